From an optimization exercise on the open Yosys and OpenROAD flow, aimed at small area; shortcuts taken in it are not production practice.
At most, simulation tests tie the RTL to the original design; equivalence was not proved.
Order is by start time. A run may have started before the one above it ended, and the first run may already hold edits.
The series may have gaps, and a smaller design here may also do less where the tests do not look.
The RTL of runs 1 and 5 to 7 was laid out without a check of its function.
Power figures rest on the tool's default switching activity, not on a simulated workload.

==> flow/design.v <==
package valu_op_pkg;
    typedef enum logic [6-1:0] {
        VAND   = 6'd1,   
        VOR    = 6'd2,   
        VXOR   = 6'd3,   
        VNOT   = 6'd4,   
        VADD   = 6'd6,   
        VSUB   = 6'd7,   
        VMULEU = 6'd8,   
        VMULOU = 6'd9,   
        VSLL   = 6'd10,  
        VSRL   = 6'd11,  
        VRTTH  = 6'd13,  
        VNOP   = 6'd23   
    } valu_op_e;
    typedef enum logic [2-1:0] {
        W_BYTE  = 2'd0,  
        W_HALF  = 2'd1,  
        W_WORD  = 2'd2,  
        W_DWORD = 2'd3   
    } elem_width_e;
endpackage
package valu_lane_pkg;
    typedef logic [0:64-1] dword_t;
    function automatic integer lane_bits(input logic [1:0] w);
        case (w)
            2'd0:    lane_bits = 8;   
            2'd1:    lane_bits = 16;  
            2'd2:    lane_bits = 32;  
            default: lane_bits = 64;  
        endcase
    endfunction
    function automatic integer lane_count(input logic [1:0] w);
        lane_count = 64 / lane_bits(w);
    endfunction
    function automatic integer mul_slots(input logic [1:0] w);
        mul_slots = lane_count(w) / 2;
    endfunction
    function automatic logic [5:0] shamt_mask(input logic [1:0] w);
        shamt_mask = 6'(lane_bits(w) - 1);
    endfunction
endpackage
`timescale 1ns/1ns
module simd_arith
(
    input  logic [5:0]  alu_op,
    input  logic [1:0]  width,
    input  logic [63:0] a,         
    input  logic [63:0] b,
    output logic [63:0] arith_result
);
    logic is_mul, odd, as, sub;
    assign is_mul = (alu_op == 6'd8) || (alu_op == 6'd9);
    assign odd    = alu_op[0];
    assign as     = (alu_op == 6'd6) || (alu_op == 6'd7);
    assign sub    = (alu_op == 6'd7);
    logic sb_e, sb_o, sh_e, sh_o, sw_e, sw_o;
    assign sb_e = is_mul & ~odd & (width == 2'd0);
    assign sb_o = is_mul &  odd & (width == 2'd0);
    assign sh_e = is_mul & ~odd & (width == 2'd1);
    assign sh_o = is_mul &  odd & (width == 2'd1);
    assign sw_e = is_mul & ~odd & (width == 2'd2);
    assign sw_o = is_mul &  odd & (width == 2'd2);
    logic [31:0] x, y;
    assign x[7:0] = ({8{(sb_o | sh_o | sw_o)}} & a[7:0])
        | ({8{sb_e}} & a[15:8])
        | ({8{sh_e}} & a[23:16])
        | ({8{sw_e}} & a[39:32]);
    assign x[15:8] = ({8{(sh_o | sw_o)}} & a[15:8])
        | ({8{sb_o}} & a[23:16])
        | ({8{(sb_e | sh_e)}} & a[31:24])
        | ({8{sw_e}} & a[47:40]);
    assign x[23:16] = ({8{sw_o}} & a[23:16])
        | ({8{(sb_o | sh_o)}} & a[39:32])
        | ({8{sb_e}} & a[47:40])
        | ({8{(sh_e | sw_e)}} & a[55:48]);
    assign x[31:24] = ({8{sw_o}} & a[31:24])
        | ({8{sh_o}} & a[47:40])
        | ({8{sb_o}} & a[55:48])
        | ({8{(sb_e | sh_e | sw_e)}} & a[63:56]);
    assign y[7:0] = ({8{(sb_o | sh_o | sw_o)}} & b[7:0])
        | ({8{sb_e}} & b[15:8])
        | ({8{sh_e}} & b[23:16])
        | ({8{sw_e}} & b[39:32]);
    assign y[15:8] = ({8{(sh_o | sw_o)}} & b[15:8])
        | ({8{sb_o}} & b[23:16])
        | ({8{(sb_e | sh_e)}} & b[31:24])
        | ({8{sw_e}} & b[47:40]);
    assign y[23:16] = ({8{sw_o}} & b[23:16])
        | ({8{(sb_o | sh_o)}} & b[39:32])
        | ({8{sb_e}} & b[47:40])
        | ({8{(sh_e | sw_e)}} & b[55:48]);
    assign y[31:24] = ({8{sw_o}} & b[31:24])
        | ({8{sh_o}} & b[47:40])
        | ({8{sb_o}} & b[55:48])
        | ({8{(sb_e | sh_e | sw_e)}} & b[63:56]);
    logic [31:0] yh, yw;
    assign yh = y & {32{width != 2'd0}};
    assign yw = y & {32{width == 2'd2}};
    wire pp_0_0 = x[0] & y[0];
    wire pp_0_1 = x[0] & y[1];
    wire pp_0_2 = x[0] & y[2];
    wire pp_0_3 = x[0] & y[3];
    wire pp_0_4 = x[0] & y[4];
    wire pp_0_5 = x[0] & y[5];
    wire pp_0_6 = x[0] & y[6];
    wire pp_0_7 = x[0] & y[7];
    wire pp_0_8 = x[0] & yh[8];
    wire pp_0_9 = x[0] & yh[9];
    wire pp_0_10 = x[0] & yh[10];
    wire pp_0_11 = x[0] & yh[11];
    wire pp_0_12 = x[0] & yh[12];
    wire pp_0_13 = x[0] & yh[13];
    wire pp_0_14 = x[0] & yh[14];
    wire pp_0_15 = x[0] & yh[15];
    wire pp_0_16 = x[0] & yw[16];
    wire pp_0_17 = x[0] & yw[17];
    wire pp_0_18 = x[0] & yw[18];
    wire pp_0_19 = x[0] & yw[19];
    wire pp_0_20 = x[0] & yw[20];
    wire pp_0_21 = x[0] & yw[21];
    wire pp_0_22 = x[0] & yw[22];
    wire pp_0_23 = x[0] & yw[23];
    wire pp_0_24 = x[0] & yw[24];
    wire pp_0_25 = x[0] & yw[25];
    wire pp_0_26 = x[0] & yw[26];
    wire pp_0_27 = x[0] & yw[27];
    wire pp_0_28 = x[0] & yw[28];
    wire pp_0_29 = x[0] & yw[29];
    wire pp_0_30 = x[0] & yw[30];
    wire pp_0_31 = x[0] & yw[31];
    wire pp_1_0 = x[1] & y[0];
    wire pp_1_1 = x[1] & y[1];
    wire pp_1_2 = x[1] & y[2];
    wire pp_1_3 = x[1] & y[3];
    wire pp_1_4 = x[1] & y[4];
    wire pp_1_5 = x[1] & y[5];
    wire pp_1_6 = x[1] & y[6];
    wire pp_1_7 = x[1] & y[7];
    wire pp_1_8 = x[1] & yh[8];
    wire pp_1_9 = x[1] & yh[9];
    wire pp_1_10 = x[1] & yh[10];
    wire pp_1_11 = x[1] & yh[11];
    wire pp_1_12 = x[1] & yh[12];
    wire pp_1_13 = x[1] & yh[13];
    wire pp_1_14 = x[1] & yh[14];
    wire pp_1_15 = x[1] & yh[15];
    wire pp_1_16 = x[1] & yw[16];
    wire pp_1_17 = x[1] & yw[17];
    wire pp_1_18 = x[1] & yw[18];
    wire pp_1_19 = x[1] & yw[19];
    wire pp_1_20 = x[1] & yw[20];
    wire pp_1_21 = x[1] & yw[21];
    wire pp_1_22 = x[1] & yw[22];
    wire pp_1_23 = x[1] & yw[23];
    wire pp_1_24 = x[1] & yw[24];
    wire pp_1_25 = x[1] & yw[25];
    wire pp_1_26 = x[1] & yw[26];
    wire pp_1_27 = x[1] & yw[27];
    wire pp_1_28 = x[1] & yw[28];
    wire pp_1_29 = x[1] & yw[29];
    wire pp_1_30 = x[1] & yw[30];
    wire pp_1_31 = x[1] & yw[31];
    wire pp_2_0 = x[2] & y[0];
    wire pp_2_1 = x[2] & y[1];
    wire pp_2_2 = x[2] & y[2];
    wire pp_2_3 = x[2] & y[3];
    wire pp_2_4 = x[2] & y[4];
    wire pp_2_5 = x[2] & y[5];
    wire pp_2_6 = x[2] & y[6];
    wire pp_2_7 = x[2] & y[7];
    wire pp_2_8 = x[2] & yh[8];
    wire pp_2_9 = x[2] & yh[9];
    wire pp_2_10 = x[2] & yh[10];
    wire pp_2_11 = x[2] & yh[11];
    wire pp_2_12 = x[2] & yh[12];
    wire pp_2_13 = x[2] & yh[13];
    wire pp_2_14 = x[2] & yh[14];
    wire pp_2_15 = x[2] & yh[15];
    wire pp_2_16 = x[2] & yw[16];
    wire pp_2_17 = x[2] & yw[17];
    wire pp_2_18 = x[2] & yw[18];
    wire pp_2_19 = x[2] & yw[19];
    wire pp_2_20 = x[2] & yw[20];
    wire pp_2_21 = x[2] & yw[21];
    wire pp_2_22 = x[2] & yw[22];
    wire pp_2_23 = x[2] & yw[23];
    wire pp_2_24 = x[2] & yw[24];
    wire pp_2_25 = x[2] & yw[25];
    wire pp_2_26 = x[2] & yw[26];
    wire pp_2_27 = x[2] & yw[27];
    wire pp_2_28 = x[2] & yw[28];
    wire pp_2_29 = x[2] & yw[29];
    wire pp_2_30 = x[2] & yw[30];
    wire pp_2_31 = x[2] & yw[31];
    wire pp_3_0 = x[3] & y[0];
    wire pp_3_1 = x[3] & y[1];
    wire pp_3_2 = x[3] & y[2];
    wire pp_3_3 = x[3] & y[3];
    wire pp_3_4 = x[3] & y[4];
    wire pp_3_5 = x[3] & y[5];
    wire pp_3_6 = x[3] & y[6];
    wire pp_3_7 = x[3] & y[7];
    wire pp_3_8 = x[3] & yh[8];
    wire pp_3_9 = x[3] & yh[9];
    wire pp_3_10 = x[3] & yh[10];
    wire pp_3_11 = x[3] & yh[11];
    wire pp_3_12 = x[3] & yh[12];
    wire pp_3_13 = x[3] & yh[13];
    wire pp_3_14 = x[3] & yh[14];
    wire pp_3_15 = x[3] & yh[15];
    wire pp_3_16 = x[3] & yw[16];
    wire pp_3_17 = x[3] & yw[17];
    wire pp_3_18 = x[3] & yw[18];
    wire pp_3_19 = x[3] & yw[19];
    wire pp_3_20 = x[3] & yw[20];
    wire pp_3_21 = x[3] & yw[21];
    wire pp_3_22 = x[3] & yw[22];
    wire pp_3_23 = x[3] & yw[23];
    wire pp_3_24 = x[3] & yw[24];
    wire pp_3_25 = x[3] & yw[25];
    wire pp_3_26 = x[3] & yw[26];
    wire pp_3_27 = x[3] & yw[27];
    wire pp_3_28 = x[3] & yw[28];
    wire pp_3_29 = x[3] & yw[29];
    wire pp_3_30 = x[3] & yw[30];
    wire pp_3_31 = x[3] & yw[31];
    wire pp_4_0 = x[4] & y[0];
    wire pp_4_1 = x[4] & y[1];
    wire pp_4_2 = x[4] & y[2];
    wire pp_4_3 = x[4] & y[3];
    wire pp_4_4 = x[4] & y[4];
    wire pp_4_5 = x[4] & y[5];
    wire pp_4_6 = x[4] & y[6];
    wire pp_4_7 = x[4] & y[7];
    wire pp_4_8 = x[4] & yh[8];
    wire pp_4_9 = x[4] & yh[9];
    wire pp_4_10 = x[4] & yh[10];
    wire pp_4_11 = x[4] & yh[11];
    wire pp_4_12 = x[4] & yh[12];
    wire pp_4_13 = x[4] & yh[13];
    wire pp_4_14 = x[4] & yh[14];
    wire pp_4_15 = x[4] & yh[15];
    wire pp_4_16 = x[4] & yw[16];
    wire pp_4_17 = x[4] & yw[17];
    wire pp_4_18 = x[4] & yw[18];
    wire pp_4_19 = x[4] & yw[19];
    wire pp_4_20 = x[4] & yw[20];
    wire pp_4_21 = x[4] & yw[21];
    wire pp_4_22 = x[4] & yw[22];
    wire pp_4_23 = x[4] & yw[23];
    wire pp_4_24 = x[4] & yw[24];
    wire pp_4_25 = x[4] & yw[25];
    wire pp_4_26 = x[4] & yw[26];
    wire pp_4_27 = x[4] & yw[27];
    wire pp_4_28 = x[4] & yw[28];
    wire pp_4_29 = x[4] & yw[29];
    wire pp_4_30 = x[4] & yw[30];
    wire pp_4_31 = x[4] & yw[31];
    wire pp_5_0 = x[5] & y[0];
    wire pp_5_1 = x[5] & y[1];
    wire pp_5_2 = x[5] & y[2];
    wire pp_5_3 = x[5] & y[3];
    wire pp_5_4 = x[5] & y[4];
    wire pp_5_5 = x[5] & y[5];
    wire pp_5_6 = x[5] & y[6];
    wire pp_5_7 = x[5] & y[7];
    wire pp_5_8 = x[5] & yh[8];
    wire pp_5_9 = x[5] & yh[9];
    wire pp_5_10 = x[5] & yh[10];
    wire pp_5_11 = x[5] & yh[11];
    wire pp_5_12 = x[5] & yh[12];
    wire pp_5_13 = x[5] & yh[13];
    wire pp_5_14 = x[5] & yh[14];
    wire pp_5_15 = x[5] & yh[15];
    wire pp_5_16 = x[5] & yw[16];
    wire pp_5_17 = x[5] & yw[17];
    wire pp_5_18 = x[5] & yw[18];
    wire pp_5_19 = x[5] & yw[19];
    wire pp_5_20 = x[5] & yw[20];
    wire pp_5_21 = x[5] & yw[21];
    wire pp_5_22 = x[5] & yw[22];
    wire pp_5_23 = x[5] & yw[23];
    wire pp_5_24 = x[5] & yw[24];
    wire pp_5_25 = x[5] & yw[25];
    wire pp_5_26 = x[5] & yw[26];
    wire pp_5_27 = x[5] & yw[27];
    wire pp_5_28 = x[5] & yw[28];
    wire pp_5_29 = x[5] & yw[29];
    wire pp_5_30 = x[5] & yw[30];
    wire pp_5_31 = x[5] & yw[31];
    wire pp_6_0 = x[6] & y[0];
    wire pp_6_1 = x[6] & y[1];
    wire pp_6_2 = x[6] & y[2];
    wire pp_6_3 = x[6] & y[3];
    wire pp_6_4 = x[6] & y[4];
    wire pp_6_5 = x[6] & y[5];
    wire pp_6_6 = x[6] & y[6];
    wire pp_6_7 = x[6] & y[7];
    wire pp_6_8 = x[6] & yh[8];
    wire pp_6_9 = x[6] & yh[9];
    wire pp_6_10 = x[6] & yh[10];
    wire pp_6_11 = x[6] & yh[11];
    wire pp_6_12 = x[6] & yh[12];
    wire pp_6_13 = x[6] & yh[13];
    wire pp_6_14 = x[6] & yh[14];
    wire pp_6_15 = x[6] & yh[15];
    wire pp_6_16 = x[6] & yw[16];
    wire pp_6_17 = x[6] & yw[17];
    wire pp_6_18 = x[6] & yw[18];
    wire pp_6_19 = x[6] & yw[19];
    wire pp_6_20 = x[6] & yw[20];
    wire pp_6_21 = x[6] & yw[21];
    wire pp_6_22 = x[6] & yw[22];
    wire pp_6_23 = x[6] & yw[23];
    wire pp_6_24 = x[6] & yw[24];
    wire pp_6_25 = x[6] & yw[25];
    wire pp_6_26 = x[6] & yw[26];
    wire pp_6_27 = x[6] & yw[27];
    wire pp_6_28 = x[6] & yw[28];
    wire pp_6_29 = x[6] & yw[29];
    wire pp_6_30 = x[6] & yw[30];
    wire pp_6_31 = x[6] & yw[31];
    wire pp_7_0 = x[7] & y[0];
    wire pp_7_1 = x[7] & y[1];
    wire pp_7_2 = x[7] & y[2];
    wire pp_7_3 = x[7] & y[3];
    wire pp_7_4 = x[7] & y[4];
    wire pp_7_5 = x[7] & y[5];
    wire pp_7_6 = x[7] & y[6];
    wire pp_7_7 = x[7] & y[7];
    wire pp_7_8 = x[7] & yh[8];
    wire pp_7_9 = x[7] & yh[9];
    wire pp_7_10 = x[7] & yh[10];
    wire pp_7_11 = x[7] & yh[11];
    wire pp_7_12 = x[7] & yh[12];
    wire pp_7_13 = x[7] & yh[13];
    wire pp_7_14 = x[7] & yh[14];
    wire pp_7_15 = x[7] & yh[15];
    wire pp_7_16 = x[7] & yw[16];
    wire pp_7_17 = x[7] & yw[17];
    wire pp_7_18 = x[7] & yw[18];
    wire pp_7_19 = x[7] & yw[19];
    wire pp_7_20 = x[7] & yw[20];
    wire pp_7_21 = x[7] & yw[21];
    wire pp_7_22 = x[7] & yw[22];
    wire pp_7_23 = x[7] & yw[23];
    wire pp_7_24 = x[7] & yw[24];
    wire pp_7_25 = x[7] & yw[25];
    wire pp_7_26 = x[7] & yw[26];
    wire pp_7_27 = x[7] & yw[27];
    wire pp_7_28 = x[7] & yw[28];
    wire pp_7_29 = x[7] & yw[29];
    wire pp_7_30 = x[7] & yw[30];
    wire pp_7_31 = x[7] & yw[31];
    wire pp_8_0 = x[8] & yh[0];
    wire pp_8_1 = x[8] & yh[1];
    wire pp_8_2 = x[8] & yh[2];
    wire pp_8_3 = x[8] & yh[3];
    wire pp_8_4 = x[8] & yh[4];
    wire pp_8_5 = x[8] & yh[5];
    wire pp_8_6 = x[8] & yh[6];
    wire pp_8_7 = x[8] & yh[7];
    wire pp_8_8 = x[8] & y[8];
    wire pp_8_9 = x[8] & y[9];
    wire pp_8_10 = x[8] & y[10];
    wire pp_8_11 = x[8] & y[11];
    wire pp_8_12 = x[8] & y[12];
    wire pp_8_13 = x[8] & y[13];
    wire pp_8_14 = x[8] & y[14];
    wire pp_8_15 = x[8] & y[15];
    wire pp_8_16 = x[8] & yw[16];
    wire pp_8_17 = x[8] & yw[17];
    wire pp_8_18 = x[8] & yw[18];
    wire pp_8_19 = x[8] & yw[19];
    wire pp_8_20 = x[8] & yw[20];
    wire pp_8_21 = x[8] & yw[21];
    wire pp_8_22 = x[8] & yw[22];
    wire pp_8_23 = x[8] & yw[23];
    wire pp_8_24 = x[8] & yw[24];
    wire pp_8_25 = x[8] & yw[25];
    wire pp_8_26 = x[8] & yw[26];
    wire pp_8_27 = x[8] & yw[27];
    wire pp_8_28 = x[8] & yw[28];
    wire pp_8_29 = x[8] & yw[29];
    wire pp_8_30 = x[8] & yw[30];
    wire pp_8_31 = x[8] & yw[31];
    wire pp_9_0 = x[9] & yh[0];
    wire pp_9_1 = x[9] & yh[1];
    wire pp_9_2 = x[9] & yh[2];
    wire pp_9_3 = x[9] & yh[3];
    wire pp_9_4 = x[9] & yh[4];
    wire pp_9_5 = x[9] & yh[5];
    wire pp_9_6 = x[9] & yh[6];
    wire pp_9_7 = x[9] & yh[7];
    wire pp_9_8 = x[9] & y[8];
    wire pp_9_9 = x[9] & y[9];
    wire pp_9_10 = x[9] & y[10];
    wire pp_9_11 = x[9] & y[11];
    wire pp_9_12 = x[9] & y[12];
    wire pp_9_13 = x[9] & y[13];
    wire pp_9_14 = x[9] & y[14];
    wire pp_9_15 = x[9] & y[15];
    wire pp_9_16 = x[9] & yw[16];
    wire pp_9_17 = x[9] & yw[17];
    wire pp_9_18 = x[9] & yw[18];
    wire pp_9_19 = x[9] & yw[19];
    wire pp_9_20 = x[9] & yw[20];
    wire pp_9_21 = x[9] & yw[21];
    wire pp_9_22 = x[9] & yw[22];
    wire pp_9_23 = x[9] & yw[23];
    wire pp_9_24 = x[9] & yw[24];
    wire pp_9_25 = x[9] & yw[25];
    wire pp_9_26 = x[9] & yw[26];
    wire pp_9_27 = x[9] & yw[27];
    wire pp_9_28 = x[9] & yw[28];
    wire pp_9_29 = x[9] & yw[29];
    wire pp_9_30 = x[9] & yw[30];
    wire pp_9_31 = x[9] & yw[31];
    wire pp_10_0 = x[10] & yh[0];
    wire pp_10_1 = x[10] & yh[1];
    wire pp_10_2 = x[10] & yh[2];
    wire pp_10_3 = x[10] & yh[3];
    wire pp_10_4 = x[10] & yh[4];
    wire pp_10_5 = x[10] & yh[5];
    wire pp_10_6 = x[10] & yh[6];
    wire pp_10_7 = x[10] & yh[7];
    wire pp_10_8 = x[10] & y[8];
    wire pp_10_9 = x[10] & y[9];
    wire pp_10_10 = x[10] & y[10];
    wire pp_10_11 = x[10] & y[11];
    wire pp_10_12 = x[10] & y[12];
    wire pp_10_13 = x[10] & y[13];
    wire pp_10_14 = x[10] & y[14];
    wire pp_10_15 = x[10] & y[15];
    wire pp_10_16 = x[10] & yw[16];
    wire pp_10_17 = x[10] & yw[17];
    wire pp_10_18 = x[10] & yw[18];
    wire pp_10_19 = x[10] & yw[19];
    wire pp_10_20 = x[10] & yw[20];
    wire pp_10_21 = x[10] & yw[21];
    wire pp_10_22 = x[10] & yw[22];
    wire pp_10_23 = x[10] & yw[23];
    wire pp_10_24 = x[10] & yw[24];
    wire pp_10_25 = x[10] & yw[25];
    wire pp_10_26 = x[10] & yw[26];
    wire pp_10_27 = x[10] & yw[27];
    wire pp_10_28 = x[10] & yw[28];
    wire pp_10_29 = x[10] & yw[29];
    wire pp_10_30 = x[10] & yw[30];
    wire pp_10_31 = x[10] & yw[31];
    wire pp_11_0 = x[11] & yh[0];
    wire pp_11_1 = x[11] & yh[1];
    wire pp_11_2 = x[11] & yh[2];
    wire pp_11_3 = x[11] & yh[3];
    wire pp_11_4 = x[11] & yh[4];
    wire pp_11_5 = x[11] & yh[5];
    wire pp_11_6 = x[11] & yh[6];
    wire pp_11_7 = x[11] & yh[7];
    wire pp_11_8 = x[11] & y[8];
    wire pp_11_9 = x[11] & y[9];
    wire pp_11_10 = x[11] & y[10];
    wire pp_11_11 = x[11] & y[11];
    wire pp_11_12 = x[11] & y[12];
    wire pp_11_13 = x[11] & y[13];
    wire pp_11_14 = x[11] & y[14];
    wire pp_11_15 = x[11] & y[15];
    wire pp_11_16 = x[11] & yw[16];
    wire pp_11_17 = x[11] & yw[17];
    wire pp_11_18 = x[11] & yw[18];
    wire pp_11_19 = x[11] & yw[19];
    wire pp_11_20 = x[11] & yw[20];
    wire pp_11_21 = x[11] & yw[21];
    wire pp_11_22 = x[11] & yw[22];
    wire pp_11_23 = x[11] & yw[23];
    wire pp_11_24 = x[11] & yw[24];
    wire pp_11_25 = x[11] & yw[25];
    wire pp_11_26 = x[11] & yw[26];
    wire pp_11_27 = x[11] & yw[27];
    wire pp_11_28 = x[11] & yw[28];
    wire pp_11_29 = x[11] & yw[29];
    wire pp_11_30 = x[11] & yw[30];
    wire pp_11_31 = x[11] & yw[31];
    wire pp_12_0 = x[12] & yh[0];
    wire pp_12_1 = x[12] & yh[1];
    wire pp_12_2 = x[12] & yh[2];
    wire pp_12_3 = x[12] & yh[3];
    wire pp_12_4 = x[12] & yh[4];
    wire pp_12_5 = x[12] & yh[5];
    wire pp_12_6 = x[12] & yh[6];
    wire pp_12_7 = x[12] & yh[7];
    wire pp_12_8 = x[12] & y[8];
    wire pp_12_9 = x[12] & y[9];
    wire pp_12_10 = x[12] & y[10];
    wire pp_12_11 = x[12] & y[11];
    wire pp_12_12 = x[12] & y[12];
    wire pp_12_13 = x[12] & y[13];
    wire pp_12_14 = x[12] & y[14];
    wire pp_12_15 = x[12] & y[15];
    wire pp_12_16 = x[12] & yw[16];
    wire pp_12_17 = x[12] & yw[17];
    wire pp_12_18 = x[12] & yw[18];
    wire pp_12_19 = x[12] & yw[19];
    wire pp_12_20 = x[12] & yw[20];
    wire pp_12_21 = x[12] & yw[21];
    wire pp_12_22 = x[12] & yw[22];
    wire pp_12_23 = x[12] & yw[23];
    wire pp_12_24 = x[12] & yw[24];
    wire pp_12_25 = x[12] & yw[25];
    wire pp_12_26 = x[12] & yw[26];
    wire pp_12_27 = x[12] & yw[27];
    wire pp_12_28 = x[12] & yw[28];
    wire pp_12_29 = x[12] & yw[29];
    wire pp_12_30 = x[12] & yw[30];
    wire pp_12_31 = x[12] & yw[31];
    wire pp_13_0 = x[13] & yh[0];
    wire pp_13_1 = x[13] & yh[1];
    wire pp_13_2 = x[13] & yh[2];
    wire pp_13_3 = x[13] & yh[3];
    wire pp_13_4 = x[13] & yh[4];
    wire pp_13_5 = x[13] & yh[5];
    wire pp_13_6 = x[13] & yh[6];
    wire pp_13_7 = x[13] & yh[7];
    wire pp_13_8 = x[13] & y[8];
    wire pp_13_9 = x[13] & y[9];
    wire pp_13_10 = x[13] & y[10];
    wire pp_13_11 = x[13] & y[11];
    wire pp_13_12 = x[13] & y[12];
    wire pp_13_13 = x[13] & y[13];
    wire pp_13_14 = x[13] & y[14];
    wire pp_13_15 = x[13] & y[15];
    wire pp_13_16 = x[13] & yw[16];
    wire pp_13_17 = x[13] & yw[17];
    wire pp_13_18 = x[13] & yw[18];
    wire pp_13_19 = x[13] & yw[19];
    wire pp_13_20 = x[13] & yw[20];
    wire pp_13_21 = x[13] & yw[21];
    wire pp_13_22 = x[13] & yw[22];
    wire pp_13_23 = x[13] & yw[23];
    wire pp_13_24 = x[13] & yw[24];
    wire pp_13_25 = x[13] & yw[25];
    wire pp_13_26 = x[13] & yw[26];
    wire pp_13_27 = x[13] & yw[27];
    wire pp_13_28 = x[13] & yw[28];
    wire pp_13_29 = x[13] & yw[29];
    wire pp_13_30 = x[13] & yw[30];
    wire pp_13_31 = x[13] & yw[31];
    wire pp_14_0 = x[14] & yh[0];
    wire pp_14_1 = x[14] & yh[1];
    wire pp_14_2 = x[14] & yh[2];
    wire pp_14_3 = x[14] & yh[3];
    wire pp_14_4 = x[14] & yh[4];
    wire pp_14_5 = x[14] & yh[5];
    wire pp_14_6 = x[14] & yh[6];
    wire pp_14_7 = x[14] & yh[7];
    wire pp_14_8 = x[14] & y[8];
    wire pp_14_9 = x[14] & y[9];
    wire pp_14_10 = x[14] & y[10];
    wire pp_14_11 = x[14] & y[11];
    wire pp_14_12 = x[14] & y[12];
    wire pp_14_13 = x[14] & y[13];
    wire pp_14_14 = x[14] & y[14];
    wire pp_14_15 = x[14] & y[15];
    wire pp_14_16 = x[14] & yw[16];
    wire pp_14_17 = x[14] & yw[17];
    wire pp_14_18 = x[14] & yw[18];
    wire pp_14_19 = x[14] & yw[19];
    wire pp_14_20 = x[14] & yw[20];
    wire pp_14_21 = x[14] & yw[21];
    wire pp_14_22 = x[14] & yw[22];
    wire pp_14_23 = x[14] & yw[23];
    wire pp_14_24 = x[14] & yw[24];
    wire pp_14_25 = x[14] & yw[25];
    wire pp_14_26 = x[14] & yw[26];
    wire pp_14_27 = x[14] & yw[27];
    wire pp_14_28 = x[14] & yw[28];
    wire pp_14_29 = x[14] & yw[29];
    wire pp_14_30 = x[14] & yw[30];
    wire pp_14_31 = x[14] & yw[31];
    wire pp_15_0 = x[15] & yh[0];
    wire pp_15_1 = x[15] & yh[1];
    wire pp_15_2 = x[15] & yh[2];
    wire pp_15_3 = x[15] & yh[3];
    wire pp_15_4 = x[15] & yh[4];
    wire pp_15_5 = x[15] & yh[5];
    wire pp_15_6 = x[15] & yh[6];
    wire pp_15_7 = x[15] & yh[7];
    wire pp_15_8 = x[15] & y[8];
    wire pp_15_9 = x[15] & y[9];
    wire pp_15_10 = x[15] & y[10];
    wire pp_15_11 = x[15] & y[11];
    wire pp_15_12 = x[15] & y[12];
    wire pp_15_13 = x[15] & y[13];
    wire pp_15_14 = x[15] & y[14];
    wire pp_15_15 = x[15] & y[15];
    wire pp_15_16 = x[15] & yw[16];
    wire pp_15_17 = x[15] & yw[17];
    wire pp_15_18 = x[15] & yw[18];
    wire pp_15_19 = x[15] & yw[19];
    wire pp_15_20 = x[15] & yw[20];
    wire pp_15_21 = x[15] & yw[21];
    wire pp_15_22 = x[15] & yw[22];
    wire pp_15_23 = x[15] & yw[23];
    wire pp_15_24 = x[15] & yw[24];
    wire pp_15_25 = x[15] & yw[25];
    wire pp_15_26 = x[15] & yw[26];
    wire pp_15_27 = x[15] & yw[27];
    wire pp_15_28 = x[15] & yw[28];
    wire pp_15_29 = x[15] & yw[29];
    wire pp_15_30 = x[15] & yw[30];
    wire pp_15_31 = x[15] & yw[31];
    wire pp_16_0 = x[16] & yw[0];
    wire pp_16_1 = x[16] & yw[1];
    wire pp_16_2 = x[16] & yw[2];
    wire pp_16_3 = x[16] & yw[3];
    wire pp_16_4 = x[16] & yw[4];
    wire pp_16_5 = x[16] & yw[5];
    wire pp_16_6 = x[16] & yw[6];
    wire pp_16_7 = x[16] & yw[7];
    wire pp_16_8 = x[16] & yw[8];
    wire pp_16_9 = x[16] & yw[9];
    wire pp_16_10 = x[16] & yw[10];
    wire pp_16_11 = x[16] & yw[11];
    wire pp_16_12 = x[16] & yw[12];
    wire pp_16_13 = x[16] & yw[13];
    wire pp_16_14 = x[16] & yw[14];
    wire pp_16_15 = x[16] & yw[15];
    wire pp_16_16 = x[16] & y[16];
    wire pp_16_17 = x[16] & y[17];
    wire pp_16_18 = x[16] & y[18];
    wire pp_16_19 = x[16] & y[19];
    wire pp_16_20 = x[16] & y[20];
    wire pp_16_21 = x[16] & y[21];
    wire pp_16_22 = x[16] & y[22];
    wire pp_16_23 = x[16] & y[23];
    wire pp_16_24 = x[16] & yh[24];
    wire pp_16_25 = x[16] & yh[25];
    wire pp_16_26 = x[16] & yh[26];
    wire pp_16_27 = x[16] & yh[27];
    wire pp_16_28 = x[16] & yh[28];
    wire pp_16_29 = x[16] & yh[29];
    wire pp_16_30 = x[16] & yh[30];
    wire pp_16_31 = x[16] & yh[31];
    wire pp_17_0 = x[17] & yw[0];
    wire pp_17_1 = x[17] & yw[1];
    wire pp_17_2 = x[17] & yw[2];
    wire pp_17_3 = x[17] & yw[3];
    wire pp_17_4 = x[17] & yw[4];
    wire pp_17_5 = x[17] & yw[5];
    wire pp_17_6 = x[17] & yw[6];
    wire pp_17_7 = x[17] & yw[7];
    wire pp_17_8 = x[17] & yw[8];
    wire pp_17_9 = x[17] & yw[9];
    wire pp_17_10 = x[17] & yw[10];
    wire pp_17_11 = x[17] & yw[11];
    wire pp_17_12 = x[17] & yw[12];
    wire pp_17_13 = x[17] & yw[13];
    wire pp_17_14 = x[17] & yw[14];
    wire pp_17_15 = x[17] & yw[15];
    wire pp_17_16 = x[17] & y[16];
    wire pp_17_17 = x[17] & y[17];
    wire pp_17_18 = x[17] & y[18];
    wire pp_17_19 = x[17] & y[19];
    wire pp_17_20 = x[17] & y[20];
    wire pp_17_21 = x[17] & y[21];
    wire pp_17_22 = x[17] & y[22];
    wire pp_17_23 = x[17] & y[23];
    wire pp_17_24 = x[17] & yh[24];
    wire pp_17_25 = x[17] & yh[25];
    wire pp_17_26 = x[17] & yh[26];
    wire pp_17_27 = x[17] & yh[27];
    wire pp_17_28 = x[17] & yh[28];
    wire pp_17_29 = x[17] & yh[29];
    wire pp_17_30 = x[17] & yh[30];
    wire pp_17_31 = x[17] & yh[31];
    wire pp_18_0 = x[18] & yw[0];
    wire pp_18_1 = x[18] & yw[1];
    wire pp_18_2 = x[18] & yw[2];
    wire pp_18_3 = x[18] & yw[3];
    wire pp_18_4 = x[18] & yw[4];
    wire pp_18_5 = x[18] & yw[5];
    wire pp_18_6 = x[18] & yw[6];
    wire pp_18_7 = x[18] & yw[7];
    wire pp_18_8 = x[18] & yw[8];
    wire pp_18_9 = x[18] & yw[9];
    wire pp_18_10 = x[18] & yw[10];
    wire pp_18_11 = x[18] & yw[11];
    wire pp_18_12 = x[18] & yw[12];
    wire pp_18_13 = x[18] & yw[13];
    wire pp_18_14 = x[18] & yw[14];
    wire pp_18_15 = x[18] & yw[15];
    wire pp_18_16 = x[18] & y[16];
    wire pp_18_17 = x[18] & y[17];
    wire pp_18_18 = x[18] & y[18];
    wire pp_18_19 = x[18] & y[19];
    wire pp_18_20 = x[18] & y[20];
    wire pp_18_21 = x[18] & y[21];
    wire pp_18_22 = x[18] & y[22];
    wire pp_18_23 = x[18] & y[23];
    wire pp_18_24 = x[18] & yh[24];
    wire pp_18_25 = x[18] & yh[25];
    wire pp_18_26 = x[18] & yh[26];
    wire pp_18_27 = x[18] & yh[27];
    wire pp_18_28 = x[18] & yh[28];
    wire pp_18_29 = x[18] & yh[29];
    wire pp_18_30 = x[18] & yh[30];
    wire pp_18_31 = x[18] & yh[31];
    wire pp_19_0 = x[19] & yw[0];
    wire pp_19_1 = x[19] & yw[1];
    wire pp_19_2 = x[19] & yw[2];
    wire pp_19_3 = x[19] & yw[3];
    wire pp_19_4 = x[19] & yw[4];
    wire pp_19_5 = x[19] & yw[5];
    wire pp_19_6 = x[19] & yw[6];
    wire pp_19_7 = x[19] & yw[7];
    wire pp_19_8 = x[19] & yw[8];
    wire pp_19_9 = x[19] & yw[9];
    wire pp_19_10 = x[19] & yw[10];
    wire pp_19_11 = x[19] & yw[11];
    wire pp_19_12 = x[19] & yw[12];
    wire pp_19_13 = x[19] & yw[13];
    wire pp_19_14 = x[19] & yw[14];
    wire pp_19_15 = x[19] & yw[15];
    wire pp_19_16 = x[19] & y[16];
    wire pp_19_17 = x[19] & y[17];
    wire pp_19_18 = x[19] & y[18];
    wire pp_19_19 = x[19] & y[19];
    wire pp_19_20 = x[19] & y[20];
    wire pp_19_21 = x[19] & y[21];
    wire pp_19_22 = x[19] & y[22];
    wire pp_19_23 = x[19] & y[23];
    wire pp_19_24 = x[19] & yh[24];
    wire pp_19_25 = x[19] & yh[25];
    wire pp_19_26 = x[19] & yh[26];
    wire pp_19_27 = x[19] & yh[27];
    wire pp_19_28 = x[19] & yh[28];
    wire pp_19_29 = x[19] & yh[29];
    wire pp_19_30 = x[19] & yh[30];
    wire pp_19_31 = x[19] & yh[31];
    wire pp_20_0 = x[20] & yw[0];
    wire pp_20_1 = x[20] & yw[1];
    wire pp_20_2 = x[20] & yw[2];
    wire pp_20_3 = x[20] & yw[3];
    wire pp_20_4 = x[20] & yw[4];
    wire pp_20_5 = x[20] & yw[5];
    wire pp_20_6 = x[20] & yw[6];
    wire pp_20_7 = x[20] & yw[7];
    wire pp_20_8 = x[20] & yw[8];
    wire pp_20_9 = x[20] & yw[9];
    wire pp_20_10 = x[20] & yw[10];
    wire pp_20_11 = x[20] & yw[11];
    wire pp_20_12 = x[20] & yw[12];
    wire pp_20_13 = x[20] & yw[13];
    wire pp_20_14 = x[20] & yw[14];
    wire pp_20_15 = x[20] & yw[15];
    wire pp_20_16 = x[20] & y[16];
    wire pp_20_17 = x[20] & y[17];
    wire pp_20_18 = x[20] & y[18];
    wire pp_20_19 = x[20] & y[19];
    wire pp_20_20 = x[20] & y[20];
    wire pp_20_21 = x[20] & y[21];
    wire pp_20_22 = x[20] & y[22];
    wire pp_20_23 = x[20] & y[23];
    wire pp_20_24 = x[20] & yh[24];
    wire pp_20_25 = x[20] & yh[25];
    wire pp_20_26 = x[20] & yh[26];
    wire pp_20_27 = x[20] & yh[27];
    wire pp_20_28 = x[20] & yh[28];
    wire pp_20_29 = x[20] & yh[29];
    wire pp_20_30 = x[20] & yh[30];
    wire pp_20_31 = x[20] & yh[31];
    wire pp_21_0 = x[21] & yw[0];
    wire pp_21_1 = x[21] & yw[1];
    wire pp_21_2 = x[21] & yw[2];
    wire pp_21_3 = x[21] & yw[3];
    wire pp_21_4 = x[21] & yw[4];
    wire pp_21_5 = x[21] & yw[5];
    wire pp_21_6 = x[21] & yw[6];
    wire pp_21_7 = x[21] & yw[7];
    wire pp_21_8 = x[21] & yw[8];
    wire pp_21_9 = x[21] & yw[9];
    wire pp_21_10 = x[21] & yw[10];
    wire pp_21_11 = x[21] & yw[11];
    wire pp_21_12 = x[21] & yw[12];
    wire pp_21_13 = x[21] & yw[13];
    wire pp_21_14 = x[21] & yw[14];
    wire pp_21_15 = x[21] & yw[15];
    wire pp_21_16 = x[21] & y[16];
    wire pp_21_17 = x[21] & y[17];
    wire pp_21_18 = x[21] & y[18];
    wire pp_21_19 = x[21] & y[19];
    wire pp_21_20 = x[21] & y[20];
    wire pp_21_21 = x[21] & y[21];
    wire pp_21_22 = x[21] & y[22];
    wire pp_21_23 = x[21] & y[23];
    wire pp_21_24 = x[21] & yh[24];
    wire pp_21_25 = x[21] & yh[25];
    wire pp_21_26 = x[21] & yh[26];
    wire pp_21_27 = x[21] & yh[27];
    wire pp_21_28 = x[21] & yh[28];
    wire pp_21_29 = x[21] & yh[29];
    wire pp_21_30 = x[21] & yh[30];
    wire pp_21_31 = x[21] & yh[31];
    wire pp_22_0 = x[22] & yw[0];
    wire pp_22_1 = x[22] & yw[1];
    wire pp_22_2 = x[22] & yw[2];
    wire pp_22_3 = x[22] & yw[3];
    wire pp_22_4 = x[22] & yw[4];
    wire pp_22_5 = x[22] & yw[5];
    wire pp_22_6 = x[22] & yw[6];
    wire pp_22_7 = x[22] & yw[7];
    wire pp_22_8 = x[22] & yw[8];
    wire pp_22_9 = x[22] & yw[9];
    wire pp_22_10 = x[22] & yw[10];
    wire pp_22_11 = x[22] & yw[11];
    wire pp_22_12 = x[22] & yw[12];
    wire pp_22_13 = x[22] & yw[13];
    wire pp_22_14 = x[22] & yw[14];
    wire pp_22_15 = x[22] & yw[15];
    wire pp_22_16 = x[22] & y[16];
    wire pp_22_17 = x[22] & y[17];
    wire pp_22_18 = x[22] & y[18];
    wire pp_22_19 = x[22] & y[19];
    wire pp_22_20 = x[22] & y[20];
    wire pp_22_21 = x[22] & y[21];
    wire pp_22_22 = x[22] & y[22];
    wire pp_22_23 = x[22] & y[23];
    wire pp_22_24 = x[22] & yh[24];
    wire pp_22_25 = x[22] & yh[25];
    wire pp_22_26 = x[22] & yh[26];
    wire pp_22_27 = x[22] & yh[27];
    wire pp_22_28 = x[22] & yh[28];
    wire pp_22_29 = x[22] & yh[29];
    wire pp_22_30 = x[22] & yh[30];
    wire pp_22_31 = x[22] & yh[31];
    wire pp_23_0 = x[23] & yw[0];
    wire pp_23_1 = x[23] & yw[1];
    wire pp_23_2 = x[23] & yw[2];
    wire pp_23_3 = x[23] & yw[3];
    wire pp_23_4 = x[23] & yw[4];
    wire pp_23_5 = x[23] & yw[5];
    wire pp_23_6 = x[23] & yw[6];
    wire pp_23_7 = x[23] & yw[7];
    wire pp_23_8 = x[23] & yw[8];
    wire pp_23_9 = x[23] & yw[9];
    wire pp_23_10 = x[23] & yw[10];
    wire pp_23_11 = x[23] & yw[11];
    wire pp_23_12 = x[23] & yw[12];
    wire pp_23_13 = x[23] & yw[13];
    wire pp_23_14 = x[23] & yw[14];
    wire pp_23_15 = x[23] & yw[15];
    wire pp_23_16 = x[23] & y[16];
    wire pp_23_17 = x[23] & y[17];
    wire pp_23_18 = x[23] & y[18];
    wire pp_23_19 = x[23] & y[19];
    wire pp_23_20 = x[23] & y[20];
    wire pp_23_21 = x[23] & y[21];
    wire pp_23_22 = x[23] & y[22];
    wire pp_23_23 = x[23] & y[23];
    wire pp_23_24 = x[23] & yh[24];
    wire pp_23_25 = x[23] & yh[25];
    wire pp_23_26 = x[23] & yh[26];
    wire pp_23_27 = x[23] & yh[27];
    wire pp_23_28 = x[23] & yh[28];
    wire pp_23_29 = x[23] & yh[29];
    wire pp_23_30 = x[23] & yh[30];
    wire pp_23_31 = x[23] & yh[31];
    wire pp_24_0 = x[24] & yw[0];
    wire pp_24_1 = x[24] & yw[1];
    wire pp_24_2 = x[24] & yw[2];
    wire pp_24_3 = x[24] & yw[3];
    wire pp_24_4 = x[24] & yw[4];
    wire pp_24_5 = x[24] & yw[5];
    wire pp_24_6 = x[24] & yw[6];
    wire pp_24_7 = x[24] & yw[7];
    wire pp_24_8 = x[24] & yw[8];
    wire pp_24_9 = x[24] & yw[9];
    wire pp_24_10 = x[24] & yw[10];
    wire pp_24_11 = x[24] & yw[11];
    wire pp_24_12 = x[24] & yw[12];
    wire pp_24_13 = x[24] & yw[13];
    wire pp_24_14 = x[24] & yw[14];
    wire pp_24_15 = x[24] & yw[15];
    wire pp_24_16 = x[24] & yh[16];
    wire pp_24_17 = x[24] & yh[17];
    wire pp_24_18 = x[24] & yh[18];
    wire pp_24_19 = x[24] & yh[19];
    wire pp_24_20 = x[24] & yh[20];
    wire pp_24_21 = x[24] & yh[21];
    wire pp_24_22 = x[24] & yh[22];
    wire pp_24_23 = x[24] & yh[23];
    wire pp_24_24 = x[24] & y[24];
    wire pp_24_25 = x[24] & y[25];
    wire pp_24_26 = x[24] & y[26];
    wire pp_24_27 = x[24] & y[27];
    wire pp_24_28 = x[24] & y[28];
    wire pp_24_29 = x[24] & y[29];
    wire pp_24_30 = x[24] & y[30];
    wire pp_24_31 = x[24] & y[31];
    wire pp_25_0 = x[25] & yw[0];
    wire pp_25_1 = x[25] & yw[1];
    wire pp_25_2 = x[25] & yw[2];
    wire pp_25_3 = x[25] & yw[3];
    wire pp_25_4 = x[25] & yw[4];
    wire pp_25_5 = x[25] & yw[5];
    wire pp_25_6 = x[25] & yw[6];
    wire pp_25_7 = x[25] & yw[7];
    wire pp_25_8 = x[25] & yw[8];
    wire pp_25_9 = x[25] & yw[9];
    wire pp_25_10 = x[25] & yw[10];
    wire pp_25_11 = x[25] & yw[11];
    wire pp_25_12 = x[25] & yw[12];
    wire pp_25_13 = x[25] & yw[13];
    wire pp_25_14 = x[25] & yw[14];
    wire pp_25_15 = x[25] & yw[15];
    wire pp_25_16 = x[25] & yh[16];
    wire pp_25_17 = x[25] & yh[17];
    wire pp_25_18 = x[25] & yh[18];
    wire pp_25_19 = x[25] & yh[19];
    wire pp_25_20 = x[25] & yh[20];
    wire pp_25_21 = x[25] & yh[21];
    wire pp_25_22 = x[25] & yh[22];
    wire pp_25_23 = x[25] & yh[23];
    wire pp_25_24 = x[25] & y[24];
    wire pp_25_25 = x[25] & y[25];
    wire pp_25_26 = x[25] & y[26];
    wire pp_25_27 = x[25] & y[27];
    wire pp_25_28 = x[25] & y[28];
    wire pp_25_29 = x[25] & y[29];
    wire pp_25_30 = x[25] & y[30];
    wire pp_25_31 = x[25] & y[31];
    wire pp_26_0 = x[26] & yw[0];
    wire pp_26_1 = x[26] & yw[1];
    wire pp_26_2 = x[26] & yw[2];
    wire pp_26_3 = x[26] & yw[3];
    wire pp_26_4 = x[26] & yw[4];
    wire pp_26_5 = x[26] & yw[5];
    wire pp_26_6 = x[26] & yw[6];
    wire pp_26_7 = x[26] & yw[7];
    wire pp_26_8 = x[26] & yw[8];
    wire pp_26_9 = x[26] & yw[9];
    wire pp_26_10 = x[26] & yw[10];
    wire pp_26_11 = x[26] & yw[11];
    wire pp_26_12 = x[26] & yw[12];
    wire pp_26_13 = x[26] & yw[13];
    wire pp_26_14 = x[26] & yw[14];
    wire pp_26_15 = x[26] & yw[15];
    wire pp_26_16 = x[26] & yh[16];
    wire pp_26_17 = x[26] & yh[17];
    wire pp_26_18 = x[26] & yh[18];
    wire pp_26_19 = x[26] & yh[19];
    wire pp_26_20 = x[26] & yh[20];
    wire pp_26_21 = x[26] & yh[21];
    wire pp_26_22 = x[26] & yh[22];
    wire pp_26_23 = x[26] & yh[23];
    wire pp_26_24 = x[26] & y[24];
    wire pp_26_25 = x[26] & y[25];
    wire pp_26_26 = x[26] & y[26];
    wire pp_26_27 = x[26] & y[27];
    wire pp_26_28 = x[26] & y[28];
    wire pp_26_29 = x[26] & y[29];
    wire pp_26_30 = x[26] & y[30];
    wire pp_26_31 = x[26] & y[31];
    wire pp_27_0 = x[27] & yw[0];
    wire pp_27_1 = x[27] & yw[1];
    wire pp_27_2 = x[27] & yw[2];
    wire pp_27_3 = x[27] & yw[3];
    wire pp_27_4 = x[27] & yw[4];
    wire pp_27_5 = x[27] & yw[5];
    wire pp_27_6 = x[27] & yw[6];
    wire pp_27_7 = x[27] & yw[7];
    wire pp_27_8 = x[27] & yw[8];
    wire pp_27_9 = x[27] & yw[9];
    wire pp_27_10 = x[27] & yw[10];
    wire pp_27_11 = x[27] & yw[11];
    wire pp_27_12 = x[27] & yw[12];
    wire pp_27_13 = x[27] & yw[13];
    wire pp_27_14 = x[27] & yw[14];
    wire pp_27_15 = x[27] & yw[15];
    wire pp_27_16 = x[27] & yh[16];
    wire pp_27_17 = x[27] & yh[17];
    wire pp_27_18 = x[27] & yh[18];
    wire pp_27_19 = x[27] & yh[19];
    wire pp_27_20 = x[27] & yh[20];
    wire pp_27_21 = x[27] & yh[21];
    wire pp_27_22 = x[27] & yh[22];
    wire pp_27_23 = x[27] & yh[23];
    wire pp_27_24 = x[27] & y[24];
    wire pp_27_25 = x[27] & y[25];
    wire pp_27_26 = x[27] & y[26];
    wire pp_27_27 = x[27] & y[27];
    wire pp_27_28 = x[27] & y[28];
    wire pp_27_29 = x[27] & y[29];
    wire pp_27_30 = x[27] & y[30];
    wire pp_27_31 = x[27] & y[31];
    wire pp_28_0 = x[28] & yw[0];
    wire pp_28_1 = x[28] & yw[1];
    wire pp_28_2 = x[28] & yw[2];
    wire pp_28_3 = x[28] & yw[3];
    wire pp_28_4 = x[28] & yw[4];
    wire pp_28_5 = x[28] & yw[5];
    wire pp_28_6 = x[28] & yw[6];
    wire pp_28_7 = x[28] & yw[7];
    wire pp_28_8 = x[28] & yw[8];
    wire pp_28_9 = x[28] & yw[9];
    wire pp_28_10 = x[28] & yw[10];
    wire pp_28_11 = x[28] & yw[11];
    wire pp_28_12 = x[28] & yw[12];
    wire pp_28_13 = x[28] & yw[13];
    wire pp_28_14 = x[28] & yw[14];
    wire pp_28_15 = x[28] & yw[15];
    wire pp_28_16 = x[28] & yh[16];
    wire pp_28_17 = x[28] & yh[17];
    wire pp_28_18 = x[28] & yh[18];
    wire pp_28_19 = x[28] & yh[19];
    wire pp_28_20 = x[28] & yh[20];
    wire pp_28_21 = x[28] & yh[21];
    wire pp_28_22 = x[28] & yh[22];
    wire pp_28_23 = x[28] & yh[23];
    wire pp_28_24 = x[28] & y[24];
    wire pp_28_25 = x[28] & y[25];
    wire pp_28_26 = x[28] & y[26];
    wire pp_28_27 = x[28] & y[27];
    wire pp_28_28 = x[28] & y[28];
    wire pp_28_29 = x[28] & y[29];
    wire pp_28_30 = x[28] & y[30];
    wire pp_28_31 = x[28] & y[31];
    wire pp_29_0 = x[29] & yw[0];
    wire pp_29_1 = x[29] & yw[1];
    wire pp_29_2 = x[29] & yw[2];
    wire pp_29_3 = x[29] & yw[3];
    wire pp_29_4 = x[29] & yw[4];
    wire pp_29_5 = x[29] & yw[5];
    wire pp_29_6 = x[29] & yw[6];
    wire pp_29_7 = x[29] & yw[7];
    wire pp_29_8 = x[29] & yw[8];
    wire pp_29_9 = x[29] & yw[9];
    wire pp_29_10 = x[29] & yw[10];
    wire pp_29_11 = x[29] & yw[11];
    wire pp_29_12 = x[29] & yw[12];
    wire pp_29_13 = x[29] & yw[13];
    wire pp_29_14 = x[29] & yw[14];
    wire pp_29_15 = x[29] & yw[15];
    wire pp_29_16 = x[29] & yh[16];
    wire pp_29_17 = x[29] & yh[17];
    wire pp_29_18 = x[29] & yh[18];
    wire pp_29_19 = x[29] & yh[19];
    wire pp_29_20 = x[29] & yh[20];
    wire pp_29_21 = x[29] & yh[21];
    wire pp_29_22 = x[29] & yh[22];
    wire pp_29_23 = x[29] & yh[23];
    wire pp_29_24 = x[29] & y[24];
    wire pp_29_25 = x[29] & y[25];
    wire pp_29_26 = x[29] & y[26];
    wire pp_29_27 = x[29] & y[27];
    wire pp_29_28 = x[29] & y[28];
    wire pp_29_29 = x[29] & y[29];
    wire pp_29_30 = x[29] & y[30];
    wire pp_29_31 = x[29] & y[31];
    wire pp_30_0 = x[30] & yw[0];
    wire pp_30_1 = x[30] & yw[1];
    wire pp_30_2 = x[30] & yw[2];
    wire pp_30_3 = x[30] & yw[3];
    wire pp_30_4 = x[30] & yw[4];
    wire pp_30_5 = x[30] & yw[5];
    wire pp_30_6 = x[30] & yw[6];
    wire pp_30_7 = x[30] & yw[7];
    wire pp_30_8 = x[30] & yw[8];
    wire pp_30_9 = x[30] & yw[9];
    wire pp_30_10 = x[30] & yw[10];
    wire pp_30_11 = x[30] & yw[11];
    wire pp_30_12 = x[30] & yw[12];
    wire pp_30_13 = x[30] & yw[13];
    wire pp_30_14 = x[30] & yw[14];
    wire pp_30_15 = x[30] & yw[15];
    wire pp_30_16 = x[30] & yh[16];
    wire pp_30_17 = x[30] & yh[17];
    wire pp_30_18 = x[30] & yh[18];
    wire pp_30_19 = x[30] & yh[19];
    wire pp_30_20 = x[30] & yh[20];
    wire pp_30_21 = x[30] & yh[21];
    wire pp_30_22 = x[30] & yh[22];
    wire pp_30_23 = x[30] & yh[23];
    wire pp_30_24 = x[30] & y[24];
    wire pp_30_25 = x[30] & y[25];
    wire pp_30_26 = x[30] & y[26];
    wire pp_30_27 = x[30] & y[27];
    wire pp_30_28 = x[30] & y[28];
    wire pp_30_29 = x[30] & y[29];
    wire pp_30_30 = x[30] & y[30];
    wire pp_30_31 = x[30] & y[31];
    wire pp_31_0 = x[31] & yw[0];
    wire pp_31_1 = x[31] & yw[1];
    wire pp_31_2 = x[31] & yw[2];
    wire pp_31_3 = x[31] & yw[3];
    wire pp_31_4 = x[31] & yw[4];
    wire pp_31_5 = x[31] & yw[5];
    wire pp_31_6 = x[31] & yw[6];
    wire pp_31_7 = x[31] & yw[7];
    wire pp_31_8 = x[31] & yw[8];
    wire pp_31_9 = x[31] & yw[9];
    wire pp_31_10 = x[31] & yw[10];
    wire pp_31_11 = x[31] & yw[11];
    wire pp_31_12 = x[31] & yw[12];
    wire pp_31_13 = x[31] & yw[13];
    wire pp_31_14 = x[31] & yw[14];
    wire pp_31_15 = x[31] & yw[15];
    wire pp_31_16 = x[31] & yh[16];
    wire pp_31_17 = x[31] & yh[17];
    wire pp_31_18 = x[31] & yh[18];
    wire pp_31_19 = x[31] & yh[19];
    wire pp_31_20 = x[31] & yh[20];
    wire pp_31_21 = x[31] & yh[21];
    wire pp_31_22 = x[31] & yh[22];
    wire pp_31_23 = x[31] & yh[23];
    wire pp_31_24 = x[31] & y[24];
    wire pp_31_25 = x[31] & y[25];
    wire pp_31_26 = x[31] & y[26];
    wire pp_31_27 = x[31] & y[27];
    wire pp_31_28 = x[31] & y[28];
    wire pp_31_29 = x[31] & y[29];
    wire pp_31_30 = x[31] & y[30];
    wire pp_31_31 = x[31] & y[31];
    wire hs0, hc0;
    valu_ha u_hs0 (.a(pp_0_28), .b(pp_1_27), .s(hs0), .co(hc0));
    wire fs0, fc0;
    valu_fa u_fs0 (.a(pp_0_29), .b(pp_1_28), .c(pp_2_27), .s(fs0), .co(fc0));
    wire hs1, hc1;
    valu_ha u_hs1 (.a(pp_3_26), .b(pp_4_25), .s(hs1), .co(hc1));
    wire fs1, fc1;
    valu_fa u_fs1 (.a(pp_0_30), .b(pp_1_29), .c(pp_2_28), .s(fs1), .co(fc1));
    wire fs2, fc2;
    valu_fa u_fs2 (.a(pp_3_27), .b(pp_4_26), .c(pp_5_25), .s(fs2), .co(fc2));
    wire hs2, hc2;
    valu_ha u_hs2 (.a(pp_6_24), .b(pp_7_23), .s(hs2), .co(hc2));
    wire fs3, fc3;
    valu_fa u_fs3 (.a(pp_0_31), .b(pp_1_30), .c(pp_2_29), .s(fs3), .co(fc3));
    wire fs4, fc4;
    valu_fa u_fs4 (.a(pp_3_28), .b(pp_4_27), .c(pp_5_26), .s(fs4), .co(fc4));
    wire fs5, fc5;
    valu_fa u_fs5 (.a(pp_6_25), .b(pp_7_24), .c(pp_8_23), .s(fs5), .co(fc5));
    wire hs3, hc3;
    valu_ha u_hs3 (.a(pp_9_22), .b(pp_10_21), .s(hs3), .co(hc3));
    wire fs6, fc6;
    valu_fa u_fs6 (.a(pp_1_31), .b(pp_2_30), .c(pp_3_29), .s(fs6), .co(fc6));
    wire fs7, fc7;
    valu_fa u_fs7 (.a(pp_4_28), .b(pp_5_27), .c(pp_6_26), .s(fs7), .co(fc7));
    wire fs8, fc8;
    valu_fa u_fs8 (.a(pp_7_25), .b(pp_8_24), .c(pp_9_23), .s(fs8), .co(fc8));
    wire hs4, hc4;
    valu_ha u_hs4 (.a(pp_10_22), .b(pp_11_21), .s(hs4), .co(hc4));
    wire fs9, fc9;
    valu_fa u_fs9 (.a(pp_2_31), .b(pp_3_30), .c(pp_4_29), .s(fs9), .co(fc9));
    wire fs10, fc10;
    valu_fa u_fs10 (.a(pp_5_28), .b(pp_6_27), .c(pp_7_26), .s(fs10), .co(fc10));
    wire fs11, fc11;
    valu_fa u_fs11 (.a(pp_8_25), .b(pp_9_24), .c(pp_10_23), .s(fs11), .co(fc11));
    wire fs12, fc12;
    valu_fa u_fs12 (.a(pp_3_31), .b(pp_4_30), .c(pp_5_29), .s(fs12), .co(fc12));
    wire fs13, fc13;
    valu_fa u_fs13 (.a(pp_6_28), .b(pp_7_27), .c(pp_8_26), .s(fs13), .co(fc13));
    wire fs14, fc14;
    valu_fa u_fs14 (.a(pp_4_31), .b(pp_5_30), .c(pp_6_29), .s(fs14), .co(fc14));
    wire hs5, hc5;
    valu_ha u_hs5 (.a(pp_0_19), .b(pp_1_18), .s(hs5), .co(hc5));
    wire fs15, fc15;
    valu_fa u_fs15 (.a(pp_0_20), .b(pp_1_19), .c(pp_2_18), .s(fs15), .co(fc15));
    wire hs6, hc6;
    valu_ha u_hs6 (.a(pp_3_17), .b(pp_4_16), .s(hs6), .co(hc6));
    wire fs16, fc16;
    valu_fa u_fs16 (.a(pp_0_21), .b(pp_1_20), .c(pp_2_19), .s(fs16), .co(fc16));
    wire fs17, fc17;
    valu_fa u_fs17 (.a(pp_3_18), .b(pp_4_17), .c(pp_5_16), .s(fs17), .co(fc17));
    wire hs7, hc7;
    valu_ha u_hs7 (.a(pp_6_15), .b(pp_7_14), .s(hs7), .co(hc7));
    wire fs18, fc18;
    valu_fa u_fs18 (.a(pp_0_22), .b(pp_1_21), .c(pp_2_20), .s(fs18), .co(fc18));
    wire fs19, fc19;
    valu_fa u_fs19 (.a(pp_3_19), .b(pp_4_18), .c(pp_5_17), .s(fs19), .co(fc19));
    wire fs20, fc20;
    valu_fa u_fs20 (.a(pp_6_16), .b(pp_7_15), .c(pp_8_14), .s(fs20), .co(fc20));
    wire hs8, hc8;
    valu_ha u_hs8 (.a(pp_9_13), .b(pp_10_12), .s(hs8), .co(hc8));
    wire fs21, fc21;
    valu_fa u_fs21 (.a(pp_0_23), .b(pp_1_22), .c(pp_2_21), .s(fs21), .co(fc21));
    wire fs22, fc22;
    valu_fa u_fs22 (.a(pp_3_20), .b(pp_4_19), .c(pp_5_18), .s(fs22), .co(fc22));
    wire fs23, fc23;
    valu_fa u_fs23 (.a(pp_6_17), .b(pp_7_16), .c(pp_8_15), .s(fs23), .co(fc23));
    wire fs24, fc24;
    valu_fa u_fs24 (.a(pp_9_14), .b(pp_10_13), .c(pp_11_12), .s(fs24), .co(fc24));
    wire hs9, hc9;
    valu_ha u_hs9 (.a(pp_12_11), .b(pp_13_10), .s(hs9), .co(hc9));
    wire fs25, fc25;
    valu_fa u_fs25 (.a(pp_0_24), .b(pp_1_23), .c(pp_2_22), .s(fs25), .co(fc25));
    wire fs26, fc26;
    valu_fa u_fs26 (.a(pp_3_21), .b(pp_4_20), .c(pp_5_19), .s(fs26), .co(fc26));
    wire fs27, fc27;
    valu_fa u_fs27 (.a(pp_6_18), .b(pp_7_17), .c(pp_8_16), .s(fs27), .co(fc27));
    wire fs28, fc28;
    valu_fa u_fs28 (.a(pp_9_15), .b(pp_10_14), .c(pp_11_13), .s(fs28), .co(fc28));
    wire fs29, fc29;
    valu_fa u_fs29 (.a(pp_12_12), .b(pp_13_11), .c(pp_14_10), .s(fs29), .co(fc29));
    wire hs10, hc10;
    valu_ha u_hs10 (.a(pp_15_9), .b(pp_16_8), .s(hs10), .co(hc10));
    wire fs30, fc30;
    valu_fa u_fs30 (.a(pp_0_25), .b(pp_1_24), .c(pp_2_23), .s(fs30), .co(fc30));
    wire fs31, fc31;
    valu_fa u_fs31 (.a(pp_3_22), .b(pp_4_21), .c(pp_5_20), .s(fs31), .co(fc31));
    wire fs32, fc32;
    valu_fa u_fs32 (.a(pp_6_19), .b(pp_7_18), .c(pp_8_17), .s(fs32), .co(fc32));
    wire fs33, fc33;
    valu_fa u_fs33 (.a(pp_9_16), .b(pp_10_15), .c(pp_11_14), .s(fs33), .co(fc33));
    wire fs34, fc34;
    valu_fa u_fs34 (.a(pp_12_13), .b(pp_13_12), .c(pp_14_11), .s(fs34), .co(fc34));
    wire fs35, fc35;
    valu_fa u_fs35 (.a(pp_15_10), .b(pp_16_9), .c(pp_17_8), .s(fs35), .co(fc35));
    wire hs11, hc11;
    valu_ha u_hs11 (.a(pp_18_7), .b(pp_19_6), .s(hs11), .co(hc11));
    wire fs36, fc36;
    valu_fa u_fs36 (.a(pp_0_26), .b(pp_1_25), .c(pp_2_24), .s(fs36), .co(fc36));
    wire fs37, fc37;
    valu_fa u_fs37 (.a(pp_3_23), .b(pp_4_22), .c(pp_5_21), .s(fs37), .co(fc37));
    wire fs38, fc38;
    valu_fa u_fs38 (.a(pp_6_20), .b(pp_7_19), .c(pp_8_18), .s(fs38), .co(fc38));
    wire fs39, fc39;
    valu_fa u_fs39 (.a(pp_9_17), .b(pp_10_16), .c(pp_11_15), .s(fs39), .co(fc39));
    wire fs40, fc40;
    valu_fa u_fs40 (.a(pp_12_14), .b(pp_13_13), .c(pp_14_12), .s(fs40), .co(fc40));
    wire fs41, fc41;
    valu_fa u_fs41 (.a(pp_15_11), .b(pp_16_10), .c(pp_17_9), .s(fs41), .co(fc41));
    wire fs42, fc42;
    valu_fa u_fs42 (.a(pp_18_8), .b(pp_19_7), .c(pp_20_6), .s(fs42), .co(fc42));
    wire hs12, hc12;
    valu_ha u_hs12 (.a(pp_21_5), .b(pp_22_4), .s(hs12), .co(hc12));
    wire fs43, fc43;
    valu_fa u_fs43 (.a(pp_0_27), .b(pp_1_26), .c(pp_2_25), .s(fs43), .co(fc43));
    wire fs44, fc44;
    valu_fa u_fs44 (.a(pp_3_24), .b(pp_4_23), .c(pp_5_22), .s(fs44), .co(fc44));
    wire fs45, fc45;
    valu_fa u_fs45 (.a(pp_6_21), .b(pp_7_20), .c(pp_8_19), .s(fs45), .co(fc45));
    wire fs46, fc46;
    valu_fa u_fs46 (.a(pp_9_18), .b(pp_10_17), .c(pp_11_16), .s(fs46), .co(fc46));
    wire fs47, fc47;
    valu_fa u_fs47 (.a(pp_12_15), .b(pp_13_14), .c(pp_14_13), .s(fs47), .co(fc47));
    wire fs48, fc48;
    valu_fa u_fs48 (.a(pp_15_12), .b(pp_16_11), .c(pp_17_10), .s(fs48), .co(fc48));
    wire fs49, fc49;
    valu_fa u_fs49 (.a(pp_18_9), .b(pp_19_8), .c(pp_20_7), .s(fs49), .co(fc49));
    wire fs50, fc50;
    valu_fa u_fs50 (.a(pp_21_6), .b(pp_22_5), .c(pp_23_4), .s(fs50), .co(fc50));
    wire hs13, hc13;
    valu_ha u_hs13 (.a(pp_24_3), .b(pp_25_2), .s(hs13), .co(hc13));
    wire fs51, fc51;
    valu_fa u_fs51 (.a(pp_2_26), .b(pp_3_25), .c(pp_4_24), .s(fs51), .co(fc51));
    wire fs52, fc52;
    valu_fa u_fs52 (.a(pp_5_23), .b(pp_6_22), .c(pp_7_21), .s(fs52), .co(fc52));
    wire fs53, fc53;
    valu_fa u_fs53 (.a(pp_8_20), .b(pp_9_19), .c(pp_10_18), .s(fs53), .co(fc53));
    wire fs54, fc54;
    valu_fa u_fs54 (.a(pp_11_17), .b(pp_12_16), .c(pp_13_15), .s(fs54), .co(fc54));
    wire fs55, fc55;
    valu_fa u_fs55 (.a(pp_14_14), .b(pp_15_13), .c(pp_16_12), .s(fs55), .co(fc55));
    wire fs56, fc56;
    valu_fa u_fs56 (.a(pp_17_11), .b(pp_18_10), .c(pp_19_9), .s(fs56), .co(fc56));
    wire fs57, fc57;
    valu_fa u_fs57 (.a(pp_20_8), .b(pp_21_7), .c(pp_22_6), .s(fs57), .co(fc57));
    wire fs58, fc58;
    valu_fa u_fs58 (.a(pp_23_5), .b(pp_24_4), .c(pp_25_3), .s(fs58), .co(fc58));
    wire fs59, fc59;
    valu_fa u_fs59 (.a(pp_26_2), .b(pp_27_1), .c(pp_28_0), .s(fs59), .co(fc59));
    wire fs60, fc60;
    valu_fa u_fs60 (.a(pp_5_24), .b(pp_6_23), .c(pp_7_22), .s(fs60), .co(fc60));
    wire fs61, fc61;
    valu_fa u_fs61 (.a(pp_8_21), .b(pp_9_20), .c(pp_10_19), .s(fs61), .co(fc61));
    wire fs62, fc62;
    valu_fa u_fs62 (.a(pp_11_18), .b(pp_12_17), .c(pp_13_16), .s(fs62), .co(fc62));
    wire fs63, fc63;
    valu_fa u_fs63 (.a(pp_14_15), .b(pp_15_14), .c(pp_16_13), .s(fs63), .co(fc63));
    wire fs64, fc64;
    valu_fa u_fs64 (.a(pp_17_12), .b(pp_18_11), .c(pp_19_10), .s(fs64), .co(fc64));
    wire fs65, fc65;
    valu_fa u_fs65 (.a(pp_20_9), .b(pp_21_8), .c(pp_22_7), .s(fs65), .co(fc65));
    wire fs66, fc66;
    valu_fa u_fs66 (.a(pp_23_6), .b(pp_24_5), .c(pp_25_4), .s(fs66), .co(fc66));
    wire fs67, fc67;
    valu_fa u_fs67 (.a(pp_26_3), .b(pp_27_2), .c(pp_28_1), .s(fs67), .co(fc67));
    wire fs68, fc68;
    valu_fa u_fs68 (.a(pp_29_0), .b(hc0), .c(hs1), .s(fs68), .co(fc68));
    wire fs69, fc69;
    valu_fa u_fs69 (.a(pp_8_22), .b(pp_9_21), .c(pp_10_20), .s(fs69), .co(fc69));
    wire fs70, fc70;
    valu_fa u_fs70 (.a(pp_11_19), .b(pp_12_18), .c(pp_13_17), .s(fs70), .co(fc70));
    wire fs71, fc71;
    valu_fa u_fs71 (.a(pp_14_16), .b(pp_15_15), .c(pp_16_14), .s(fs71), .co(fc71));
    wire fs72, fc72;
    valu_fa u_fs72 (.a(pp_17_13), .b(pp_18_12), .c(pp_19_11), .s(fs72), .co(fc72));
    wire fs73, fc73;
    valu_fa u_fs73 (.a(pp_20_10), .b(pp_21_9), .c(pp_22_8), .s(fs73), .co(fc73));
    wire fs74, fc74;
    valu_fa u_fs74 (.a(pp_23_7), .b(pp_24_6), .c(pp_25_5), .s(fs74), .co(fc74));
    wire fs75, fc75;
    valu_fa u_fs75 (.a(pp_26_4), .b(pp_27_3), .c(pp_28_2), .s(fs75), .co(fc75));
    wire fs76, fc76;
    valu_fa u_fs76 (.a(pp_29_1), .b(pp_30_0), .c(hc1), .s(fs76), .co(fc76));
    wire fs77, fc77;
    valu_fa u_fs77 (.a(hs2), .b(fc0), .c(fs1), .s(fs77), .co(fc77));
    wire fs78, fc78;
    valu_fa u_fs78 (.a(pp_11_20), .b(pp_12_19), .c(pp_13_18), .s(fs78), .co(fc78));
    wire fs79, fc79;
    valu_fa u_fs79 (.a(pp_14_17), .b(pp_15_16), .c(pp_16_15), .s(fs79), .co(fc79));
    wire fs80, fc80;
    valu_fa u_fs80 (.a(pp_17_14), .b(pp_18_13), .c(pp_19_12), .s(fs80), .co(fc80));
    wire fs81, fc81;
    valu_fa u_fs81 (.a(pp_20_11), .b(pp_21_10), .c(pp_22_9), .s(fs81), .co(fc81));
    wire fs82, fc82;
    valu_fa u_fs82 (.a(pp_23_8), .b(pp_24_7), .c(pp_25_6), .s(fs82), .co(fc82));
    wire fs83, fc83;
    valu_fa u_fs83 (.a(pp_26_5), .b(pp_27_4), .c(pp_28_3), .s(fs83), .co(fc83));
    wire fs84, fc84;
    valu_fa u_fs84 (.a(pp_29_2), .b(pp_30_1), .c(pp_31_0), .s(fs84), .co(fc84));
    wire fs85, fc85;
    valu_fa u_fs85 (.a(hc2), .b(hs3), .c(fc1), .s(fs85), .co(fc85));
    wire fs86, fc86;
    valu_fa u_fs86 (.a(fc2), .b(fs3), .c(fs4), .s(fs86), .co(fc86));
    wire fs87, fc87;
    valu_fa u_fs87 (.a(pp_12_20), .b(pp_13_19), .c(pp_14_18), .s(fs87), .co(fc87));
    wire fs88, fc88;
    valu_fa u_fs88 (.a(pp_15_17), .b(pp_16_16), .c(pp_17_15), .s(fs88), .co(fc88));
    wire fs89, fc89;
    valu_fa u_fs89 (.a(pp_18_14), .b(pp_19_13), .c(pp_20_12), .s(fs89), .co(fc89));
    wire fs90, fc90;
    valu_fa u_fs90 (.a(pp_21_11), .b(pp_22_10), .c(pp_23_9), .s(fs90), .co(fc90));
    wire fs91, fc91;
    valu_fa u_fs91 (.a(pp_24_8), .b(pp_25_7), .c(pp_26_6), .s(fs91), .co(fc91));
    wire fs92, fc92;
    valu_fa u_fs92 (.a(pp_27_5), .b(pp_28_4), .c(pp_29_3), .s(fs92), .co(fc92));
    wire fs93, fc93;
    valu_fa u_fs93 (.a(pp_30_2), .b(pp_31_1), .c(hc3), .s(fs93), .co(fc93));
    wire fs94, fc94;
    valu_fa u_fs94 (.a(hs4), .b(fc3), .c(fc4), .s(fs94), .co(fc94));
    wire fs95, fc95;
    valu_fa u_fs95 (.a(fc5), .b(fs6), .c(fs7), .s(fs95), .co(fc95));
    wire fs96, fc96;
    valu_fa u_fs96 (.a(pp_11_22), .b(pp_12_21), .c(pp_13_20), .s(fs96), .co(fc96));
    wire fs97, fc97;
    valu_fa u_fs97 (.a(pp_14_19), .b(pp_15_18), .c(pp_16_17), .s(fs97), .co(fc97));
    wire fs98, fc98;
    valu_fa u_fs98 (.a(pp_17_16), .b(pp_18_15), .c(pp_19_14), .s(fs98), .co(fc98));
    wire fs99, fc99;
    valu_fa u_fs99 (.a(pp_20_13), .b(pp_21_12), .c(pp_22_11), .s(fs99), .co(fc99));
    wire fs100, fc100;
    valu_fa u_fs100 (.a(pp_23_10), .b(pp_24_9), .c(pp_25_8), .s(fs100), .co(fc100));
    wire fs101, fc101;
    valu_fa u_fs101 (.a(pp_26_7), .b(pp_27_6), .c(pp_28_5), .s(fs101), .co(fc101));
    wire fs102, fc102;
    valu_fa u_fs102 (.a(pp_29_4), .b(pp_30_3), .c(pp_31_2), .s(fs102), .co(fc102));
    wire fs103, fc103;
    valu_fa u_fs103 (.a(hc4), .b(fc6), .c(fc7), .s(fs103), .co(fc103));
    wire fs104, fc104;
    valu_fa u_fs104 (.a(fc8), .b(fs9), .c(fs10), .s(fs104), .co(fc104));
    wire fs105, fc105;
    valu_fa u_fs105 (.a(pp_9_25), .b(pp_10_24), .c(pp_11_23), .s(fs105), .co(fc105));
    wire fs106, fc106;
    valu_fa u_fs106 (.a(pp_12_22), .b(pp_13_21), .c(pp_14_20), .s(fs106), .co(fc106));
    wire fs107, fc107;
    valu_fa u_fs107 (.a(pp_15_19), .b(pp_16_18), .c(pp_17_17), .s(fs107), .co(fc107));
    wire fs108, fc108;
    valu_fa u_fs108 (.a(pp_18_16), .b(pp_19_15), .c(pp_20_14), .s(fs108), .co(fc108));
    wire fs109, fc109;
    valu_fa u_fs109 (.a(pp_21_13), .b(pp_22_12), .c(pp_23_11), .s(fs109), .co(fc109));
    wire fs110, fc110;
    valu_fa u_fs110 (.a(pp_24_10), .b(pp_25_9), .c(pp_26_8), .s(fs110), .co(fc110));
    wire fs111, fc111;
    valu_fa u_fs111 (.a(pp_27_7), .b(pp_28_6), .c(pp_29_5), .s(fs111), .co(fc111));
    wire fs112, fc112;
    valu_fa u_fs112 (.a(pp_30_4), .b(pp_31_3), .c(fc9), .s(fs112), .co(fc112));
    wire fs113, fc113;
    valu_fa u_fs113 (.a(fc10), .b(fc11), .c(fs12), .s(fs113), .co(fc113));
    wire fs114, fc114;
    valu_fa u_fs114 (.a(pp_7_28), .b(pp_8_27), .c(pp_9_26), .s(fs114), .co(fc114));
    wire fs115, fc115;
    valu_fa u_fs115 (.a(pp_10_25), .b(pp_11_24), .c(pp_12_23), .s(fs115), .co(fc115));
    wire fs116, fc116;
    valu_fa u_fs116 (.a(pp_13_22), .b(pp_14_21), .c(pp_15_20), .s(fs116), .co(fc116));
    wire fs117, fc117;
    valu_fa u_fs117 (.a(pp_16_19), .b(pp_17_18), .c(pp_18_17), .s(fs117), .co(fc117));
    wire fs118, fc118;
    valu_fa u_fs118 (.a(pp_19_16), .b(pp_20_15), .c(pp_21_14), .s(fs118), .co(fc118));
    wire fs119, fc119;
    valu_fa u_fs119 (.a(pp_22_13), .b(pp_23_12), .c(pp_24_11), .s(fs119), .co(fc119));
    wire fs120, fc120;
    valu_fa u_fs120 (.a(pp_25_10), .b(pp_26_9), .c(pp_27_8), .s(fs120), .co(fc120));
    wire fs121, fc121;
    valu_fa u_fs121 (.a(pp_28_7), .b(pp_29_6), .c(pp_30_5), .s(fs121), .co(fc121));
    wire fs122, fc122;
    valu_fa u_fs122 (.a(pp_31_4), .b(fc12), .c(fc13), .s(fs122), .co(fc122));
    wire fs123, fc123;
    valu_fa u_fs123 (.a(pp_5_31), .b(pp_6_30), .c(pp_7_29), .s(fs123), .co(fc123));
    wire fs124, fc124;
    valu_fa u_fs124 (.a(pp_8_28), .b(pp_9_27), .c(pp_10_26), .s(fs124), .co(fc124));
    wire fs125, fc125;
    valu_fa u_fs125 (.a(pp_11_25), .b(pp_12_24), .c(pp_13_23), .s(fs125), .co(fc125));
    wire fs126, fc126;
    valu_fa u_fs126 (.a(pp_14_22), .b(pp_15_21), .c(pp_16_20), .s(fs126), .co(fc126));
    wire fs127, fc127;
    valu_fa u_fs127 (.a(pp_17_19), .b(pp_18_18), .c(pp_19_17), .s(fs127), .co(fc127));
    wire fs128, fc128;
    valu_fa u_fs128 (.a(pp_20_16), .b(pp_21_15), .c(pp_22_14), .s(fs128), .co(fc128));
    wire fs129, fc129;
    valu_fa u_fs129 (.a(pp_23_13), .b(pp_24_12), .c(pp_25_11), .s(fs129), .co(fc129));
    wire fs130, fc130;
    valu_fa u_fs130 (.a(pp_26_10), .b(pp_27_9), .c(pp_28_8), .s(fs130), .co(fc130));
    wire fs131, fc131;
    valu_fa u_fs131 (.a(pp_29_7), .b(pp_30_6), .c(pp_31_5), .s(fs131), .co(fc131));
    wire fs132, fc132;
    valu_fa u_fs132 (.a(pp_6_31), .b(pp_7_30), .c(pp_8_29), .s(fs132), .co(fc132));
    wire fs133, fc133;
    valu_fa u_fs133 (.a(pp_9_28), .b(pp_10_27), .c(pp_11_26), .s(fs133), .co(fc133));
    wire fs134, fc134;
    valu_fa u_fs134 (.a(pp_12_25), .b(pp_13_24), .c(pp_14_23), .s(fs134), .co(fc134));
    wire fs135, fc135;
    valu_fa u_fs135 (.a(pp_15_22), .b(pp_16_21), .c(pp_17_20), .s(fs135), .co(fc135));
    wire fs136, fc136;
    valu_fa u_fs136 (.a(pp_18_19), .b(pp_19_18), .c(pp_20_17), .s(fs136), .co(fc136));
    wire fs137, fc137;
    valu_fa u_fs137 (.a(pp_21_16), .b(pp_22_15), .c(pp_23_14), .s(fs137), .co(fc137));
    wire fs138, fc138;
    valu_fa u_fs138 (.a(pp_24_13), .b(pp_25_12), .c(pp_26_11), .s(fs138), .co(fc138));
    wire fs139, fc139;
    valu_fa u_fs139 (.a(pp_27_10), .b(pp_28_9), .c(pp_29_8), .s(fs139), .co(fc139));
    wire fs140, fc140;
    valu_fa u_fs140 (.a(pp_7_31), .b(pp_8_30), .c(pp_9_29), .s(fs140), .co(fc140));
    wire fs141, fc141;
    valu_fa u_fs141 (.a(pp_10_28), .b(pp_11_27), .c(pp_12_26), .s(fs141), .co(fc141));
    wire fs142, fc142;
    valu_fa u_fs142 (.a(pp_13_25), .b(pp_14_24), .c(pp_15_23), .s(fs142), .co(fc142));
    wire fs143, fc143;
    valu_fa u_fs143 (.a(pp_16_22), .b(pp_17_21), .c(pp_18_20), .s(fs143), .co(fc143));
    wire fs144, fc144;
    valu_fa u_fs144 (.a(pp_19_19), .b(pp_20_18), .c(pp_21_17), .s(fs144), .co(fc144));
    wire fs145, fc145;
    valu_fa u_fs145 (.a(pp_22_16), .b(pp_23_15), .c(pp_24_14), .s(fs145), .co(fc145));
    wire fs146, fc146;
    valu_fa u_fs146 (.a(pp_25_13), .b(pp_26_12), .c(pp_27_11), .s(fs146), .co(fc146));
    wire fs147, fc147;
    valu_fa u_fs147 (.a(pp_8_31), .b(pp_9_30), .c(pp_10_29), .s(fs147), .co(fc147));
    wire fs148, fc148;
    valu_fa u_fs148 (.a(pp_11_28), .b(pp_12_27), .c(pp_13_26), .s(fs148), .co(fc148));
    wire fs149, fc149;
    valu_fa u_fs149 (.a(pp_14_25), .b(pp_15_24), .c(pp_16_23), .s(fs149), .co(fc149));
    wire fs150, fc150;
    valu_fa u_fs150 (.a(pp_17_22), .b(pp_18_21), .c(pp_19_20), .s(fs150), .co(fc150));
    wire fs151, fc151;
    valu_fa u_fs151 (.a(pp_20_19), .b(pp_21_18), .c(pp_22_17), .s(fs151), .co(fc151));
    wire fs152, fc152;
    valu_fa u_fs152 (.a(pp_23_16), .b(pp_24_15), .c(pp_25_14), .s(fs152), .co(fc152));
    wire fs153, fc153;
    valu_fa u_fs153 (.a(pp_9_31), .b(pp_10_30), .c(pp_11_29), .s(fs153), .co(fc153));
    wire fs154, fc154;
    valu_fa u_fs154 (.a(pp_12_28), .b(pp_13_27), .c(pp_14_26), .s(fs154), .co(fc154));
    wire fs155, fc155;
    valu_fa u_fs155 (.a(pp_15_25), .b(pp_16_24), .c(pp_17_23), .s(fs155), .co(fc155));
    wire fs156, fc156;
    valu_fa u_fs156 (.a(pp_18_22), .b(pp_19_21), .c(pp_20_20), .s(fs156), .co(fc156));
    wire fs157, fc157;
    valu_fa u_fs157 (.a(pp_21_19), .b(pp_22_18), .c(pp_23_17), .s(fs157), .co(fc157));
    wire fs158, fc158;
    valu_fa u_fs158 (.a(pp_10_31), .b(pp_11_30), .c(pp_12_29), .s(fs158), .co(fc158));
    wire fs159, fc159;
    valu_fa u_fs159 (.a(pp_13_28), .b(pp_14_27), .c(pp_15_26), .s(fs159), .co(fc159));
    wire fs160, fc160;
    valu_fa u_fs160 (.a(pp_16_25), .b(pp_17_24), .c(pp_18_23), .s(fs160), .co(fc160));
    wire fs161, fc161;
    valu_fa u_fs161 (.a(pp_19_22), .b(pp_20_21), .c(pp_21_20), .s(fs161), .co(fc161));
    wire fs162, fc162;
    valu_fa u_fs162 (.a(pp_11_31), .b(pp_12_30), .c(pp_13_29), .s(fs162), .co(fc162));
    wire fs163, fc163;
    valu_fa u_fs163 (.a(pp_14_28), .b(pp_15_27), .c(pp_16_26), .s(fs163), .co(fc163));
    wire fs164, fc164;
    valu_fa u_fs164 (.a(pp_17_25), .b(pp_18_24), .c(pp_19_23), .s(fs164), .co(fc164));
    wire fs165, fc165;
    valu_fa u_fs165 (.a(pp_12_31), .b(pp_13_30), .c(pp_14_29), .s(fs165), .co(fc165));
    wire fs166, fc166;
    valu_fa u_fs166 (.a(pp_15_28), .b(pp_16_27), .c(pp_17_26), .s(fs166), .co(fc166));
    wire fs167, fc167;
    valu_fa u_fs167 (.a(pp_13_31), .b(pp_14_30), .c(pp_15_29), .s(fs167), .co(fc167));
    wire hs14, hc14;
    valu_ha u_hs14 (.a(pp_0_13), .b(pp_1_12), .s(hs14), .co(hc14));
    wire fs168, fc168;
    valu_fa u_fs168 (.a(pp_0_14), .b(pp_1_13), .c(pp_2_12), .s(fs168), .co(fc168));
    wire hs15, hc15;
    valu_ha u_hs15 (.a(pp_3_11), .b(pp_4_10), .s(hs15), .co(hc15));
    wire fs169, fc169;
    valu_fa u_fs169 (.a(pp_0_15), .b(pp_1_14), .c(pp_2_13), .s(fs169), .co(fc169));
    wire fs170, fc170;
    valu_fa u_fs170 (.a(pp_3_12), .b(pp_4_11), .c(pp_5_10), .s(fs170), .co(fc170));
    wire hs16, hc16;
    valu_ha u_hs16 (.a(pp_6_9), .b(pp_7_8), .s(hs16), .co(hc16));
    wire fs171, fc171;
    valu_fa u_fs171 (.a(pp_0_16), .b(pp_1_15), .c(pp_2_14), .s(fs171), .co(fc171));
    wire fs172, fc172;
    valu_fa u_fs172 (.a(pp_3_13), .b(pp_4_12), .c(pp_5_11), .s(fs172), .co(fc172));
    wire fs173, fc173;
    valu_fa u_fs173 (.a(pp_6_10), .b(pp_7_9), .c(pp_8_8), .s(fs173), .co(fc173));
    wire hs17, hc17;
    valu_ha u_hs17 (.a(pp_9_7), .b(pp_10_6), .s(hs17), .co(hc17));
    wire fs174, fc174;
    valu_fa u_fs174 (.a(pp_0_17), .b(pp_1_16), .c(pp_2_15), .s(fs174), .co(fc174));
    wire fs175, fc175;
    valu_fa u_fs175 (.a(pp_3_14), .b(pp_4_13), .c(pp_5_12), .s(fs175), .co(fc175));
    wire fs176, fc176;
    valu_fa u_fs176 (.a(pp_6_11), .b(pp_7_10), .c(pp_8_9), .s(fs176), .co(fc176));
    wire fs177, fc177;
    valu_fa u_fs177 (.a(pp_9_8), .b(pp_10_7), .c(pp_11_6), .s(fs177), .co(fc177));
    wire hs18, hc18;
    valu_ha u_hs18 (.a(pp_12_5), .b(pp_13_4), .s(hs18), .co(hc18));
    wire fs178, fc178;
    valu_fa u_fs178 (.a(pp_0_18), .b(pp_1_17), .c(pp_2_16), .s(fs178), .co(fc178));
    wire fs179, fc179;
    valu_fa u_fs179 (.a(pp_3_15), .b(pp_4_14), .c(pp_5_13), .s(fs179), .co(fc179));
    wire fs180, fc180;
    valu_fa u_fs180 (.a(pp_6_12), .b(pp_7_11), .c(pp_8_10), .s(fs180), .co(fc180));
    wire fs181, fc181;
    valu_fa u_fs181 (.a(pp_9_9), .b(pp_10_8), .c(pp_11_7), .s(fs181), .co(fc181));
    wire fs182, fc182;
    valu_fa u_fs182 (.a(pp_12_6), .b(pp_13_5), .c(pp_14_4), .s(fs182), .co(fc182));
    wire hs19, hc19;
    valu_ha u_hs19 (.a(pp_15_3), .b(pp_16_2), .s(hs19), .co(hc19));
    wire fs183, fc183;
    valu_fa u_fs183 (.a(pp_2_17), .b(pp_3_16), .c(pp_4_15), .s(fs183), .co(fc183));
    wire fs184, fc184;
    valu_fa u_fs184 (.a(pp_5_14), .b(pp_6_13), .c(pp_7_12), .s(fs184), .co(fc184));
    wire fs185, fc185;
    valu_fa u_fs185 (.a(pp_8_11), .b(pp_9_10), .c(pp_10_9), .s(fs185), .co(fc185));
    wire fs186, fc186;
    valu_fa u_fs186 (.a(pp_11_8), .b(pp_12_7), .c(pp_13_6), .s(fs186), .co(fc186));
    wire fs187, fc187;
    valu_fa u_fs187 (.a(pp_14_5), .b(pp_15_4), .c(pp_16_3), .s(fs187), .co(fc187));
    wire fs188, fc188;
    valu_fa u_fs188 (.a(pp_17_2), .b(pp_18_1), .c(pp_19_0), .s(fs188), .co(fc188));
    wire fs189, fc189;
    valu_fa u_fs189 (.a(pp_5_15), .b(pp_6_14), .c(pp_7_13), .s(fs189), .co(fc189));
    wire fs190, fc190;
    valu_fa u_fs190 (.a(pp_8_12), .b(pp_9_11), .c(pp_10_10), .s(fs190), .co(fc190));
    wire fs191, fc191;
    valu_fa u_fs191 (.a(pp_11_9), .b(pp_12_8), .c(pp_13_7), .s(fs191), .co(fc191));
    wire fs192, fc192;
    valu_fa u_fs192 (.a(pp_14_6), .b(pp_15_5), .c(pp_16_4), .s(fs192), .co(fc192));
    wire fs193, fc193;
    valu_fa u_fs193 (.a(pp_17_3), .b(pp_18_2), .c(pp_19_1), .s(fs193), .co(fc193));
    wire fs194, fc194;
    valu_fa u_fs194 (.a(pp_20_0), .b(hc5), .c(hs6), .s(fs194), .co(fc194));
    wire fs195, fc195;
    valu_fa u_fs195 (.a(pp_8_13), .b(pp_9_12), .c(pp_10_11), .s(fs195), .co(fc195));
    wire fs196, fc196;
    valu_fa u_fs196 (.a(pp_11_10), .b(pp_12_9), .c(pp_13_8), .s(fs196), .co(fc196));
    wire fs197, fc197;
    valu_fa u_fs197 (.a(pp_14_7), .b(pp_15_6), .c(pp_16_5), .s(fs197), .co(fc197));
    wire fs198, fc198;
    valu_fa u_fs198 (.a(pp_17_4), .b(pp_18_3), .c(pp_19_2), .s(fs198), .co(fc198));
    wire fs199, fc199;
    valu_fa u_fs199 (.a(pp_20_1), .b(pp_21_0), .c(hc6), .s(fs199), .co(fc199));
    wire fs200, fc200;
    valu_fa u_fs200 (.a(hs7), .b(fc15), .c(fs16), .s(fs200), .co(fc200));
    wire fs201, fc201;
    valu_fa u_fs201 (.a(pp_11_11), .b(pp_12_10), .c(pp_13_9), .s(fs201), .co(fc201));
    wire fs202, fc202;
    valu_fa u_fs202 (.a(pp_14_8), .b(pp_15_7), .c(pp_16_6), .s(fs202), .co(fc202));
    wire fs203, fc203;
    valu_fa u_fs203 (.a(pp_17_5), .b(pp_18_4), .c(pp_19_3), .s(fs203), .co(fc203));
    wire fs204, fc204;
    valu_fa u_fs204 (.a(pp_20_2), .b(pp_21_1), .c(pp_22_0), .s(fs204), .co(fc204));
    wire fs205, fc205;
    valu_fa u_fs205 (.a(hc7), .b(hs8), .c(fc16), .s(fs205), .co(fc205));
    wire fs206, fc206;
    valu_fa u_fs206 (.a(fc17), .b(fs18), .c(fs19), .s(fs206), .co(fc206));
    wire fs207, fc207;
    valu_fa u_fs207 (.a(pp_14_9), .b(pp_15_8), .c(pp_16_7), .s(fs207), .co(fc207));
    wire fs208, fc208;
    valu_fa u_fs208 (.a(pp_17_6), .b(pp_18_5), .c(pp_19_4), .s(fs208), .co(fc208));
    wire fs209, fc209;
    valu_fa u_fs209 (.a(pp_20_3), .b(pp_21_2), .c(pp_22_1), .s(fs209), .co(fc209));
    wire fs210, fc210;
    valu_fa u_fs210 (.a(pp_23_0), .b(hc8), .c(hs9), .s(fs210), .co(fc210));
    wire fs211, fc211;
    valu_fa u_fs211 (.a(fc18), .b(fc19), .c(fc20), .s(fs211), .co(fc211));
    wire fs212, fc212;
    valu_fa u_fs212 (.a(fs21), .b(fs22), .c(fs23), .s(fs212), .co(fc212));
    wire fs213, fc213;
    valu_fa u_fs213 (.a(pp_17_7), .b(pp_18_6), .c(pp_19_5), .s(fs213), .co(fc213));
    wire fs214, fc214;
    valu_fa u_fs214 (.a(pp_20_4), .b(pp_21_3), .c(pp_22_2), .s(fs214), .co(fc214));
    wire fs215, fc215;
    valu_fa u_fs215 (.a(pp_23_1), .b(pp_24_0), .c(hc9), .s(fs215), .co(fc215));
    wire fs216, fc216;
    valu_fa u_fs216 (.a(hs10), .b(fc21), .c(fc22), .s(fs216), .co(fc216));
    wire fs217, fc217;
    valu_fa u_fs217 (.a(fc23), .b(fc24), .c(fs25), .s(fs217), .co(fc217));
    wire fs218, fc218;
    valu_fa u_fs218 (.a(fs26), .b(fs27), .c(fs28), .s(fs218), .co(fc218));
    wire fs219, fc219;
    valu_fa u_fs219 (.a(pp_20_5), .b(pp_21_4), .c(pp_22_3), .s(fs219), .co(fc219));
    wire fs220, fc220;
    valu_fa u_fs220 (.a(pp_23_2), .b(pp_24_1), .c(pp_25_0), .s(fs220), .co(fc220));
    wire fs221, fc221;
    valu_fa u_fs221 (.a(hc10), .b(hs11), .c(fc25), .s(fs221), .co(fc221));
    wire fs222, fc222;
    valu_fa u_fs222 (.a(fc26), .b(fc27), .c(fc28), .s(fs222), .co(fc222));
    wire fs223, fc223;
    valu_fa u_fs223 (.a(fc29), .b(fs30), .c(fs31), .s(fs223), .co(fc223));
    wire fs224, fc224;
    valu_fa u_fs224 (.a(fs32), .b(fs33), .c(fs34), .s(fs224), .co(fc224));
    wire fs225, fc225;
    valu_fa u_fs225 (.a(pp_23_3), .b(pp_24_2), .c(pp_25_1), .s(fs225), .co(fc225));
    wire fs226, fc226;
    valu_fa u_fs226 (.a(pp_26_0), .b(hc11), .c(hs12), .s(fs226), .co(fc226));
    wire fs227, fc227;
    valu_fa u_fs227 (.a(fc30), .b(fc31), .c(fc32), .s(fs227), .co(fc227));
    wire fs228, fc228;
    valu_fa u_fs228 (.a(fc33), .b(fc34), .c(fc35), .s(fs228), .co(fc228));
    wire fs229, fc229;
    valu_fa u_fs229 (.a(fs36), .b(fs37), .c(fs38), .s(fs229), .co(fc229));
    wire fs230, fc230;
    valu_fa u_fs230 (.a(fs39), .b(fs40), .c(fs41), .s(fs230), .co(fc230));
    wire fs231, fc231;
    valu_fa u_fs231 (.a(pp_26_1), .b(pp_27_0), .c(hc12), .s(fs231), .co(fc231));
    wire fs232, fc232;
    valu_fa u_fs232 (.a(hs13), .b(fc36), .c(fc37), .s(fs232), .co(fc232));
    wire fs233, fc233;
    valu_fa u_fs233 (.a(fc38), .b(fc39), .c(fc40), .s(fs233), .co(fc233));
    wire fs234, fc234;
    valu_fa u_fs234 (.a(fc41), .b(fc42), .c(fs43), .s(fs234), .co(fc234));
    wire fs235, fc235;
    valu_fa u_fs235 (.a(fs44), .b(fs45), .c(fs46), .s(fs235), .co(fc235));
    wire fs236, fc236;
    valu_fa u_fs236 (.a(fs47), .b(fs48), .c(fs49), .s(fs236), .co(fc236));
    wire fs237, fc237;
    valu_fa u_fs237 (.a(hc13), .b(hs0), .c(fc43), .s(fs237), .co(fc237));
    wire fs238, fc238;
    valu_fa u_fs238 (.a(fc44), .b(fc45), .c(fc46), .s(fs238), .co(fc238));
    wire fs239, fc239;
    valu_fa u_fs239 (.a(fc47), .b(fc48), .c(fc49), .s(fs239), .co(fc239));
    wire fs240, fc240;
    valu_fa u_fs240 (.a(fc50), .b(fs51), .c(fs52), .s(fs240), .co(fc240));
    wire fs241, fc241;
    valu_fa u_fs241 (.a(fs53), .b(fs54), .c(fs55), .s(fs241), .co(fc241));
    wire fs242, fc242;
    valu_fa u_fs242 (.a(fs56), .b(fs57), .c(fs58), .s(fs242), .co(fc242));
    wire fs243, fc243;
    valu_fa u_fs243 (.a(fc51), .b(fc52), .c(fc53), .s(fs243), .co(fc243));
    wire fs244, fc244;
    valu_fa u_fs244 (.a(fc54), .b(fc55), .c(fc56), .s(fs244), .co(fc244));
    wire fs245, fc245;
    valu_fa u_fs245 (.a(fc57), .b(fc58), .c(fc59), .s(fs245), .co(fc245));
    wire fs246, fc246;
    valu_fa u_fs246 (.a(fs0), .b(fs60), .c(fs61), .s(fs246), .co(fc246));
    wire fs247, fc247;
    valu_fa u_fs247 (.a(fs62), .b(fs63), .c(fs64), .s(fs247), .co(fc247));
    wire fs248, fc248;
    valu_fa u_fs248 (.a(fs65), .b(fs66), .c(fs67), .s(fs248), .co(fc248));
    wire fs249, fc249;
    valu_fa u_fs249 (.a(fc60), .b(fc61), .c(fc62), .s(fs249), .co(fc249));
    wire fs250, fc250;
    valu_fa u_fs250 (.a(fc63), .b(fc64), .c(fc65), .s(fs250), .co(fc250));
    wire fs251, fc251;
    valu_fa u_fs251 (.a(fc66), .b(fc67), .c(fs2), .s(fs251), .co(fc251));
    wire fs252, fc252;
    valu_fa u_fs252 (.a(fs69), .b(fs70), .c(fs71), .s(fs252), .co(fc252));
    wire fs253, fc253;
    valu_fa u_fs253 (.a(fs72), .b(fs73), .c(fs74), .s(fs253), .co(fc253));
    wire fs254, fc254;
    valu_fa u_fs254 (.a(fs75), .b(fc68), .c(fs76), .s(fs254), .co(fc254));
    wire fs255, fc255;
    valu_fa u_fs255 (.a(fc69), .b(fc70), .c(fc71), .s(fs255), .co(fc255));
    wire fs256, fc256;
    valu_fa u_fs256 (.a(fc72), .b(fc73), .c(fc74), .s(fs256), .co(fc256));
    wire fs257, fc257;
    valu_fa u_fs257 (.a(fc75), .b(fs5), .c(fs78), .s(fs257), .co(fc257));
    wire fs258, fc258;
    valu_fa u_fs258 (.a(fs79), .b(fs80), .c(fs81), .s(fs258), .co(fc258));
    wire fs259, fc259;
    valu_fa u_fs259 (.a(fs82), .b(fs83), .c(fs84), .s(fs259), .co(fc259));
    wire fs260, fc260;
    valu_fa u_fs260 (.a(fc76), .b(fs85), .c(fc77), .s(fs260), .co(fc260));
    wire fs261, fc261;
    valu_fa u_fs261 (.a(fc78), .b(fc79), .c(fc80), .s(fs261), .co(fc261));
    wire fs262, fc262;
    valu_fa u_fs262 (.a(fc81), .b(fc82), .c(fc83), .s(fs262), .co(fc262));
    wire fs263, fc263;
    valu_fa u_fs263 (.a(fc84), .b(fs8), .c(fs87), .s(fs263), .co(fc263));
    wire fs264, fc264;
    valu_fa u_fs264 (.a(fs88), .b(fs89), .c(fs90), .s(fs264), .co(fc264));
    wire fs265, fc265;
    valu_fa u_fs265 (.a(fs91), .b(fs92), .c(fs93), .s(fs265), .co(fc265));
    wire fs266, fc266;
    valu_fa u_fs266 (.a(fc85), .b(fs94), .c(fc86), .s(fs266), .co(fc266));
    wire fs267, fc267;
    valu_fa u_fs267 (.a(fc87), .b(fc88), .c(fc89), .s(fs267), .co(fc267));
    wire fs268, fc268;
    valu_fa u_fs268 (.a(fc90), .b(fc91), .c(fc92), .s(fs268), .co(fc268));
    wire fs269, fc269;
    valu_fa u_fs269 (.a(fs11), .b(fs96), .c(fs97), .s(fs269), .co(fc269));
    wire fs270, fc270;
    valu_fa u_fs270 (.a(fs98), .b(fs99), .c(fs100), .s(fs270), .co(fc270));
    wire fs271, fc271;
    valu_fa u_fs271 (.a(fs101), .b(fs102), .c(fc93), .s(fs271), .co(fc271));
    wire fs272, fc272;
    valu_fa u_fs272 (.a(fc94), .b(fs103), .c(fc95), .s(fs272), .co(fc272));
    wire fs273, fc273;
    valu_fa u_fs273 (.a(fc96), .b(fc97), .c(fc98), .s(fs273), .co(fc273));
    wire fs274, fc274;
    valu_fa u_fs274 (.a(fc99), .b(fc100), .c(fc101), .s(fs274), .co(fc274));
    wire fs275, fc275;
    valu_fa u_fs275 (.a(fc102), .b(fs13), .c(fs105), .s(fs275), .co(fc275));
    wire fs276, fc276;
    valu_fa u_fs276 (.a(fs106), .b(fs107), .c(fs108), .s(fs276), .co(fc276));
    wire fs277, fc277;
    valu_fa u_fs277 (.a(fs109), .b(fs110), .c(fs111), .s(fs277), .co(fc277));
    wire fs278, fc278;
    valu_fa u_fs278 (.a(fc103), .b(fs112), .c(fc104), .s(fs278), .co(fc278));
    wire fs279, fc279;
    valu_fa u_fs279 (.a(fc105), .b(fc106), .c(fc107), .s(fs279), .co(fc279));
    wire fs280, fc280;
    valu_fa u_fs280 (.a(fc108), .b(fc109), .c(fc110), .s(fs280), .co(fc280));
    wire fs281, fc281;
    valu_fa u_fs281 (.a(fc111), .b(fs14), .c(fs114), .s(fs281), .co(fc281));
    wire fs282, fc282;
    valu_fa u_fs282 (.a(fs115), .b(fs116), .c(fs117), .s(fs282), .co(fc282));
    wire fs283, fc283;
    valu_fa u_fs283 (.a(fs118), .b(fs119), .c(fs120), .s(fs283), .co(fc283));
    wire fs284, fc284;
    valu_fa u_fs284 (.a(fs121), .b(fc112), .c(fs122), .s(fs284), .co(fc284));
    wire fs285, fc285;
    valu_fa u_fs285 (.a(fc14), .b(fc114), .c(fc115), .s(fs285), .co(fc285));
    wire fs286, fc286;
    valu_fa u_fs286 (.a(fc116), .b(fc117), .c(fc118), .s(fs286), .co(fc286));
    wire fs287, fc287;
    valu_fa u_fs287 (.a(fc119), .b(fc120), .c(fc121), .s(fs287), .co(fc287));
    wire fs288, fc288;
    valu_fa u_fs288 (.a(fs123), .b(fs124), .c(fs125), .s(fs288), .co(fc288));
    wire fs289, fc289;
    valu_fa u_fs289 (.a(fs126), .b(fs127), .c(fs128), .s(fs289), .co(fc289));
    wire fs290, fc290;
    valu_fa u_fs290 (.a(fs129), .b(fs130), .c(fs131), .s(fs290), .co(fc290));
    wire fs291, fc291;
    valu_fa u_fs291 (.a(pp_30_7), .b(pp_31_6), .c(fc123), .s(fs291), .co(fc291));
    wire fs292, fc292;
    valu_fa u_fs292 (.a(fc124), .b(fc125), .c(fc126), .s(fs292), .co(fc292));
    wire fs293, fc293;
    valu_fa u_fs293 (.a(fc127), .b(fc128), .c(fc129), .s(fs293), .co(fc293));
    wire fs294, fc294;
    valu_fa u_fs294 (.a(fc130), .b(fc131), .c(fs132), .s(fs294), .co(fc294));
    wire fs295, fc295;
    valu_fa u_fs295 (.a(fs133), .b(fs134), .c(fs135), .s(fs295), .co(fc295));
    wire fs296, fc296;
    valu_fa u_fs296 (.a(fs136), .b(fs137), .c(fs138), .s(fs296), .co(fc296));
    wire fs297, fc297;
    valu_fa u_fs297 (.a(pp_28_10), .b(pp_29_9), .c(pp_30_8), .s(fs297), .co(fc297));
    wire fs298, fc298;
    valu_fa u_fs298 (.a(pp_31_7), .b(fc132), .c(fc133), .s(fs298), .co(fc298));
    wire fs299, fc299;
    valu_fa u_fs299 (.a(fc134), .b(fc135), .c(fc136), .s(fs299), .co(fc299));
    wire fs300, fc300;
    valu_fa u_fs300 (.a(fc137), .b(fc138), .c(fc139), .s(fs300), .co(fc300));
    wire fs301, fc301;
    valu_fa u_fs301 (.a(fs140), .b(fs141), .c(fs142), .s(fs301), .co(fc301));
    wire fs302, fc302;
    valu_fa u_fs302 (.a(fs143), .b(fs144), .c(fs145), .s(fs302), .co(fc302));
    wire fs303, fc303;
    valu_fa u_fs303 (.a(pp_26_13), .b(pp_27_12), .c(pp_28_11), .s(fs303), .co(fc303));
    wire fs304, fc304;
    valu_fa u_fs304 (.a(pp_29_10), .b(pp_30_9), .c(pp_31_8), .s(fs304), .co(fc304));
    wire fs305, fc305;
    valu_fa u_fs305 (.a(fc140), .b(fc141), .c(fc142), .s(fs305), .co(fc305));
    wire fs306, fc306;
    valu_fa u_fs306 (.a(fc143), .b(fc144), .c(fc145), .s(fs306), .co(fc306));
    wire fs307, fc307;
    valu_fa u_fs307 (.a(fc146), .b(fs147), .c(fs148), .s(fs307), .co(fc307));
    wire fs308, fc308;
    valu_fa u_fs308 (.a(fs149), .b(fs150), .c(fs151), .s(fs308), .co(fc308));
    wire fs309, fc309;
    valu_fa u_fs309 (.a(pp_24_16), .b(pp_25_15), .c(pp_26_14), .s(fs309), .co(fc309));
    wire fs310, fc310;
    valu_fa u_fs310 (.a(pp_27_13), .b(pp_28_12), .c(pp_29_11), .s(fs310), .co(fc310));
    wire fs311, fc311;
    valu_fa u_fs311 (.a(pp_30_10), .b(pp_31_9), .c(fc147), .s(fs311), .co(fc311));
    wire fs312, fc312;
    valu_fa u_fs312 (.a(fc148), .b(fc149), .c(fc150), .s(fs312), .co(fc312));
    wire fs313, fc313;
    valu_fa u_fs313 (.a(fc151), .b(fc152), .c(fs153), .s(fs313), .co(fc313));
    wire fs314, fc314;
    valu_fa u_fs314 (.a(fs154), .b(fs155), .c(fs156), .s(fs314), .co(fc314));
    wire fs315, fc315;
    valu_fa u_fs315 (.a(pp_22_19), .b(pp_23_18), .c(pp_24_17), .s(fs315), .co(fc315));
    wire fs316, fc316;
    valu_fa u_fs316 (.a(pp_25_16), .b(pp_26_15), .c(pp_27_14), .s(fs316), .co(fc316));
    wire fs317, fc317;
    valu_fa u_fs317 (.a(pp_28_13), .b(pp_29_12), .c(pp_30_11), .s(fs317), .co(fc317));
    wire fs318, fc318;
    valu_fa u_fs318 (.a(pp_31_10), .b(fc153), .c(fc154), .s(fs318), .co(fc318));
    wire fs319, fc319;
    valu_fa u_fs319 (.a(fc155), .b(fc156), .c(fc157), .s(fs319), .co(fc319));
    wire fs320, fc320;
    valu_fa u_fs320 (.a(fs158), .b(fs159), .c(fs160), .s(fs320), .co(fc320));
    wire fs321, fc321;
    valu_fa u_fs321 (.a(pp_20_22), .b(pp_21_21), .c(pp_22_20), .s(fs321), .co(fc321));
    wire fs322, fc322;
    valu_fa u_fs322 (.a(pp_23_19), .b(pp_24_18), .c(pp_25_17), .s(fs322), .co(fc322));
    wire fs323, fc323;
    valu_fa u_fs323 (.a(pp_26_16), .b(pp_27_15), .c(pp_28_14), .s(fs323), .co(fc323));
    wire fs324, fc324;
    valu_fa u_fs324 (.a(pp_29_13), .b(pp_30_12), .c(pp_31_11), .s(fs324), .co(fc324));
    wire fs325, fc325;
    valu_fa u_fs325 (.a(fc158), .b(fc159), .c(fc160), .s(fs325), .co(fc325));
    wire fs326, fc326;
    valu_fa u_fs326 (.a(fc161), .b(fs162), .c(fs163), .s(fs326), .co(fc326));
    wire fs327, fc327;
    valu_fa u_fs327 (.a(pp_18_25), .b(pp_19_24), .c(pp_20_23), .s(fs327), .co(fc327));
    wire fs328, fc328;
    valu_fa u_fs328 (.a(pp_21_22), .b(pp_22_21), .c(pp_23_20), .s(fs328), .co(fc328));
    wire fs329, fc329;
    valu_fa u_fs329 (.a(pp_24_19), .b(pp_25_18), .c(pp_26_17), .s(fs329), .co(fc329));
    wire fs330, fc330;
    valu_fa u_fs330 (.a(pp_27_16), .b(pp_28_15), .c(pp_29_14), .s(fs330), .co(fc330));
    wire fs331, fc331;
    valu_fa u_fs331 (.a(pp_30_13), .b(pp_31_12), .c(fc162), .s(fs331), .co(fc331));
    wire fs332, fc332;
    valu_fa u_fs332 (.a(fc163), .b(fc164), .c(fs165), .s(fs332), .co(fc332));
    wire fs333, fc333;
    valu_fa u_fs333 (.a(pp_16_28), .b(pp_17_27), .c(pp_18_26), .s(fs333), .co(fc333));
    wire fs334, fc334;
    valu_fa u_fs334 (.a(pp_19_25), .b(pp_20_24), .c(pp_21_23), .s(fs334), .co(fc334));
    wire fs335, fc335;
    valu_fa u_fs335 (.a(pp_22_22), .b(pp_23_21), .c(pp_24_20), .s(fs335), .co(fc335));
    wire fs336, fc336;
    valu_fa u_fs336 (.a(pp_25_19), .b(pp_26_18), .c(pp_27_17), .s(fs336), .co(fc336));
    wire fs337, fc337;
    valu_fa u_fs337 (.a(pp_28_16), .b(pp_29_15), .c(pp_30_14), .s(fs337), .co(fc337));
    wire fs338, fc338;
    valu_fa u_fs338 (.a(pp_31_13), .b(fc165), .c(fc166), .s(fs338), .co(fc338));
    wire fs339, fc339;
    valu_fa u_fs339 (.a(pp_14_31), .b(pp_15_30), .c(pp_16_29), .s(fs339), .co(fc339));
    wire fs340, fc340;
    valu_fa u_fs340 (.a(pp_17_28), .b(pp_18_27), .c(pp_19_26), .s(fs340), .co(fc340));
    wire fs341, fc341;
    valu_fa u_fs341 (.a(pp_20_25), .b(pp_21_24), .c(pp_22_23), .s(fs341), .co(fc341));
    wire fs342, fc342;
    valu_fa u_fs342 (.a(pp_23_22), .b(pp_24_21), .c(pp_25_20), .s(fs342), .co(fc342));
    wire fs343, fc343;
    valu_fa u_fs343 (.a(pp_26_19), .b(pp_27_18), .c(pp_28_17), .s(fs343), .co(fc343));
    wire fs344, fc344;
    valu_fa u_fs344 (.a(pp_29_16), .b(pp_30_15), .c(pp_31_14), .s(fs344), .co(fc344));
    wire fs345, fc345;
    valu_fa u_fs345 (.a(pp_15_31), .b(pp_16_30), .c(pp_17_29), .s(fs345), .co(fc345));
    wire fs346, fc346;
    valu_fa u_fs346 (.a(pp_18_28), .b(pp_19_27), .c(pp_20_26), .s(fs346), .co(fc346));
    wire fs347, fc347;
    valu_fa u_fs347 (.a(pp_21_25), .b(pp_22_24), .c(pp_23_23), .s(fs347), .co(fc347));
    wire fs348, fc348;
    valu_fa u_fs348 (.a(pp_24_22), .b(pp_25_21), .c(pp_26_20), .s(fs348), .co(fc348));
    wire fs349, fc349;
    valu_fa u_fs349 (.a(pp_27_19), .b(pp_28_18), .c(pp_29_17), .s(fs349), .co(fc349));
    wire fs350, fc350;
    valu_fa u_fs350 (.a(pp_16_31), .b(pp_17_30), .c(pp_18_29), .s(fs350), .co(fc350));
    wire fs351, fc351;
    valu_fa u_fs351 (.a(pp_19_28), .b(pp_20_27), .c(pp_21_26), .s(fs351), .co(fc351));
    wire fs352, fc352;
    valu_fa u_fs352 (.a(pp_22_25), .b(pp_23_24), .c(pp_24_23), .s(fs352), .co(fc352));
    wire fs353, fc353;
    valu_fa u_fs353 (.a(pp_25_22), .b(pp_26_21), .c(pp_27_20), .s(fs353), .co(fc353));
    wire fs354, fc354;
    valu_fa u_fs354 (.a(pp_17_31), .b(pp_18_30), .c(pp_19_29), .s(fs354), .co(fc354));
    wire fs355, fc355;
    valu_fa u_fs355 (.a(pp_20_28), .b(pp_21_27), .c(pp_22_26), .s(fs355), .co(fc355));
    wire fs356, fc356;
    valu_fa u_fs356 (.a(pp_23_25), .b(pp_24_24), .c(pp_25_23), .s(fs356), .co(fc356));
    wire fs357, fc357;
    valu_fa u_fs357 (.a(pp_18_31), .b(pp_19_30), .c(pp_20_29), .s(fs357), .co(fc357));
    wire fs358, fc358;
    valu_fa u_fs358 (.a(pp_21_28), .b(pp_22_27), .c(pp_23_26), .s(fs358), .co(fc358));
    wire fs359, fc359;
    valu_fa u_fs359 (.a(pp_19_31), .b(pp_20_30), .c(pp_21_29), .s(fs359), .co(fc359));
    wire hs20, hc20;
    valu_ha u_hs20 (.a(pp_0_9), .b(pp_1_8), .s(hs20), .co(hc20));
    wire fs360, fc360;
    valu_fa u_fs360 (.a(pp_0_10), .b(pp_1_9), .c(pp_2_8), .s(fs360), .co(fc360));
    wire hs21, hc21;
    valu_ha u_hs21 (.a(pp_3_7), .b(pp_4_6), .s(hs21), .co(hc21));
    wire fs361, fc361;
    valu_fa u_fs361 (.a(pp_0_11), .b(pp_1_10), .c(pp_2_9), .s(fs361), .co(fc361));
    wire fs362, fc362;
    valu_fa u_fs362 (.a(pp_3_8), .b(pp_4_7), .c(pp_5_6), .s(fs362), .co(fc362));
    wire hs22, hc22;
    valu_ha u_hs22 (.a(pp_6_5), .b(pp_7_4), .s(hs22), .co(hc22));
    wire fs363, fc363;
    valu_fa u_fs363 (.a(pp_0_12), .b(pp_1_11), .c(pp_2_10), .s(fs363), .co(fc363));
    wire fs364, fc364;
    valu_fa u_fs364 (.a(pp_3_9), .b(pp_4_8), .c(pp_5_7), .s(fs364), .co(fc364));
    wire fs365, fc365;
    valu_fa u_fs365 (.a(pp_6_6), .b(pp_7_5), .c(pp_8_4), .s(fs365), .co(fc365));
    wire hs23, hc23;
    valu_ha u_hs23 (.a(pp_9_3), .b(pp_10_2), .s(hs23), .co(hc23));
    wire fs366, fc366;
    valu_fa u_fs366 (.a(pp_2_11), .b(pp_3_10), .c(pp_4_9), .s(fs366), .co(fc366));
    wire fs367, fc367;
    valu_fa u_fs367 (.a(pp_5_8), .b(pp_6_7), .c(pp_7_6), .s(fs367), .co(fc367));
    wire fs368, fc368;
    valu_fa u_fs368 (.a(pp_8_5), .b(pp_9_4), .c(pp_10_3), .s(fs368), .co(fc368));
    wire fs369, fc369;
    valu_fa u_fs369 (.a(pp_11_2), .b(pp_12_1), .c(pp_13_0), .s(fs369), .co(fc369));
    wire fs370, fc370;
    valu_fa u_fs370 (.a(pp_5_9), .b(pp_6_8), .c(pp_7_7), .s(fs370), .co(fc370));
    wire fs371, fc371;
    valu_fa u_fs371 (.a(pp_8_6), .b(pp_9_5), .c(pp_10_4), .s(fs371), .co(fc371));
    wire fs372, fc372;
    valu_fa u_fs372 (.a(pp_11_3), .b(pp_12_2), .c(pp_13_1), .s(fs372), .co(fc372));
    wire fs373, fc373;
    valu_fa u_fs373 (.a(pp_14_0), .b(hc14), .c(hs15), .s(fs373), .co(fc373));
    wire fs374, fc374;
    valu_fa u_fs374 (.a(pp_8_7), .b(pp_9_6), .c(pp_10_5), .s(fs374), .co(fc374));
    wire fs375, fc375;
    valu_fa u_fs375 (.a(pp_11_4), .b(pp_12_3), .c(pp_13_2), .s(fs375), .co(fc375));
    wire fs376, fc376;
    valu_fa u_fs376 (.a(pp_14_1), .b(pp_15_0), .c(hc15), .s(fs376), .co(fc376));
    wire fs377, fc377;
    valu_fa u_fs377 (.a(hs16), .b(fc168), .c(fs169), .s(fs377), .co(fc377));
    wire fs378, fc378;
    valu_fa u_fs378 (.a(pp_11_5), .b(pp_12_4), .c(pp_13_3), .s(fs378), .co(fc378));
    wire fs379, fc379;
    valu_fa u_fs379 (.a(pp_14_2), .b(pp_15_1), .c(pp_16_0), .s(fs379), .co(fc379));
    wire fs380, fc380;
    valu_fa u_fs380 (.a(hc16), .b(hs17), .c(fc169), .s(fs380), .co(fc380));
    wire fs381, fc381;
    valu_fa u_fs381 (.a(fc170), .b(fs171), .c(fs172), .s(fs381), .co(fc381));
    wire fs382, fc382;
    valu_fa u_fs382 (.a(pp_14_3), .b(pp_15_2), .c(pp_16_1), .s(fs382), .co(fc382));
    wire fs383, fc383;
    valu_fa u_fs383 (.a(pp_17_0), .b(hc17), .c(hs18), .s(fs383), .co(fc383));
    wire fs384, fc384;
    valu_fa u_fs384 (.a(fc171), .b(fc172), .c(fc173), .s(fs384), .co(fc384));
    wire fs385, fc385;
    valu_fa u_fs385 (.a(fs174), .b(fs175), .c(fs176), .s(fs385), .co(fc385));
    wire fs386, fc386;
    valu_fa u_fs386 (.a(pp_17_1), .b(pp_18_0), .c(hc18), .s(fs386), .co(fc386));
    wire fs387, fc387;
    valu_fa u_fs387 (.a(hs19), .b(fc174), .c(fc175), .s(fs387), .co(fc387));
    wire fs388, fc388;
    valu_fa u_fs388 (.a(fc176), .b(fc177), .c(fs178), .s(fs388), .co(fc388));
    wire fs389, fc389;
    valu_fa u_fs389 (.a(fs179), .b(fs180), .c(fs181), .s(fs389), .co(fc389));
    wire fs390, fc390;
    valu_fa u_fs390 (.a(hc19), .b(hs5), .c(fc178), .s(fs390), .co(fc390));
    wire fs391, fc391;
    valu_fa u_fs391 (.a(fc179), .b(fc180), .c(fc181), .s(fs391), .co(fc391));
    wire fs392, fc392;
    valu_fa u_fs392 (.a(fc182), .b(fs183), .c(fs184), .s(fs392), .co(fc392));
    wire fs393, fc393;
    valu_fa u_fs393 (.a(fs185), .b(fs186), .c(fs187), .s(fs393), .co(fc393));
    wire fs394, fc394;
    valu_fa u_fs394 (.a(fc183), .b(fc184), .c(fc185), .s(fs394), .co(fc394));
    wire fs395, fc395;
    valu_fa u_fs395 (.a(fc186), .b(fc187), .c(fc188), .s(fs395), .co(fc395));
    wire fs396, fc396;
    valu_fa u_fs396 (.a(fs15), .b(fs189), .c(fs190), .s(fs396), .co(fc396));
    wire fs397, fc397;
    valu_fa u_fs397 (.a(fs191), .b(fs192), .c(fs193), .s(fs397), .co(fc397));
    wire fs398, fc398;
    valu_fa u_fs398 (.a(fc189), .b(fc190), .c(fc191), .s(fs398), .co(fc398));
    wire fs399, fc399;
    valu_fa u_fs399 (.a(fc192), .b(fc193), .c(fs17), .s(fs399), .co(fc399));
    wire fs400, fc400;
    valu_fa u_fs400 (.a(fs195), .b(fs196), .c(fs197), .s(fs400), .co(fc400));
    wire fs401, fc401;
    valu_fa u_fs401 (.a(fs198), .b(fc194), .c(fs199), .s(fs401), .co(fc401));
    wire fs402, fc402;
    valu_fa u_fs402 (.a(fc195), .b(fc196), .c(fc197), .s(fs402), .co(fc402));
    wire fs403, fc403;
    valu_fa u_fs403 (.a(fc198), .b(fs20), .c(fs201), .s(fs403), .co(fc403));
    wire fs404, fc404;
    valu_fa u_fs404 (.a(fs202), .b(fs203), .c(fs204), .s(fs404), .co(fc404));
    wire fs405, fc405;
    valu_fa u_fs405 (.a(fc199), .b(fs205), .c(fc200), .s(fs405), .co(fc405));
    wire fs406, fc406;
    valu_fa u_fs406 (.a(fc201), .b(fc202), .c(fc203), .s(fs406), .co(fc406));
    wire fs407, fc407;
    valu_fa u_fs407 (.a(fc204), .b(fs24), .c(fs207), .s(fs407), .co(fc407));
    wire fs408, fc408;
    valu_fa u_fs408 (.a(fs208), .b(fs209), .c(fc205), .s(fs408), .co(fc408));
    wire fs409, fc409;
    valu_fa u_fs409 (.a(fs210), .b(fs211), .c(fc206), .s(fs409), .co(fc409));
    wire fs410, fc410;
    valu_fa u_fs410 (.a(fc207), .b(fc208), .c(fc209), .s(fs410), .co(fc410));
    wire fs411, fc411;
    valu_fa u_fs411 (.a(fs29), .b(fs213), .c(fs214), .s(fs411), .co(fc411));
    wire fs412, fc412;
    valu_fa u_fs412 (.a(fc210), .b(fs215), .c(fc211), .s(fs412), .co(fc412));
    wire fs413, fc413;
    valu_fa u_fs413 (.a(fs216), .b(fc212), .c(fs217), .s(fs413), .co(fc413));
    wire fs414, fc414;
    valu_fa u_fs414 (.a(fc213), .b(fc214), .c(fs35), .s(fs414), .co(fc414));
    wire fs415, fc415;
    valu_fa u_fs415 (.a(fs219), .b(fs220), .c(fc215), .s(fs415), .co(fc415));
    wire fs416, fc416;
    valu_fa u_fs416 (.a(fc216), .b(fs221), .c(fs222), .s(fs416), .co(fc416));
    wire fs417, fc417;
    valu_fa u_fs417 (.a(fc217), .b(fc218), .c(fs223), .s(fs417), .co(fc417));
    wire fs418, fc418;
    valu_fa u_fs418 (.a(fc219), .b(fc220), .c(fs42), .s(fs418), .co(fc418));
    wire fs419, fc419;
    valu_fa u_fs419 (.a(fs225), .b(fc221), .c(fc222), .s(fs419), .co(fc419));
    wire fs420, fc420;
    valu_fa u_fs420 (.a(fs226), .b(fs227), .c(fs228), .s(fs420), .co(fc420));
    wire fs421, fc421;
    valu_fa u_fs421 (.a(fc223), .b(fc224), .c(fs229), .s(fs421), .co(fc421));
    wire fs422, fc422;
    valu_fa u_fs422 (.a(fc225), .b(fs50), .c(fc226), .s(fs422), .co(fc422));
    wire fs423, fc423;
    valu_fa u_fs423 (.a(fs231), .b(fc227), .c(fc228), .s(fs423), .co(fc423));
    wire fs424, fc424;
    valu_fa u_fs424 (.a(fs232), .b(fs233), .c(fc229), .s(fs424), .co(fc424));
    wire fs425, fc425;
    valu_fa u_fs425 (.a(fc230), .b(fs234), .c(fs235), .s(fs425), .co(fc425));
    wire fs426, fc426;
    valu_fa u_fs426 (.a(fs59), .b(fc231), .c(fc232), .s(fs426), .co(fc426));
    wire fs427, fc427;
    valu_fa u_fs427 (.a(fc233), .b(fs237), .c(fs238), .s(fs427), .co(fc427));
    wire fs428, fc428;
    valu_fa u_fs428 (.a(fs239), .b(fc234), .c(fc235), .s(fs428), .co(fc428));
    wire fs429, fc429;
    valu_fa u_fs429 (.a(fc236), .b(fs240), .c(fs241), .s(fs429), .co(fc429));
    wire fs430, fc430;
    valu_fa u_fs430 (.a(fc237), .b(fc238), .c(fc239), .s(fs430), .co(fc430));
    wire fs431, fc431;
    valu_fa u_fs431 (.a(fs68), .b(fs243), .c(fs244), .s(fs431), .co(fc431));
    wire fs432, fc432;
    valu_fa u_fs432 (.a(fs245), .b(fc240), .c(fc241), .s(fs432), .co(fc432));
    wire fs433, fc433;
    valu_fa u_fs433 (.a(fc242), .b(fs246), .c(fs247), .s(fs433), .co(fc433));
    wire fs434, fc434;
    valu_fa u_fs434 (.a(fc243), .b(fc244), .c(fc245), .s(fs434), .co(fc434));
    wire fs435, fc435;
    valu_fa u_fs435 (.a(fs249), .b(fs250), .c(fc246), .s(fs435), .co(fc435));
    wire fs436, fc436;
    valu_fa u_fs436 (.a(fc247), .b(fc248), .c(fs77), .s(fs436), .co(fc436));
    wire fs437, fc437;
    valu_fa u_fs437 (.a(fs251), .b(fs252), .c(fs253), .s(fs437), .co(fc437));
    wire fs438, fc438;
    valu_fa u_fs438 (.a(fc249), .b(fc250), .c(fs255), .s(fs438), .co(fc438));
    wire fs439, fc439;
    valu_fa u_fs439 (.a(fs256), .b(fc251), .c(fc252), .s(fs439), .co(fc439));
    wire fs440, fc440;
    valu_fa u_fs440 (.a(fc253), .b(fs86), .c(fs257), .s(fs440), .co(fc440));
    wire fs441, fc441;
    valu_fa u_fs441 (.a(fs258), .b(fs259), .c(fc254), .s(fs441), .co(fc441));
    wire fs442, fc442;
    valu_fa u_fs442 (.a(fc255), .b(fc256), .c(fs261), .s(fs442), .co(fc442));
    wire fs443, fc443;
    valu_fa u_fs443 (.a(fs262), .b(fc257), .c(fc258), .s(fs443), .co(fc443));
    wire fs444, fc444;
    valu_fa u_fs444 (.a(fc259), .b(fs95), .c(fs263), .s(fs444), .co(fc444));
    wire fs445, fc445;
    valu_fa u_fs445 (.a(fs264), .b(fs265), .c(fc260), .s(fs445), .co(fc445));
    wire fs446, fc446;
    valu_fa u_fs446 (.a(fc261), .b(fc262), .c(fs267), .s(fs446), .co(fc446));
    wire fs447, fc447;
    valu_fa u_fs447 (.a(fs268), .b(fc263), .c(fc264), .s(fs447), .co(fc447));
    wire fs448, fc448;
    valu_fa u_fs448 (.a(fs104), .b(fs269), .c(fs270), .s(fs448), .co(fc448));
    wire fs449, fc449;
    valu_fa u_fs449 (.a(fc265), .b(fs271), .c(fc266), .s(fs449), .co(fc449));
    wire fs450, fc450;
    valu_fa u_fs450 (.a(fc267), .b(fc268), .c(fs273), .s(fs450), .co(fc450));
    wire fs451, fc451;
    valu_fa u_fs451 (.a(fs274), .b(fc269), .c(fc270), .s(fs451), .co(fc451));
    wire fs452, fc452;
    valu_fa u_fs452 (.a(fs113), .b(fs275), .c(fs276), .s(fs452), .co(fc452));
    wire fs453, fc453;
    valu_fa u_fs453 (.a(fs277), .b(fc271), .c(fc272), .s(fs453), .co(fc453));
    wire fs454, fc454;
    valu_fa u_fs454 (.a(fc273), .b(fc274), .c(fs279), .s(fs454), .co(fc454));
    wire fs455, fc455;
    valu_fa u_fs455 (.a(fs280), .b(fc113), .c(fc275), .s(fs455), .co(fc455));
    wire fs456, fc456;
    valu_fa u_fs456 (.a(fc276), .b(fc277), .c(fs281), .s(fs456), .co(fc456));
    wire fs457, fc457;
    valu_fa u_fs457 (.a(fs282), .b(fs283), .c(fc278), .s(fs457), .co(fc457));
    wire fs458, fc458;
    valu_fa u_fs458 (.a(fc122), .b(fc279), .c(fc280), .s(fs458), .co(fc458));
    wire fs459, fc459;
    valu_fa u_fs459 (.a(fs285), .b(fs286), .c(fs287), .s(fs459), .co(fc459));
    wire fs460, fc460;
    valu_fa u_fs460 (.a(fc281), .b(fc282), .c(fc283), .s(fs460), .co(fc460));
    wire fs461, fc461;
    valu_fa u_fs461 (.a(fs288), .b(fs289), .c(fs290), .s(fs461), .co(fc461));
    wire fs462, fc462;
    valu_fa u_fs462 (.a(fs139), .b(fc285), .c(fc286), .s(fs462), .co(fc462));
    wire fs463, fc463;
    valu_fa u_fs463 (.a(fc287), .b(fs291), .c(fs292), .s(fs463), .co(fc463));
    wire fs464, fc464;
    valu_fa u_fs464 (.a(fs293), .b(fc288), .c(fc289), .s(fs464), .co(fc464));
    wire fs465, fc465;
    valu_fa u_fs465 (.a(fc290), .b(fs294), .c(fs295), .s(fs465), .co(fc465));
    wire fs466, fc466;
    valu_fa u_fs466 (.a(fs146), .b(fs297), .c(fc291), .s(fs466), .co(fc466));
    wire fs467, fc467;
    valu_fa u_fs467 (.a(fc292), .b(fc293), .c(fs298), .s(fs467), .co(fc467));
    wire fs468, fc468;
    valu_fa u_fs468 (.a(fs299), .b(fs300), .c(fc294), .s(fs468), .co(fc468));
    wire fs469, fc469;
    valu_fa u_fs469 (.a(fc295), .b(fc296), .c(fs301), .s(fs469), .co(fc469));
    wire fs470, fc470;
    valu_fa u_fs470 (.a(fc297), .b(fs152), .c(fs303), .s(fs470), .co(fc470));
    wire fs471, fc471;
    valu_fa u_fs471 (.a(fs304), .b(fc298), .c(fc299), .s(fs471), .co(fc471));
    wire fs472, fc472;
    valu_fa u_fs472 (.a(fc300), .b(fs305), .c(fs306), .s(fs472), .co(fc472));
    wire fs473, fc473;
    valu_fa u_fs473 (.a(fc301), .b(fc302), .c(fs307), .s(fs473), .co(fc473));
    wire fs474, fc474;
    valu_fa u_fs474 (.a(fc303), .b(fc304), .c(fs157), .s(fs474), .co(fc474));
    wire fs475, fc475;
    valu_fa u_fs475 (.a(fs309), .b(fs310), .c(fc305), .s(fs475), .co(fc475));
    wire fs476, fc476;
    valu_fa u_fs476 (.a(fc306), .b(fs311), .c(fs312), .s(fs476), .co(fc476));
    wire fs477, fc477;
    valu_fa u_fs477 (.a(fc307), .b(fc308), .c(fs313), .s(fs477), .co(fc477));
    wire fs478, fc478;
    valu_fa u_fs478 (.a(fc309), .b(fc310), .c(fs161), .s(fs478), .co(fc478));
    wire fs479, fc479;
    valu_fa u_fs479 (.a(fs315), .b(fs316), .c(fs317), .s(fs479), .co(fc479));
    wire fs480, fc480;
    valu_fa u_fs480 (.a(fc311), .b(fc312), .c(fs318), .s(fs480), .co(fc480));
    wire fs481, fc481;
    valu_fa u_fs481 (.a(fs319), .b(fc313), .c(fc314), .s(fs481), .co(fc481));
    wire fs482, fc482;
    valu_fa u_fs482 (.a(fc315), .b(fc316), .c(fc317), .s(fs482), .co(fc482));
    wire fs483, fc483;
    valu_fa u_fs483 (.a(fs164), .b(fs321), .c(fs322), .s(fs483), .co(fc483));
    wire fs484, fc484;
    valu_fa u_fs484 (.a(fs323), .b(fs324), .c(fc318), .s(fs484), .co(fc484));
    wire fs485, fc485;
    valu_fa u_fs485 (.a(fc319), .b(fs325), .c(fc320), .s(fs485), .co(fc485));
    wire fs486, fc486;
    valu_fa u_fs486 (.a(fc321), .b(fc322), .c(fc323), .s(fs486), .co(fc486));
    wire fs487, fc487;
    valu_fa u_fs487 (.a(fc324), .b(fs166), .c(fs327), .s(fs487), .co(fc487));
    wire fs488, fc488;
    valu_fa u_fs488 (.a(fs328), .b(fs329), .c(fs330), .s(fs488), .co(fc488));
    wire fs489, fc489;
    valu_fa u_fs489 (.a(fc325), .b(fs331), .c(fc326), .s(fs489), .co(fc489));
    wire fs490, fc490;
    valu_fa u_fs490 (.a(fc327), .b(fc328), .c(fc329), .s(fs490), .co(fc490));
    wire fs491, fc491;
    valu_fa u_fs491 (.a(fc330), .b(fs167), .c(fs333), .s(fs491), .co(fc491));
    wire fs492, fc492;
    valu_fa u_fs492 (.a(fs334), .b(fs335), .c(fs336), .s(fs492), .co(fc492));
    wire fs493, fc493;
    valu_fa u_fs493 (.a(fs337), .b(fc331), .c(fs338), .s(fs493), .co(fc493));
    wire fs494, fc494;
    valu_fa u_fs494 (.a(fc167), .b(fc333), .c(fc334), .s(fs494), .co(fc494));
    wire fs495, fc495;
    valu_fa u_fs495 (.a(fc335), .b(fc336), .c(fc337), .s(fs495), .co(fc495));
    wire fs496, fc496;
    valu_fa u_fs496 (.a(fs339), .b(fs340), .c(fs341), .s(fs496), .co(fc496));
    wire fs497, fc497;
    valu_fa u_fs497 (.a(fs342), .b(fs343), .c(fs344), .s(fs497), .co(fc497));
    wire fs498, fc498;
    valu_fa u_fs498 (.a(pp_30_16), .b(pp_31_15), .c(fc339), .s(fs498), .co(fc498));
    wire fs499, fc499;
    valu_fa u_fs499 (.a(fc340), .b(fc341), .c(fc342), .s(fs499), .co(fc499));
    wire fs500, fc500;
    valu_fa u_fs500 (.a(fc343), .b(fc344), .c(fs345), .s(fs500), .co(fc500));
    wire fs501, fc501;
    valu_fa u_fs501 (.a(fs346), .b(fs347), .c(fs348), .s(fs501), .co(fc501));
    wire fs502, fc502;
    valu_fa u_fs502 (.a(pp_28_19), .b(pp_29_18), .c(pp_30_17), .s(fs502), .co(fc502));
    wire fs503, fc503;
    valu_fa u_fs503 (.a(pp_31_16), .b(fc345), .c(fc346), .s(fs503), .co(fc503));
    wire fs504, fc504;
    valu_fa u_fs504 (.a(fc347), .b(fc348), .c(fc349), .s(fs504), .co(fc504));
    wire fs505, fc505;
    valu_fa u_fs505 (.a(fs350), .b(fs351), .c(fs352), .s(fs505), .co(fc505));
    wire fs506, fc506;
    valu_fa u_fs506 (.a(pp_26_22), .b(pp_27_21), .c(pp_28_20), .s(fs506), .co(fc506));
    wire fs507, fc507;
    valu_fa u_fs507 (.a(pp_29_19), .b(pp_30_18), .c(pp_31_17), .s(fs507), .co(fc507));
    wire fs508, fc508;
    valu_fa u_fs508 (.a(fc350), .b(fc351), .c(fc352), .s(fs508), .co(fc508));
    wire fs509, fc509;
    valu_fa u_fs509 (.a(fc353), .b(fs354), .c(fs355), .s(fs509), .co(fc509));
    wire fs510, fc510;
    valu_fa u_fs510 (.a(pp_24_25), .b(pp_25_24), .c(pp_26_23), .s(fs510), .co(fc510));
    wire fs511, fc511;
    valu_fa u_fs511 (.a(pp_27_22), .b(pp_28_21), .c(pp_29_20), .s(fs511), .co(fc511));
    wire fs512, fc512;
    valu_fa u_fs512 (.a(pp_30_19), .b(pp_31_18), .c(fc354), .s(fs512), .co(fc512));
    wire fs513, fc513;
    valu_fa u_fs513 (.a(fc355), .b(fc356), .c(fs357), .s(fs513), .co(fc513));
    wire fs514, fc514;
    valu_fa u_fs514 (.a(pp_22_28), .b(pp_23_27), .c(pp_24_26), .s(fs514), .co(fc514));
    wire fs515, fc515;
    valu_fa u_fs515 (.a(pp_25_25), .b(pp_26_24), .c(pp_27_23), .s(fs515), .co(fc515));
    wire fs516, fc516;
    valu_fa u_fs516 (.a(pp_28_22), .b(pp_29_21), .c(pp_30_20), .s(fs516), .co(fc516));
    wire fs517, fc517;
    valu_fa u_fs517 (.a(pp_31_19), .b(fc357), .c(fc358), .s(fs517), .co(fc517));
    wire fs518, fc518;
    valu_fa u_fs518 (.a(pp_20_31), .b(pp_21_30), .c(pp_22_29), .s(fs518), .co(fc518));
    wire fs519, fc519;
    valu_fa u_fs519 (.a(pp_23_28), .b(pp_24_27), .c(pp_25_26), .s(fs519), .co(fc519));
    wire fs520, fc520;
    valu_fa u_fs520 (.a(pp_26_25), .b(pp_27_24), .c(pp_28_23), .s(fs520), .co(fc520));
    wire fs521, fc521;
    valu_fa u_fs521 (.a(pp_29_22), .b(pp_30_21), .c(pp_31_20), .s(fs521), .co(fc521));
    wire fs522, fc522;
    valu_fa u_fs522 (.a(pp_21_31), .b(pp_22_30), .c(pp_23_29), .s(fs522), .co(fc522));
    wire fs523, fc523;
    valu_fa u_fs523 (.a(pp_24_28), .b(pp_25_27), .c(pp_26_26), .s(fs523), .co(fc523));
    wire fs524, fc524;
    valu_fa u_fs524 (.a(pp_27_25), .b(pp_28_24), .c(pp_29_23), .s(fs524), .co(fc524));
    wire fs525, fc525;
    valu_fa u_fs525 (.a(pp_22_31), .b(pp_23_30), .c(pp_24_29), .s(fs525), .co(fc525));
    wire fs526, fc526;
    valu_fa u_fs526 (.a(pp_25_28), .b(pp_26_27), .c(pp_27_26), .s(fs526), .co(fc526));
    wire fs527, fc527;
    valu_fa u_fs527 (.a(pp_23_31), .b(pp_24_30), .c(pp_25_29), .s(fs527), .co(fc527));
    wire hs24, hc24;
    valu_ha u_hs24 (.a(pp_0_6), .b(pp_1_5), .s(hs24), .co(hc24));
    wire fs528, fc528;
    valu_fa u_fs528 (.a(pp_0_7), .b(pp_1_6), .c(pp_2_5), .s(fs528), .co(fc528));
    wire hs25, hc25;
    valu_ha u_hs25 (.a(pp_3_4), .b(pp_4_3), .s(hs25), .co(hc25));
    wire fs529, fc529;
    valu_fa u_fs529 (.a(pp_0_8), .b(pp_1_7), .c(pp_2_6), .s(fs529), .co(fc529));
    wire fs530, fc530;
    valu_fa u_fs530 (.a(pp_3_5), .b(pp_4_4), .c(pp_5_3), .s(fs530), .co(fc530));
    wire hs26, hc26;
    valu_ha u_hs26 (.a(pp_6_2), .b(pp_7_1), .s(hs26), .co(hc26));
    wire fs531, fc531;
    valu_fa u_fs531 (.a(pp_2_7), .b(pp_3_6), .c(pp_4_5), .s(fs531), .co(fc531));
    wire fs532, fc532;
    valu_fa u_fs532 (.a(pp_5_4), .b(pp_6_3), .c(pp_7_2), .s(fs532), .co(fc532));
    wire fs533, fc533;
    valu_fa u_fs533 (.a(pp_8_1), .b(pp_9_0), .c(hs20), .s(fs533), .co(fc533));
    wire fs534, fc534;
    valu_fa u_fs534 (.a(pp_5_5), .b(pp_6_4), .c(pp_7_3), .s(fs534), .co(fc534));
    wire fs535, fc535;
    valu_fa u_fs535 (.a(pp_8_2), .b(pp_9_1), .c(pp_10_0), .s(fs535), .co(fc535));
    wire fs536, fc536;
    valu_fa u_fs536 (.a(hc20), .b(hs21), .c(fs360), .s(fs536), .co(fc536));
    wire fs537, fc537;
    valu_fa u_fs537 (.a(pp_8_3), .b(pp_9_2), .c(pp_10_1), .s(fs537), .co(fc537));
    wire fs538, fc538;
    valu_fa u_fs538 (.a(pp_11_0), .b(hc21), .c(hs22), .s(fs538), .co(fc538));
    wire fs539, fc539;
    valu_fa u_fs539 (.a(fc360), .b(fs361), .c(fs362), .s(fs539), .co(fc539));
    wire fs540, fc540;
    valu_fa u_fs540 (.a(pp_11_1), .b(pp_12_0), .c(hc22), .s(fs540), .co(fc540));
    wire fs541, fc541;
    valu_fa u_fs541 (.a(hs23), .b(fc361), .c(fc362), .s(fs541), .co(fc541));
    wire fs542, fc542;
    valu_fa u_fs542 (.a(fs363), .b(fs364), .c(fs365), .s(fs542), .co(fc542));
    wire fs543, fc543;
    valu_fa u_fs543 (.a(hc23), .b(hs14), .c(fc363), .s(fs543), .co(fc543));
    wire fs544, fc544;
    valu_fa u_fs544 (.a(fc364), .b(fc365), .c(fs366), .s(fs544), .co(fc544));
    wire fs545, fc545;
    valu_fa u_fs545 (.a(fs367), .b(fs368), .c(fs369), .s(fs545), .co(fc545));
    wire fs546, fc546;
    valu_fa u_fs546 (.a(fc366), .b(fc367), .c(fc368), .s(fs546), .co(fc546));
    wire fs547, fc547;
    valu_fa u_fs547 (.a(fc369), .b(fs168), .c(fs370), .s(fs547), .co(fc547));
    wire fs548, fc548;
    valu_fa u_fs548 (.a(fs371), .b(fs372), .c(fs373), .s(fs548), .co(fc548));
    wire fs549, fc549;
    valu_fa u_fs549 (.a(fc370), .b(fc371), .c(fc372), .s(fs549), .co(fc549));
    wire fs550, fc550;
    valu_fa u_fs550 (.a(fs170), .b(fs374), .c(fs375), .s(fs550), .co(fc550));
    wire fs551, fc551;
    valu_fa u_fs551 (.a(fc373), .b(fs376), .c(fs377), .s(fs551), .co(fc551));
    wire fs552, fc552;
    valu_fa u_fs552 (.a(fc374), .b(fc375), .c(fs173), .s(fs552), .co(fc552));
    wire fs553, fc553;
    valu_fa u_fs553 (.a(fs378), .b(fs379), .c(fc376), .s(fs553), .co(fc553));
    wire fs554, fc554;
    valu_fa u_fs554 (.a(fs380), .b(fc377), .c(fs381), .s(fs554), .co(fc554));
    wire fs555, fc555;
    valu_fa u_fs555 (.a(fc378), .b(fc379), .c(fs177), .s(fs555), .co(fc555));
    wire fs556, fc556;
    valu_fa u_fs556 (.a(fs382), .b(fc380), .c(fs383), .s(fs556), .co(fc556));
    wire fs557, fc557;
    valu_fa u_fs557 (.a(fs384), .b(fc381), .c(fs385), .s(fs557), .co(fc557));
    wire fs558, fc558;
    valu_fa u_fs558 (.a(fc382), .b(fs182), .c(fc383), .s(fs558), .co(fc558));
    wire fs559, fc559;
    valu_fa u_fs559 (.a(fs386), .b(fc384), .c(fs387), .s(fs559), .co(fc559));
    wire fs560, fc560;
    valu_fa u_fs560 (.a(fc385), .b(fs388), .c(fs389), .s(fs560), .co(fc560));
    wire fs561, fc561;
    valu_fa u_fs561 (.a(fs188), .b(fc386), .c(fc387), .s(fs561), .co(fc561));
    wire fs562, fc562;
    valu_fa u_fs562 (.a(fs390), .b(fs391), .c(fc388), .s(fs562), .co(fc562));
    wire fs563, fc563;
    valu_fa u_fs563 (.a(fc389), .b(fs392), .c(fs393), .s(fs563), .co(fc563));
    wire fs564, fc564;
    valu_fa u_fs564 (.a(fc390), .b(fc391), .c(fs194), .s(fs564), .co(fc564));
    wire fs565, fc565;
    valu_fa u_fs565 (.a(fs394), .b(fs395), .c(fc392), .s(fs565), .co(fc565));
    wire fs566, fc566;
    valu_fa u_fs566 (.a(fc393), .b(fs396), .c(fs397), .s(fs566), .co(fc566));
    wire fs567, fc567;
    valu_fa u_fs567 (.a(fc394), .b(fc395), .c(fs398), .s(fs567), .co(fc567));
    wire fs568, fc568;
    valu_fa u_fs568 (.a(fc396), .b(fc397), .c(fs200), .s(fs568), .co(fc568));
    wire fs569, fc569;
    valu_fa u_fs569 (.a(fs399), .b(fs400), .c(fs401), .s(fs569), .co(fc569));
    wire fs570, fc570;
    valu_fa u_fs570 (.a(fc398), .b(fs402), .c(fc399), .s(fs570), .co(fc570));
    wire fs571, fc571;
    valu_fa u_fs571 (.a(fc400), .b(fs206), .c(fs403), .s(fs571), .co(fc571));
    wire fs572, fc572;
    valu_fa u_fs572 (.a(fs404), .b(fc401), .c(fs405), .s(fs572), .co(fc572));
    wire fs573, fc573;
    valu_fa u_fs573 (.a(fc402), .b(fs406), .c(fc403), .s(fs573), .co(fc573));
    wire fs574, fc574;
    valu_fa u_fs574 (.a(fc404), .b(fs212), .c(fs407), .s(fs574), .co(fc574));
    wire fs575, fc575;
    valu_fa u_fs575 (.a(fc405), .b(fs408), .c(fs409), .s(fs575), .co(fc575));
    wire fs576, fc576;
    valu_fa u_fs576 (.a(fc406), .b(fs410), .c(fc407), .s(fs576), .co(fc576));
    wire fs577, fc577;
    valu_fa u_fs577 (.a(fs218), .b(fs411), .c(fc408), .s(fs577), .co(fc577));
    wire fs578, fc578;
    valu_fa u_fs578 (.a(fc409), .b(fs412), .c(fs413), .s(fs578), .co(fc578));
    wire fs579, fc579;
    valu_fa u_fs579 (.a(fc410), .b(fc411), .c(fs224), .s(fs579), .co(fc579));
    wire fs580, fc580;
    valu_fa u_fs580 (.a(fs414), .b(fs415), .c(fc412), .s(fs580), .co(fc580));
    wire fs581, fc581;
    valu_fa u_fs581 (.a(fc413), .b(fs416), .c(fs417), .s(fs581), .co(fc581));
    wire fs582, fc582;
    valu_fa u_fs582 (.a(fc414), .b(fs230), .c(fs418), .s(fs582), .co(fc582));
    wire fs583, fc583;
    valu_fa u_fs583 (.a(fc415), .b(fc416), .c(fs419), .s(fs583), .co(fc583));
    wire fs584, fc584;
    valu_fa u_fs584 (.a(fc417), .b(fs420), .c(fs421), .s(fs584), .co(fc584));
    wire fs585, fc585;
    valu_fa u_fs585 (.a(fc418), .b(fs236), .c(fc419), .s(fs585), .co(fc585));
    wire fs586, fc586;
    valu_fa u_fs586 (.a(fs422), .b(fc420), .c(fs423), .s(fs586), .co(fc586));
    wire fs587, fc587;
    valu_fa u_fs587 (.a(fc421), .b(fs424), .c(fs425), .s(fs587), .co(fc587));
    wire fs588, fc588;
    valu_fa u_fs588 (.a(fs242), .b(fc422), .c(fc423), .s(fs588), .co(fc588));
    wire fs589, fc589;
    valu_fa u_fs589 (.a(fc424), .b(fs426), .c(fc425), .s(fs589), .co(fc589));
    wire fs590, fc590;
    valu_fa u_fs590 (.a(fs427), .b(fs428), .c(fs429), .s(fs590), .co(fc590));
    wire fs591, fc591;
    valu_fa u_fs591 (.a(fs248), .b(fc426), .c(fc427), .s(fs591), .co(fc591));
    wire fs592, fc592;
    valu_fa u_fs592 (.a(fc428), .b(fs430), .c(fc429), .s(fs592), .co(fc592));
    wire fs593, fc593;
    valu_fa u_fs593 (.a(fs431), .b(fs432), .c(fs433), .s(fs593), .co(fc593));
    wire fs594, fc594;
    valu_fa u_fs594 (.a(fc430), .b(fs254), .c(fc431), .s(fs594), .co(fc594));
    wire fs595, fc595;
    valu_fa u_fs595 (.a(fc432), .b(fs434), .c(fc433), .s(fs595), .co(fc595));
    wire fs596, fc596;
    valu_fa u_fs596 (.a(fs435), .b(fs436), .c(fs437), .s(fs596), .co(fc596));
    wire fs597, fc597;
    valu_fa u_fs597 (.a(fc434), .b(fc435), .c(fc436), .s(fs597), .co(fc597));
    wire fs598, fc598;
    valu_fa u_fs598 (.a(fc437), .b(fs438), .c(fs260), .s(fs598), .co(fc598));
    wire fs599, fc599;
    valu_fa u_fs599 (.a(fs439), .b(fs440), .c(fs441), .s(fs599), .co(fc599));
    wire fs600, fc600;
    valu_fa u_fs600 (.a(fc438), .b(fc439), .c(fc440), .s(fs600), .co(fc600));
    wire fs601, fc601;
    valu_fa u_fs601 (.a(fs442), .b(fs266), .c(fs443), .s(fs601), .co(fc601));
    wire fs602, fc602;
    valu_fa u_fs602 (.a(fs444), .b(fc441), .c(fs445), .s(fs602), .co(fc602));
    wire fs603, fc603;
    valu_fa u_fs603 (.a(fc442), .b(fc443), .c(fc444), .s(fs603), .co(fc603));
    wire fs604, fc604;
    valu_fa u_fs604 (.a(fs446), .b(fs272), .c(fs447), .s(fs604), .co(fc604));
    wire fs605, fc605;
    valu_fa u_fs605 (.a(fs448), .b(fc445), .c(fs449), .s(fs605), .co(fc605));
    wire fs606, fc606;
    valu_fa u_fs606 (.a(fc446), .b(fc447), .c(fc448), .s(fs606), .co(fc606));
    wire fs607, fc607;
    valu_fa u_fs607 (.a(fs450), .b(fs278), .c(fs451), .s(fs607), .co(fc607));
    wire fs608, fc608;
    valu_fa u_fs608 (.a(fs452), .b(fc449), .c(fs453), .s(fs608), .co(fc608));
    wire fs609, fc609;
    valu_fa u_fs609 (.a(fc450), .b(fc451), .c(fs284), .s(fs609), .co(fc609));
    wire fs610, fc610;
    valu_fa u_fs610 (.a(fc452), .b(fs454), .c(fs455), .s(fs610), .co(fc610));
    wire fs611, fc611;
    valu_fa u_fs611 (.a(fs456), .b(fc453), .c(fs457), .s(fs611), .co(fc611));
    wire fs612, fc612;
    valu_fa u_fs612 (.a(fc284), .b(fc454), .c(fc455), .s(fs612), .co(fc612));
    wire fs613, fc613;
    valu_fa u_fs613 (.a(fs458), .b(fc456), .c(fs459), .s(fs613), .co(fc613));
    wire fs614, fc614;
    valu_fa u_fs614 (.a(fs460), .b(fs461), .c(fc457), .s(fs614), .co(fc614));
    wire fs615, fc615;
    valu_fa u_fs615 (.a(fs296), .b(fc458), .c(fc459), .s(fs615), .co(fc615));
    wire fs616, fc616;
    valu_fa u_fs616 (.a(fc460), .b(fs462), .c(fc461), .s(fs616), .co(fc616));
    wire fs617, fc617;
    valu_fa u_fs617 (.a(fs463), .b(fs464), .c(fs465), .s(fs617), .co(fc617));
    wire fs618, fc618;
    valu_fa u_fs618 (.a(fs302), .b(fc462), .c(fc463), .s(fs618), .co(fc618));
    wire fs619, fc619;
    valu_fa u_fs619 (.a(fc464), .b(fs466), .c(fc465), .s(fs619), .co(fc619));
    wire fs620, fc620;
    valu_fa u_fs620 (.a(fs467), .b(fs468), .c(fs469), .s(fs620), .co(fc620));
    wire fs621, fc621;
    valu_fa u_fs621 (.a(fs308), .b(fs470), .c(fc466), .s(fs621), .co(fc621));
    wire fs622, fc622;
    valu_fa u_fs622 (.a(fc467), .b(fc468), .c(fs471), .s(fs622), .co(fc622));
    wire fs623, fc623;
    valu_fa u_fs623 (.a(fc469), .b(fs472), .c(fs473), .s(fs623), .co(fc623));
    wire fs624, fc624;
    valu_fa u_fs624 (.a(fc470), .b(fs314), .c(fs474), .s(fs624), .co(fc624));
    wire fs625, fc625;
    valu_fa u_fs625 (.a(fc471), .b(fc472), .c(fs475), .s(fs625), .co(fc625));
    wire fs626, fc626;
    valu_fa u_fs626 (.a(fc473), .b(fs476), .c(fs477), .s(fs626), .co(fc626));
    wire fs627, fc627;
    valu_fa u_fs627 (.a(fc474), .b(fs320), .c(fs478), .s(fs627), .co(fc627));
    wire fs628, fc628;
    valu_fa u_fs628 (.a(fs479), .b(fc475), .c(fc476), .s(fs628), .co(fc628));
    wire fs629, fc629;
    valu_fa u_fs629 (.a(fc477), .b(fs480), .c(fs481), .s(fs629), .co(fc629));
    wire fs630, fc630;
    valu_fa u_fs630 (.a(fs482), .b(fc478), .c(fc479), .s(fs630), .co(fc630));
    wire fs631, fc631;
    valu_fa u_fs631 (.a(fs326), .b(fs483), .c(fc480), .s(fs631), .co(fc631));
    wire fs632, fc632;
    valu_fa u_fs632 (.a(fc481), .b(fs484), .c(fs485), .s(fs632), .co(fc632));
    wire fs633, fc633;
    valu_fa u_fs633 (.a(fc482), .b(fs486), .c(fc483), .s(fs633), .co(fc633));
    wire fs634, fc634;
    valu_fa u_fs634 (.a(fs332), .b(fs487), .c(fs488), .s(fs634), .co(fc634));
    wire fs635, fc635;
    valu_fa u_fs635 (.a(fc484), .b(fc485), .c(fs489), .s(fs635), .co(fc635));
    wire fs636, fc636;
    valu_fa u_fs636 (.a(fc486), .b(fs490), .c(fc332), .s(fs636), .co(fc636));
    wire fs637, fc637;
    valu_fa u_fs637 (.a(fc487), .b(fc488), .c(fs491), .s(fs637), .co(fc637));
    wire fs638, fc638;
    valu_fa u_fs638 (.a(fs492), .b(fc489), .c(fs493), .s(fs638), .co(fc638));
    wire fs639, fc639;
    valu_fa u_fs639 (.a(fc338), .b(fc490), .c(fs494), .s(fs639), .co(fc639));
    wire fs640, fc640;
    valu_fa u_fs640 (.a(fs495), .b(fc491), .c(fc492), .s(fs640), .co(fc640));
    wire fs641, fc641;
    valu_fa u_fs641 (.a(fs496), .b(fs497), .c(fc493), .s(fs641), .co(fc641));
    wire fs642, fc642;
    valu_fa u_fs642 (.a(fs349), .b(fc494), .c(fc495), .s(fs642), .co(fc642));
    wire fs643, fc643;
    valu_fa u_fs643 (.a(fs498), .b(fs499), .c(fc496), .s(fs643), .co(fc643));
    wire fs644, fc644;
    valu_fa u_fs644 (.a(fc497), .b(fs500), .c(fs501), .s(fs644), .co(fc644));
    wire fs645, fc645;
    valu_fa u_fs645 (.a(fs353), .b(fs502), .c(fc498), .s(fs645), .co(fc645));
    wire fs646, fc646;
    valu_fa u_fs646 (.a(fc499), .b(fs503), .c(fs504), .s(fs646), .co(fc646));
    wire fs647, fc647;
    valu_fa u_fs647 (.a(fc500), .b(fc501), .c(fs505), .s(fs647), .co(fc647));
    wire fs648, fc648;
    valu_fa u_fs648 (.a(fc502), .b(fs356), .c(fs506), .s(fs648), .co(fc648));
    wire fs649, fc649;
    valu_fa u_fs649 (.a(fs507), .b(fc503), .c(fc504), .s(fs649), .co(fc649));
    wire fs650, fc650;
    valu_fa u_fs650 (.a(fs508), .b(fc505), .c(fs509), .s(fs650), .co(fc650));
    wire fs651, fc651;
    valu_fa u_fs651 (.a(fc506), .b(fc507), .c(fs358), .s(fs651), .co(fc651));
    wire fs652, fc652;
    valu_fa u_fs652 (.a(fs510), .b(fs511), .c(fc508), .s(fs652), .co(fc652));
    wire fs653, fc653;
    valu_fa u_fs653 (.a(fs512), .b(fc509), .c(fs513), .s(fs653), .co(fc653));
    wire fs654, fc654;
    valu_fa u_fs654 (.a(fc510), .b(fc511), .c(fs359), .s(fs654), .co(fc654));
    wire fs655, fc655;
    valu_fa u_fs655 (.a(fs514), .b(fs515), .c(fs516), .s(fs655), .co(fc655));
    wire fs656, fc656;
    valu_fa u_fs656 (.a(fc512), .b(fs517), .c(fc513), .s(fs656), .co(fc656));
    wire fs657, fc657;
    valu_fa u_fs657 (.a(fc359), .b(fc514), .c(fc515), .s(fs657), .co(fc657));
    wire fs658, fc658;
    valu_fa u_fs658 (.a(fc516), .b(fs518), .c(fs519), .s(fs658), .co(fc658));
    wire fs659, fc659;
    valu_fa u_fs659 (.a(fs520), .b(fs521), .c(fc517), .s(fs659), .co(fc659));
    wire fs660, fc660;
    valu_fa u_fs660 (.a(pp_30_22), .b(pp_31_21), .c(fc518), .s(fs660), .co(fc660));
    wire fs661, fc661;
    valu_fa u_fs661 (.a(fc519), .b(fc520), .c(fc521), .s(fs661), .co(fc661));
    wire fs662, fc662;
    valu_fa u_fs662 (.a(fs522), .b(fs523), .c(fs524), .s(fs662), .co(fc662));
    wire fs663, fc663;
    valu_fa u_fs663 (.a(pp_28_25), .b(pp_29_24), .c(pp_30_23), .s(fs663), .co(fc663));
    wire fs664, fc664;
    valu_fa u_fs664 (.a(pp_31_22), .b(fc522), .c(fc523), .s(fs664), .co(fc664));
    wire fs665, fc665;
    valu_fa u_fs665 (.a(fc524), .b(fs525), .c(fs526), .s(fs665), .co(fc665));
    wire fs666, fc666;
    valu_fa u_fs666 (.a(pp_26_28), .b(pp_27_27), .c(pp_28_26), .s(fs666), .co(fc666));
    wire fs667, fc667;
    valu_fa u_fs667 (.a(pp_29_25), .b(pp_30_24), .c(pp_31_23), .s(fs667), .co(fc667));
    wire fs668, fc668;
    valu_fa u_fs668 (.a(fc525), .b(fc526), .c(fs527), .s(fs668), .co(fc668));
    wire fs669, fc669;
    valu_fa u_fs669 (.a(pp_24_31), .b(pp_25_30), .c(pp_26_29), .s(fs669), .co(fc669));
    wire fs670, fc670;
    valu_fa u_fs670 (.a(pp_27_28), .b(pp_28_27), .c(pp_29_26), .s(fs670), .co(fc670));
    wire fs671, fc671;
    valu_fa u_fs671 (.a(pp_30_25), .b(pp_31_24), .c(fc527), .s(fs671), .co(fc671));
    wire fs672, fc672;
    valu_fa u_fs672 (.a(pp_25_31), .b(pp_26_30), .c(pp_27_29), .s(fs672), .co(fc672));
    wire fs673, fc673;
    valu_fa u_fs673 (.a(pp_28_28), .b(pp_29_27), .c(pp_30_26), .s(fs673), .co(fc673));
    wire fs674, fc674;
    valu_fa u_fs674 (.a(pp_26_31), .b(pp_27_30), .c(pp_28_29), .s(fs674), .co(fc674));
    wire hs27, hc27;
    valu_ha u_hs27 (.a(pp_0_4), .b(pp_1_3), .s(hs27), .co(hc27));
    wire fs675, fc675;
    valu_fa u_fs675 (.a(pp_0_5), .b(pp_1_4), .c(pp_2_3), .s(fs675), .co(fc675));
    wire hs28, hc28;
    valu_ha u_hs28 (.a(pp_3_2), .b(pp_4_1), .s(hs28), .co(hc28));
    wire fs676, fc676;
    valu_fa u_fs676 (.a(pp_2_4), .b(pp_3_3), .c(pp_4_2), .s(fs676), .co(fc676));
    wire fs677, fc677;
    valu_fa u_fs677 (.a(pp_5_1), .b(pp_6_0), .c(hs24), .s(fs677), .co(fc677));
    wire fs678, fc678;
    valu_fa u_fs678 (.a(pp_5_2), .b(pp_6_1), .c(pp_7_0), .s(fs678), .co(fc678));
    wire fs679, fc679;
    valu_fa u_fs679 (.a(hc24), .b(hs25), .c(fs528), .s(fs679), .co(fc679));
    wire fs680, fc680;
    valu_fa u_fs680 (.a(pp_8_0), .b(hc25), .c(hs26), .s(fs680), .co(fc680));
    wire fs681, fc681;
    valu_fa u_fs681 (.a(fc528), .b(fs529), .c(fs530), .s(fs681), .co(fc681));
    wire fs682, fc682;
    valu_fa u_fs682 (.a(hc26), .b(fc529), .c(fc530), .s(fs682), .co(fc682));
    wire fs683, fc683;
    valu_fa u_fs683 (.a(fs531), .b(fs532), .c(fs533), .s(fs683), .co(fc683));
    wire fs684, fc684;
    valu_fa u_fs684 (.a(fc531), .b(fc532), .c(fs534), .s(fs684), .co(fc684));
    wire fs685, fc685;
    valu_fa u_fs685 (.a(fs535), .b(fc533), .c(fs536), .s(fs685), .co(fc685));
    wire fs686, fc686;
    valu_fa u_fs686 (.a(fc534), .b(fc535), .c(fs537), .s(fs686), .co(fc686));
    wire fs687, fc687;
    valu_fa u_fs687 (.a(fs538), .b(fc536), .c(fs539), .s(fs687), .co(fc687));
    wire fs688, fc688;
    valu_fa u_fs688 (.a(fc537), .b(fc538), .c(fs540), .s(fs688), .co(fc688));
    wire fs689, fc689;
    valu_fa u_fs689 (.a(fs541), .b(fc539), .c(fs542), .s(fs689), .co(fc689));
    wire fs690, fc690;
    valu_fa u_fs690 (.a(fc540), .b(fc541), .c(fs543), .s(fs690), .co(fc690));
    wire fs691, fc691;
    valu_fa u_fs691 (.a(fc542), .b(fs544), .c(fs545), .s(fs691), .co(fc691));
    wire fs692, fc692;
    valu_fa u_fs692 (.a(fc543), .b(fs546), .c(fc544), .s(fs692), .co(fc692));
    wire fs693, fc693;
    valu_fa u_fs693 (.a(fc545), .b(fs547), .c(fs548), .s(fs693), .co(fc693));
    wire fs694, fc694;
    valu_fa u_fs694 (.a(fc546), .b(fs549), .c(fc547), .s(fs694), .co(fc694));
    wire fs695, fc695;
    valu_fa u_fs695 (.a(fs550), .b(fc548), .c(fs551), .s(fs695), .co(fc695));
    wire fs696, fc696;
    valu_fa u_fs696 (.a(fc549), .b(fc550), .c(fs552), .s(fs696), .co(fc696));
    wire fs697, fc697;
    valu_fa u_fs697 (.a(fs553), .b(fc551), .c(fs554), .s(fs697), .co(fc697));
    wire fs698, fc698;
    valu_fa u_fs698 (.a(fc552), .b(fs555), .c(fc553), .s(fs698), .co(fc698));
    wire fs699, fc699;
    valu_fa u_fs699 (.a(fs556), .b(fc554), .c(fs557), .s(fs699), .co(fc699));
    wire fs700, fc700;
    valu_fa u_fs700 (.a(fc555), .b(fc556), .c(fs558), .s(fs700), .co(fc700));
    wire fs701, fc701;
    valu_fa u_fs701 (.a(fc557), .b(fs559), .c(fs560), .s(fs701), .co(fc701));
    wire fs702, fc702;
    valu_fa u_fs702 (.a(fc558), .b(fc559), .c(fs561), .s(fs702), .co(fc702));
    wire fs703, fc703;
    valu_fa u_fs703 (.a(fc560), .b(fs562), .c(fs563), .s(fs703), .co(fc703));
    wire fs704, fc704;
    valu_fa u_fs704 (.a(fc561), .b(fc562), .c(fs564), .s(fs704), .co(fc704));
    wire fs705, fc705;
    valu_fa u_fs705 (.a(fc563), .b(fs565), .c(fs566), .s(fs705), .co(fc705));
    wire fs706, fc706;
    valu_fa u_fs706 (.a(fc564), .b(fc565), .c(fc566), .s(fs706), .co(fc706));
    wire fs707, fc707;
    valu_fa u_fs707 (.a(fs567), .b(fs568), .c(fs569), .s(fs707), .co(fc707));
    wire fs708, fc708;
    valu_fa u_fs708 (.a(fc567), .b(fc568), .c(fs570), .s(fs708), .co(fc708));
    wire fs709, fc709;
    valu_fa u_fs709 (.a(fs571), .b(fc569), .c(fs572), .s(fs709), .co(fc709));
    wire fs710, fc710;
    valu_fa u_fs710 (.a(fc570), .b(fc571), .c(fs573), .s(fs710), .co(fc710));
    wire fs711, fc711;
    valu_fa u_fs711 (.a(fs574), .b(fc572), .c(fs575), .s(fs711), .co(fc711));
    wire fs712, fc712;
    valu_fa u_fs712 (.a(fc573), .b(fc574), .c(fs576), .s(fs712), .co(fc712));
    wire fs713, fc713;
    valu_fa u_fs713 (.a(fs577), .b(fc575), .c(fs578), .s(fs713), .co(fc713));
    wire fs714, fc714;
    valu_fa u_fs714 (.a(fc576), .b(fs579), .c(fc577), .s(fs714), .co(fc714));
    wire fs715, fc715;
    valu_fa u_fs715 (.a(fs580), .b(fc578), .c(fs581), .s(fs715), .co(fc715));
    wire fs716, fc716;
    valu_fa u_fs716 (.a(fc579), .b(fs582), .c(fc580), .s(fs716), .co(fc716));
    wire fs717, fc717;
    valu_fa u_fs717 (.a(fs583), .b(fc581), .c(fs584), .s(fs717), .co(fc717));
    wire fs718, fc718;
    valu_fa u_fs718 (.a(fc582), .b(fc583), .c(fs585), .s(fs718), .co(fc718));
    wire fs719, fc719;
    valu_fa u_fs719 (.a(fs586), .b(fc584), .c(fs587), .s(fs719), .co(fc719));
    wire fs720, fc720;
    valu_fa u_fs720 (.a(fc585), .b(fc586), .c(fs588), .s(fs720), .co(fc720));
    wire fs721, fc721;
    valu_fa u_fs721 (.a(fc587), .b(fs589), .c(fs590), .s(fs721), .co(fc721));
    wire fs722, fc722;
    valu_fa u_fs722 (.a(fc588), .b(fc589), .c(fs591), .s(fs722), .co(fc722));
    wire fs723, fc723;
    valu_fa u_fs723 (.a(fc590), .b(fs592), .c(fs593), .s(fs723), .co(fc723));
    wire fs724, fc724;
    valu_fa u_fs724 (.a(fc591), .b(fc592), .c(fs594), .s(fs724), .co(fc724));
    wire fs725, fc725;
    valu_fa u_fs725 (.a(fc593), .b(fs595), .c(fs596), .s(fs725), .co(fc725));
    wire fs726, fc726;
    valu_fa u_fs726 (.a(fc594), .b(fc595), .c(fc596), .s(fs726), .co(fc726));
    wire fs727, fc727;
    valu_fa u_fs727 (.a(fs597), .b(fs598), .c(fs599), .s(fs727), .co(fc727));
    wire fs728, fc728;
    valu_fa u_fs728 (.a(fc597), .b(fc598), .c(fs600), .s(fs728), .co(fc728));
    wire fs729, fc729;
    valu_fa u_fs729 (.a(fs601), .b(fc599), .c(fs602), .s(fs729), .co(fc729));
    wire fs730, fc730;
    valu_fa u_fs730 (.a(fc600), .b(fc601), .c(fs603), .s(fs730), .co(fc730));
    wire fs731, fc731;
    valu_fa u_fs731 (.a(fs604), .b(fc602), .c(fs605), .s(fs731), .co(fc731));
    wire fs732, fc732;
    valu_fa u_fs732 (.a(fc603), .b(fc604), .c(fs606), .s(fs732), .co(fc732));
    wire fs733, fc733;
    valu_fa u_fs733 (.a(fs607), .b(fc605), .c(fs608), .s(fs733), .co(fc733));
    wire fs734, fc734;
    valu_fa u_fs734 (.a(fc606), .b(fc607), .c(fs609), .s(fs734), .co(fc734));
    wire fs735, fc735;
    valu_fa u_fs735 (.a(fs610), .b(fc608), .c(fs611), .s(fs735), .co(fc735));
    wire fs736, fc736;
    valu_fa u_fs736 (.a(fc609), .b(fc610), .c(fs612), .s(fs736), .co(fc736));
    wire fs737, fc737;
    valu_fa u_fs737 (.a(fs613), .b(fc611), .c(fs614), .s(fs737), .co(fc737));
    wire fs738, fc738;
    valu_fa u_fs738 (.a(fc612), .b(fc613), .c(fs615), .s(fs738), .co(fc738));
    wire fs739, fc739;
    valu_fa u_fs739 (.a(fs616), .b(fs617), .c(fc614), .s(fs739), .co(fc739));
    wire fs740, fc740;
    valu_fa u_fs740 (.a(fc615), .b(fc616), .c(fs618), .s(fs740), .co(fc740));
    wire fs741, fc741;
    valu_fa u_fs741 (.a(fc617), .b(fs619), .c(fs620), .s(fs741), .co(fc741));
    wire fs742, fc742;
    valu_fa u_fs742 (.a(fc618), .b(fs621), .c(fc619), .s(fs742), .co(fc742));
    wire fs743, fc743;
    valu_fa u_fs743 (.a(fs622), .b(fc620), .c(fs623), .s(fs743), .co(fc743));
    wire fs744, fc744;
    valu_fa u_fs744 (.a(fs624), .b(fc621), .c(fc622), .s(fs744), .co(fc744));
    wire fs745, fc745;
    valu_fa u_fs745 (.a(fs625), .b(fc623), .c(fs626), .s(fs745), .co(fc745));
    wire fs746, fc746;
    valu_fa u_fs746 (.a(fc624), .b(fs627), .c(fc625), .s(fs746), .co(fc746));
    wire fs747, fc747;
    valu_fa u_fs747 (.a(fs628), .b(fc626), .c(fs629), .s(fs747), .co(fc747));
    wire fs748, fc748;
    valu_fa u_fs748 (.a(fc627), .b(fs630), .c(fc628), .s(fs748), .co(fc748));
    wire fs749, fc749;
    valu_fa u_fs749 (.a(fs631), .b(fc629), .c(fs632), .s(fs749), .co(fc749));
    wire fs750, fc750;
    valu_fa u_fs750 (.a(fc630), .b(fs633), .c(fs634), .s(fs750), .co(fc750));
    wire fs751, fc751;
    valu_fa u_fs751 (.a(fc631), .b(fc632), .c(fs635), .s(fs751), .co(fc751));
    wire fs752, fc752;
    valu_fa u_fs752 (.a(fc633), .b(fc634), .c(fs636), .s(fs752), .co(fc752));
    wire fs753, fc753;
    valu_fa u_fs753 (.a(fs637), .b(fc635), .c(fs638), .s(fs753), .co(fc753));
    wire fs754, fc754;
    valu_fa u_fs754 (.a(fc636), .b(fc637), .c(fs639), .s(fs754), .co(fc754));
    wire fs755, fc755;
    valu_fa u_fs755 (.a(fs640), .b(fc638), .c(fs641), .s(fs755), .co(fc755));
    wire fs756, fc756;
    valu_fa u_fs756 (.a(fc639), .b(fc640), .c(fs642), .s(fs756), .co(fc756));
    wire fs757, fc757;
    valu_fa u_fs757 (.a(fs643), .b(fs644), .c(fc641), .s(fs757), .co(fc757));
    wire fs758, fc758;
    valu_fa u_fs758 (.a(fc642), .b(fc643), .c(fs645), .s(fs758), .co(fc758));
    wire fs759, fc759;
    valu_fa u_fs759 (.a(fc644), .b(fs646), .c(fs647), .s(fs759), .co(fc759));
    wire fs760, fc760;
    valu_fa u_fs760 (.a(fs648), .b(fc645), .c(fc646), .s(fs760), .co(fc760));
    wire fs761, fc761;
    valu_fa u_fs761 (.a(fs649), .b(fc647), .c(fs650), .s(fs761), .co(fc761));
    wire fs762, fc762;
    valu_fa u_fs762 (.a(fc648), .b(fs651), .c(fc649), .s(fs762), .co(fc762));
    wire fs763, fc763;
    valu_fa u_fs763 (.a(fs652), .b(fc650), .c(fs653), .s(fs763), .co(fc763));
    wire fs764, fc764;
    valu_fa u_fs764 (.a(fc651), .b(fs654), .c(fs655), .s(fs764), .co(fc764));
    wire fs765, fc765;
    valu_fa u_fs765 (.a(fc652), .b(fc653), .c(fs656), .s(fs765), .co(fc765));
    wire fs766, fc766;
    valu_fa u_fs766 (.a(fs657), .b(fc654), .c(fc655), .s(fs766), .co(fc766));
    wire fs767, fc767;
    valu_fa u_fs767 (.a(fs658), .b(fc656), .c(fs659), .s(fs767), .co(fc767));
    wire fs768, fc768;
    valu_fa u_fs768 (.a(fc657), .b(fs660), .c(fs661), .s(fs768), .co(fc768));
    wire fs769, fc769;
    valu_fa u_fs769 (.a(fc658), .b(fs662), .c(fc659), .s(fs769), .co(fc769));
    wire fs770, fc770;
    valu_fa u_fs770 (.a(fs663), .b(fc660), .c(fc661), .s(fs770), .co(fc770));
    wire fs771, fc771;
    valu_fa u_fs771 (.a(fs664), .b(fc662), .c(fs665), .s(fs771), .co(fc771));
    wire fs772, fc772;
    valu_fa u_fs772 (.a(fc663), .b(fs666), .c(fs667), .s(fs772), .co(fc772));
    wire fs773, fc773;
    valu_fa u_fs773 (.a(fc664), .b(fc665), .c(fs668), .s(fs773), .co(fc773));
    wire fs774, fc774;
    valu_fa u_fs774 (.a(fc666), .b(fc667), .c(fs669), .s(fs774), .co(fc774));
    wire fs775, fc775;
    valu_fa u_fs775 (.a(fs670), .b(fs671), .c(fc668), .s(fs775), .co(fc775));
    wire fs776, fc776;
    valu_fa u_fs776 (.a(pp_31_25), .b(fc669), .c(fc670), .s(fs776), .co(fc776));
    wire fs777, fc777;
    valu_fa u_fs777 (.a(fs672), .b(fs673), .c(fc671), .s(fs777), .co(fc777));
    wire fs778, fc778;
    valu_fa u_fs778 (.a(pp_29_28), .b(pp_30_27), .c(pp_31_26), .s(fs778), .co(fc778));
    wire fs779, fc779;
    valu_fa u_fs779 (.a(fc672), .b(fc673), .c(fs674), .s(fs779), .co(fc779));
    wire fs780, fc780;
    valu_fa u_fs780 (.a(pp_27_31), .b(pp_28_30), .c(pp_29_29), .s(fs780), .co(fc780));
    wire fs781, fc781;
    valu_fa u_fs781 (.a(pp_30_28), .b(pp_31_27), .c(fc674), .s(fs781), .co(fc781));
    wire fs782, fc782;
    valu_fa u_fs782 (.a(pp_28_31), .b(pp_29_30), .c(pp_30_29), .s(fs782), .co(fc782));
    wire hs29, hc29;
    valu_ha u_hs29 (.a(pp_0_3), .b(pp_1_2), .s(hs29), .co(hc29));
    wire fs783, fc783;
    valu_fa u_fs783 (.a(pp_2_2), .b(pp_3_1), .c(pp_4_0), .s(fs783), .co(fc783));
    wire fs784, fc784;
    valu_fa u_fs784 (.a(pp_5_0), .b(hc27), .c(hs28), .s(fs784), .co(fc784));
    wire fs785, fc785;
    valu_fa u_fs785 (.a(hc28), .b(fc675), .c(fs676), .s(fs785), .co(fc785));
    wire fs786, fc786;
    valu_fa u_fs786 (.a(fc676), .b(fs678), .c(fc677), .s(fs786), .co(fc786));
    wire fs787, fc787;
    valu_fa u_fs787 (.a(fc678), .b(fs680), .c(fc679), .s(fs787), .co(fc787));
    wire fs788, fc788;
    valu_fa u_fs788 (.a(fc680), .b(fs682), .c(fc681), .s(fs788), .co(fc788));
    wire fs789, fc789;
    valu_fa u_fs789 (.a(fc682), .b(fs684), .c(fc683), .s(fs789), .co(fc789));
    wire fs790, fc790;
    valu_fa u_fs790 (.a(fc684), .b(fs686), .c(fc685), .s(fs790), .co(fc790));
    wire fs791, fc791;
    valu_fa u_fs791 (.a(fc686), .b(fs688), .c(fc687), .s(fs791), .co(fc791));
    wire fs792, fc792;
    valu_fa u_fs792 (.a(fc688), .b(fc689), .c(fs690), .s(fs792), .co(fc792));
    wire fs793, fc793;
    valu_fa u_fs793 (.a(fc690), .b(fc691), .c(fs692), .s(fs793), .co(fc793));
    wire fs794, fc794;
    valu_fa u_fs794 (.a(fc692), .b(fs694), .c(fc693), .s(fs794), .co(fc794));
    wire fs795, fc795;
    valu_fa u_fs795 (.a(fc694), .b(fs696), .c(fc695), .s(fs795), .co(fc795));
    wire fs796, fc796;
    valu_fa u_fs796 (.a(fc696), .b(fs698), .c(fc697), .s(fs796), .co(fc796));
    wire fs797, fc797;
    valu_fa u_fs797 (.a(fc698), .b(fs700), .c(fc699), .s(fs797), .co(fc797));
    wire fs798, fc798;
    valu_fa u_fs798 (.a(fc700), .b(fs702), .c(fc701), .s(fs798), .co(fc798));
    wire fs799, fc799;
    valu_fa u_fs799 (.a(fc702), .b(fs704), .c(fc703), .s(fs799), .co(fc799));
    wire fs800, fc800;
    valu_fa u_fs800 (.a(fc704), .b(fc705), .c(fs706), .s(fs800), .co(fc800));
    wire fs801, fc801;
    valu_fa u_fs801 (.a(fc706), .b(fs708), .c(fc707), .s(fs801), .co(fc801));
    wire fs802, fc802;
    valu_fa u_fs802 (.a(fc708), .b(fs710), .c(fc709), .s(fs802), .co(fc802));
    wire fs803, fc803;
    valu_fa u_fs803 (.a(fc710), .b(fs712), .c(fc711), .s(fs803), .co(fc803));
    wire fs804, fc804;
    valu_fa u_fs804 (.a(fc712), .b(fs714), .c(fc713), .s(fs804), .co(fc804));
    wire fs805, fc805;
    valu_fa u_fs805 (.a(fc714), .b(fs716), .c(fc715), .s(fs805), .co(fc805));
    wire fs806, fc806;
    valu_fa u_fs806 (.a(fc716), .b(fs718), .c(fc717), .s(fs806), .co(fc806));
    wire fs807, fc807;
    valu_fa u_fs807 (.a(fc718), .b(fs720), .c(fc719), .s(fs807), .co(fc807));
    wire fs808, fc808;
    valu_fa u_fs808 (.a(fc720), .b(fs722), .c(fc721), .s(fs808), .co(fc808));
    wire fs809, fc809;
    valu_fa u_fs809 (.a(fc722), .b(fs724), .c(fc723), .s(fs809), .co(fc809));
    wire fs810, fc810;
    valu_fa u_fs810 (.a(fc724), .b(fc725), .c(fs726), .s(fs810), .co(fc810));
    wire fs811, fc811;
    valu_fa u_fs811 (.a(fc726), .b(fs728), .c(fc727), .s(fs811), .co(fc811));
    wire fs812, fc812;
    valu_fa u_fs812 (.a(fc728), .b(fs730), .c(fc729), .s(fs812), .co(fc812));
    wire fs813, fc813;
    valu_fa u_fs813 (.a(fc730), .b(fs732), .c(fc731), .s(fs813), .co(fc813));
    wire fs814, fc814;
    valu_fa u_fs814 (.a(fc732), .b(fs734), .c(fc733), .s(fs814), .co(fc814));
    wire fs815, fc815;
    valu_fa u_fs815 (.a(fc734), .b(fs736), .c(fc735), .s(fs815), .co(fc815));
    wire fs816, fc816;
    valu_fa u_fs816 (.a(fc736), .b(fs738), .c(fc737), .s(fs816), .co(fc816));
    wire fs817, fc817;
    valu_fa u_fs817 (.a(fc738), .b(fs740), .c(fs741), .s(fs817), .co(fc817));
    wire fs818, fc818;
    valu_fa u_fs818 (.a(fc740), .b(fs742), .c(fc741), .s(fs818), .co(fc818));
    wire fs819, fc819;
    valu_fa u_fs819 (.a(fc742), .b(fs744), .c(fc743), .s(fs819), .co(fc819));
    wire fs820, fc820;
    valu_fa u_fs820 (.a(fc744), .b(fs746), .c(fc745), .s(fs820), .co(fc820));
    wire fs821, fc821;
    valu_fa u_fs821 (.a(fc746), .b(fs748), .c(fc747), .s(fs821), .co(fc821));
    wire fs822, fc822;
    valu_fa u_fs822 (.a(fs750), .b(fc748), .c(fc749), .s(fs822), .co(fc822));
    wire fs823, fc823;
    valu_fa u_fs823 (.a(fc750), .b(fs752), .c(fc751), .s(fs823), .co(fc823));
    wire fs824, fc824;
    valu_fa u_fs824 (.a(fc752), .b(fs754), .c(fc753), .s(fs824), .co(fc824));
    wire fs825, fc825;
    valu_fa u_fs825 (.a(fc754), .b(fs756), .c(fc755), .s(fs825), .co(fc825));
    wire fs826, fc826;
    valu_fa u_fs826 (.a(fc756), .b(fs758), .c(fs759), .s(fs826), .co(fc826));
    wire fs827, fc827;
    valu_fa u_fs827 (.a(fc758), .b(fs760), .c(fc759), .s(fs827), .co(fc827));
    wire fs828, fc828;
    valu_fa u_fs828 (.a(fc760), .b(fs762), .c(fc761), .s(fs828), .co(fc828));
    wire fs829, fc829;
    valu_fa u_fs829 (.a(fs764), .b(fc762), .c(fc763), .s(fs829), .co(fc829));
    wire fs830, fc830;
    valu_fa u_fs830 (.a(fc764), .b(fs766), .c(fc765), .s(fs830), .co(fc830));
    wire fs831, fc831;
    valu_fa u_fs831 (.a(fc766), .b(fs768), .c(fc767), .s(fs831), .co(fc831));
    wire fs832, fc832;
    valu_fa u_fs832 (.a(fc768), .b(fs770), .c(fs771), .s(fs832), .co(fc832));
    wire fs833, fc833;
    valu_fa u_fs833 (.a(fs772), .b(fc770), .c(fc771), .s(fs833), .co(fc833));
    wire fs834, fc834;
    valu_fa u_fs834 (.a(fc772), .b(fs774), .c(fc773), .s(fs834), .co(fc834));
    wire fs835, fc835;
    valu_fa u_fs835 (.a(fs776), .b(fc774), .c(fc775), .s(fs835), .co(fc835));
    wire fs836, fc836;
    valu_fa u_fs836 (.a(fs778), .b(fc776), .c(fs779), .s(fs836), .co(fc836));
    wire fs837, fc837;
    valu_fa u_fs837 (.a(fc778), .b(fs780), .c(fs781), .s(fs837), .co(fc837));
    wire fs838, fc838;
    valu_fa u_fs838 (.a(pp_31_28), .b(fc780), .c(fs782), .s(fs838), .co(fc838));
    wire fs839, fc839;
    valu_fa u_fs839 (.a(pp_29_31), .b(pp_30_30), .c(pp_31_29), .s(fs839), .co(fc839));
    wire hs30, hc30;
    valu_ha u_hs30 (.a(pp_0_2), .b(pp_1_1), .s(hs30), .co(hc30));
    wire fs840, fc840;
    valu_fa u_fs840 (.a(pp_2_1), .b(pp_3_0), .c(hs29), .s(fs840), .co(fc840));
    wire fs841, fc841;
    valu_fa u_fs841 (.a(hc29), .b(hs27), .c(fs783), .s(fs841), .co(fc841));
    wire fs842, fc842;
    valu_fa u_fs842 (.a(fc783), .b(fs675), .c(fs784), .s(fs842), .co(fc842));
    wire fs843, fc843;
    valu_fa u_fs843 (.a(fc784), .b(fs677), .c(fs785), .s(fs843), .co(fc843));
    wire fs844, fc844;
    valu_fa u_fs844 (.a(fc785), .b(fs679), .c(fs786), .s(fs844), .co(fc844));
    wire fs845, fc845;
    valu_fa u_fs845 (.a(fs681), .b(fc786), .c(fs787), .s(fs845), .co(fc845));
    wire fs846, fc846;
    valu_fa u_fs846 (.a(fc787), .b(fs683), .c(fs788), .s(fs846), .co(fc846));
    wire fs847, fc847;
    valu_fa u_fs847 (.a(fc788), .b(fs685), .c(fs789), .s(fs847), .co(fc847));
    wire fs848, fc848;
    valu_fa u_fs848 (.a(fs687), .b(fc789), .c(fs790), .s(fs848), .co(fc848));
    wire fs849, fc849;
    valu_fa u_fs849 (.a(fs689), .b(fc790), .c(fs791), .s(fs849), .co(fc849));
    wire fs850, fc850;
    valu_fa u_fs850 (.a(fs691), .b(fc791), .c(fs792), .s(fs850), .co(fc850));
    wire fs851, fc851;
    valu_fa u_fs851 (.a(fc792), .b(fs693), .c(fs793), .s(fs851), .co(fc851));
    wire fs852, fc852;
    valu_fa u_fs852 (.a(fc793), .b(fs695), .c(fs794), .s(fs852), .co(fc852));
    wire fs853, fc853;
    valu_fa u_fs853 (.a(fs697), .b(fc794), .c(fs795), .s(fs853), .co(fc853));
    wire fs854, fc854;
    valu_fa u_fs854 (.a(fs699), .b(fc795), .c(fs796), .s(fs854), .co(fc854));
    wire fs855, fc855;
    valu_fa u_fs855 (.a(fs701), .b(fc796), .c(fs797), .s(fs855), .co(fc855));
    wire fs856, fc856;
    valu_fa u_fs856 (.a(fs703), .b(fc797), .c(fs798), .s(fs856), .co(fc856));
    wire fs857, fc857;
    valu_fa u_fs857 (.a(fs705), .b(fc798), .c(fs799), .s(fs857), .co(fc857));
    wire fs858, fc858;
    valu_fa u_fs858 (.a(fs707), .b(fc799), .c(fs800), .s(fs858), .co(fc858));
    wire fs859, fc859;
    valu_fa u_fs859 (.a(fc800), .b(fs709), .c(fs801), .s(fs859), .co(fc859));
    wire fs860, fc860;
    valu_fa u_fs860 (.a(fs711), .b(fc801), .c(fs802), .s(fs860), .co(fc860));
    wire fs861, fc861;
    valu_fa u_fs861 (.a(fs713), .b(fc802), .c(fs803), .s(fs861), .co(fc861));
    wire fs862, fc862;
    valu_fa u_fs862 (.a(fs715), .b(fc803), .c(fs804), .s(fs862), .co(fc862));
    wire fs863, fc863;
    valu_fa u_fs863 (.a(fs717), .b(fc804), .c(fs805), .s(fs863), .co(fc863));
    wire fs864, fc864;
    valu_fa u_fs864 (.a(fs719), .b(fc805), .c(fs806), .s(fs864), .co(fc864));
    wire fs865, fc865;
    valu_fa u_fs865 (.a(fs721), .b(fc806), .c(fs807), .s(fs865), .co(fc865));
    wire fs866, fc866;
    valu_fa u_fs866 (.a(fs723), .b(fc807), .c(fs808), .s(fs866), .co(fc866));
    wire fs867, fc867;
    valu_fa u_fs867 (.a(fs725), .b(fc808), .c(fs809), .s(fs867), .co(fc867));
    wire fs868, fc868;
    valu_fa u_fs868 (.a(fs727), .b(fc809), .c(fs810), .s(fs868), .co(fc868));
    wire fs869, fc869;
    valu_fa u_fs869 (.a(fc810), .b(fs729), .c(fs811), .s(fs869), .co(fc869));
    wire fs870, fc870;
    valu_fa u_fs870 (.a(fs731), .b(fc811), .c(fs812), .s(fs870), .co(fc870));
    wire fs871, fc871;
    valu_fa u_fs871 (.a(fs733), .b(fc812), .c(fs813), .s(fs871), .co(fc871));
    wire fs872, fc872;
    valu_fa u_fs872 (.a(fs735), .b(fc813), .c(fs814), .s(fs872), .co(fc872));
    wire fs873, fc873;
    valu_fa u_fs873 (.a(fs737), .b(fc814), .c(fs815), .s(fs873), .co(fc873));
    wire fs874, fc874;
    valu_fa u_fs874 (.a(fs739), .b(fc815), .c(fs816), .s(fs874), .co(fc874));
    wire fs875, fc875;
    valu_fa u_fs875 (.a(fc739), .b(fs817), .c(fc816), .s(fs875), .co(fc875));
    wire fs876, fc876;
    valu_fa u_fs876 (.a(fs743), .b(fc817), .c(fs818), .s(fs876), .co(fc876));
    wire fs877, fc877;
    valu_fa u_fs877 (.a(fs745), .b(fc818), .c(fs819), .s(fs877), .co(fc877));
    wire fs878, fc878;
    valu_fa u_fs878 (.a(fs747), .b(fc819), .c(fs820), .s(fs878), .co(fc878));
    wire fs879, fc879;
    valu_fa u_fs879 (.a(fs749), .b(fc820), .c(fs821), .s(fs879), .co(fc879));
    wire fs880, fc880;
    valu_fa u_fs880 (.a(fs751), .b(fc821), .c(fs822), .s(fs880), .co(fc880));
    wire fs881, fc881;
    valu_fa u_fs881 (.a(fs753), .b(fc822), .c(fs823), .s(fs881), .co(fc881));
    wire fs882, fc882;
    valu_fa u_fs882 (.a(fs755), .b(fc823), .c(fs824), .s(fs882), .co(fc882));
    wire fs883, fc883;
    valu_fa u_fs883 (.a(fs757), .b(fc824), .c(fs825), .s(fs883), .co(fc883));
    wire fs884, fc884;
    valu_fa u_fs884 (.a(fc757), .b(fs826), .c(fc825), .s(fs884), .co(fc884));
    wire fs885, fc885;
    valu_fa u_fs885 (.a(fs761), .b(fc826), .c(fs827), .s(fs885), .co(fc885));
    wire fs886, fc886;
    valu_fa u_fs886 (.a(fs763), .b(fc827), .c(fs828), .s(fs886), .co(fc886));
    wire fs887, fc887;
    valu_fa u_fs887 (.a(fs765), .b(fc828), .c(fs829), .s(fs887), .co(fc887));
    wire fs888, fc888;
    valu_fa u_fs888 (.a(fs767), .b(fc829), .c(fs830), .s(fs888), .co(fc888));
    wire fs889, fc889;
    valu_fa u_fs889 (.a(fs769), .b(fc830), .c(fs831), .s(fs889), .co(fc889));
    wire fs890, fc890;
    valu_fa u_fs890 (.a(fc769), .b(fs832), .c(fc831), .s(fs890), .co(fc890));
    wire fs891, fc891;
    valu_fa u_fs891 (.a(fs773), .b(fc832), .c(fs833), .s(fs891), .co(fc891));
    wire fs892, fc892;
    valu_fa u_fs892 (.a(fs775), .b(fc833), .c(fs834), .s(fs892), .co(fc892));
    wire fs893, fc893;
    valu_fa u_fs893 (.a(fs777), .b(fc834), .c(fs835), .s(fs893), .co(fc893));
    wire fs894, fc894;
    valu_fa u_fs894 (.a(fc777), .b(fs836), .c(fc835), .s(fs894), .co(fc894));
    wire fs895, fc895;
    valu_fa u_fs895 (.a(fc779), .b(fc836), .c(fs837), .s(fs895), .co(fc895));
    wire fs896, fc896;
    valu_fa u_fs896 (.a(fc781), .b(fs838), .c(fc837), .s(fs896), .co(fc896));
    wire fs897, fc897;
    valu_fa u_fs897 (.a(fc782), .b(fs839), .c(fc838), .s(fs897), .co(fc897));
    wire fs898, fc898;
    valu_fa u_fs898 (.a(pp_30_31), .b(pp_31_30), .c(fc839), .s(fs898), .co(fc898));
    logic [63:0] aa, bb, fx, fy;
    assign aa = a & {64{as}};
    assign bb = (b ^ {64{sub}}) & {64{as}};
    assign fx[0] = pp_0_0 | aa[0];
    assign fy[0] = bb[0];
    assign fx[1] = pp_0_1 | aa[1];
    assign fy[1] = pp_1_0 | bb[1];
    assign fx[2] = pp_2_0 | aa[2];
    assign fy[2] = hs30 | bb[2];
    assign fx[3] = hc30 | aa[3];
    assign fy[3] = fs840 | bb[3];
    assign fx[4] = fc840 | aa[4];
    assign fy[4] = fs841 | bb[4];
    assign fx[5] = fc841 | aa[5];
    assign fy[5] = fs842 | bb[5];
    assign fx[6] = fc842 | aa[6];
    assign fy[6] = fs843 | bb[6];
    assign fx[7] = fc843 | aa[7];
    assign fy[7] = fs844 | bb[7];
    assign fx[8] = fc844 | aa[8];
    assign fy[8] = fs845 | bb[8];
    assign fx[9] = fc845 | aa[9];
    assign fy[9] = fs846 | bb[9];
    assign fx[10] = fc846 | aa[10];
    assign fy[10] = fs847 | bb[10];
    assign fx[11] = fc847 | aa[11];
    assign fy[11] = fs848 | bb[11];
    assign fx[12] = fc848 | aa[12];
    assign fy[12] = fs849 | bb[12];
    assign fx[13] = fc849 | aa[13];
    assign fy[13] = fs850 | bb[13];
    assign fx[14] = fc850 | aa[14];
    assign fy[14] = fs851 | bb[14];
    assign fx[15] = fc851 | aa[15];
    assign fy[15] = fs852 | bb[15];
    assign fx[16] = fc852 | aa[16];
    assign fy[16] = fs853 | bb[16];
    assign fx[17] = fc853 | aa[17];
    assign fy[17] = fs854 | bb[17];
    assign fx[18] = fc854 | aa[18];
    assign fy[18] = fs855 | bb[18];
    assign fx[19] = fc855 | aa[19];
    assign fy[19] = fs856 | bb[19];
    assign fx[20] = fc856 | aa[20];
    assign fy[20] = fs857 | bb[20];
    assign fx[21] = fc857 | aa[21];
    assign fy[21] = fs858 | bb[21];
    assign fx[22] = fc858 | aa[22];
    assign fy[22] = fs859 | bb[22];
    assign fx[23] = fc859 | aa[23];
    assign fy[23] = fs860 | bb[23];
    assign fx[24] = fc860 | aa[24];
    assign fy[24] = fs861 | bb[24];
    assign fx[25] = fc861 | aa[25];
    assign fy[25] = fs862 | bb[25];
    assign fx[26] = fc862 | aa[26];
    assign fy[26] = fs863 | bb[26];
    assign fx[27] = fc863 | aa[27];
    assign fy[27] = fs864 | bb[27];
    assign fx[28] = fc864 | aa[28];
    assign fy[28] = fs865 | bb[28];
    assign fx[29] = fc865 | aa[29];
    assign fy[29] = fs866 | bb[29];
    assign fx[30] = fc866 | aa[30];
    assign fy[30] = fs867 | bb[30];
    assign fx[31] = fc867 | aa[31];
    assign fy[31] = fs868 | bb[31];
    assign fx[32] = fc868 | aa[32];
    assign fy[32] = fs869 | bb[32];
    assign fx[33] = fc869 | aa[33];
    assign fy[33] = fs870 | bb[33];
    assign fx[34] = fc870 | aa[34];
    assign fy[34] = fs871 | bb[34];
    assign fx[35] = fc871 | aa[35];
    assign fy[35] = fs872 | bb[35];
    assign fx[36] = fc872 | aa[36];
    assign fy[36] = fs873 | bb[36];
    assign fx[37] = fc873 | aa[37];
    assign fy[37] = fs874 | bb[37];
    assign fx[38] = fc874 | aa[38];
    assign fy[38] = fs875 | bb[38];
    assign fx[39] = fc875 | aa[39];
    assign fy[39] = fs876 | bb[39];
    assign fx[40] = fc876 | aa[40];
    assign fy[40] = fs877 | bb[40];
    assign fx[41] = fc877 | aa[41];
    assign fy[41] = fs878 | bb[41];
    assign fx[42] = fc878 | aa[42];
    assign fy[42] = fs879 | bb[42];
    assign fx[43] = fc879 | aa[43];
    assign fy[43] = fs880 | bb[43];
    assign fx[44] = fc880 | aa[44];
    assign fy[44] = fs881 | bb[44];
    assign fx[45] = fc881 | aa[45];
    assign fy[45] = fs882 | bb[45];
    assign fx[46] = fc882 | aa[46];
    assign fy[46] = fs883 | bb[46];
    assign fx[47] = fc883 | aa[47];
    assign fy[47] = fs884 | bb[47];
    assign fx[48] = fc884 | aa[48];
    assign fy[48] = fs885 | bb[48];
    assign fx[49] = fc885 | aa[49];
    assign fy[49] = fs886 | bb[49];
    assign fx[50] = fc886 | aa[50];
    assign fy[50] = fs887 | bb[50];
    assign fx[51] = fc887 | aa[51];
    assign fy[51] = fs888 | bb[51];
    assign fx[52] = fc888 | aa[52];
    assign fy[52] = fs889 | bb[52];
    assign fx[53] = fc889 | aa[53];
    assign fy[53] = fs890 | bb[53];
    assign fx[54] = fc890 | aa[54];
    assign fy[54] = fs891 | bb[54];
    assign fx[55] = fc891 | aa[55];
    assign fy[55] = fs892 | bb[55];
    assign fx[56] = fc892 | aa[56];
    assign fy[56] = fs893 | bb[56];
    assign fx[57] = fc893 | aa[57];
    assign fy[57] = fs894 | bb[57];
    assign fx[58] = fc894 | aa[58];
    assign fy[58] = fs895 | bb[58];
    assign fx[59] = fc895 | aa[59];
    assign fy[59] = fs896 | bb[59];
    assign fx[60] = fc896 | aa[60];
    assign fy[60] = fs897 | bb[60];
    assign fx[61] = fc897 | aa[61];
    assign fy[61] = fs898 | bb[61];
    assign fx[62] = pp_31_31 | aa[62];
    assign fy[62] = fc898 | bb[62];
    assign fx[63] = aa[63];
    assign fy[63] = bb[63];
    logic [7:0] kill;
    assign kill[0] = 1'b1;
    assign kill[1] = as & (width == 2'd0);
    assign kill[2] = as & (width[1] == 1'b0);
    assign kill[3] = as & (width == 2'd0);
    assign kill[4] = as & (width != 2'd3);
    assign kill[5] = as & (width == 2'd0);
    assign kill[6] = as & (width[1] == 1'b0);
    assign kill[7] = as & (width == 2'd0);
    logic [64:0] cy;
    logic [63:0] sum;
    assign cy[0] = sub;
    wire rco0;
    valu_fa u_add0 (.a(fx[0]), .b(fy[0]), .c(cy[0]), .s(sum[0]), .co(rco0));
    assign cy[1] = rco0;
    wire rco1;
    valu_fa u_add1 (.a(fx[1]), .b(fy[1]), .c(cy[1]), .s(sum[1]), .co(rco1));
    assign cy[2] = rco1;
    wire rco2;
    valu_fa u_add2 (.a(fx[2]), .b(fy[2]), .c(cy[2]), .s(sum[2]), .co(rco2));
    assign cy[3] = rco2;
    wire rco3;
    valu_fa u_add3 (.a(fx[3]), .b(fy[3]), .c(cy[3]), .s(sum[3]), .co(rco3));
    assign cy[4] = rco3;
    wire rco4;
    valu_fa u_add4 (.a(fx[4]), .b(fy[4]), .c(cy[4]), .s(sum[4]), .co(rco4));
    assign cy[5] = rco4;
    wire rco5;
    valu_fa u_add5 (.a(fx[5]), .b(fy[5]), .c(cy[5]), .s(sum[5]), .co(rco5));
    assign cy[6] = rco5;
    wire rco6;
    valu_fa u_add6 (.a(fx[6]), .b(fy[6]), .c(cy[6]), .s(sum[6]), .co(rco6));
    assign cy[7] = rco6;
    wire rco7;
    valu_fa u_add7 (.a(fx[7]), .b(fy[7]), .c(cy[7]), .s(sum[7]), .co(rco7));
    wire rc7 = rco7;
    assign cy[8] = kill[1] ? sub : rc7;
    logic [63:8] pg_g, pg_p, hp;
    assign hp[8] = fx[8] ^ fy[8];
    assign pg_g[8] = fx[8] & fy[8];
    assign pg_p[8] = hp[8];
    assign hp[9] = fx[9] ^ fy[9];
    assign pg_g[9] = fx[9] & fy[9];
    assign pg_p[9] = hp[9];
    assign hp[10] = fx[10] ^ fy[10];
    assign pg_g[10] = fx[10] & fy[10];
    assign pg_p[10] = hp[10];
    assign hp[11] = fx[11] ^ fy[11];
    assign pg_g[11] = fx[11] & fy[11];
    assign pg_p[11] = hp[11];
    assign hp[12] = fx[12] ^ fy[12];
    assign pg_g[12] = fx[12] & fy[12];
    assign pg_p[12] = hp[12];
    assign hp[13] = fx[13] ^ fy[13];
    assign pg_g[13] = fx[13] & fy[13];
    assign pg_p[13] = hp[13];
    assign hp[14] = fx[14] ^ fy[14];
    assign pg_g[14] = fx[14] & fy[14];
    assign pg_p[14] = hp[14];
    assign hp[15] = fx[15] ^ fy[15];
    assign pg_g[15] = (kill[2] ? sub : (fx[15] & fy[15]));
    assign pg_p[15] = (hp[15] & ~kill[2]);
    assign hp[16] = fx[16] ^ fy[16];
    assign pg_g[16] = fx[16] & fy[16];
    assign pg_p[16] = hp[16];
    assign hp[17] = fx[17] ^ fy[17];
    assign pg_g[17] = fx[17] & fy[17];
    assign pg_p[17] = hp[17];
    assign hp[18] = fx[18] ^ fy[18];
    assign pg_g[18] = fx[18] & fy[18];
    assign pg_p[18] = hp[18];
    assign hp[19] = fx[19] ^ fy[19];
    assign pg_g[19] = fx[19] & fy[19];
    assign pg_p[19] = hp[19];
    assign hp[20] = fx[20] ^ fy[20];
    assign pg_g[20] = fx[20] & fy[20];
    assign pg_p[20] = hp[20];
    assign hp[21] = fx[21] ^ fy[21];
    assign pg_g[21] = fx[21] & fy[21];
    assign pg_p[21] = hp[21];
    assign hp[22] = fx[22] ^ fy[22];
    assign pg_g[22] = fx[22] & fy[22];
    assign pg_p[22] = hp[22];
    assign hp[23] = fx[23] ^ fy[23];
    assign pg_g[23] = (kill[3] ? sub : (fx[23] & fy[23]));
    assign pg_p[23] = (hp[23] & ~kill[3]);
    assign hp[24] = fx[24] ^ fy[24];
    assign pg_g[24] = fx[24] & fy[24];
    assign pg_p[24] = hp[24];
    assign hp[25] = fx[25] ^ fy[25];
    assign pg_g[25] = fx[25] & fy[25];
    assign pg_p[25] = hp[25];
    assign hp[26] = fx[26] ^ fy[26];
    assign pg_g[26] = fx[26] & fy[26];
    assign pg_p[26] = hp[26];
    assign hp[27] = fx[27] ^ fy[27];
    assign pg_g[27] = fx[27] & fy[27];
    assign pg_p[27] = hp[27];
    assign hp[28] = fx[28] ^ fy[28];
    assign pg_g[28] = fx[28] & fy[28];
    assign pg_p[28] = hp[28];
    assign hp[29] = fx[29] ^ fy[29];
    assign pg_g[29] = fx[29] & fy[29];
    assign pg_p[29] = hp[29];
    assign hp[30] = fx[30] ^ fy[30];
    assign pg_g[30] = fx[30] & fy[30];
    assign pg_p[30] = hp[30];
    assign hp[31] = fx[31] ^ fy[31];
    assign pg_g[31] = (kill[4] ? sub : (fx[31] & fy[31]));
    assign pg_p[31] = (hp[31] & ~kill[4]);
    assign hp[32] = fx[32] ^ fy[32];
    assign pg_g[32] = fx[32] & fy[32];
    assign pg_p[32] = hp[32];
    assign hp[33] = fx[33] ^ fy[33];
    assign pg_g[33] = fx[33] & fy[33];
    assign pg_p[33] = hp[33];
    assign hp[34] = fx[34] ^ fy[34];
    assign pg_g[34] = fx[34] & fy[34];
    assign pg_p[34] = hp[34];
    assign hp[35] = fx[35] ^ fy[35];
    assign pg_g[35] = fx[35] & fy[35];
    assign pg_p[35] = hp[35];
    assign hp[36] = fx[36] ^ fy[36];
    assign pg_g[36] = fx[36] & fy[36];
    assign pg_p[36] = hp[36];
    assign hp[37] = fx[37] ^ fy[37];
    assign pg_g[37] = fx[37] & fy[37];
    assign pg_p[37] = hp[37];
    assign hp[38] = fx[38] ^ fy[38];
    assign pg_g[38] = fx[38] & fy[38];
    assign pg_p[38] = hp[38];
    assign hp[39] = fx[39] ^ fy[39];
    assign pg_g[39] = (kill[5] ? sub : (fx[39] & fy[39]));
    assign pg_p[39] = (hp[39] & ~kill[5]);
    assign hp[40] = fx[40] ^ fy[40];
    assign pg_g[40] = fx[40] & fy[40];
    assign pg_p[40] = hp[40];
    assign hp[41] = fx[41] ^ fy[41];
    assign pg_g[41] = fx[41] & fy[41];
    assign pg_p[41] = hp[41];
    assign hp[42] = fx[42] ^ fy[42];
    assign pg_g[42] = fx[42] & fy[42];
    assign pg_p[42] = hp[42];
    assign hp[43] = fx[43] ^ fy[43];
    assign pg_g[43] = fx[43] & fy[43];
    assign pg_p[43] = hp[43];
    assign hp[44] = fx[44] ^ fy[44];
    assign pg_g[44] = fx[44] & fy[44];
    assign pg_p[44] = hp[44];
    assign hp[45] = fx[45] ^ fy[45];
    assign pg_g[45] = fx[45] & fy[45];
    assign pg_p[45] = hp[45];
    assign hp[46] = fx[46] ^ fy[46];
    assign pg_g[46] = fx[46] & fy[46];
    assign pg_p[46] = hp[46];
    assign hp[47] = fx[47] ^ fy[47];
    assign pg_g[47] = (kill[6] ? sub : (fx[47] & fy[47]));
    assign pg_p[47] = (hp[47] & ~kill[6]);
    assign hp[48] = fx[48] ^ fy[48];
    assign pg_g[48] = fx[48] & fy[48];
    assign pg_p[48] = hp[48];
    assign hp[49] = fx[49] ^ fy[49];
    assign pg_g[49] = fx[49] & fy[49];
    assign pg_p[49] = hp[49];
    assign hp[50] = fx[50] ^ fy[50];
    assign pg_g[50] = fx[50] & fy[50];
    assign pg_p[50] = hp[50];
    assign hp[51] = fx[51] ^ fy[51];
    assign pg_g[51] = fx[51] & fy[51];
    assign pg_p[51] = hp[51];
    assign hp[52] = fx[52] ^ fy[52];
    assign pg_g[52] = fx[52] & fy[52];
    assign pg_p[52] = hp[52];
    assign hp[53] = fx[53] ^ fy[53];
    assign pg_g[53] = fx[53] & fy[53];
    assign pg_p[53] = hp[53];
    assign hp[54] = fx[54] ^ fy[54];
    assign pg_g[54] = fx[54] & fy[54];
    assign pg_p[54] = hp[54];
    assign hp[55] = fx[55] ^ fy[55];
    assign pg_g[55] = (kill[7] ? sub : (fx[55] & fy[55]));
    assign pg_p[55] = (hp[55] & ~kill[7]);
    assign hp[56] = fx[56] ^ fy[56];
    assign pg_g[56] = fx[56] & fy[56];
    assign pg_p[56] = hp[56];
    assign hp[57] = fx[57] ^ fy[57];
    assign pg_g[57] = fx[57] & fy[57];
    assign pg_p[57] = hp[57];
    assign hp[58] = fx[58] ^ fy[58];
    assign pg_g[58] = fx[58] & fy[58];
    assign pg_p[58] = hp[58];
    assign hp[59] = fx[59] ^ fy[59];
    assign pg_g[59] = fx[59] & fy[59];
    assign pg_p[59] = hp[59];
    assign hp[60] = fx[60] ^ fy[60];
    assign pg_g[60] = fx[60] & fy[60];
    assign pg_p[60] = hp[60];
    assign hp[61] = fx[61] ^ fy[61];
    assign pg_g[61] = fx[61] & fy[61];
    assign pg_p[61] = hp[61];
    assign hp[62] = fx[62] ^ fy[62];
    assign pg_g[62] = fx[62] & fy[62];
    assign pg_p[62] = hp[62];
    assign hp[63] = fx[63] ^ fy[63];
    assign pg_g[63] = fx[63] & fy[63];
    assign pg_p[63] = hp[63];
    wire gg1 = pg_g[9] | (pg_p[9] & pg_g[8]);
    wire gp1 = pg_p[9] & pg_p[8];
    wire gg2 = pg_g[11] | (pg_p[11] & pg_g[10]);
    wire gp2 = pg_p[11] & pg_p[10];
    wire gg3 = pg_g[13] | (pg_p[13] & pg_g[12]);
    wire gp3 = pg_p[13] & pg_p[12];
    wire gg4 = pg_g[15] | (pg_p[15] & pg_g[14]);
    wire gp4 = pg_p[15] & pg_p[14];
    wire gg5 = pg_g[17] | (pg_p[17] & pg_g[16]);
    wire gp5 = pg_p[17] & pg_p[16];
    wire gg6 = pg_g[19] | (pg_p[19] & pg_g[18]);
    wire gp6 = pg_p[19] & pg_p[18];
    wire gg7 = pg_g[21] | (pg_p[21] & pg_g[20]);
    wire gp7 = pg_p[21] & pg_p[20];
    wire gg8 = pg_g[23] | (pg_p[23] & pg_g[22]);
    wire gp8 = pg_p[23] & pg_p[22];
    wire gg9 = pg_g[25] | (pg_p[25] & pg_g[24]);
    wire gp9 = pg_p[25] & pg_p[24];
    wire gg10 = pg_g[27] | (pg_p[27] & pg_g[26]);
    wire gp10 = pg_p[27] & pg_p[26];
    wire gg11 = pg_g[29] | (pg_p[29] & pg_g[28]);
    wire gp11 = pg_p[29] & pg_p[28];
    wire gg12 = pg_g[31] | (pg_p[31] & pg_g[30]);
    wire gp12 = pg_p[31] & pg_p[30];
    wire gg13 = pg_g[33] | (pg_p[33] & pg_g[32]);
    wire gp13 = pg_p[33] & pg_p[32];
    wire gg14 = pg_g[35] | (pg_p[35] & pg_g[34]);
    wire gp14 = pg_p[35] & pg_p[34];
    wire gg15 = pg_g[37] | (pg_p[37] & pg_g[36]);
    wire gp15 = pg_p[37] & pg_p[36];
    wire gg16 = pg_g[39] | (pg_p[39] & pg_g[38]);
    wire gp16 = pg_p[39] & pg_p[38];
    wire gg17 = pg_g[41] | (pg_p[41] & pg_g[40]);
    wire gp17 = pg_p[41] & pg_p[40];
    wire gg18 = pg_g[43] | (pg_p[43] & pg_g[42]);
    wire gp18 = pg_p[43] & pg_p[42];
    wire gg19 = pg_g[45] | (pg_p[45] & pg_g[44]);
    wire gp19 = pg_p[45] & pg_p[44];
    wire gg20 = pg_g[47] | (pg_p[47] & pg_g[46]);
    wire gp20 = pg_p[47] & pg_p[46];
    wire gg21 = pg_g[49] | (pg_p[49] & pg_g[48]);
    wire gp21 = pg_p[49] & pg_p[48];
    wire gg22 = pg_g[51] | (pg_p[51] & pg_g[50]);
    wire gp22 = pg_p[51] & pg_p[50];
    wire gg23 = pg_g[53] | (pg_p[53] & pg_g[52]);
    wire gp23 = pg_p[53] & pg_p[52];
    wire gg24 = pg_g[55] | (pg_p[55] & pg_g[54]);
    wire gp24 = pg_p[55] & pg_p[54];
    wire gg25 = pg_g[57] | (pg_p[57] & pg_g[56]);
    wire gp25 = pg_p[57] & pg_p[56];
    wire gg26 = pg_g[59] | (pg_p[59] & pg_g[58]);
    wire gp26 = pg_p[59] & pg_p[58];
    wire gg27 = pg_g[61] | (pg_p[61] & pg_g[60]);
    wire gp27 = pg_p[61] & pg_p[60];
    wire gg28 = pg_g[63] | (pg_p[63] & pg_g[62]);
    wire gp28 = pg_p[63] & pg_p[62];
    wire gg29 = gg2 | (gp2 & gg1);
    wire gp29 = gp2 & gp1;
    wire gg30 = gg4 | (gp4 & gg3);
    wire gp30 = gp4 & gp3;
    wire gg31 = gg6 | (gp6 & gg5);
    wire gp31 = gp6 & gp5;
    wire gg32 = gg8 | (gp8 & gg7);
    wire gp32 = gp8 & gp7;
    wire gg33 = gg10 | (gp10 & gg9);
    wire gp33 = gp10 & gp9;
    wire gg34 = gg12 | (gp12 & gg11);
    wire gp34 = gp12 & gp11;
    wire gg35 = gg14 | (gp14 & gg13);
    wire gp35 = gp14 & gp13;
    wire gg36 = gg16 | (gp16 & gg15);
    wire gp36 = gp16 & gp15;
    wire gg37 = gg18 | (gp18 & gg17);
    wire gp37 = gp18 & gp17;
    wire gg38 = gg20 | (gp20 & gg19);
    wire gp38 = gp20 & gp19;
    wire gg39 = gg22 | (gp22 & gg21);
    wire gp39 = gp22 & gp21;
    wire gg40 = gg24 | (gp24 & gg23);
    wire gp40 = gp24 & gp23;
    wire gg41 = gg26 | (gp26 & gg25);
    wire gp41 = gp26 & gp25;
    wire gg42 = gg28 | (gp28 & gg27);
    wire gp42 = gp28 & gp27;
    wire gg43 = gg30 | (gp30 & gg29);
    wire gp43 = gp30 & gp29;
    wire gg44 = gg32 | (gp32 & gg31);
    wire gp44 = gp32 & gp31;
    wire gg45 = gg34 | (gp34 & gg33);
    wire gp45 = gp34 & gp33;
    wire gg46 = gg36 | (gp36 & gg35);
    wire gp46 = gp36 & gp35;
    wire gg47 = gg38 | (gp38 & gg37);
    wire gp47 = gp38 & gp37;
    wire gg48 = gg40 | (gp40 & gg39);
    wire gp48 = gp40 & gp39;
    wire gg49 = gg42 | (gp42 & gg41);
    wire gp49 = gp42 & gp41;
    wire gg50 = gg44 | (gp44 & gg43);
    wire gp50 = gp44 & gp43;
    wire gg51 = gg46 | (gp46 & gg45);
    wire gp51 = gp46 & gp45;
    wire gg52 = gg48 | (gp48 & gg47);
    wire gp52 = gp48 & gp47;
    wire gg53 = gg51 | (gp51 & gg50);
    wire gp53 = gp51 & gp50;
    wire gg54 = gg52 | (gp52 & gg53);
    wire gp54 = gp52 & gp53;
    wire gg55 = gg45 | (gp45 & gg50);
    wire gp55 = gp45 & gp50;
    wire gg56 = gg47 | (gp47 & gg53);
    wire gp56 = gp47 & gp53;
    wire gg57 = gg49 | (gp49 & gg54);
    wire gp57 = gp49 & gp54;
    wire gg58 = gg31 | (gp31 & gg43);
    wire gp58 = gp31 & gp43;
    wire gg59 = gg33 | (gp33 & gg50);
    wire gp59 = gp33 & gp50;
    wire gg60 = gg35 | (gp35 & gg55);
    wire gp60 = gp35 & gp55;
    wire gg61 = gg37 | (gp37 & gg53);
    wire gp61 = gp37 & gp53;
    wire gg62 = gg39 | (gp39 & gg56);
    wire gp62 = gp39 & gp56;
    wire gg63 = gg41 | (gp41 & gg54);
    wire gp63 = gp41 & gp54;
    wire gg64 = gg3 | (gp3 & gg29);
    wire gp64 = gp3 & gp29;
    wire gg65 = gg5 | (gp5 & gg43);
    wire gp65 = gp5 & gp43;
    wire gg66 = gg7 | (gp7 & gg58);
    wire gp66 = gp7 & gp58;
    wire gg67 = gg9 | (gp9 & gg50);
    wire gp67 = gp9 & gp50;
    wire gg68 = gg11 | (gp11 & gg59);
    wire gp68 = gp11 & gp59;
    wire gg69 = gg13 | (gp13 & gg55);
    wire gp69 = gp13 & gp55;
    wire gg70 = gg15 | (gp15 & gg60);
    wire gp70 = gp15 & gp60;
    wire gg71 = gg17 | (gp17 & gg53);
    wire gp71 = gp17 & gp53;
    wire gg72 = gg19 | (gp19 & gg61);
    wire gp72 = gp19 & gp61;
    wire gg73 = gg21 | (gp21 & gg56);
    wire gp73 = gp21 & gp56;
    wire gg74 = gg23 | (gp23 & gg62);
    wire gp74 = gp23 & gp62;
    wire gg75 = gg25 | (gp25 & gg54);
    wire gp75 = gp25 & gp54;
    wire gg76 = gg27 | (gp27 & gg63);
    wire gp76 = gp27 & gp63;
    wire gg77 = pg_g[10] | (pg_p[10] & gg1);
    wire gp77 = pg_p[10] & gp1;
    wire gg78 = pg_g[12] | (pg_p[12] & gg29);
    wire gp78 = pg_p[12] & gp29;
    wire gg79 = pg_g[14] | (pg_p[14] & gg64);
    wire gp79 = pg_p[14] & gp64;
    wire gg80 = pg_g[16] | (pg_p[16] & gg43);
    wire gp80 = pg_p[16] & gp43;
    wire gg81 = pg_g[18] | (pg_p[18] & gg65);
    wire gp81 = pg_p[18] & gp65;
    wire gg82 = pg_g[20] | (pg_p[20] & gg58);
    wire gp82 = pg_p[20] & gp58;
    wire gg83 = pg_g[22] | (pg_p[22] & gg66);
    wire gp83 = pg_p[22] & gp66;
    wire gg84 = pg_g[24] | (pg_p[24] & gg50);
    wire gp84 = pg_p[24] & gp50;
    wire gg85 = pg_g[26] | (pg_p[26] & gg67);
    wire gp85 = pg_p[26] & gp67;
    wire gg86 = pg_g[28] | (pg_p[28] & gg59);
    wire gp86 = pg_p[28] & gp59;
    wire gg87 = pg_g[30] | (pg_p[30] & gg68);
    wire gp87 = pg_p[30] & gp68;
    wire gg88 = pg_g[32] | (pg_p[32] & gg55);
    wire gp88 = pg_p[32] & gp55;
    wire gg89 = pg_g[34] | (pg_p[34] & gg69);
    wire gp89 = pg_p[34] & gp69;
    wire gg90 = pg_g[36] | (pg_p[36] & gg60);
    wire gp90 = pg_p[36] & gp60;
    wire gg91 = pg_g[38] | (pg_p[38] & gg70);
    wire gp91 = pg_p[38] & gp70;
    wire gg92 = pg_g[40] | (pg_p[40] & gg53);
    wire gp92 = pg_p[40] & gp53;
    wire gg93 = pg_g[42] | (pg_p[42] & gg71);
    wire gp93 = pg_p[42] & gp71;
    wire gg94 = pg_g[44] | (pg_p[44] & gg61);
    wire gp94 = pg_p[44] & gp61;
    wire gg95 = pg_g[46] | (pg_p[46] & gg72);
    wire gp95 = pg_p[46] & gp72;
    wire gg96 = pg_g[48] | (pg_p[48] & gg56);
    wire gp96 = pg_p[48] & gp56;
    wire gg97 = pg_g[50] | (pg_p[50] & gg73);
    wire gp97 = pg_p[50] & gp73;
    wire gg98 = pg_g[52] | (pg_p[52] & gg62);
    wire gp98 = pg_p[52] & gp62;
    wire gg99 = pg_g[54] | (pg_p[54] & gg74);
    wire gp99 = pg_p[54] & gp74;
    wire gg100 = pg_g[56] | (pg_p[56] & gg54);
    wire gp100 = pg_p[56] & gp54;
    wire gg101 = pg_g[58] | (pg_p[58] & gg75);
    wire gp101 = pg_p[58] & gp75;
    wire gg102 = pg_g[60] | (pg_p[60] & gg63);
    wire gp102 = pg_p[60] & gp63;
    wire gg103 = pg_g[62] | (pg_p[62] & gg76);
    wire gp103 = pg_p[62] & gp76;
    assign cy[9] = pg_g[8] | (pg_p[8] & cy[8]);
    assign cy[10] = gg1 | (gp1 & cy[8]);
    assign cy[11] = gg77 | (gp77 & cy[8]);
    assign cy[12] = gg29 | (gp29 & cy[8]);
    assign cy[13] = gg78 | (gp78 & cy[8]);
    assign cy[14] = gg64 | (gp64 & cy[8]);
    assign cy[15] = gg79 | (gp79 & cy[8]);
    assign cy[16] = gg43 | (gp43 & cy[8]);
    assign cy[17] = gg80 | (gp80 & cy[8]);
    assign cy[18] = gg65 | (gp65 & cy[8]);
    assign cy[19] = gg81 | (gp81 & cy[8]);
    assign cy[20] = gg58 | (gp58 & cy[8]);
    assign cy[21] = gg82 | (gp82 & cy[8]);
    assign cy[22] = gg66 | (gp66 & cy[8]);
    assign cy[23] = gg83 | (gp83 & cy[8]);
    assign cy[24] = gg50 | (gp50 & cy[8]);
    assign cy[25] = gg84 | (gp84 & cy[8]);
    assign cy[26] = gg67 | (gp67 & cy[8]);
    assign cy[27] = gg85 | (gp85 & cy[8]);
    assign cy[28] = gg59 | (gp59 & cy[8]);
    assign cy[29] = gg86 | (gp86 & cy[8]);
    assign cy[30] = gg68 | (gp68 & cy[8]);
    assign cy[31] = gg87 | (gp87 & cy[8]);
    assign cy[32] = gg55 | (gp55 & cy[8]);
    assign cy[33] = gg88 | (gp88 & cy[8]);
    assign cy[34] = gg69 | (gp69 & cy[8]);
    assign cy[35] = gg89 | (gp89 & cy[8]);
    assign cy[36] = gg60 | (gp60 & cy[8]);
    assign cy[37] = gg90 | (gp90 & cy[8]);
    assign cy[38] = gg70 | (gp70 & cy[8]);
    assign cy[39] = gg91 | (gp91 & cy[8]);
    assign cy[40] = gg53 | (gp53 & cy[8]);
    assign cy[41] = gg92 | (gp92 & cy[8]);
    assign cy[42] = gg71 | (gp71 & cy[8]);
    assign cy[43] = gg93 | (gp93 & cy[8]);
    assign cy[44] = gg61 | (gp61 & cy[8]);
    assign cy[45] = gg94 | (gp94 & cy[8]);
    assign cy[46] = gg72 | (gp72 & cy[8]);
    assign cy[47] = gg95 | (gp95 & cy[8]);
    assign cy[48] = gg56 | (gp56 & cy[8]);
    assign cy[49] = gg96 | (gp96 & cy[8]);
    assign cy[50] = gg73 | (gp73 & cy[8]);
    assign cy[51] = gg97 | (gp97 & cy[8]);
    assign cy[52] = gg62 | (gp62 & cy[8]);
    assign cy[53] = gg98 | (gp98 & cy[8]);
    assign cy[54] = gg74 | (gp74 & cy[8]);
    assign cy[55] = gg99 | (gp99 & cy[8]);
    assign cy[56] = gg54 | (gp54 & cy[8]);
    assign cy[57] = gg100 | (gp100 & cy[8]);
    assign cy[58] = gg75 | (gp75 & cy[8]);
    assign cy[59] = gg101 | (gp101 & cy[8]);
    assign cy[60] = gg63 | (gp63 & cy[8]);
    assign cy[61] = gg102 | (gp102 & cy[8]);
    assign cy[62] = gg76 | (gp76 & cy[8]);
    assign cy[63] = gg103 | (gp103 & cy[8]);
    assign cy[64] = gg57 | (gp57 & cy[8]);
    assign sum[8] = hp[8] ^ cy[8];
    assign sum[9] = hp[9] ^ cy[9];
    assign sum[10] = hp[10] ^ cy[10];
    assign sum[11] = hp[11] ^ cy[11];
    assign sum[12] = hp[12] ^ cy[12];
    assign sum[13] = hp[13] ^ cy[13];
    assign sum[14] = hp[14] ^ cy[14];
    assign sum[15] = hp[15] ^ cy[15];
    assign sum[16] = hp[16] ^ cy[16];
    assign sum[17] = hp[17] ^ cy[17];
    assign sum[18] = hp[18] ^ cy[18];
    assign sum[19] = hp[19] ^ cy[19];
    assign sum[20] = hp[20] ^ cy[20];
    assign sum[21] = hp[21] ^ cy[21];
    assign sum[22] = hp[22] ^ cy[22];
    assign sum[23] = hp[23] ^ cy[23];
    assign sum[24] = hp[24] ^ cy[24];
    assign sum[25] = hp[25] ^ cy[25];
    assign sum[26] = hp[26] ^ cy[26];
    assign sum[27] = hp[27] ^ cy[27];
    assign sum[28] = hp[28] ^ cy[28];
    assign sum[29] = hp[29] ^ cy[29];
    assign sum[30] = hp[30] ^ cy[30];
    assign sum[31] = hp[31] ^ cy[31];
    assign sum[32] = hp[32] ^ cy[32];
    assign sum[33] = hp[33] ^ cy[33];
    assign sum[34] = hp[34] ^ cy[34];
    assign sum[35] = hp[35] ^ cy[35];
    assign sum[36] = hp[36] ^ cy[36];
    assign sum[37] = hp[37] ^ cy[37];
    assign sum[38] = hp[38] ^ cy[38];
    assign sum[39] = hp[39] ^ cy[39];
    assign sum[40] = hp[40] ^ cy[40];
    assign sum[41] = hp[41] ^ cy[41];
    assign sum[42] = hp[42] ^ cy[42];
    assign sum[43] = hp[43] ^ cy[43];
    assign sum[44] = hp[44] ^ cy[44];
    assign sum[45] = hp[45] ^ cy[45];
    assign sum[46] = hp[46] ^ cy[46];
    assign sum[47] = hp[47] ^ cy[47];
    assign sum[48] = hp[48] ^ cy[48];
    assign sum[49] = hp[49] ^ cy[49];
    assign sum[50] = hp[50] ^ cy[50];
    assign sum[51] = hp[51] ^ cy[51];
    assign sum[52] = hp[52] ^ cy[52];
    assign sum[53] = hp[53] ^ cy[53];
    assign sum[54] = hp[54] ^ cy[54];
    assign sum[55] = hp[55] ^ cy[55];
    assign sum[56] = hp[56] ^ cy[56];
    assign sum[57] = hp[57] ^ cy[57];
    assign sum[58] = hp[58] ^ cy[58];
    assign sum[59] = hp[59] ^ cy[59];
    assign sum[60] = hp[60] ^ cy[60];
    assign sum[61] = hp[61] ^ cy[61];
    assign sum[62] = hp[62] ^ cy[62];
    assign sum[63] = hp[63] ^ cy[63];
    assign arith_result = sum;
endmodule
module valu_fa (input logic a, input logic b, input logic c, output logic s, output logic co);
    assign s  = a ^ b ^ c;
    assign co = (a & b) | (a & c) | (b & c);
endmodule
module valu_ha (input logic a, input logic b, output logic s, output logic co);
    assign s  = a ^ b;
    assign co = a & b;
endmodule
`timescale 1ns/1ns
module simd_bitmanip
(
    input  logic [5:0]  alu_op,
    input  logic [1:0]  width,
    input  logic [63:0] a,         
    input  logic [63:0] b,
    output logic [63:0] sh_out,    
    output logic        srl
);
    logic op_and, op_or, op_xor, op_not, sll, rot, shl;
    assign op_and = (alu_op == 6'd1);
    assign op_or  = (alu_op == 6'd2);
    assign op_xor = (alu_op == 6'd3);
    assign op_not = (alu_op == 6'd4);
    assign sll    = (alu_op == 6'd10);
    assign srl    = (alu_op == 6'd11);
    assign rot    = (alu_op == 6'd13);
    assign shl    = sll | rot;
    logic u11, u10, u01, u00;
    assign u11 = shl | op_and | op_or;
    assign u10 = shl | op_or | op_xor;
    assign u01 = op_or | op_xor | op_not;
    assign u00 = op_not;
    logic [63:0] m1, m0, st0;
    assign m1 = (b & {64{u11}}) | (~b & {64{u10}});
    assign m0 = (b & {64{u01}}) | (~b & {64{u00}});
    assign st0 = (a & m1) | (~a & m0) | ({64{srl}} & {a[0], a[1], a[2], a[3], a[4], a[5], a[6], a[7], a[8], a[9], a[10], a[11], a[12], a[13], a[14], a[15], a[16], a[17], a[18], a[19], a[20], a[21], a[22], a[23], a[24], a[25], a[26], a[27], a[28], a[29], a[30], a[31], a[32], a[33], a[34], a[35], a[36], a[37], a[38], a[39], a[40], a[41], a[42], a[43], a[44], a[45], a[46], a[47], a[48], a[49], a[50], a[51], a[52], a[53], a[54], a[55], a[56], a[57], a[58], a[59], a[60], a[61], a[62], a[63]});
    logic [7:0] amt [0:5];
    assign amt[0][0] = ((width == 2'd0) & b[0]) | ((width == 2'd1) & b[0]) | ((width == 2'd2) & b[0]) | ((width == 2'd3) & b[0]);
    assign amt[0][1] = ((width == 2'd0) & b[8]) | ((width == 2'd1) & b[0]) | ((width == 2'd2) & b[0]) | ((width == 2'd3) & b[0]);
    assign amt[0][2] = ((width == 2'd0) & b[16]) | ((width == 2'd1) & b[16]) | ((width == 2'd2) & b[0]) | ((width == 2'd3) & b[0]);
    assign amt[0][3] = ((width == 2'd0) & b[24]) | ((width == 2'd1) & b[16]) | ((width == 2'd2) & b[0]) | ((width == 2'd3) & b[0]);
    assign amt[0][4] = ((width == 2'd0) & b[32]) | ((width == 2'd1) & b[32]) | ((width == 2'd2) & b[32]) | ((width == 2'd3) & b[0]);
    assign amt[0][5] = ((width == 2'd0) & b[40]) | ((width == 2'd1) & b[32]) | ((width == 2'd2) & b[32]) | ((width == 2'd3) & b[0]);
    assign amt[0][6] = ((width == 2'd0) & b[48]) | ((width == 2'd1) & b[48]) | ((width == 2'd2) & b[32]) | ((width == 2'd3) & b[0]);
    assign amt[0][7] = ((width == 2'd0) & b[56]) | ((width == 2'd1) & b[48]) | ((width == 2'd2) & b[32]) | ((width == 2'd3) & b[0]);
    assign amt[1][0] = ((width == 2'd0) & b[1]) | ((width == 2'd1) & b[1]) | ((width == 2'd2) & b[1]) | ((width == 2'd3) & b[1]);
    assign amt[1][1] = ((width == 2'd0) & b[9]) | ((width == 2'd1) & b[1]) | ((width == 2'd2) & b[1]) | ((width == 2'd3) & b[1]);
    assign amt[1][2] = ((width == 2'd0) & b[17]) | ((width == 2'd1) & b[17]) | ((width == 2'd2) & b[1]) | ((width == 2'd3) & b[1]);
    assign amt[1][3] = ((width == 2'd0) & b[25]) | ((width == 2'd1) & b[17]) | ((width == 2'd2) & b[1]) | ((width == 2'd3) & b[1]);
    assign amt[1][4] = ((width == 2'd0) & b[33]) | ((width == 2'd1) & b[33]) | ((width == 2'd2) & b[33]) | ((width == 2'd3) & b[1]);
    assign amt[1][5] = ((width == 2'd0) & b[41]) | ((width == 2'd1) & b[33]) | ((width == 2'd2) & b[33]) | ((width == 2'd3) & b[1]);
    assign amt[1][6] = ((width == 2'd0) & b[49]) | ((width == 2'd1) & b[49]) | ((width == 2'd2) & b[33]) | ((width == 2'd3) & b[1]);
    assign amt[1][7] = ((width == 2'd0) & b[57]) | ((width == 2'd1) & b[49]) | ((width == 2'd2) & b[33]) | ((width == 2'd3) & b[1]);
    assign amt[2][0] = ((width == 2'd0) & b[2]) | ((width == 2'd1) & b[2]) | ((width == 2'd2) & b[2]) | ((width == 2'd3) & b[2]);
    assign amt[2][1] = ((width == 2'd0) & b[10]) | ((width == 2'd1) & b[2]) | ((width == 2'd2) & b[2]) | ((width == 2'd3) & b[2]);
    assign amt[2][2] = ((width == 2'd0) & b[18]) | ((width == 2'd1) & b[18]) | ((width == 2'd2) & b[2]) | ((width == 2'd3) & b[2]);
    assign amt[2][3] = ((width == 2'd0) & b[26]) | ((width == 2'd1) & b[18]) | ((width == 2'd2) & b[2]) | ((width == 2'd3) & b[2]);
    assign amt[2][4] = ((width == 2'd0) & b[34]) | ((width == 2'd1) & b[34]) | ((width == 2'd2) & b[34]) | ((width == 2'd3) & b[2]);
    assign amt[2][5] = ((width == 2'd0) & b[42]) | ((width == 2'd1) & b[34]) | ((width == 2'd2) & b[34]) | ((width == 2'd3) & b[2]);
    assign amt[2][6] = ((width == 2'd0) & b[50]) | ((width == 2'd1) & b[50]) | ((width == 2'd2) & b[34]) | ((width == 2'd3) & b[2]);
    assign amt[2][7] = ((width == 2'd0) & b[58]) | ((width == 2'd1) & b[50]) | ((width == 2'd2) & b[34]) | ((width == 2'd3) & b[2]);
    assign amt[3][0] = ((width == 2'd1) & b[3]) | ((width == 2'd2) & b[3]) | ((width == 2'd3) & b[3]);
    assign amt[3][1] = ((width == 2'd1) & b[3]) | ((width == 2'd2) & b[3]) | ((width == 2'd3) & b[3]);
    assign amt[3][2] = ((width == 2'd1) & b[19]) | ((width == 2'd2) & b[3]) | ((width == 2'd3) & b[3]);
    assign amt[3][3] = ((width == 2'd1) & b[19]) | ((width == 2'd2) & b[3]) | ((width == 2'd3) & b[3]);
    assign amt[3][4] = ((width == 2'd1) & b[35]) | ((width == 2'd2) & b[35]) | ((width == 2'd3) & b[3]);
    assign amt[3][5] = ((width == 2'd1) & b[35]) | ((width == 2'd2) & b[35]) | ((width == 2'd3) & b[3]);
    assign amt[3][6] = ((width == 2'd1) & b[51]) | ((width == 2'd2) & b[35]) | ((width == 2'd3) & b[3]);
    assign amt[3][7] = ((width == 2'd1) & b[51]) | ((width == 2'd2) & b[35]) | ((width == 2'd3) & b[3]);
    assign amt[4][0] = ((width == 2'd2) & b[4]) | ((width == 2'd3) & b[4]);
    assign amt[4][1] = ((width == 2'd2) & b[4]) | ((width == 2'd3) & b[4]);
    assign amt[4][2] = ((width == 2'd2) & b[4]) | ((width == 2'd3) & b[4]);
    assign amt[4][3] = ((width == 2'd2) & b[4]) | ((width == 2'd3) & b[4]);
    assign amt[4][4] = ((width == 2'd2) & b[36]) | ((width == 2'd3) & b[4]);
    assign amt[4][5] = ((width == 2'd2) & b[36]) | ((width == 2'd3) & b[4]);
    assign amt[4][6] = ((width == 2'd2) & b[36]) | ((width == 2'd3) & b[4]);
    assign amt[4][7] = ((width == 2'd2) & b[36]) | ((width == 2'd3) & b[4]);
    assign amt[5][0] = ((width == 2'd3) & b[5]);
    assign amt[5][1] = ((width == 2'd3) & b[5]);
    assign amt[5][2] = ((width == 2'd3) & b[5]);
    assign amt[5][3] = ((width == 2'd3) & b[5]);
    assign amt[5][4] = ((width == 2'd3) & b[5]);
    assign amt[5][5] = ((width == 2'd3) & b[5]);
    assign amt[5][6] = ((width == 2'd3) & b[5]);
    assign amt[5][7] = ((width == 2'd3) & b[5]);
    logic [7:0] sel [0:5], nsel [0:5], seln [0:5], nseln [0:5];
    logic [5:0] rt, nrt;    
    assign rt[0] = 1'b0;
    assign nrt[0] = ~rt[0];
    assign sel[0][0] = (sll & amt[0][0]) | (srl & amt[0][7]) | rt[0];
    assign nsel[0][0] = ~sel[0][0];
    assign seln[0][0] = sel[0][0] & ~((width == 2'd0) | (width == 2'd1) | (width == 2'd2) | (width == 2'd3));
    assign nseln[0][0] = ~seln[0][0];
    assign sel[0][1] = (sll & amt[0][1]) | (srl & amt[0][6]) | rt[0];
    assign nsel[0][1] = ~sel[0][1];
    assign seln[0][1] = sel[0][1] & ~((width == 2'd0));
    assign nseln[0][1] = ~seln[0][1];
    assign sel[0][2] = (sll & amt[0][2]) | (srl & amt[0][5]) | rt[0];
    assign nsel[0][2] = ~sel[0][2];
    assign seln[0][2] = sel[0][2] & ~((width == 2'd0) | (width == 2'd1));
    assign nseln[0][2] = ~seln[0][2];
    assign sel[0][3] = (sll & amt[0][3]) | (srl & amt[0][4]) | rt[0];
    assign nsel[0][3] = ~sel[0][3];
    assign seln[0][3] = sel[0][3] & ~((width == 2'd0));
    assign nseln[0][3] = ~seln[0][3];
    assign sel[0][4] = (sll & amt[0][4]) | (srl & amt[0][3]) | rt[0];
    assign nsel[0][4] = ~sel[0][4];
    assign seln[0][4] = sel[0][4] & ~((width == 2'd0) | (width == 2'd1) | (width == 2'd2));
    assign nseln[0][4] = ~seln[0][4];
    assign sel[0][5] = (sll & amt[0][5]) | (srl & amt[0][2]) | rt[0];
    assign nsel[0][5] = ~sel[0][5];
    assign seln[0][5] = sel[0][5] & ~((width == 2'd0));
    assign nseln[0][5] = ~seln[0][5];
    assign sel[0][6] = (sll & amt[0][6]) | (srl & amt[0][1]) | rt[0];
    assign nsel[0][6] = ~sel[0][6];
    assign seln[0][6] = sel[0][6] & ~((width == 2'd0) | (width == 2'd1));
    assign nseln[0][6] = ~seln[0][6];
    assign sel[0][7] = (sll & amt[0][7]) | (srl & amt[0][0]) | rt[0];
    assign nsel[0][7] = ~sel[0][7];
    assign seln[0][7] = sel[0][7] & ~((width == 2'd0));
    assign nseln[0][7] = ~seln[0][7];
    assign rt[1] = 1'b0;
    assign nrt[1] = ~rt[1];
    assign sel[1][0] = (sll & amt[1][0]) | (srl & amt[1][7]) | rt[1];
    assign nsel[1][0] = ~sel[1][0];
    assign seln[1][0] = sel[1][0] & ~((width == 2'd0) | (width == 2'd1) | (width == 2'd2) | (width == 2'd3));
    assign nseln[1][0] = ~seln[1][0];
    assign sel[1][1] = (sll & amt[1][1]) | (srl & amt[1][6]) | rt[1];
    assign nsel[1][1] = ~sel[1][1];
    assign seln[1][1] = sel[1][1] & ~((width == 2'd0));
    assign nseln[1][1] = ~seln[1][1];
    assign sel[1][2] = (sll & amt[1][2]) | (srl & amt[1][5]) | rt[1];
    assign nsel[1][2] = ~sel[1][2];
    assign seln[1][2] = sel[1][2] & ~((width == 2'd0) | (width == 2'd1));
    assign nseln[1][2] = ~seln[1][2];
    assign sel[1][3] = (sll & amt[1][3]) | (srl & amt[1][4]) | rt[1];
    assign nsel[1][3] = ~sel[1][3];
    assign seln[1][3] = sel[1][3] & ~((width == 2'd0));
    assign nseln[1][3] = ~seln[1][3];
    assign sel[1][4] = (sll & amt[1][4]) | (srl & amt[1][3]) | rt[1];
    assign nsel[1][4] = ~sel[1][4];
    assign seln[1][4] = sel[1][4] & ~((width == 2'd0) | (width == 2'd1) | (width == 2'd2));
    assign nseln[1][4] = ~seln[1][4];
    assign sel[1][5] = (sll & amt[1][5]) | (srl & amt[1][2]) | rt[1];
    assign nsel[1][5] = ~sel[1][5];
    assign seln[1][5] = sel[1][5] & ~((width == 2'd0));
    assign nseln[1][5] = ~seln[1][5];
    assign sel[1][6] = (sll & amt[1][6]) | (srl & amt[1][1]) | rt[1];
    assign nsel[1][6] = ~sel[1][6];
    assign seln[1][6] = sel[1][6] & ~((width == 2'd0) | (width == 2'd1));
    assign nseln[1][6] = ~seln[1][6];
    assign sel[1][7] = (sll & amt[1][7]) | (srl & amt[1][0]) | rt[1];
    assign nsel[1][7] = ~sel[1][7];
    assign seln[1][7] = sel[1][7] & ~((width == 2'd0));
    assign nseln[1][7] = ~seln[1][7];
    assign rt[2] = rot & (width == 2'd0);
    assign nrt[2] = ~rt[2];
    assign sel[2][0] = (sll & amt[2][0]) | (srl & amt[2][7]) | rt[2];
    assign nsel[2][0] = ~sel[2][0];
    assign seln[2][0] = sel[2][0] & ~((width == 2'd0) | (width == 2'd1) | (width == 2'd2) | (width == 2'd3));
    assign nseln[2][0] = ~seln[2][0];
    assign sel[2][1] = (sll & amt[2][1]) | (srl & amt[2][6]) | rt[2];
    assign nsel[2][1] = ~sel[2][1];
    assign seln[2][1] = sel[2][1] & ~((width == 2'd0));
    assign nseln[2][1] = ~seln[2][1];
    assign sel[2][2] = (sll & amt[2][2]) | (srl & amt[2][5]) | rt[2];
    assign nsel[2][2] = ~sel[2][2];
    assign seln[2][2] = sel[2][2] & ~((width == 2'd0) | (width == 2'd1));
    assign nseln[2][2] = ~seln[2][2];
    assign sel[2][3] = (sll & amt[2][3]) | (srl & amt[2][4]) | rt[2];
    assign nsel[2][3] = ~sel[2][3];
    assign seln[2][3] = sel[2][3] & ~((width == 2'd0));
    assign nseln[2][3] = ~seln[2][3];
    assign sel[2][4] = (sll & amt[2][4]) | (srl & amt[2][3]) | rt[2];
    assign nsel[2][4] = ~sel[2][4];
    assign seln[2][4] = sel[2][4] & ~((width == 2'd0) | (width == 2'd1) | (width == 2'd2));
    assign nseln[2][4] = ~seln[2][4];
    assign sel[2][5] = (sll & amt[2][5]) | (srl & amt[2][2]) | rt[2];
    assign nsel[2][5] = ~sel[2][5];
    assign seln[2][5] = sel[2][5] & ~((width == 2'd0));
    assign nseln[2][5] = ~seln[2][5];
    assign sel[2][6] = (sll & amt[2][6]) | (srl & amt[2][1]) | rt[2];
    assign nsel[2][6] = ~sel[2][6];
    assign seln[2][6] = sel[2][6] & ~((width == 2'd0) | (width == 2'd1));
    assign nseln[2][6] = ~seln[2][6];
    assign sel[2][7] = (sll & amt[2][7]) | (srl & amt[2][0]) | rt[2];
    assign nsel[2][7] = ~sel[2][7];
    assign seln[2][7] = sel[2][7] & ~((width == 2'd0));
    assign nseln[2][7] = ~seln[2][7];
    assign rt[3] = rot & (width == 2'd1);
    assign nrt[3] = ~rt[3];
    assign sel[3][0] = (sll & amt[3][0]) | (srl & amt[3][7]) | rt[3];
    assign nsel[3][0] = ~sel[3][0];
    assign seln[3][0] = sel[3][0] & ~((width == 2'd1) | (width == 2'd2) | (width == 2'd3));
    assign nseln[3][0] = ~seln[3][0];
    assign sel[3][1] = (sll & amt[3][1]) | (srl & amt[3][6]) | rt[3];
    assign nsel[3][1] = ~sel[3][1];
    assign seln[3][1] = sel[3][1] & ~(1'b0);
    assign nseln[3][1] = ~seln[3][1];
    assign sel[3][2] = (sll & amt[3][2]) | (srl & amt[3][5]) | rt[3];
    assign nsel[3][2] = ~sel[3][2];
    assign seln[3][2] = sel[3][2] & ~((width == 2'd1));
    assign nseln[3][2] = ~seln[3][2];
    assign sel[3][3] = (sll & amt[3][3]) | (srl & amt[3][4]) | rt[3];
    assign nsel[3][3] = ~sel[3][3];
    assign seln[3][3] = sel[3][3] & ~(1'b0);
    assign nseln[3][3] = ~seln[3][3];
    assign sel[3][4] = (sll & amt[3][4]) | (srl & amt[3][3]) | rt[3];
    assign nsel[3][4] = ~sel[3][4];
    assign seln[3][4] = sel[3][4] & ~((width == 2'd1) | (width == 2'd2));
    assign nseln[3][4] = ~seln[3][4];
    assign sel[3][5] = (sll & amt[3][5]) | (srl & amt[3][2]) | rt[3];
    assign nsel[3][5] = ~sel[3][5];
    assign seln[3][5] = sel[3][5] & ~(1'b0);
    assign nseln[3][5] = ~seln[3][5];
    assign sel[3][6] = (sll & amt[3][6]) | (srl & amt[3][1]) | rt[3];
    assign nsel[3][6] = ~sel[3][6];
    assign seln[3][6] = sel[3][6] & ~((width == 2'd1));
    assign nseln[3][6] = ~seln[3][6];
    assign sel[3][7] = (sll & amt[3][7]) | (srl & amt[3][0]) | rt[3];
    assign nsel[3][7] = ~sel[3][7];
    assign seln[3][7] = sel[3][7] & ~(1'b0);
    assign nseln[3][7] = ~seln[3][7];
    assign rt[4] = rot & (width == 2'd2);
    assign nrt[4] = ~rt[4];
    assign sel[4][0] = (sll & amt[4][0]) | (srl & amt[4][7]) | rt[4];
    assign nsel[4][0] = ~sel[4][0];
    assign seln[4][0] = sel[4][0] & ~((width == 2'd2) | (width == 2'd3));
    assign nseln[4][0] = ~seln[4][0];
    assign sel[4][1] = (sll & amt[4][1]) | (srl & amt[4][6]) | rt[4];
    assign nsel[4][1] = ~sel[4][1];
    assign seln[4][1] = sel[4][1] & ~((width == 2'd2) | (width == 2'd3));
    assign nseln[4][1] = ~seln[4][1];
    assign sel[4][2] = (sll & amt[4][2]) | (srl & amt[4][5]) | rt[4];
    assign nsel[4][2] = ~sel[4][2];
    assign seln[4][2] = sel[4][2] & ~(1'b0);
    assign nseln[4][2] = ~seln[4][2];
    assign sel[4][3] = (sll & amt[4][3]) | (srl & amt[4][4]) | rt[4];
    assign nsel[4][3] = ~sel[4][3];
    assign seln[4][3] = sel[4][3] & ~(1'b0);
    assign nseln[4][3] = ~seln[4][3];
    assign sel[4][4] = (sll & amt[4][4]) | (srl & amt[4][3]) | rt[4];
    assign nsel[4][4] = ~sel[4][4];
    assign seln[4][4] = sel[4][4] & ~((width == 2'd2));
    assign nseln[4][4] = ~seln[4][4];
    assign sel[4][5] = (sll & amt[4][5]) | (srl & amt[4][2]) | rt[4];
    assign nsel[4][5] = ~sel[4][5];
    assign seln[4][5] = sel[4][5] & ~((width == 2'd2));
    assign nseln[4][5] = ~seln[4][5];
    assign sel[4][6] = (sll & amt[4][6]) | (srl & amt[4][1]) | rt[4];
    assign nsel[4][6] = ~sel[4][6];
    assign seln[4][6] = sel[4][6] & ~(1'b0);
    assign nseln[4][6] = ~seln[4][6];
    assign sel[4][7] = (sll & amt[4][7]) | (srl & amt[4][0]) | rt[4];
    assign nsel[4][7] = ~sel[4][7];
    assign seln[4][7] = sel[4][7] & ~(1'b0);
    assign nseln[4][7] = ~seln[4][7];
    assign rt[5] = rot & (width == 2'd3);
    assign nrt[5] = ~rt[5];
    assign sel[5][0] = (sll & amt[5][0]) | (srl & amt[5][7]) | rt[5];
    assign nsel[5][0] = ~sel[5][0];
    assign seln[5][0] = sel[5][0] & ~((width == 2'd3));
    assign nseln[5][0] = ~seln[5][0];
    assign sel[5][1] = (sll & amt[5][1]) | (srl & amt[5][6]) | rt[5];
    assign nsel[5][1] = ~sel[5][1];
    assign seln[5][1] = sel[5][1] & ~((width == 2'd3));
    assign nseln[5][1] = ~seln[5][1];
    assign sel[5][2] = (sll & amt[5][2]) | (srl & amt[5][5]) | rt[5];
    assign nsel[5][2] = ~sel[5][2];
    assign seln[5][2] = sel[5][2] & ~((width == 2'd3));
    assign nseln[5][2] = ~seln[5][2];
    assign sel[5][3] = (sll & amt[5][3]) | (srl & amt[5][4]) | rt[5];
    assign nsel[5][3] = ~sel[5][3];
    assign seln[5][3] = sel[5][3] & ~((width == 2'd3));
    assign nseln[5][3] = ~seln[5][3];
    assign sel[5][4] = (sll & amt[5][4]) | (srl & amt[5][3]) | rt[5];
    assign nsel[5][4] = ~sel[5][4];
    assign seln[5][4] = sel[5][4] & ~(1'b0);
    assign nseln[5][4] = ~seln[5][4];
    assign sel[5][5] = (sll & amt[5][5]) | (srl & amt[5][2]) | rt[5];
    assign nsel[5][5] = ~sel[5][5];
    assign seln[5][5] = sel[5][5] & ~(1'b0);
    assign nseln[5][5] = ~seln[5][5];
    assign sel[5][6] = (sll & amt[5][6]) | (srl & amt[5][1]) | rt[5];
    assign nsel[5][6] = ~sel[5][6];
    assign seln[5][6] = sel[5][6] & ~(1'b0);
    assign nseln[5][6] = ~seln[5][6];
    assign sel[5][7] = (sll & amt[5][7]) | (srl & amt[5][0]) | rt[5];
    assign nsel[5][7] = ~sel[5][7];
    assign seln[5][7] = sel[5][7] & ~(1'b0);
    assign nseln[5][7] = ~seln[5][7];
    logic [63:0] st [0:6];
    assign st[0] = st0;
    valu_aoi22 u_aoi22_1 (.a(rt[2]), .b(st[0][4]), .c(nsel[2][0]), .d(st[0][0]), .y(st[1][0]));
    valu_aoi22 u_aoi22_2 (.a(rt[2]), .b(st[0][5]), .c(nsel[2][0]), .d(st[0][1]), .y(st[1][1]));
    valu_aoi22 u_aoi22_3 (.a(rt[2]), .b(st[0][6]), .c(nsel[2][0]), .d(st[0][2]), .y(st[1][2]));
    valu_aoi22 u_aoi22_4 (.a(rt[2]), .b(st[0][7]), .c(nsel[2][0]), .d(st[0][3]), .y(st[1][3]));
    valu_aoi22 u_aoi22_5 (.a(sel[2][0]), .b(st[0][0]), .c(nsel[2][0]), .d(st[0][4]), .y(st[1][4]));
    valu_aoi22 u_aoi22_6 (.a(sel[2][0]), .b(st[0][1]), .c(nsel[2][0]), .d(st[0][5]), .y(st[1][5]));
    valu_aoi22 u_aoi22_7 (.a(sel[2][0]), .b(st[0][2]), .c(nsel[2][0]), .d(st[0][6]), .y(st[1][6]));
    valu_aoi22 u_aoi22_8 (.a(sel[2][0]), .b(st[0][3]), .c(nsel[2][0]), .d(st[0][7]), .y(st[1][7]));
    valu_aoi222 u_aoi222_1 (.a(seln[2][1]), .b(st[0][4]), .c(rt[2]), .d(st[0][12]), .e(nsel[2][1]), .f(st[0][8]), .y(st[1][8]));
    valu_aoi222 u_aoi222_2 (.a(seln[2][1]), .b(st[0][5]), .c(rt[2]), .d(st[0][13]), .e(nsel[2][1]), .f(st[0][9]), .y(st[1][9]));
    valu_aoi222 u_aoi222_3 (.a(seln[2][1]), .b(st[0][6]), .c(rt[2]), .d(st[0][14]), .e(nsel[2][1]), .f(st[0][10]), .y(st[1][10]));
    valu_aoi222 u_aoi222_4 (.a(seln[2][1]), .b(st[0][7]), .c(rt[2]), .d(st[0][15]), .e(nsel[2][1]), .f(st[0][11]), .y(st[1][11]));
    valu_aoi22 u_aoi22_9 (.a(sel[2][1]), .b(st[0][8]), .c(nsel[2][1]), .d(st[0][12]), .y(st[1][12]));
    valu_aoi22 u_aoi22_10 (.a(sel[2][1]), .b(st[0][9]), .c(nsel[2][1]), .d(st[0][13]), .y(st[1][13]));
    valu_aoi22 u_aoi22_11 (.a(sel[2][1]), .b(st[0][10]), .c(nsel[2][1]), .d(st[0][14]), .y(st[1][14]));
    valu_aoi22 u_aoi22_12 (.a(sel[2][1]), .b(st[0][11]), .c(nsel[2][1]), .d(st[0][15]), .y(st[1][15]));
    valu_aoi222 u_aoi222_5 (.a(seln[2][2]), .b(st[0][12]), .c(rt[2]), .d(st[0][20]), .e(nsel[2][2]), .f(st[0][16]), .y(st[1][16]));
    valu_aoi222 u_aoi222_6 (.a(seln[2][2]), .b(st[0][13]), .c(rt[2]), .d(st[0][21]), .e(nsel[2][2]), .f(st[0][17]), .y(st[1][17]));
    valu_aoi222 u_aoi222_7 (.a(seln[2][2]), .b(st[0][14]), .c(rt[2]), .d(st[0][22]), .e(nsel[2][2]), .f(st[0][18]), .y(st[1][18]));
    valu_aoi222 u_aoi222_8 (.a(seln[2][2]), .b(st[0][15]), .c(rt[2]), .d(st[0][23]), .e(nsel[2][2]), .f(st[0][19]), .y(st[1][19]));
    valu_aoi22 u_aoi22_13 (.a(sel[2][2]), .b(st[0][16]), .c(nsel[2][2]), .d(st[0][20]), .y(st[1][20]));
    valu_aoi22 u_aoi22_14 (.a(sel[2][2]), .b(st[0][17]), .c(nsel[2][2]), .d(st[0][21]), .y(st[1][21]));
    valu_aoi22 u_aoi22_15 (.a(sel[2][2]), .b(st[0][18]), .c(nsel[2][2]), .d(st[0][22]), .y(st[1][22]));
    valu_aoi22 u_aoi22_16 (.a(sel[2][2]), .b(st[0][19]), .c(nsel[2][2]), .d(st[0][23]), .y(st[1][23]));
    valu_aoi222 u_aoi222_9 (.a(seln[2][3]), .b(st[0][20]), .c(rt[2]), .d(st[0][28]), .e(nsel[2][3]), .f(st[0][24]), .y(st[1][24]));
    valu_aoi222 u_aoi222_10 (.a(seln[2][3]), .b(st[0][21]), .c(rt[2]), .d(st[0][29]), .e(nsel[2][3]), .f(st[0][25]), .y(st[1][25]));
    valu_aoi222 u_aoi222_11 (.a(seln[2][3]), .b(st[0][22]), .c(rt[2]), .d(st[0][30]), .e(nsel[2][3]), .f(st[0][26]), .y(st[1][26]));
    valu_aoi222 u_aoi222_12 (.a(seln[2][3]), .b(st[0][23]), .c(rt[2]), .d(st[0][31]), .e(nsel[2][3]), .f(st[0][27]), .y(st[1][27]));
    valu_aoi22 u_aoi22_17 (.a(sel[2][3]), .b(st[0][24]), .c(nsel[2][3]), .d(st[0][28]), .y(st[1][28]));
    valu_aoi22 u_aoi22_18 (.a(sel[2][3]), .b(st[0][25]), .c(nsel[2][3]), .d(st[0][29]), .y(st[1][29]));
    valu_aoi22 u_aoi22_19 (.a(sel[2][3]), .b(st[0][26]), .c(nsel[2][3]), .d(st[0][30]), .y(st[1][30]));
    valu_aoi22 u_aoi22_20 (.a(sel[2][3]), .b(st[0][27]), .c(nsel[2][3]), .d(st[0][31]), .y(st[1][31]));
    valu_aoi222 u_aoi222_13 (.a(seln[2][4]), .b(st[0][28]), .c(rt[2]), .d(st[0][36]), .e(nsel[2][4]), .f(st[0][32]), .y(st[1][32]));
    valu_aoi222 u_aoi222_14 (.a(seln[2][4]), .b(st[0][29]), .c(rt[2]), .d(st[0][37]), .e(nsel[2][4]), .f(st[0][33]), .y(st[1][33]));
    valu_aoi222 u_aoi222_15 (.a(seln[2][4]), .b(st[0][30]), .c(rt[2]), .d(st[0][38]), .e(nsel[2][4]), .f(st[0][34]), .y(st[1][34]));
    valu_aoi222 u_aoi222_16 (.a(seln[2][4]), .b(st[0][31]), .c(rt[2]), .d(st[0][39]), .e(nsel[2][4]), .f(st[0][35]), .y(st[1][35]));
    valu_aoi22 u_aoi22_21 (.a(sel[2][4]), .b(st[0][32]), .c(nsel[2][4]), .d(st[0][36]), .y(st[1][36]));
    valu_aoi22 u_aoi22_22 (.a(sel[2][4]), .b(st[0][33]), .c(nsel[2][4]), .d(st[0][37]), .y(st[1][37]));
    valu_aoi22 u_aoi22_23 (.a(sel[2][4]), .b(st[0][34]), .c(nsel[2][4]), .d(st[0][38]), .y(st[1][38]));
    valu_aoi22 u_aoi22_24 (.a(sel[2][4]), .b(st[0][35]), .c(nsel[2][4]), .d(st[0][39]), .y(st[1][39]));
    valu_aoi222 u_aoi222_17 (.a(seln[2][5]), .b(st[0][36]), .c(rt[2]), .d(st[0][44]), .e(nsel[2][5]), .f(st[0][40]), .y(st[1][40]));
    valu_aoi222 u_aoi222_18 (.a(seln[2][5]), .b(st[0][37]), .c(rt[2]), .d(st[0][45]), .e(nsel[2][5]), .f(st[0][41]), .y(st[1][41]));
    valu_aoi222 u_aoi222_19 (.a(seln[2][5]), .b(st[0][38]), .c(rt[2]), .d(st[0][46]), .e(nsel[2][5]), .f(st[0][42]), .y(st[1][42]));
    valu_aoi222 u_aoi222_20 (.a(seln[2][5]), .b(st[0][39]), .c(rt[2]), .d(st[0][47]), .e(nsel[2][5]), .f(st[0][43]), .y(st[1][43]));
    valu_aoi22 u_aoi22_25 (.a(sel[2][5]), .b(st[0][40]), .c(nsel[2][5]), .d(st[0][44]), .y(st[1][44]));
    valu_aoi22 u_aoi22_26 (.a(sel[2][5]), .b(st[0][41]), .c(nsel[2][5]), .d(st[0][45]), .y(st[1][45]));
    valu_aoi22 u_aoi22_27 (.a(sel[2][5]), .b(st[0][42]), .c(nsel[2][5]), .d(st[0][46]), .y(st[1][46]));
    valu_aoi22 u_aoi22_28 (.a(sel[2][5]), .b(st[0][43]), .c(nsel[2][5]), .d(st[0][47]), .y(st[1][47]));
    valu_aoi222 u_aoi222_21 (.a(seln[2][6]), .b(st[0][44]), .c(rt[2]), .d(st[0][52]), .e(nsel[2][6]), .f(st[0][48]), .y(st[1][48]));
    valu_aoi222 u_aoi222_22 (.a(seln[2][6]), .b(st[0][45]), .c(rt[2]), .d(st[0][53]), .e(nsel[2][6]), .f(st[0][49]), .y(st[1][49]));
    valu_aoi222 u_aoi222_23 (.a(seln[2][6]), .b(st[0][46]), .c(rt[2]), .d(st[0][54]), .e(nsel[2][6]), .f(st[0][50]), .y(st[1][50]));
    valu_aoi222 u_aoi222_24 (.a(seln[2][6]), .b(st[0][47]), .c(rt[2]), .d(st[0][55]), .e(nsel[2][6]), .f(st[0][51]), .y(st[1][51]));
    valu_aoi22 u_aoi22_29 (.a(sel[2][6]), .b(st[0][48]), .c(nsel[2][6]), .d(st[0][52]), .y(st[1][52]));
    valu_aoi22 u_aoi22_30 (.a(sel[2][6]), .b(st[0][49]), .c(nsel[2][6]), .d(st[0][53]), .y(st[1][53]));
    valu_aoi22 u_aoi22_31 (.a(sel[2][6]), .b(st[0][50]), .c(nsel[2][6]), .d(st[0][54]), .y(st[1][54]));
    valu_aoi22 u_aoi22_32 (.a(sel[2][6]), .b(st[0][51]), .c(nsel[2][6]), .d(st[0][55]), .y(st[1][55]));
    valu_aoi222 u_aoi222_25 (.a(seln[2][7]), .b(st[0][52]), .c(rt[2]), .d(st[0][60]), .e(nsel[2][7]), .f(st[0][56]), .y(st[1][56]));
    valu_aoi222 u_aoi222_26 (.a(seln[2][7]), .b(st[0][53]), .c(rt[2]), .d(st[0][61]), .e(nsel[2][7]), .f(st[0][57]), .y(st[1][57]));
    valu_aoi222 u_aoi222_27 (.a(seln[2][7]), .b(st[0][54]), .c(rt[2]), .d(st[0][62]), .e(nsel[2][7]), .f(st[0][58]), .y(st[1][58]));
    valu_aoi222 u_aoi222_28 (.a(seln[2][7]), .b(st[0][55]), .c(rt[2]), .d(st[0][63]), .e(nsel[2][7]), .f(st[0][59]), .y(st[1][59]));
    valu_aoi22 u_aoi22_33 (.a(sel[2][7]), .b(st[0][56]), .c(nsel[2][7]), .d(st[0][60]), .y(st[1][60]));
    valu_aoi22 u_aoi22_34 (.a(sel[2][7]), .b(st[0][57]), .c(nsel[2][7]), .d(st[0][61]), .y(st[1][61]));
    valu_aoi22 u_aoi22_35 (.a(sel[2][7]), .b(st[0][58]), .c(nsel[2][7]), .d(st[0][62]), .y(st[1][62]));
    valu_aoi22 u_aoi22_36 (.a(sel[2][7]), .b(st[0][59]), .c(nsel[2][7]), .d(st[0][63]), .y(st[1][63]));
    valu_nor2 u_nor2_1 (.a(st[1][0]), .b(sel[0][0]), .y(st[2][0]));
    valu_oai22 u_oai22_1 (.a(st[1][0]), .b(nsel[0][0]), .c(st[1][1]), .d(sel[0][0]), .y(st[2][1]));
    valu_oai22 u_oai22_2 (.a(st[1][1]), .b(nsel[0][0]), .c(st[1][2]), .d(sel[0][0]), .y(st[2][2]));
    valu_oai22 u_oai22_3 (.a(st[1][2]), .b(nsel[0][0]), .c(st[1][3]), .d(sel[0][0]), .y(st[2][3]));
    valu_oai22 u_oai22_4 (.a(st[1][3]), .b(nsel[0][0]), .c(st[1][4]), .d(sel[0][0]), .y(st[2][4]));
    valu_oai22 u_oai22_5 (.a(st[1][4]), .b(nsel[0][0]), .c(st[1][5]), .d(sel[0][0]), .y(st[2][5]));
    valu_oai22 u_oai22_6 (.a(st[1][5]), .b(nsel[0][0]), .c(st[1][6]), .d(sel[0][0]), .y(st[2][6]));
    valu_oai22 u_oai22_7 (.a(st[1][6]), .b(nsel[0][0]), .c(st[1][7]), .d(sel[0][0]), .y(st[2][7]));
    valu_oai22 u_oai22_8 (.a(st[1][7]), .b(nseln[0][1]), .c(st[1][8]), .d(sel[0][1]), .y(st[2][8]));
    valu_oai22 u_oai22_9 (.a(st[1][8]), .b(nsel[0][1]), .c(st[1][9]), .d(sel[0][1]), .y(st[2][9]));
    valu_oai22 u_oai22_10 (.a(st[1][9]), .b(nsel[0][1]), .c(st[1][10]), .d(sel[0][1]), .y(st[2][10]));
    valu_oai22 u_oai22_11 (.a(st[1][10]), .b(nsel[0][1]), .c(st[1][11]), .d(sel[0][1]), .y(st[2][11]));
    valu_oai22 u_oai22_12 (.a(st[1][11]), .b(nsel[0][1]), .c(st[1][12]), .d(sel[0][1]), .y(st[2][12]));
    valu_oai22 u_oai22_13 (.a(st[1][12]), .b(nsel[0][1]), .c(st[1][13]), .d(sel[0][1]), .y(st[2][13]));
    valu_oai22 u_oai22_14 (.a(st[1][13]), .b(nsel[0][1]), .c(st[1][14]), .d(sel[0][1]), .y(st[2][14]));
    valu_oai22 u_oai22_15 (.a(st[1][14]), .b(nsel[0][1]), .c(st[1][15]), .d(sel[0][1]), .y(st[2][15]));
    valu_oai22 u_oai22_16 (.a(st[1][15]), .b(nseln[0][2]), .c(st[1][16]), .d(sel[0][2]), .y(st[2][16]));
    valu_oai22 u_oai22_17 (.a(st[1][16]), .b(nsel[0][2]), .c(st[1][17]), .d(sel[0][2]), .y(st[2][17]));
    valu_oai22 u_oai22_18 (.a(st[1][17]), .b(nsel[0][2]), .c(st[1][18]), .d(sel[0][2]), .y(st[2][18]));
    valu_oai22 u_oai22_19 (.a(st[1][18]), .b(nsel[0][2]), .c(st[1][19]), .d(sel[0][2]), .y(st[2][19]));
    valu_oai22 u_oai22_20 (.a(st[1][19]), .b(nsel[0][2]), .c(st[1][20]), .d(sel[0][2]), .y(st[2][20]));
    valu_oai22 u_oai22_21 (.a(st[1][20]), .b(nsel[0][2]), .c(st[1][21]), .d(sel[0][2]), .y(st[2][21]));
    valu_oai22 u_oai22_22 (.a(st[1][21]), .b(nsel[0][2]), .c(st[1][22]), .d(sel[0][2]), .y(st[2][22]));
    valu_oai22 u_oai22_23 (.a(st[1][22]), .b(nsel[0][2]), .c(st[1][23]), .d(sel[0][2]), .y(st[2][23]));
    valu_oai22 u_oai22_24 (.a(st[1][23]), .b(nseln[0][3]), .c(st[1][24]), .d(sel[0][3]), .y(st[2][24]));
    valu_oai22 u_oai22_25 (.a(st[1][24]), .b(nsel[0][3]), .c(st[1][25]), .d(sel[0][3]), .y(st[2][25]));
    valu_oai22 u_oai22_26 (.a(st[1][25]), .b(nsel[0][3]), .c(st[1][26]), .d(sel[0][3]), .y(st[2][26]));
    valu_oai22 u_oai22_27 (.a(st[1][26]), .b(nsel[0][3]), .c(st[1][27]), .d(sel[0][3]), .y(st[2][27]));
    valu_oai22 u_oai22_28 (.a(st[1][27]), .b(nsel[0][3]), .c(st[1][28]), .d(sel[0][3]), .y(st[2][28]));
    valu_oai22 u_oai22_29 (.a(st[1][28]), .b(nsel[0][3]), .c(st[1][29]), .d(sel[0][3]), .y(st[2][29]));
    valu_oai22 u_oai22_30 (.a(st[1][29]), .b(nsel[0][3]), .c(st[1][30]), .d(sel[0][3]), .y(st[2][30]));
    valu_oai22 u_oai22_31 (.a(st[1][30]), .b(nsel[0][3]), .c(st[1][31]), .d(sel[0][3]), .y(st[2][31]));
    valu_oai22 u_oai22_32 (.a(st[1][31]), .b(nseln[0][4]), .c(st[1][32]), .d(sel[0][4]), .y(st[2][32]));
    valu_oai22 u_oai22_33 (.a(st[1][32]), .b(nsel[0][4]), .c(st[1][33]), .d(sel[0][4]), .y(st[2][33]));
    valu_oai22 u_oai22_34 (.a(st[1][33]), .b(nsel[0][4]), .c(st[1][34]), .d(sel[0][4]), .y(st[2][34]));
    valu_oai22 u_oai22_35 (.a(st[1][34]), .b(nsel[0][4]), .c(st[1][35]), .d(sel[0][4]), .y(st[2][35]));
    valu_oai22 u_oai22_36 (.a(st[1][35]), .b(nsel[0][4]), .c(st[1][36]), .d(sel[0][4]), .y(st[2][36]));
    valu_oai22 u_oai22_37 (.a(st[1][36]), .b(nsel[0][4]), .c(st[1][37]), .d(sel[0][4]), .y(st[2][37]));
    valu_oai22 u_oai22_38 (.a(st[1][37]), .b(nsel[0][4]), .c(st[1][38]), .d(sel[0][4]), .y(st[2][38]));
    valu_oai22 u_oai22_39 (.a(st[1][38]), .b(nsel[0][4]), .c(st[1][39]), .d(sel[0][4]), .y(st[2][39]));
    valu_oai22 u_oai22_40 (.a(st[1][39]), .b(nseln[0][5]), .c(st[1][40]), .d(sel[0][5]), .y(st[2][40]));
    valu_oai22 u_oai22_41 (.a(st[1][40]), .b(nsel[0][5]), .c(st[1][41]), .d(sel[0][5]), .y(st[2][41]));
    valu_oai22 u_oai22_42 (.a(st[1][41]), .b(nsel[0][5]), .c(st[1][42]), .d(sel[0][5]), .y(st[2][42]));
    valu_oai22 u_oai22_43 (.a(st[1][42]), .b(nsel[0][5]), .c(st[1][43]), .d(sel[0][5]), .y(st[2][43]));
    valu_oai22 u_oai22_44 (.a(st[1][43]), .b(nsel[0][5]), .c(st[1][44]), .d(sel[0][5]), .y(st[2][44]));
    valu_oai22 u_oai22_45 (.a(st[1][44]), .b(nsel[0][5]), .c(st[1][45]), .d(sel[0][5]), .y(st[2][45]));
    valu_oai22 u_oai22_46 (.a(st[1][45]), .b(nsel[0][5]), .c(st[1][46]), .d(sel[0][5]), .y(st[2][46]));
    valu_oai22 u_oai22_47 (.a(st[1][46]), .b(nsel[0][5]), .c(st[1][47]), .d(sel[0][5]), .y(st[2][47]));
    valu_oai22 u_oai22_48 (.a(st[1][47]), .b(nseln[0][6]), .c(st[1][48]), .d(sel[0][6]), .y(st[2][48]));
    valu_oai22 u_oai22_49 (.a(st[1][48]), .b(nsel[0][6]), .c(st[1][49]), .d(sel[0][6]), .y(st[2][49]));
    valu_oai22 u_oai22_50 (.a(st[1][49]), .b(nsel[0][6]), .c(st[1][50]), .d(sel[0][6]), .y(st[2][50]));
    valu_oai22 u_oai22_51 (.a(st[1][50]), .b(nsel[0][6]), .c(st[1][51]), .d(sel[0][6]), .y(st[2][51]));
    valu_oai22 u_oai22_52 (.a(st[1][51]), .b(nsel[0][6]), .c(st[1][52]), .d(sel[0][6]), .y(st[2][52]));
    valu_oai22 u_oai22_53 (.a(st[1][52]), .b(nsel[0][6]), .c(st[1][53]), .d(sel[0][6]), .y(st[2][53]));
    valu_oai22 u_oai22_54 (.a(st[1][53]), .b(nsel[0][6]), .c(st[1][54]), .d(sel[0][6]), .y(st[2][54]));
    valu_oai22 u_oai22_55 (.a(st[1][54]), .b(nsel[0][6]), .c(st[1][55]), .d(sel[0][6]), .y(st[2][55]));
    valu_oai22 u_oai22_56 (.a(st[1][55]), .b(nseln[0][7]), .c(st[1][56]), .d(sel[0][7]), .y(st[2][56]));
    valu_oai22 u_oai22_57 (.a(st[1][56]), .b(nsel[0][7]), .c(st[1][57]), .d(sel[0][7]), .y(st[2][57]));
    valu_oai22 u_oai22_58 (.a(st[1][57]), .b(nsel[0][7]), .c(st[1][58]), .d(sel[0][7]), .y(st[2][58]));
    valu_oai22 u_oai22_59 (.a(st[1][58]), .b(nsel[0][7]), .c(st[1][59]), .d(sel[0][7]), .y(st[2][59]));
    valu_oai22 u_oai22_60 (.a(st[1][59]), .b(nsel[0][7]), .c(st[1][60]), .d(sel[0][7]), .y(st[2][60]));
    valu_oai22 u_oai22_61 (.a(st[1][60]), .b(nsel[0][7]), .c(st[1][61]), .d(sel[0][7]), .y(st[2][61]));
    valu_oai22 u_oai22_62 (.a(st[1][61]), .b(nsel[0][7]), .c(st[1][62]), .d(sel[0][7]), .y(st[2][62]));
    valu_oai22 u_oai22_63 (.a(st[1][62]), .b(nsel[0][7]), .c(st[1][63]), .d(sel[0][7]), .y(st[2][63]));
    valu_aoi22 u_aoi22_37 (.a(rt[3]), .b(st[2][8]), .c(nsel[3][0]), .d(st[2][0]), .y(st[3][0]));
    valu_aoi22 u_aoi22_38 (.a(rt[3]), .b(st[2][9]), .c(nsel[3][0]), .d(st[2][1]), .y(st[3][1]));
    valu_aoi22 u_aoi22_39 (.a(rt[3]), .b(st[2][10]), .c(nsel[3][0]), .d(st[2][2]), .y(st[3][2]));
    valu_aoi22 u_aoi22_40 (.a(rt[3]), .b(st[2][11]), .c(nsel[3][0]), .d(st[2][3]), .y(st[3][3]));
    valu_aoi22 u_aoi22_41 (.a(rt[3]), .b(st[2][12]), .c(nsel[3][0]), .d(st[2][4]), .y(st[3][4]));
    valu_aoi22 u_aoi22_42 (.a(rt[3]), .b(st[2][13]), .c(nsel[3][0]), .d(st[2][5]), .y(st[3][5]));
    valu_aoi22 u_aoi22_43 (.a(rt[3]), .b(st[2][14]), .c(nsel[3][0]), .d(st[2][6]), .y(st[3][6]));
    valu_aoi22 u_aoi22_44 (.a(rt[3]), .b(st[2][15]), .c(nsel[3][0]), .d(st[2][7]), .y(st[3][7]));
    valu_aoi22 u_aoi22_45 (.a(sel[3][1]), .b(st[2][0]), .c(nsel[3][1]), .d(st[2][8]), .y(st[3][8]));
    valu_aoi22 u_aoi22_46 (.a(sel[3][1]), .b(st[2][1]), .c(nsel[3][1]), .d(st[2][9]), .y(st[3][9]));
    valu_aoi22 u_aoi22_47 (.a(sel[3][1]), .b(st[2][2]), .c(nsel[3][1]), .d(st[2][10]), .y(st[3][10]));
    valu_aoi22 u_aoi22_48 (.a(sel[3][1]), .b(st[2][3]), .c(nsel[3][1]), .d(st[2][11]), .y(st[3][11]));
    valu_aoi22 u_aoi22_49 (.a(sel[3][1]), .b(st[2][4]), .c(nsel[3][1]), .d(st[2][12]), .y(st[3][12]));
    valu_aoi22 u_aoi22_50 (.a(sel[3][1]), .b(st[2][5]), .c(nsel[3][1]), .d(st[2][13]), .y(st[3][13]));
    valu_aoi22 u_aoi22_51 (.a(sel[3][1]), .b(st[2][6]), .c(nsel[3][1]), .d(st[2][14]), .y(st[3][14]));
    valu_aoi22 u_aoi22_52 (.a(sel[3][1]), .b(st[2][7]), .c(nsel[3][1]), .d(st[2][15]), .y(st[3][15]));
    valu_aoi222 u_aoi222_29 (.a(seln[3][2]), .b(st[2][8]), .c(rt[3]), .d(st[2][24]), .e(nsel[3][2]), .f(st[2][16]), .y(st[3][16]));
    valu_aoi222 u_aoi222_30 (.a(seln[3][2]), .b(st[2][9]), .c(rt[3]), .d(st[2][25]), .e(nsel[3][2]), .f(st[2][17]), .y(st[3][17]));
    valu_aoi222 u_aoi222_31 (.a(seln[3][2]), .b(st[2][10]), .c(rt[3]), .d(st[2][26]), .e(nsel[3][2]), .f(st[2][18]), .y(st[3][18]));
    valu_aoi222 u_aoi222_32 (.a(seln[3][2]), .b(st[2][11]), .c(rt[3]), .d(st[2][27]), .e(nsel[3][2]), .f(st[2][19]), .y(st[3][19]));
    valu_aoi222 u_aoi222_33 (.a(seln[3][2]), .b(st[2][12]), .c(rt[3]), .d(st[2][28]), .e(nsel[3][2]), .f(st[2][20]), .y(st[3][20]));
    valu_aoi222 u_aoi222_34 (.a(seln[3][2]), .b(st[2][13]), .c(rt[3]), .d(st[2][29]), .e(nsel[3][2]), .f(st[2][21]), .y(st[3][21]));
    valu_aoi222 u_aoi222_35 (.a(seln[3][2]), .b(st[2][14]), .c(rt[3]), .d(st[2][30]), .e(nsel[3][2]), .f(st[2][22]), .y(st[3][22]));
    valu_aoi222 u_aoi222_36 (.a(seln[3][2]), .b(st[2][15]), .c(rt[3]), .d(st[2][31]), .e(nsel[3][2]), .f(st[2][23]), .y(st[3][23]));
    valu_aoi22 u_aoi22_53 (.a(sel[3][3]), .b(st[2][16]), .c(nsel[3][3]), .d(st[2][24]), .y(st[3][24]));
    valu_aoi22 u_aoi22_54 (.a(sel[3][3]), .b(st[2][17]), .c(nsel[3][3]), .d(st[2][25]), .y(st[3][25]));
    valu_aoi22 u_aoi22_55 (.a(sel[3][3]), .b(st[2][18]), .c(nsel[3][3]), .d(st[2][26]), .y(st[3][26]));
    valu_aoi22 u_aoi22_56 (.a(sel[3][3]), .b(st[2][19]), .c(nsel[3][3]), .d(st[2][27]), .y(st[3][27]));
    valu_aoi22 u_aoi22_57 (.a(sel[3][3]), .b(st[2][20]), .c(nsel[3][3]), .d(st[2][28]), .y(st[3][28]));
    valu_aoi22 u_aoi22_58 (.a(sel[3][3]), .b(st[2][21]), .c(nsel[3][3]), .d(st[2][29]), .y(st[3][29]));
    valu_aoi22 u_aoi22_59 (.a(sel[3][3]), .b(st[2][22]), .c(nsel[3][3]), .d(st[2][30]), .y(st[3][30]));
    valu_aoi22 u_aoi22_60 (.a(sel[3][3]), .b(st[2][23]), .c(nsel[3][3]), .d(st[2][31]), .y(st[3][31]));
    valu_aoi222 u_aoi222_37 (.a(seln[3][4]), .b(st[2][24]), .c(rt[3]), .d(st[2][40]), .e(nsel[3][4]), .f(st[2][32]), .y(st[3][32]));
    valu_aoi222 u_aoi222_38 (.a(seln[3][4]), .b(st[2][25]), .c(rt[3]), .d(st[2][41]), .e(nsel[3][4]), .f(st[2][33]), .y(st[3][33]));
    valu_aoi222 u_aoi222_39 (.a(seln[3][4]), .b(st[2][26]), .c(rt[3]), .d(st[2][42]), .e(nsel[3][4]), .f(st[2][34]), .y(st[3][34]));
    valu_aoi222 u_aoi222_40 (.a(seln[3][4]), .b(st[2][27]), .c(rt[3]), .d(st[2][43]), .e(nsel[3][4]), .f(st[2][35]), .y(st[3][35]));
    valu_aoi222 u_aoi222_41 (.a(seln[3][4]), .b(st[2][28]), .c(rt[3]), .d(st[2][44]), .e(nsel[3][4]), .f(st[2][36]), .y(st[3][36]));
    valu_aoi222 u_aoi222_42 (.a(seln[3][4]), .b(st[2][29]), .c(rt[3]), .d(st[2][45]), .e(nsel[3][4]), .f(st[2][37]), .y(st[3][37]));
    valu_aoi222 u_aoi222_43 (.a(seln[3][4]), .b(st[2][30]), .c(rt[3]), .d(st[2][46]), .e(nsel[3][4]), .f(st[2][38]), .y(st[3][38]));
    valu_aoi222 u_aoi222_44 (.a(seln[3][4]), .b(st[2][31]), .c(rt[3]), .d(st[2][47]), .e(nsel[3][4]), .f(st[2][39]), .y(st[3][39]));
    valu_aoi22 u_aoi22_61 (.a(sel[3][5]), .b(st[2][32]), .c(nsel[3][5]), .d(st[2][40]), .y(st[3][40]));
    valu_aoi22 u_aoi22_62 (.a(sel[3][5]), .b(st[2][33]), .c(nsel[3][5]), .d(st[2][41]), .y(st[3][41]));
    valu_aoi22 u_aoi22_63 (.a(sel[3][5]), .b(st[2][34]), .c(nsel[3][5]), .d(st[2][42]), .y(st[3][42]));
    valu_aoi22 u_aoi22_64 (.a(sel[3][5]), .b(st[2][35]), .c(nsel[3][5]), .d(st[2][43]), .y(st[3][43]));
    valu_aoi22 u_aoi22_65 (.a(sel[3][5]), .b(st[2][36]), .c(nsel[3][5]), .d(st[2][44]), .y(st[3][44]));
    valu_aoi22 u_aoi22_66 (.a(sel[3][5]), .b(st[2][37]), .c(nsel[3][5]), .d(st[2][45]), .y(st[3][45]));
    valu_aoi22 u_aoi22_67 (.a(sel[3][5]), .b(st[2][38]), .c(nsel[3][5]), .d(st[2][46]), .y(st[3][46]));
    valu_aoi22 u_aoi22_68 (.a(sel[3][5]), .b(st[2][39]), .c(nsel[3][5]), .d(st[2][47]), .y(st[3][47]));
    valu_aoi222 u_aoi222_45 (.a(seln[3][6]), .b(st[2][40]), .c(rt[3]), .d(st[2][56]), .e(nsel[3][6]), .f(st[2][48]), .y(st[3][48]));
    valu_aoi222 u_aoi222_46 (.a(seln[3][6]), .b(st[2][41]), .c(rt[3]), .d(st[2][57]), .e(nsel[3][6]), .f(st[2][49]), .y(st[3][49]));
    valu_aoi222 u_aoi222_47 (.a(seln[3][6]), .b(st[2][42]), .c(rt[3]), .d(st[2][58]), .e(nsel[3][6]), .f(st[2][50]), .y(st[3][50]));
    valu_aoi222 u_aoi222_48 (.a(seln[3][6]), .b(st[2][43]), .c(rt[3]), .d(st[2][59]), .e(nsel[3][6]), .f(st[2][51]), .y(st[3][51]));
    valu_aoi222 u_aoi222_49 (.a(seln[3][6]), .b(st[2][44]), .c(rt[3]), .d(st[2][60]), .e(nsel[3][6]), .f(st[2][52]), .y(st[3][52]));
    valu_aoi222 u_aoi222_50 (.a(seln[3][6]), .b(st[2][45]), .c(rt[3]), .d(st[2][61]), .e(nsel[3][6]), .f(st[2][53]), .y(st[3][53]));
    valu_aoi222 u_aoi222_51 (.a(seln[3][6]), .b(st[2][46]), .c(rt[3]), .d(st[2][62]), .e(nsel[3][6]), .f(st[2][54]), .y(st[3][54]));
    valu_aoi222 u_aoi222_52 (.a(seln[3][6]), .b(st[2][47]), .c(rt[3]), .d(st[2][63]), .e(nsel[3][6]), .f(st[2][55]), .y(st[3][55]));
    valu_aoi22 u_aoi22_69 (.a(sel[3][7]), .b(st[2][48]), .c(nsel[3][7]), .d(st[2][56]), .y(st[3][56]));
    valu_aoi22 u_aoi22_70 (.a(sel[3][7]), .b(st[2][49]), .c(nsel[3][7]), .d(st[2][57]), .y(st[3][57]));
    valu_aoi22 u_aoi22_71 (.a(sel[3][7]), .b(st[2][50]), .c(nsel[3][7]), .d(st[2][58]), .y(st[3][58]));
    valu_aoi22 u_aoi22_72 (.a(sel[3][7]), .b(st[2][51]), .c(nsel[3][7]), .d(st[2][59]), .y(st[3][59]));
    valu_aoi22 u_aoi22_73 (.a(sel[3][7]), .b(st[2][52]), .c(nsel[3][7]), .d(st[2][60]), .y(st[3][60]));
    valu_aoi22 u_aoi22_74 (.a(sel[3][7]), .b(st[2][53]), .c(nsel[3][7]), .d(st[2][61]), .y(st[3][61]));
    valu_aoi22 u_aoi22_75 (.a(sel[3][7]), .b(st[2][54]), .c(nsel[3][7]), .d(st[2][62]), .y(st[3][62]));
    valu_aoi22 u_aoi22_76 (.a(sel[3][7]), .b(st[2][55]), .c(nsel[3][7]), .d(st[2][63]), .y(st[3][63]));
    valu_nor2 u_nor2_2 (.a(st[3][0]), .b(sel[1][0]), .y(st[4][0]));
    valu_nor2 u_nor2_3 (.a(st[3][1]), .b(sel[1][0]), .y(st[4][1]));
    valu_oai22 u_oai22_64 (.a(st[3][0]), .b(nsel[1][0]), .c(st[3][2]), .d(sel[1][0]), .y(st[4][2]));
    valu_oai22 u_oai22_65 (.a(st[3][1]), .b(nsel[1][0]), .c(st[3][3]), .d(sel[1][0]), .y(st[4][3]));
    valu_oai22 u_oai22_66 (.a(st[3][2]), .b(nsel[1][0]), .c(st[3][4]), .d(sel[1][0]), .y(st[4][4]));
    valu_oai22 u_oai22_67 (.a(st[3][3]), .b(nsel[1][0]), .c(st[3][5]), .d(sel[1][0]), .y(st[4][5]));
    valu_oai22 u_oai22_68 (.a(st[3][4]), .b(nsel[1][0]), .c(st[3][6]), .d(sel[1][0]), .y(st[4][6]));
    valu_oai22 u_oai22_69 (.a(st[3][5]), .b(nsel[1][0]), .c(st[3][7]), .d(sel[1][0]), .y(st[4][7]));
    valu_oai22 u_oai22_70 (.a(st[3][6]), .b(nseln[1][1]), .c(st[3][8]), .d(sel[1][1]), .y(st[4][8]));
    valu_oai22 u_oai22_71 (.a(st[3][7]), .b(nseln[1][1]), .c(st[3][9]), .d(sel[1][1]), .y(st[4][9]));
    valu_oai22 u_oai22_72 (.a(st[3][8]), .b(nsel[1][1]), .c(st[3][10]), .d(sel[1][1]), .y(st[4][10]));
    valu_oai22 u_oai22_73 (.a(st[3][9]), .b(nsel[1][1]), .c(st[3][11]), .d(sel[1][1]), .y(st[4][11]));
    valu_oai22 u_oai22_74 (.a(st[3][10]), .b(nsel[1][1]), .c(st[3][12]), .d(sel[1][1]), .y(st[4][12]));
    valu_oai22 u_oai22_75 (.a(st[3][11]), .b(nsel[1][1]), .c(st[3][13]), .d(sel[1][1]), .y(st[4][13]));
    valu_oai22 u_oai22_76 (.a(st[3][12]), .b(nsel[1][1]), .c(st[3][14]), .d(sel[1][1]), .y(st[4][14]));
    valu_oai22 u_oai22_77 (.a(st[3][13]), .b(nsel[1][1]), .c(st[3][15]), .d(sel[1][1]), .y(st[4][15]));
    valu_oai22 u_oai22_78 (.a(st[3][14]), .b(nseln[1][2]), .c(st[3][16]), .d(sel[1][2]), .y(st[4][16]));
    valu_oai22 u_oai22_79 (.a(st[3][15]), .b(nseln[1][2]), .c(st[3][17]), .d(sel[1][2]), .y(st[4][17]));
    valu_oai22 u_oai22_80 (.a(st[3][16]), .b(nsel[1][2]), .c(st[3][18]), .d(sel[1][2]), .y(st[4][18]));
    valu_oai22 u_oai22_81 (.a(st[3][17]), .b(nsel[1][2]), .c(st[3][19]), .d(sel[1][2]), .y(st[4][19]));
    valu_oai22 u_oai22_82 (.a(st[3][18]), .b(nsel[1][2]), .c(st[3][20]), .d(sel[1][2]), .y(st[4][20]));
    valu_oai22 u_oai22_83 (.a(st[3][19]), .b(nsel[1][2]), .c(st[3][21]), .d(sel[1][2]), .y(st[4][21]));
    valu_oai22 u_oai22_84 (.a(st[3][20]), .b(nsel[1][2]), .c(st[3][22]), .d(sel[1][2]), .y(st[4][22]));
    valu_oai22 u_oai22_85 (.a(st[3][21]), .b(nsel[1][2]), .c(st[3][23]), .d(sel[1][2]), .y(st[4][23]));
    valu_oai22 u_oai22_86 (.a(st[3][22]), .b(nseln[1][3]), .c(st[3][24]), .d(sel[1][3]), .y(st[4][24]));
    valu_oai22 u_oai22_87 (.a(st[3][23]), .b(nseln[1][3]), .c(st[3][25]), .d(sel[1][3]), .y(st[4][25]));
    valu_oai22 u_oai22_88 (.a(st[3][24]), .b(nsel[1][3]), .c(st[3][26]), .d(sel[1][3]), .y(st[4][26]));
    valu_oai22 u_oai22_89 (.a(st[3][25]), .b(nsel[1][3]), .c(st[3][27]), .d(sel[1][3]), .y(st[4][27]));
    valu_oai22 u_oai22_90 (.a(st[3][26]), .b(nsel[1][3]), .c(st[3][28]), .d(sel[1][3]), .y(st[4][28]));
    valu_oai22 u_oai22_91 (.a(st[3][27]), .b(nsel[1][3]), .c(st[3][29]), .d(sel[1][3]), .y(st[4][29]));
    valu_oai22 u_oai22_92 (.a(st[3][28]), .b(nsel[1][3]), .c(st[3][30]), .d(sel[1][3]), .y(st[4][30]));
    valu_oai22 u_oai22_93 (.a(st[3][29]), .b(nsel[1][3]), .c(st[3][31]), .d(sel[1][3]), .y(st[4][31]));
    valu_oai22 u_oai22_94 (.a(st[3][30]), .b(nseln[1][4]), .c(st[3][32]), .d(sel[1][4]), .y(st[4][32]));
    valu_oai22 u_oai22_95 (.a(st[3][31]), .b(nseln[1][4]), .c(st[3][33]), .d(sel[1][4]), .y(st[4][33]));
    valu_oai22 u_oai22_96 (.a(st[3][32]), .b(nsel[1][4]), .c(st[3][34]), .d(sel[1][4]), .y(st[4][34]));
    valu_oai22 u_oai22_97 (.a(st[3][33]), .b(nsel[1][4]), .c(st[3][35]), .d(sel[1][4]), .y(st[4][35]));
    valu_oai22 u_oai22_98 (.a(st[3][34]), .b(nsel[1][4]), .c(st[3][36]), .d(sel[1][4]), .y(st[4][36]));
    valu_oai22 u_oai22_99 (.a(st[3][35]), .b(nsel[1][4]), .c(st[3][37]), .d(sel[1][4]), .y(st[4][37]));
    valu_oai22 u_oai22_100 (.a(st[3][36]), .b(nsel[1][4]), .c(st[3][38]), .d(sel[1][4]), .y(st[4][38]));
    valu_oai22 u_oai22_101 (.a(st[3][37]), .b(nsel[1][4]), .c(st[3][39]), .d(sel[1][4]), .y(st[4][39]));
    valu_oai22 u_oai22_102 (.a(st[3][38]), .b(nseln[1][5]), .c(st[3][40]), .d(sel[1][5]), .y(st[4][40]));
    valu_oai22 u_oai22_103 (.a(st[3][39]), .b(nseln[1][5]), .c(st[3][41]), .d(sel[1][5]), .y(st[4][41]));
    valu_oai22 u_oai22_104 (.a(st[3][40]), .b(nsel[1][5]), .c(st[3][42]), .d(sel[1][5]), .y(st[4][42]));
    valu_oai22 u_oai22_105 (.a(st[3][41]), .b(nsel[1][5]), .c(st[3][43]), .d(sel[1][5]), .y(st[4][43]));
    valu_oai22 u_oai22_106 (.a(st[3][42]), .b(nsel[1][5]), .c(st[3][44]), .d(sel[1][5]), .y(st[4][44]));
    valu_oai22 u_oai22_107 (.a(st[3][43]), .b(nsel[1][5]), .c(st[3][45]), .d(sel[1][5]), .y(st[4][45]));
    valu_oai22 u_oai22_108 (.a(st[3][44]), .b(nsel[1][5]), .c(st[3][46]), .d(sel[1][5]), .y(st[4][46]));
    valu_oai22 u_oai22_109 (.a(st[3][45]), .b(nsel[1][5]), .c(st[3][47]), .d(sel[1][5]), .y(st[4][47]));
    valu_oai22 u_oai22_110 (.a(st[3][46]), .b(nseln[1][6]), .c(st[3][48]), .d(sel[1][6]), .y(st[4][48]));
    valu_oai22 u_oai22_111 (.a(st[3][47]), .b(nseln[1][6]), .c(st[3][49]), .d(sel[1][6]), .y(st[4][49]));
    valu_oai22 u_oai22_112 (.a(st[3][48]), .b(nsel[1][6]), .c(st[3][50]), .d(sel[1][6]), .y(st[4][50]));
    valu_oai22 u_oai22_113 (.a(st[3][49]), .b(nsel[1][6]), .c(st[3][51]), .d(sel[1][6]), .y(st[4][51]));
    valu_oai22 u_oai22_114 (.a(st[3][50]), .b(nsel[1][6]), .c(st[3][52]), .d(sel[1][6]), .y(st[4][52]));
    valu_oai22 u_oai22_115 (.a(st[3][51]), .b(nsel[1][6]), .c(st[3][53]), .d(sel[1][6]), .y(st[4][53]));
    valu_oai22 u_oai22_116 (.a(st[3][52]), .b(nsel[1][6]), .c(st[3][54]), .d(sel[1][6]), .y(st[4][54]));
    valu_oai22 u_oai22_117 (.a(st[3][53]), .b(nsel[1][6]), .c(st[3][55]), .d(sel[1][6]), .y(st[4][55]));
    valu_oai22 u_oai22_118 (.a(st[3][54]), .b(nseln[1][7]), .c(st[3][56]), .d(sel[1][7]), .y(st[4][56]));
    valu_oai22 u_oai22_119 (.a(st[3][55]), .b(nseln[1][7]), .c(st[3][57]), .d(sel[1][7]), .y(st[4][57]));
    valu_oai22 u_oai22_120 (.a(st[3][56]), .b(nsel[1][7]), .c(st[3][58]), .d(sel[1][7]), .y(st[4][58]));
    valu_oai22 u_oai22_121 (.a(st[3][57]), .b(nsel[1][7]), .c(st[3][59]), .d(sel[1][7]), .y(st[4][59]));
    valu_oai22 u_oai22_122 (.a(st[3][58]), .b(nsel[1][7]), .c(st[3][60]), .d(sel[1][7]), .y(st[4][60]));
    valu_oai22 u_oai22_123 (.a(st[3][59]), .b(nsel[1][7]), .c(st[3][61]), .d(sel[1][7]), .y(st[4][61]));
    valu_oai22 u_oai22_124 (.a(st[3][60]), .b(nsel[1][7]), .c(st[3][62]), .d(sel[1][7]), .y(st[4][62]));
    valu_oai22 u_oai22_125 (.a(st[3][61]), .b(nsel[1][7]), .c(st[3][63]), .d(sel[1][7]), .y(st[4][63]));
    valu_aoi22 u_aoi22_77 (.a(rt[4]), .b(st[4][16]), .c(nsel[4][0]), .d(st[4][0]), .y(st[5][0]));
    valu_aoi22 u_aoi22_78 (.a(rt[4]), .b(st[4][17]), .c(nsel[4][0]), .d(st[4][1]), .y(st[5][1]));
    valu_aoi22 u_aoi22_79 (.a(rt[4]), .b(st[4][18]), .c(nsel[4][0]), .d(st[4][2]), .y(st[5][2]));
    valu_aoi22 u_aoi22_80 (.a(rt[4]), .b(st[4][19]), .c(nsel[4][0]), .d(st[4][3]), .y(st[5][3]));
    valu_aoi22 u_aoi22_81 (.a(rt[4]), .b(st[4][20]), .c(nsel[4][0]), .d(st[4][4]), .y(st[5][4]));
    valu_aoi22 u_aoi22_82 (.a(rt[4]), .b(st[4][21]), .c(nsel[4][0]), .d(st[4][5]), .y(st[5][5]));
    valu_aoi22 u_aoi22_83 (.a(rt[4]), .b(st[4][22]), .c(nsel[4][0]), .d(st[4][6]), .y(st[5][6]));
    valu_aoi22 u_aoi22_84 (.a(rt[4]), .b(st[4][23]), .c(nsel[4][0]), .d(st[4][7]), .y(st[5][7]));
    valu_aoi22 u_aoi22_85 (.a(rt[4]), .b(st[4][24]), .c(nsel[4][1]), .d(st[4][8]), .y(st[5][8]));
    valu_aoi22 u_aoi22_86 (.a(rt[4]), .b(st[4][25]), .c(nsel[4][1]), .d(st[4][9]), .y(st[5][9]));
    valu_aoi22 u_aoi22_87 (.a(rt[4]), .b(st[4][26]), .c(nsel[4][1]), .d(st[4][10]), .y(st[5][10]));
    valu_aoi22 u_aoi22_88 (.a(rt[4]), .b(st[4][27]), .c(nsel[4][1]), .d(st[4][11]), .y(st[5][11]));
    valu_aoi22 u_aoi22_89 (.a(rt[4]), .b(st[4][28]), .c(nsel[4][1]), .d(st[4][12]), .y(st[5][12]));
    valu_aoi22 u_aoi22_90 (.a(rt[4]), .b(st[4][29]), .c(nsel[4][1]), .d(st[4][13]), .y(st[5][13]));
    valu_aoi22 u_aoi22_91 (.a(rt[4]), .b(st[4][30]), .c(nsel[4][1]), .d(st[4][14]), .y(st[5][14]));
    valu_aoi22 u_aoi22_92 (.a(rt[4]), .b(st[4][31]), .c(nsel[4][1]), .d(st[4][15]), .y(st[5][15]));
    valu_aoi22 u_aoi22_93 (.a(sel[4][2]), .b(st[4][0]), .c(nsel[4][2]), .d(st[4][16]), .y(st[5][16]));
    valu_aoi22 u_aoi22_94 (.a(sel[4][2]), .b(st[4][1]), .c(nsel[4][2]), .d(st[4][17]), .y(st[5][17]));
    valu_aoi22 u_aoi22_95 (.a(sel[4][2]), .b(st[4][2]), .c(nsel[4][2]), .d(st[4][18]), .y(st[5][18]));
    valu_aoi22 u_aoi22_96 (.a(sel[4][2]), .b(st[4][3]), .c(nsel[4][2]), .d(st[4][19]), .y(st[5][19]));
    valu_aoi22 u_aoi22_97 (.a(sel[4][2]), .b(st[4][4]), .c(nsel[4][2]), .d(st[4][20]), .y(st[5][20]));
    valu_aoi22 u_aoi22_98 (.a(sel[4][2]), .b(st[4][5]), .c(nsel[4][2]), .d(st[4][21]), .y(st[5][21]));
    valu_aoi22 u_aoi22_99 (.a(sel[4][2]), .b(st[4][6]), .c(nsel[4][2]), .d(st[4][22]), .y(st[5][22]));
    valu_aoi22 u_aoi22_100 (.a(sel[4][2]), .b(st[4][7]), .c(nsel[4][2]), .d(st[4][23]), .y(st[5][23]));
    valu_aoi22 u_aoi22_101 (.a(sel[4][3]), .b(st[4][8]), .c(nsel[4][3]), .d(st[4][24]), .y(st[5][24]));
    valu_aoi22 u_aoi22_102 (.a(sel[4][3]), .b(st[4][9]), .c(nsel[4][3]), .d(st[4][25]), .y(st[5][25]));
    valu_aoi22 u_aoi22_103 (.a(sel[4][3]), .b(st[4][10]), .c(nsel[4][3]), .d(st[4][26]), .y(st[5][26]));
    valu_aoi22 u_aoi22_104 (.a(sel[4][3]), .b(st[4][11]), .c(nsel[4][3]), .d(st[4][27]), .y(st[5][27]));
    valu_aoi22 u_aoi22_105 (.a(sel[4][3]), .b(st[4][12]), .c(nsel[4][3]), .d(st[4][28]), .y(st[5][28]));
    valu_aoi22 u_aoi22_106 (.a(sel[4][3]), .b(st[4][13]), .c(nsel[4][3]), .d(st[4][29]), .y(st[5][29]));
    valu_aoi22 u_aoi22_107 (.a(sel[4][3]), .b(st[4][14]), .c(nsel[4][3]), .d(st[4][30]), .y(st[5][30]));
    valu_aoi22 u_aoi22_108 (.a(sel[4][3]), .b(st[4][15]), .c(nsel[4][3]), .d(st[4][31]), .y(st[5][31]));
    valu_aoi222 u_aoi222_53 (.a(seln[4][4]), .b(st[4][16]), .c(rt[4]), .d(st[4][48]), .e(nsel[4][4]), .f(st[4][32]), .y(st[5][32]));
    valu_aoi222 u_aoi222_54 (.a(seln[4][4]), .b(st[4][17]), .c(rt[4]), .d(st[4][49]), .e(nsel[4][4]), .f(st[4][33]), .y(st[5][33]));
    valu_aoi222 u_aoi222_55 (.a(seln[4][4]), .b(st[4][18]), .c(rt[4]), .d(st[4][50]), .e(nsel[4][4]), .f(st[4][34]), .y(st[5][34]));
    valu_aoi222 u_aoi222_56 (.a(seln[4][4]), .b(st[4][19]), .c(rt[4]), .d(st[4][51]), .e(nsel[4][4]), .f(st[4][35]), .y(st[5][35]));
    valu_aoi222 u_aoi222_57 (.a(seln[4][4]), .b(st[4][20]), .c(rt[4]), .d(st[4][52]), .e(nsel[4][4]), .f(st[4][36]), .y(st[5][36]));
    valu_aoi222 u_aoi222_58 (.a(seln[4][4]), .b(st[4][21]), .c(rt[4]), .d(st[4][53]), .e(nsel[4][4]), .f(st[4][37]), .y(st[5][37]));
    valu_aoi222 u_aoi222_59 (.a(seln[4][4]), .b(st[4][22]), .c(rt[4]), .d(st[4][54]), .e(nsel[4][4]), .f(st[4][38]), .y(st[5][38]));
    valu_aoi222 u_aoi222_60 (.a(seln[4][4]), .b(st[4][23]), .c(rt[4]), .d(st[4][55]), .e(nsel[4][4]), .f(st[4][39]), .y(st[5][39]));
    valu_aoi222 u_aoi222_61 (.a(seln[4][5]), .b(st[4][24]), .c(rt[4]), .d(st[4][56]), .e(nsel[4][5]), .f(st[4][40]), .y(st[5][40]));
    valu_aoi222 u_aoi222_62 (.a(seln[4][5]), .b(st[4][25]), .c(rt[4]), .d(st[4][57]), .e(nsel[4][5]), .f(st[4][41]), .y(st[5][41]));
    valu_aoi222 u_aoi222_63 (.a(seln[4][5]), .b(st[4][26]), .c(rt[4]), .d(st[4][58]), .e(nsel[4][5]), .f(st[4][42]), .y(st[5][42]));
    valu_aoi222 u_aoi222_64 (.a(seln[4][5]), .b(st[4][27]), .c(rt[4]), .d(st[4][59]), .e(nsel[4][5]), .f(st[4][43]), .y(st[5][43]));
    valu_aoi222 u_aoi222_65 (.a(seln[4][5]), .b(st[4][28]), .c(rt[4]), .d(st[4][60]), .e(nsel[4][5]), .f(st[4][44]), .y(st[5][44]));
    valu_aoi222 u_aoi222_66 (.a(seln[4][5]), .b(st[4][29]), .c(rt[4]), .d(st[4][61]), .e(nsel[4][5]), .f(st[4][45]), .y(st[5][45]));
    valu_aoi222 u_aoi222_67 (.a(seln[4][5]), .b(st[4][30]), .c(rt[4]), .d(st[4][62]), .e(nsel[4][5]), .f(st[4][46]), .y(st[5][46]));
    valu_aoi222 u_aoi222_68 (.a(seln[4][5]), .b(st[4][31]), .c(rt[4]), .d(st[4][63]), .e(nsel[4][5]), .f(st[4][47]), .y(st[5][47]));
    valu_aoi22 u_aoi22_109 (.a(sel[4][6]), .b(st[4][32]), .c(nsel[4][6]), .d(st[4][48]), .y(st[5][48]));
    valu_aoi22 u_aoi22_110 (.a(sel[4][6]), .b(st[4][33]), .c(nsel[4][6]), .d(st[4][49]), .y(st[5][49]));
    valu_aoi22 u_aoi22_111 (.a(sel[4][6]), .b(st[4][34]), .c(nsel[4][6]), .d(st[4][50]), .y(st[5][50]));
    valu_aoi22 u_aoi22_112 (.a(sel[4][6]), .b(st[4][35]), .c(nsel[4][6]), .d(st[4][51]), .y(st[5][51]));
    valu_aoi22 u_aoi22_113 (.a(sel[4][6]), .b(st[4][36]), .c(nsel[4][6]), .d(st[4][52]), .y(st[5][52]));
    valu_aoi22 u_aoi22_114 (.a(sel[4][6]), .b(st[4][37]), .c(nsel[4][6]), .d(st[4][53]), .y(st[5][53]));
    valu_aoi22 u_aoi22_115 (.a(sel[4][6]), .b(st[4][38]), .c(nsel[4][6]), .d(st[4][54]), .y(st[5][54]));
    valu_aoi22 u_aoi22_116 (.a(sel[4][6]), .b(st[4][39]), .c(nsel[4][6]), .d(st[4][55]), .y(st[5][55]));
    valu_aoi22 u_aoi22_117 (.a(sel[4][7]), .b(st[4][40]), .c(nsel[4][7]), .d(st[4][56]), .y(st[5][56]));
    valu_aoi22 u_aoi22_118 (.a(sel[4][7]), .b(st[4][41]), .c(nsel[4][7]), .d(st[4][57]), .y(st[5][57]));
    valu_aoi22 u_aoi22_119 (.a(sel[4][7]), .b(st[4][42]), .c(nsel[4][7]), .d(st[4][58]), .y(st[5][58]));
    valu_aoi22 u_aoi22_120 (.a(sel[4][7]), .b(st[4][43]), .c(nsel[4][7]), .d(st[4][59]), .y(st[5][59]));
    valu_aoi22 u_aoi22_121 (.a(sel[4][7]), .b(st[4][44]), .c(nsel[4][7]), .d(st[4][60]), .y(st[5][60]));
    valu_aoi22 u_aoi22_122 (.a(sel[4][7]), .b(st[4][45]), .c(nsel[4][7]), .d(st[4][61]), .y(st[5][61]));
    valu_aoi22 u_aoi22_123 (.a(sel[4][7]), .b(st[4][46]), .c(nsel[4][7]), .d(st[4][62]), .y(st[5][62]));
    valu_aoi22 u_aoi22_124 (.a(sel[4][7]), .b(st[4][47]), .c(nsel[4][7]), .d(st[4][63]), .y(st[5][63]));
    valu_oai22 u_oai22_126 (.a(st[5][32]), .b(nrt[5]), .c(st[5][0]), .d(sel[5][0]), .y(st[6][0]));
    valu_oai22 u_oai22_127 (.a(st[5][33]), .b(nrt[5]), .c(st[5][1]), .d(sel[5][0]), .y(st[6][1]));
    valu_oai22 u_oai22_128 (.a(st[5][34]), .b(nrt[5]), .c(st[5][2]), .d(sel[5][0]), .y(st[6][2]));
    valu_oai22 u_oai22_129 (.a(st[5][35]), .b(nrt[5]), .c(st[5][3]), .d(sel[5][0]), .y(st[6][3]));
    valu_oai22 u_oai22_130 (.a(st[5][36]), .b(nrt[5]), .c(st[5][4]), .d(sel[5][0]), .y(st[6][4]));
    valu_oai22 u_oai22_131 (.a(st[5][37]), .b(nrt[5]), .c(st[5][5]), .d(sel[5][0]), .y(st[6][5]));
    valu_oai22 u_oai22_132 (.a(st[5][38]), .b(nrt[5]), .c(st[5][6]), .d(sel[5][0]), .y(st[6][6]));
    valu_oai22 u_oai22_133 (.a(st[5][39]), .b(nrt[5]), .c(st[5][7]), .d(sel[5][0]), .y(st[6][7]));
    valu_oai22 u_oai22_134 (.a(st[5][40]), .b(nrt[5]), .c(st[5][8]), .d(sel[5][1]), .y(st[6][8]));
    valu_oai22 u_oai22_135 (.a(st[5][41]), .b(nrt[5]), .c(st[5][9]), .d(sel[5][1]), .y(st[6][9]));
    valu_oai22 u_oai22_136 (.a(st[5][42]), .b(nrt[5]), .c(st[5][10]), .d(sel[5][1]), .y(st[6][10]));
    valu_oai22 u_oai22_137 (.a(st[5][43]), .b(nrt[5]), .c(st[5][11]), .d(sel[5][1]), .y(st[6][11]));
    valu_oai22 u_oai22_138 (.a(st[5][44]), .b(nrt[5]), .c(st[5][12]), .d(sel[5][1]), .y(st[6][12]));
    valu_oai22 u_oai22_139 (.a(st[5][45]), .b(nrt[5]), .c(st[5][13]), .d(sel[5][1]), .y(st[6][13]));
    valu_oai22 u_oai22_140 (.a(st[5][46]), .b(nrt[5]), .c(st[5][14]), .d(sel[5][1]), .y(st[6][14]));
    valu_oai22 u_oai22_141 (.a(st[5][47]), .b(nrt[5]), .c(st[5][15]), .d(sel[5][1]), .y(st[6][15]));
    valu_oai22 u_oai22_142 (.a(st[5][48]), .b(nrt[5]), .c(st[5][16]), .d(sel[5][2]), .y(st[6][16]));
    valu_oai22 u_oai22_143 (.a(st[5][49]), .b(nrt[5]), .c(st[5][17]), .d(sel[5][2]), .y(st[6][17]));
    valu_oai22 u_oai22_144 (.a(st[5][50]), .b(nrt[5]), .c(st[5][18]), .d(sel[5][2]), .y(st[6][18]));
    valu_oai22 u_oai22_145 (.a(st[5][51]), .b(nrt[5]), .c(st[5][19]), .d(sel[5][2]), .y(st[6][19]));
    valu_oai22 u_oai22_146 (.a(st[5][52]), .b(nrt[5]), .c(st[5][20]), .d(sel[5][2]), .y(st[6][20]));
    valu_oai22 u_oai22_147 (.a(st[5][53]), .b(nrt[5]), .c(st[5][21]), .d(sel[5][2]), .y(st[6][21]));
    valu_oai22 u_oai22_148 (.a(st[5][54]), .b(nrt[5]), .c(st[5][22]), .d(sel[5][2]), .y(st[6][22]));
    valu_oai22 u_oai22_149 (.a(st[5][55]), .b(nrt[5]), .c(st[5][23]), .d(sel[5][2]), .y(st[6][23]));
    valu_oai22 u_oai22_150 (.a(st[5][56]), .b(nrt[5]), .c(st[5][24]), .d(sel[5][3]), .y(st[6][24]));
    valu_oai22 u_oai22_151 (.a(st[5][57]), .b(nrt[5]), .c(st[5][25]), .d(sel[5][3]), .y(st[6][25]));
    valu_oai22 u_oai22_152 (.a(st[5][58]), .b(nrt[5]), .c(st[5][26]), .d(sel[5][3]), .y(st[6][26]));
    valu_oai22 u_oai22_153 (.a(st[5][59]), .b(nrt[5]), .c(st[5][27]), .d(sel[5][3]), .y(st[6][27]));
    valu_oai22 u_oai22_154 (.a(st[5][60]), .b(nrt[5]), .c(st[5][28]), .d(sel[5][3]), .y(st[6][28]));
    valu_oai22 u_oai22_155 (.a(st[5][61]), .b(nrt[5]), .c(st[5][29]), .d(sel[5][3]), .y(st[6][29]));
    valu_oai22 u_oai22_156 (.a(st[5][62]), .b(nrt[5]), .c(st[5][30]), .d(sel[5][3]), .y(st[6][30]));
    valu_oai22 u_oai22_157 (.a(st[5][63]), .b(nrt[5]), .c(st[5][31]), .d(sel[5][3]), .y(st[6][31]));
    valu_oai22 u_oai22_158 (.a(st[5][0]), .b(nsel[5][4]), .c(st[5][32]), .d(sel[5][4]), .y(st[6][32]));
    valu_oai22 u_oai22_159 (.a(st[5][1]), .b(nsel[5][4]), .c(st[5][33]), .d(sel[5][4]), .y(st[6][33]));
    valu_oai22 u_oai22_160 (.a(st[5][2]), .b(nsel[5][4]), .c(st[5][34]), .d(sel[5][4]), .y(st[6][34]));
    valu_oai22 u_oai22_161 (.a(st[5][3]), .b(nsel[5][4]), .c(st[5][35]), .d(sel[5][4]), .y(st[6][35]));
    valu_oai22 u_oai22_162 (.a(st[5][4]), .b(nsel[5][4]), .c(st[5][36]), .d(sel[5][4]), .y(st[6][36]));
    valu_oai22 u_oai22_163 (.a(st[5][5]), .b(nsel[5][4]), .c(st[5][37]), .d(sel[5][4]), .y(st[6][37]));
    valu_oai22 u_oai22_164 (.a(st[5][6]), .b(nsel[5][4]), .c(st[5][38]), .d(sel[5][4]), .y(st[6][38]));
    valu_oai22 u_oai22_165 (.a(st[5][7]), .b(nsel[5][4]), .c(st[5][39]), .d(sel[5][4]), .y(st[6][39]));
    valu_oai22 u_oai22_166 (.a(st[5][8]), .b(nsel[5][5]), .c(st[5][40]), .d(sel[5][5]), .y(st[6][40]));
    valu_oai22 u_oai22_167 (.a(st[5][9]), .b(nsel[5][5]), .c(st[5][41]), .d(sel[5][5]), .y(st[6][41]));
    valu_oai22 u_oai22_168 (.a(st[5][10]), .b(nsel[5][5]), .c(st[5][42]), .d(sel[5][5]), .y(st[6][42]));
    valu_oai22 u_oai22_169 (.a(st[5][11]), .b(nsel[5][5]), .c(st[5][43]), .d(sel[5][5]), .y(st[6][43]));
    valu_oai22 u_oai22_170 (.a(st[5][12]), .b(nsel[5][5]), .c(st[5][44]), .d(sel[5][5]), .y(st[6][44]));
    valu_oai22 u_oai22_171 (.a(st[5][13]), .b(nsel[5][5]), .c(st[5][45]), .d(sel[5][5]), .y(st[6][45]));
    valu_oai22 u_oai22_172 (.a(st[5][14]), .b(nsel[5][5]), .c(st[5][46]), .d(sel[5][5]), .y(st[6][46]));
    valu_oai22 u_oai22_173 (.a(st[5][15]), .b(nsel[5][5]), .c(st[5][47]), .d(sel[5][5]), .y(st[6][47]));
    valu_oai22 u_oai22_174 (.a(st[5][16]), .b(nsel[5][6]), .c(st[5][48]), .d(sel[5][6]), .y(st[6][48]));
    valu_oai22 u_oai22_175 (.a(st[5][17]), .b(nsel[5][6]), .c(st[5][49]), .d(sel[5][6]), .y(st[6][49]));
    valu_oai22 u_oai22_176 (.a(st[5][18]), .b(nsel[5][6]), .c(st[5][50]), .d(sel[5][6]), .y(st[6][50]));
    valu_oai22 u_oai22_177 (.a(st[5][19]), .b(nsel[5][6]), .c(st[5][51]), .d(sel[5][6]), .y(st[6][51]));
    valu_oai22 u_oai22_178 (.a(st[5][20]), .b(nsel[5][6]), .c(st[5][52]), .d(sel[5][6]), .y(st[6][52]));
    valu_oai22 u_oai22_179 (.a(st[5][21]), .b(nsel[5][6]), .c(st[5][53]), .d(sel[5][6]), .y(st[6][53]));
    valu_oai22 u_oai22_180 (.a(st[5][22]), .b(nsel[5][6]), .c(st[5][54]), .d(sel[5][6]), .y(st[6][54]));
    valu_oai22 u_oai22_181 (.a(st[5][23]), .b(nsel[5][6]), .c(st[5][55]), .d(sel[5][6]), .y(st[6][55]));
    valu_oai22 u_oai22_182 (.a(st[5][24]), .b(nsel[5][7]), .c(st[5][56]), .d(sel[5][7]), .y(st[6][56]));
    valu_oai22 u_oai22_183 (.a(st[5][25]), .b(nsel[5][7]), .c(st[5][57]), .d(sel[5][7]), .y(st[6][57]));
    valu_oai22 u_oai22_184 (.a(st[5][26]), .b(nsel[5][7]), .c(st[5][58]), .d(sel[5][7]), .y(st[6][58]));
    valu_oai22 u_oai22_185 (.a(st[5][27]), .b(nsel[5][7]), .c(st[5][59]), .d(sel[5][7]), .y(st[6][59]));
    valu_oai22 u_oai22_186 (.a(st[5][28]), .b(nsel[5][7]), .c(st[5][60]), .d(sel[5][7]), .y(st[6][60]));
    valu_oai22 u_oai22_187 (.a(st[5][29]), .b(nsel[5][7]), .c(st[5][61]), .d(sel[5][7]), .y(st[6][61]));
    valu_oai22 u_oai22_188 (.a(st[5][30]), .b(nsel[5][7]), .c(st[5][62]), .d(sel[5][7]), .y(st[6][62]));
    valu_oai22 u_oai22_189 (.a(st[5][31]), .b(nsel[5][7]), .c(st[5][63]), .d(sel[5][7]), .y(st[6][63]));
    assign sh_out = st[6];
endmodule
module valu_aoi22 (input logic a, input logic b, input logic c, input logic d, output logic y);
    assign y = ~((a & b) | (c & d));
endmodule
module valu_aoi222 (input logic a, input logic b, input logic c, input logic d, input logic e, input logic f, output logic y);
    assign y = ~((a & b) | (c & d) | (e & f));
endmodule
module valu_oai22 (input logic a, input logic b, input logic c, input logic d, output logic y);
    assign y = ~((a | b) & (c | d));
endmodule
module valu_nand2 (input logic a, input logic b, output logic y);
    assign y = ~(a & b);
endmodule
module valu_nor2 (input logic a, input logic b, output logic y);
    assign y = ~(a | b);
endmodule
`timescale 1ns/1ns
module result_select
(
    input  logic        clk,
    input  logic        arst_n,
    input  logic        op_valid,
    input  logic [63:0] arith_result,
    input  logic [63:0] sh_out,        
    input  logic        srl,
    output logic [0:63] alu_out,
    output logic        result_valid
);
    logic [63:0] sel_result;
    logic [63:0] sh_rev;
    always_comb begin
        for (integer j = 0; j < 64; j++) sh_rev[j] = sh_out[63-j];
    end
    assign sel_result = arith_result | (srl ? sh_rev : sh_out);
    always_ff @(posedge clk or negedge arst_n) begin
        if (!arst_n) begin
            alu_out      <= '0;
            result_valid <= 1'b0;
        end else begin
            result_valid <= op_valid;  
            if (op_valid) begin
                alu_out <= sel_result;
            end
        end
    end
endmodule
`timescale 1ns/1ns
module vector_alu
(
    input  logic        clk,
    input  logic        arst_n,
    input  logic        op_valid,      
    input  logic [5:0]  alu_op,
    input  logic [1:0]  width,         
    input  logic [0:63] reg_a_data,
    input  logic [0:63] reg_b_data,
    output logic [0:63] alu_out,       
    output logic        result_valid   
);
    logic [63:0] a, b;
    assign a = reg_a_data;
    assign b = reg_b_data;
    logic [63:0] arith_result;
    logic [63:0] sh_out;
    logic        srl;
    simd_arith arith_i (
        .alu_op       (alu_op),
        .width        (width),
        .a            (a),
        .b            (b),
        .arith_result (arith_result)
    );
    simd_bitmanip bitmanip_i (
        .alu_op          (alu_op),
        .width           (width),
        .a               (a),
        .b               (b),
        .sh_out          (sh_out),
        .srl             (srl)
    );
    result_select select_i (
        .clk             (clk),
        .arst_n          (arst_n),
        .op_valid        (op_valid),
        .arith_result    (arith_result),
        .sh_out          (sh_out),
        .srl             (srl),
        .alu_out         (alu_out),
        .result_valid    (result_valid)
    );
endmodule
==> flow/run.sh <==
#!/bin/bash
# synth_recipe.tcl (not shown) runs the flow's synth.tcl, then flattens the netlist and writes it again
# the make line also repeats each setting of config.mk as NAME=value (left out here)
make -C /OpenROAD-flow-scripts/flow DESIGN_CONFIG=/design/flow/config.mk WORK_HOME=/design/flow/orfs CLKGATE_MAP_FILE= SYNTH_SCRIPT=/design/flow/synth_recipe.tcl finish
==> flow/config.mk <==
export PLATFORM = sky130hd
export DESIGN_NAME = vector_alu
export DESIGN_NICKNAME = vector_alu
export VERILOG_FILES = /design/flow/design.v
export SDC_FILE = /design/flow/constraint.sdc
export NUM_CORES = 8
export LEC_CHECK = 0
export CAP_MARGIN = 20
export CORE_MARGIN = 2
export CORE_UTILIZATION = 30
export SLEW_MARGIN = 20
export SYNTH_HIERARCHICAL = 1
==> flow/constraint.sdc <==
create_clock -name core_clock -period 16.0 [get_ports {clk}]
set_input_delay 3.2000 -clock core_clock [delete_from_list [all_inputs] [get_ports {clk}]]
set_output_delay 3.2000 -clock core_clock [all_outputs]
set_load 0.01 [all_outputs]
==> results of run 1 <==
-- area by class of cell --
class                           count  area, um^2  area share (%)
Clock inverter                      7       100.1          0.2251
Clock buffer                        9       225.2          0.5064
Tap cell                         1755        2196           4.938
Sequential cell                    65        1627           3.657
Antenna cell                        9       22.52         0.05064
Inverter                          104       395.4          0.8890
Timing Repair Buffer              350        3124           7.025
Multi-Input combinational cell   3754       36780           82.71
-- metal layers --
metal  GRT usage (%)  part of all wire [%]
met1           36.01                    37
met2           40.98                    41
met5          0.1781                 0.081
met3           10.98                    15
met4           14.47                   6.8
-- layout by cell type (no fill, tap or decap), drive strengths merged, types with 7 or more instances in the layout --
cell / instances
nor4b: 34
a211o: 35
buf: 150
a21o: 134
clkbuf: 10
o21ai: 29
a31oi: 70
dfrtp: 65
a221oi: 9
o22ai: 197
inv: 107
nor2: 1126
a222oi: 135
a21boi: 67
a21oi: 107
and2: 12
a32o: 66
ha: 90
nor3: 51
xnor2: 33
a22o: 9
clkdlybuf4s50: 199
fa: 908
nand3: 11
xor2: 79
nand4: 12
nand4b: 64
a22oi: 135
a211oi: 10
nand2: 49
nand2b: 43
or3: 36
mux2i: 67
diode: 9
and4: 7
nor2b: 11
or2: 46
-- logic make-up (layout without fill, tap and decap cells) --
logic type | after synthesis | after routing | synth area share (%)
flops | 65 | 65 | 4.072
simple gates | 1522 | 1522 | 17.12
mux | 69 | 69 | 1.735
buf+inv | 449 | 470 | 4.774
fa+ha+maj | 998 | 998 | 48.33
xor+xnor | 112 | 112 | 2.456
compound gates | 1053 | 1053 | 21.52
other cells | 0 | 9 | 0
-- Yosys stat by module, one instance, submodules excluded, a selection --
module         flip-flops and latches  copies in the design  cell area [um^2]  cells inside
simd_arith                          0                     1             10770          2034
simd_bitmanip                       0                     1              3889           570
result_select                      65                     1              3313           342
valu_fa                             0                   907             20.02             1
valu_aoi22                          0                   124             12.51             1
valu_ha                             0                    31             12.51             1
valu_aoi222                         0                    68             10.01             1
valu_oai22                          0                   189             6.256             1
valu_nor2                           0                     3             3.754             1
-- registers in the layout, indices dropped and copies added, names as in the netlist --
signal and count:
select_i.result_valid 1, select_i.alu_out 64
-- report_power, final --
part | internal (mW) | switching, mW | total (mW)
combinational | 0.138 | 0.302 | 0.440
sequential | 0.180 | 0.0167 | 0.197
clock | 0.138 | 0.0983 | 0.236
total | 0.456 | 0.417 | 0.873
-- critical path, cell delays in order --
cell and delay (ns):
clkdlybuf4s50_1 0.71, nor4_1 0.85, nand3_1 0.32, nor2_1 0.20
buf_4 0.27, and2_1 0.77, a21boi_1 0.51, nand2b_1 0.73
nor2_1 0.36, fa_1 0.47, fa_1 0.48, fa_1 0.46
fa_1 0.51, fa_1 0.39, fa_1 0.54, fa_1 0.45
a21o_1 0.18, ha_1 0.38, a211oi_1 0.34, o211ai_1 0.15
a211oi_1 0.52, o21ai_0 0.38, nor4_1 0.91, nor2_1 0.19
a41oi_1 0.31, xnor2_1 0.14, inv_1 0.06, a31oi_1 0.12
-- stage by stage --
stage | utilization [%] | instance area (um^2) | total power [mW] | hold WS, ns | setup WS, ns
after floorplan | - | 39940 | 0.3624 | 0.5652 | 5.069
after global placement | 33.44 | 44070 | 0.6117 | 0.5267 | 1.561
after detailed placement | 33.46 | 44100 | 0.6121 | 0.5292 | 1.478
after CTS | 33.70 | 44420 | 0.8500 | 0.5387 | 1.853
after global routing | 33.73 | 44450 | 0.8824 | 0.5601 | 1.167
final | 33.74 | 44470 | 0.8730 | 0.5401 | 1.383
-- worst min path at each step --
stage | cells past startpoint | from | endpoint | slack (ns)
floorplan | 2 | select_i.alu_out[0]$_DFFE_PN0P_ | select_i.alu_out[0]$_DFFE_PN0P_ | 0.57
global placement | 2 | select_i.alu_out[56]$_DFFE_PN0P_ | select_i.alu_out[56]$_DFFE_PN0P_ | 0.53
detailed placement | 2 | select_i.alu_out[21]$_DFFE_PN0P_ | select_i.alu_out[21]$_DFFE_PN0P_ | 0.53
CTS | 2 | select_i.alu_out[21]$_DFFE_PN0P_ | select_i.alu_out[21]$_DFFE_PN0P_ | 0.54
global route | 2 | select_i.alu_out[39]$_DFFE_PN0P_ | select_i.alu_out[39]$_DFFE_PN0P_ | 0.56
finish | 2 | select_i.alu_out[21]$_DFFE_PN0P_ | select_i.alu_out[21]$_DFFE_PN0P_ | 0.54
==> summary.txt, run 1 <==
first-pass GRT wire length: 279800 um
worst setup path end: select_i.alu_out[8]$_DFFE_PN0P_
Synth Net Count: 5405
# hold bufs at CTS: 0
Final min period: 14.62 ns
P_leak: 20.10 nW
CP required: 16.31 ns
Finished Layout Cells: 6053
post-CTS setup buffer count: 0
R2R depth: 2
Final Setup Violations: 0
H-tree depth: 3
EDFF count, synth: 0
Async S/R FF share, synth: 100.0%
Worst-path clk slew: 0.07 ns
Mapped Cells: 4268
port bufs: 203
Wirelength per Cell: 32.45 um
worst hold path class: flop to flop
CTS Buf Count: 9
period utilisation layout: 91.35%
Max-Cap Viols: 0
Syn-to-layout area delta: 11.34%
Detail Route Antenna Nets: 0
Mapped Area: 0.03994 mm^2
initial antenna violation count: 21
RSZ-0062 raised after global routing: no
sequential area share after synthesis: 4.072%
worst r2r src: select_i.alu_out[9]$_DFFE_PN0P_
routed vias/inst: 6.405
vias post-DR: 38770
via count of the first global-routing pass: 38980
Pre-Repair DR Iteration Count: 14
critical path type: input port to flop
Inst Count DP: 6026
fraction of layout cells with a size suffix above 1: 9.886%
Slew HR: 19.36%
predominant post-synthesis flop cell: dfrtp_1
largest net degree at the start of global routing: 107
nets@finish: 5421
GRT Resource Usage Total: 28.16%
synth warn: 20
Filler cells: 13490
clk root buf: clkbuf_16
DRT iter0 DRCs: 6725
post-synth top area share: 45.51%
status: timing/DRC/antenna clean
FF+latch count, synth: 65
total of cells resized after clock tree synthesis: 0
CP Capture Type: flop
r2r setup slk: 15.16 ns
Routed WL: 196400 um
clock tree sinks: 65
max frequency: 0.06841 GHz
critical path launch point type: input port
worst-margin pin slew: 1.206 ns
Initial Util: 30.31%
Worst-Skew Late Latency: 0.38 ns
clock skew: 0 ns
die area: 0.1361 mm^2
Die W: 368.9 um
Area contributors post-synth: fa_1 (46%), nor2_1 (11%), dfrtp_1 (4.1%), a22oi_2 (3.9%), a222oi_1 (3.4%)
r2r endpoint: select_i.alu_out[9]$_DFFE_PN0P_
DRC: 0
total negative slack: 0 ns
pwr/cell area: 19.63 mW/mm^2
Max Buffers Root-to-Sink: 2
most frequent cells after synthesis: nor2_1 (1125), fa_1 (908), clkbuf_1 (250), o22ai_1 (197), a222oi_1 (135)
crit path DAT: 14.92 ns
die height: 368.9 um
most area-hungry cell type in the Yosys netlist: fa_1
Post-Syn Area per Cell: 9.359 um^2
core region area: 0.1318 mm^2
Site Rows: 133
GRT Residual Overflow: 0
VDD IR max: 0.05864 mV
Unique masters post-synth: 90
I/O pin count: 204
hpwl dp: 150600 um
Worst Path Max Fanout: 17
top-count cell post-synth: nor2_1
Critical path origin: alu_op[1]
Final Max Tran Viols: 0
GP Congestion: 1.031
Final Hold Fails: 0
CTS tree: done
==> run 2: too many edits to list; what changed since run 1 <==
flow/design.v: 4409 -> 4376 lines; modules unchanged: 8
  simd_arith: edited, 3597 -> 3569 lines, not shown
  simd_bitmanip: edited, 670 -> 663 lines, shown in part
  result_select: edited, 29 -> 27 lines
  valu_rbit: new, 4 lines
==> module simd_bitmanip as of run 2, first 26 of 663 lines <==
module simd_bitmanip
(
    input  logic [5:0]  alu_op,
    input  logic [1:0]  width,
    input  logic [63:0] a,         
    input  logic [63:0] b,
    output logic [63:0] sh_out,    
    output logic        srl
);
    logic op_and, op_or, op_xor, op_not, sll, rot, shl;
    assign op_and = (alu_op == 6'd1);
    assign op_or  = (alu_op == 6'd2);
    assign op_xor = (alu_op == 6'd3);
    assign op_not = (alu_op == 6'd4);
    assign sll    = (alu_op == 6'd10);
    assign srl    = (alu_op == 6'd11);
    assign rot    = (alu_op == 6'd13);
    assign shl    = sll | rot;
    logic [63:0] st0;
    assign st0 = ~(({64{shl}} & a) | ({64{srl}} & {a[0], a[1], a[2], a[3], a[4], a[5], a[6], a[7], a[8], a[9], a[10], a[11], a[12], a[13], a[14], a[15], a[16], a[17], a[18], a[19], a[20], a[21], a[22], a[23], a[24], a[25], a[26], a[27], a[28], a[29], a[30], a[31], a[32], a[33], a[34], a[35], a[36], a[37], a[38], a[39], a[40], a[41], a[42], a[43], a[44], a[45], a[46], a[47], a[48], a[49], a[50], a[51], a[52], a[53], a[54], a[55], a[56], a[57], a[58], a[59], a[60], a[61], a[62], a[63]}));    
    logic [7:0] amt [0:5];
    assign amt[0][0] = ((width == 2'd0) & b[0]) | ((width == 2'd1) & b[0]) | ((width == 2'd2) & b[0]) | ((width == 2'd3) & b[0]);
    assign amt[0][1] = ((width == 2'd0) & b[8]) | ((width == 2'd1) & b[0]) | ((width == 2'd2) & b[0]) | ((width == 2'd3) & b[0]);
    assign amt[0][2] = ((width == 2'd0) & b[16]) | ((width == 2'd1) & b[16]) | ((width == 2'd2) & b[0]) | ((width == 2'd3) & b[0]);
    assign amt[0][3] = ((width == 2'd0) & b[24]) | ((width == 2'd1) & b[16]) | ((width == 2'd2) & b[0]) | ((width == 2'd3) & b[0]);
    assign amt[0][4] = ((width == 2'd0) & b[32]) | ((width == 2'd1) & b[32]) | ((width == 2'd2) & b[32]) | ((width == 2'd3) & b[0]);
==> module result_select as of run 2 <==
module result_select
(
    input  logic        clk,
    input  logic        arst_n,
    input  logic        op_valid,
    input  logic [63:0] arith_result,
    input  logic [63:0] sh_out,        
    input  logic        srl,
    output logic [0:63] alu_out,
    output logic        result_valid
);
    logic [63:0] nxt;
    genvar j;
    for (j = 0; j < 64; j++) begin : g_bit
        valu_rbit u_rbit (.ar(arith_result[j]), .sh(sh_out[j]), .shr(sh_out[63-j]), .srl(srl),
                          .v(op_valid), .q(alu_out[63-j]), .d(nxt[j]));
    end
    always_ff @(posedge clk or negedge arst_n) begin
        if (!arst_n) begin
            alu_out      <= '0;
            result_valid <= 1'b0;
        end else begin
            result_valid <= op_valid;  
            alu_out      <= nxt;       
        end
    end
endmodule
==> module valu_rbit as of run 2 <==
module valu_rbit (input logic ar, input logic sh, input logic shr, input logic srl,
                  input logic v, input logic q, output logic d);
    assign d = v ? (ar | ~(srl ? shr : sh)) : q;
endmodule
removed: flow/run.sh
==> flow/flow/run.sh (new file) <==
#!/bin/bash
# The standard layout (standard.sh, all ORFS steps unchanged), except that the
# input and output port buffers that global placement adds are the smallest buffer,
# sky130_fd_sc_hd__buf_1, instead of the cell buffer_ports picks by itself.
# The whole make output goes to standard_flow.log here; ORFS keeps its per-step logs in orfs/logs.
set -euo pipefail
export BUFFER_PORTS_ARGS="-buffer_cell sky130_fd_sc_hd__buf_1"
bash standard.sh > standard_flow.log 2>&1
==> flow/standard.sh (new file) <==
#!/bin/bash
# synth_recipe.tcl (not shown) runs the flow's synth.tcl, then flattens the netlist and writes it again
# the make line also repeats each setting of config.mk as NAME=value (left out here)
make -C /OpenROAD-flow-scripts/flow DESIGN_CONFIG=/design/flow/config.mk WORK_HOME=/design/flow/orfs CLKGATE_MAP_FILE= SYNTH_SCRIPT=/design/flow/synth_recipe.tcl "${@:-finish}"
==> run 2 against run 1 <==
  * Design area is 4.7% lower
  * Largest power group unchanged
  * Flip-flop and latch count stayed put
  * Synthesized area is 3.9% lower
  * Via count is 3.2% lower
  * Sequential share of layout area is 0.18 points higher
  * Die area is 3.9% lower
  * Utilization is 0.44 points lower
  * Register-to-register slack worse by 0.05 ns
  * Cell count is 1.4% lower
  * Combinational power is 44% higher
  * Sequential power is 3% higher
  * Critical path depth is 11 higher
==> summary.txt, run 2 <==
status: timing/DRC/antenna clean
Worst Path Max Fanout: 19
fraction of layout cells with a size suffix above 1: 8.690%
P_leak: 20.05 nW
clock skew: 0 ns
Die W: 361.7 um
sequential area share after synthesis: 4.239%
DRC: 0
max reg flops: 64
nets@finish: 5417
max incr delay on CP: 0.67 ns
hpwl dp: 151300 um
Async S/R FF share, synth: 100.0%
slowest CP cell: nor2b_2
Initial Util: 30.17%
predominant post-synthesis flop cell: dfrtp_1
GRT Residual Overflow: 0
most common cell after layout, fill and taps aside: nor2_1
Area contributors post-synth: fa_1 (48%), nor2_1 (11%), dfrtp_1 (4.2%), a22oi_2 (4.0%), o22ai_1 (4.0%)
# hold bufs at CTS: 0
Final Cell Area: 0.04236 mm^2
die area: 0.1308 mm^2
CP Capture Type: flop
synth warn: 20
commonest non-fill, non-tap cells in the layout: nor2_1 (1141), fa_1 (916), nand2_1 (275)
pre-CTS WS: 1.401 ns
port bufs: 203
CTS tree: done
clk root buf: clkbuf_16
Max Buffers Root-to-Sink: 2
pwr/cell area: 25.02 mW/mm^2
Final Hold Fails: 0
Site Rows: 131
Final Max Tran Viols: 0
EDFF count, synth: 0
hold path cells: 2
Overall Power: 1.060 mW
H-tree depth: 3
Worst-path clk slew: 0.06 ns
most area-hungry cell type in the Yosys netlist: fa_1
clock tree sinks: 65
via count of the first global-routing pass: 37830
first-pass GRT wire length: 276700 um
CTS Buf Count: 9
Pre-Repair DR Iteration Count: 15
Detail Route Antenna Nets: 0
total negative slack: 0 ns
Slew HR: 19.04%
critical path type: input port to flop
FF+latch count, synth: 65
most frequent cells after synthesis: nor2_1 (1145), fa_1 (916), nand2_1 (277), o22ai_1 (243), clkbuf_1 (229)
period utilisation layout: 90.78%
top flop regs: select_i.alu_out x64, select_i.result_valid x1
Wirelength per Cell: 32.26 um
worst-margin pin slew: 1.210 ns
Mapped Area: 0.03837 mm^2
Post-Syn Area per Cell: 9.222 um^2
Synth Net Count: 5302
VDD IR max: 0.04218 mV
top-count cell post-synth: nor2_1
RSZ-0062 raised after global routing: no
GRT Resource Usage Total: 29.14%
routed vias/inst: 6.288
GP Congestion: 1.090
I/O pin count: 204
Most flops, register: select_i.alu_out
post-synth top area share: 47.79%
Max-Cap Viols: 0
core region area: 0.1272 mm^2
total of cells resized after clock tree synthesis: 0
critical path launch point type: input port
DRT iter0 DRCs: 6328
Mapped Cells: 4161
Critical Path Most Common Cell: fa_1
Worst-Skew Late Latency: 0.37 ns
initial antenna violation count: 55
R2R depth: 2
Final Setup Violations: 0
crit path DAT: 14.82 ns
worst hold path class: flop to flop
max frequency: 0.06885 GHz
Routed WL: 192600 um
hold_ws: 0.5527 ns
Final WS setup: 1.476 ns
Final min period: 14.52 ns
Syn-to-layout area delta: 10.40%
post-CTS setup buffer count: 0
CP required: 16.30 ns
die height: 361.7 um
largest net degree at the start of global routing: 92
Unique masters post-synth: 75
vias post-DR: 37540
Cell Area, Placed: 0.04198 mm^2
run 2: cell count changes in the layout (fill, tap and decap cells not counted), moves of 46 or more:
cell	before	now
o22ai_1	197	243
clkdlybuf4s50_1	199	0
buf_1	0	199
mux2i_1	67	1
a22oi_1	11	79
a21oi_1	104	36
o21ai_0	28	85
a22o_1	9	55
nand2_1	46	275
nand4b_1	64	1
a32o_1	66	2
mux2_1	0	64
run 2: cells by family after synthesis:
logic type,synth area share (%)
and+or+nand+nor,15.80
AOI/OAI and AO/OA,21.56
adders and majority gates,50.59
buffers and inverters,3.538
xor gates and xnor gates,2.282
muxes,1.992
DFF,4.239
run 2: through the flow:
step	utilization, %	std cells
2_1_floorplan	-	4161
3_3_place_gp	33.00	5926
3_5_place_dp	33.01	5927
4_1_cts	33.25	5943
5_1_grt	33.27	5953
6_report	33.31	5970
run 2: Yosys stat by module, one instance, submodules excluded, a selection:
module	flops+latches	times used	cells inside	area [um^2]
simd_bitmanip	0	1	264	1734
valu_rbit	0	64	4	25.02
valu_fa	0	915	1	20.02
valu_aoi222	0	68	1	10.01
valu_ha	0	31	1	12.51
valu_nor2	0	3	1	3.754
simd_arith	0	1	2246	11280
valu_aoi22	0	124	1	12.51
run 2: power breakdown:
group          leakage, nW  total (mW)  switching, mW  internal [mW]
Clock                0.145       0.222         0.0989          0.123
Combinational         19.1       0.635          0.470          0.166
Sequential           0.793       0.202         0.0184          0.184
Total                 20.1        1.06          0.587          0.473
run 2: metal layers:
metal | track usage, % | wire (um) | vias up
met5 | 0 | 452 | -
met4 | 14.79 | 12360 | 60
met3 | 11.18 | 29050 | 643
met2 | 41.33 | 78280 | 2960
met1 | 38.45 | 72450 | 19080
li1 | - | - | 14800
run 2: worst paths after layout:
kind	from	endpoint	slack, ns
max	width[1]	select_i.alu_out[0]$_DFF_PN0_	1.48
min	select_i.alu_out[50]$_DFF_PN0_	select_i.alu_out[50]$_DFF_PN0_	0.55
max reg2reg	select_i.alu_out[30]$_DFF_PN0_	select_i.alu_out[30]$_DFF_PN0_	15.11
min reg2reg	select_i.alu_out[50]$_DFF_PN0_	select_i.alu_out[50]$_DFF_PN0_	0.55
max in group asynchronous	arst_n	select_i.alu_out[33]$_DFF_PN0_	12.28
min in group asynchronous	arst_n	select_i.alu_out[42]$_DFF_PN0_	3.07
run 2: worst max-delay path: cells and delay by family:
kind / cells / cell delay, ns
compound gates: 10 / 2.24
simple gates: 7 / 1.81
xor+xnor: 1 / 0.18
buf+inv: 5 / 0.87
fa+ha+maj: 16 / 6.49
run 2: cell type report:
class / count / area, um^2
Fill cell: 13170 / 84830
Multi-Input combinational cell: 3744 / 35990
Tap cell: 1662 / 2079
Timing Repair Buffer: 353 / 1904
Sequential cell: 65 / 1627
Inverter: 103 / 389.1
Clock buffer: 9 / 225.2
Clock inverter: 7 / 82.58
Antenna cell: 27 / 67.56
==> run 3: changes to the inputs <==
==> flow/run.sh (new file) <==
#!/bin/bash
# synth_recipe.tcl (not shown) runs the flow's synth.tcl, then flattens the netlist and writes it again
# the make line also repeats each setting of config.mk as NAME=value (left out here)
make -C /OpenROAD-flow-scripts/flow DESIGN_CONFIG=/design/flow/config.mk WORK_HOME=/design/flow/orfs CLKGATE_MAP_FILE= SYNTH_SCRIPT=/design/flow/synth_recipe.tcl finish
removed: flow/flow/run.sh
removed: flow/standard.sh
==> run 3 against run 2 <==
  * Global-route usage is 0.19 points higher
  * Critical path depth stayed put
  * First-iteration DRC count is 4.7% lower
  * Die area stayed put
  * Cell count is 0.79% lower
  * Synthesized area stayed put
  * Combinational power is 9.4% higher
==> summary.txt, run 3 <==
Synth Net Count: 5302
Max-Cap Viols: 0
Post-Syn Area per Cell: 9.222 um^2
Detail Route Antenna Nets: 0
Worst-path clk slew: 0.06 ns
post-CTS setup buffer count: 0
Worst-Skew Late Latency: 0.38 ns
period utilisation layout: 92.04%
status: timing/DRC/antenna clean
die height: 361.7 um
post-synth top area share: 47.79%
pwr/cell area: 25.96 mW/mm^2
max reg flops: 64
Routed WL: 194900 um
commonest non-fill, non-tap cells in the layout: nor2_1 (1141), fa_1 (916), nand2_1 (276)
CTS Buf Count: 9
# hold bufs at CTS: 0
fraction of layout cells with a size suffix above 1: 8.063%
most frequent cells after synthesis: nor2_1 (1145), fa_1 (916), nand2_1 (277), o22ai_1 (243), clkbuf_1 (229)
hold path cells: 2
worst hold path class: flop to flop
EDFF count, synth: 0
CP required: 16.30 ns
top flop regs: select_i.alu_out x64, select_i.result_valid x1
via count of the first global-routing pass: 38080
FF+latch count, synth: 65
vias post-DR: 37400
total of cells resized after clock tree synthesis: 0
predominant post-synthesis flop cell: dfrtp_1
GRT Residual Overflow: 0
RSZ-0062 raised after global routing: no
Filler cells: 13010
most area-hungry cell type in the Yosys netlist: fa_1
initial antenna violation count: 17
Syn-to-layout area delta: 12.94%
Pre-Repair DR Iteration Count: 11
R2R depth: 2
Async S/R FF share, synth: 100.0%
Wirelength per Cell: 32.91 um
GRT Resource Usage Total: 29.34%
Mapped Cells: 4161
CP Capture Type: flop
GP Congestion: 1.065
clock skew: 0 ns
hpwl dp: 151300 um
VDD IR max: 0.04389 mV
clock tree sinks: 65
Critical Path Most Common Cell: fa_1
clk root buf: clkbuf_16
largest net degree at the start of global routing: 99
first-pass GRT wire length: 276900 um
Slew HR: 16.87%
Worst Path Max Fanout: 18
max frequency: 0.06790 GHz
synth warn: 20
critical path type: input port to flop
core region area: 0.1272 mm^2
Max Buffers Root-to-Sink: 2
routed vias/inst: 6.315
worst-margin pin slew: 1.242 ns
slowest CP cell: clkdlybuf4s50_1
H-tree depth: 3
Overall Power: 1.125 mW
Final Setup Violations: 0
port bufs: 203
crit path DAT: 15.03 ns
Unique masters post-synth: 75
Die W: 361.7 um
Final min period: 14.73 ns
die area: 0.1308 mm^2
area occupied by multi-input gates: 0.03596 mm^2
Site Rows: 131
Final Hold Fails: 0
top-count cell post-synth: nor2_1
Most flops, register: select_i.alu_out
nets@finish: 5390
max incr delay on CP: 0.65 ns
Area contributors post-synth: fa_1 (48%), nor2_1 (11%), dfrtp_1 (4.2%), a22oi_2 (4.0%), o22ai_1 (4.0%)
critical path launch point type: input port
Initial Util: 30.17%
P_leak: 20.44 nW
DRC: 0
DRT iter0 DRCs: 6031
I/O pin count: 204
Final Max Tran Viols: 0
most common cell after layout, fill and taps aside: nor2_1
r2r setup slk: 15.11 ns
total negative slack: 0 ns
Mapped Area: 0.03837 mm^2
sequential area share after synthesis: 4.239%
CTS tree: done
Reg area: 0.001627 mm^2
-- run 3: cell counts after synthesis --
Identical to the previous run, type by type.
-- run 3: through the flow --
step	hold WS [ns]	std cells	instance area [um^2]	setup WS (ns)	util (%)
after floorplan	0.5801	4161	38370	2.806	-
after global placement	0.5307	5897	42970	1.186	33.78
after detailed placement	0.5437	5899	43010	1.164	33.81
after CTS	0.5534	5915	43310	1.501	34.05
after global routing	0.5906	5919	43330	0.8970	34.07
final	0.5433	5923	43340	1.274	34.07
-- run 3: kinds of logic (layout without fill, tap and decap cells) --
kind of cell | after synthesis | count (layout) | share of synthesized area (%)
buffers and inverters | 352 | 445 | 3.538
muxes | 68 | 68 | 1.992
DFF | 65 | 65 | 4.239
and+or+nand+nor | 1534 | 1534 | 15.80
other | 0 | 7 | 0
xor gates and xnor gates | 100 | 100 | 2.282
adders and majority gates | 1002 | 1002 | 50.59
AOI/OAI and AO/OA | 1040 | 1040 | 21.56
-- run 3: metal layers --
metal  vias up  GRT usage (%)  wire length, um
met4        20          14.14            11510
met1     18960          37.42            72040
met2      3077          42.55            80730
met5         -              0              149
li1      14710              -                -
met3       640          12.47            30490
-- run 3: power by group --
part | total [mW] | internal [mW] | switching (mW) | leakage, nW
logic | 0.695 | 0.208 | 0.487 | 19.5
registers | 0.205 | 0.184 | 0.0216 | 0.793
clock network | 0.224 | 0.124 | 0.101 | 0.149
total | 1.12 | 0.515 | 0.609 | 20.4
-- run 3: worst max-delay path: cells and delay by family --
kind,cells,cell delay [ns]
AOI/OAI and AO/OA,13,3.00
and+or+nand+nor,4,0.76
adders and majority gates,17,6.74
buffers and inverters,4,1.18
xor gates and xnor gates,1,0.13
-- run 3: final cells by class --
class / count / area share, %
flip-flops and latches: 65 / 3.753
diodes: 7 / 0.04042
well taps: 1662 / 4.798
clock buffers: 9 / 0.5197
inverters: 103 / 0.8979
repair buffers: 326 / 6.822
multi-input cells: 3744 / 82.98
clock inverters: 7 / 0.1934
-- run 3: path summary, 6_finish.rpt --
| path | startpoint | to |
|---|---|---|
| setup / recovery | width[1] | select_i.alu_out[12]$_DFF_PN0_ |
| setup reg to reg | select_i.alu_out[6]$_DFF_PN0_ | select_i.alu_out[6]$_DFF_PN0_ |
| hold / removal | select_i.alu_out[50]$_DFF_PN0_ | select_i.alu_out[50]$_DFF_PN0_ |
| hold reg to reg | select_i.alu_out[50]$_DFF_PN0_ | select_i.alu_out[50]$_DFF_PN0_ |
| min in group asynchronous | arst_n | select_i.alu_out[42]$_DFF_PN0_ |
| max in group asynchronous | arst_n | select_i.alu_out[39]$_DFF_PN0_ |
-- run 3: modules after synthesis (local to each module, per instance), a selection --
module,copies in the design,area (um^2)
valu_aoi222,68,10.01
simd_arith,1,11280
valu_nor2,3,3.754
simd_bitmanip,1,1734
valu_fa,915,20.02
valu_oai22,189,6.256
valu_ha,31,12.51
valu_aoi22,124,12.51
result_select,1,1627
valu_rbit,64,25.02
==> run 4: changes to the inputs <==
==> flow/flow/run.sh (new file) <==
#!/bin/bash
# The standard layout (standard.sh running the ORFS steps), with three changes made
# through ORFS's own hooks and variables, none to its scripts:
#  - the port buffers that global placement adds are sky130_fd_sc_hd__buf_1 (BUFFER_PORTS_ARGS)
#  - after synthesis, combinational cells go back to drive strength 1 (POST_SYNTH_TCL,
#    flow/downsize.tcl); the resizer upsizes later where needed
#  - clock tree synthesis without dummy loads, from clkbuf_8 cells (CTS_ARGS)
# The make output goes to standard_flow.log here; ORFS keeps its per-step logs in orfs/logs.
set -euo pipefail
here=$(pwd)
export BUFFER_PORTS_ARGS="-buffer_cell sky130_fd_sc_hd__buf_1"
export POST_SYNTH_TCL="$here/flow/downsize.tcl"
export CTS_ARGS="-sink_clustering_enable -repair_clock_nets -dont_use_dummy_load -buf_list sky130_fd_sc_hd__clkbuf_8"
bash standard.sh > standard_flow.log 2>&1
==> flow/flow/downsize.tcl (new file) <==
# POST_SYNTH hook: put every combinational cell that synthesis gave a drive strength above 1
# back to its _1 version (same function and pins); registers, latches, clock cells and
# buffers are left alone. The resizer in the later steps upsizes again where slew,
# capacitance or timing need it.
set db [ord::get_db]
set block [ord::get_db_block]
set n 0
foreach inst [$block getInsts] {
  set name [[$inst getMaster] getName]
  if { [regexp {^(sky130_fd_sc_hd__([a-z0-9]+))_([0-9]+)$} $name -> base func drv] } {
    if { $drv > 1 && ![regexp {^(s?df|s?edf|dl|clk|buf|conb|tap|fill|decap|diode|lpflow)} $func] } {
      set m1 [$db findMaster ${base}_1]
      if { $m1 != "NULL" } {
        $inst swapMaster $m1
        incr n
      }
    }
  }
}
puts "downsize.tcl: $n cells set to drive strength 1"
==> flow/standard.sh (new file) <==
#!/bin/bash
# synth_recipe.tcl (not shown) runs the flow's synth.tcl, then flattens the netlist and writes it again
# the make line also repeats each setting of config.mk as NAME=value (left out here)
make -C /OpenROAD-flow-scripts/flow DESIGN_CONFIG=/design/flow/config.mk WORK_HOME=/design/flow/orfs CLKGATE_MAP_FILE= SYNTH_SCRIPT=/design/flow/synth_recipe.tcl "${@:-finish}"
removed: flow/run.sh
==> run 4 against run 3 <==
  * Utilization down 0.95 points
  * Die area down 1.8%
  * Still clean on timing, DRC and antenna
  * Highest routed layer unchanged
  * Critical path depth down 2
==> summary.txt, run 4 <==
Worst-Skew Late Latency: 0.41 ns
DRC: 0
GRT Resource Usage Total: 29.31%
DRT iter0 DRCs: 6293
max reg flops: 64
status: timing/DRC/antenna clean
Finished Layout Cells: 5934
initial antenna violation count: 45
Final WS setup: 1.072 ns
post-CTS setup buffer count: 0
Slew HR: 18.89%
pwr/cell area: 23.61 mW/mm^2
Wirelength per Cell: 32.05 um
Die W: 358.5 um
CP required: 16.33 ns
P_leak: 19.86 nW
Overall Power: 978.3 uW
# hold bufs at CTS: 0
nets@finish: 5410
Synth Net Count: 5302
Worst-path clk slew: 0.08 ns
Pre-Repair DR Iteration Count: 8
Syn-to-layout area delta: 9.908%
H-tree depth: 3
die area: 0.1285 mm^2
total of cells resized after clock tree synthesis: 0
CP Capture Type: flop
via count of the first global-routing pass: 37610
CP Buf/Inv Count: 4
RSZ-0062 raised after global routing: no
Final Max Tran Viols: 0
routed vias/inst: 6.302
Filler cells: 13010
fraction of layout cells with a size suffix above 1: 4.875%
GRT Residual Overflow: 0
worst r2r src: select_i.alu_out[9]$_DFF_PN0_
area occupied by multi-input gates: 0.03531 mm^2
Max-Cap Viols: 0
worst hold path class: flop to flop
synth warn: 20
Final min period: 14.93 ns
Post-Syn Area per Cell: 9.059 um^2
max incr delay on CP: 0.76 ns
Mapped Area: 0.03769 mm^2
WP depth: 37
Mapped Cells: 4161
top flop regs: select_i.alu_out x64, select_i.result_valid x1
critical path type: input port to flop
r2r endpoint: select_i.alu_out[9]$_DFF_PN0_
worst-margin pin slew: 1.217 ns
critical path launch point type: input port
post-layout util: 33.12%
most common cell after layout, fill and taps aside: nor2_1
Cell Area, Placed: 0.04122 mm^2
commonest non-fill, non-tap cells in the layout: nor2_1 (1142), fa_1 (916), nand2_1 (274)
core region area: 0.1251 mm^2
die height: 358.5 um
total negative slack: 0 ns
first-pass GRT wire length: 270600 um
Detail Route Antenna Nets: 0
Initial Util: 30.14%
clock skew: 0 ns
Site Rows: 130
VDD IR max: 0.03551 mV
largest net degree at the start of global routing: 85
Most flops, register: select_i.alu_out
pre-CTS WS: 0.9298 ns
Routed WL: 190200 um
Worst Path Max Fanout: 18
port bufs: 203
vias post-DR: 37400
period utilisation layout: 93.30%
clock tree sinks: 65
Reg area: 0.001627 mm^2
clk root buf: clkbuf_8
Final Hold Fails: 0
Final Cell Area: 0.04143 mm^2
Final Setup Violations: 0
slowest CP cell: a221oi_4
r2r setup slk: 15.11 ns
Top Family by Delay on Critical Path: adder cells
GP Congestion: 1.064
worst setup path end: select_i.alu_out[0]$_DFF_PN0_
Inst Count DP: 5906
Max Buffers Root-to-Sink: 2
crit path DAT: 15.26 ns
max frequency: 0.06699 GHz
CTS tree: done
I/O pin count: 204
Critical Path Most Common Cell: fa_1
hold_ws: 0.5509 ns
CTS Buf Count: 9
R2R depth: 2
hpwl dp: 147700 um
Critical path origin: width[1]
-- run 4: worst min-delay path by stage --
stage                                        start                        endpoint  slack (ns)  cells past startpoint
floorplan            select_i.alu_out[0]$_DFF_PN0_   select_i.alu_out[0]$_DFF_PN0_        0.58                      2
global placement    select_i.alu_out[17]$_DFF_PN0_  select_i.alu_out[17]$_DFF_PN0_        0.54                      2
detailed placement  select_i.alu_out[46]$_DFF_PN0_  select_i.alu_out[46]$_DFF_PN0_        0.55                      2
CTS                 select_i.alu_out[58]$_DFF_PN0_  select_i.alu_out[58]$_DFF_PN0_        0.56                      2
global route        select_i.alu_out[52]$_DFF_PN0_  select_i.alu_out[52]$_DFF_PN0_        0.58                      2
finish              select_i.alu_out[58]$_DFF_PN0_  select_i.alu_out[58]$_DFF_PN0_        0.55                      2
-- run 4: layer usage --
layer  routed length, um  vias to the layer above  part of all wire, %  track usage, %
li1                    -                    14760                    -               -
met1               70120                    18970                   37           37.69
met2               78780                     2947                   41           42.15
met3               28510                      658                   15           11.68
met4               12320                       60                  6.5           15.36
met5                 472                        -                 0.25          0.5556
-- run 4: worst register-to-register path, delay by kind of cell (launching register included) --
| kind | cells | cell delay (ns) |
|---|---|---|
| AND/OR/NAND/NOR | 1 | 0.10 |
| flip-flops | 1 | 0.57 |
| AO/OA/AOI/OAI | 1 | 0.16 |
-- run 4: area by class of cell --
type                    count  area share [%]
diodes                     17          0.1027
repair buffers            346           4.521
well taps                1650           4.983
clock buffers               9          0.2990
inverters                 103          0.9393
flip-flops and latches     65           3.926
multi-input cells        3744           85.23
-- run 4: power by group --
part / internal [mW] / switching (mW)
Sequential: 0.183 / 0.0186
Combinational: 0.165 / 0.479
Clock: 0.0502 / 0.0820
Total: 0.399 / 0.579
## Run 5: large edit since run 4, in outline
flow/design.v: 4376 -> 4384 lines; modules unchanged: 10
  simd_arith: edited, 3569 -> 3569 lines, shown in part
  result_select: edited, 27 -> 31 lines
  valu_rbitn: new, 4 lines
==> module simd_arith, changes in run 5, first 53 of 2099 lines <==
@@ -59,1030 +59,1045 @@
     assign y  = yr & {32{m_d}};
     assign yh = yr & {32{m_h}};
     assign yw = yr & {32{m_w}};
-    wire pp_0_0 = x[0] & y[0];
-    wire pp_0_1 = x[0] & y[1];
-    wire pp_0_2 = x[0] & y[2];
-    wire pp_0_3 = x[0] & y[3];
-    wire pp_0_4 = x[0] & y[4];
-    wire pp_0_5 = x[0] & y[5];
-    wire pp_0_6 = x[0] & y[6];
-    wire pp_0_7 = x[0] & y[7];
-    wire pp_0_8 = x[0] & yh[8];
-    wire pp_0_9 = x[0] & yh[9];
-    wire pp_0_10 = x[0] & yh[10];
-    wire pp_0_11 = x[0] & yh[11];
-    wire pp_0_12 = x[0] & yh[12];
-    wire pp_0_13 = x[0] & yh[13];
-    wire pp_0_14 = x[0] & yh[14];
-    wire pp_0_15 = x[0] & yh[15];
-    wire pp_0_16 = x[0] & yw[16];
-    wire pp_0_17 = x[0] & yw[17];
-    wire pp_0_18 = x[0] & yw[18];
-    wire pp_0_19 = x[0] & yw[19];
-    wire pp_0_20 = x[0] & yw[20];
-    wire pp_0_21 = x[0] & yw[21];
-    wire pp_0_22 = x[0] & yw[22];
-    wire pp_0_23 = x[0] & yw[23];
-    wire pp_0_24 = x[0] & yw[24];
-    wire pp_0_25 = x[0] & yw[25];
-    wire pp_0_26 = x[0] & yw[26];
-    wire pp_0_27 = x[0] & yw[27];
-    wire pp_0_28 = x[0] & yw[28];
-    wire pp_0_29 = x[0] & yw[29];
-    wire pp_0_30 = x[0] & yw[30];
-    wire pp_0_31 = x[0] & yw[31];
-    wire pp_1_0 = x[1] & y[0];
-    wire pp_1_1 = x[1] & y[1];
-    wire pp_1_2 = x[1] & y[2];
-    wire pp_1_3 = x[1] & y[3];
-    wire pp_1_4 = x[1] & y[4];
-    wire pp_1_5 = x[1] & y[5];
-    wire pp_1_6 = x[1] & y[6];
-    wire pp_1_7 = x[1] & y[7];
-    wire pp_1_8 = x[1] & yh[8];
-    wire pp_1_9 = x[1] & yh[9];
-    wire pp_1_10 = x[1] & yh[10];
-    wire pp_1_11 = x[1] & yh[11];
-    wire pp_1_12 = x[1] & yh[12];
-    wire pp_1_13 = x[1] & yh[13];
-    wire pp_1_14 = x[1] & yh[14];
-    wire pp_1_15 = x[1] & yh[15];
-    wire pp_1_16 = x[1] & yw[16];
==> module result_select, changes in run 5 <==
@@ -11,9 +11,13 @@
 );
     logic [63:0] nxt;
     genvar j;
-    for (j = 0; j < 64; j++) begin : g_bit
+    for (j = 0; j < 16; j++) begin : g_bit
         valu_rbit u_rbit (.ar(arith_result[j]), .sh(sh_out[j]), .shr(sh_out[63-j]), .srl(srl),
                           .v(op_valid), .q(alu_out[63-j]), .d(nxt[j]));
+    end
+    for (j = 16; j < 64; j++) begin : g_bitn
+        valu_rbitn u_rbit (.arn(arith_result[j]), .sh(sh_out[j]), .shr(sh_out[63-j]), .srl(srl),
+                           .v(op_valid), .q(alu_out[63-j]), .d(nxt[j]));
     end
     always_ff @(posedge clk or negedge arst_n) begin
         if (!arst_n) begin
==> module valu_rbitn as of run 5 <==
module valu_rbitn (input logic arn, input logic sh, input logic shr, input logic srl,
                   input logic v, input logic q, output logic d);
    assign d = v ? ~(arn & (srl ? shr : sh)) : q;
endmodule
==> flow/flow/run.sh (replaced) <==
#!/bin/bash
# The standard layout (standard.sh running the ORFS steps), with four changes made
# through ORFS's own hooks and variables, none to its scripts:
#  - the port buffers that global placement adds are sky130_fd_sc_hd__buf_1 (BUFFER_PORTS_ARGS)
#  - after synthesis, combinational cells go back to drive strength 1 (POST_SYNTH_TCL,
#    flow/downsize.tcl); the resizer upsizes later where needed
#  - clock tree synthesis without dummy loads, from clkbuf_8 cells (CTS_ARGS)
#  - before global routing, gates off the critical paths are sized down (PRE_GLOBAL_ROUTE_TCL,
#    flow/recover.tcl)
# The make output goes to standard_flow.log here; ORFS keeps its per-step logs in orfs/logs.
set -euo pipefail
here=$(pwd)
export BUFFER_PORTS_ARGS="-buffer_cell sky130_fd_sc_hd__buf_1"
export POST_SYNTH_TCL="$here/flow/downsize.tcl"
export CTS_ARGS="-sink_clustering_enable -repair_clock_nets -dont_use_dummy_load -buf_list sky130_fd_sc_hd__clkbuf_8"
export PRE_GLOBAL_ROUTE_TCL="$here/flow/recover.tcl"
bash standard.sh > standard_flow.log 2>&1
==> flow/flow/recover.tcl (new file) <==
# PRE_GLOBAL_ROUTE hook: size down gates off the critical paths (OpenROAD's power recovery,
# which also saves area), keeping 0.4 ns of setup slack, then legalize the placement.
estimate_parasitics -placement
repair_timing -recover_power 100 -setup_margin 0.4 -match_cell_footprint -verbose
detailed_placement
check_placement -verbose
==> run 5 against run 4 <==
  * Largest cell class unchanged
  * Setup slack better by 0.15 ns
  * Still clean on timing, DRC and antenna
  * Cell count hardly changed
  * Routed wire length hardly changed
==> summary.txt, run 5 <==
top flop regs: select_i.alu_out x64, select_i.result_valid x1
Worst-path clk slew: 0.06 ns
CP required: 16.25 ns
clock tree sinks: 65
Worst-Skew Late Latency: 0.41 ns
largest net degree at the start of global routing: 77
CTS tree: done
nets@finish: 5404
Routed WL: 190100 um
met1 Track Usage GR: 35.88%
die area: 0.1289 mm^2
Site Rows: 130
hpwl dp: 144400 um
Final Setup Violations: 0
status: timing/DRC/antenna clean
port bufs: 203
I/O pin count: 204
clock skew: 0 ns
clk root buf: clkbuf_8
GP Congestion: 1.094
Slew HR: 22.50%
most common cell after layout, fill and taps aside: nor2_1
Synth Net Count: 5305
Top Family by Delay on Critical Path: adder cells
area occupied by multi-input gates: 0.03550 mm^2
met3 Use GR: 13.41%
r2r endpoint: select_i.alu_out[24]$_DFF_PN0_
first-pass GRT wire length: 271700 um
Max-Cap Viols: 0
VDD IR max: 0.03419 mV
Final Max Tran Viols: 0
RSZ-0062 raised after global routing: no
worst-margin pin slew: 1.163 ns
post-CTS setup buffer count: 0
Syn-to-layout area delta: 9.464%
Pre-Repair DR Iteration Count: 14
Critical path origin: width[1]
Mapped Area: 0.03782 mm^2
max frequency: 0.06767 GHz
Mapped Cells: 4164
commonest non-fill, non-tap cells in the layout: nor2_1 (1132), fa_1 (916), nand2_1 (261)
critical path type: input port to flop
synth warn: 20
vias post-DR: 37880
met2 Use GR: 41.17%
R2R depth: 2
crit path DAT: 15.03 ns
routed vias/inst: 6.389
DRT iter0 DRCs: 6655
Most flops, register: select_i.alu_out
DRC: 0
slowest CP cell: ha_1
Overall Power: 958.3 uW
pwr/cell area: 23.15 mW/mm^2
worst r2r src: select_i.alu_out[24]$_DFF_PN0_
CP Buf/Inv Count: 4
r2r setup slk: 15.09 ns
Final min period: 14.78 ns
worst hold path class: flop to flop
P_leak: 19.74 nW
CTS Buf Count: 9
Reg area: 0.001627 mm^2
Critical Path Most Common Cell: fa_1
via count of the first global-routing pass: 37940
Initial Util: 30.16%
# hold bufs at CTS: 0
fraction of layout cells with a size suffix above 1: 4.623%
Worst Path Max Fanout: 32
Wirelength per Cell: 32.06 um
Post-Syn Area per Cell: 9.083 um^2
die height: 359.1 um
worst setup path end: select_i.alu_out[0]$_DFF_PN0_
total of cells resized after clock tree synthesis: 0
total negative slack: 0 ns
grt peak-use layer: met2
Detail Route Antenna Nets: 0
GRT Residual Overflow: 0
H-tree depth: 3
critical path launch point type: input port
post-layout util: 33.01%
max incr delay on CP: 0.55 ns
Max Buffers Root-to-Sink: 2
WP depth: 36
initial antenna violation count: 49
max reg flops: 64
Final Hold Fails: 0
period utilisation layout: 92.36%
CP Capture Type: flop
core region area: 0.1254 mm^2
GRT Resource Usage Total: 28.90%
hold_ws: 0.5502 ns
Filler cells: 12950
Die W: 359.1 um
-- run 5: layout make-up --
cell class                 instances  area share [%]
antenna                           18          0.1088
clock buffer                       9          0.2992
inverter                          57          0.5258
multi-input combinational       3795           85.75
sequential                        65           3.929
tap                             1650           4.986
timing repair buffer             335           4.397
-- run 5: how the worst min path moves through the flow --
stage | cells past startpoint | start | end
after floorplan | 2 | select_i.alu_out[0]$_DFF_PN0_ | select_i.alu_out[0]$_DFF_PN0_
after global placement | 2 | select_i.alu_out[51]$_DFF_PN0_ | select_i.alu_out[51]$_DFF_PN0_
after detailed placement | 2 | select_i.alu_out[13]$_DFF_PN0_ | select_i.alu_out[13]$_DFF_PN0_
after CTS | 2 | select_i.alu_out[10]$_DFF_PN0_ | select_i.alu_out[10]$_DFF_PN0_
after global routing | 2 | select_i.alu_out[58]$_DFF_PN0_ | select_i.alu_out[58]$_DFF_PN0_
final | 2 | select_i.alu_out[59]$_DFF_PN0_ | select_i.alu_out[59]$_DFF_PN0_
-- run 5: per-stage QoR --
step	cells	area, um^2	setup WS [ns]
2_1_floorplan	4164	37820	2.738
3_3_place_gp	5897	41120	1.411
3_5_place_dp	5897	41130	1.357
4_1_cts	5906	41250	1.759
5_1_grt	5918	41370	0.9589
6_report	5929	41400	1.223
-- run 5: power breakdown --
part / total [mW] / internal, mW / leakage, nW / switching [mW]
logic: 0.630 / 0.161 / 18.9 / 0.470
clock network: 0.125 / 0.0500 / 0.0648 / 0.0752
registers: 0.203 / 0.184 / 0.794 / 0.0192
-- run 5: per-layer routing --
layer / up-vias / share of wire [%]
met3: 792 / 17
met4: 62 / 7.3
li1: 14840 / -
met2: 3188 / 41
met1: 19000 / 35
met5: - / 0.20
-- run 5: tightest hold or removal path, cell delays in order (launching register included) --
cell	delay, ns
dfrtp_1	0.34
nor2_1	0.05
a31oi_1	0.12
==> run 6: changes to the inputs <==
--- a/flow/flow/run.sh
+++ b/flow/flow/run.sh
@@ -5,13 +5,13 @@
 #  - after synthesis, combinational cells go back to drive strength 1 (POST_SYNTH_TCL,
 #    flow/downsize.tcl); the resizer upsizes later where needed
 #  - clock tree synthesis without dummy loads, from clkbuf_8 cells (CTS_ARGS)
-#  - before global routing, gates off the critical paths are sized down (PRE_GLOBAL_ROUTE_TCL,
-#    flow/recover.tcl)
+#  - after the placement resizer, an input port buffer that only drives one resizer buffer
+#    is dropped and that buffer becomes the port buffer (POST_RESIZE_TCL, flow/mergebuf.tcl)
 # The make output goes to standard_flow.log here; ORFS keeps its per-step logs in orfs/logs.
 set -euo pipefail
 here=$(pwd)
 export BUFFER_PORTS_ARGS="-buffer_cell sky130_fd_sc_hd__buf_1"
 export POST_SYNTH_TCL="$here/flow/downsize.tcl"
 export CTS_ARGS="-sink_clustering_enable -repair_clock_nets -dont_use_dummy_load -buf_list sky130_fd_sc_hd__clkbuf_8"
-export PRE_GLOBAL_ROUTE_TCL="$here/flow/recover.tcl"
+export POST_RESIZE_TCL="$here/flow/mergebuf.tcl"
 bash standard.sh > standard_flow.log 2>&1
==> flow/flow/mergebuf.tcl (new file) <==
# POST_RESIZE hook: where an input port's buffer drives nothing but one buffer that the
# resizer added for a long wire, the port buffer goes and the port drives that buffer, which
# is then the port's buffer. Every port keeps one buffer.
set block [ord::get_db_block]
set n 0
foreach inst [$block getInsts] {
  if { ![string match "input*" [$inst getName]] } { continue }
  if { ![string match "sky130_fd_sc_hd__buf_*" [[$inst getMaster] getName]] } { continue }
  set a [$inst findITerm A]
  set x [$inst findITerm X]
  set nin [$a getNet]
  set nout [$x getNet]
  if { $nin == "NULL" || $nout == "NULL" } { continue }
  if { [llength [$nout getBTerms]] != 0 || [llength [$nin getBTerms]] != 1 } { continue }
  if { [llength [$nin getITerms]] != 1 } { continue }
  set loads {}
  foreach it [$nout getITerms] {
    if { [$it isInputSignal] } { lappend loads $it }
  }
  if { [llength $loads] != 1 } { continue }
  set l [lindex $loads 0]
  if { ![regexp {^sky130_fd_sc_hd__buf_[0-9]+$} [[[$l getInst] getMaster] getName]] } { continue }
  $a disconnect
  $x disconnect
  $l disconnect
  $l connect $nin
  odb::dbInst_destroy $inst
  odb::dbNet_destroy $nout
  incr n
}
puts "mergebuf.tcl: $n input port buffers merged into the buffer they drove"
--- a/flow/config.mk
+++ b/flow/config.mk
@@ -8,5 +8,6 @@
 export CAP_MARGIN = 20
 export CORE_MARGIN = 2
 export CORE_UTILIZATION = 30
+export PLACE_DENSITY = 0.7
 export SLEW_MARGIN = 20
 export SYNTH_HIERARCHICAL = 1
removed: flow/flow/recover.tcl
==> run 6 against run 5 <==
  * Combinational power is essentially flat
  * Largest power group unchanged
  * First-iteration DRC count rose by 4.7%
  * Hold slack better by 0.0019 ns
  * Non-clock buffer count decreased by 52
  * Critical path depth is 9 lower
  * Routed wire length increased by 0.31%
  * Still clean
  * Count of clock-buffer cells in the layout stayed put
  * Total power fell by 0.46%
  * Synthesized cell count stayed put
  * Global-route usage decreased by 0.21 points
==> summary.txt, run 6 <==
grt peak-use layer: met2
post-CTS setup buffer count: 0
Final Max Tran Viols: 0
GP Congestion: 1.067
nets@finish: 5352
worst hold path class: flop to flop
top flop regs: select_i.alu_out x64, select_i.result_valid x1
Routed WL: 190700 um
GRT Resource Usage Total: 28.69%
hpwl dp: 146000 um
Final Hold Fails: 0
R2R depth: 2
Final min period: 14.33 ns
Most flops, register: select_i.alu_out
fraction of layout cells with a size suffix above 1: 4.372%
I/O pin count: 204
Max Buffers Root-to-Sink: 2
Final Setup Violations: 0
met1 Track Usage GR: 34.41%
Worst Path Max Fanout: 46
status: timing/DRC/antenna clean
Post-Syn Area per Cell: 9.083 um^2
DRC: 0
Slew HR: 8.939%
Overall Power: 953.9 uW
Critical path origin: alu_op[0]
commonest non-fill, non-tap cells in the layout: nor2_1 (1131), fa_1 (916), nand2_1 (264)
crit path DAT: 14.55 ns
Filler cells: 12850
P_leak: 19.59 nW
worst r2r src: select_i.alu_out[15]$_DFF_PN0_
clk root buf: clkbuf_8
via count of the first global-routing pass: 38000
routed vias/inst: 6.514
r2r setup slk: 15.13 ns
Max-Cap Viols: 0
GRT Residual Overflow: 0
critical path launch point type: input port
CP required: 16.22 ns
Wirelength per Cell: 32.33 um
DRT iter0 DRCs: 6967
r2r endpoint: select_i.alu_out[15]$_DFF_PN0_
core region area: 0.1254 mm^2
initial antenna violation count: 67
CTS tree: done
Initial Util: 30.16%
Pre-Repair DR Iteration Count: 14
max reg flops: 64
Site Rows: 130
met2 Use GR: 41.44%
port bufs: 203
synth warn: 20
die height: 359.1 um
total of cells resized after clock tree synthesis: 0
first-pass GRT wire length: 270100 um
vias post-DR: 38420
met3 Use GR: 15.11%
most common cell after layout, fill and taps aside: nor2_1
RSZ-0062 raised after global routing: no
Syn-to-layout area delta: 8.717%
H-tree depth: 3
# hold bufs at CTS: 0
largest net degree at the start of global routing: 99
CTS Buf Count: 9
critical path type: input port to flop
Synth Net Count: 5305
pwr/cell area: 23.20 mW/mm^2
period utilisation layout: 89.58%
total negative slack: 0 ns
VDD IR max: 0.02998 mV
worst setup path end: select_i.alu_out[0]$_DFF_PN0_
Detail Route Antenna Nets: 0
Mapped Cells: 4164
Mapped Area: 0.03782 mm^2
clock tree sinks: 65
clock skew: 0 ns
Worst-Skew Late Latency: 0.38 ns
Worst-path clk slew: 0.08 ns
CP Capture Type: flop
max frequency: 0.06977 GHz
die area: 0.1289 mm^2
worst-margin pin slew: 1.348 ns
Die W: 359.1 um
hold_ws: 0.5522 ns
==> run 6: how the worst min path moves through the flow <==
stage          slack, ns  cells past startpoint                           start                              to
2_1_floorplan       0.58                      2   select_i.alu_out[0]$_DFF_PN0_   select_i.alu_out[0]$_DFF_PN0_
3_3_place_gp        0.53                      2  select_i.alu_out[40]$_DFF_PN0_  select_i.alu_out[40]$_DFF_PN0_
3_5_place_dp        0.54                      2  select_i.alu_out[40]$_DFF_PN0_  select_i.alu_out[40]$_DFF_PN0_
4_1_cts             0.55                      2  select_i.alu_out[40]$_DFF_PN0_  select_i.alu_out[40]$_DFF_PN0_
5_1_grt             0.58                      2  select_i.alu_out[50]$_DFF_PN0_  select_i.alu_out[50]$_DFF_PN0_
6_report            0.55                      2  select_i.alu_out[54]$_DFF_PN0_  select_i.alu_out[54]$_DFF_PN0_
==> run 6: metrics by stage <==
stage / util [%] / worst slack [ns] / cells / area [um^2]
2_1_floorplan: - / 2.738 / 4164 / 37820
4_1_cts: 32.69 / 1.932 / 5858 / 41000
3_3_place_gp: 32.72 / 1.503 / 5892 / 41040
5_1_grt: 32.73 / 1.306 / 5871 / 41050
3_5_place_dp: 32.60 / 1.576 / 5849 / 40880
6_report: 32.79 / 1.667 / 5899 / 41120
==> run 6: metal layers <==
metal	share of wire [%]	vias to the layer above
met5	0.36	-
met4	6.9	65
met3	18	909
met2	41	3611
met1	34	19080
li1	-	14760
==> run 6: worst max-delay path, cell delays in order <==
cell       delay, ns
clkbuf_4        0.61
inv_1           0.67
nor2_4          0.94
or2_1           0.33
a222oi_1        0.15
nand2_1         0.32
nand2_1         0.78
nor2_1          0.39
fa_1            0.48
fa_1            0.47
fa_1            0.56
fa_1            0.44
fa_1            0.42
fa_1            0.54
fa_1            0.46
a21o_1          0.18
ha_1            0.36
nand4_1         0.17
inv_1           0.06
o2bb2ai_1       0.15
o41ai_1         1.14
a21boi_1        0.28
o31ai_1         0.42
a31oi_1         0.24
or4_1           0.50
nand4_1         0.11
a31oi_1         0.09
==> run 6: final cells by class <==
cell class                      instances  area (um^2)  share of cell area (%)
Inverter                               57        216.5                  0.5264
Timing Repair Buffer                  283         1539                   3.743
Sequential cell                        65         1627                   3.956
Tap cell                             1650         2064                   5.021
Multi-Input combinational cell       3795        35450                   86.21
Clock buffer                            9        123.9                  0.3012
Antenna cell                           40        100.1                  0.2434
==> run 6: power by group <==
| part | switching [mW] | internal [mW] |
|---|---|---|
| Sequential | 0.0201 | 0.184 |
| Combinational | 0.471 | 0.158 |
| Clock | 0.0714 | 0.0502 |
==> run 7: changes to the inputs <==
--- a/flow/design.v
+++ b/flow/design.v
@@ -43,7 +43,7 @@
 `timescale 1ns/1ns
 module simd_arith
 (
-    input  logic [5:0]  alu_op,
+    input  logic [5:0]  alu_op,    
     input  logic [1:0]  width,
     input  logic [63:0] a,         
     input  logic [63:0] b,
@@ -3621,13 +3621,17 @@
 `timescale 1ns/1ns
 module simd_bitmanip
 (
-    input  logic [5:0]  alu_op,
+    input  logic        op_valid,
+    input  logic [5:0]  alu_op,    
     input  logic [1:0]  width,
     input  logic [63:0] a,         
     input  logic [63:0] b,
+    input  logic [63:0] q,         
     output logic [63:0] sh_out,    
     output logic        srl
 );
+    logic hold;
+    assign hold   = ~op_valid;
     logic op_and, op_or, op_xor, op_not, sll, rot, shl;
     assign op_and = (alu_op == 6'd1);
     assign op_or  = (alu_op == 6'd2);
@@ -3638,7 +3642,7 @@
     assign rot    = (alu_op == 6'd13);
     assign shl    = sll | rot;
     logic [63:0] st0;
-    assign st0 = ~(({64{shl}} & a) | ({64{srl}} & {a[0], a[1], a[2], a[3], a[4], a[5], a[6], a[7], a[8], a[9], a[10], a[11], a[12], a[13], a[14], a[15], a[16], a[17], a[18], a[19], a[20], a[21], a[22], a[23], a[24], a[25], a[26], a[27], a[28], a[29], a[30], a[31], a[32], a[33], a[34], a[35], a[36], a[37], a[38], a[39], a[40], a[41], a[42], a[43], a[44], a[45], a[46], a[47], a[48], a[49], a[50], a[51], a[52], a[53], a[54], a[55], a[56], a[57], a[58], a[59], a[60], a[61], a[62], a[63]}));    
+    assign st0 = ~(({64{shl}} & a) | ({64{srl}} & {a[0], a[1], a[2], a[3], a[4], a[5], a[6], a[7], a[8], a[9], a[10], a[11], a[12], a[13], a[14], a[15], a[16], a[17], a[18], a[19], a[20], a[21], a[22], a[23], a[24], a[25], a[26], a[27], a[28], a[29], a[30], a[31], a[32], a[33], a[34], a[35], a[36], a[37], a[38], a[39], a[40], a[41], a[42], a[43], a[44], a[45], a[46], a[47], a[48], a[49], a[50], a[51], a[52], a[53], a[54], a[55], a[56], a[57], a[58], a[59], a[60], a[61], a[62], a[63]}) | ({64{hold}} & q));    
     logic [7:0] amt [0:5];
     assign amt[0][0] = ((width == 2'd0) & b[0]) | ((width == 2'd1) & b[0]) | ((width == 2'd2) & b[0]) | ((width == 2'd3) & b[0]);
     assign amt[0][1] = ((width == 2'd0) & b[8]) | ((width == 2'd1) & b[0]) | ((width == 2'd2) & b[0]) | ((width == 2'd3) & b[0]);
@@ -4313,11 +4317,11 @@
     genvar j;
     for (j = 0; j < 16; j++) begin : g_bit
         valu_rbit u_rbit (.ar(arith_result[j]), .sh(sh_out[j]), .shr(sh_out[63-j]), .srl(srl),
-                          .v(op_valid), .q(alu_out[63-j]), .d(nxt[j]));
+                          .d(nxt[j]));
     end
     for (j = 16; j < 64; j++) begin : g_bitn
         valu_rbitn u_rbit (.arn(arith_result[j]), .sh(sh_out[j]), .shr(sh_out[63-j]), .srl(srl),
-                           .v(op_valid), .q(alu_out[63-j]), .d(nxt[j]));
+                           .d(nxt[j]));
     end
     always_ff @(posedge clk or negedge arst_n) begin
         if (!arst_n) begin
@@ -4330,12 +4334,12 @@
     end
 endmodule
 module valu_rbit (input logic ar, input logic sh, input logic shr, input logic srl,
-                  input logic v, input logic q, output logic d);
-    assign d = v ? (ar | ~(srl ? shr : sh)) : q;
+                  output logic d);
+    assign d = ar | ~(srl ? shr : sh);
 endmodule
 module valu_rbitn (input logic arn, input logic sh, input logic shr, input logic srl,
-                   input logic v, input logic q, output logic d);
-    assign d = v ? ~(arn & (srl ? shr : sh)) : q;
+                   output logic d);
+    assign d = ~(arn & (srl ? shr : sh));
 endmodule
 `timescale 1ns/1ns
 module vector_alu
@@ -4353,21 +4357,27 @@
     logic [63:0] a, b;
     assign a = reg_a_data;
     assign b = reg_b_data;
+    logic [63:0] q;
+    assign q = alu_out;
+    logic [5:0] op;
+    assign op = alu_op & {6{op_valid}};
     logic [63:0] arith_result;
     logic [63:0] sh_out;
     logic        srl;
     simd_arith arith_i (
-        .alu_op       (alu_op),
+        .alu_op       (op),
         .width        (width),
         .a            (a),
         .b            (b),
         .arith_result (arith_result)
     );
     simd_bitmanip bitmanip_i (
-        .alu_op          (alu_op),
+        .op_valid        (op_valid),
+        .alu_op          (op),
         .width           (width),
         .a               (a),
         .b               (b),
+        .q               (q),
         .sh_out          (sh_out),
         .srl             (srl)
     );
--- a/flow/config.mk
+++ b/flow/config.mk
@@ -8,6 +8,5 @@
 export CAP_MARGIN = 20
 export CORE_MARGIN = 2
 export CORE_UTILIZATION = 30
-export PLACE_DENSITY = 0.7
 export SLEW_MARGIN = 20
 export SYNTH_HIERARCHICAL = 1
==> run 7 against run 6 <==
  * Total power rose by 83%
  * Utilization rose by 0.42 points
  * Cell count fell by 1.3%
  * Hold slack improved by 1.5 ns
  * Routed wire length rose by 4.6%
  * Clock power barely moved
  * Combinational power rose by 110%
  * Global-route usage rose by 2.2 points
  * Critical path depth rose by 8
  * Largest power group unchanged
==> summary.txt, run 7 <==
status: timing/DRC/antenna clean
initial antenna violation count: 29
worst hold path class: flop to flop
GP Congestion: 1.059
Mapped Area: 0.03759 mm^2
CP Capture Type: flop
hold_ws: 2.093 ns
H-tree depth: 3
clock tree sinks: 65
r2r endpoint: select_i.alu_out[60]$_DFF_PN0_
Worst-Skew Late Latency: 0.40 ns
die area: 0.1282 mm^2
via count of the first global-routing pass: 37840
clk root buf: clkbuf_8
Final min period: 14.54 ns
Clock power frac: 7.0%
critical path type: input port to flop
port bufs: 203
part of the power in registers: 18.2%
Site Rows: 129
pwr/cell area: 42.29 mW/mm^2
CTS tree: done
crit path DAT: 14.83 ns
Post-Syn Area per Cell: 9.174 um^2
fraction of layout cells with a size suffix above 1: 5.727%
DRC: 0
Synth Net Count: 5239
DRT iter0 DRCs: 6863
VDD IR max: 0.04122 mV
Final Max Tran Viols: 0
CTS Buf Count: 9
Most flops, register: select_i.alu_out
vias post-DR: 37290
Worst-path clk slew: 0.07 ns
max incr delay on CP: 0.70 ns
Final Setup Violations: 0
core region area: 0.1240 mm^2
Switching Share: 62.67%
worst setup path end: select_i.alu_out[0]$_DFF_PN0_
Critical Path Most Common Cell: fa_1
worst-margin pin slew: 1.267 ns
post-CTS setup buffer count: 0
total negative slack: 0 ns
hpwl dp: 157200 um
largest net degree at the start of global routing: 70
Wirelength per Cell: 34.27 um
critical path launch point type: input port
NetSw: 1.091 mW
max frequency: 0.06877 GHz
Die W: 358 um
Pre-Repair DR Iteration Count: 14
Detail Route Antenna Nets: 0
slowest CP cell: nor2b_2
Slew HR: 14.45%
post-layout util: 33.21%
first-pass GRT wire length: 282800 um
Initial Util: 30.33%
period utilisation layout: 90.89%
Final Hold Fails: 0
most common cell after layout, fill and taps aside: nor2_1
P_leak: 20.22 nW
Syn-to-layout area delta: 9.495%
Critical path origin: op_valid
R2R depth: 9
synth warn: 20
die height: 358 um
Routed WL: 199500 um
total of cells resized after clock tree synthesis: 0
Worst Path Max Fanout: 21
I/O pin count: 204
GRT Residual Overflow: 0
Mapped Cells: 4098
routed vias/inst: 6.406
Gate power share: 74.8%
top flop regs: select_i.alu_out x64, select_i.result_valid x1
nets@finish: 5316
worst r2r src: select_i.alu_out[19]$_DFF_PN0_
Max Buffers Root-to-Sink: 2
CP required: 16.29 ns
commonest non-fill, non-tap cells in the layout: nor2_1 (1067), fa_1 (916), nand2_1 (318)
RSZ-0062 raised after global routing: no
clock skew: 0.02460 ns
Max-Cap Viols: 0
GRT Resource Usage Total: 30.91%
Internal Pwr Total: 649.9 uW
max reg flops: 64
# hold bufs at CTS: 0
r2r setup slk: 10.91 ns
-- run 7: cell type report --
class | instances | area [um^2]
Clock buffer | 9 | 123.9
Fill cell | 12830 | 82790
Tap cell | 1637 | 2048
Inverter | 42 | 160.2
Timing Repair Buffer | 316 | 1864
Multi-Input combinational cell | 3741 | 35310
Sequential cell | 65 | 1627
Antenna cell | 11 | 27.53
-- run 7: per-stage QoR --
stage | cell area [um^2] | power, mW | std cells | setup slack (ns)
final | 41160 | 1.741 | 5821 | 1.458
after global routing | 41140 | 1.777 | 5811 | 1.176
after CTS | 41120 | 1.663 | 5808 | 1.704
after detailed placement | 41000 | 1.538 | 5799 | 1.304
after global placement | 41250 | 1.548 | 5866 | 1.383
after floorplan | 37590 | 0.9020 | 4098 | 2.580
-- run 7: how the worst min path moves through the flow --
stage / start / endpoint / slack (ns) / depth (start not counted)
after global routing: select_i.alu_out[15]$_DFF_PN0_ / select_i.alu_out[62]$_DFF_PN0_ / 2.18 / 9
after floorplan: select_i.alu_out[63]$_DFF_PN0_ / select_i.alu_out[63]$_DFF_PN0_ / 1.37 / 9
after CTS: select_i.alu_out[13]$_DFF_PN0_ / select_i.alu_out[62]$_DFF_PN0_ / 1.99 / 9
after global placement: select_i.alu_out[61]$_DFF_PN0_ / select_i.alu_out[49]$_DFF_PN0_ / 1.97 / 9
after detailed placement: select_i.alu_out[61]$_DFF_PN0_ / select_i.alu_out[49]$_DFF_PN0_ / 1.96 / 9
final: select_i.alu_out[31]$_DFF_PN0_ / select_i.alu_out[36]$_DFF_PN0_ / 2.09 / 9
-- run 7: metal layers --
| layer | vias to the layer above | wire length (um) | track usage [%] |
|---|---|---|---|
| li1 | 14590 | - | - |
| met1 | 19080 | 76130 | 40.70 |
| met2 | 2962 | 81800 | 43.75 |
| met3 | 630 | 28200 | 11.73 |
| met4 | 26 | 13200 | 16.44 |
| met5 | - | 153 | 0 |
-- run 7: power by group through the flow --
stage / registers [mW] / clock network, mW / logic, mW
finish: 0.317 / 0.122 / 1.30
floorplan: 0.284 / 0 / 0.618
global route: 0.314 / 0.128 / 1.34
global placement: 0.311 / 0 / 1.24
CTS: 0.307 / 0.122 / 1.23
detailed placement: 0.310 / 0 / 1.23
-- run 7: worst max-delay path, delay by kind of cell --
kind | cells | cell delay [ns]
AO/OA/AOI/OAI | 5 | 1.07
adder cells (fa/ha/maj) | 15 | 5.94
buffers and inverters | 3 | 0.61
multiplexers | 1 | 0.33
AND/OR/NAND/NOR | 11 | 3.67
==> run 8: changes to the inputs <==
--- a/flow/design.v
+++ b/flow/design.v
@@ -94,14 +94,13 @@
         | ({8{sh_o}} & b[47:40])
         | ({8{sb_o}} & b[55:48])
         | ({8{(sb_e | sh_e | sw_e)}} & b[63:56]);
-    logic m_d, m_h, m_w;
+    logic m_d, m_h;
     assign m_d = is_mul & (width != 2'd3);
     assign m_h = is_mul & (width == 2'd1 || width == 2'd2);
-    assign m_w = is_mul & (width == 2'd2);
-    logic [31:0] y, yh, yw;
+    logic [31:0] y, yh, xw;
     assign y  = yr & {32{m_d}};
     assign yh = yr & {32{m_h}};
-    assign yw = yr & {32{m_w}};
+    assign xw = x & {32{width == 2'd2}};   
     logic [63:0] aa, bb, fx, fy;
     logic op_and, op_or, op_xor, op_not, u11, u10, u01, u00;
     assign op_and = (alu_op == 6'd1);
@@ -133,22 +132,22 @@
     wire pp_0_13 = (x[0] & yh[13]);
     wire pp_0_14 = (x[0] & yh[14]);
     wire pp_0_15 = (x[0] & yh[15]);
-    wire pp_0_16 = (x[0] & yw[16]);
-    wire pp_0_17 = (x[0] & yw[17]);
-    wire pp_0_18 = (x[0] & yw[18]);
-    wire pp_0_19 = (x[0] & yw[19]);
-    wire pp_0_20 = (x[0] & yw[20]);
-    wire pp_0_21 = (x[0] & yw[21]);
-    wire pp_0_22 = (x[0] & yw[22]);
-    wire pp_0_23 = (x[0] & yw[23]);
-    wire pp_0_24 = (x[0] & yw[24]);
-    wire pp_0_25 = (x[0] & yw[25]);
-    wire pp_0_26 = (x[0] & yw[26]);
-    wire pp_0_27 = (x[0] & yw[27]);
-    wire pp_0_28 = (x[0] & yw[28]);
-    wire pp_0_29 = (x[0] & yw[29]);
-    wire pp_0_30 = (x[0] & yw[30]);
-    wire pp_0_31 = (x[0] & yw[31]);
+    wire pp_0_16 = (xw[0] & y[16]);
+    wire pp_0_17 = (xw[0] & y[17]);
+    wire pp_0_18 = (xw[0] & y[18]);
+    wire pp_0_19 = (xw[0] & y[19]);
+    wire pp_0_20 = (xw[0] & y[20]);
+    wire pp_0_21 = (xw[0] & y[21]);
+    wire pp_0_22 = (xw[0] & y[22]);
+    wire pp_0_23 = (xw[0] & y[23]);
+    wire pp_0_24 = (xw[0] & y[24]);
+    wire pp_0_25 = (xw[0] & y[25]);
+    wire pp_0_26 = (xw[0] & y[26]);
+    wire pp_0_27 = (xw[0] & y[27]);
+    wire pp_0_28 = (xw[0] & y[28]);
+    wire pp_0_29 = (xw[0] & y[29]);
+    wire pp_0_30 = (xw[0] & y[30]);
+    wire pp_0_31 = (xw[0] & y[31]);
     wire pp_1_0 = (x[1] & y[0]);
     wire pp_1_1 = (x[1] & y[1]);
     wire pp_1_2 = (x[1] & y[2]);
@@ -165,22 +164,22 @@
     wire pp_1_13 = (x[1] & yh[13]);
     wire pp_1_14 = (x[1] & yh[14]);
     wire pp_1_15 = (x[1] & yh[15]);
-    wire pp_1_16 = (x[1] & yw[16]);
-    wire pp_1_17 = (x[1] & yw[17]);
-    wire pp_1_18 = (x[1] & yw[18]);
-    wire pp_1_19 = (x[1] & yw[19]);
-    wire pp_1_20 = (x[1] & yw[20]);
-    wire pp_1_21 = (x[1] & yw[21]);
-    wire pp_1_22 = (x[1] & yw[22]);
-    wire pp_1_23 = (x[1] & yw[23]);
-    wire pp_1_24 = (x[1] & yw[24]);
-    wire pp_1_25 = (x[1] & yw[25]);
-    wire pp_1_26 = (x[1] & yw[26]);
-    wire pp_1_27 = (x[1] & yw[27]);
-    wire pp_1_28 = (x[1] & yw[28]);
-    wire pp_1_29 = (x[1] & yw[29]);
-    wire pp_1_30 = (x[1] & yw[30]);
-    wire pp_1_31 = (x[1] & yw[31]);
+    wire pp_1_16 = (xw[1] & y[16]);
+    wire pp_1_17 = (xw[1] & y[17]);
+    wire pp_1_18 = (xw[1] & y[18]);
+    wire pp_1_19 = (xw[1] & y[19]);
+    wire pp_1_20 = (xw[1] & y[20]);
+    wire pp_1_21 = (xw[1] & y[21]);
+    wire pp_1_22 = (xw[1] & y[22]);
+    wire pp_1_23 = (xw[1] & y[23]);
+    wire pp_1_24 = (xw[1] & y[24]);
+    wire pp_1_25 = (xw[1] & y[25]);
+    wire pp_1_26 = (xw[1] & y[26]);
+    wire pp_1_27 = (xw[1] & y[27]);
+    wire pp_1_28 = (xw[1] & y[28]);
+    wire pp_1_29 = (xw[1] & y[29]);
+    wire pp_1_30 = (xw[1] & y[30]);
+    wire pp_1_31 = (xw[1] & y[31]);
     wire pp_2_0 = (x[2] & y[0]);
     wire pp_2_1 = (x[2] & y[1]);
     wire pp_2_2 = (x[2] & y[2]);
@@ -197,22 +196,22 @@
     wire pp_2_13 = (x[2] & yh[13]);
     wire pp_2_14 = (x[2] & yh[14]);
     wire pp_2_15 = (x[2] & yh[15]);
-    wire pp_2_16 = (x[2] & yw[16]);
-    wire pp_2_17 = (x[2] & yw[17]);
-    wire pp_2_18 = (x[2] & yw[18]);
-    wire pp_2_19 = (x[2] & yw[19]);
-    wire pp_2_20 = (x[2] & yw[20]);
-    wire pp_2_21 = (x[2] & yw[21]);
-    wire pp_2_22 = (x[2] & yw[22]);
-    wire pp_2_23 = (x[2] & yw[23]);
-    wire pp_2_24 = (x[2] & yw[24]);
-    wire pp_2_25 = (x[2] & yw[25]);
-    wire pp_2_26 = (x[2] & yw[26]);
-    wire pp_2_27 = (x[2] & yw[27]);
-    wire pp_2_28 = (x[2] & yw[28]);
-    wire pp_2_29 = (x[2] & yw[29]);
-    wire pp_2_30 = (x[2] & yw[30]);
-    wire pp_2_31 = (x[2] & yw[31]);
+    wire pp_2_16 = (xw[2] & y[16]);
+    wire pp_2_17 = (xw[2] & y[17]);
+    wire pp_2_18 = (xw[2] & y[18]);
+    wire pp_2_19 = (xw[2] & y[19]);
+    wire pp_2_20 = (xw[2] & y[20]);
+    wire pp_2_21 = (xw[2] & y[21]);
+    wire pp_2_22 = (xw[2] & y[22]);
+    wire pp_2_23 = (xw[2] & y[23]);
+    wire pp_2_24 = (xw[2] & y[24]);
+    wire pp_2_25 = (xw[2] & y[25]);
+    wire pp_2_26 = (xw[2] & y[26]);
+    wire pp_2_27 = (xw[2] & y[27]);
+    wire pp_2_28 = (xw[2] & y[28]);
+    wire pp_2_29 = (xw[2] & y[29]);
+    wire pp_2_30 = (xw[2] & y[30]);
+    wire pp_2_31 = (xw[2] & y[31]);
     wire pp_3_0 = (x[3] & y[0]);
     wire pp_3_1 = (x[3] & y[1]);
     wire pp_3_2 = (x[3] & y[2]);
@@ -229,22 +228,22 @@
     wire pp_3_13 = (x[3] & yh[13]);
     wire pp_3_14 = (x[3] & yh[14]);
     wire pp_3_15 = (x[3] & yh[15]);
-    wire pp_3_16 = (x[3] & yw[16]);
-    wire pp_3_17 = (x[3] & yw[17]);
-    wire pp_3_18 = (x[3] & yw[18]);
-    wire pp_3_19 = (x[3] & yw[19]);
-    wire pp_3_20 = (x[3] & yw[20]);
-    wire pp_3_21 = (x[3] & yw[21]);
-    wire pp_3_22 = (x[3] & yw[22]);
-    wire pp_3_23 = (x[3] & yw[23]);
-    wire pp_3_24 = (x[3] & yw[24]);
-    wire pp_3_25 = (x[3] & yw[25]);
-    wire pp_3_26 = (x[3] & yw[26]);
-    wire pp_3_27 = (x[3] & yw[27]);
-    wire pp_3_28 = (x[3] & yw[28]);
-    wire pp_3_29 = (x[3] & yw[29]);
-    wire pp_3_30 = (x[3] & yw[30]);
-    wire pp_3_31 = (x[3] & yw[31]);
+    wire pp_3_16 = (xw[3] & y[16]);
+    wire pp_3_17 = (xw[3] & y[17]);
+    wire pp_3_18 = (xw[3] & y[18]);
+    wire pp_3_19 = (xw[3] & y[19]);
+    wire pp_3_20 = (xw[3] & y[20]);
+    wire pp_3_21 = (xw[3] & y[21]);
+    wire pp_3_22 = (xw[3] & y[22]);
+    wire pp_3_23 = (xw[3] & y[23]);
+    wire pp_3_24 = (xw[3] & y[24]);
+    wire pp_3_25 = (xw[3] & y[25]);
+    wire pp_3_26 = (xw[3] & y[26]);
+    wire pp_3_27 = (xw[3] & y[27]);
+    wire pp_3_28 = (xw[3] & y[28]);
+    wire pp_3_29 = (xw[3] & y[29]);
+    wire pp_3_30 = (xw[3] & y[30]);
+    wire pp_3_31 = (xw[3] & y[31]);
     wire pp_4_0 = (x[4] & y[0]);
     wire pp_4_1 = (x[4] & y[1]);
     wire pp_4_2 = (x[4] & y[2]);
@@ -261,22 +260,22 @@
     wire pp_4_13 = (x[4] & yh[13]);
     wire pp_4_14 = (x[4] & yh[14]);
     wire pp_4_15 = (x[4] & yh[15]);
-    wire pp_4_16 = (x[4] & yw[16]);
-    wire pp_4_17 = (x[4] & yw[17]);
-    wire pp_4_18 = (x[4] & yw[18]);
-    wire pp_4_19 = (x[4] & yw[19]);
-    wire pp_4_20 = (x[4] & yw[20]);
-    wire pp_4_21 = (x[4] & yw[21]);
-    wire pp_4_22 = (x[4] & yw[22]);
-    wire pp_4_23 = (x[4] & yw[23]);
-    wire pp_4_24 = (x[4] & yw[24]);
-    wire pp_4_25 = (x[4] & yw[25]);
-    wire pp_4_26 = (x[4] & yw[26]);
-    wire pp_4_27 = (x[4] & yw[27]);
-    wire pp_4_28 = (x[4] & yw[28]);
-    wire pp_4_29 = (x[4] & yw[29]);
-    wire pp_4_30 = (x[4] & yw[30]);
-    wire pp_4_31 = (x[4] & yw[31]);
+    wire pp_4_16 = (xw[4] & y[16]);
+    wire pp_4_17 = (xw[4] & y[17]);
+    wire pp_4_18 = (xw[4] & y[18]);
+    wire pp_4_19 = (xw[4] & y[19]);
+    wire pp_4_20 = (xw[4] & y[20]);
+    wire pp_4_21 = (xw[4] & y[21]);
+    wire pp_4_22 = (xw[4] & y[22]);
+    wire pp_4_23 = (xw[4] & y[23]);
+    wire pp_4_24 = (xw[4] & y[24]);
+    wire pp_4_25 = (xw[4] & y[25]);
+    wire pp_4_26 = (xw[4] & y[26]);
+    wire pp_4_27 = (xw[4] & y[27]);
+    wire pp_4_28 = (xw[4] & y[28]);
+    wire pp_4_29 = (xw[4] & y[29]);
+    wire pp_4_30 = (xw[4] & y[30]);
+    wire pp_4_31 = (xw[4] & y[31]);
     wire pp_5_0 = (x[5] & y[0]);
     wire pp_5_1 = (x[5] & y[1]);
     wire pp_5_2 = (x[5] & y[2]);
@@ -293,22 +292,22 @@
     wire pp_5_13 = (x[5] & yh[13]);
     wire pp_5_14 = (x[5] & yh[14]);
     wire pp_5_15 = (x[5] & yh[15]);
-    wire pp_5_16 = (x[5] & yw[16]);
-    wire pp_5_17 = (x[5] & yw[17]);
-    wire pp_5_18 = (x[5] & yw[18]);
-    wire pp_5_19 = (x[5] & yw[19]);
-    wire pp_5_20 = (x[5] & yw[20]);
-    wire pp_5_21 = (x[5] & yw[21]);
-    wire pp_5_22 = (x[5] & yw[22]);
-    wire pp_5_23 = (x[5] & yw[23]);
-    wire pp_5_24 = (x[5] & yw[24]);
-    wire pp_5_25 = (x[5] & yw[25]);
-    wire pp_5_26 = (x[5] & yw[26]);
-    wire pp_5_27 = (x[5] & yw[27]);
-    wire pp_5_28 = (x[5] & yw[28]);
-    wire pp_5_29 = (x[5] & yw[29]);
-    wire pp_5_30 = (x[5] & yw[30]);
-    wire pp_5_31 = (x[5] & yw[31]);
+    wire pp_5_16 = (xw[5] & y[16]);
+    wire pp_5_17 = (xw[5] & y[17]);
+    wire pp_5_18 = (xw[5] & y[18]);
+    wire pp_5_19 = (xw[5] & y[19]);
+    wire pp_5_20 = (xw[5] & y[20]);
+    wire pp_5_21 = (xw[5] & y[21]);
+    wire pp_5_22 = (xw[5] & y[22]);
+    wire pp_5_23 = (xw[5] & y[23]);
+    wire pp_5_24 = (xw[5] & y[24]);
+    wire pp_5_25 = (xw[5] & y[25]);
+    wire pp_5_26 = (xw[5] & y[26]);
+    wire pp_5_27 = (xw[5] & y[27]);
+    wire pp_5_28 = (xw[5] & y[28]);
+    wire pp_5_29 = (xw[5] & y[29]);
+    wire pp_5_30 = (xw[5] & y[30]);
+    wire pp_5_31 = (xw[5] & y[31]);
     wire pp_6_0 = (x[6] & y[0]);
     wire pp_6_1 = (x[6] & y[1]);
     wire pp_6_2 = (x[6] & y[2]);
@@ -325,22 +324,22 @@
     wire pp_6_13 = (x[6] & yh[13]);
     wire pp_6_14 = (x[6] & yh[14]);
     wire pp_6_15 = (x[6] & yh[15]);
-    wire pp_6_16 = (x[6] & yw[16]);
-    wire pp_6_17 = (x[6] & yw[17]);
-    wire pp_6_18 = (x[6] & yw[18]);
-    wire pp_6_19 = (x[6] & yw[19]);
-    wire pp_6_20 = (x[6] & yw[20]);
-    wire pp_6_21 = (x[6] & yw[21]);
-    wire pp_6_22 = (x[6] & yw[22]);
-    wire pp_6_23 = (x[6] & yw[23]);
-    wire pp_6_24 = (x[6] & yw[24]);
-    wire pp_6_25 = (x[6] & yw[25]);
-    wire pp_6_26 = (x[6] & yw[26]);
-    wire pp_6_27 = (x[6] & yw[27]);
-    wire pp_6_28 = (x[6] & yw[28]);
-    wire pp_6_29 = (x[6] & yw[29]);
-    wire pp_6_30 = (x[6] & yw[30]);
-    wire pp_6_31 = (x[6] & yw[31]);
+    wire pp_6_16 = (xw[6] & y[16]);
+    wire pp_6_17 = (xw[6] & y[17]);
+    wire pp_6_18 = (xw[6] & y[18]);
+    wire pp_6_19 = (xw[6] & y[19]);
+    wire pp_6_20 = (xw[6] & y[20]);
+    wire pp_6_21 = (xw[6] & y[21]);
+    wire pp_6_22 = (xw[6] & y[22]);
+    wire pp_6_23 = (xw[6] & y[23]);
+    wire pp_6_24 = (xw[6] & y[24]);
+    wire pp_6_25 = (xw[6] & y[25]);
+    wire pp_6_26 = (xw[6] & y[26]);
+    wire pp_6_27 = (xw[6] & y[27]);
+    wire pp_6_28 = (xw[6] & y[28]);
+    wire pp_6_29 = (xw[6] & y[29]);
+    wire pp_6_30 = (xw[6] & y[30]);
+    wire pp_6_31 = (xw[6] & y[31]);
     wire pp_7_0 = (x[7] & y[0]);
     wire pp_7_1 = (x[7] & y[1]);
     wire pp_7_2 = (x[7] & y[2]);
@@ -357,22 +356,22 @@
     wire pp_7_13 = (x[7] & yh[13]);
     wire pp_7_14 = (x[7] & yh[14]);
     wire pp_7_15 = (x[7] & yh[15]);
-    wire pp_7_16 = (x[7] & yw[16]);
-    wire pp_7_17 = (x[7] & yw[17]);
-    wire pp_7_18 = (x[7] & yw[18]);
-    wire pp_7_19 = (x[7] & yw[19]);
-    wire pp_7_20 = (x[7] & yw[20]);
-    wire pp_7_21 = (x[7] & yw[21]);
-    wire pp_7_22 = (x[7] & yw[22]);
-    wire pp_7_23 = (x[7] & yw[23]);
-    wire pp_7_24 = (x[7] & yw[24]);
-    wire pp_7_25 = (x[7] & yw[25]);
-    wire pp_7_26 = (x[7] & yw[26]);
-    wire pp_7_27 = (x[7] & yw[27]);
-    wire pp_7_28 = (x[7] & yw[28]);
-    wire pp_7_29 = (x[7] & yw[29]);
-    wire pp_7_30 = (x[7] & yw[30]);
-    wire pp_7_31 = (x[7] & yw[31]);
+    wire pp_7_16 = (xw[7] & y[16]);
+    wire pp_7_17 = (xw[7] & y[17]);
+    wire pp_7_18 = (xw[7] & y[18]);
+    wire pp_7_19 = (xw[7] & y[19]);
+    wire pp_7_20 = (xw[7] & y[20]);
+    wire pp_7_21 = (xw[7] & y[21]);
+    wire pp_7_22 = (xw[7] & y[22]);
+    wire pp_7_23 = (xw[7] & y[23]);
+    wire pp_7_24 = (xw[7] & y[24]);
+    wire pp_7_25 = (xw[7] & y[25]);
+    wire pp_7_26 = (xw[7] & y[26]);
+    wire pp_7_27 = (xw[7] & y[27]);
+    wire pp_7_28 = (xw[7] & y[28]);
+    wire pp_7_29 = (xw[7] & y[29]);
+    wire pp_7_30 = (xw[7] & y[30]);
+    wire pp_7_31 = (xw[7] & y[31]);
     wire pp_8_0 = (x[8] & yh[0]);
     wire pp_8_1 = (x[8] & yh[1]);
     wire pp_8_2 = (x[8] & yh[2]);
@@ -389,22 +388,22 @@
     wire pp_8_13 = (x[8] & y[13]);
     wire pp_8_14 = (x[8] & y[14]);
     wire pp_8_15 = (x[8] & y[15]);
-    wire pp_8_16 = (x[8] & yw[16]);
-    wire pp_8_17 = (x[8] & yw[17]);
-    wire pp_8_18 = (x[8] & yw[18]);
-    wire pp_8_19 = (x[8] & yw[19]);
-    wire pp_8_20 = (x[8] & yw[20]);
-    wire pp_8_21 = (x[8] & yw[21]);
-    wire pp_8_22 = (x[8] & yw[22]);
-    wire pp_8_23 = (x[8] & yw[23]);
-    wire pp_8_24 = (x[8] & yw[24]);
-    wire pp_8_25 = (x[8] & yw[25]);
-    wire pp_8_26 = (x[8] & yw[26]);
-    wire pp_8_27 = (x[8] & yw[27]);
-    wire pp_8_28 = (x[8] & yw[28]);
-    wire pp_8_29 = (x[8] & yw[29]);
-    wire pp_8_30 = (x[8] & yw[30]);
-    wire pp_8_31 = (x[8] & yw[31]);
+    wire pp_8_16 = (xw[8] & y[16]);
+    wire pp_8_17 = (xw[8] & y[17]);
+    wire pp_8_18 = (xw[8] & y[18]);
+    wire pp_8_19 = (xw[8] & y[19]);
+    wire pp_8_20 = (xw[8] & y[20]);
+    wire pp_8_21 = (xw[8] & y[21]);
+    wire pp_8_22 = (xw[8] & y[22]);
+    wire pp_8_23 = (xw[8] & y[23]);
+    wire pp_8_24 = (xw[8] & y[24]);
+    wire pp_8_25 = (xw[8] & y[25]);
+    wire pp_8_26 = (xw[8] & y[26]);
+    wire pp_8_27 = (xw[8] & y[27]);
+    wire pp_8_28 = (xw[8] & y[28]);
+    wire pp_8_29 = (xw[8] & y[29]);
+    wire pp_8_30 = (xw[8] & y[30]);
+    wire pp_8_31 = (xw[8] & y[31]);
     wire pp_9_0 = (x[9] & yh[0]);
     wire pp_9_1 = (x[9] & yh[1]);
     wire pp_9_2 = (x[9] & yh[2]);
@@ -421,22 +420,22 @@
     wire pp_9_13 = (x[9] & y[13]);
     wire pp_9_14 = (x[9] & y[14]);
     wire pp_9_15 = (x[9] & y[15]);
-    wire pp_9_16 = (x[9] & yw[16]);
-    wire pp_9_17 = (x[9] & yw[17]);
-    wire pp_9_18 = (x[9] & yw[18]);
-    wire pp_9_19 = (x[9] & yw[19]);
-    wire pp_9_20 = (x[9] & yw[20]);
-    wire pp_9_21 = (x[9] & yw[21]);
-    wire pp_9_22 = (x[9] & yw[22]);
-    wire pp_9_23 = (x[9] & yw[23]);
-    wire pp_9_24 = (x[9] & yw[24]);
-    wire pp_9_25 = (x[9] & yw[25]);
-    wire pp_9_26 = (x[9] & yw[26]);
-    wire pp_9_27 = (x[9] & yw[27]);
-    wire pp_9_28 = (x[9] & yw[28]);
-    wire pp_9_29 = (x[9] & yw[29]);
-    wire pp_9_30 = (x[9] & yw[30]);
-    wire pp_9_31 = (x[9] & yw[31]);
+    wire pp_9_16 = (xw[9] & y[16]);
+    wire pp_9_17 = (xw[9] & y[17]);
+    wire pp_9_18 = (xw[9] & y[18]);
+    wire pp_9_19 = (xw[9] & y[19]);
+    wire pp_9_20 = (xw[9] & y[20]);
+    wire pp_9_21 = (xw[9] & y[21]);
+    wire pp_9_22 = (xw[9] & y[22]);
+    wire pp_9_23 = (xw[9] & y[23]);
+    wire pp_9_24 = (xw[9] & y[24]);
+    wire pp_9_25 = (xw[9] & y[25]);
+    wire pp_9_26 = (xw[9] & y[26]);
+    wire pp_9_27 = (xw[9] & y[27]);
+    wire pp_9_28 = (xw[9] & y[28]);
+    wire pp_9_29 = (xw[9] & y[29]);
+    wire pp_9_30 = (xw[9] & y[30]);
+    wire pp_9_31 = (xw[9] & y[31]);
     wire pp_10_0 = (x[10] & yh[0]);
     wire pp_10_1 = (x[10] & yh[1]);
     wire pp_10_2 = (x[10] & yh[2]);
@@ -453,22 +452,22 @@
     wire pp_10_13 = (x[10] & y[13]);
     wire pp_10_14 = (x[10] & y[14]);
     wire pp_10_15 = (x[10] & y[15]);
-    wire pp_10_16 = (x[10] & yw[16]);
-    wire pp_10_17 = (x[10] & yw[17]);
-    wire pp_10_18 = (x[10] & yw[18]);
-    wire pp_10_19 = (x[10] & yw[19]);
-    wire pp_10_20 = (x[10] & yw[20]);
-    wire pp_10_21 = (x[10] & yw[21]);
-    wire pp_10_22 = (x[10] & yw[22]);
-    wire pp_10_23 = (x[10] & yw[23]);
-    wire pp_10_24 = (x[10] & yw[24]);
-    wire pp_10_25 = (x[10] & yw[25]);
-    wire pp_10_26 = (x[10] & yw[26]);
-    wire pp_10_27 = (x[10] & yw[27]);
-    wire pp_10_28 = (x[10] & yw[28]);
-    wire pp_10_29 = (x[10] & yw[29]);
-    wire pp_10_30 = (x[10] & yw[30]);
-    wire pp_10_31 = (x[10] & yw[31]);
+    wire pp_10_16 = (xw[10] & y[16]);
+    wire pp_10_17 = (xw[10] & y[17]);
+    wire pp_10_18 = (xw[10] & y[18]);
+    wire pp_10_19 = (xw[10] & y[19]);
+    wire pp_10_20 = (xw[10] & y[20]);
+    wire pp_10_21 = (xw[10] & y[21]);
+    wire pp_10_22 = (xw[10] & y[22]);
+    wire pp_10_23 = (xw[10] & y[23]);
+    wire pp_10_24 = (xw[10] & y[24]);
+    wire pp_10_25 = (xw[10] & y[25]);
+    wire pp_10_26 = (xw[10] & y[26]);
+    wire pp_10_27 = (xw[10] & y[27]);
+    wire pp_10_28 = (xw[10] & y[28]);
+    wire pp_10_29 = (xw[10] & y[29]);
+    wire pp_10_30 = (xw[10] & y[30]);
+    wire pp_10_31 = (xw[10] & y[31]);
     wire pp_11_0 = (x[11] & yh[0]);
     wire pp_11_1 = (x[11] & yh[1]);
     wire pp_11_2 = (x[11] & yh[2]);
@@ -485,22 +484,22 @@
     wire pp_11_13 = (x[11] & y[13]);
     wire pp_11_14 = (x[11] & y[14]);
     wire pp_11_15 = (x[11] & y[15]);
-    wire pp_11_16 = (x[11] & yw[16]);
-    wire pp_11_17 = (x[11] & yw[17]);
-    wire pp_11_18 = (x[11] & yw[18]);
-    wire pp_11_19 = (x[11] & yw[19]);
-    wire pp_11_20 = (x[11] & yw[20]);
-    wire pp_11_21 = (x[11] & yw[21]);
-    wire pp_11_22 = (x[11] & yw[22]);
-    wire pp_11_23 = (x[11] & yw[23]);
-    wire pp_11_24 = (x[11] & yw[24]);
-    wire pp_11_25 = (x[11] & yw[25]);
-    wire pp_11_26 = (x[11] & yw[26]);
-    wire pp_11_27 = (x[11] & yw[27]);
-    wire pp_11_28 = (x[11] & yw[28]);
-    wire pp_11_29 = (x[11] & yw[29]);
-    wire pp_11_30 = (x[11] & yw[30]);
-    wire pp_11_31 = (x[11] & yw[31]);
+    wire pp_11_16 = (xw[11] & y[16]);
+    wire pp_11_17 = (xw[11] & y[17]);
+    wire pp_11_18 = (xw[11] & y[18]);
+    wire pp_11_19 = (xw[11] & y[19]);
+    wire pp_11_20 = (xw[11] & y[20]);
+    wire pp_11_21 = (xw[11] & y[21]);
+    wire pp_11_22 = (xw[11] & y[22]);
+    wire pp_11_23 = (xw[11] & y[23]);
+    wire pp_11_24 = (xw[11] & y[24]);
+    wire pp_11_25 = (xw[11] & y[25]);
+    wire pp_11_26 = (xw[11] & y[26]);
+    wire pp_11_27 = (xw[11] & y[27]);
+    wire pp_11_28 = (xw[11] & y[28]);
+    wire pp_11_29 = (xw[11] & y[29]);
+    wire pp_11_30 = (xw[11] & y[30]);
+    wire pp_11_31 = (xw[11] & y[31]);
     wire pp_12_0 = (x[12] & yh[0]);
     wire pp_12_1 = (x[12] & yh[1]);
     wire pp_12_2 = (x[12] & yh[2]);
@@ -517,22 +516,22 @@
     wire pp_12_13 = (x[12] & y[13]);
     wire pp_12_14 = (x[12] & y[14]);
     wire pp_12_15 = (x[12] & y[15]);
-    wire pp_12_16 = (x[12] & yw[16]);
-    wire pp_12_17 = (x[12] & yw[17]);
-    wire pp_12_18 = (x[12] & yw[18]);
-    wire pp_12_19 = (x[12] & yw[19]);
-    wire pp_12_20 = (x[12] & yw[20]);
-    wire pp_12_21 = (x[12] & yw[21]);
-    wire pp_12_22 = (x[12] & yw[22]);
-    wire pp_12_23 = (x[12] & yw[23]);
-    wire pp_12_24 = (x[12] & yw[24]);
-    wire pp_12_25 = (x[12] & yw[25]);
-    wire pp_12_26 = (x[12] & yw[26]);
-    wire pp_12_27 = (x[12] & yw[27]);
-    wire pp_12_28 = (x[12] & yw[28]);
-    wire pp_12_29 = (x[12] & yw[29]);
-    wire pp_12_30 = (x[12] & yw[30]);
-    wire pp_12_31 = (x[12] & yw[31]);
+    wire pp_12_16 = (xw[12] & y[16]);
+    wire pp_12_17 = (xw[12] & y[17]);
+    wire pp_12_18 = (xw[12] & y[18]);
+    wire pp_12_19 = (xw[12] & y[19]);
+    wire pp_12_20 = (xw[12] & y[20]);
+    wire pp_12_21 = (xw[12] & y[21]);
+    wire pp_12_22 = (xw[12] & y[22]);
+    wire pp_12_23 = (xw[12] & y[23]);
+    wire pp_12_24 = (xw[12] & y[24]);
+    wire pp_12_25 = (xw[12] & y[25]);
+    wire pp_12_26 = (xw[12] & y[26]);
+    wire pp_12_27 = (xw[12] & y[27]);
+    wire pp_12_28 = (xw[12] & y[28]);
+    wire pp_12_29 = (xw[12] & y[29]);
+    wire pp_12_30 = (xw[12] & y[30]);
+    wire pp_12_31 = (xw[12] & y[31]);
     wire pp_13_0 = (x[13] & yh[0]);
     wire pp_13_1 = (x[13] & yh[1]);
     wire pp_13_2 = (x[13] & yh[2]);
@@ -549,22 +548,22 @@
     wire pp_13_13 = (x[13] & y[13]);
     wire pp_13_14 = (x[13] & y[14]);
     wire pp_13_15 = (x[13] & y[15]);
-    wire pp_13_16 = (x[13] & yw[16]);
-    wire pp_13_17 = (x[13] & yw[17]);
-    wire pp_13_18 = (x[13] & yw[18]);
-    wire pp_13_19 = (x[13] & yw[19]);
-    wire pp_13_20 = (x[13] & yw[20]);
-    wire pp_13_21 = (x[13] & yw[21]);
-    wire pp_13_22 = (x[13] & yw[22]);
-    wire pp_13_23 = (x[13] & yw[23]);
-    wire pp_13_24 = (x[13] & yw[24]);
-    wire pp_13_25 = (x[13] & yw[25]);
-    wire pp_13_26 = (x[13] & yw[26]);
-    wire pp_13_27 = (x[13] & yw[27]);
-    wire pp_13_28 = (x[13] & yw[28]);
-    wire pp_13_29 = (x[13] & yw[29]);
-    wire pp_13_30 = (x[13] & yw[30]);
-    wire pp_13_31 = (x[13] & yw[31]);
+    wire pp_13_16 = (xw[13] & y[16]);
+    wire pp_13_17 = (xw[13] & y[17]);
+    wire pp_13_18 = (xw[13] & y[18]);
+    wire pp_13_19 = (xw[13] & y[19]);
+    wire pp_13_20 = (xw[13] & y[20]);
+    wire pp_13_21 = (xw[13] & y[21]);
+    wire pp_13_22 = (xw[13] & y[22]);
+    wire pp_13_23 = (xw[13] & y[23]);
+    wire pp_13_24 = (xw[13] & y[24]);
+    wire pp_13_25 = (xw[13] & y[25]);
+    wire pp_13_26 = (xw[13] & y[26]);
+    wire pp_13_27 = (xw[13] & y[27]);
+    wire pp_13_28 = (xw[13] & y[28]);
+    wire pp_13_29 = (xw[13] & y[29]);
+    wire pp_13_30 = (xw[13] & y[30]);
+    wire pp_13_31 = (xw[13] & y[31]);
     wire pp_14_0 = (x[14] & yh[0]);
     wire pp_14_1 = (x[14] & yh[1]);
     wire pp_14_2 = (x[14] & yh[2]);
@@ -581,22 +580,22 @@
     wire pp_14_13 = (x[14] & y[13]);
     wire pp_14_14 = (x[14] & y[14]);
     wire pp_14_15 = (x[14] & y[15]);
-    wire pp_14_16 = (x[14] & yw[16]);
-    wire pp_14_17 = (x[14] & yw[17]);
-    wire pp_14_18 = (x[14] & yw[18]);
-    wire pp_14_19 = (x[14] & yw[19]);
-    wire pp_14_20 = (x[14] & yw[20]);
-    wire pp_14_21 = (x[14] & yw[21]);
-    wire pp_14_22 = (x[14] & yw[22]);
-    wire pp_14_23 = (x[14] & yw[23]);
-    wire pp_14_24 = (x[14] & yw[24]);
-    wire pp_14_25 = (x[14] & yw[25]);
-    wire pp_14_26 = (x[14] & yw[26]);
-    wire pp_14_27 = (x[14] & yw[27]);
-    wire pp_14_28 = (x[14] & yw[28]);
-    wire pp_14_29 = (x[14] & yw[29]);
-    wire pp_14_30 = (x[14] & yw[30]);
-    wire pp_14_31 = (x[14] & yw[31]);
+    wire pp_14_16 = (xw[14] & y[16]);
+    wire pp_14_17 = (xw[14] & y[17]);
+    wire pp_14_18 = (xw[14] & y[18]);
+    wire pp_14_19 = (xw[14] & y[19]);
+    wire pp_14_20 = (xw[14] & y[20]);
+    wire pp_14_21 = (xw[14] & y[21]);
+    wire pp_14_22 = (xw[14] & y[22]);
+    wire pp_14_23 = (xw[14] & y[23]);
+    wire pp_14_24 = (xw[14] & y[24]);
+    wire pp_14_25 = (xw[14] & y[25]);
+    wire pp_14_26 = (xw[14] & y[26]);
+    wire pp_14_27 = (xw[14] & y[27]);
+    wire pp_14_28 = (xw[14] & y[28]);
+    wire pp_14_29 = (xw[14] & y[29]);
+    wire pp_14_30 = (xw[14] & y[30]);
+    wire pp_14_31 = (xw[14] & y[31]);
     wire pp_15_0 = (x[15] & yh[0]);
     wire pp_15_1 = (x[15] & yh[1]);
     wire pp_15_2 = (x[15] & yh[2]);
@@ -613,38 +612,38 @@
     wire pp_15_13 = (x[15] & y[13]);
     wire pp_15_14 = (x[15] & y[14]);
     wire pp_15_15 = (x[15] & y[15]);
-    wire pp_15_16 = (x[15] & yw[16]);
-    wire pp_15_17 = (x[15] & yw[17]);
-    wire pp_15_18 = (x[15] & yw[18]);
-    wire pp_15_19 = (x[15] & yw[19]);
-    wire pp_15_20 = (x[15] & yw[20]);
-    wire pp_15_21 = (x[15] & yw[21]);
-    wire pp_15_22 = (x[15] & yw[22]);
-    wire pp_15_23 = (x[15] & yw[23]);
-    wire pp_15_24 = (x[15] & yw[24]);
-    wire pp_15_25 = (x[15] & yw[25]);
-    wire pp_15_26 = (x[15] & yw[26]);
-    wire pp_15_27 = (x[15] & yw[27]);
-    wire pp_15_28 = (x[15] & yw[28]);
-    wire pp_15_29 = (x[15] & yw[29]);
-    wire pp_15_30 = (x[15] & yw[30]);
-    wire pp_15_31 = (x[15] & yw[31]);
-    wire pp_16_0 = (x[16] & yw[0]);
-    wire pp_16_1 = (x[16] & yw[1]);
-    wire pp_16_2 = (x[16] & yw[2]);
-    wire pp_16_3 = (x[16] & yw[3]);
-    wire pp_16_4 = (x[16] & yw[4]);
-    wire pp_16_5 = (x[16] & yw[5]);
-    wire pp_16_6 = (x[16] & yw[6]);
-    wire pp_16_7 = (x[16] & yw[7]);
-    wire pp_16_8 = (x[16] & yw[8]);
-    wire pp_16_9 = (x[16] & yw[9]);
-    wire pp_16_10 = (x[16] & yw[10]);
-    wire pp_16_11 = (x[16] & yw[11]);
-    wire pp_16_12 = (x[16] & yw[12]);
-    wire pp_16_13 = (x[16] & yw[13]);
-    wire pp_16_14 = (x[16] & yw[14]);
-    wire pp_16_15 = (x[16] & yw[15]);
+    wire pp_15_16 = (xw[15] & y[16]);
+    wire pp_15_17 = (xw[15] & y[17]);
+    wire pp_15_18 = (xw[15] & y[18]);
+    wire pp_15_19 = (xw[15] & y[19]);
+    wire pp_15_20 = (xw[15] & y[20]);
+    wire pp_15_21 = (xw[15] & y[21]);
+    wire pp_15_22 = (xw[15] & y[22]);
+    wire pp_15_23 = (xw[15] & y[23]);
+    wire pp_15_24 = (xw[15] & y[24]);
+    wire pp_15_25 = (xw[15] & y[25]);
+    wire pp_15_26 = (xw[15] & y[26]);
+    wire pp_15_27 = (xw[15] & y[27]);
+    wire pp_15_28 = (xw[15] & y[28]);
+    wire pp_15_29 = (xw[15] & y[29]);
+    wire pp_15_30 = (xw[15] & y[30]);
+    wire pp_15_31 = (xw[15] & y[31]);
+    wire pp_16_0 = (xw[16] & y[0]);
+    wire pp_16_1 = (xw[16] & y[1]);
+    wire pp_16_2 = (xw[16] & y[2]);
+    wire pp_16_3 = (xw[16] & y[3]);
+    wire pp_16_4 = (xw[16] & y[4]);
+    wire pp_16_5 = (xw[16] & y[5]);
+    wire pp_16_6 = (xw[16] & y[6]);
+    wire pp_16_7 = (xw[16] & y[7]);
+    wire pp_16_8 = (xw[16] & y[8]);
+    wire pp_16_9 = (xw[16] & y[9]);
+    wire pp_16_10 = (xw[16] & y[10]);
+    wire pp_16_11 = (xw[16] & y[11]);
+    wire pp_16_12 = (xw[16] & y[12]);
+    wire pp_16_13 = (xw[16] & y[13]);
+    wire pp_16_14 = (xw[16] & y[14]);
+    wire pp_16_15 = (xw[16] & y[15]);
     wire pp_16_16 = (x[16] & y[16]);
     wire pp_16_17 = (x[16] & y[17]);
     wire pp_16_18 = (x[16] & y[18]);
@@ -661,22 +660,22 @@
     wire pp_16_29 = (x[16] & yh[29]);
     wire pp_16_30 = (x[16] & yh[30]);
     wire pp_16_31 = (x[16] & yh[31]);
-    wire pp_17_0 = (x[17] & yw[0]);
-    wire pp_17_1 = (x[17] & yw[1]);
-    wire pp_17_2 = (x[17] & yw[2]);
-    wire pp_17_3 = (x[17] & yw[3]);
-    wire pp_17_4 = (x[17] & yw[4]);
-    wire pp_17_5 = (x[17] & yw[5]);
-    wire pp_17_6 = (x[17] & yw[6]);
-    wire pp_17_7 = (x[17] & yw[7]);
-    wire pp_17_8 = (x[17] & yw[8]);
-    wire pp_17_9 = (x[17] & yw[9]);
-    wire pp_17_10 = (x[17] & yw[10]);
-    wire pp_17_11 = (x[17] & yw[11]);
-    wire pp_17_12 = (x[17] & yw[12]);
-    wire pp_17_13 = (x[17] & yw[13]);
-    wire pp_17_14 = (x[17] & yw[14]);
-    wire pp_17_15 = (x[17] & yw[15]);
+    wire pp_17_0 = (xw[17] & y[0]);
+    wire pp_17_1 = (xw[17] & y[1]);
+    wire pp_17_2 = (xw[17] & y[2]);
+    wire pp_17_3 = (xw[17] & y[3]);
+    wire pp_17_4 = (xw[17] & y[4]);
+    wire pp_17_5 = (xw[17] & y[5]);
+    wire pp_17_6 = (xw[17] & y[6]);
+    wire pp_17_7 = (xw[17] & y[7]);
+    wire pp_17_8 = (xw[17] & y[8]);
+    wire pp_17_9 = (xw[17] & y[9]);
+    wire pp_17_10 = (xw[17] & y[10]);
+    wire pp_17_11 = (xw[17] & y[11]);
+    wire pp_17_12 = (xw[17] & y[12]);
+    wire pp_17_13 = (xw[17] & y[13]);
+    wire pp_17_14 = (xw[17] & y[14]);
+    wire pp_17_15 = (xw[17] & y[15]);
     wire pp_17_16 = (x[17] & y[16]);
     wire pp_17_17 = (x[17] & y[17]);
     wire pp_17_18 = (x[17] & y[18]);
@@ -693,22 +692,22 @@
     wire pp_17_29 = (x[17] & yh[29]);
     wire pp_17_30 = (x[17] & yh[30]);
     wire pp_17_31 = (x[17] & yh[31]);
-    wire pp_18_0 = (x[18] & yw[0]);
-    wire pp_18_1 = (x[18] & yw[1]);
-    wire pp_18_2 = (x[18] & yw[2]);
-    wire pp_18_3 = (x[18] & yw[3]);
-    wire pp_18_4 = (x[18] & yw[4]);
-    wire pp_18_5 = (x[18] & yw[5]);
-    wire pp_18_6 = (x[18] & yw[6]);
-    wire pp_18_7 = (x[18] & yw[7]);
-    wire pp_18_8 = (x[18] & yw[8]);
-    wire pp_18_9 = (x[18] & yw[9]);
-    wire pp_18_10 = (x[18] & yw[10]);
-    wire pp_18_11 = (x[18] & yw[11]);
-    wire pp_18_12 = (x[18] & yw[12]);
-    wire pp_18_13 = (x[18] & yw[13]);
-    wire pp_18_14 = (x[18] & yw[14]);
-    wire pp_18_15 = (x[18] & yw[15]);
+    wire pp_18_0 = (xw[18] & y[0]);
+    wire pp_18_1 = (xw[18] & y[1]);
+    wire pp_18_2 = (xw[18] & y[2]);
+    wire pp_18_3 = (xw[18] & y[3]);
+    wire pp_18_4 = (xw[18] & y[4]);
+    wire pp_18_5 = (xw[18] & y[5]);
+    wire pp_18_6 = (xw[18] & y[6]);
+    wire pp_18_7 = (xw[18] & y[7]);
+    wire pp_18_8 = (xw[18] & y[8]);
+    wire pp_18_9 = (xw[18] & y[9]);
+    wire pp_18_10 = (xw[18] & y[10]);
+    wire pp_18_11 = (xw[18] & y[11]);
+    wire pp_18_12 = (xw[18] & y[12]);
+    wire pp_18_13 = (xw[18] & y[13]);
+    wire pp_18_14 = (xw[18] & y[14]);
+    wire pp_18_15 = (xw[18] & y[15]);
     wire pp_18_16 = (x[18] & y[16]);
     wire pp_18_17 = (x[18] & y[17]);
     wire pp_18_18 = (x[18] & y[18]);
@@ -725,22 +724,22 @@
     wire pp_18_29 = (x[18] & yh[29]);
     wire pp_18_30 = (x[18] & yh[30]);
     wire pp_18_31 = (x[18] & yh[31]);
-    wire pp_19_0 = (x[19] & yw[0]);
-    wire pp_19_1 = (x[19] & yw[1]);
-    wire pp_19_2 = (x[19] & yw[2]);
-    wire pp_19_3 = (x[19] & yw[3]);
-    wire pp_19_4 = (x[19] & yw[4]);
-    wire pp_19_5 = (x[19] & yw[5]);
-    wire pp_19_6 = (x[19] & yw[6]);
-    wire pp_19_7 = (x[19] & yw[7]);
-    wire pp_19_8 = (x[19] & yw[8]);
-    wire pp_19_9 = (x[19] & yw[9]);
-    wire pp_19_10 = (x[19] & yw[10]);
-    wire pp_19_11 = (x[19] & yw[11]);
-    wire pp_19_12 = (x[19] & yw[12]);
-    wire pp_19_13 = (x[19] & yw[13]);
-    wire pp_19_14 = (x[19] & yw[14]);
-    wire pp_19_15 = (x[19] & yw[15]);
+    wire pp_19_0 = (xw[19] & y[0]);
+    wire pp_19_1 = (xw[19] & y[1]);
+    wire pp_19_2 = (xw[19] & y[2]);
+    wire pp_19_3 = (xw[19] & y[3]);
+    wire pp_19_4 = (xw[19] & y[4]);
+    wire pp_19_5 = (xw[19] & y[5]);
+    wire pp_19_6 = (xw[19] & y[6]);
+    wire pp_19_7 = (xw[19] & y[7]);
+    wire pp_19_8 = (xw[19] & y[8]);
+    wire pp_19_9 = (xw[19] & y[9]);
+    wire pp_19_10 = (xw[19] & y[10]);
+    wire pp_19_11 = (xw[19] & y[11]);
+    wire pp_19_12 = (xw[19] & y[12]);
+    wire pp_19_13 = (xw[19] & y[13]);
+    wire pp_19_14 = (xw[19] & y[14]);
+    wire pp_19_15 = (xw[19] & y[15]);
     wire pp_19_16 = (x[19] & y[16]);
     wire pp_19_17 = (x[19] & y[17]);
     wire pp_19_18 = (x[19] & y[18]);
@@ -757,22 +756,22 @@
     wire pp_19_29 = (x[19] & yh[29]);
     wire pp_19_30 = (x[19] & yh[30]);
     wire pp_19_31 = (x[19] & yh[31]);
-    wire pp_20_0 = (x[20] & yw[0]);
-    wire pp_20_1 = (x[20] & yw[1]);
-    wire pp_20_2 = (x[20] & yw[2]);
-    wire pp_20_3 = (x[20] & yw[3]);
-    wire pp_20_4 = (x[20] & yw[4]);
-    wire pp_20_5 = (x[20] & yw[5]);
-    wire pp_20_6 = (x[20] & yw[6]);
-    wire pp_20_7 = (x[20] & yw[7]);
-    wire pp_20_8 = (x[20] & yw[8]);
-    wire pp_20_9 = (x[20] & yw[9]);
-    wire pp_20_10 = (x[20] & yw[10]);
-    wire pp_20_11 = (x[20] & yw[11]);
-    wire pp_20_12 = (x[20] & yw[12]);
-    wire pp_20_13 = (x[20] & yw[13]);
-    wire pp_20_14 = (x[20] & yw[14]);
-    wire pp_20_15 = (x[20] & yw[15]);
+    wire pp_20_0 = (xw[20] & y[0]);
+    wire pp_20_1 = (xw[20] & y[1]);
+    wire pp_20_2 = (xw[20] & y[2]);
+    wire pp_20_3 = (xw[20] & y[3]);
+    wire pp_20_4 = (xw[20] & y[4]);
+    wire pp_20_5 = (xw[20] & y[5]);
+    wire pp_20_6 = (xw[20] & y[6]);
+    wire pp_20_7 = (xw[20] & y[7]);
+    wire pp_20_8 = (xw[20] & y[8]);
+    wire pp_20_9 = (xw[20] & y[9]);
+    wire pp_20_10 = (xw[20] & y[10]);
+    wire pp_20_11 = (xw[20] & y[11]);
+    wire pp_20_12 = (xw[20] & y[12]);
+    wire pp_20_13 = (xw[20] & y[13]);
+    wire pp_20_14 = (xw[20] & y[14]);
+    wire pp_20_15 = (xw[20] & y[15]);
     wire pp_20_16 = (x[20] & y[16]);
     wire pp_20_17 = (x[20] & y[17]);
     wire pp_20_18 = (x[20] & y[18]);
@@ -789,22 +788,22 @@
     wire pp_20_29 = (x[20] & yh[29]);
     wire pp_20_30 = (x[20] & yh[30]);
     wire pp_20_31 = (x[20] & yh[31]);
-    wire pp_21_0 = (x[21] & yw[0]);
-    wire pp_21_1 = (x[21] & yw[1]);
-    wire pp_21_2 = (x[21] & yw[2]);
-    wire pp_21_3 = (x[21] & yw[3]);
-    wire pp_21_4 = (x[21] & yw[4]);
-    wire pp_21_5 = (x[21] & yw[5]);
-    wire pp_21_6 = (x[21] & yw[6]);
-    wire pp_21_7 = (x[21] & yw[7]);
-    wire pp_21_8 = (x[21] & yw[8]);
-    wire pp_21_9 = (x[21] & yw[9]);
-    wire pp_21_10 = (x[21] & yw[10]);
-    wire pp_21_11 = (x[21] & yw[11]);
-    wire pp_21_12 = (x[21] & yw[12]);
-    wire pp_21_13 = (x[21] & yw[13]);
-    wire pp_21_14 = (x[21] & yw[14]);
-    wire pp_21_15 = (x[21] & yw[15]);
+    wire pp_21_0 = (xw[21] & y[0]);
+    wire pp_21_1 = (xw[21] & y[1]);
+    wire pp_21_2 = (xw[21] & y[2]);
+    wire pp_21_3 = (xw[21] & y[3]);
+    wire pp_21_4 = (xw[21] & y[4]);
+    wire pp_21_5 = (xw[21] & y[5]);
+    wire pp_21_6 = (xw[21] & y[6]);
+    wire pp_21_7 = (xw[21] & y[7]);
+    wire pp_21_8 = (xw[21] & y[8]);
+    wire pp_21_9 = (xw[21] & y[9]);
+    wire pp_21_10 = (xw[21] & y[10]);
+    wire pp_21_11 = (xw[21] & y[11]);
+    wire pp_21_12 = (xw[21] & y[12]);
+    wire pp_21_13 = (xw[21] & y[13]);
+    wire pp_21_14 = (xw[21] & y[14]);
+    wire pp_21_15 = (xw[21] & y[15]);
     wire pp_21_16 = (x[21] & y[16]);
     wire pp_21_17 = (x[21] & y[17]);
     wire pp_21_18 = (x[21] & y[18]);
@@ -821,22 +820,22 @@
     wire pp_21_29 = (x[21] & yh[29]);
     wire pp_21_30 = (x[21] & yh[30]);
     wire pp_21_31 = (x[21] & yh[31]);
-    wire pp_22_0 = (x[22] & yw[0]);
-    wire pp_22_1 = (x[22] & yw[1]);
-    wire pp_22_2 = (x[22] & yw[2]);
-    wire pp_22_3 = (x[22] & yw[3]);
-    wire pp_22_4 = (x[22] & yw[4]);
-    wire pp_22_5 = (x[22] & yw[5]);
-    wire pp_22_6 = (x[22] & yw[6]);
-    wire pp_22_7 = (x[22] & yw[7]);
-    wire pp_22_8 = (x[22] & yw[8]);
-    wire pp_22_9 = (x[22] & yw[9]);
-    wire pp_22_10 = (x[22] & yw[10]);
-    wire pp_22_11 = (x[22] & yw[11]);
-    wire pp_22_12 = (x[22] & yw[12]);
-    wire pp_22_13 = (x[22] & yw[13]);
-    wire pp_22_14 = (x[22] & yw[14]);
-    wire pp_22_15 = (x[22] & yw[15]);
+    wire pp_22_0 = (xw[22] & y[0]);
+    wire pp_22_1 = (xw[22] & y[1]);
+    wire pp_22_2 = (xw[22] & y[2]);
+    wire pp_22_3 = (xw[22] & y[3]);
+    wire pp_22_4 = (xw[22] & y[4]);
+    wire pp_22_5 = (xw[22] & y[5]);
+    wire pp_22_6 = (xw[22] & y[6]);
+    wire pp_22_7 = (xw[22] & y[7]);
+    wire pp_22_8 = (xw[22] & y[8]);
+    wire pp_22_9 = (xw[22] & y[9]);
+    wire pp_22_10 = (xw[22] & y[10]);
+    wire pp_22_11 = (xw[22] & y[11]);
+    wire pp_22_12 = (xw[22] & y[12]);
+    wire pp_22_13 = (xw[22] & y[13]);
+    wire pp_22_14 = (xw[22] & y[14]);
+    wire pp_22_15 = (xw[22] & y[15]);
     wire pp_22_16 = (x[22] & y[16]);
     wire pp_22_17 = (x[22] & y[17]);
     wire pp_22_18 = (x[22] & y[18]);
@@ -853,22 +852,22 @@
     wire pp_22_29 = (x[22] & yh[29]);
     wire pp_22_30 = (x[22] & yh[30]);
     wire pp_22_31 = (x[22] & yh[31]);
-    wire pp_23_0 = (x[23] & yw[0]);
-    wire pp_23_1 = (x[23] & yw[1]);
-    wire pp_23_2 = (x[23] & yw[2]);
-    wire pp_23_3 = (x[23] & yw[3]);
-    wire pp_23_4 = (x[23] & yw[4]);
-    wire pp_23_5 = (x[23] & yw[5]);
-    wire pp_23_6 = (x[23] & yw[6]);
-    wire pp_23_7 = (x[23] & yw[7]);
-    wire pp_23_8 = (x[23] & yw[8]);
-    wire pp_23_9 = (x[23] & yw[9]);
-    wire pp_23_10 = (x[23] & yw[10]);
-    wire pp_23_11 = (x[23] & yw[11]);
-    wire pp_23_12 = (x[23] & yw[12]);
-    wire pp_23_13 = (x[23] & yw[13]);
-    wire pp_23_14 = (x[23] & yw[14]);
-    wire pp_23_15 = (x[23] & yw[15]);
+    wire pp_23_0 = (xw[23] & y[0]);
+    wire pp_23_1 = (xw[23] & y[1]);
+    wire pp_23_2 = (xw[23] & y[2]);
+    wire pp_23_3 = (xw[23] & y[3]);
+    wire pp_23_4 = (xw[23] & y[4]);
+    wire pp_23_5 = (xw[23] & y[5]);
+    wire pp_23_6 = (xw[23] & y[6]);
+    wire pp_23_7 = (xw[23] & y[7]);
+    wire pp_23_8 = (xw[23] & y[8]);
+    wire pp_23_9 = (xw[23] & y[9]);
+    wire pp_23_10 = (xw[23] & y[10]);
+    wire pp_23_11 = (xw[23] & y[11]);
+    wire pp_23_12 = (xw[23] & y[12]);
+    wire pp_23_13 = (xw[23] & y[13]);
+    wire pp_23_14 = (xw[23] & y[14]);
+    wire pp_23_15 = (xw[23] & y[15]);
     wire pp_23_16 = (x[23] & y[16]);
     wire pp_23_17 = (x[23] & y[17]);
     wire pp_23_18 = (x[23] & y[18]);
@@ -885,22 +884,22 @@
     wire pp_23_29 = (x[23] & yh[29]);
     wire pp_23_30 = (x[23] & yh[30]);
     wire pp_23_31 = (x[23] & yh[31]);
-    wire pp_24_0 = (x[24] & yw[0]);
-    wire pp_24_1 = (x[24] & yw[1]);
-    wire pp_24_2 = (x[24] & yw[2]);
-    wire pp_24_3 = (x[24] & yw[3]);
-    wire pp_24_4 = (x[24] & yw[4]);
-    wire pp_24_5 = (x[24] & yw[5]);
-    wire pp_24_6 = (x[24] & yw[6]);
-    wire pp_24_7 = (x[24] & yw[7]);
-    wire pp_24_8 = (x[24] & yw[8]);
-    wire pp_24_9 = (x[24] & yw[9]);
-    wire pp_24_10 = (x[24] & yw[10]);
-    wire pp_24_11 = (x[24] & yw[11]);
-    wire pp_24_12 = (x[24] & yw[12]);
-    wire pp_24_13 = (x[24] & yw[13]);
-    wire pp_24_14 = (x[24] & yw[14]);
-    wire pp_24_15 = (x[24] & yw[15]);
+    wire pp_24_0 = (xw[24] & y[0]);
+    wire pp_24_1 = (xw[24] & y[1]);
+    wire pp_24_2 = (xw[24] & y[2]);
+    wire pp_24_3 = (xw[24] & y[3]);
+    wire pp_24_4 = (xw[24] & y[4]);
+    wire pp_24_5 = (xw[24] & y[5]);
+    wire pp_24_6 = (xw[24] & y[6]);
+    wire pp_24_7 = (xw[24] & y[7]);
+    wire pp_24_8 = (xw[24] & y[8]);
+    wire pp_24_9 = (xw[24] & y[9]);
+    wire pp_24_10 = (xw[24] & y[10]);
+    wire pp_24_11 = (xw[24] & y[11]);
+    wire pp_24_12 = (xw[24] & y[12]);
+    wire pp_24_13 = (xw[24] & y[13]);
+    wire pp_24_14 = (xw[24] & y[14]);
+    wire pp_24_15 = (xw[24] & y[15]);
     wire pp_24_16 = (x[24] & yh[16]);
     wire pp_24_17 = (x[24] & yh[17]);
     wire pp_24_18 = (x[24] & yh[18]);
@@ -917,22 +916,22 @@
     wire pp_24_29 = (x[24] & y[29]);
     wire pp_24_30 = (x[24] & y[30]);
     wire pp_24_31 = (x[24] & y[31]);
-    wire pp_25_0 = (x[25] & yw[0]);
-    wire pp_25_1 = (x[25] & yw[1]);
-    wire pp_25_2 = (x[25] & yw[2]);
-    wire pp_25_3 = (x[25] & yw[3]);
-    wire pp_25_4 = (x[25] & yw[4]);
-    wire pp_25_5 = (x[25] & yw[5]);
-    wire pp_25_6 = (x[25] & yw[6]);
-    wire pp_25_7 = (x[25] & yw[7]);
-    wire pp_25_8 = (x[25] & yw[8]);
-    wire pp_25_9 = (x[25] & yw[9]);
-    wire pp_25_10 = (x[25] & yw[10]);
-    wire pp_25_11 = (x[25] & yw[11]);
-    wire pp_25_12 = (x[25] & yw[12]);
-    wire pp_25_13 = (x[25] & yw[13]);
-    wire pp_25_14 = (x[25] & yw[14]);
-    wire pp_25_15 = (x[25] & yw[15]);
+    wire pp_25_0 = (xw[25] & y[0]);
+    wire pp_25_1 = (xw[25] & y[1]);
+    wire pp_25_2 = (xw[25] & y[2]);
+    wire pp_25_3 = (xw[25] & y[3]);
+    wire pp_25_4 = (xw[25] & y[4]);
+    wire pp_25_5 = (xw[25] & y[5]);
+    wire pp_25_6 = (xw[25] & y[6]);
+    wire pp_25_7 = (xw[25] & y[7]);
+    wire pp_25_8 = (xw[25] & y[8]);
+    wire pp_25_9 = (xw[25] & y[9]);
+    wire pp_25_10 = (xw[25] & y[10]);
+    wire pp_25_11 = (xw[25] & y[11]);
+    wire pp_25_12 = (xw[25] & y[12]);
+    wire pp_25_13 = (xw[25] & y[13]);
+    wire pp_25_14 = (xw[25] & y[14]);
+    wire pp_25_15 = (xw[25] & y[15]);
     wire pp_25_16 = (x[25] & yh[16]);
     wire pp_25_17 = (x[25] & yh[17]);
     wire pp_25_18 = (x[25] & yh[18]);
@@ -949,22 +948,22 @@
     wire pp_25_29 = (x[25] & y[29]);
     wire pp_25_30 = (x[25] & y[30]);
     wire pp_25_31 = (x[25] & y[31]);
-    wire pp_26_0 = (x[26] & yw[0]);
-    wire pp_26_1 = (x[26] & yw[1]);
-    wire pp_26_2 = (x[26] & yw[2]);
-    wire pp_26_3 = (x[26] & yw[3]);
-    wire pp_26_4 = (x[26] & yw[4]);
-    wire pp_26_5 = (x[26] & yw[5]);
-    wire pp_26_6 = (x[26] & yw[6]);
-    wire pp_26_7 = (x[26] & yw[7]);
-    wire pp_26_8 = (x[26] & yw[8]);
-    wire pp_26_9 = (x[26] & yw[9]);
-    wire pp_26_10 = (x[26] & yw[10]);
-    wire pp_26_11 = (x[26] & yw[11]);
-    wire pp_26_12 = (x[26] & yw[12]);
-    wire pp_26_13 = (x[26] & yw[13]);
-    wire pp_26_14 = (x[26] & yw[14]);
-    wire pp_26_15 = (x[26] & yw[15]);
+    wire pp_26_0 = (xw[26] & y[0]);
+    wire pp_26_1 = (xw[26] & y[1]);
+    wire pp_26_2 = (xw[26] & y[2]);
+    wire pp_26_3 = (xw[26] & y[3]);
+    wire pp_26_4 = (xw[26] & y[4]);
+    wire pp_26_5 = (xw[26] & y[5]);
+    wire pp_26_6 = (xw[26] & y[6]);
+    wire pp_26_7 = (xw[26] & y[7]);
+    wire pp_26_8 = (xw[26] & y[8]);
+    wire pp_26_9 = (xw[26] & y[9]);
+    wire pp_26_10 = (xw[26] & y[10]);
+    wire pp_26_11 = (xw[26] & y[11]);
+    wire pp_26_12 = (xw[26] & y[12]);
+    wire pp_26_13 = (xw[26] & y[13]);
+    wire pp_26_14 = (xw[26] & y[14]);
+    wire pp_26_15 = (xw[26] & y[15]);
     wire pp_26_16 = (x[26] & yh[16]);
     wire pp_26_17 = (x[26] & yh[17]);
     wire pp_26_18 = (x[26] & yh[18]);
@@ -981,22 +980,22 @@
     wire pp_26_29 = (x[26] & y[29]);
     wire pp_26_30 = (x[26] & y[30]);
     wire pp_26_31 = (x[26] & y[31]);
-    wire pp_27_0 = (x[27] & yw[0]);
-    wire pp_27_1 = (x[27] & yw[1]);
-    wire pp_27_2 = (x[27] & yw[2]);
-    wire pp_27_3 = (x[27] & yw[3]);
-    wire pp_27_4 = (x[27] & yw[4]);
-    wire pp_27_5 = (x[27] & yw[5]);
-    wire pp_27_6 = (x[27] & yw[6]);
-    wire pp_27_7 = (x[27] & yw[7]);
-    wire pp_27_8 = (x[27] & yw[8]);
-    wire pp_27_9 = (x[27] & yw[9]);
-    wire pp_27_10 = (x[27] & yw[10]);
-    wire pp_27_11 = (x[27] & yw[11]);
-    wire pp_27_12 = (x[27] & yw[12]);
-    wire pp_27_13 = (x[27] & yw[13]);
-    wire pp_27_14 = (x[27] & yw[14]);
-    wire pp_27_15 = (x[27] & yw[15]);
+    wire pp_27_0 = (xw[27] & y[0]);
+    wire pp_27_1 = (xw[27] & y[1]);
+    wire pp_27_2 = (xw[27] & y[2]);
+    wire pp_27_3 = (xw[27] & y[3]);
+    wire pp_27_4 = (xw[27] & y[4]);
+    wire pp_27_5 = (xw[27] & y[5]);
+    wire pp_27_6 = (xw[27] & y[6]);
+    wire pp_27_7 = (xw[27] & y[7]);
+    wire pp_27_8 = (xw[27] & y[8]);
+    wire pp_27_9 = (xw[27] & y[9]);
+    wire pp_27_10 = (xw[27] & y[10]);
+    wire pp_27_11 = (xw[27] & y[11]);
+    wire pp_27_12 = (xw[27] & y[12]);
+    wire pp_27_13 = (xw[27] & y[13]);
+    wire pp_27_14 = (xw[27] & y[14]);
+    wire pp_27_15 = (xw[27] & y[15]);
     wire pp_27_16 = (x[27] & yh[16]);
     wire pp_27_17 = (x[27] & yh[17]);
     wire pp_27_18 = (x[27] & yh[18]);
@@ -1013,22 +1012,22 @@
     wire pp_27_29 = (x[27] & y[29]);
     wire pp_27_30 = (x[27] & y[30]);
     wire pp_27_31 = (x[27] & y[31]);
-    wire pp_28_0 = (x[28] & yw[0]);
-    wire pp_28_1 = (x[28] & yw[1]);
-    wire pp_28_2 = (x[28] & yw[2]);
-    wire pp_28_3 = (x[28] & yw[3]);
-    wire pp_28_4 = (x[28] & yw[4]);
-    wire pp_28_5 = (x[28] & yw[5]);
-    wire pp_28_6 = (x[28] & yw[6]);
-    wire pp_28_7 = (x[28] & yw[7]);
-    wire pp_28_8 = (x[28] & yw[8]);
-    wire pp_28_9 = (x[28] & yw[9]);
-    wire pp_28_10 = (x[28] & yw[10]);
-    wire pp_28_11 = (x[28] & yw[11]);
-    wire pp_28_12 = (x[28] & yw[12]);
-    wire pp_28_13 = (x[28] & yw[13]);
-    wire pp_28_14 = (x[28] & yw[14]);
-    wire pp_28_15 = (x[28] & yw[15]);
+    wire pp_28_0 = (xw[28] & y[0]);
+    wire pp_28_1 = (xw[28] & y[1]);
+    wire pp_28_2 = (xw[28] & y[2]);
+    wire pp_28_3 = (xw[28] & y[3]);
+    wire pp_28_4 = (xw[28] & y[4]);
+    wire pp_28_5 = (xw[28] & y[5]);
+    wire pp_28_6 = (xw[28] & y[6]);
+    wire pp_28_7 = (xw[28] & y[7]);
+    wire pp_28_8 = (xw[28] & y[8]);
+    wire pp_28_9 = (xw[28] & y[9]);
+    wire pp_28_10 = (xw[28] & y[10]);
+    wire pp_28_11 = (xw[28] & y[11]);
+    wire pp_28_12 = (xw[28] & y[12]);
+    wire pp_28_13 = (xw[28] & y[13]);
+    wire pp_28_14 = (xw[28] & y[14]);
+    wire pp_28_15 = (xw[28] & y[15]);
     wire pp_28_16 = (x[28] & yh[16]);
     wire pp_28_17 = (x[28] & yh[17]);
     wire pp_28_18 = (x[28] & yh[18]);
@@ -1045,22 +1044,22 @@
     wire pp_28_29 = (x[28] & y[29]);
     wire pp_28_30 = (x[28] & y[30]);
     wire pp_28_31 = (x[28] & y[31]);
-    wire pp_29_0 = (x[29] & yw[0]);
-    wire pp_29_1 = (x[29] & yw[1]);
-    wire pp_29_2 = (x[29] & yw[2]);
-    wire pp_29_3 = (x[29] & yw[3]);
-    wire pp_29_4 = (x[29] & yw[4]);
-    wire pp_29_5 = (x[29] & yw[5]);
-    wire pp_29_6 = (x[29] & yw[6]);
-    wire pp_29_7 = (x[29] & yw[7]);
-    wire pp_29_8 = (x[29] & yw[8]);
-    wire pp_29_9 = (x[29] & yw[9]);
-    wire pp_29_10 = (x[29] & yw[10]);
-    wire pp_29_11 = (x[29] & yw[11]);
-    wire pp_29_12 = (x[29] & yw[12]);
-    wire pp_29_13 = (x[29] & yw[13]);
-    wire pp_29_14 = (x[29] & yw[14]);
-    wire pp_29_15 = (x[29] & yw[15]);
+    wire pp_29_0 = (xw[29] & y[0]);
+    wire pp_29_1 = (xw[29] & y[1]);
+    wire pp_29_2 = (xw[29] & y[2]);
+    wire pp_29_3 = (xw[29] & y[3]);
+    wire pp_29_4 = (xw[29] & y[4]);
+    wire pp_29_5 = (xw[29] & y[5]);
+    wire pp_29_6 = (xw[29] & y[6]);
+    wire pp_29_7 = (xw[29] & y[7]);
+    wire pp_29_8 = (xw[29] & y[8]);
+    wire pp_29_9 = (xw[29] & y[9]);
+    wire pp_29_10 = (xw[29] & y[10]);
+    wire pp_29_11 = (xw[29] & y[11]);
+    wire pp_29_12 = (xw[29] & y[12]);
+    wire pp_29_13 = (xw[29] & y[13]);
+    wire pp_29_14 = (xw[29] & y[14]);
+    wire pp_29_15 = (xw[29] & y[15]);
     wire pp_29_16 = (x[29] & yh[16]);
     wire pp_29_17 = (x[29] & yh[17]);
     wire pp_29_18 = (x[29] & yh[18]);
@@ -1077,22 +1076,22 @@
     wire pp_29_29 = (x[29] & y[29]);
     wire pp_29_30 = (x[29] & y[30]);
     wire pp_29_31 = (x[29] & y[31]);
-    wire pp_30_0 = (x[30] & yw[0]);
-    wire pp_30_1 = (x[30] & yw[1]);
-    wire pp_30_2 = (x[30] & yw[2]);
-    wire pp_30_3 = (x[30] & yw[3]);
-    wire pp_30_4 = (x[30] & yw[4]);
-    wire pp_30_5 = (x[30] & yw[5]);
-    wire pp_30_6 = (x[30] & yw[6]);
-    wire pp_30_7 = (x[30] & yw[7]);
-    wire pp_30_8 = (x[30] & yw[8]);
-    wire pp_30_9 = (x[30] & yw[9]);
-    wire pp_30_10 = (x[30] & yw[10]);
-    wire pp_30_11 = (x[30] & yw[11]);
-    wire pp_30_12 = (x[30] & yw[12]);
-    wire pp_30_13 = (x[30] & yw[13]);
-    wire pp_30_14 = (x[30] & yw[14]);
-    wire pp_30_15 = (x[30] & yw[15]);
+    wire pp_30_0 = (xw[30] & y[0]);
+    wire pp_30_1 = (xw[30] & y[1]);
+    wire pp_30_2 = (xw[30] & y[2]);
+    wire pp_30_3 = (xw[30] & y[3]);
+    wire pp_30_4 = (xw[30] & y[4]);
+    wire pp_30_5 = (xw[30] & y[5]);
+    wire pp_30_6 = (xw[30] & y[6]);
+    wire pp_30_7 = (xw[30] & y[7]);
+    wire pp_30_8 = (xw[30] & y[8]);
+    wire pp_30_9 = (xw[30] & y[9]);
+    wire pp_30_10 = (xw[30] & y[10]);
+    wire pp_30_11 = (xw[30] & y[11]);
+    wire pp_30_12 = (xw[30] & y[12]);
+    wire pp_30_13 = (xw[30] & y[13]);
+    wire pp_30_14 = (xw[30] & y[14]);
+    wire pp_30_15 = (xw[30] & y[15]);
     wire pp_30_16 = (x[30] & yh[16]);
     wire pp_30_17 = (x[30] & yh[17]);
     wire pp_30_18 = (x[30] & yh[18]);
@@ -1109,22 +1108,22 @@
     wire pp_30_29 = (x[30] & y[29]);
     wire pp_30_30 = (x[30] & y[30]);
     wire pp_30_31 = (x[30] & y[31]);
-    wire pp_31_0 = (x[31] & yw[0]);
-    wire pp_31_1 = (x[31] & yw[1]);
-    wire pp_31_2 = (x[31] & yw[2]);
-    wire pp_31_3 = (x[31] & yw[3]);
-    wire pp_31_4 = (x[31] & yw[4]);
-    wire pp_31_5 = (x[31] & yw[5]);
-    wire pp_31_6 = (x[31] & yw[6]);
-    wire pp_31_7 = (x[31] & yw[7]);
-    wire pp_31_8 = (x[31] & yw[8]);
-    wire pp_31_9 = (x[31] & yw[9]);
-    wire pp_31_10 = (x[31] & yw[10]);
-    wire pp_31_11 = (x[31] & yw[11]);
-    wire pp_31_12 = (x[31] & yw[12]);
-    wire pp_31_13 = (x[31] & yw[13]);
-    wire pp_31_14 = (x[31] & yw[14]);
-    wire pp_31_15 = (x[31] & yw[15]);
+    wire pp_31_0 = (xw[31] & y[0]);
+    wire pp_31_1 = (xw[31] & y[1]);
+    wire pp_31_2 = (xw[31] & y[2]);
+    wire pp_31_3 = (xw[31] & y[3]);
+    wire pp_31_4 = (xw[31] & y[4]);
+    wire pp_31_5 = (xw[31] & y[5]);
+    wire pp_31_6 = (xw[31] & y[6]);
+    wire pp_31_7 = (xw[31] & y[7]);
+    wire pp_31_8 = (xw[31] & y[8]);
+    wire pp_31_9 = (xw[31] & y[9]);
+    wire pp_31_10 = (xw[31] & y[10]);
+    wire pp_31_11 = (xw[31] & y[11]);
+    wire pp_31_12 = (xw[31] & y[12]);
+    wire pp_31_13 = (xw[31] & y[13]);
+    wire pp_31_14 = (xw[31] & y[14]);
+    wire pp_31_15 = (xw[31] & y[15]);
     wire pp_31_16 = (x[31] & yh[16]);
     wire pp_31_17 = (x[31] & yh[17]);
     wire pp_31_18 = (x[31] & yh[18]);
--- a/flow/config.mk
+++ b/flow/config.mk
@@ -7,6 +7,7 @@
 export LEC_CHECK = 0
 export CAP_MARGIN = 20
 export CORE_MARGIN = 2
-export CORE_UTILIZATION = 30
+export CORE_UTILIZATION = 45
+export PLACE_DENSITY = 0.7
 export SLEW_MARGIN = 20
 export SYNTH_HIERARCHICAL = 1
==> run 8 against run 7 <==
  * Synthesized area barely moved
  * Combinational power fell by 8%
  * Critical path depth rose by 1
  * Clock skew rose by 0.0039 ns
  * Flip-flop and latch count did not move
  * Still clean
  * Count of clock-buffer cells in the layout did not move
  * Largest cell class unchanged
  * Critical path type unchanged
  * Global-route usage rose by 13 points
==> summary.txt, run 8 <==
max reg flops: 64
Filler cells: 7873
critical path launch point type: input port
top flop regs: select_i.alu_out x64, select_i.result_valid x1
commonest non-fill, non-tap cells in the layout: nor2_1 (1126), fa_1 (916), nand2_1 (199)
Max-Cap Viols: 0
Site Rows: 106
Most flops, register: select_i.alu_out
VDD IR max: 0.03846 mV
Final Max Tran Viols: 0
Initial Util: 45.23%
die height: 293.1 um
I/O pin count: 204
worst hold path class: flop to flop
max frequency: 0.06827 GHz
worst-margin pin slew: 1.243 ns
nets@finish: 5297
area occupied by multi-input gates: 0.03455 mm^2
vias post-DR: 37530
Post-Syn Area per Cell: 9.127 um^2
grt peak-use layer: met2
post-layout util: 48.13%
Worst-path clk slew: 0.09 ns
Max Buffers Root-to-Sink: 2
core region area: 0.08316 mm^2
Wirelength per Cell: 35.98 um
routed vias/inst: 7.165
Worst Path Max Fanout: 32
fraction of layout cells with a size suffix above 1: 5.778%
critical path type: input port to flop
Routed WL: 188500 um
Mapped Area: 0.03761 mm^2
Final Setup Violations: 0
met2 Use GR: 62.31%
H-tree depth: 3
Detail Route Antenna Nets: 0
clock tree sinks: 65
clock skew: 0.02852 ns
Synth Net Count: 5262
Slew HR: 17.15%
clk root buf: clkbuf_8
GP Congestion: 1.131
via count of the first global-routing pass: 37620
Syn-to-layout area delta: 6.407%
most common cell after layout, fill and taps aside: nor2_1
synth warn: 20
CP Capture Type: flop
pwr/cell area: 41.35 mW/mm^2
crit path DAT: 14.94 ns
die area: 0.08591 mm^2
Reg area: 0.001627 mm^2
Pre-Repair DR Iteration Count: 14
CTS Buf Count: 9
Worst-Skew Late Latency: 0.40 ns
DRT iter0 DRCs: 6290
# hold bufs at CTS: 0
total negative slack: 0 ns
hold_ws: 1.741 ns
max incr delay on CP: 0.53 ns
met3 Use GR: 15.92%
Overall Power: 1.655 mW
CP required: 16.29 ns
Final min period: 14.65 ns
hpwl dp: 147500 um
P_leak: 18.80 nW
Critical Path Most Common Cell: fa_1
GRT Resource Usage Total: 43.60%
initial antenna violation count: 11
total of cells resized after clock tree synthesis: 0
port bufs: 203
GRT Residual Overflow: 0
met1 Track Usage GR: 56.13%
post-CTS setup buffer count: 0
first-pass GRT wire length: 268300 um
Final Hold Fails: 0
slowest CP cell: o21ai_1
CTS tree: done
Die W: 293.1 um
largest net degree at the start of global routing: 72
status: timing/DRC/antenna clean
Mapped Cells: 4121
RSZ-0062 raised after global routing: no
DRC: 0
period utilisation layout: 91.55%
[run 8: cell count changes in the layout (fill, tap and decap cells not counted), moves of 62 or more]
cell,before,now
a21o_1,77,15
o21bai_1,3,68
a31oi_1,4,66
a21oi_1,33,123
xnor2_1,21,90
nand2_1,318,199
inv_1,39,104
o21ai_0,153,17
[run 8: where the power goes]
group | internal [mW] | switching, mW | total (mW)
Clock | 0.0504 | 0.0775 | 0.128
Combinational | 0.362 | 0.842 | 1.20
Sequential | 0.222 | 0.101 | 0.322
Total | 0.634 | 1.02 | 1.65
[run 8: path summary, 6_finish.rpt]
path	cells past startpoint	slack, ns	endpoint	startpoint
worst min-delay path	9	1.74	select_i.alu_out[63]$_DFF_PN0_	select_i.alu_out[63]$_DFF_PN0_
min in group asynchronous	1	2.87	select_i.alu_out[50]$_DFF_PN0_	arst_n
max in group asynchronous	2	11.94	select_i.alu_out[26]$_DFF_PN0_	arst_n
worst min register to register	9	1.74	select_i.alu_out[63]$_DFF_PN0_	select_i.alu_out[63]$_DFF_PN0_
worst max-delay path	36	1.35	select_i.alu_out[4]$_DFF_PN0_	width[0]
worst max register to register	9	10.92	select_i.alu_out[28]$_DFF_PN0_	select_i.alu_out[16]$_DFF_PN0_
[run 8: through the flow]
stage	worst slack (ns)	area (um^2)	std cells
after floorplan	2.572	37610	4121
after global placement	1.509	40110	5291
after detailed placement	1.402	39860	5224
after CTS	1.726	39990	5233
after global routing	1.241	40010	5235
final	1.352	40020	5238
[run 8: area by class of cell]
type	count	share of cell area, %
antenna	4	0.02501
clock buffer	9	0.3095
inverter	106	1.000
multi-input combinational	3646	86.33
sequential	65	4.064
tap	1080	3.376
timing repair buffer	328	4.899
[run 8: per-layer routing]
layer / up-vias / wire length [um]
met3: 762 / 28610
met1: 18950 / 67100
li1: 14500 / -
met2: 3303 / 77750
met4: 14 / 14930
met5: - / 96
[run 8: critical path, delay by kind of cell]
family,cells,cell delay (ns)
xor+xnor,1,0.18
fa+ha+maj,17,6.93
simple gates,4,0.51
compound gates,10,2.91
buf+inv,3,0.87
mux,1,0.32
==> run 9: changes to the inputs <==
--- a/flow/config.mk
+++ b/flow/config.mk
@@ -7,7 +7,7 @@
 export LEC_CHECK = 0
 export CAP_MARGIN = 20
 export CORE_MARGIN = 2
-export CORE_UTILIZATION = 45
-export PLACE_DENSITY = 0.7
+export CORE_UTILIZATION = 30
+export PLACE_DENSITY = 0.8
 export SLEW_MARGIN = 20
 export SYNTH_HIERARCHICAL = 1
==> run 9 against run 8 <==
  * Design area rose by 1.7%
  * Still clean on timing, DRC and antenna
  * Largest power group unchanged
  * Non-clock buffer count rose by 3
  * Routed wire length rose by 1.5%
  * Via count rose by 1.7%
  * Die area rose by 49%
==> summary.txt, run 9 <==
status: timing/DRC/antenna clean
Reg area: 0.001627 mm^2
Detail Route Antenna Nets: 0
Die W: 358.1 um
max reg flops: 64
Wirelength per Cell: 32.95 um
Site Rows: 129
Routed WL: 191200 um
critical path type: input port to flop
CP Capture Type: flop
commonest non-fill, non-tap cells in the layout: nor2_1 (1126), fa_1 (916), nand2_1 (198)
Final Hold Fails: 0
CTS Buf Count: 9
clock skew: 0.02439 ns
Most flops, register: select_i.alu_out
core region area: 0.1241 mm^2
Cell Area, Placed: 0.04054 mm^2
Final Max Tran Viols: 0
GP Congestion: 1.086
area occupied by multi-input gates: 0.03453 mm^2
fraction of layout cells with a size suffix above 1: 5.557%
Inst Count DP: 5783
initial antenna violation count: 20
via count of the first global-routing pass: 38250
post-CTS setup buffer count: 0
clk root buf: clkbuf_8
VDD IR max: 0.03693 mV
max incr delay on CP: 0.49 ns
GRT Residual Overflow: 0
DRC: 0
Critical Path Most Common Cell: fa_1
worst-margin pin slew: 1.255 ns
Pre-Repair DR Iteration Count: 14
I/O pin count: 204
Max Buffers Root-to-Sink: 2
Final min period: 14.55 ns
top flop regs: select_i.alu_out x64, select_i.result_valid x1
Mapped Area: 0.03761 mm^2
most common cell after layout, fill and taps aside: nor2_1
die area: 0.1282 mm^2
Mapped Cells: 4121
slowest CP cell: fa_1
largest net degree at the start of global routing: 71
first-pass GRT wire length: 270900 um
Final Cell Area: 0.04072 mm^2
nets@finish: 5300
critical path launch point type: input port
RSZ-0062 raised after global routing: no
Final Setup Violations: 0
# hold bufs at CTS: 0
Syn-to-layout area delta: 8.264%
CP required: 16.28 ns
max frequency: 0.06875 GHz
CTS tree: done
Slew HR: 16.34%
vias post-DR: 38150
pwr/cell area: 40.41 mW/mm^2
clock tree sinks: 65
Worst-path clk slew: 0.09 ns
P_leak: 18.79 nW
total of cells resized after clock tree synthesis: 0
DRT iter0 DRCs: 7489
synth warn: 20
die height: 358.1 um
worst hold path class: flop to flop
routed vias/inst: 6.575
port bufs: 203
Worst Path Max Fanout: 33
hpwl dp: 147700 um
period utilisation layout: 90.91%
Max-Cap Viols: 0
Initial Util: 30.30%
H-tree depth: 3
total negative slack: 0 ns
Post-Syn Area per Cell: 9.127 um^2
crit path DAT: 14.83 ns
GRT Resource Usage Total: 29.14%
Filler cells: 12570
Finished Layout Cells: 5803
Synth Net Count: 5262
Worst-Skew Late Latency: 0.40 ns
run 9: cell type report:
type / count / area share (%)
Antenna cell: 9 / 0.05531
Sequential cell: 65 / 3.995
Inverter: 106 / 0.9833
Timing Repair Buffer: 331 / 4.837
Multi-Input combinational cell: 3646 / 84.80
Tap cell: 1637 / 5.030
Clock buffer: 9 / 0.3042
run 9: worst paths after layout:
check	start	end	slack, ns	cells after the start
min in group asynchronous	arst_n	select_i.alu_out[42]$_DFF_PN0_	2.92	1
worst max register to register	select_i.alu_out[48]$_DFF_PN0_	select_i.alu_out[39]$_DFF_PN0_	11.09	9
worst min register to register	select_i.alu_out[63]$_DFF_PN0_	select_i.alu_out[59]$_DFF_PN0_	1.85	9
worst min-delay path	select_i.alu_out[63]$_DFF_PN0_	select_i.alu_out[59]$_DFF_PN0_	1.85	9
worst max-delay path	width[0]	select_i.alu_out[4]$_DFF_PN0_	1.45	37
max in group asynchronous	arst_n	select_i.alu_out[8]$_DFF_PN0_	12.40	1
run 9: stage by stage:
stage	power, mW	utilization, %	hold slack (ns)	setup WS, ns
after floorplan	0.8887	-	1.371	2.572
after global placement	1.453	32.85	1.667	1.299
after detailed placement	1.447	32.66	1.681	1.291
after CTS	1.571	32.76	1.712	1.654
after global routing	1.671	32.79	1.940	1.068
final	1.645	32.81	1.849	1.454
run 9: worst max-delay path: cells and delay by family:
family / cells / cell delay, ns
fa+ha+maj: 17 / 6.87
buf+inv: 4 / 1.10
mux: 1 / 0.33
simple gates: 3 / 0.42
xor+xnor: 1 / 0.19
compound gates: 11 / 2.68
run 9: per-layer routing:
layer | global-route usage [%] | wire length [um]
met1 | 35.14 | 64610
met2 | 43.14 | 79140
met3 | 11.32 | 30530
met4 | 19.06 | 16680
met5 | 0.7778 | 270
run 9: report_power, final:
part           internal (mW)  leakage [nW]  total (mW)  switching [mW]
logic                  0.366          17.9        1.23           0.865
clock network         0.0503        0.0648       0.123          0.0728
registers              0.222         0.806       0.291          0.0684
total                  0.639          18.8        1.65            1.01
==> run 10: changes to the inputs <==
--- a/flow/config.mk
+++ b/flow/config.mk
@@ -5,9 +5,9 @@
 export SDC_FILE = /design/flow/constraint.sdc
 export NUM_CORES = 8
 export LEC_CHECK = 0
-export CAP_MARGIN = 20
+export CAP_MARGIN = 5
 export CORE_MARGIN = 2
 export CORE_UTILIZATION = 30
 export PLACE_DENSITY = 0.8
-export SLEW_MARGIN = 20
+export SLEW_MARGIN = 5
 export SYNTH_HIERARCHICAL = 1
==> run 10 against run 9 <==
  * Highest routed layer unchanged
  * Critical endpoint unchanged
  * Critical path depth is the same
  * Still clean on timing, DRC and antenna
  * Critical path type unchanged
  * Non-clock buffer count fell by 4
  * Synthesized cell count unchanged
  * Count of clock-buffer cells in the layout unchanged
  * Largest power group unchanged
  * Fmax shrank 0.72%
  * Flip-flop and latch count did not move
==> summary.txt, run 10 <==
initial antenna violation count: 18
P_leak: 18.77 nW
clock tree sinks: 65
vias post-DR: 37970
Mapped Area: 0.03761 mm^2
Final Max Tran Viols: 0
port bufs: 203
largest net degree at the start of global routing: 71
r2r setup slk: 10.96 ns
Filler cells: 12640
Mapped Cells: 4121
Wirelength per Cell: 33.01 um
slowest CP cell: fa_1
GRT Residual Overflow: 0
CP Capture Type: flop
worst-margin pin slew: 1.467 ns
GRT Resource Usage Total: 29.27%
clock skew: 0.05641 ns
Detail Route Antenna Nets: 0
Slew HR: 2.172%
Post-Syn Area per Cell: 9.127 um^2
Worst-Skew Late Latency: 0.43 ns
max reg flops: 64
nets@finish: 5296
Final WS setup: 1.349 ns
commonest non-fill, non-tap cells in the layout: nor2_1 (1126), fa_1 (916), nand2_1 (199)
R2R depth: 9
max incr delay on CP: 0.49 ns
Routed WL: 191400 um
GP Congestion: 1.086
critical path type: input port to flop
pre-CTS WS: 1.183 ns
Worst-path clk slew: 0.11 ns
Max-Cap Viols: 0
crit path DAT: 14.95 ns
Final Setup Violations: 0
Critical path origin: width[0]
# hold bufs at CTS: 0
worst r2r src: select_i.alu_out[50]$_DFF_PN0_
H-tree depth: 3
top flop regs: select_i.alu_out x64, select_i.result_valid x1
Pre-Repair DR Iteration Count: 14
Initial Util: 30.30%
r2r endpoint: select_i.alu_out[38]$_DFF_PN0_
Critical Path Most Common Cell: fa_1
die height: 358.1 um
Most flops, register: select_i.alu_out
I/O pin count: 204
Max Buffers Root-to-Sink: 2
Synth Net Count: 5262
Die W: 358.1 um
clk root buf: clkbuf_8
worst setup path end: select_i.alu_out[4]$_DFF_PN0_
area occupied by multi-input gates: 0.03453 mm^2
fraction of layout cells with a size suffix above 1: 5.442%
critical path launch point type: input port
CP required: 16.30 ns
pwr/cell area: 40.41 mW/mm^2
Final Hold Fails: 0
worst hold path class: flop to flop
synth warn: 20
max frequency: 0.06825 GHz
VDD IR max: 0.04019 mV
Overall Power: 1.644 mW
via count of the first global-routing pass: 38410
core region area: 0.1241 mm^2
Syn-to-layout area delta: 8.144%
Site Rows: 129
first-pass GRT wire length: 271400 um
total of cells resized after clock tree synthesis: 0
period utilisation layout: 91.57%
CTS tree: done
Final min period: 14.65 ns
Worst Path Max Fanout: 33
routed vias/inst: 6.548
most common cell after layout, fill and taps aside: nor2_1
DRT iter0 DRCs: 7596
DRC: 0
hpwl dp: 147700 um
post-CTS setup buffer count: 0
Reg area: 0.001627 mm^2
RSZ-0062 raised after global routing: no
die area: 0.1282 mm^2
total negative slack: 0 ns
status: timing/DRC/antenna clean
CTS Buf Count: 9
[run 10: power by group]
group / internal (mW) / switching [mW] / leakage (nW)
clock: 0.0502 / 0.0757 / 0.0648
sequential: 0.222 / 0.0683 / 0.806
combinational: 0.365 / 0.862 / 17.9
total: 0.637 / 1.01 / 18.8
[run 10: worst min-delay path by stage]
| stage | startpoint | endpoint | slack, ns | cells past startpoint |
|---|---|---|---|---|
| floorplan | select_i.alu_out[63]$_DFF_PN0_ | select_i.alu_out[63]$_DFF_PN0_ | 1.37 | 9 |
| global placement | select_i.alu_out[63]$_DFF_PN0_ | select_i.alu_out[59]$_DFF_PN0_ | 1.67 | 9 |
| detailed placement | select_i.alu_out[63]$_DFF_PN0_ | select_i.alu_out[55]$_DFF_PN0_ | 1.71 | 9 |
| CTS | select_i.alu_out[63]$_DFF_PN0_ | select_i.alu_out[55]$_DFF_PN0_ | 1.74 | 9 |
| global route | select_i.alu_out[62]$_DFF_PN0_ | select_i.alu_out[54]$_DFF_PN0_ | 1.97 | 9 |
| finish | select_i.alu_out[13]$_DFF_PN0_ | select_i.alu_out[51]$_DFF_PN0_ | 1.83 | 9 |
[run 10: layer usage]
| metal | vias to the layer above | track usage, % | part of all wire, % |
|---|---|---|---|
| li1 | 14500 | - | - |
| met1 | 18690 | 35.26 | 33 |
| met2 | 3783 | 42.95 | 42 |
| met3 | 971 | 11.59 | 16 |
| met4 | 24 | 19.78 | 8.8 |
| met5 | - | 0.4444 | 0.12 |
[run 10: area by class of cell]
type / count / share of cell area [%]
clock buffer: 9 / 0.3045
sequential: 65 / 3.999
tap: 1637 / 5.036
timing repair buffer: 327 / 4.743
antenna: 8 / 0.04922
multi-input combinational: 3646 / 84.88
inverter: 106 / 0.9844
[run 10: metrics by stage]
| step | instance area, um^2 | std cells | hold slack [ns] | util [%] |
|---|---|---|---|---|
| global placement | 40770 | 5844 | 1.667 | 32.85 |
| detailed placement | 40530 | 5781 | 1.711 | 32.65 |
| global route | 40650 | 5790 | 1.967 | 32.75 |
| floorplan | 37610 | 4121 | 1.371 | - |
| finish | 40670 | 5798 | 1.828 | 32.77 |
| CTS | 40650 | 5790 | 1.744 | 32.75 |
[run 10: critical path: cells and delay by family]
kind	cells	cell delay [ns]
AO/OA/AOI/OAI	11	2.73
multiplexers	1	0.33
buffers and inverters	4	1.11
adder cells (fa/ha/maj)	17	6.90
XOR/XNOR	1	0.22
AND/OR/NAND/NOR	3	0.41
==> run 11: changes to the inputs <==
==> flow/config.mk (replaced) <==
export PLATFORM = sky130hd
export DESIGN_NAME = vector_alu
export DESIGN_NICKNAME = vector_alu
export VERILOG_FILES = /design/flow/design.v
export SDC_FILE = /design/flow/constraint.sdc
export NUM_CORES = 8
export LEC_CHECK = 0
export CAP_MARGIN = 20
export CORE_MARGIN = 2
export CORE_UTILIZATION = 60
export PLACE_DENSITY = 0.85
export SLEW_MARGIN = 20
export SYNTH_HIERARCHICAL = 1
==> run 11 against run 10 <==
  * Still clean
  * Count of clock-buffer cells in the layout did not move
  * Clock power up 6%
  * Design area decreased by 2.4%
  * Routed wire length increased by 2.1%
  * Global-route usage is 32 points higher
  * Synthesized area stayed put
  * Critical path type unchanged
  * Largest cell class unchanged
==> summary.txt, run 11 <==
crit path DAT: 15.08 ns
Clock power frac: 7.8%
Inst Count DP: 4980
Critical Path Most Common Cell: fa_1
Gate power share: 72.6%
r2r setup slk: 10.64 ns
status: timing/DRC/antenna clean
die area: 0.06470 mm^2
Die W: 254.4 um
total negative slack: 0 ns
Syn-to-layout area delta: 5.596%
Wirelength per Cell: 39.07 um
synth warn: 20
Max Buffers Root-to-Sink: 2
core region area: 0.06183 mm^2
Mapped Area: 0.03761 mm^2
routed vias/inst: 7.964
hpwl dp: 147100 um
Worst-Skew Late Latency: 0.42 ns
CP required: 16.32 ns
post-CTS setup buffer count: 0
top flop regs: select_i.alu_out x64, select_i.result_valid x1
RSZ-0062 raised after global routing: no
part of the power in registers: 19.6%
port bufs: 203
Final Hold Fails: 0
Slew HR: 11.25%
NetSw: 1.065 mW
CTS tree: done
I/O pin count: 204
GRT Residual Overflow: 0
worst-margin pin slew: 1.331 ns
largest net degree at the start of global routing: 143
initial antenna violation count: 17
clock skew: 0.02665 ns
Pre-Repair DR Iteration Count: 15
Site Rows: 91
Detail Route Antenna Nets: 0
total of cells resized after clock tree synthesis: 0
first-pass GRT wire length: 276000 um
max incr delay on CP: 0.75 ns
clock tree sinks: 65
worst hold path class: flop to flop
Synth Net Count: 5262
Final Setup Violations: 0
critical path launch point type: input port
most common cell after layout, fill and taps aside: nor2_1
# hold bufs at CTS: 0
Initial Util: 60.83%
Worst Path Max Fanout: 18
Switching Share: 62.67%
Most flops, register: select_i.alu_out
commonest non-fill, non-tap cells in the layout: nor2_1 (1127), fa_1 (916), nand2_1 (200)
Final min period: 14.77 ns
pwr/cell area: 42.81 mW/mm^2
VDD IR max: 0.03988 mV
fraction of layout cells with a size suffix above 1: 5.511%
Worst-path clk slew: 0.09 ns
DRC: 0
vias post-DR: 39840
period utilisation layout: 92.29%
nets@finish: 5298
Post-Syn Area per Cell: 9.127 um^2
max reg flops: 64
Max-Cap Viols: 0
GP Congestion: 1.129
DRT iter0 DRCs: 8194
Finished Layout Cells: 5002
max frequency: 0.06772 GHz
slowest CP cell: o21ai_1
Final Max Tran Viols: 0
Routed WL: 195400 um
Mapped Cells: 4121
H-tree depth: 3
P_leak: 18.78 nW
via count of the first global-routing pass: 40310
CP Capture Type: flop
die height: 254.4 um
GRT Resource Usage Total: 60.82%
critical path type: input port to flop
CTS Buf Count: 9
Internal Pwr Total: 634.7 uW
clk root buf: clkbuf_8
## run 11: final cells by class
| type | instances | area [um^2] |
|---|---|---|
| antenna | 10 | 25.02 |
| clock buffer | 9 | 123.9 |
| fill | 4847 | 22110 |
| inverter | 106 | 400.4 |
| multi-input combinational | 3646 | 34530 |
| sequential | 65 | 1627 |
| tap | 837 | 1047 |
| timing repair buffer | 329 | 1963 |
## run 11: worst paths after layout
check,end,cells past startpoint,startpoint
max,select_i.alu_out[4]$_DFF_PN0_,36,width[0]
min,select_i.alu_out[52]$_DFF_PN0_,9,select_i.alu_out[60]$_DFF_PN0_
max reg2reg,select_i.alu_out[39]$_DFF_PN0_,10,select_i.alu_out[16]$_DFF_PN0_
min reg2reg,select_i.alu_out[52]$_DFF_PN0_,9,select_i.alu_out[60]$_DFF_PN0_
max in group asynchronous,select_i.alu_out[27]$_DFF_PN0_,1,arst_n
min in group asynchronous,select_i.alu_out[55]$_DFF_PN0_,1,arst_n
## run 11: through the flow
step	area, um^2	utilization [%]	power, mW	hold WS (ns)	setup WS (ns)
3_5_place_dp	39540	63.95	1.452	1.675	1.307
5_1_grt	39690	64.20	1.701	1.842	0.9621
2_1_floorplan	37610	-	0.8887	1.371	2.572
4_1_cts	39660	64.15	1.578	1.700	1.632
6_report	39720	64.24	1.700	1.779	1.234
3_3_place_gp	39770	64.33	1.454	1.672	1.444
## run 11: power by group through the flow
stage | Combinational [mW] | Clock, mW | Sequential, mW
after CTS | 1.14 | 0.127 | 0.314
after floorplan | 0.606 | 0 | 0.283
final | 1.23 | 0.133 | 0.333
after global routing | 1.25 | 0.132 | 0.323
after global placement | 1.13 | 0 | 0.322
after detailed placement | 1.13 | 0 | 0.317
## run 11: worst max-delay path: cells and delay by family
kind | cells | cell delay [ns]
buffers and inverters | 3 | 0.67
adder cells (fa/ha/maj) | 17 | 6.83
AO/OA/AOI/OAI | 11 | 3.31
AND/OR/NAND/NOR | 3 | 0.52
XOR/XNOR | 1 | 0.19
multiplexers | 1 | 0.33
## run 11: metal layers
layer | track usage [%] | up-vias | wire [um]
met5 | 4.361 | - | 316
met1 | 70.48 | 18840 | 60700
met3 | 35.77 | 1709 | 38160
li1 | - | 14480 | -
met2 | 80.49 | 4778 | 74670
met4 | 48.87 | 23 | 21590
==> run 12: changes to the inputs <==
--- a/flow/config.mk
+++ b/flow/config.mk
@@ -7,7 +7,7 @@
 export LEC_CHECK = 0
 export CAP_MARGIN = 20
 export CORE_MARGIN = 2
-export CORE_UTILIZATION = 60
-export PLACE_DENSITY = 0.85
+export CORE_UTILIZATION = 45
+export PLACE_DENSITY = 0.8
 export SLEW_MARGIN = 20
 export SYNTH_HIERARCHICAL = 1
==> run 12 against run 11 <==
  * Global-route usage fell by 19 points
  * Design area rose by 0.40%
  * Still clean on timing, DRC and antenna
  * Setup slack improved by 0.37 ns
  * Via count fell by 4.4%
  * Non-clock buffer count fell by 15
  * Fmax rose by 2.6%
  * First-iteration DRC count fell by 3.8%
  * Sequential share of layout area barely moved
  * Die area rose by 33%
==> summary.txt, run 12 <==
status: timing/DRC/antenna clean
largest net degree at the start of global routing: 66
M1 WL: 58620 um
Inst Count DP: 5208
H-tree depth: 3
synth warn: 20
VDD IR max: 0.03857 mV
CP Capture Type: flop
clock skew: 0.03005 ns
Finished Layout Cells: 5230
Most flops, register: select_i.alu_out
port bufs: 203
Die W: 293.1 um
top flop regs: select_i.alu_out x64, select_i.result_valid x1
P_leak: 18.71 nW
vias post-DR: 38090
critical path type: input port to flop
DRT iter0 DRCs: 7880
Worst-Skew Late Latency: 0.40 ns
CP required: 16.29 ns
Final Setup Violations: 0
max reg flops: 64
Detail Route Antenna Nets: 0
highest metal layer with signal wires: met5
max incr delay on CP: 0.70 ns
first-pass GRT wire length: 260600 um
slowest CP cell: and2_4
die height: 293.1 um
post-CTS setup buffer count: 0
Post-Syn Area per Cell: 9.127 um^2
Filler cells: 7631
Worst Path Max Fanout: 58
clk root buf: clkbuf_8
Critical Path Most Common Cell: fa_1
I/O pin count: 204
Pre-Repair DR Iteration Count: 17
CP Buf/Inv Count: 2
commonest non-fill, non-tap cells in the layout: nor2_1 (1126), fa_1 (916), nand2_1 (199)
Syn-to-layout area delta: 6.021%
most common cell after layout, fill and taps aside: nor2_1
post-layout util: 47.95%
Final Cell Area: 0.03988 mm^2
total negative slack: 0 ns
Wirelength per Cell: 34.52 um
Final WS setup: 1.606 ns
GRT Resource Usage Total: 41.72%
pre-CTS WS: 1.507 ns
pwr/cell area: 40.40 mW/mm^2
Synth Net Count: 5262
# hold bufs at CTS: 0
Routed WL: 180500 um
clock tree sinks: 65
die area: 0.08591 mm^2
Final Hold Fails: 0
Overall Power: 1.611 mW
nets@finish: 5283
initial antenna violation count: 16
RSZ-0062 raised after global routing: no
routed vias/inst: 7.282
wire length on met2: 72960 um
hold_ws: 1.782 ns
Final min period: 14.39 ns
worst hold path class: flop to flop
max frequency: 0.06947 GHz
critical path launch point type: input port
met3 WL: 31260 um
crit path DAT: 14.69 ns
Mapped Area: 0.03761 mm^2
hpwl dp: 138500 um
fraction of layout cells with a size suffix above 1: 5.121%
worst-margin pin slew: 1.287 ns
via count of the first global-routing pass: 38200
Worst-path clk slew: 0.09 ns
core region area: 0.08316 mm^2
DRC: 0
period utilisation layout: 89.96%
Slew HR: 14.21%
Site Rows: 106
total of cells resized after clock tree synthesis: 0
Top Family by Delay on Critical Path: adder cells
Max-Cap Viols: 0
CTS tree: done
Max Buffers Root-to-Sink: 2
GRT Residual Overflow: 0
Final Max Tran Viols: 0
Initial Util: 45.23%
CTS Buf Count: 9
Cell Area, Placed: 0.03971 mm^2
Mapped Cells: 4121
GP Congestion: 1.134
[run 12: cell count changes in the layout (fill, tap and decap cells not counted), sizes merged]
cell	before	now
clkbuf	10	12
inv	105	106
buf	328	311
clkinv	1	0
[run 12: cell type report]
cell class,count,area (um^2),area share [%]
diodes,10,25.02,0.06276
clock buffers,9,123.9,0.3106
repair buffers,314,1823,4.572
inverters,106,400.4,1.004
multi-input cells,3646,34530,86.58
well taps,1080,1351,3.389
flip-flops and latches,65,1627,4.079
[run 12: power by group]
group,switching [mW],internal (mW)
combinational,0.831,0.364
clock,0.0681,0.0501
sequential,0.0751,0.222
[run 12: final timing paths]
check / cells after the start / slack [ns] / end / startpoint
hold reg to reg: 9 / 1.78 / select_i.alu_out[51]$_DFF_PN0_ / select_i.alu_out[60]$_DFF_PN0_
setup reg to reg: 9 / 11.04 / select_i.alu_out[36]$_DFF_PN0_ / select_i.alu_out[50]$_DFF_PN0_
hold / removal: 9 / 1.78 / select_i.alu_out[51]$_DFF_PN0_ / select_i.alu_out[60]$_DFF_PN0_
setup / recovery: 34 / 1.61 / select_i.alu_out[4]$_DFF_PN0_ / op_valid
max in group asynchronous: 1 / 12.39 / select_i.alu_out[22]$_DFF_PN0_ / arst_n
min in group asynchronous: 1 / 2.96 / select_i.alu_out[48]$_DFF_PN0_ / arst_n
[run 12: per-layer routing]
| layer | vias to the layer above | global-route usage, % |
|---|---|---|
| li1 | 14460 | - |
| met1 | 18610 | 50.57 |
| met2 | 3902 | 59.35 |
| met3 | 1103 | 18.46 |
| met4 | 18 | 29.16 |
| met5 | - | 0 |
[run 12: worst register-to-register path, stage by stage (launching register included)]
cell      delay (ns)
dfrtp_1         0.45
a222oi_1        0.89
o22ai_1         0.40
a222oi_1        0.56
o22ai_1         0.20
a222oi_1        0.79
o22ai_1         0.26
a222oi_1        0.80
mux2_1          0.41
nand2_1         0.08

==> afterwards: timing with drivers on the ports <==
The results above use ideal ports. As a check the final layouts listed here were re-extracted and re-timed, cells and wires unchanged. Step 1 (the two cells are an assumption about what drives the block):
set clk [get_ports {clk}]
set_driving_cell -lib_cell sky130_fd_sc_hd__clkbuf_16 $clk
set_driving_cell -lib_cell sky130_fd_sc_hd__buf_2 [delete_from_list [all_inputs] $clk]
Step 2 times the ports against the registers' clock, not the clock port: input delays grow and output delays shrink by t, the midpoint of the rising clock arrivals with the driver on. Three values: ideal, step 1, step 2; two values: the first two.
| run | shift t [ns] | setup WS [ns] | cell pins on the clock port's net |
|---|---|---|---|
| run 1 | 0.433 | 1.383 / 1.376 / 0.943 | 1 |
| run 2 | 0.420 | 1.476 / 1.500 / 1.080 | 1 |
| run 3 | 0.429 | 1.274 / 1.263 / 0.834 | 1 |
| run 4 | 0.469 | 1.072 / 0.991 / 0.522 | 1 |
| run 5 | 0.463 | 1.223 / 1.234 / 0.771 | 1 |
| run 6 | 0.434 | 1.667 / 1.679 / 1.245 | 1 |
| run 7 | 0.445 | 1.458 / 1.492 / 1.047 | 1 |
| run 8 | 0.438 | 1.352 / 1.375 / 0.938 | 1 |
| run 9 | 0.433 | 1.454 / 1.461 / 1.027 | 1 |
| run 10 | 0.447 | 1.349 / 1.360 / 0.913 | 1 |
| run 11 | 0.462 | 1.234 / 1.138 / 0.677 | 1 |
| run 12 | 0.427 | 1.606 / 1.626 / 1.199 | 1 |
After both steps every run listed still meets setup and hold. The setup slack of run 11, which loses most, moves by -0.096 ns with the drivers and by -0.557 ns with both steps.
